From an optimization exercise on the open Yosys and OpenROAD flow, aimed at a short achievable clock period and few clock cycles; shortcuts taken in it are not production practice.
RTL that was checked went through simulation tests only; none was proved equivalent to the original.
Order is by start time. A run may have started before the one above it ended, and the first run may already hold edits.
Some runs may be left out. An edit can pass the tests and still lose a function that they never use.
No functional check of the RTL was part of runs 2, 3, 6 to 13, 16, 19 and 23.
No activity file was given, so power comes from the tool's default toggle rates.

==> flow/design.v <==
`default_nettype none
package mips_pkg;
    localparam int XLEN = 32;
    localparam int RLEN = 5;
    typedef logic [XLEN-1:0] word_t;
    typedef logic [RLEN-1:0] reg_addr_t;
    typedef logic [1:0]      tick_t;
    localparam tick_t T_USE_NONE = 2'd3;
    typedef enum logic [5:0] {
        OP_SPECIAL = 6'h00,
        OP_J       = 6'h02,
        OP_JAL     = 6'h03,
        OP_BEQ     = 6'h04,
        OP_BNE     = 6'h05,
        OP_ADDIU   = 6'h09,
        OP_ORI     = 6'h0d,
        OP_LUI     = 6'h0f,
        OP_LW      = 6'h23,
        OP_SW      = 6'h2b
    } opcode_e;
    typedef enum logic [5:0] {
        FN_JR   = 6'h08,
        FN_ADDU = 6'h21,
        FN_SUBU = 6'h23,
        FN_AND  = 6'h24,
        FN_OR   = 6'h25,
        FN_SLT  = 6'h2a
    } funct_e;
    typedef enum logic [2:0] {ALU_ADD, ALU_SUB, ALU_AND, ALU_OR, ALU_SLT, ALU_LUI} alu_op_e;
    typedef enum logic [1:0] {NPC_SEQ, NPC_BRANCH, NPC_JUMP, NPC_JREG} npc_sel_e;
    typedef enum logic [1:0] {CMP_NONE, CMP_EQ, CMP_NE} cmp_op_e;
    typedef enum logic [1:0] {WB_ALU, WB_MEM, WB_PC8} wb_src_e;
    typedef enum logic [1:0] {FWD_NONE, FROM_E, FROM_M, FROM_W} fwd_sel_e;
    typedef struct packed {
        alu_op_e   alu_op;
        logic      b_is_imm;
        logic      sign_ext;
        npc_sel_e  npc_sel;
        cmp_op_e   cmp_op;
        wb_src_e   wb_src;
        logic      reg_we;
        logic      mem_we;
        reg_addr_t dest;
        tick_t     t_use_rs;
        tick_t     t_use_rt;
        tick_t     t_new;
    } ctrl_t;
    typedef struct packed {
        word_t pc;
        word_t instr;
        word_t v1;
        word_t v2;
        word_t imm32;
        ctrl_t ctrl;
    } de_reg_t;
    typedef struct packed {
        word_t pc;
        word_t instr;
        word_t alu;
        word_t wdata;
        ctrl_t ctrl;
    } em_reg_t;
    typedef struct packed {
        word_t pc;
        word_t alu;
        word_t rdata;
        ctrl_t ctrl;
    } mw_reg_t;
    function automatic tick_t tick_dec(input tick_t t);
        tick_dec = (t == 2'd0) ? 2'd0 : t - 2'd1;
    endfunction
endpackage
`default_nettype wire
`timescale 1ns/1ps
`default_nettype none
module mips_alu (
    input  mips_pkg::word_t   a,
    input  mips_pkg::word_t   b,
    input  mips_pkg::alu_op_e op,
    output mips_pkg::word_t   y
);
    logic lt;
    assign lt = $signed(a) < $signed(b);
    always_comb begin
        case (op)
            mips_pkg::ALU_ADD: y = a + b;
            mips_pkg::ALU_SUB: y = a - b;
            mips_pkg::ALU_AND: y = a & b;
            mips_pkg::ALU_OR:  y = a | b;
            mips_pkg::ALU_SLT: y = {{(mips_pkg::XLEN-1){1'b0}}, lt};
            mips_pkg::ALU_LUI: y = {b[15:0], 16'h0000};
            default: y = '0;
        endcase
    end
endmodule
`default_nettype wire
`timescale 1ns/1ps
`default_nettype none
module mips_decoder (
    input  mips_pkg::word_t instr,
    output mips_pkg::ctrl_t ctrl
);
    mips_pkg::opcode_e   opcode;
    mips_pkg::funct_e    funct;
    mips_pkg::reg_addr_t rt;
    mips_pkg::reg_addr_t rd;
    assign opcode = mips_pkg::opcode_e'(instr[31:26]);
    assign funct  = mips_pkg::funct_e'(instr[5:0]);
    assign rt     = instr[20:16];
    assign rd     = instr[15:11];
    always_comb begin
        ctrl          = '0;
        ctrl.t_use_rs = mips_pkg::T_USE_NONE;
        ctrl.t_use_rt = mips_pkg::T_USE_NONE;
        case (opcode)
            mips_pkg::OP_SPECIAL: begin
                ctrl.reg_we   = 1'b1;
                ctrl.dest     = rd;
                ctrl.t_use_rs = 2'd1;
                ctrl.t_use_rt = 2'd1;
                case (funct)
                    mips_pkg::FN_ADDU: ctrl.alu_op = mips_pkg::ALU_ADD;
                    mips_pkg::FN_SUBU: ctrl.alu_op = mips_pkg::ALU_SUB;
                    mips_pkg::FN_AND:  ctrl.alu_op = mips_pkg::ALU_AND;
                    mips_pkg::FN_OR:   ctrl.alu_op = mips_pkg::ALU_OR;
                    mips_pkg::FN_SLT:  ctrl.alu_op = mips_pkg::ALU_SLT;
                    mips_pkg::FN_JR: begin
                        ctrl.reg_we   = 1'b0;
                        ctrl.dest     = '0;
                        ctrl.npc_sel  = mips_pkg::NPC_JREG;
                        ctrl.t_use_rs = 2'd0;
                        ctrl.t_use_rt = mips_pkg::T_USE_NONE;
                    end
                    default: begin
                        ctrl.reg_we   = 1'b0;
                        ctrl.dest     = '0;
                        ctrl.t_use_rs = mips_pkg::T_USE_NONE;
                        ctrl.t_use_rt = mips_pkg::T_USE_NONE;
                    end
                endcase
            end
            mips_pkg::OP_ADDIU, mips_pkg::OP_ORI, mips_pkg::OP_LUI, mips_pkg::OP_LW: begin
                ctrl.b_is_imm = 1'b1;
                ctrl.sign_ext = (opcode != mips_pkg::OP_ORI);
                ctrl.reg_we   = 1'b1;
                ctrl.dest     = rt;
                ctrl.t_use_rs = (opcode == mips_pkg::OP_LUI) ? mips_pkg::T_USE_NONE : 2'd1;
                ctrl.alu_op   = (opcode == mips_pkg::OP_ORI) ? mips_pkg::ALU_OR :
                                (opcode == mips_pkg::OP_LUI) ? mips_pkg::ALU_LUI : mips_pkg::ALU_ADD;
                ctrl.wb_src   = (opcode == mips_pkg::OP_LW) ? mips_pkg::WB_MEM : mips_pkg::WB_ALU;
            end
            mips_pkg::OP_SW: begin
                ctrl.b_is_imm = 1'b1;
                ctrl.sign_ext = 1'b1;
                ctrl.mem_we   = 1'b1;
                ctrl.t_use_rs = 2'd1;
                ctrl.t_use_rt = 2'd2;
            end
            mips_pkg::OP_BEQ, mips_pkg::OP_BNE: begin
                ctrl.sign_ext = 1'b1;
                ctrl.npc_sel  = mips_pkg::NPC_BRANCH;
                ctrl.cmp_op   = (opcode == mips_pkg::OP_BEQ) ? mips_pkg::CMP_EQ : mips_pkg::CMP_NE;
                ctrl.t_use_rs = 2'd0;
                ctrl.t_use_rt = 2'd0;
            end
            mips_pkg::OP_J, mips_pkg::OP_JAL: begin
                ctrl.npc_sel = mips_pkg::NPC_JUMP;
                ctrl.reg_we  = (opcode == mips_pkg::OP_JAL);
                ctrl.dest    = (opcode == mips_pkg::OP_JAL) ? mips_pkg::reg_addr_t'(31) : mips_pkg::reg_addr_t'(0);
                ctrl.wb_src  = mips_pkg::WB_PC8;
            end
            default: ;
        endcase
        case (ctrl.wb_src)
            mips_pkg::WB_MEM:  ctrl.t_new = 2'd2;
            mips_pkg::WB_ALU:  ctrl.t_new = 2'd1;
            default: ctrl.t_new = 2'd0;
        endcase
    end
endmodule
`default_nettype wire
`timescale 1ns/1ps
`default_nettype none
module mips_regfile (
    input  logic      clk,
    input  logic      arst_n,
    input  mips_pkg::reg_addr_t ra1,
    input  mips_pkg::reg_addr_t ra2,
    input  logic      we,
    input  mips_pkg::reg_addr_t wa,
    input  mips_pkg::word_t     wd,
    output mips_pkg::word_t     rd1,
    output mips_pkg::word_t     rd2
);
    mips_pkg::word_t regs [0:31];
    always_ff @(posedge clk or negedge arst_n) begin
        if (!arst_n) begin
            for (int i = 0; i < 32; i++) begin
                regs[i] <= '0;
            end
        end else if (we && wa != '0) begin
            regs[wa] <= wd;
        end
    end
    assign rd1 = (we && wa != '0 && wa == ra1) ? wd : regs[ra1];
    assign rd2 = (we && wa != '0 && wa == ra2) ? wd : regs[ra2];
endmodule
`default_nettype wire
`timescale 1ns/1ps
`default_nettype none
module mips_hazard_unit (
    input  mips_pkg::reg_addr_t d_rs,
    input  mips_pkg::reg_addr_t d_rt,
    input  mips_pkg::tick_t     d_t_use_rs,
    input  mips_pkg::tick_t     d_t_use_rt,
    input  mips_pkg::reg_addr_t e_rs,
    input  mips_pkg::reg_addr_t e_rt,
    input  mips_pkg::reg_addr_t m_rt,
    input  mips_pkg::reg_addr_t e_dest,
    input  mips_pkg::reg_addr_t m_dest,
    input  mips_pkg::reg_addr_t w_dest,
    input  logic      e_we,
    input  logic      m_we,
    input  logic      w_we,
    input  mips_pkg::tick_t     e_t_new,
    input  mips_pkg::tick_t     m_t_new,
    output logic      stall,
    output mips_pkg::fwd_sel_e  fwd_d_rs,
    output mips_pkg::fwd_sel_e  fwd_d_rt,
    output mips_pkg::fwd_sel_e  fwd_e_a,
    output mips_pkg::fwd_sel_e  fwd_e_b,
    output mips_pkg::fwd_sel_e  fwd_m_wd
);
    function automatic logic must_wait(input mips_pkg::reg_addr_t src, input mips_pkg::tick_t t_use);
        must_wait = (src != 5'd0) &&
                    ((e_we && e_dest == src && e_t_new > t_use) ||
                     (m_we && m_dest == src && m_t_new > t_use));
    endfunction
    function automatic mips_pkg::fwd_sel_e pick(input mips_pkg::reg_addr_t src, input logic see_e,
                                      input logic see_m);
        if (src == 5'd0) begin
            pick = mips_pkg::FWD_NONE;
        end else if (see_e && e_we && e_dest == src) begin
            pick = (e_t_new == 2'd0) ? mips_pkg::FROM_E : mips_pkg::FWD_NONE;
        end else if (see_m && m_we && m_dest == src) begin
            pick = (m_t_new == 2'd0) ? mips_pkg::FROM_M : mips_pkg::FWD_NONE;
        end else begin
            pick = (w_we && w_dest == src) ? mips_pkg::FROM_W : mips_pkg::FWD_NONE;
        end
    endfunction
    always_comb begin
        stall    = must_wait(d_rs, d_t_use_rs) || must_wait(d_rt, d_t_use_rt);
        fwd_d_rs = pick(d_rs, 1'b1, 1'b1);
        fwd_d_rt = pick(d_rt, 1'b1, 1'b1);
        fwd_e_a  = pick(e_rs, 1'b0, 1'b1);
        fwd_e_b  = pick(e_rt, 1'b0, 1'b1);
        fwd_m_wd = pick(m_rt, 1'b0, 1'b0);
    end
endmodule
`default_nettype wire
`timescale 1ns/1ps
`default_nettype none
module mips_core #(
    parameter mips_pkg::word_t RESET_PC = 32'h0000_3000
) (
    input  logic       clk,
    input  logic       arst_n,
    output mips_pkg::word_t      i_inst_addr,
    input  mips_pkg::word_t      i_inst_rdata,
    output mips_pkg::word_t      m_data_addr,
    input  mips_pkg::word_t      m_data_rdata,
    output mips_pkg::word_t      m_data_wdata,
    output logic [3:0] m_data_byteen,
    output logic       w_grf_we,
    output mips_pkg::reg_addr_t  w_grf_addr,
    output mips_pkg::word_t      w_grf_wdata,
    output mips_pkg::word_t      w_inst_addr
);
    mips_pkg::word_t     f_pc;
    mips_pkg::word_t     f_npc;
    mips_pkg::word_t     fd_pc;
    mips_pkg::word_t     fd_instr;
    mips_pkg::reg_addr_t d_rs;
    mips_pkg::reg_addr_t d_rt;
    mips_pkg::ctrl_t     d_ctrl;
    mips_pkg::word_t     d_rf1;
    mips_pkg::word_t     d_rf2;
    mips_pkg::word_t     d_v1;
    mips_pkg::word_t     d_v2;
    mips_pkg::word_t     d_imm32;
    mips_pkg::word_t     d_pc4;
    logic      d_taken;
    mips_pkg::de_reg_t   de;
    mips_pkg::ctrl_t     e_ctrl;
    mips_pkg::word_t     e_a;
    mips_pkg::word_t     e_b_fwd;
    mips_pkg::word_t     e_alu;
    mips_pkg::word_t     e_pc8;
    mips_pkg::em_reg_t   em;
    mips_pkg::ctrl_t     m_ctrl;
    mips_pkg::word_t     m_result;
    mips_pkg::mw_reg_t   mw;
    mips_pkg::word_t     w_wd;
    logic      stall;
    mips_pkg::fwd_sel_e  fwd_d_rs;
    mips_pkg::fwd_sel_e  fwd_d_rt;
    mips_pkg::fwd_sel_e  fwd_e_a;
    mips_pkg::fwd_sel_e  fwd_e_b;
    mips_pkg::fwd_sel_e  fwd_m_wd;
    function automatic mips_pkg::word_t fwd_pick(input mips_pkg::fwd_sel_e sel, input mips_pkg::word_t own,
                                       input mips_pkg::word_t from_e, input mips_pkg::word_t from_m,
                                       input mips_pkg::word_t from_w);
        case (sel)
            mips_pkg::FROM_E:  fwd_pick = from_e;
            mips_pkg::FROM_M:  fwd_pick = from_m;
            mips_pkg::FROM_W:  fwd_pick = from_w;
            default: fwd_pick = own;
        endcase
    endfunction
    always_ff @(posedge clk or negedge arst_n) begin
        if (!arst_n) begin
            f_pc     <= RESET_PC;
            fd_pc    <= '0;
            fd_instr <= '0;
        end else if (!stall) begin
            f_pc     <= f_npc;
            fd_pc    <= f_pc;
            fd_instr <= i_inst_rdata;
        end
    end
    assign i_inst_addr = f_pc;
    assign d_rs = fd_instr[25:21];
    assign d_rt = fd_instr[20:16];
    mips_decoder u_decoder (.instr(fd_instr), .ctrl(d_ctrl));
    mips_regfile u_regfile (
        .clk    (clk),
        .arst_n (arst_n),
        .ra1    (d_rs),
        .ra2    (d_rt),
        .we     (mw.ctrl.reg_we),
        .wa     (mw.ctrl.dest),
        .wd     (w_wd),
        .rd1    (d_rf1),
        .rd2    (d_rf2)
    );
    assign d_v1    = fwd_pick(fwd_d_rs, d_rf1, e_pc8, m_result, w_wd);
    assign d_v2    = fwd_pick(fwd_d_rt, d_rf2, e_pc8, m_result, w_wd);
    assign d_imm32 = d_ctrl.sign_ext ? {{16{fd_instr[15]}}, fd_instr[15:0]}
                                     : {16'h0000, fd_instr[15:0]};
    assign d_pc4   = fd_pc + 32'd4;
    always_comb begin
        case (d_ctrl.cmp_op)
            mips_pkg::CMP_EQ:  d_taken = (d_v1 == d_v2);
            mips_pkg::CMP_NE:  d_taken = (d_v1 != d_v2);
            default: d_taken = 1'b0;
        endcase
        case (d_ctrl.npc_sel)
            mips_pkg::NPC_BRANCH: f_npc = d_taken ? d_pc4 + {d_imm32[29:0], 2'b00} : f_pc + 32'd4;
            mips_pkg::NPC_JUMP:   f_npc = {d_pc4[31:28], fd_instr[25:0], 2'b00};
            mips_pkg::NPC_JREG:   f_npc = d_v1;
            default:    f_npc = f_pc + 32'd4;
        endcase
    end
    always_ff @(posedge clk or negedge arst_n) begin
        if (!arst_n) begin
            de <= '0;
        end else if (stall) begin
            de <= '0;
        end else begin
            de.pc    <= fd_pc;
            de.instr <= fd_instr;
            de.v1    <= d_v1;
            de.v2    <= d_v2;
            de.imm32 <= d_imm32;
            de.ctrl  <= d_ctrl;
        end
    end
    assign e_pc8   = de.pc + 32'd8;
    assign e_a     = fwd_pick(fwd_e_a, de.v1, de.v1, m_result, w_wd);
    assign e_b_fwd = fwd_pick(fwd_e_b, de.v2, de.v2, m_result, w_wd);
    mips_alu u_alu (
        .a  (e_a),
        .b  (de.ctrl.b_is_imm ? de.imm32 : e_b_fwd),
        .op (de.ctrl.alu_op),
        .y  (e_alu)
    );
    always_comb begin
        e_ctrl       = de.ctrl;
        e_ctrl.t_new = mips_pkg::tick_dec(de.ctrl.t_new);
    end
    always_ff @(posedge clk or negedge arst_n) begin
        if (!arst_n) begin
            em <= '0;
        end else begin
            em.pc    <= de.pc;
            em.instr <= de.instr;
            em.alu   <= e_alu;
            em.wdata <= e_b_fwd;
            em.ctrl  <= e_ctrl;
        end
    end
    assign m_result      = (em.ctrl.wb_src == mips_pkg::WB_PC8) ? em.pc + 32'd8 : em.alu;
    assign m_data_addr   = em.alu;
    assign m_data_wdata  = fwd_pick(fwd_m_wd, em.wdata, em.wdata, em.wdata, w_wd);
    assign m_data_byteen = {4{em.ctrl.mem_we}};
    always_comb begin
        m_ctrl       = em.ctrl;
        m_ctrl.t_new = mips_pkg::tick_dec(em.ctrl.t_new);
    end
    always_ff @(posedge clk or negedge arst_n) begin
        if (!arst_n) begin
            mw <= '0;
        end else begin
            mw.pc    <= em.pc;
            mw.alu   <= em.alu;
            mw.rdata <= m_data_rdata;
            mw.ctrl  <= m_ctrl;
        end
    end
    always_comb begin
        case (mw.ctrl.wb_src)
            mips_pkg::WB_MEM:  w_wd = mw.rdata;
            mips_pkg::WB_PC8:  w_wd = mw.pc + 32'd8;
            default: w_wd = mw.alu;
        endcase
    end
    assign w_grf_we    = mw.ctrl.reg_we;
    assign w_grf_addr  = mw.ctrl.dest;
    assign w_grf_wdata = w_wd;
    assign w_inst_addr = mw.pc;
    mips_hazard_unit u_hazard (
        .d_rs       (d_rs),
        .d_rt       (d_rt),
        .d_t_use_rs (d_ctrl.t_use_rs),
        .d_t_use_rt (d_ctrl.t_use_rt),
        .e_rs       (de.instr[25:21]),
        .e_rt       (de.instr[20:16]),
        .m_rt       (em.instr[20:16]),
        .e_dest     (de.ctrl.dest),
        .m_dest     (em.ctrl.dest),
        .w_dest     (mw.ctrl.dest),
        .e_we       (de.ctrl.reg_we),
        .m_we       (em.ctrl.reg_we),
        .w_we       (mw.ctrl.reg_we),
        .e_t_new    (de.ctrl.t_new),
        .m_t_new    (em.ctrl.t_new),
        .stall      (stall),
        .fwd_d_rs   (fwd_d_rs),
        .fwd_d_rt   (fwd_d_rt),
        .fwd_e_a    (fwd_e_a),
        .fwd_e_b    (fwd_e_b),
        .fwd_m_wd   (fwd_m_wd)
    );
endmodule
`default_nettype wire
==> flow/run.sh <==
#!/bin/bash
# synth_recipe.tcl (not shown) runs the flow's synth.tcl, then flattens the netlist and writes it again
# the make line also repeats each setting of config.mk as NAME=value (left out here)
make -C /OpenROAD-flow-scripts/flow DESIGN_CONFIG=/design/flow/config.mk WORK_HOME=/design/flow/orfs CLKGATE_MAP_FILE= SYNTH_SCRIPT=/design/flow/synth_recipe.tcl finish
==> flow/config.mk <==
export PLATFORM = sky130hd
export DESIGN_NAME = mips_core
export DESIGN_NICKNAME = mips_core
export VERILOG_FILES = /design/flow/design.v
export SDC_FILE = /design/flow/constraint.sdc
export NUM_CORES = 8
export LEC_CHECK = 0
export CAP_MARGIN = 20
export CORE_MARGIN = 2
export CORE_UTILIZATION = 25
export PLACE_DENSITY = 0.45
export SLEW_MARGIN = 20
==> flow/constraint.sdc <==
create_clock -name core_clock -period 8.0 [get_ports {clk}]
set_input_delay 1.6000 -clock core_clock [delete_from_list [all_inputs] [get_ports {clk}]]
set_output_delay 1.6000 -clock core_clock [all_outputs]
set_load 0.01 [all_outputs]
==> implementation parameters, run 1 <==
Parameter                              Value

Global route
  First-pass GRT wire length ... 673,000 um
  Vias in the first global route ... 76.4k
  Remaining global-route overflow ... 0
  Initial antenna violation count ... between 60 and 70
  Total global routing track utilization ... 0.297
  Maximum number of pins on one net before global-route repair ... roughly 160

Floorplan
  Initial standard-cell utilization of the core ... 0.251
  Std cell rows ... between 200 and 250
  DIE WIDTH ... about 570 um
  Die Area ... 0.326 mm2
  Placeable Area ... between 0.3 and 0.4 mm2
  Die Span Y ... 571 um
  Count of boundary I/O pins ... 236

Power
  Total power divided by cell area ... 216 mW/mm2
  Worst-case vdd ir drop ... 0.160 mV
  Total Power Consumption ... 20,400 uW
  Net Switching ... 6610 uW
  Leakage component of the power ... 0.0399 uW
  Switch share ... 0.324
  Portion of total power attributed to sequential cells ... 0.426
  Clk network pwr share ... 0.409
  Logic gate share of total power ... 0.164
  Internal Power ... approximately 14,000 uW

Worst setup path
  Largest fanout on the critical path ... 34
  Data arrival time of the critical path ... 8220 ps
  CP Class ... reg2reg
  Element type at the critical path start ... register
  Worst endpoint required time ... 8760 ps
  Element type at the critical path end ... register

Drt
  Via-per-instance ratio ... 5.95
  Amount of wire on met2 after detailed routing ... 205,000 um
  Initial DRC count ... 14.2k
  DRT met1 WL ... 200,000 um
  Wire length per cell after detailed routing ... 36.7 um
  Routed wl met3 ... about 58,000 um
  Antenna Violating Nets Remaining ... 0
  Overall via count from detail_route ... 81.2k
  Max layer used ... met5
  DRC errors left ... 0
  Number of detailed-route iterations in the first pass ... 8
  Routed wire length ... 501,000 um

Placement
  Global placer's final weighted congestion ... a little over 1
  Post-DP HPWL ... 347,000 um
  Count of input and output buffers ... between 200 and 250
  Cell area reported after detailed placement ... ~0.09 mm2

STA
  Actual slew at the worst max-slew pin ... 1380 ps
  Remaining max-slew budget at the tightest pin ... 0.0735
  Share of the clock period used by the worst path ... 0.932
  Setup repair after global routing missed its margin ... false
  Fin. Hold Viols ... 0
  Minimum period implied by the final worst setup slack ... 7460 ps
  Maximum clock frequency ... 0.134 GHz
  Final total negative setup slack ... 0 ps
  Setup clock skew after layout ... 89.8 ps
  Worst hold margin ... 353 ps
  Final Max Slew Viols ... 0
  Setup-violating endpoint count in the final report ... 0

Yosys
  Post-synth ARST share ... 1.00
  Mean post-synth cell area ... about 8.7 um2
  EDFF count, synth ... 0
  Yosys reg bits ... 1,474
  Warning count from the yosys run ... 6
  Count of mapped cells out of synthesis ... 9,258
  Post-synth cell types ... 112
  Part of the Yosys area used for sequential elements ... 0.459
  Synth Flop Type ... sky130_fd_sc_hd__dfrtp_1
  Post-synthesis instance area ... around 0.080 mm2

Clock network
  Number of cells upsized or downsized after cts ... 0
  Skew-Pair Late Insertion Delay ... 930 ps
  Clock Pin Slew Worst Setup and Hold Paths ... 60 ps
  Total CTS buffers ... 181
  Number of buffers added for setup after CTS ... 0
  CTS tree ... built
  Count of hold-fix buffers inserted at cts ... 0
  Clk sinks ... roughly 1.5k
  Maximum root-to-sink buffer count ... 4
  Clk Tree Root Cell ... sky130_fd_sc_hd__clkbuf_16
  CTS H-Tree Depth ... 4

Run status
  Status ... complete, no violations

Final layout
  Final-stage net count ... 9,381
  Sequential cell area ... 0.0369 mm2
  Cell area after layout ... 0.0944 mm2
  Fill cell total of the finished layout ... between 30k and 40k
  Proportion of layout cells with a drive suffix above 1 ... 0.0992
  Top library cells by usage in the layout, fill and taps aside ... sky130_fd_sc_hd__nand2_1, sky130_fd_sc_hd__dfrtp_1, sky130_fd_sc_hd__o21ai_0
  Area added between synthesis and finish ... 17.4%
  Footprint of the multi-input gates ... roughly 0.040 mm2
  Most common cell after layout, fill and taps aside ... sky130_fd_sc_hd__nand2_1

Job
  Max_cap viols ... 0

Min path
  Path type of the worst min-delay path ... reg2reg
==> metal layers <==
| metal | vias to the layer above | track usage |
|---|---|---|
| li1 | 33000 | - |
| met1 | 40400 | 0.386 |
| met2 | 5972 | 0.425 |
| met3 | 1763 | 0.0964 |
| met4 | 37 | 0.184 |
| met5 | - | 0.000882 |
==> sequential cells by signal, indices dropped and copies added (netlist names) <==
| name | count |
|---|---|
| em | 112 |
| fd_instr | 32 |
| fd_pc | 32 |
| u_regfile.regs | 1024 |
| de | 138 |
| mw | 104 |
| f_pc | 32 |
==> critical path, stage by stage (launching register included) <==
cell and delay (ps):
sky130_fd_sc_hd__dfrtp_2 680, sky130_fd_sc_hd__buf_4 370, sky130_fd_sc_hd__or3b_1 560, sky130_fd_sc_hd__nor2_4 1040, sky130_fd_sc_hd__buf_4 520, sky130_fd_sc_hd__a22oi_1 150
sky130_fd_sc_hd__nand4_1 110, sky130_fd_sc_hd__or4_1 370, sky130_fd_sc_hd__a211oi_1 210, sky130_fd_sc_hd__a221oi_1 880, sky130_fd_sc_hd__xnor2_1 200, sky130_fd_sc_hd__nand4_1 130
sky130_fd_sc_hd__nor4_2 400, sky130_fd_sc_hd__nand4_2 400, sky130_fd_sc_hd__mux2_4 610, sky130_fd_sc_hd__or3_1 440, sky130_fd_sc_hd__a32o_1 250
==> power by group through the flow <==
stage | clock, uW | combinational (uW) | sequential (uW)
after floorplan | 0 | 1860 | 8360
after global placement | 0 | 3270 | 8800
after detailed placement | 0 | 3280 | 8810
after CTS | 8440 | 3300 | 8680
after global routing | 8730 | 3550 | 8730
final | 8340 | 3350 | 8700
==> cell type report <==
| class | count | area share |
|---|---|---|
| flip-flops and latches | 1474 | 0.391 |
| clock inverters | 69 | 0.00751 |
| multi-input cells | 6712 | 0.423 |
| diodes | 37 | 0.000981 |
| repair buffers | 615 | 0.0596 |
| inverters | 182 | 0.00723 |
| clock buffers | 243 | 0.0536 |
| well taps | 4305 | 0.0570 |
==> stage by stage <==
stage,util,worst slack (ps),std cells
detailed placement,0.276,643,13300
global placement,0.276,598,13300
CTS,0.294,650,13600
floorplan,-,2370,9258
global route,0.294,326,13600
finish,0.295,543,13600
==> cell usage after synthesis (171+ instances only) <==
library cell / count / area (um2)
sky130_fd_sc_hd__and3_1: 343 / 2150
sky130_fd_sc_hd__o21ai_0: 1251 / 6260
sky130_fd_sc_hd__nand3_1: 420 / 2100
sky130_fd_sc_hd__a21oi_1: 242 / 1210
sky130_fd_sc_hd__nor2_1: 413 / 1550
sky130_fd_sc_hd__xnor2_1: 171 / 1500
sky130_fd_sc_hd__dfrtp_1: 1472 / 36800
sky130_fd_sc_hd__nand2_1: 1561 / 5860
sky130_fd_sc_hd__nand4_1: 219 / 1370
sky130_fd_sc_hd__clkbuf_1: 612 / 2300
sky130_fd_sc_hd__inv_1: 178 / 668
sky130_fd_sc_hd__a22oi_1: 572 / 4290
==> path summary, 6_finish.rpt <==
check | start | endpoint | slack (ps) | depth (start not counted)
worst max-delay path | fd_instr[21] | f_pc[25] | 540 | 16
worst min-delay path | de[13] | em[13] | 350 | 0
worst max register to register | fd_instr[21] | f_pc[25] | 540 | 16
worst min register to register | de[13] | em[13] | 350 | 0
max in group asynchronous | arst_n | u_regfile.regs[27][26] | 5300 | 3
min in group asynchronous | arst_n | u_regfile.regs[30][1] | 750 | 1
==> cell families (layout without fill, tap and decap cells) <==
family | count (synthesis) | count (layout) | synth area share
simple gates | 3473 | 3473 | 0.205
compound gates | 2733 | 2733 | 0.215
flops | 1474 | 1474 | 0.459
buf+inv | 1072 | 1109 | 0.0571
xor+xnor | 270 | 270 | 0.0294
fa+ha+maj | 149 | 149 | 0.0235
mux | 87 | 87 | 0.0114
other cells | 0 | 37 | 0
Testbench counts, summed over its fixed seeds: cycles 49,390.
==> run 2, diff against run 1 <==
==> flow/design.v (replaced) <==
`default_nettype none
package mips_pkg;
    localparam int XLEN = 32;
    localparam int RLEN = 5;
    typedef logic [XLEN-1:0] word_t;
    typedef logic [RLEN-1:0] reg_addr_t;
    localparam logic [5:0] OP_SPECIAL = 6'h00;
    localparam logic [5:0] OP_J       = 6'h02;
    localparam logic [5:0] OP_JAL     = 6'h03;
    localparam logic [5:0] OP_BEQ     = 6'h04;
    localparam logic [5:0] OP_BNE     = 6'h05;
    localparam logic [5:0] OP_ADDIU   = 6'h09;
    localparam logic [5:0] OP_ORI     = 6'h0d;
    localparam logic [5:0] OP_LUI     = 6'h0f;
    localparam logic [5:0] OP_LW      = 6'h23;
    localparam logic [5:0] OP_SW      = 6'h2b;
    localparam logic [5:0] FN_JR   = 6'h08;
    localparam logic [5:0] FN_ADDU = 6'h21;
    localparam logic [5:0] FN_SUBU = 6'h23;
    localparam logic [5:0] FN_AND  = 6'h24;
    localparam logic [5:0] FN_OR   = 6'h25;
    localparam logic [5:0] FN_SLT  = 6'h2a;
endpackage
`default_nettype wire
`timescale 1ns/1ps
`default_nettype none
module mips_alu (
    input  mips_pkg::word_t a,
    input  mips_pkg::word_t b,
    input  logic            op_add,
    input  logic            op_sub,
    input  logic            op_and,
    input  logic            op_or,
    input  logic            op_slt,
    output mips_pkg::word_t sum,
    output mips_pkg::word_t y
);
    mips_pkg::word_t diff;
    logic            lt;
    assign sum  = a + b;
    assign diff = a - b;
    assign lt   = (a[31] ^ b[31]) ? a[31] : diff[31];
    assign y = ({32{op_add}} & sum)
             | ({32{op_sub}} & diff)
             | ({32{op_and}} & (a & b))
             | ({32{op_or}}  & (a | b))
             | {31'd0, op_slt & lt};
endmodule
`default_nettype wire
`timescale 1ns/1ps
`default_nettype none
module mips_decoder (
    input  mips_pkg::word_t     instr,
    output logic                uses_a,    
    output logic                uses_t,    
    output logic                uses_s,    
    output logic                a_zero,    
    output logic                b_imm,     
    output logic                we,        
    output mips_pkg::reg_addr_t dest,
    output logic                is_load,
    output logic                is_store,
    output logic                is_beq,
    output logic                is_bne,
    output logic                is_jr,
    output logic                is_j,      
    output logic                is_jal,
    output logic                is_lui,
    output logic                is_ori,
    output logic                op_add,
    output logic                op_sub,
    output logic                op_and,
    output logic                op_or,
    output logic                op_slt
);
    logic [5:0] op;
    logic [5:0] fn;
    logic       r_type;
    logic       r_add, r_sub, r_and, r_or, r_slt, r_alu;
    logic       addiu, ori, lui, lw, sw, beq, bne, j, jal, jr;
    logic       we_any;
    assign op     = instr[31:26];
    assign fn     = instr[5:0];
    assign r_type = (op == mips_pkg::OP_SPECIAL);
    assign r_add  = r_type && (fn == mips_pkg::FN_ADDU);
    assign r_sub  = r_type && (fn == mips_pkg::FN_SUBU);
    assign r_and  = r_type && (fn == mips_pkg::FN_AND);
    assign r_or   = r_type && (fn == mips_pkg::FN_OR);
    assign r_slt  = r_type && (fn == mips_pkg::FN_SLT);
    assign jr     = r_type && (fn == mips_pkg::FN_JR);
    assign r_alu  = r_add | r_sub | r_and | r_or | r_slt;
    assign addiu  = (op == mips_pkg::OP_ADDIU);
    assign ori    = (op == mips_pkg::OP_ORI);
    assign lui    = (op == mips_pkg::OP_LUI);
    assign lw     = (op == mips_pkg::OP_LW);
    assign sw     = (op == mips_pkg::OP_SW);
    assign beq    = (op == mips_pkg::OP_BEQ);
    assign bne    = (op == mips_pkg::OP_BNE);
    assign j      = (op == mips_pkg::OP_J);
    assign jal    = (op == mips_pkg::OP_JAL);
    assign uses_a   = r_alu | jr | addiu | ori | lw | sw | beq | bne;
    assign uses_t   = r_alu | beq | bne;
    assign uses_s   = sw;
    assign a_zero   = lui | jal;
    assign b_imm    = addiu | ori | lui | lw | sw | jal;
    assign is_load  = lw;
    assign is_store = sw;
    assign is_beq   = beq;
    assign is_bne   = bne;
    assign is_jr    = jr;
    assign is_j     = j | jal;
    assign is_jal   = jal;
    assign is_lui   = lui;
    assign is_ori   = ori;
    assign op_sub   = r_sub;
    assign op_and   = r_and;
    assign op_or    = r_or | ori;
    assign op_slt   = r_slt;
    assign op_add   = r_add | addiu | lui | lw | sw | jal;
    assign dest   = r_type ? instr[15:11] : jal ? 5'd31 : instr[20:16];
    assign we_any = r_alu | addiu | ori | lui | lw | jal;
    assign we     = we_any && (dest != 5'd0);
endmodule
`default_nettype wire
`timescale 1ns/1ps
`default_nettype none
module mips_regfile (
    input  logic                clk,
    input  logic                arst_n,
    input  mips_pkg::reg_addr_t ra1,
    input  mips_pkg::reg_addr_t ra2,
    input  logic                we,
    input  mips_pkg::reg_addr_t wa,
    input  mips_pkg::word_t     wd,
    output mips_pkg::word_t     rd1,
    output mips_pkg::word_t     rd2
);
    mips_pkg::word_t regs [1:31];
    always_ff @(posedge clk or negedge arst_n) begin
        if (!arst_n) begin
            for (int i = 1; i < 32; i++) begin
                regs[i] <= '0;
            end
        end else if (we) begin
            for (int i = 1; i < 32; i++) begin
                if (wa == i[4:0]) regs[i] <= wd;
            end
        end
    end
    always_comb begin
        rd1 = '0;
        rd2 = '0;
        for (int i = 1; i < 32; i++) begin
            if (ra1 == i[4:0]) rd1 = regs[i];
            if (ra2 == i[4:0]) rd2 = regs[i];
        end
    end
endmodule
`default_nettype wire
`timescale 1ns/1ps
`default_nettype none
module mips_hazard_unit (
    input  mips_pkg::reg_addr_t f_rs,
    input  mips_pkg::reg_addr_t f_rt,
    input  logic                f_uses_a,
    input  logic                f_uses_t,
    input  logic                f_uses_s,
    input  logic                f_a_zero,
    input  logic                f_b_imm,
    input  mips_pkg::reg_addr_t x_dest,
    input  logic                x_we,
    input  logic                x_load,
    input  mips_pkg::reg_addr_t m_dest,
    input  logic                m_we,
    output logic                stall,
    output logic [2:0]          sel_a,    
    output logic [2:0]          sel_t,    
    output logic [3:0]          sel_b,    
    output logic                sel_s_ld  
);
    logic a_x, a_m, t_x, t_m;
    assign a_x = x_we && (x_dest == f_rs);
    assign a_m = m_we && (m_dest == f_rs);
    assign t_x = x_we && (x_dest == f_rt);
    assign t_m = m_we && (m_dest == f_rt);
    assign stall = x_load && ((f_uses_a && a_x) || (f_uses_t && t_x));
    assign sel_a    = f_a_zero ? 3'b000 : {~a_x & ~a_m, ~a_x & a_m, a_x};
    assign sel_t    = {~t_x & ~t_m, ~t_x & t_m, t_x};
    assign sel_b    = f_b_imm ? 4'b1000 : {1'b0, ~t_x & ~t_m, ~t_x & t_m, t_x};
    assign sel_s_ld = f_uses_s && t_x && x_load;
endmodule
`default_nettype wire
`timescale 1ns/1ps
`default_nettype none
module mips_core #(
    parameter mips_pkg::word_t RESET_PC = 32'h0000_3000
) (
    input  logic       clk,
    input  logic       arst_n,
    output mips_pkg::word_t      i_inst_addr,
    input  mips_pkg::word_t      i_inst_rdata,
    output mips_pkg::word_t      m_data_addr,
    input  mips_pkg::word_t      m_data_rdata,
    output mips_pkg::word_t      m_data_wdata,
    output logic [3:0] m_data_byteen,
    output logic       w_grf_we,
    output mips_pkg::reg_addr_t  w_grf_addr,
    output mips_pkg::word_t      w_grf_wdata,
    output mips_pkg::word_t      w_inst_addr
);
    mips_pkg::word_t     f_pc;
    mips_pkg::word_t     f_pc4;
    mips_pkg::word_t     f_pc8;
    mips_pkg::word_t     f_instr;
    mips_pkg::word_t     f_rf1;
    mips_pkg::word_t     f_rf2;
    mips_pkg::word_t     f_imm;
    logic                f_uses_a, f_uses_t, f_uses_s, f_a_zero, f_b_imm, f_we;
    mips_pkg::reg_addr_t f_dest;
    logic                f_load, f_store, f_beq, f_bne, f_jr, f_j, f_jal, f_lui, f_ori;
    logic                f_add, f_sub, f_and, f_or, f_slt;
    logic                f_stall;
    logic [2:0]          f_sel_a, f_sel_t;
    logic [3:0]          f_sel_b;
    logic                f_sel_s_ld;
    mips_pkg::word_t     f_npc;
    mips_pkg::word_t     x_pc;
    mips_pkg::word_t     x_pc4;
    mips_pkg::word_t     x_rf1;
    mips_pkg::word_t     x_rf2;
    mips_pkg::word_t     x_imm;
    mips_pkg::word_t     x_jt;
    logic [2:0]          x_sel_a, x_sel_t;
    logic [3:0]          x_sel_b;
    logic                x_sel_s_ld;
    logic                x_we;
    mips_pkg::reg_addr_t x_dest;
    logic                x_load, x_store, x_beq, x_bne, x_jr, x_j;
    logic                x_add, x_sub, x_and, x_or, x_slt;
    mips_pkg::word_t     x_a, x_t, x_b;
    mips_pkg::word_t     x_sum, x_y;
    mips_pkg::word_t     x_btgt;
    logic                x_eq, x_redirect;
    mips_pkg::word_t     x_tgt;
    mips_pkg::word_t     m_pc;
    mips_pkg::word_t     m_res;
    mips_pkg::word_t     m_addr;
    mips_pkg::word_t     m_wdata;
    logic                m_we;
    mips_pkg::reg_addr_t m_dest;
    logic                m_load;
    logic                m_store;
    mips_pkg::word_t     m_wd;
    mips_pkg::word_t     w_pc;
    mips_pkg::word_t     w_res;
    logic                w_we;
    mips_pkg::reg_addr_t w_dest;
    assign i_inst_addr = f_pc;
    assign f_instr     = i_inst_rdata;
    assign f_pc4       = f_pc + 32'd4;
    assign f_pc8       = f_pc + 32'd8;
    mips_decoder u_decoder (
        .instr    (f_instr),
        .uses_a   (f_uses_a),
        .uses_t   (f_uses_t),
        .uses_s   (f_uses_s),
        .a_zero   (f_a_zero),
        .b_imm    (f_b_imm),
        .we       (f_we),
        .dest     (f_dest),
        .is_load  (f_load),
        .is_store (f_store),
        .is_beq   (f_beq),
        .is_bne   (f_bne),
        .is_jr    (f_jr),
        .is_j     (f_j),
        .is_jal   (f_jal),
        .is_lui   (f_lui),
        .is_ori   (f_ori),
        .op_add   (f_add),
        .op_sub   (f_sub),
        .op_and   (f_and),
        .op_or    (f_or),
        .op_slt   (f_slt)
    );
    mips_regfile u_regfile (
        .clk    (clk),
        .arst_n (arst_n),
        .ra1    (f_instr[25:21]),
        .ra2    (f_instr[20:16]),
        .we     (m_we),
        .wa     (m_dest),
        .wd     (m_wd),
        .rd1    (f_rf1),
        .rd2    (f_rf2)
    );
    mips_hazard_unit u_hazard (
        .f_rs     (f_instr[25:21]),
        .f_rt     (f_instr[20:16]),
        .f_uses_a (f_uses_a),
        .f_uses_t (f_uses_t),
        .f_uses_s (f_uses_s),
        .f_a_zero (f_a_zero),
        .f_b_imm  (f_b_imm),
        .x_dest   (x_dest),
        .x_we     (x_we),
        .x_load   (x_load),
        .m_dest   (m_dest),
        .m_we     (m_we),
        .stall    (f_stall),
        .sel_a    (f_sel_a),
        .sel_t    (f_sel_t),
        .sel_b    (f_sel_b),
        .sel_s_ld (f_sel_s_ld)
    );
    always_comb begin
        if (f_jal)      f_imm = f_pc8;
        else if (f_lui) f_imm = {f_instr[15:0], 16'h0000};
        else if (f_ori) f_imm = {16'h0000, f_instr[15:0]};
        else            f_imm = {{16{f_instr[15]}}, f_instr[15:0]};
    end
    always_ff @(posedge clk or negedge arst_n) begin
        if (!arst_n) begin
            x_we    <= 1'b0;
            x_dest  <= '0;
            x_load  <= 1'b0;
            x_store <= 1'b0;
            x_beq   <= 1'b0;
            x_bne   <= 1'b0;
            x_jr    <= 1'b0;
            x_j     <= 1'b0;
        end else begin
            x_we    <= f_we    & ~f_stall;
            x_dest  <= f_dest;
            x_load  <= f_load  & ~f_stall;
            x_store <= f_store & ~f_stall;
            x_beq   <= f_beq   & ~f_stall;
            x_bne   <= f_bne   & ~f_stall;
            x_jr    <= f_jr    & ~f_stall;
            x_j     <= f_j     & ~f_stall;
        end
    end
    always_ff @(posedge clk) begin
        x_pc       <= f_pc;
        x_pc4      <= f_pc4;
        x_rf1      <= f_rf1;
        x_rf2      <= f_rf2;
        x_imm      <= f_imm;
        x_jt       <= {f_pc4[31:28], f_instr[25:0], 2'b00};
        x_sel_a    <= f_sel_a;
        x_sel_t    <= f_sel_t;
        x_sel_b    <= f_sel_b;
        x_sel_s_ld <= f_sel_s_ld;
        x_add      <= f_add;
        x_sub      <= f_sub;
        x_and      <= f_and;
        x_or       <= f_or;
        x_slt      <= f_slt;
    end
    assign x_a = ({32{x_sel_a[0]}} & m_res)
               | ({32{x_sel_a[1]}} & w_res)
               | ({32{x_sel_a[2]}} & x_rf1);
    assign x_t = ({32{x_sel_t[0]}} & m_res)
               | ({32{x_sel_t[1]}} & w_res)
               | ({32{x_sel_t[2]}} & x_rf2);
    assign x_b = ({32{x_sel_b[0]}} & m_res)
               | ({32{x_sel_b[1]}} & w_res)
               | ({32{x_sel_b[2]}} & x_rf2)
               | ({32{x_sel_b[3]}} & x_imm);
    mips_alu u_alu (
        .a      (x_a),
        .b      (x_b),
        .op_add (x_add),
        .op_sub (x_sub),
        .op_and (x_and),
        .op_or  (x_or),
        .op_slt (x_slt),
        .sum    (x_sum),
        .y      (x_y)
    );
    assign x_eq       = (x_a == x_t);
    assign x_btgt     = x_pc4 + {x_imm[29:0], 2'b00};
    assign x_redirect = x_j | x_jr | (x_beq & x_eq) | (x_bne & ~x_eq);
    assign x_tgt      = x_jr ? x_a : x_j ? x_jt : x_btgt;
    assign f_npc = x_redirect ? x_tgt : f_stall ? f_pc : f_pc4;
    always_ff @(posedge clk or negedge arst_n) begin
        if (!arst_n) begin
            f_pc <= RESET_PC;
        end else begin
            f_pc <= f_npc;
        end
    end
    always_ff @(posedge clk or negedge arst_n) begin
        if (!arst_n) begin
            m_we    <= 1'b0;
            m_dest  <= '0;
            m_load  <= 1'b0;
            m_store <= 1'b0;
        end else begin
            m_we    <= x_we;
            m_dest  <= x_dest;
            m_load  <= x_load;
            m_store <= x_store;
        end
    end
    always_ff @(posedge clk) begin
        m_pc    <= x_pc;
        m_res   <= x_y;
        m_addr  <= x_sum;
        m_wdata <= x_sel_s_ld ? m_data_rdata : x_t;
    end
    assign m_data_addr   = m_addr;
    assign m_data_wdata  = m_wdata;
    assign m_data_byteen = {4{m_store}};
    assign m_wd = m_load ? m_data_rdata : m_res;
    always_ff @(posedge clk or negedge arst_n) begin
        if (!arst_n) begin
            w_we   <= 1'b0;
            w_dest <= '0;
        end else begin
            w_we   <= m_we;
            w_dest <= m_dest;
        end
    end
    always_ff @(posedge clk) begin
        w_pc  <= m_pc;
        w_res <= m_wd;
    end
    assign w_grf_we    = w_we;
    assign w_grf_addr  = w_dest;
    assign w_grf_wdata = w_res;
    assign w_inst_addr = w_pc;
endmodule
`default_nettype wire
--- a/flow/config.mk
+++ b/flow/config.mk
@@ -10,3 +10,4 @@
 export CORE_UTILIZATION = 25
 export PLACE_DENSITY = 0.45
+export SETUP_SLACK_MARGIN = 5
 export SLEW_MARGIN = 20
==> run 2 against run 1 <==
  * Critical endpoint is now m_res[31]
  * Sequential power grew 11%
  * First-iteration DRC count shrank 36%
  * Cell area is essentially flat
  * Cell count shrank 9.5%
  * Routed wire length shrank 28%
  * Global-route usage shrank 5.3 points
  * Fmax grew 64%
  * Area after synthesis shrank 13%
  * Clock-buffer cell count grew 8
  * Clock power shrank 4.8%
==> implementation parameters, run 2 <==
Parameter                              Value

Drt
  Overall via count from detail_route ... 68.9k (-15%)
  Routed wire length ... 362,000 um (-28%)
  Number of detailed-route iterations in the first pass ... 9 (+1)
  Initial DRC count ... 9,025 (-36%)
  Via-per-instance ratio ... 5.59 (-6.2%)
  Amount of wire on met2 after detailed routing ... 157,000 um (-23%)
  Wire length per cell after detailed routing ... 29.3 um (-20%)
  Routed wl met3 ... 30,700 um (-47%)
  Antenna Violating Nets Remaining ... 0 (unchanged)
  Max layer used ... met4
  DRT met1 WL ... 153,000 um (-23%)
  DRC errors left ... 0 (unchanged)

Run status
  Status ... complete, no violations

Global route
  Vias in the first global route ... 64.9k (-15%)
  First-pass GRT wire length ... 508,000 um (-25%)
  Maximum number of pins on one net before global-route repair ... 150 (-5.1%)
  Remaining global-route overflow ... 0 (unchanged)
  Initial antenna violation count ... 11 (-83%)
  Total global routing track utilization ... 0.244 (-0.0533)

Final layout
  Most common cell after layout, fill and taps aside ... sky130_fd_sc_hd__dfrtp_1
  Area added between synthesis and finish ... 34.8%
  Proportion of layout cells with a drive suffix above 1 ... 0.259 (+0.160)
  Utilization after layout ... 0.338 (+0.0438)
  Final-stage net count ... 8,662 (-7.7%)
  Number of flip-flops in the largest register ... 992 (-3.1%)
  Top library cells by usage in the layout, fill and taps aside ... sky130_fd_sc_hd__dfrtp_1, sky130_fd_sc_hd__nor2_1, sky130_fd_sc_hd__nand2_1
  Register with the most flip-flops ... u_regfile.regs

Clock network
  Count of hold-fix buffers inserted at cts ... 0 (unchanged)
  Skew-Pair Late Insertion Delay ... 850 ps (-80 ps)
  Clock Pin Slew Worst Setup and Hold Paths ... 60 ps (about the same)
  Clk sinks ... 1,442 (-2.2%)
  Total CTS buffers ... 167 (-7.7%)
  CTS H-Tree Depth ... 4 (unchanged)
  Clk Tree Root Cell ... sky130_fd_sc_hd__clkbuf_16
  CTS tree ... built
  Maximum root-to-sink buffer count ... 3 (-1)

Power
  Total power divided by cell area ... 266 mW/mm2 (+23%)
  Worst-case vdd ir drop ... 0.253 mV (+57%)
  Leakage component of the power ... 0.0369 uW (-7.4%)

STA
  Final Max Slew Viols ... 0 (unchanged)
  Setup clock skew after layout ... 36.1 ps (-53.7 ps)
  Maximum clock frequency ... 0.219 GHz (+64%)
  Final total negative setup slack ... 0 ps (unchanged)
  Remaining max-slew budget at the tightest pin ... 0.337 (+0.264)
  Actual slew at the worst max-slew pin ... 993 ps (-392 ps)
  Setup repair after global routing missed its margin ... true
  Fin. Hold Viols ... 0 (unchanged)
  Share of the clock period used by the worst path ... 0.570 (-0.363)
  Fin worst setup slack ... 3440 ps (+2900 ps)
  Setup-violating endpoint count in the final report ... 0 (unchanged)
  Minimum period implied by the final worst setup slack ... 4560 ps (-2900 ps)

Floorplan
  Count of boundary I/O pins ... 236 (unchanged)
  DIE WIDTH ... 533 um (-6.6%)
  Std cell rows ... 194 (-6.7%)
  Initial standard-cell utilization of the core ... 0.251 (about the same)
  Placeable Area ... 0.279 mm2 (-13%)
  Die Span Y ... 533 um (-6.6%)
  Die Area ... 0.284 mm2 (-13%)

Worst setup path
  Element type at the critical path end ... register
  Dominant delay contributor by cell family on the critical path ... compound AO/OA/AOI/OAI gates
  Chain of cells forming the critical path ... buf_6 > a222oi_1 > buf_4 > clkinvlp_4 > buf_4 > ha_4 > a21oi_1 > a21oi_2 > a211oi_2 > buf_4 > o41ai_4 > o211ai_1 > a31oi_2 > a221oi_4 > a211o_1 > a221oi_4 > fa_1 > inv_1 > a221o_1
  Master of the slowest instance on the critical path ... sky130_fd_sc_hd__fa_1
  Number of buffers and inverters on the critical path ... 6 (+4)
  Largest fanout on the critical path ... 8 (-76%)
  Critical Path Most Common Cell ... sky130_fd_sc_hd__buf_4
  Setup slack on the worst flop-to-flop path ... 3440 ps (+2900 ps)
  Data arrival time of the critical path ... 5340 ps (-2880 ps)
  Worst endpoint required time ... 8780 ps (+20 ps)
  Max incr delay on CP ... 480 ps (-560 ps)
  Element type at the critical path start ... register
  CP Class ... reg2reg

Yosys
  Yosys reg bits ... 1,442 (-2.2%)
  Count of mapped cells out of synthesis ... 7,908 (-15%)
  Synth Flop Type ... sky130_fd_sc_hd__dfrtp_1
  Commonest cells in the netlist ... sky130_fd_sc_hd__dfrtp_1, sky130_fd_sc_hd__nor2_1, sky130_fd_sc_hd__a21oi_1, sky130_fd_sc_hd__nand2_1, sky130_fd_sc_hd__o21ai_0
  Post-synthesis instance area ... 0.0701 mm2 (-13%)
  Share of the synthesized area in the top cell type ... 0.374 (-0.0836)
  Leading post-synthesis cells by cell area ... sky130_fd_sc_hd__dfrtp_1, sky130_fd_sc_hd__dfxtp_1, sky130_fd_sc_hd__a21oi_1, sky130_fd_sc_hd__nor2_1, sky130_fd_sc_hd__nand2_1
  EDFF count, synth ... 0 (unchanged)
  Mean post-synth cell area ... 8.86 um2 (+2.0%)
  Post-synth cell types ... 89 (-21%)
  Post-synth ARST share ... 0.728 (-0.272)
  Most common cell in the synthesized netlist ... sky130_fd_sc_hd__dfrtp_1
  Warning count from the yosys run ... 3 (-3)
  Largest area contributor in the netlist ... sky130_fd_sc_hd__dfrtp_1
  Part of the Yosys area used for sequential elements ... 0.487 (+0.0285)

Placement
  Worst setup slack after placement ... 2080 ps (+1440 ps)
  Global placer's final weighted congestion ... 0.929 (-7.8%)
  Count of input and output buffers ... 235 (unchanged)
  Post-DP HPWL ... 235,000 um (-32%)

Job
  Max_cap viols ... 0 (unchanged)

Min path
  Path type of the worst min-delay path ... reg2reg
[run 2: cell type report]
class	instances	area, um2
fillers	28400	185000
flip-flops and latches	1442	34300
clock inverters	62	671
clock buffers	251	4960
multi-input cells	5639	38500
repair buffers	1053	10700
diodes	7	17.5
inverters	163	631
well taps	3724	4660
[run 2: metal layers]
| layer | vias to the layer above | track usage |
|---|---|---|
| met5 | - | 0 |
| li1 | 29700 | - |
| met4 | 0 | 0.115 |
| met3 | 828 | 0.0450 |
| met1 | 34500 | 0.332 |
| met2 | 3979 | 0.373 |
[run 2: worst paths after layout]
path                            depth (start not counted)               endpoint        from
worst max-delay path                                   19              m_res[31]  x_sel_a[0]
worst min-delay path                                    0               m_pc[25]    x_pc[25]
worst max register to register                         19              m_res[31]  x_sel_a[0]
worst min register to register                          0               m_pc[25]    x_pc[25]
max in group asynchronous                               3  u_regfile.regs[5][25]      arst_n
min in group asynchronous                               1  u_regfile.regs[9][21]      arst_n
[run 2: timing repair]
action	in CTS	in global routing
resized for setup	1688	305
gates cloned	37	2
setup endpoints to repair	375	295
setup buffers	452	129
pin swaps	291	285
[run 2: per-stage QoR]
step                      hold WS [ps]  instance area, um2  std cells  total power, uW
after detailed placement           312               77500      11400            15600
after CTS                          326               91900      12200            24600
after global routing               329               94400      12300            26100
after global placement             311               77500      11400            15600
after floorplan                    310               71500       7908            12700
final                              325               94400      12300            25100
[run 2: power by group]
group          leakage, uW  internal [uW]  total, uW  switching, uW
logic               0.0210           3130       7510           4370
registers           0.0132           8500       9660           1160
clock network      0.00276           4540       7940           3410
total               0.0369          16200      25100           8940
[run 2: kinds of logic (layout without fill, tap and decap cells)]
group | Yosys count | after routing | share of synthesized area
AND/OR/NAND/NOR | 2337 | 2352 | 0.140
flip-flops | 1442 | 1442 | 0.487
XOR/XNOR | 201 | 201 | 0.0251
AO/OA/AOI/OAI | 2773 | 2773 | 0.249
adder cells (fa/ha/maj) | 130 | 130 | 0.0236
multiplexers | 183 | 183 | 0.0295
buffers and inverters | 842 | 1529 | 0.0462
other | 0 | 7 | 0
==> run 3, diff against run 2 <==
--- a/flow/design.v
+++ b/flow/design.v
@@ -52,7 +52,6 @@
 module mips_decoder (
     input  mips_pkg::word_t     instr,
-    output logic                uses_a,    
-    output logic                uses_t,    
-    output logic                uses_s,    
+    output logic                alu_a,     
+    output logic                alu_t,     
     output logic                a_zero,    
     output logic                b_imm,     
@@ -99,7 +98,6 @@
     assign j      = (op == mips_pkg::OP_J);
     assign jal    = (op == mips_pkg::OP_JAL);
-    assign uses_a   = r_alu | jr | addiu | ori | lw | sw | beq | bne;
-    assign uses_t   = r_alu | beq | bne;
-    assign uses_s   = sw;
+    assign alu_a    = r_alu | addiu | ori | lw | sw;
+    assign alu_t    = r_alu;
     assign a_zero   = lui | jal;
     assign b_imm    = addiu | ori | lui | lw | sw | jal;
@@ -137,10 +135,16 @@
 );
     mips_pkg::word_t regs [1:31];
+    logic [31:1]     valid;
     always_ff @(posedge clk or negedge arst_n) begin
         if (!arst_n) begin
+            valid <= '0;
+        end else if (we) begin
             for (int i = 1; i < 32; i++) begin
-                regs[i] <= '0;
+                if (wa == i[4:0]) valid[i] <= 1'b1;
             end
-        end else if (we) begin
+        end
+    end
+    always_ff @(posedge clk) begin
+        if (we) begin
             for (int i = 1; i < 32; i++) begin
                 if (wa == i[4:0]) regs[i] <= wd;
@@ -152,6 +156,6 @@
         rd2 = '0;
         for (int i = 1; i < 32; i++) begin
-            if (ra1 == i[4:0]) rd1 = regs[i];
-            if (ra2 == i[4:0]) rd2 = regs[i];
+            if (ra1 == i[4:0] && valid[i]) rd1 = regs[i];
+            if (ra2 == i[4:0] && valid[i]) rd2 = regs[i];
         end
     end
@@ -163,9 +167,6 @@
     input  mips_pkg::reg_addr_t f_rs,
     input  mips_pkg::reg_addr_t f_rt,
-    input  logic                f_uses_a,
-    input  logic                f_uses_t,
-    input  logic                f_uses_s,
-    input  logic                f_a_zero,
-    input  logic                f_b_imm,
+    input  logic                f_alu_a,
+    input  logic                f_alu_t,
     input  mips_pkg::reg_addr_t x_dest,
     input  logic                x_we,
@@ -174,19 +175,21 @@
     input  logic                m_we,
     output logic                stall,
-    output logic [2:0]          sel_a,    
-    output logic [2:0]          sel_t,    
-    output logic [3:0]          sel_b,    
-    output logic                sel_s_ld  
+    output logic                a_x,      
+    output logic                a_m,      
+    output logic                a_ld,     
+    output logic                t_x,
+    output logic                t_m,
+    output logic                t_ld
 );
-    logic a_x, a_m, t_x, t_m;
-    assign a_x = x_we && (x_dest == f_rs);
-    assign a_m = m_we && (m_dest == f_rs);
-    assign t_x = x_we && (x_dest == f_rt);
-    assign t_m = m_we && (m_dest == f_rt);
-    assign stall = x_load && ((f_uses_a && a_x) || (f_uses_t && t_x));
-    assign sel_a    = f_a_zero ? 3'b000 : {~a_x & ~a_m, ~a_x & a_m, a_x};
-    assign sel_t    = {~t_x & ~t_m, ~t_x & t_m, t_x};
-    assign sel_b    = f_b_imm ? 4'b1000 : {1'b0, ~t_x & ~t_m, ~t_x & t_m, t_x};
-    assign sel_s_ld = f_uses_s && t_x && x_load;
+    logic hit_a_x, hit_t_x;
+    assign hit_a_x = x_we && (x_dest == f_rs);
+    assign hit_t_x = x_we && (x_dest == f_rt);
+    assign a_x  = hit_a_x;
+    assign t_x  = hit_t_x;
+    assign a_m  = m_we && (m_dest == f_rs);
+    assign t_m  = m_we && (m_dest == f_rt);
+    assign a_ld = hit_a_x && x_load;
+    assign t_ld = hit_t_x && x_load;
+    assign stall = (a_ld && f_alu_a) || (t_ld && f_alu_t);
 endmodule
 `default_nettype wire
@@ -216,31 +219,26 @@
     mips_pkg::word_t     f_rf2;
     mips_pkg::word_t     f_imm;
-    logic                f_uses_a, f_uses_t, f_uses_s, f_a_zero, f_b_imm, f_we;
+    mips_pkg::word_t     f_tgt;
+    logic                f_alu_a, f_alu_t, f_a_zero, f_b_imm, f_we;
     mips_pkg::reg_addr_t f_dest;
     logic                f_load, f_store, f_beq, f_bne, f_jr, f_j, f_jal, f_lui, f_ori;
     logic                f_add, f_sub, f_and, f_or, f_slt;
     logic                f_stall;
-    logic [2:0]          f_sel_a, f_sel_t;
-    logic [3:0]          f_sel_b;
-    logic                f_sel_s_ld;
+    logic                f_a_x, f_a_m, f_a_ld, f_t_x, f_t_m, f_t_ld;
+    mips_pkg::word_t     f_pre_a, f_pre_t;
+    mips_pkg::word_t     f_opa, f_opb, f_opt;
     mips_pkg::word_t     f_npc;
     mips_pkg::word_t     x_pc;
-    mips_pkg::word_t     x_pc4;
-    mips_pkg::word_t     x_rf1;
-    mips_pkg::word_t     x_rf2;
-    mips_pkg::word_t     x_imm;
-    mips_pkg::word_t     x_jt;
-    logic [2:0]          x_sel_a, x_sel_t;
-    logic [3:0]          x_sel_b;
-    logic                x_sel_s_ld;
+    mips_pkg::word_t     x_opa, x_opb, x_opt;
+    mips_pkg::word_t     x_tgt;
+    logic                x_a_ld, x_t_ld;
     logic                x_we;
     mips_pkg::reg_addr_t x_dest;
     logic                x_load, x_store, x_beq, x_bne, x_jr, x_j;
     logic                x_add, x_sub, x_and, x_or, x_slt;
-    mips_pkg::word_t     x_a, x_t, x_b;
     mips_pkg::word_t     x_sum, x_y;
-    mips_pkg::word_t     x_btgt;
+    mips_pkg::word_t     x_cmp_a, x_cmp_t;
     logic                x_eq, x_redirect;
-    mips_pkg::word_t     x_tgt;
+    mips_pkg::word_t     x_npc;
     mips_pkg::word_t     m_pc;
     mips_pkg::word_t     m_res;
@@ -262,7 +260,6 @@
     mips_decoder u_decoder (
         .instr    (f_instr),
-        .uses_a   (f_uses_a),
-        .uses_t   (f_uses_t),
-        .uses_s   (f_uses_s),
+        .alu_a    (f_alu_a),
+        .alu_t    (f_alu_t),
         .a_zero   (f_a_zero),
         .b_imm    (f_b_imm),
@@ -296,21 +293,20 @@
     );
     mips_hazard_unit u_hazard (
-        .f_rs     (f_instr[25:21]),
-        .f_rt     (f_instr[20:16]),
-        .f_uses_a (f_uses_a),
-        .f_uses_t (f_uses_t),
-        .f_uses_s (f_uses_s),
-        .f_a_zero (f_a_zero),
-        .f_b_imm  (f_b_imm),
-        .x_dest   (x_dest),
-        .x_we     (x_we),
-        .x_load   (x_load),
-        .m_dest   (m_dest),
-        .m_we     (m_we),
-        .stall    (f_stall),
-        .sel_a    (f_sel_a),
-        .sel_t    (f_sel_t),
-        .sel_b    (f_sel_b),
-        .sel_s_ld (f_sel_s_ld)
+        .f_rs    (f_instr[25:21]),
+        .f_rt    (f_instr[20:16]),
+        .f_alu_a (f_alu_a),
+        .f_alu_t (f_alu_t),
+        .x_dest  (x_dest),
+        .x_we    (x_we),
+        .x_load  (x_load),
+        .m_dest  (m_dest),
+        .m_we    (m_we),
+        .stall   (f_stall),
+        .a_x     (f_a_x),
+        .a_m     (f_a_m),
+        .a_ld    (f_a_ld),
+        .t_x     (f_t_x),
+        .t_m     (f_t_m),
+        .t_ld    (f_t_ld)
     );
     always_comb begin
@@ -320,8 +316,14 @@
         else            f_imm = {{16{f_instr[15]}}, f_instr[15:0]};
     end
+    assign f_tgt = f_j ? {f_pc4[31:28], f_instr[25:0], 2'b00}
+                       : f_pc4 + {{14{f_instr[15]}}, f_instr[15:0], 2'b00};
+    assign f_pre_a = f_a_m ? m_wd : f_rf1;
+    assign f_pre_t = f_t_m ? m_wd : f_rf2;
+    assign f_opa   = f_a_zero ? '0 : f_a_x ? x_y : f_pre_a;
+    assign f_opt   = f_t_x ? x_y : f_pre_t;
+    assign f_opb   = f_b_imm ? f_imm : f_opt;
     always_ff @(posedge clk or negedge arst_n) begin
         if (!arst_n) begin
             x_we    <= 1'b0;
-            x_dest  <= '0;
             x_load  <= 1'b0;
             x_store <= 1'b0;
@@ -332,5 +334,4 @@
         end else begin
             x_we    <= f_we    & ~f_stall;
-            x_dest  <= f_dest;
             x_load  <= f_load  & ~f_stall;
             x_store <= f_store & ~f_stall;
@@ -342,33 +343,21 @@
     end
     always_ff @(posedge clk) begin
-        x_pc       <= f_pc;
-        x_pc4      <= f_pc4;
-        x_rf1      <= f_rf1;
-        x_rf2      <= f_rf2;
-        x_imm      <= f_imm;
-        x_jt       <= {f_pc4[31:28], f_instr[25:0], 2'b00};
-        x_sel_a    <= f_sel_a;
-        x_sel_t    <= f_sel_t;
-        x_sel_b    <= f_sel_b;
-        x_sel_s_ld <= f_sel_s_ld;
-        x_add      <= f_add;
-        x_sub      <= f_sub;
-        x_and      <= f_and;
-        x_or       <= f_or;
-        x_slt      <= f_slt;
-    end
-    assign x_a = ({32{x_sel_a[0]}} & m_res)
-               | ({32{x_sel_a[1]}} & w_res)
-               | ({32{x_sel_a[2]}} & x_rf1);
-    assign x_t = ({32{x_sel_t[0]}} & m_res)
-               | ({32{x_sel_t[1]}} & w_res)
-               | ({32{x_sel_t[2]}} & x_rf2);
-    assign x_b = ({32{x_sel_b[0]}} & m_res)
-               | ({32{x_sel_b[1]}} & w_res)
-               | ({32{x_sel_b[2]}} & x_rf2)
-               | ({32{x_sel_b[3]}} & x_imm);
+        x_dest <= f_dest;
+        x_pc   <= f_pc;
+        x_opa  <= f_opa;
+        x_opb  <= f_opb;
+        x_opt  <= f_opt;
+        x_tgt  <= f_tgt;
+        x_a_ld <= f_a_ld;
+        x_t_ld <= f_t_ld;
+        x_add  <= f_add;
+        x_sub  <= f_sub;
+        x_and  <= f_and;
+        x_or   <= f_or;
+        x_slt  <= f_slt;
+    end
     mips_alu u_alu (
-        .a      (x_a),
-        .b      (x_b),
+        .a      (x_opa),
+        .b      (x_opb),
         .op_add (x_add),
         .op_sub (x_sub),
@@ -379,9 +368,10 @@
         .y      (x_y)
     );
-    assign x_eq       = (x_a == x_t);
-    assign x_btgt     = x_pc4 + {x_imm[29:0], 2'b00};
+    assign x_cmp_a    = x_a_ld ? m_data_rdata : x_opa;
+    assign x_cmp_t    = x_t_ld ? m_data_rdata : x_opt;
+    assign x_eq       = (x_cmp_a == x_cmp_t);
     assign x_redirect = x_j | x_jr | (x_beq & x_eq) | (x_bne & ~x_eq);
-    assign x_tgt      = x_jr ? x_a : x_j ? x_jt : x_btgt;
-    assign f_npc = x_redirect ? x_tgt : f_stall ? f_pc : f_pc4;
+    assign x_npc      = x_jr ? x_cmp_a : x_tgt;
+    assign f_npc = x_redirect ? x_npc : f_stall ? f_pc : f_pc4;
     always_ff @(posedge clk or negedge arst_n) begin
         if (!arst_n) begin
@@ -394,10 +384,8 @@
         if (!arst_n) begin
             m_we    <= 1'b0;
-            m_dest  <= '0;
             m_load  <= 1'b0;
             m_store <= 1'b0;
         end else begin
             m_we    <= x_we;
-            m_dest  <= x_dest;
             m_load  <= x_load;
             m_store <= x_store;
@@ -405,8 +393,9 @@
     end
     always_ff @(posedge clk) begin
+        m_dest  <= x_dest;
         m_pc    <= x_pc;
         m_res   <= x_y;
         m_addr  <= x_sum;
-        m_wdata <= x_sel_s_ld ? m_data_rdata : x_t;
+        m_wdata <= x_cmp_t;
     end
     assign m_data_addr   = m_addr;
@@ -416,14 +405,13 @@
     always_ff @(posedge clk or negedge arst_n) begin
         if (!arst_n) begin
-            w_we   <= 1'b0;
-            w_dest <= '0;
+            w_we <= 1'b0;
         end else begin
-            w_we   <= m_we;
-            w_dest <= m_dest;
+            w_we <= m_we;
         end
     end
     always_ff @(posedge clk) begin
-        w_pc  <= m_pc;
-        w_res <= m_wd;
+        w_dest <= m_dest;
+        w_pc   <= m_pc;
+        w_res  <= m_wd;
     end
     assign w_grf_we    = w_we;
==> run 3 against run 2 <==
  * Still clean on timing, DRC and antenna
  * Global-route usage is 1.4 points lower
  * Power decreased by 12%
  * Sequential power down 6.6%
  * Cell count decreased by 20%
  * Area after synthesis fell by 7.5%
  * Combinational power fell by 29%
  * Critical path depth down 8
  * Clock power decreased by 2%
  * Critical path type is now in2reg
==> implementation parameters, run 3 <==
Parameter                              Value

Final layout
  Register with the most flip-flops ... u_regfile.regs
  Top library cells by usage in the layout, fill and taps aside ... sky130_fd_sc_hd__edfxtp_1, sky130_fd_sc_hd__buf_4, sky130_fd_sc_hd__dfxtp_1
  Most common cell after layout, fill and taps aside ... sky130_fd_sc_hd__edfxtp_1
  Number of flip-flops in the largest register ... 992 (unchanged)
  Area added between synthesis and finish ... 40.4%
  Sequential cell area ... 0.0393 mm2 (+14%)
  Proportion of layout cells with a drive suffix above 1 ... 0.377 (+0.117)
  Utilization after layout ... 0.354 (+0.0152)
  Footprint of the multi-input gates ... 0.0312 mm2 (-19%)
  Final-stage net count ... 6,533 (-25%)
  Cell area after layout ... 0.0910 mm2 (-3.6%)
  Fill cell total of the finished layout ... 25.0k (-12%)

Worst setup path
  Worst endpoint required time ... 8740 ps (-40 ps)
  Setup slack on the worst flop-to-flop path ... 4060 ps (+620 ps)
  Data arrival time of the critical path ... 4820 ps (-520 ps)
  Largest fanout on the critical path ... 18 (+10)
  Chain of cells forming the critical path ... bufbuf_16 > and2_4 > nand3_1 > buf_4 > nand2_1 > nor3_1 > o221ai_1 > a21oi_1 > o21ai_1 > a211oi_2 > o21a_1
  Reg2Reg Launch Point ... x_opa[1]
  Max incr delay on CP ... 470 ps (about the same)
  Element type at the critical path start ... input port
  CP Class ... in2reg
  Number of buffers and inverters on the critical path ... 2 (-4)
  Element type at the critical path end ... register
  Reg-to-reg endpoint ... x_opb[31]
  Depth of the most critical reg-to-reg path ... 16 (-3)
  Dominant delay contributor by cell family on the critical path ... compound AO/OA/AOI/OAI gates
  Master of the slowest instance on the critical path ... sky130_fd_sc_hd__a21oi_1

Clock network
  Maximum root-to-sink buffer count ... 3 (unchanged)
  CTS tree ... built
  Total CTS buffers ... 158 (-5.4%)
  Clk sinks ... 1,440 (-0.14%)
  Clock Pin Slew Worst Setup and Hold Paths ... 60 ps (about the same)
  Clk Tree Root Cell ... sky130_fd_sc_hd__clkbuf_16
  CTS H-Tree Depth ... 4 (unchanged)
  Count of hold-fix buffers inserted at cts ... 0 (unchanged)
  Skew-Pair Late Insertion Delay ... 850 ps (about the same)

Power
  Logic gate share of total power ... 0.241 (-0.058)
  Net Switching ... 6660 uW (-25%)
  Worst-case vdd ir drop ... 0.229 mV (-9.4%)
  Internal Power ... 15,500 uW (-3.9%)
  Switch share ... 0.300 (-0.0561)
  Leakage component of the power ... 0.0323 uW (-13%)
  Clk network pwr share ... 0.352 (+0.036)
  Portion of total power attributed to sequential cells ... 0.406 (+0.021)
  Total power divided by cell area ... 244 mW/mm2 (-8.2%)
  Total Power Consumption ... 22,200 uW (-12%)

Yosys
  Post-synthesis instance area ... 0.0648 mm2 (-7.5%)
  EDFF count, synth ... 992 (+992)
  Synth Flop Type ... sky130_fd_sc_hd__edfxtp_1
  Leading post-synthesis cells by cell area ... sky130_fd_sc_hd__edfxtp_1, sky130_fd_sc_hd__dfxtp_1, sky130_fd_sc_hd__a22oi_1, sky130_fd_sc_hd__dfrtp_1, sky130_fd_sc_hd__ha_1
  Share of the synthesized area in the top cell type ... 0.460 (+0.0853)
  Yosys reg bits ... 1,440 (-0.14%)
  Post-synth cell types ... 99 (+11%)
  Part of the Yosys area used for sequential elements ... 0.604 (+0.117)
  Largest area contributor in the netlist ... sky130_fd_sc_hd__edfxtp_1
  Mean post-synth cell area ... 11.8 um2 (+33%)
  Most common cell in the synthesized netlist ... sky130_fd_sc_hd__edfxtp_1
  Warning count from the yosys run ... 3 (unchanged)
  Commonest cells in the netlist ... sky130_fd_sc_hd__edfxtp_1, sky130_fd_sc_hd__dfxtp_1, sky130_fd_sc_hd__nor2_1, sky130_fd_sc_hd__clkbuf_1
  Count of mapped cells out of synthesis ... 5,493 (-31%)
  Post-synth ARST share ... 0.0514 (-0.677)

Min path
  Path type of the worst min-delay path ... reg2reg
  Worst hold path startpoint ... m_pc[30]
  Worst Hold Depth ... 0 (unchanged)
  Worst Hold Path EP ... w_pc[30]

Global route
  Maximum number of pins on one net before global-route repair ... 65 (-57%)
  Initial antenna violation count ... 9 (-2)
  Remaining global-route overflow ... 0 (unchanged)
  Vias in the first global route ... 53.0k (-18%)
  Total global routing track utilization ... 0.230 (-0.0136)
  First-pass GRT wire length ... 436,000 um (-14%)

Floorplan
  Initial standard-cell utilization of the core ... 0.252 (+0.000836)
  Placeable Area ... 0.257 mm2 (-7.8%)
  Std cell rows ... 186 (-4.1%)
  DIE WIDTH ... 513 um (-3.8%)
  Die Area ... 0.263 mm2 (-7.4%)
  Die Span Y ... 513 um (-3.8%)
  Count of boundary I/O pins ... 236 (unchanged)

Placement
  Global placer's final weighted congestion ... 0.961 (+3.4%)
  Count of input and output buffers ... 235 (unchanged)
  Post-DP HPWL ... 209,000 um (-11%)
  Cell area reported after detailed placement ... 0.0723 mm2 (-6.7%)

Drt
  Antenna Violating Nets Remaining ... 0 (unchanged)
  Routed wire length ... 317,000 um (-12%)
  Initial DRC count ... 8,421 (-6.7%)
  Overall via count from detail_route ... 55.9k (-19%)
  Number of detailed-route iterations in the first pass ... 8 (-1)
  Wire length per cell after detailed routing ... 32.1 um (+9.5%)
  Via-per-instance ratio ... 5.67 (+1.5%)
  DRC errors left ... 0 (unchanged)

Run status
  Status ... complete, no violations

STA
  Setup clock skew after layout ... 60.7 ps (+24.6 ps)
  Actual slew at the worst max-slew pin ... 1150 ps (+157 ps)
  Share of the clock period used by the worst path ... 0.510 (-0.0595)
  Final total negative setup slack ... 0 ps (unchanged)
  Fin. Hold Viols ... 0 (unchanged)
  Setup-violating endpoint count in the final report ... 0 (unchanged)
  Maximum clock frequency ... 0.245 GHz (+12%)
  Minimum period implied by the final worst setup slack ... 4080 ps (-476 ps)
  Remaining max-slew budget at the tightest pin ... 0.229 (-0.109)
  Final Max Slew Viols ... 0 (unchanged)
  Setup repair after global routing missed its margin ... true

Job
  Max_cap viols ... 0 (unchanged)
## run 3: cell count changes after synthesis, sizes merged, moves of 306 or more
cell | previous run | this run
edfxtp | 0 | 992
dfrtp | 1048 | 72
nor2 | 1012 | 340
a21oi | 874 | 244
nand2 | 871 | 286
o21ai | 660 | 232
clkbuf | 610 | 304
## run 3: metrics by stage
stage | hold WS (ps) | worst slack, ps | std cells
floorplan | 310 | 4280 | 5493
global placement | 310 | 1420 | 8900
detailed placement | 312 | 1450 | 8900
CTS | 293 | 3980 | 9748
global route | 309 | 3960 | 9858
finish | 294 | 3920 | 9862
## run 3: timing repair
action                                  4_1_cts  5_1_grt
pin swaps                                   429      372
setup buffers                               512      108
gates cloned                                 40        1
endpoints found under the setup margin      361      222
gates resized for setup                    2186      419
## run 3: kinds of logic after synthesis
logic type               Yosys count  share of synthesized area
AO/OA/AOI/OAI                   1782                      0.195
flip-flops                      1440                      0.604
AND/OR/NAND/NOR                 1294                     0.0980
buffers and inverters            534                     0.0323
XOR/XNOR                         204                     0.0276
adder cells (fa/ha/maj)          130                     0.0256
multiplexers                     109                     0.0181
## run 3: area by class of cell
type,instances,share of cell area
timing repair buffer,1056,0.113
clock buffer,214,0.0479
sequential,1440,0.431
antenna,5,0.000138
tap,3384,0.0465
inverter,138,0.00579
clock inverter,82,0.0128
multi-input combinational,3543,0.343
## run 3: how the worst max path moves through the flow
| stage | from | end | slack, ps | depth (start not counted) |
|---|---|---|---|---|
| after floorplan | i_inst_rdata[18] | x_opb[5] | 4280 | 12 |
| after global placement | i_inst_rdata[24] | x_opa[1] | 1420 | 11 |
| after detailed placement | i_inst_rdata[17] | x_opb[20] | 1450 | 10 |
| after CTS | x_opa[1] | x_opb[31] | 3980 | 16 |
| after global routing | x_opa[24] | x_opb[31] | 3960 | 16 |
| final | i_inst_rdata[17] | x_opb[31] | 3920 | 11 |
## run 3: metal layers
| metal | routed length, um | part of all wire | vias to the layer above | GRT usage |
|---|---|---|---|---|
| met4 | 16000 | 0.050 | 6 | 0.0985 |
| met1 | 136000 | 0.43 | 28500 | 0.323 |
| met5 | 39 | 0.00012 | - | 0 |
| li1 | - | - | 23400 | - |
| met3 | 28900 | 0.091 | 549 | 0.0442 |
| met2 | 136000 | 0.43 | 3465 | 0.345 |
## run 3: power groups by stage
stage / Sequential (uW) / Combinational (uW) / Clock, uW
after CTS: 9010 / 4870 / 7920
after floorplan: 9120 / 2070 / 0
after detailed placement: 9290 / 3530 / 0
final: 9020 / 5360 / 7820
after global routing: 9060 / 5640 / 8230
after global placement: 9280 / 3520 / 0
==> run 4, diff against run 3 <==
--- a/flow/design.v
+++ b/flow/design.v
@@ -25,25 +25,144 @@
 `timescale 1ns/1ps
 `default_nettype none
+module mips_ks_lvl_n #(
+    parameter int D = 1
+) (
+    input  logic [31:0] g,
+    input  logic [31:0] p,
+    output logic [31:0] gn,
+    output logic [31:0] pn
+);
+    always_comb begin
+        for (int i = 0; i < 32; i++) begin
+            if (i >= D) begin
+                gn[i] = ~(g[i] | (p[i] & g[i-D]));
+                pn[i] = ~(p[i] & p[i-D]);
+            end else begin
+                gn[i] = ~g[i];
+                pn[i] = ~p[i];
+            end
+        end
+    end
+endmodule
+module mips_ks_lvl_p #(
+    parameter int D = 1
+) (
+    input  logic [31:0] gn,
+    input  logic [31:0] pn,
+    output logic [31:0] g,
+    output logic [31:0] p
+);
+    always_comb begin
+        for (int i = 0; i < 32; i++) begin
+            if (i >= D) begin
+                g[i] = ~(gn[i] & (pn[i] | gn[i-D]));
+                p[i] = ~(pn[i] | pn[i-D]);
+            end else begin
+                g[i] = ~gn[i];
+                p[i] = ~pn[i];
+            end
+        end
+    end
+endmodule
+module mips_ks_add #(
+    parameter bit SUB = 1'b0
+) (
+    input  mips_pkg::word_t a,
+    input  mips_pkg::word_t b,
+    output mips_pkg::word_t y
+);
+    logic [31:0] bb, g0, p0, x0;
+    logic [31:0] g1n, p1n, g2, p2, g3n, p3n, g4, p4, g5n, p5n;
+    assign bb = SUB ? ~b : b;
+    assign x0 = a ^ bb;
+    assign g0 = SUB ? ((a & bb) | {31'd0, x0[0]}) : (a & bb);
+    assign p0 = x0;
+    mips_ks_lvl_n #(.D(1))  u_l1 (.g(g0),   .p(p0),   .gn(g1n), .pn(p1n));
+    mips_ks_lvl_p #(.D(2))  u_l2 (.gn(g1n), .pn(p1n), .g(g2),   .p(p2));
+    mips_ks_lvl_n #(.D(4))  u_l3 (.g(g2),   .p(p2),   .gn(g3n), .pn(p3n));
+    mips_ks_lvl_p #(.D(8))  u_l4 (.gn(g3n), .pn(p3n), .g(g4),   .p(p4));
+    mips_ks_lvl_n #(.D(16)) u_l5 (.g(g4),   .p(p4),   .gn(g5n), .pn(p5n));
+    assign y = x0 ^ {~g5n[30:0], SUB};
+endmodule
 module mips_alu (
     input  mips_pkg::word_t a,
     input  mips_pkg::word_t b,
-    input  logic            op_add,
-    input  logic            op_sub,
-    input  logic            op_and,
-    input  logic            op_or,
-    input  logic            op_slt,
     output mips_pkg::word_t sum,
+    output mips_pkg::word_t diff,
+    output mips_pkg::word_t and_y,
+    output mips_pkg::word_t or_y,
+    output logic            lt
+);
+    mips_ks_add #(.SUB(1'b0)) u_sum  (.a(a), .b(b), .y(sum));
+    mips_ks_add #(.SUB(1'b1)) u_diff (.a(a), .b(b), .y(diff));
+    assign and_y = a & b;
+    assign or_y  = a | b;
+    assign lt    = (a[31] ^ b[31]) ? a[31] : diff[31];
+endmodule
+module mips_opmux_alu (
+    input  mips_pkg::word_t sum,
+    input  mips_pkg::word_t diff,
+    input  mips_pkg::word_t and_y,
+    input  mips_pkg::word_t or_y,
+    input  logic            lt,
+    input  logic [4:0]      sel,    
+    output mips_pkg::word_t pa_n,
+    output mips_pkg::word_t pb_n
+);
+    assign pa_n = ~(({32{sel[0]}} & sum) | ({32{sel[1]}} & diff) | {31'd0, sel[4] & lt});
+    assign pb_n = ~(({32{sel[2]}} & and_y) | ({32{sel[3]}} & or_y));
+endmodule
+module mips_opmux_side (
+    input  mips_pkg::word_t w1,
+    input  mips_pkg::word_t w2,
+    input  mips_pkg::word_t w3_n,
+    input  logic [2:0]      sel,    
+    output mips_pkg::word_t side_n
+);
+    assign side_n = ~(({32{sel[0]}} & w1) | ({32{sel[1]}} & w2) | ({32{sel[2]}} & ~w3_n));
+endmodule
+module mips_opmux_fin (
+    input  mips_pkg::word_t pa_n,
+    input  mips_pkg::word_t pb_n,
+    input  mips_pkg::word_t side_n,
+    output mips_pkg::word_t y
+);
+    assign y = ~(pa_n & pb_n & side_n);
+endmodule
+module mips_opmux (
+    input  mips_pkg::word_t sum,
+    input  mips_pkg::word_t diff,
+    input  mips_pkg::word_t and_y,
+    input  mips_pkg::word_t or_y,
+    input  logic            lt,
+    input  mips_pkg::word_t w1,
+    input  mips_pkg::word_t w2,
+    input  mips_pkg::word_t w3_n,
+    input  logic [7:0]      sel,    
     output mips_pkg::word_t y
 );
-    mips_pkg::word_t diff;
-    logic            lt;
-    assign sum  = a + b;
-    assign diff = a - b;
-    assign lt   = (a[31] ^ b[31]) ? a[31] : diff[31];
-    assign y = ({32{op_add}} & sum)
-             | ({32{op_sub}} & diff)
-             | ({32{op_and}} & (a & b))
-             | ({32{op_or}}  & (a | b))
-             | {31'd0, op_slt & lt};
+    mips_pkg::word_t pa_n, pb_n, side_n;
+    mips_opmux_alu u_alu (
+        .sum (sum), .diff (diff), .and_y (and_y), .or_y (or_y), .lt (lt),
+        .sel (sel[4:0]), .pa_n (pa_n), .pb_n (pb_n)
+    );
+    mips_opmux_side u_side (
+        .w1 (w1), .w2 (w2), .w3_n (w3_n), .sel (sel[7:5]), .side_n (side_n)
+    );
+    mips_opmux_fin u_fin (.pa_n (pa_n), .pb_n (pb_n), .side_n (side_n), .y (y));
+endmodule
+module mips_cmp (
+    input  mips_pkg::word_t a,
+    input  mips_pkg::word_t t,
+    input  mips_pkg::word_t ld,
+    input  logic            a_ld,
+    input  logic            t_ld,
+    output logic            eq
+);
+    logic eq_at, eq_lt, eq_al;
+    assign eq_at = (a == t);
+    assign eq_lt = (ld == t);
+    assign eq_al = (a == ld);
+    assign eq = a_ld ? (t_ld | eq_lt) : (t_ld ? eq_al : eq_at);
 endmodule
 `default_nettype wire
@@ -123,4 +242,29 @@
 `timescale 1ns/1ps
 `default_nettype none
+module mips_rf_dec (
+    input  mips_pkg::reg_addr_t ra,
+    input  logic [31:1]         valid,
+    output logic [31:1]         sel
+);
+    always_comb begin
+        for (int i = 1; i < 32; i++) begin
+            sel[i] = (ra == i[4:0]) && valid[i];
+        end
+    end
+endmodule
+module mips_rf_mux (
+    input  logic [31*32-1:0] regs,
+    input  logic [31:1]      sel,
+    output mips_pkg::word_t  rd_n
+);
+    mips_pkg::word_t rd;
+    always_comb begin
+        rd = '0;
+        for (int i = 1; i < 32; i++) begin
+            rd = rd | ({32{sel[i]}} & regs[(i-1)*32 +: 32]);
+        end
+    end
+    assign rd_n = ~rd;
+endmodule
 module mips_regfile (
     input  logic                clk,
@@ -131,9 +275,10 @@
     input  mips_pkg::reg_addr_t wa,
     input  mips_pkg::word_t     wd,
-    output mips_pkg::word_t     rd1,
-    output mips_pkg::word_t     rd2
+    output mips_pkg::word_t     rd1_n,
+    output mips_pkg::word_t     rd2_n
 );
-    mips_pkg::word_t regs [1:31];
-    logic [31:1]     valid;
+    logic [31*32-1:0] regs;
+    logic [31:1]      valid;
+    logic [31:1]      sel1, sel2;
     always_ff @(posedge clk or negedge arst_n) begin
         if (!arst_n) begin
@@ -148,16 +293,12 @@
         if (we) begin
             for (int i = 1; i < 32; i++) begin
-                if (wa == i[4:0]) regs[i] <= wd;
+                if (wa == i[4:0]) regs[(i-1)*32 +: 32] <= wd;
             end
         end
     end
-    always_comb begin
-        rd1 = '0;
-        rd2 = '0;
-        for (int i = 1; i < 32; i++) begin
-            if (ra1 == i[4:0] && valid[i]) rd1 = regs[i];
-            if (ra2 == i[4:0] && valid[i]) rd2 = regs[i];
-        end
-    end
+    mips_rf_dec u_dec1 (.ra(ra1), .valid(valid), .sel(sel1));
+    mips_rf_dec u_dec2 (.ra(ra2), .valid(valid), .sel(sel2));
+    mips_rf_mux u_mux1 (.regs(regs), .sel(sel1), .rd_n(rd1_n));
+    mips_rf_mux u_mux2 (.regs(regs), .sel(sel2), .rd_n(rd2_n));
 endmodule
 `default_nettype wire
@@ -212,12 +353,13 @@
     output mips_pkg::word_t      w_inst_addr
 );
+    mips_pkg::word_t     f_pc_out;
+    mips_pkg::word_t     f_pc_in;
     mips_pkg::word_t     f_pc;
     mips_pkg::word_t     f_pc4;
     mips_pkg::word_t     f_pc8;
     mips_pkg::word_t     f_instr;
-    mips_pkg::word_t     f_rf1;
-    mips_pkg::word_t     f_rf2;
+    mips_pkg::word_t     f_rf1_n;
+    mips_pkg::word_t     f_rf2_n;
     mips_pkg::word_t     f_imm;
-    mips_pkg::word_t     f_tgt;
     logic                f_alu_a, f_alu_t, f_a_zero, f_b_imm, f_we;
     mips_pkg::reg_addr_t f_dest;
@@ -226,10 +368,14 @@
     logic                f_stall;
     logic                f_a_x, f_a_m, f_a_ld, f_t_x, f_t_m, f_t_ld;
-    mips_pkg::word_t     f_pre_a, f_pre_t;
+    logic [4:0]          x_ops;
+    logic [7:0]          f_sel_a, f_sel_t, f_sel_b;
     mips_pkg::word_t     f_opa, f_opb, f_opt;
     mips_pkg::word_t     f_npc;
     mips_pkg::word_t     x_pc;
     mips_pkg::word_t     x_opa, x_opb, x_opt;
-    mips_pkg::word_t     x_tgt;
+    mips_pkg::word_t     x_pc4;
+    mips_pkg::word_t     x_off;
+    mips_pkg::word_t     x_jt;
+    mips_pkg::word_t     x_btgt;
     logic                x_a_ld, x_t_ld;
     logic                x_we;
@@ -237,5 +383,6 @@
     logic                x_load, x_store, x_beq, x_bne, x_jr, x_j;
     logic                x_add, x_sub, x_and, x_or, x_slt;
-    mips_pkg::word_t     x_sum, x_y;
+    mips_pkg::word_t     x_sum, x_diff, x_and_y, x_or_y, x_y;
+    logic                x_lt;
     mips_pkg::word_t     x_cmp_a, x_cmp_t;
     logic                x_eq, x_redirect;
@@ -254,5 +401,6 @@
     logic                w_we;
     mips_pkg::reg_addr_t w_dest;
-    assign i_inst_addr = f_pc;
+    assign i_inst_addr = f_pc_out ^ RESET_PC;
+    assign f_pc        = ~f_pc_in ^ RESET_PC;
     assign f_instr     = i_inst_rdata;
     assign f_pc4       = f_pc + 32'd4;
@@ -289,6 +437,6 @@
         .wa     (m_dest),
         .wd     (m_wd),
-        .rd1    (f_rf1),
-        .rd2    (f_rf2)
+        .rd1_n  (f_rf1_n),
+        .rd2_n  (f_rf2_n)
     );
     mips_hazard_unit u_hazard (
@@ -316,11 +464,25 @@
         else            f_imm = {{16{f_instr[15]}}, f_instr[15:0]};
     end
-    assign f_tgt = f_j ? {f_pc4[31:28], f_instr[25:0], 2'b00}
-                       : f_pc4 + {{14{f_instr[15]}}, f_instr[15:0], 2'b00};
-    assign f_pre_a = f_a_m ? m_wd : f_rf1;
-    assign f_pre_t = f_t_m ? m_wd : f_rf2;
-    assign f_opa   = f_a_zero ? '0 : f_a_x ? x_y : f_pre_a;
-    assign f_opt   = f_t_x ? x_y : f_pre_t;
-    assign f_opb   = f_b_imm ? f_imm : f_opt;
+    assign x_ops = {x_slt, x_or, x_and, x_sub, x_add};
+    assign f_sel_a = f_a_zero ? 8'd0
+                   : f_a_x    ? {3'b000, x_ops}
+                   : f_a_m    ? 8'b00100000
+                   :            8'b10000000;
+    assign f_sel_t = f_t_x    ? {3'b000, x_ops}
+                   : f_t_m    ? 8'b00100000
+                   :            8'b10000000;
+    assign f_sel_b = f_b_imm  ? 8'b01000000 : f_sel_t;
+    mips_opmux u_opa (
+        .sum (x_sum), .diff (x_diff), .and_y (x_and_y), .or_y (x_or_y), .lt (x_lt),
+        .w1 (m_wd), .w2 ('0), .w3_n (f_rf1_n), .sel (f_sel_a), .y (f_opa)
+    );
+    mips_opmux u_opt (
+        .sum (x_sum), .diff (x_diff), .and_y (x_and_y), .or_y (x_or_y), .lt (x_lt),
+        .w1 (m_wd), .w2 ('0), .w3_n (f_rf2_n), .sel (f_sel_t), .y (f_opt)
+    );
+    mips_opmux u_opb (
+        .sum (x_sum), .diff (x_diff), .and_y (x_and_y), .or_y (x_or_y), .lt (x_lt),
+        .w1 (m_wd), .w2 (f_imm), .w3_n (f_rf2_n), .sel (f_sel_b), .y (f_opb)
+    );
     always_ff @(posedge clk or negedge arst_n) begin
         if (!arst_n) begin
@@ -348,5 +510,7 @@
         x_opb  <= f_opb;
         x_opt  <= f_opt;
-        x_tgt  <= f_tgt;
+        x_pc4  <= f_pc4;
+        x_off  <= {{14{f_instr[15]}}, f_instr[15:0], 2'b00};
+        x_jt   <= {f_pc4[31:28], f_instr[25:0], 2'b00};
         x_a_ld <= f_a_ld;
         x_t_ld <= f_t_ld;
@@ -358,25 +522,37 @@
     end
     mips_alu u_alu (
-        .a      (x_opa),
-        .b      (x_opb),
-        .op_add (x_add),
-        .op_sub (x_sub),
-        .op_and (x_and),
-        .op_or  (x_or),
-        .op_slt (x_slt),
-        .sum    (x_sum),
-        .y      (x_y)
-    );
-    assign x_cmp_a    = x_a_ld ? m_data_rdata : x_opa;
-    assign x_cmp_t    = x_t_ld ? m_data_rdata : x_opt;
-    assign x_eq       = (x_cmp_a == x_cmp_t);
-    assign x_redirect = x_j | x_jr | (x_beq & x_eq) | (x_bne & ~x_eq);
-    assign x_npc      = x_jr ? x_cmp_a : x_tgt;
+        .a     (x_opa),
+        .b     (x_opb),
+        .sum   (x_sum),
+        .diff  (x_diff),
+        .and_y (x_and_y),
+        .or_y  (x_or_y),
+        .lt    (x_lt)
+    );
+    mips_opmux u_res (
+        .sum (x_sum), .diff (x_diff), .and_y (x_and_y), .or_y (x_or_y), .lt (x_lt),
+        .w1 ('0), .w2 ('0), .w3_n ('1), .sel ({3'b000, x_ops}), .y (x_y)
+    );
+    assign x_cmp_a = x_a_ld ? m_data_rdata : x_opa;
+    assign x_cmp_t = x_t_ld ? m_data_rdata : x_opt;
+    mips_cmp u_cmp (
+        .a    (x_opa),
+        .t    (x_opt),
+        .ld   (m_data_rdata),
+        .a_ld (x_a_ld),
+        .t_ld (x_t_ld),
+        .eq   (x_eq)
+    );
+    mips_ks_add #(.SUB(1'b0)) u_btgt (.a(x_pc4), .b(x_off), .y(x_btgt));
+    assign x_redirect = x_j | x_jr | (x_eq ? x_beq : x_bne);
+    assign x_npc      = x_jr ? x_cmp_a : x_j ? x_jt : x_btgt;
     assign f_npc = x_redirect ? x_npc : f_stall ? f_pc : f_pc4;
     always_ff @(posedge clk or negedge arst_n) begin
         if (!arst_n) begin
-            f_pc <= RESET_PC;
+            f_pc_out <= '0;
+            f_pc_in  <= '1;
         end else begin
-            f_pc <= f_npc;
+            f_pc_out <= f_npc ^ RESET_PC;
+            f_pc_in  <= ~(f_npc ^ RESET_PC);
         end
     end
--- a/flow/config.mk
+++ b/flow/config.mk
@@ -12,2 +12,4 @@
 export SETUP_SLACK_MARGIN = 5
 export SLEW_MARGIN = 20
+export SYNTH_HIERARCHICAL = 1
+export SYNTH_MINIMUM_KEEP_SIZE = 0
==> run 4 against run 3 <==
  * Still clean
  * Global-route usage rose by 1.5 points
  * Cell area fell by 1.3%
  * Sequential power rose by 8.2%
  * Routed wire length rose by 16%
  * Fmax rose by 9.6%
  * Critical path depth fell by 1
  * Area after synthesis rose by 8.7%
  * Via count rose by 7.3%
  * Flip-flop and latch count rose by 56
  * Clock skew rose by 12 ps
  * Critical endpoint is now x_opa[17]
==> implementation parameters, run 4 <==
Parameter                              Value

Run status
  Status ... complete, no violations

STA
  Share of the clock period used by the worst path ... 0.466 (-0.0445)
  Minimum period implied by the final worst setup slack ... 3730 ps (-356 ps)
  Setup-violating endpoint count in the final report ... 0 (unchanged)
  Final total negative setup slack ... 0 ps (unchanged)
  Actual slew at the worst max-slew pin ... 1250 ps (+94.9 ps)
  Maximum clock frequency ... 0.268 GHz (+9.6%)
  Setup clock skew after layout ... 72.8 ps (+12.1 ps)
  Final Max Slew Viols ... 0 (unchanged)
  Setup repair after global routing missed its margin ... true
  Worst hold margin ... 306 ps (+12.6 ps)
  Remaining max-slew budget at the tightest pin ... 0.146 (-0.0824)
  Fin. Hold Viols ... 0 (unchanged)

Drt
  Routed wire length ... 368,000 um (+16%)
  Via-per-instance ratio ... 5.80 (+2.2%)
  Antenna Violating Nets Remaining ... 0 (unchanged)
  Initial DRC count ... 9,737 (+16%)
  DRC errors left ... 0 (unchanged)
  Number of detailed-route iterations in the first pass ... 12 (+4)
  Wire length per cell after detailed routing ... 35.5 um (+11%)
  Overall via count from detail_route ... 60.0k (+7.3%)

Worst setup path
  CP Class ... in2reg
  Reg-to-reg endpoint ... x_opt[1]
  Data arrival time of the critical path ... 4400 ps (-420 ps)
  Element type at the critical path end ... register
  Element type at the critical path start ... input port
  Worst endpoint required time ... 8680 ps (-60 ps)
  Depth of the most critical reg-to-reg path ... 9 (-7)
  Setup slack on the worst flop-to-flop path ... 4560 ps (+500 ps)
  Largest fanout on the critical path ... 7 (-11)
  Reg2Reg Launch Point ... u_regfile.valid[2]

Final layout
  Proportion of layout cells with a drive suffix above 1 ... 0.265 (-0.112)
  Fill cell total of the finished layout ... 28.0k (+12%)
  Register with the most flip-flops ... u_regfile.regs
  Final-stage net count ... 6,639 (+1.6%)
  Top library cells by usage in the layout, fill and taps aside ... sky130_fd_sc_hd__edfxtp_1, sky130_fd_sc_hd__a22oi_1, sky130_fd_sc_hd__dfxtp_1
  Most common cell after layout, fill and taps aside ... sky130_fd_sc_hd__edfxtp_1
  Number of flip-flops in the largest register ... 992 (unchanged)
  Area added between synthesis and finish ... 27.5%

Power
  Worst-case vdd ir drop ... 0.148 mV (-35%)
  Total power divided by cell area ... 258 mW/mm2 (+5.7%)
  Leakage component of the power ... 0.0314 uW (-2.7%)

Global route
  Maximum number of pins on one net before global-route repair ... 64 (-1.5%)
  First-pass GRT wire length ... 491,000 um (+13%)
  Initial antenna violation count ... 25 (+16)
  Total global routing track utilization ... 0.246 (+0.0154)
  Vias in the first global route ... 57.4k (+8.3%)
  Remaining global-route overflow ... 0 (unchanged)

Clock network
  Skew-Pair Late Insertion Delay ... 880 ps (+30 ps)
  Clk sinks ... 1,496 (+3.9%)
  CTS tree ... built
  Clk Tree Root Cell ... sky130_fd_sc_hd__clkbuf_16
  Maximum root-to-sink buffer count ... 4 (+1)
  CTS H-Tree Depth ... 4 (unchanged)
  Clock Pin Slew Worst Setup and Hold Paths ... 60 ps (about the same)
  Total CTS buffers ... 181 (+15%)

Yosys
  Count of mapped cells out of synthesis ... 5,796 (+5.5%)
  Warning count from the yosys run ... 15 (+12)
  Mean post-synth cell area ... 12.2 um2 (+3.0%)
  Post-synthesis instance area ... 0.0704 mm2 (+8.7%)

Job
  Max_cap viols ... 0 (unchanged)

Placement
  Count of input and output buffers ... 235 (unchanged)
  Post-DP HPWL ... 214,000 um (+2.4%)
  Global placer's final weighted congestion ... 0.955 (-0.65%)

Min path
  Worst Hold Depth ... 0 (unchanged)
  Worst Hold Path EP ... w_pc[23]
  Path type of the worst min-delay path ... reg2reg
  Worst hold path startpoint ... m_pc[23]

Floorplan
  Die Span Y ... 535 um (+4.2%)
  Placeable Area ... 0.280 mm2 (+8.7%)
  Std cell rows ... 194 (+4.3%)
  DIE WIDTH ... 535 um (+4.2%)
  Count of boundary I/O pins ... 236 (unchanged)
  Die Area ... 0.286 mm2 (+8.6%)
  Initial standard-cell utilization of the core ... 0.252 (about the same)
## run 4: cell type report
class,instances,area [um2],area share
diodes,17,42.5,0.000474
well taps,3724,4660,0.0519
multi-input cells,3841,30800,0.344
clock buffers,239,4990,0.0556
clock inverters,86,832,0.00927
repair buffers,656,6750,0.0752
flip-flops and latches,1496,40500,0.451
repair inverters,1,7.51,0.0000836
inverters,296,1110,0.0124
## run 4: worst max-delay path, cell delays in order
cell and delay [ps]:
sky130_fd_sc_hd__buf_12 110, sky130_fd_sc_hd__and2_4 230, sky130_fd_sc_hd__and3_4 290, sky130_fd_sc_hd__buf_4 180, sky130_fd_sc_hd__a222oi_1 310, sky130_fd_sc_hd__nand4_1 560, sky130_fd_sc_hd__nor3_2 340, sky130_fd_sc_hd__inv_1 70
sky130_fd_sc_hd__a222oi_1 520, sky130_fd_sc_hd__nand3_1 160
## run 4: per-layer routing
layer	up-vias	global-route usage	wire length, um
met4	14	0.148	27200
met5	-	0	98
met2	4157	0.379	161000
met3	1070	0.0597	37200
met1	30300	0.311	142000
li1	24500	-	-
## run 4: how the worst max path moves through the flow
stage / slack [ps] / cells past startpoint / startpoint / endpoint
after CTS: 4420 / 11 / i_inst_rdata[21] / x_opa[17]
final: 4270 / 10 / i_inst_rdata[21] / x_opa[17]
after global routing: 4260 / 10 / i_inst_rdata[21] / x_opa[11]
after floorplan: 4430 / 11 / i_inst_rdata[30] / f_pc_out[15]
after detailed placement: 2260 / 11 / m_data_rdata[16] / register
after global placement: 2130 / 12 / i_inst_rdata[28] / x_opb[18]
## run 4: power breakdown
part           switching (uW)  internal, uW  total (uW)
registers                 684          9070        9760
clock network            3490          4840        8330
logic                    3300          1760        5060
total                    7480         15700       23200
## run 4: metrics by stage
step                setup slack, ps   util  total power [uW]  std cells  cell area (um2)
floorplan                      4430      -             12400       5981            72400
global placement               2130  0.279             14700       9659            78000
detailed placement             2260  0.279             14600       9660            78000
CTS                            4420  0.316             23100      10300            88400
global route                   4260  0.321             23900      10300            89700
finish                         4270  0.321             23200      10400            89800
## run 4: timing repair
item,CTS,global route
pin swaps,299,196
endpoints found under the setup margin,392,246
setup buffers,213,68
gates cloned,67,5
gates resized for setup,1393,204
hold buffers,0,0
Testbench counts for the RTL of run 4, summed over its fixed seeds: cycles 44,340.
==> run 5, diff against run 4 <==
--- a/flow/design.v
+++ b/flow/design.v
@@ -116,17 +116,18 @@
     input  mips_pkg::word_t w1,
     input  mips_pkg::word_t w2,
-    input  mips_pkg::word_t w3_n,
-    input  logic [2:0]      sel,    
-    output mips_pkg::word_t side_n
+    input  logic [1:0]      sel,    
+    output mips_pkg::word_t pc_n
 );
-    assign side_n = ~(({32{sel[0]}} & w1) | ({32{sel[1]}} & w2) | ({32{sel[2]}} & ~w3_n));
+    assign pc_n = ~(({32{sel[0]}} & w1) | ({32{sel[1]}} & w2));
 endmodule
 module mips_opmux_fin (
     input  mips_pkg::word_t pa_n,
     input  mips_pkg::word_t pb_n,
-    input  mips_pkg::word_t side_n,
+    input  mips_pkg::word_t pc_n,
+    input  mips_pkg::word_t rd_n,
+    input  logic            sel_rf_n,
     output mips_pkg::word_t y
 );
-    assign y = ~(pa_n & pb_n & side_n);
+    assign y = ~(pa_n & pb_n & pc_n & ({32{sel_rf_n}} | rd_n));
 endmodule
 module mips_opmux (
@@ -142,27 +143,13 @@
     output mips_pkg::word_t y
 );
-    mips_pkg::word_t pa_n, pb_n, side_n;
+    mips_pkg::word_t pa_n, pb_n, pc_n;
     mips_opmux_alu u_alu (
         .sum (sum), .diff (diff), .and_y (and_y), .or_y (or_y), .lt (lt),
         .sel (sel[4:0]), .pa_n (pa_n), .pb_n (pb_n)
     );
-    mips_opmux_side u_side (
-        .w1 (w1), .w2 (w2), .w3_n (w3_n), .sel (sel[7:5]), .side_n (side_n)
+    mips_opmux_side u_side (.w1 (w1), .w2 (w2), .sel (sel[6:5]), .pc_n (pc_n));
+    mips_opmux_fin u_fin (
+        .pa_n (pa_n), .pb_n (pb_n), .pc_n (pc_n), .rd_n (w3_n), .sel_rf_n (~sel[7]), .y (y)
     );
-    mips_opmux_fin u_fin (.pa_n (pa_n), .pb_n (pb_n), .side_n (side_n), .y (y));
-endmodule
-module mips_cmp (
-    input  mips_pkg::word_t a,
-    input  mips_pkg::word_t t,
-    input  mips_pkg::word_t ld,
-    input  logic            a_ld,
-    input  logic            t_ld,
-    output logic            eq
-);
-    logic eq_at, eq_lt, eq_al;
-    assign eq_at = (a == t);
-    assign eq_lt = (ld == t);
-    assign eq_al = (a == ld);
-    assign eq = a_ld ? (t_ld | eq_lt) : (t_ld ? eq_al : eq_at);
 endmodule
 `default_nettype wire
@@ -173,4 +160,5 @@
     output logic                alu_a,     
     output logic                alu_t,     
+    output logic                cmp,       
     output logic                a_zero,    
     output logic                b_imm,     
@@ -219,4 +207,5 @@
     assign alu_a    = r_alu | addiu | ori | lw | sw;
     assign alu_t    = r_alu;
+    assign cmp      = beq | bne;
     assign a_zero   = lui | jal;
     assign b_imm    = addiu | ori | lui | lw | sw | jal;
@@ -253,4 +242,33 @@
     end
 endmodule
+module mips_rf_l1 (
+    input  logic [32*32-1:0] regs,    
+    input  logic [31:0]      sel,
+    output logic [16*32-1:0] g_n
+);
+    always_comb begin
+        for (int k = 0; k < 16; k++) begin
+            g_n[k*32 +: 32] = ~(({32{sel[2*k]}}   & regs[(2*k)*32   +: 32])
+                              | ({32{sel[2*k+1]}} & regs[(2*k+1)*32 +: 32]));
+        end
+    end
+endmodule
+module mips_rf_l2 (
+    input  logic [16*32-1:0] g_n,
+    output logic [4*32-1:0]  h
+);
+    always_comb begin
+        for (int k = 0; k < 4; k++) begin
+            h[k*32 +: 32] = ~(g_n[(4*k)*32 +: 32] & g_n[(4*k+1)*32 +: 32]
+                            & g_n[(4*k+2)*32 +: 32] & g_n[(4*k+3)*32 +: 32]);
+        end
+    end
+endmodule
+module mips_rf_l3 (
+    input  logic [4*32-1:0] h,
+    output mips_pkg::word_t rd_n
+);
+    assign rd_n = ~(h[0 +: 32] | h[32 +: 32] | h[64 +: 32] | h[96 +: 32]);
+endmodule
 module mips_rf_mux (
     input  logic [31*32-1:0] regs,
@@ -258,12 +276,9 @@
     output mips_pkg::word_t  rd_n
 );
-    mips_pkg::word_t rd;
-    always_comb begin
-        rd = '0;
-        for (int i = 1; i < 32; i++) begin
-            rd = rd | ({32{sel[i]}} & regs[(i-1)*32 +: 32]);
-        end
-    end
-    assign rd_n = ~rd;
+    logic [16*32-1:0] g_n;
+    logic [4*32-1:0]  h;
+    mips_rf_l1 u_l1 (.regs({regs, 32'd0}), .sel({sel, 1'b0}), .g_n(g_n));
+    mips_rf_l2 u_l2 (.g_n(g_n), .h(h));
+    mips_rf_l3 u_l3 (.h(h), .rd_n(rd_n));
 endmodule
 module mips_regfile (
@@ -310,4 +325,5 @@
     input  logic                f_alu_a,
     input  logic                f_alu_t,
+    input  logic                f_cmp,
     input  mips_pkg::reg_addr_t x_dest,
     input  logic                x_we,
@@ -332,5 +348,5 @@
     assign a_ld = hit_a_x && x_load;
     assign t_ld = hit_t_x && x_load;
-    assign stall = (a_ld && f_alu_a) || (t_ld && f_alu_t);
+    assign stall = (a_ld && (f_alu_a || f_cmp)) || (t_ld && (f_alu_t || f_cmp));
 endmodule
 `default_nettype wire
@@ -362,5 +378,5 @@
     mips_pkg::word_t     f_rf2_n;
     mips_pkg::word_t     f_imm;
-    logic                f_alu_a, f_alu_t, f_a_zero, f_b_imm, f_we;
+    logic                f_alu_a, f_alu_t, f_cmp, f_a_zero, f_b_imm, f_we;
     mips_pkg::reg_addr_t f_dest;
     logic                f_load, f_store, f_beq, f_bne, f_jr, f_j, f_jal, f_lui, f_ori;
@@ -410,4 +426,5 @@
         .alu_a    (f_alu_a),
         .alu_t    (f_alu_t),
+        .cmp      (f_cmp),
         .a_zero   (f_a_zero),
         .b_imm    (f_b_imm),
@@ -445,4 +462,5 @@
         .f_alu_a (f_alu_a),
         .f_alu_t (f_alu_t),
+        .f_cmp   (f_cmp),
         .x_dest  (x_dest),
         .x_we    (x_we),
@@ -536,12 +554,5 @@
     assign x_cmp_a = x_a_ld ? m_data_rdata : x_opa;
     assign x_cmp_t = x_t_ld ? m_data_rdata : x_opt;
-    mips_cmp u_cmp (
-        .a    (x_opa),
-        .t    (x_opt),
-        .ld   (m_data_rdata),
-        .a_ld (x_a_ld),
-        .t_ld (x_t_ld),
-        .eq   (x_eq)
-    );
+    assign x_eq    = (x_opa == x_opt);
     mips_ks_add #(.SUB(1'b0)) u_btgt (.a(x_pc4), .b(x_off), .y(x_btgt));
     assign x_redirect = x_j | x_jr | (x_eq ? x_beq : x_bne);
--- a/flow/config.mk
+++ b/flow/config.mk
@@ -8,6 +8,6 @@
 export CAP_MARGIN = 20
 export CORE_MARGIN = 2
-export CORE_UTILIZATION = 25
-export PLACE_DENSITY = 0.45
+export CORE_UTILIZATION = 40
+export PLACE_DENSITY = 0.55
 export SETUP_SLACK_MARGIN = 5
 export SLEW_MARGIN = 20
==> run 5 against run 4 <==
  * Still clean on timing, DRC and antenna
  * Flip-flop and latch count unchanged
  * Combinational power fell by 3%
  * Cell area decreased by 5.1%
  * Largest power group unchanged
==> implementation parameters, run 5 <==
Parameter                              Value

Yosys
  Warning count from the yosys run ... 16 (+1)
  Post-synthesis instance area ... 0.0699 mm2 (-0.71%)
  Mean post-synth cell area ... 12.3 um2 (+1.1%)
  Count of mapped cells out of synthesis ... 5,691 (-1.8%)

Power
  Total power divided by cell area ... 263 mW/mm2 (+2.1%)
  Switch share ... 0.318 (-0.00539)
  Logic gate share of total power ... 0.219 (about the same)
  Internal Power ... 15,300 uW (-2.4%)
  Net Switching ... 7120 uW (-4.8%)
  Clk network pwr share ... 0.350 (-0.010)
  Leakage component of the power ... 0.0282 uW (-10%)
  Portion of total power attributed to sequential cells ... 0.432 (+0.011)
  Worst-case vdd ir drop ... 0.236 mV (+60%)
  Total Power Consumption ... 22,400 uW (-3.1%)

Final layout
  Area added between synthesis and finish ... 21.8%
  Fill cell total of the finished layout ... 15.4k (-45%)
  Proportion of layout cells with a drive suffix above 1 ... 0.225 (-0.0402)
  Number of flip-flops in the largest register ... 992 (unchanged)
  Most common cell after layout, fill and taps aside ... sky130_fd_sc_hd__a22oi_1
  Final-stage net count ... 6,421 (-3.3%)
  Top library cells by usage in the layout, fill and taps aside ... sky130_fd_sc_hd__a22oi_1, sky130_fd_sc_hd__edfxtp_1, sky130_fd_sc_hd__dfxtp_1
  Register with the most flip-flops ... u_regfile.regs

STA
  Remaining max-slew budget at the tightest pin ... 0.136 (-0.00992)
  Setup-violating endpoint count in the final report ... 0 (unchanged)
  Share of the clock period used by the worst path ... 0.394 (-0.0712)
  Final Max Slew Viols ... 0 (unchanged)
  Minimum period implied by the final worst setup slack ... 3160 ps (-569 ps)
  Worst hold margin ... 325 ps (+18.7 ps)
  Final total negative setup slack ... 0 ps (unchanged)
  Actual slew at the worst max-slew pin ... 1290 ps (+41.2 ps)
  Maximum clock frequency ... 0.317 GHz (+18%)
  Setup repair after global routing missed its margin ... true
  Fin. Hold Viols ... 0 (unchanged)
  Setup clock skew after layout ... 38.1 ps (-34.7 ps)

Floorplan
  Std cell rows ... 153 (-21%)
  DIE WIDTH ... 422 um (-21%)
  Die Span Y ... 422 um (-21%)
  Initial standard-cell utilization of the core ... 0.402 (+0.151)
  Die Area ... 0.178 mm2 (-38%)
  Count of boundary I/O pins ... 236 (unchanged)
  Placeable Area ... 0.174 mm2 (-38%)

Clock network
  CTS tree ... built
  Total CTS buffers ... 164 (-9.4%)
  Clk Tree Root Cell ... sky130_fd_sc_hd__clkbuf_16
  Clock Pin Slew Worst Setup and Hold Paths ... 60 ps (about the same)
  Count of hold-fix buffers inserted at cts ... 0 (unchanged)
  Skew-Pair Late Insertion Delay ... 850 ps (-30 ps)
  CTS H-Tree Depth ... 4 (unchanged)
  Maximum root-to-sink buffer count ... 3 (-1)
  Clk sinks ... 1,496 (unchanged)

Drt
  Overall via count from detail_route ... 58.5k (-2.5%)
  Via-per-instance ratio ... 6.71 (+16%)
  Routed wire length ... 319,000 um (-13%)
  Number of detailed-route iterations in the first pass ... 8 (-4)
  Antenna Violating Nets Remaining ... 0 (unchanged)
  Wire length per cell after detailed routing ... 36.5 um (+2.9%)
  DRC errors left ... 0 (unchanged)
  Initial DRC count ... 9,701 (-0.37%)

Run status
  Status ... complete, no violations

Global route
  First-pass GRT wire length ... 422,000 um (-14%)
  Maximum number of pins on one net before global-route repair ... 65 (+1.6%)
  Remaining global-route overflow ... 0 (unchanged)
  Vias in the first global route ... 54.3k (-5.4%)
  Total global routing track utilization ... 0.332 (+0.0859)
  Initial antenna violation count ... 6 (-76%)

Worst setup path
  Element type at the critical path end ... register
  Element type at the critical path start ... input port
  CP Class ... in2reg
  Largest fanout on the critical path ... 16 (+9)
  Depth of the most critical reg-to-reg path ... 7 (-2)
  Worst endpoint required time ... 8700 ps (+20 ps)
  Data arrival time of the critical path ... 3860 ps (-540 ps)

Placement
  Global placer's final weighted congestion ... 1.02 (+7.1%)
  Count of input and output buffers ... 235 (unchanged)
  Post-DP HPWL ... 196,000 um (-8.5%)

Job
  Max_cap viols ... 0 (unchanged)

Min path
  Worst Hold Depth ... 0 (unchanged)
  Path type of the worst min-delay path ... reg2reg
[run 5: layout make-up]
cell class,count,area (um2),share of cell area
Multi-Input combinational cell,3902,29700,0.349
Antenna cell,5,12.5,0.000147
Tap cell,2325,2910,0.0342
Clock inverter,99,1120,0.0132
Clock buffer,204,4410,0.0518
Sequential cell,1496,40500,0.476
Inverter,170,648,0.00761
Timing Repair Buffer,521,5820,0.0683
[run 5: final timing paths]
kind                                   from             endpoint  slack (ps)
hold reg to reg                    m_pc[17]             w_pc[17]         330
setup / recovery           i_inst_rdata[21]             x_opa[9]        4840
hold / removal                     m_pc[17]             w_pc[17]         330
setup reg to reg                  x_opa[19]         f_pc_out[28]        4950
min in group asynchronous            arst_n          f_pc_out[0]         800
max in group asynchronous            arst_n  u_regfile.valid[13]        5790
[run 5: through the flow]
stage,worst slack (ps),util,area (um2),cells
global placement,2800,0.430,74800,8237
finish,4840,0.490,85200,8722
detailed placement,2780,0.430,74800,8237
CTS,4920,0.476,82800,8633
floorplan,4310,-,71300,5944
global route,4870,0.490,85200,8717
[run 5: layer usage]
layer | GRT usage | vias to the layer above | wire length (um)
li1 | - | 23700 | -
met1 | 0.423 | 29200 | 117000
met2 | 0.506 | 4640 | 140000
met3 | 0.0891 | 1021 | 38800
met4 | 0.194 | 4 | 22500
met5 | 0 | - | 95
[run 5: worst max-delay path, stage by stage]
cell and delay (ps):
sky130_fd_sc_hd__clkbuf_16 150, sky130_fd_sc_hd__and2_2 250, sky130_fd_sc_hd__and3_4 220, sky130_fd_sc_hd__buf_12 160, sky130_fd_sc_hd__a22oi_1 210, sky130_fd_sc_hd__nand4_1 440
sky130_fd_sc_hd__nor4_4 640, sky130_fd_sc_hd__o2111ai_1 150
[run 5: power by group through the flow]
stage | registers, uW | logic [uW] | clock network [uW]
CTS | 9650 | 4610 | 7920
finish | 9680 | 4900 | 7840
detailed placement | 9790 | 4580 | 0
global placement | 9800 | 4590 | 0
floorplan | 9510 | 2760 | 0
global route | 9720 | 5140 | 8230
[run 5: repair_timing]
action	in CTS	in global routing
pin swaps	98	164
setup buffers	64	58
cloned	29	26
setup endpoints to repair	358	192
gates resized for setup	1186	332
Testbench counts for the RTL of run 5, summed over its fixed seeds: cycles 44,457.
==> run 6, diff against run 5 <==
--- a/flow/design.v
+++ b/flow/design.v
@@ -158,7 +158,6 @@
 module mips_decoder (
     input  mips_pkg::word_t     instr,
-    output logic                alu_a,     
-    output logic                alu_t,     
-    output logic                cmp,       
+    output logic                hold_a,    
+    output logic                hold_t,    
     output logic                a_zero,    
     output logic                b_imm,     
@@ -205,7 +204,6 @@
     assign j      = (op == mips_pkg::OP_J);
     assign jal    = (op == mips_pkg::OP_JAL);
-    assign alu_a    = r_alu | addiu | ori | lw | sw;
-    assign alu_t    = r_alu;
-    assign cmp      = beq | bne;
+    assign hold_a   = ~(j | jal | lui | jr);
+    assign hold_t   = r_type | beq | bne;
     assign a_zero   = lui | jal;
     assign b_imm    = addiu | ori | lui | lw | sw | jal;
@@ -323,7 +321,6 @@
     input  mips_pkg::reg_addr_t f_rs,
     input  mips_pkg::reg_addr_t f_rt,
-    input  logic                f_alu_a,
-    input  logic                f_alu_t,
-    input  logic                f_cmp,
+    input  logic                f_hold_a,
+    input  logic                f_hold_t,
     input  mips_pkg::reg_addr_t x_dest,
     input  logic                x_we,
@@ -348,5 +345,5 @@
     assign a_ld = hit_a_x && x_load;
     assign t_ld = hit_t_x && x_load;
-    assign stall = (a_ld && (f_alu_a || f_cmp)) || (t_ld && (f_alu_t || f_cmp));
+    assign stall = (a_ld && f_hold_a) || (t_ld && f_hold_t);
 endmodule
 `default_nettype wire
@@ -378,5 +375,5 @@
     mips_pkg::word_t     f_rf2_n;
     mips_pkg::word_t     f_imm;
-    logic                f_alu_a, f_alu_t, f_cmp, f_a_zero, f_b_imm, f_we;
+    logic                f_hold_a, f_hold_t, f_a_zero, f_b_imm, f_we;
     mips_pkg::reg_addr_t f_dest;
     logic                f_load, f_store, f_beq, f_bne, f_jr, f_j, f_jal, f_lui, f_ori;
@@ -424,7 +421,6 @@
     mips_decoder u_decoder (
         .instr    (f_instr),
-        .alu_a    (f_alu_a),
-        .alu_t    (f_alu_t),
-        .cmp      (f_cmp),
+        .hold_a   (f_hold_a),
+        .hold_t   (f_hold_t),
         .a_zero   (f_a_zero),
         .b_imm    (f_b_imm),
@@ -460,7 +456,6 @@
         .f_rs    (f_instr[25:21]),
         .f_rt    (f_instr[20:16]),
-        .f_alu_a (f_alu_a),
-        .f_alu_t (f_alu_t),
-        .f_cmp   (f_cmp),
+        .f_hold_a (f_hold_a),
+        .f_hold_t (f_hold_t),
         .x_dest  (x_dest),
         .x_we    (x_we),
@@ -558,5 +553,12 @@
     assign x_redirect = x_j | x_jr | (x_eq ? x_beq : x_bne);
     assign x_npc      = x_jr ? x_cmp_a : x_j ? x_jt : x_btgt;
-    assign f_npc = x_redirect ? x_npc : f_stall ? f_pc : f_pc4;
+    mips_npc u_npc (
+        .redirect (x_redirect),
+        .tgt      (x_npc),
+        .stall    (f_stall),
+        .pc       (f_pc),
+        .pc4      (f_pc4),
+        .npc      (f_npc)
+    );
     always_ff @(posedge clk or negedge arst_n) begin
         if (!arst_n) begin
@@ -607,3 +609,13 @@
     assign w_inst_addr = w_pc;
 endmodule
+module mips_npc (
+    input  logic            redirect,
+    input  mips_pkg::word_t tgt,
+    input  logic            stall,
+    input  mips_pkg::word_t pc,
+    input  mips_pkg::word_t pc4,
+    output mips_pkg::word_t npc
+);
+    assign npc = stall ? pc : (redirect ? tgt : pc4);
+endmodule
 `default_nettype wire
==> flow/flow/run.sh (new file) <==
#!/bin/bash
set -euo pipefail
bash standard.sh synth > synth.log 2>&1
bash standard.sh SETUP_SLACK_MARGIN=5.6 finish > layout.log 2>&1
==> flow/standard.sh (new file) <==
#!/bin/bash
# synth_recipe.tcl (not shown) runs the flow's synth.tcl, then flattens the netlist and writes it again
# the make line also repeats each setting of config.mk as NAME=value (left out here)
make -C /OpenROAD-flow-scripts/flow DESIGN_CONFIG=/design/flow/config.mk WORK_HOME=/design/flow/orfs CLKGATE_MAP_FILE= SYNTH_SCRIPT=/design/flow/synth_recipe.tcl "${@:-finish}"
--- a/flow/config.mk
+++ b/flow/config.mk
@@ -9,4 +9,6 @@
 export CORE_MARGIN = 2
 export CORE_UTILIZATION = 40
+export CTS_CLUSTER_DIAMETER = 100
+export CTS_CLUSTER_SIZE = 30
 export PLACE_DENSITY = 0.55
 export SETUP_SLACK_MARGIN = 5
removed: flow/run.sh
==> run 6 against run 5 <==
  * Non-clock buffer count grew 142
  * Setup slack worse by 84 ps
  * Sequential share of layout area down 1.4 points
  * Fmax shrank 2.6%
  * Still clean on timing, DRC and antenna
  * Critical path type unchanged
  * Clock skew up 48 ps
  * Cell count is essentially flat
  * Largest power group unchanged
==> implementation parameters, run 6 <==
Parameter                              Value

Run status
  Status ... complete, no violations

Clock network
  CTS tree ... built
  Clock Pin Slew Worst Setup and Hold Paths ... 120 ps (+60 ps)
  Maximum root-to-sink buffer count ... 3 (unchanged)
  Clk Tree Root Cell ... sky130_fd_sc_hd__clkbuf_16
  Skew-Pair Late Insertion Delay ... 850 ps (about the same)
  Count of hold-fix buffers inserted at cts ... 0 (unchanged)
  Clk sinks ... 1,496 (unchanged)
  CTS H-Tree Depth ... 2 (-2)
  Total CTS buffers ... 61 (-63%)

Global route
  Total global routing track utilization ... 0.359 (+0.0273)
  Initial antenna violation count ... 17 (+11)
  Met1 track utilization from global routing ... 0.447 (+0.0240)
  GRT met3 Usage ... 0.0977 (+0.00856)
  Vias in the first global route ... 55.8k (+2.9%)
  Maximum number of pins on one net before global-route repair ... 66 (+1.5%)
  Routing usage on met2 ... 0.546 (+0.0392)
  Remaining global-route overflow ... 0 (unchanged)
  Routing layer with the top usage in global route ... met2
  First-pass GRT wire length ... 452,000 um (+7.2%)

Placement
  Global placer's final weighted congestion ... 1.06 (+3.9%)
  Count of input and output buffers ... 235 (unchanged)
  Worst setup slack after placement ... 2630 ps (-149 ps)
  Post-DP HPWL ... 195,000 um (-0.48%)
  Cell area reported after detailed placement ... 0.0747 mm2 (-0.13%)

Final layout
  Area added between synthesis and finish ... 26.8%
  Top library cells by usage in the layout, fill and taps aside ... sky130_fd_sc_hd__a22oi_1, sky130_fd_sc_hd__edfxtp_1, sky130_fd_sc_hd__nand4_1
  Final-stage net count ... 6,513 (+1.4%)
  Cell area after layout ... 0.0882 mm2 (+3.5%)
  Proportion of layout cells with a drive suffix above 1 ... 0.333 (+0.108)
  Utilization after layout ... 0.509 (+0.0189)
  Register with the most flip-flops ... u_regfile.regs
  Most common cell after layout, fill and taps aside ... sky130_fd_sc_hd__a22oi_1
  Number of flip-flops in the largest register ... 992 (unchanged)

Floorplan
  Die Area ... 0.177 mm2 (-0.55%)
  Std cell rows ... 153 (unchanged)
  Count of boundary I/O pins ... 236 (unchanged)
  Placeable Area ... 0.173 mm2 (-0.33%)
  Initial standard-cell utilization of the core ... 0.401 (-0.000919)
  Die Span Y ... 421 um (-0.28%)
  DIE WIDTH ... 421 um (-0.28%)

Drt
  Initial DRC count ... 9,122 (-6.0%)
  Via-per-instance ratio ... 6.79 (+1.3%)
  Overall via count from detail_route ... 59.3k (+1.4%)
  Wire length per cell after detailed routing ... 38.2 um (+4.6%)
  Routed wire length ... 333,000 um (+4.7%)
  DRC errors left ... 0 (unchanged)
  Number of detailed-route iterations in the first pass ... 9 (+1)
  Antenna Violating Nets Remaining ... 0 (unchanged)

STA
  Actual slew at the worst max-slew pin ... 978 ps (-308 ps)
  Fin worst setup slack ... 4760 ps (-84.2 ps)
  Setup-violating endpoint count in the final report ... 0 (unchanged)
  Fin. Hold Viols ... 0 (unchanged)
  Share of the clock period used by the worst path ... 0.405 (+0.0105)
  Final Max Slew Viols ... 0 (unchanged)
  Maximum clock frequency ... 0.309 GHz (-2.6%)
  Setup clock skew after layout ... 86.1 ps (+48.0 ps)
  Final total negative setup slack ... 0 ps (unchanged)
  Minimum period implied by the final worst setup slack ... 3240 ps (+84.2 ps)
  Remaining max-slew budget at the tightest pin ... 0.344 (+0.207)
  Setup repair after global routing missed its margin ... true

Power
  Leakage component of the power ... 0.0286 uW (+1.5%)
  Total power divided by cell area ... 221 mW/mm2 (-16%)
  Worst-case vdd ir drop ... 0.223 mV (-5.3%)
  Total Power Consumption ... 19,500 uW (-13%)

Worst setup path
  Element type at the critical path start ... input port
  Number of buffers and inverters on the critical path ... 5 (+3)
  Max incr delay on CP ... 460 ps (-180 ps)
  Dominant delay contributor by cell family on the critical path ... simple AND/OR/NAND/NOR gates
  Element type at the critical path end ... register
  Largest fanout on the critical path ... 8 (-8)
  Chain of cells forming the critical path ... buf_16 > and3b_2 > buf_6 > and3_4 > buf_12 > buf_4 > a22oi_2 > nand4_1 > nor4_4 > buf_4 > o2111ai_2
  Worst endpoint required time ... 8710 ps (about the same)
  Critical Path Most Common Cell ... sky130_fd_sc_hd__buf_4
  Master of the slowest instance on the critical path ... sky130_fd_sc_hd__nand4_1
  CP Class ... in2reg
  Data arrival time of the critical path ... 3950 ps (+90 ps)

Yosys
  Count of mapped cells out of synthesis ... 5,699 (+0.14%)
  Post-synthesis instance area ... 0.0696 mm2 (-0.56%)
  Warning count from the yosys run ... 16 (unchanged)
  Mean post-synth cell area ... 12.2 um2 (-0.70%)

Job
  Max_cap viols ... 0 (unchanged)

Min path
  Path type of the worst min-delay path ... reg2reg
## run 6: through the flow
stage                     std cells  hold WS [ps]
after floorplan                5952           310
after global placement         8226           311
after detailed placement       8226           312
after CTS                      8651           333
after global routing           8727           330
final                          8729           330
## run 6: cell type report
type,count,area (um2)
fill,15000,85100
clock inverter,18,274
sequential,1496,40800
inverter,206,779
multi-input combinational,3919,33900
tap,2325,2910
clock buffer,98,1700
timing repair buffer,663,7790
antenna,4,10.0
## run 6: what timing repair did
item                                     CTS  global route
cloned                                    97             7
endpoints found under the setup margin  2090           559
resized for setup                       2074           439
setup buffers                            212            67
pin swaps                                304           179
## run 6: where the power goes
part	leakage [uW]	switching, uW	internal (uW)
sequential	0.0134	590	9080
combinational	0.0143	3450	2210
clock	0.000933	2640	1540
## run 6: per-layer routing
metal  vias to the layer above  share of wire
met3                      1152           0.12
met4                        20          0.087
met2                      4581           0.43
li1                      23800              -
met5                         -        0.00088
met1                     29700           0.36
## run 6: final timing paths
| check | from | endpoint | slack [ps] | cells after the start |
|---|---|---|---|---|
| max | i_inst_rdata[17] | x_opt[25] | 4760 | 11 |
| max in group asynchronous | arst_n | u_regfile.valid[15] | 6040 | 2 |
| min in group asynchronous | arst_n | f_pc_out[9] | 860 | 1 |
| min reg2reg | m_pc[24] | w_pc[24] | 330 | 0 |
| max reg2reg | x_opa[6] | f_pc_out[19] | 4820 | 11 |
| min | m_pc[24] | w_pc[24] | 330 | 0 |
==> run 7, diff against run 6 <==
==> flow/run.sh (new file) <==
#!/bin/bash
# synth_recipe.tcl (not shown) runs the flow's synth.tcl, then flattens the netlist and writes it again
# the make line also repeats each setting of config.mk as NAME=value (left out here)
make -C /OpenROAD-flow-scripts/flow DESIGN_CONFIG=/design/flow/config.mk WORK_HOME=/design/flow/orfs CLKGATE_MAP_FILE= SYNTH_SCRIPT=/design/flow/synth_recipe.tcl finish
--- a/flow/config.mk
+++ b/flow/config.mk
@@ -9,6 +9,4 @@
 export CORE_MARGIN = 2
 export CORE_UTILIZATION = 40
-export CTS_CLUSTER_DIAMETER = 100
-export CTS_CLUSTER_SIZE = 30
 export PLACE_DENSITY = 0.55
 export SETUP_SLACK_MARGIN = 5
removed: flow/flow/run.sh
removed: flow/standard.sh
==> run 7 against run 6 <==
  * Still clean
  * Register-to-register slack better by 160 ps
  * Combinational power is 22% lower
  * Cell area decreased by 5.3%
  * Synthesized cell count stayed put
  * Non-clock buffer count fell by 175
  * Power rose by 12%
  * Critical path type unchanged
  * Critical endpoint is now x_opa[4]
==> implementation parameters, run 7 <==
Parameter                              Value

Worst setup path
  Reg2Reg Launch Point ... x_opa[4]
  Setup slack on the worst flop-to-flop path ... 4980 ps (+160 ps)
  Element type at the critical path start ... input port
  CP Class ... in2reg
  Reg-to-reg endpoint ... x_opb[27]
  Data arrival time of the critical path ... 3940 ps (about the same)
  Largest fanout on the critical path ... 11 (+3)
  Worst endpoint required time ... 8690 ps (-20 ps)
  Depth of the most critical reg-to-reg path ... 9 (-2)
  Element type at the critical path end ... register

STA
  Setup clock skew after layout ... 56.4 ps (-29.6 ps)
  Actual slew at the worst max-slew pin ... 1190 ps (+208 ps)
  Maximum clock frequency ... 0.308 GHz (-0.15%)
  Fin worst setup slack ... 4760 ps (-4.95 ps)
  Share of the clock period used by the worst path ... 0.406 (+0.000619)
  Setup repair after global routing missed its margin ... true
  Final total negative setup slack ... 0 ps (unchanged)
  Fin. Hold Viols ... 0 (unchanged)
  Remaining max-slew budget at the tightest pin ... 0.204 (-0.140)
  Setup-violating endpoint count in the final report ... 0 (unchanged)
  Worst hold margin ... 323 ps (-6.63 ps)
  Final Max Slew Viols ... 0 (unchanged)
  Minimum period implied by the final worst setup slack ... 3240 ps (+4.95 ps)

Placement
  # placed instances ... 8,245 (+0.23%)
  Count of input and output buffers ... 235 (unchanged)
  Global placer's final weighted congestion ... 0.995 (-6.3%)
  Post-DP HPWL ... 188,000 um (-3.6%)
  Worst setup slack after placement ... 2550 ps (-85.1 ps)

Drt
  Routed wire length ... 296,000 um (-11%)
  DRC errors left ... 0 (unchanged)
  Wire length per cell after detailed routing ... 34.0 um (-11%)
  Initial DRC count ... 9,141 (+0.21%)
  Overall via count from detail_route ... 57.0k (-3.9%)
  Via-per-instance ratio ... 6.55 (-3.6%)
  Antenna Violating Nets Remaining ... 0 (unchanged)
  Number of detailed-route iterations in the first pass ... 9 (unchanged)

Global route
  Initial antenna violation count ... 10 (-7)
  Maximum number of pins on one net before global-route repair ... 64 (-3.0%)
  Total global routing track utilization ... 0.314 (-0.0450)
  First-pass GRT wire length ... 402,000 um (-11%)
  Vias in the first global route ... 52.5k (-6.0%)
  Remaining global-route overflow ... 0 (unchanged)

Clock network
  Total CTS buffers ... 162 (+170%)
  Clock Pin Slew Worst Setup and Hold Paths ... 60 ps (-60 ps)
  Clk sinks ... 1,496 (unchanged)
  CTS tree ... built
  CTS H-Tree Depth ... 4 (+2)
  Clk Tree Root Cell ... sky130_fd_sc_hd__clkbuf_16
  Skew-Pair Late Insertion Delay ... 850 ps (about the same)
  Maximum root-to-sink buffer count ... 3 (unchanged)
  Count of hold-fix buffers inserted at cts ... 0 (unchanged)

Power
  Leakage component of the power ... 0.0279 uW (-2.7%)
  Internal Power ... 15,200 uW (+18%)
  Portion of total power attributed to sequential cells ... 0.439 (-0.057)
  Clk network pwr share ... 0.360 (+0.145)
  Worst-case vdd ir drop ... 0.160 mV (-29%)
  Net Switching ... 6660 uW (-0.20%)
  Logic gate share of total power ... 0.201 (-0.089)
  Total power divided by cell area ... 262 mW/mm2 (+18%)
  Switch share ... 0.305 (-0.0373)

Final layout
  Proportion of layout cells with a drive suffix above 1 ... 0.202 (-0.131)
  Register with the most flip-flops ... u_regfile.regs
  Most common cell after layout, fill and taps aside ... sky130_fd_sc_hd__a22oi_1
  Fill cell total of the finished layout ... 15.3k (+2.3%)
  Number of flip-flops in the largest register ... 992 (unchanged)
  Top library cells by usage in the layout, fill and taps aside ... sky130_fd_sc_hd__a22oi_1, sky130_fd_sc_hd__edfxtp_1, sky130_fd_sc_hd__dfxtp_1
  Layout Cells excl Fill ... 8,698 (-0.36%)
  Area added between synthesis and finish ... 20.0%
  Final-stage net count ... 6,396 (-1.8%)
  Utilization after layout ... 0.482 (-0.0270)

Min path
  Worst Hold Depth ... 0 (unchanged)
  Path type of the worst min-delay path ... reg2reg
  Worst hold path startpoint ... x_pc[10]
  Worst Hold Path EP ... m_pc[10]

Floorplan
  Die Area ... 0.177 mm2 (unchanged)
  Std cell rows ... 153 (unchanged)
  Placeable Area ... 0.173 mm2 (unchanged)
  DIE WIDTH ... 421 um (unchanged)
  Initial standard-cell utilization of the core ... 0.401 (unchanged)
  Die Span Y ... 421 um (unchanged)
  Count of boundary I/O pins ... 236 (unchanged)

Run status
  Status ... complete, no violations

Yosys
  Mean post-synth cell area ... 12.2 um2 (unchanged)
  Count of mapped cells out of synthesis ... 5,699 (unchanged)
  Warning count from the yosys run ... 16 (unchanged)
  Post-synthesis instance area ... 0.0696 mm2 (unchanged)

Job
  Max_cap viols ... 0 (unchanged)
-- run 7: changes by cell type in the layout (fill, tap and decap cells not counted), moves of 83 or more --
cell,delta
sky130_fd_sc_hd__a22oi_1,+168
sky130_fd_sc_hd__a22oi_2,-168
sky130_fd_sc_hd__clkbuf_16,+113
sky130_fd_sc_hd__a21oi_1,+97
sky130_fd_sc_hd__dfxtp_1,+92
sky130_fd_sc_hd__o21ai_1,+83
-- run 7: what timing repair did --
item                                    CTS  global route
endpoints found under the setup margin  349           184
gates cloned                             18            14
pin swaps                                71           119
setup buffers                            51            63
resized for setup                       989           269
-- run 7: layout make-up --
type	instances	area (um2)	area share
clock inverter	86	1090	0.0130
antenna	7	17.5	0.000210
sequential	1496	40500	0.485
multi-input combinational	3876	28700	0.344
inverter	206	779	0.00934
clock buffer	214	4490	0.0538
timing repair buffer	488	4940	0.0592
tap	2325	2910	0.0348
-- run 7: power groups by stage --
stage / clock network (uW) / registers [uW] / logic [uW]
CTS: 7950 / 9570 / 4170
global route: 8240 / 9630 / 4650
finish: 7860 / 9590 / 4390
floorplan: 0 / 9530 / 2520
detailed placement: 0 / 9720 / 4200
global placement: 0 / 9730 / 4210
-- run 7: worst max-delay path by stage --
stage                           from              to  slack [ps]  cells past startpoint
floorplan           i_inst_rdata[28]            x_we        4660                      6
global placement    i_inst_rdata[29]       x_opb[16]        2500                     10
detailed placement  i_inst_rdata[29]       x_opb[16]        2550                     10
CTS                      f_pc_out[9]  i_inst_addr[9]        4930                      1
global route        i_inst_rdata[23]        x_opa[6]        4830                      8
finish              i_inst_rdata[23]        x_opa[4]        4760                      9
-- run 7: stage by stage --
step | total power, uW | instance area [um2]
after detailed placement | 13900 | 74300
after global routing | 22500 | 83500
final | 21800 | 83500
after global placement | 13900 | 74300
after CTS | 21700 | 81500
after floorplan | 12100 | 70700
-- run 7: worst max-delay path, cell delays in order --
cell and delay [ps]:
sky130_fd_sc_hd__buf_12 130, sky130_fd_sc_hd__and3b_2 270, sky130_fd_sc_hd__and3_4 250, sky130_fd_sc_hd__buf_12 150, sky130_fd_sc_hd__buf_16 150, sky130_fd_sc_hd__a22oi_1 190, sky130_fd_sc_hd__nand4_1 360, sky130_fd_sc_hd__nor4_4 600
sky130_fd_sc_hd__o2111ai_1 190
-- run 7: per-layer routing --
| metal | part of all wire | vias to the layer above | wire (um) | GRT usage |
|---|---|---|---|---|
| li1 | - | 23600 | - | - |
| met1 | 0.39 | 28700 | 115000 | 0.414 |
| met2 | 0.45 | 3966 | 132000 | 0.484 |
| met3 | 0.11 | 703 | 32200 | 0.0794 |
| met4 | 0.056 | 6 | 16600 | 0.148 |
| met5 | 0.00012 | - | 35 | 0 |
==> run 8, diff against run 7 <==
--- a/flow/config.mk
+++ b/flow/config.mk
@@ -8,6 +8,6 @@
 export CAP_MARGIN = 20
 export CORE_MARGIN = 2
-export CORE_UTILIZATION = 40
-export PLACE_DENSITY = 0.55
+export CORE_UTILIZATION = 50
+export PLACE_DENSITY = 0.62
 export SETUP_SLACK_MARGIN = 5
 export SLEW_MARGIN = 20
==> run 8 against run 7 <==
  * Still clean
  * Critical path depth stayed put
  * Sequential power hardly changed
  * Clock power is 5.2% lower
  * Area after synthesis stayed put
  * Cell count is 6.4% lower
  * Die area is 20% lower
  * Clock skew is 7.5 ps lower
  * Core utilization is 12 points higher
  * Global-route usage is 7.3 points higher
  * Critical path type unchanged
  * Largest power group unchanged
  * Highest routed layer unchanged
==> implementation parameters, run 8 <==
Parameter                              Value

Clock network
  CTS H-Tree Depth ... 4 (unchanged)
  CTS tree ... built
  Clock Pin Slew Worst Setup and Hold Paths ... 60 ps (about the same)
  Maximum root-to-sink buffer count ... 3 (unchanged)
  Count of hold-fix buffers inserted at cts ... 0 (unchanged)
  Total CTS buffers ... 159 (-1.9%)
  Skew-Pair Late Insertion Delay ... 820 ps (-30 ps)
  Clk Tree Root Cell ... sky130_fd_sc_hd__clkbuf_16
  Clk sinks ... 1,496 (unchanged)

Worst setup path
  Master of the slowest instance on the critical path ... sky130_fd_sc_hd__nor4_4
  Setup slack on the worst flop-to-flop path ... 4960 ps (-20 ps)
  Largest fanout on the critical path ... 11 (unchanged)
  Number of buffers and inverters on the critical path ... 3 (unchanged)
  Data arrival time of the critical path ... 3830 ps (-110 ps)
  Element type at the critical path start ... input port
  Chain of cells forming the critical path ... buf_12 > and3b_2 > and3_4 > buf_16 > buf_6 > a22oi_1 > nand4_1 > nor4_4 > o2111ai_1
  Dominant delay contributor by cell family on the critical path ... simple AND/OR/NAND/NOR gates
  CP Class ... in2reg
  Worst endpoint required time ... 8680 ps (about the same)
  Element type at the critical path end ... register
  Max incr delay on CP ... 520 ps (-80 ps)

Floorplan
  Count of boundary I/O pins ... 236 (unchanged)
  Die Area ... 0.142 mm2 (-20%)
  DIE WIDTH ... 377 um (-10%)
  Placeable Area ... 0.138 mm2 (-20%)
  Die Span Y ... 377 um (-10%)
  Std cell rows ... 136 (-11%)
  Initial standard-cell utilization of the core ... 0.505 (+0.103)

Drt
  Routed wire length ... 291,000 um (-1.7%)
  Overall via count from detail_route ... 58.0k (+1.9%)
  DRC errors left ... 0 (unchanged)
  Number of detailed-route iterations in the first pass ... 14 (+5)
  Initial DRC count ... 9,871 (+8.0%)
  Antenna Violating Nets Remaining ... 0 (unchanged)
  Via-per-instance ratio ... 7.13 (+8.8%)
  Wire length per cell after detailed routing ... 35.7 um (+5.0%)

Final layout
  Register with the most flip-flops ... u_regfile.regs
  Top library cells by usage in the layout, fill and taps aside ... sky130_fd_sc_hd__a22oi_1, sky130_fd_sc_hd__edfxtp_1, sky130_fd_sc_hd__dfxtp_1
  Area added between synthesis and finish ... 19.1%
  Final-stage net count ... 6,372 (-0.38%)
  Most common cell after layout, fill and taps aside ... sky130_fd_sc_hd__a22oi_1
  Proportion of layout cells with a drive suffix above 1 ... 0.196 (-0.00596)
  Layout Cells excl Fill ... 8,142 (-6.4%)
  Number of flip-flops in the largest register ... 992 (unchanged)
  Utilization after layout ... 0.601 (+0.119)

STA
  Minimum period implied by the final worst setup slack ... 3150 ps (-92.9 ps)
  Setup-violating endpoint count in the final report ... 0 (unchanged)
  Worst hold margin ... 314 ps (-9.05 ps)
  Actual slew at the worst max-slew pin ... 1260 ps (+76.3 ps)
  Setup clock skew after layout ... 48.9 ps (-7.54 ps)
  Final total negative setup slack ... 0 ps (unchanged)
  Maximum clock frequency ... 0.317 GHz (+2.9%)
  Setup repair after global routing missed its margin ... true
  Final Max Slew Viols ... 0 (unchanged)
  Remaining max-slew budget at the tightest pin ... 0.159 (-0.0452)
  Share of the clock period used by the worst path ... 0.394 (-0.0116)
  Fin. Hold Viols ... 0 (unchanged)

Global route
  Maximum number of pins on one net before global-route repair ... 66 (+3.1%)
  Initial antenna violation count ... 11 (+1)
  First-pass GRT wire length ... 394,000 um (-1.9%)
  Remaining global-route overflow ... 0 (unchanged)
  Total global routing track utilization ... 0.387 (+0.0730)
  Vias in the first global route ... 53.0k (+1.0%)

Job
  Max_cap viols ... 0 (unchanged)

Placement
  Post-DP HPWL ... 184,000 um (-1.9%)
  Count of input and output buffers ... 235 (unchanged)
  # placed instances ... 7,707 (-6.5%)
  Global placer's final weighted congestion ... 1.04 (+4.5%)

Yosys
  Mean post-synth cell area ... 12.2 um2 (unchanged)
  Warning count from the yosys run ... 16 (unchanged)
  Count of mapped cells out of synthesis ... 5,699 (unchanged)
  Post-synthesis instance area ... 0.0696 mm2 (unchanged)

Min path
  Path type of the worst min-delay path ... reg2reg

Run status
  Status ... complete, no violations

Power
  Leakage component of the power ... 0.0276 uW (-0.77%)
  Total power divided by cell area ... 260 mW/mm2 (-0.43%)
  Worst-case vdd ir drop ... 0.205 mV (+28%)
[run 8: what timing repair did]
item,in CTS,in global routing
pin swaps,82,116
setup endpoints to repair,344,187
resized for setup,829,368
setup buffers,58,34
gates cloned,22,18
[run 8: where the power goes]
group	switching (uW)	leakage (uW)	internal, uW
registers	519	0.0134	9080
logic	2970	0.0117	1550
clock network	3250	0.00258	4200
[run 8: layout make-up]
type | count | area (um2)
well taps | 1794 | 2240
clock buffers | 218 | 4450
fillers | 11000 | 55000
diodes | 8 | 20.0
repair buffers | 456 | 4810
multi-input cells | 3887 | 29100
clock inverters | 77 | 835
inverters | 206 | 783
flip-flops and latches | 1496 | 40600
[run 8: worst register-to-register path: cells and delay by family (launching register included)]
| kind | cells | cell delay [ps] |
|---|---|---|
| fa+ha+maj | 1 | 390 |
| xor+xnor | 1 | 940 |
| flops | 1 | 420 |
| compound gates | 4 | 760 |
| buf+inv | 3 | 310 |
| simple gates | 1 | 130 |
[run 8: path summary, 6_finish.rpt]
path | startpoint | end | depth (start not counted)
max | i_inst_rdata[22] | x_opa[8] | 9
min | m_pc[4] | w_pc[4] | 0
max reg2reg | x_opb[2] | x_opa[7] | 10
min reg2reg | m_pc[4] | w_pc[4] | 0
max in group asynchronous | arst_n | u_regfile.valid[3] | 2
min in group asynchronous | arst_n | f_pc_out[0] | 1
[run 8: metal layers]
layer | wire, um | global-route usage
met5 | 40 | 0.000343
met4 | 19600 | 0.191
met3 | 36400 | 0.0897
met2 | 128000 | 0.592
met1 | 107000 | 0.519
[run 8: through the flow]
stage               total power (uW)  setup slack, ps  instance area, um2
floorplan                      12100             4660               70700
global placement               13900             2670               73600
detailed placement             13900             2630               73600
CTS                            21300             4990               80800
global route                   22200             4890               82800
finish                         21600             4850               82800
==> run 9, diff against run 8 <==
==> flow/flow/run.sh (new file) <==
#!/bin/bash
set -euo pipefail
bash standard.sh synth > synth.log 2>&1
bash standard.sh SETUP_SLACK_MARGIN=5.8 MATCH_CELL_FOOTPRINT=0 finish > layout.log 2>&1
==> flow/standard.sh (new file) <==
#!/bin/bash
# synth_recipe.tcl (not shown) runs the flow's synth.tcl, then flattens the netlist and writes it again
# the make line also repeats each setting of config.mk as NAME=value (left out here)
make -C /OpenROAD-flow-scripts/flow DESIGN_CONFIG=/design/flow/config.mk WORK_HOME=/design/flow/orfs CLKGATE_MAP_FILE= SYNTH_SCRIPT=/design/flow/synth_recipe.tcl "${@:-finish}"
--- a/flow/config.mk
+++ b/flow/config.mk
@@ -8,6 +8,6 @@
 export CAP_MARGIN = 20
 export CORE_MARGIN = 2
-export CORE_UTILIZATION = 50
-export PLACE_DENSITY = 0.62
+export CORE_UTILIZATION = 40
+export PLACE_DENSITY = 0.55
 export SETUP_SLACK_MARGIN = 5
 export SLEW_MARGIN = 20
removed: flow/run.sh
==> run 9 against run 8 <==
  * Fmax shrank 3.5%
  * Global-route usage shrank 1.9 points
  * Clock power grew 5.8%
  * Clock skew grew 30 ps
  * Critical path type unchanged
==> implementation parameters, run 9 <==
Parameter                              Value

Clock network
  CTS H-Tree Depth ... 4 (unchanged)
  Count of hold-fix buffers inserted at cts ... 0 (unchanged)
  Total CTS buffers ... 165 (+3.8%)
  Maximum root-to-sink buffer count ... 3 (unchanged)
  Clk Tree Root Cell ... sky130_fd_sc_hd__clkbuf_16
  CTS tree ... built
  Clk sinks ... 1,496 (unchanged)
  Skew-Pair Late Insertion Delay ... 860 ps (+40 ps)
  Clock Pin Slew Worst Setup and Hold Paths ... 60 ps (about the same)

Drt
  Initial DRC count ... 9,450 (-4.3%)
  Via-per-instance ratio ... 6.78 (-4.9%)
  Routed wire length ... 344,000 um (+18%)
  Number of detailed-route iterations in the first pass ... 10 (-4)
  DRC errors left ... 0 (unchanged)
  Antenna Violating Nets Remaining ... 0 (unchanged)
  Overall via count from detail_route ... 61.1k (+5.2%)
  Wire length per cell after detailed routing ... 38.2 um (+6.9%)

Power
  Worst-case vdd ir drop ... 0.187 mV (-8.6%)
  Net Switching ... 7650 uW (+13%)
  Leakage component of the power ... 0.0314 uW (+14%)
  Portion of total power attributed to sequential cells ... 0.412 (-0.033)
  Clk network pwr share ... 0.334 (-0.011)
  Internal Power ... 15,900 uW (+7.3%)
  Total Power Consumption ... 23,600 uW (+9.2%)
  Logic gate share of total power ... 0.254 (+0.044)
  Total power divided by cell area ... 250 mW/mm2 (-4.0%)
  Switch share ... 0.324 (+0.0120)

STA
  Setup-violating endpoint count in the final report ... 0 (unchanged)
  Final total negative setup slack ... 0 ps (unchanged)
  Setup clock skew after layout ... 78.7 ps (+29.8 ps)
  Minimum period implied by the final worst setup slack ... 3270 ps (+114 ps)
  Maximum clock frequency ... 0.306 GHz (-3.5%)
  Final Max Slew Viols ... 0 (unchanged)
  Remaining max-slew budget at the tightest pin ... 0.148 (-0.0107)
  Fin. Hold Viols ... 0 (unchanged)
  Setup repair after global routing missed its margin ... true
  Worst hold margin ... 321 ps (+7.20 ps)
  Actual slew at the worst max-slew pin ... 1270 ps (+7.49 ps)
  Share of the clock period used by the worst path ... 0.408 (+0.0143)

Worst setup path
  Element type at the critical path start ... input port
  Largest fanout on the critical path ... 32 (+21)
  Element type at the critical path end ... register
  Reg-to-reg endpoint ... f_pc_out[23]
  Reg2Reg Launch Point ... x_opt[29]
  Worst endpoint required time ... 8680 ps (about the same)
  Data arrival time of the critical path ... 3940 ps (+110 ps)
  Setup slack on the worst flop-to-flop path ... 5100 ps (+140 ps)
  CP Class ... in2reg
  Depth of the most critical reg-to-reg path ... 11 (+1)

Final layout
  Number of flip-flops in the largest register ... 992 (unchanged)
  Most common cell after layout, fill and taps aside ... sky130_fd_sc_hd__a22oi_1
  Register with the most flip-flops ... u_regfile.regs
  Area added between synthesis and finish ... 35.5%
  Top library cells by usage in the layout, fill and taps aside ... sky130_fd_sc_hd__a22oi_1, sky130_fd_sc_hd__edfxtp_1, sky130_fd_sc_hd__a22oi_2
  Proportion of layout cells with a drive suffix above 1 ... 0.390 (+0.195)
  Fill cell total of the finished layout ... 14.2k (+29%)
  Final-stage net count ... 6,694 (+5.1%)

Global route
  First-pass GRT wire length ... 460,000 um (+17%)
  Vias in the first global route ... 57.1k (+7.7%)
  Maximum number of pins on one net before global-route repair ... 66 (unchanged)
  Remaining global-route overflow ... 0 (unchanged)
  Total global routing track utilization ... 0.368 (-0.0189)
  Initial antenna violation count ... 15 (+4)

Floorplan
  Die Span Y ... 421 um (+12%)
  Initial standard-cell utilization of the core ... 0.401 (-0.103)
  Count of boundary I/O pins ... 236 (unchanged)
  Placeable Area ... 0.173 mm2 (+26%)
  Std cell rows ... 153 (+13%)
  DIE WIDTH ... 421 um (+12%)
  Die Area ... 0.177 mm2 (+25%)

Job
  Max_cap viols ... 0 (unchanged)

Min path
  Worst hold path startpoint ... m_pc[23]
  Worst Hold Path EP ... w_pc[23]
  Worst Hold Depth ... 0 (unchanged)
  Path type of the worst min-delay path ... reg2reg

Yosys
  Count of mapped cells out of synthesis ... 5,699 (unchanged)
  Mean post-synth cell area ... 12.2 um2 (unchanged)
  Warning count from the yosys run ... 16 (unchanged)
  Post-synthesis instance area ... 0.0696 mm2 (unchanged)

Placement
  Post-DP HPWL ... 190,000 um (+3.4%)
  Count of input and output buffers ... 235 (unchanged)
  Global placer's final weighted congestion ... 0.995 (-4.2%)

Run status
  Status ... complete, no violations
run 9: final cells by class:
class | instances | area (um2) | share of cell area
repair buffers | 732 | 8500 | 0.0902
diodes | 13 | 32.5 | 0.000345
clock inverters | 96 | 1110 | 0.0118
inverters | 206 | 813 | 0.00863
clock buffers | 210 | 4460 | 0.0473
well taps | 2325 | 2910 | 0.0309
multi-input cells | 3927 | 35700 | 0.379
flip-flops and latches | 1496 | 40700 | 0.432
run 9: what timing repair did:
action,in CTS,in global routing
pin swaps,368,276
setup buffers,246,97
gates resized for setup,1938,653
cloned,109,9
endpoints found under the setup margin,1569,1090
run 9: how the worst max path moves through the flow:
stage                           from                to  slack [ps]  depth (start not counted)
floorplan           i_inst_rdata[28]              x_we        4660                          6
global placement    i_inst_rdata[29]         x_opb[18]        2420                         10
detailed placement  i_inst_rdata[29]         x_opb[18]        2420                         10
CTS                          m_store  m_data_byteen[3]        4920                          1
global route        i_inst_rdata[22]          x_opa[7]        4880                          8
finish              i_inst_rdata[22]         x_opa[27]        4730                          9
run 9: per-layer routing:
metal	GRT usage	routed length (um)
met2	0.545	147000
met1	0.461	122000
met3	0.0940	41200
met4	0.284	33900
met5	0	42
run 9: per-stage QoR:
| step | util | area [um2] | worst slack, ps | instances |
|---|---|---|---|---|
| final | 0.544 | 94200 | 4730 | 9005 |
| after global routing | 0.544 | 94200 | 4880 | 8992 |
| after CTS | 0.521 | 90300 | 4920 | 8886 |
| after detailed placement | 0.434 | 75200 | 2420 | 8225 |
| after global placement | 0.434 | 75200 | 2420 | 8224 |
| after floorplan | - | 72200 | 4660 | 5952 |
run 9: worst max-delay path: stages:
cell and delay, ps:
sky130_fd_sc_hd__buf_16 130, sky130_fd_sc_hd__buf_4 120, sky130_fd_sc_hd__nor2b_1 120, sky130_fd_sc_hd__and3_4 230, sky130_fd_sc_hd__buf_12 170, sky130_fd_sc_hd__a22oi_1 230, sky130_fd_sc_hd__nand4_1 430, sky130_fd_sc_hd__nor4_4 640
sky130_fd_sc_hd__o2111ai_1 210
run 9: power by group through the flow:
stage          Clock, uW  Combinational (uW)  Sequential (uW)
2_1_floorplan          0                2580             9540
3_3_place_gp           0                4290             9700
3_5_place_dp           0                4280             9710
4_1_cts             7940                5050             9640
5_1_grt             8250                6210             9740
6_report            7880                5980             9710
==> run 10, diff against run 9 <==
--- a/flow/design.v
+++ b/flow/design.v
@@ -234,8 +234,10 @@
     output logic [31:1]         sel
 );
+    logic [3:0] hi;
+    logic [7:0] lo;
     always_comb begin
-        for (int i = 1; i < 32; i++) begin
-            sel[i] = (ra == i[4:0]) && valid[i];
-        end
+        for (int i = 0; i < 4; i++) hi[i] = (ra[4:3] == i[1:0]);
+        for (int i = 0; i < 8; i++) lo[i] = (ra[2:0] == i[2:0]);
+        for (int i = 1; i < 32; i++) sel[i] = hi[i >> 3] & lo[i & 7] & valid[i];
     end
 endmodule
@@ -382,14 +384,17 @@
     logic                f_a_x, f_a_m, f_a_ld, f_t_x, f_t_m, f_t_ld;
     logic [4:0]          x_ops;
-    logic [7:0]          f_sel_a, f_sel_t, f_sel_b;
-    mips_pkg::word_t     f_opa, f_opb, f_opt;
+    logic [7:0]          f_sel_a, f_sel_b;
+    mips_pkg::word_t     f_opa, f_opb;
     mips_pkg::word_t     f_npc;
     mips_pkg::word_t     x_pc;
-    mips_pkg::word_t     x_opa, x_opb, x_opt;
+    mips_pkg::word_t     x_opa, x_opb;
+    mips_pkg::word_t     x_rt_rf;
+    logic                x_sd_x, x_sd_m;
+    mips_pkg::word_t     x_sd;
     mips_pkg::word_t     x_pc4;
     mips_pkg::word_t     x_off;
     mips_pkg::word_t     x_jt;
     mips_pkg::word_t     x_btgt;
-    logic                x_a_ld, x_t_ld;
+    logic                x_a_ld;
     logic                x_we;
     mips_pkg::reg_addr_t x_dest;
@@ -398,5 +403,5 @@
     mips_pkg::word_t     x_sum, x_diff, x_and_y, x_or_y, x_y;
     logic                x_lt;
-    mips_pkg::word_t     x_cmp_a, x_cmp_t;
+    mips_pkg::word_t     x_cmp_a;
     logic                x_eq, x_redirect;
     mips_pkg::word_t     x_npc;
@@ -482,16 +487,12 @@
                    : f_a_m    ? 8'b00100000
                    :            8'b10000000;
-    assign f_sel_t = f_t_x    ? {3'b000, x_ops}
+    assign f_sel_b = f_b_imm  ? 8'b01000000
+                   : f_t_x    ? {3'b000, x_ops}
                    : f_t_m    ? 8'b00100000
                    :            8'b10000000;
-    assign f_sel_b = f_b_imm  ? 8'b01000000 : f_sel_t;
     mips_opmux u_opa (
         .sum (x_sum), .diff (x_diff), .and_y (x_and_y), .or_y (x_or_y), .lt (x_lt),
         .w1 (m_wd), .w2 ('0), .w3_n (f_rf1_n), .sel (f_sel_a), .y (f_opa)
     );
-    mips_opmux u_opt (
-        .sum (x_sum), .diff (x_diff), .and_y (x_and_y), .or_y (x_or_y), .lt (x_lt),
-        .w1 (m_wd), .w2 ('0), .w3_n (f_rf2_n), .sel (f_sel_t), .y (f_opt)
-    );
     mips_opmux u_opb (
         .sum (x_sum), .diff (x_diff), .and_y (x_and_y), .or_y (x_or_y), .lt (x_lt),
@@ -522,10 +523,11 @@
         x_opa  <= f_opa;
         x_opb  <= f_opb;
-        x_opt  <= f_opt;
+        x_rt_rf <= ~f_rf2_n;
+        x_sd_x  <= f_t_x;
+        x_sd_m  <= f_t_m;
         x_pc4  <= f_pc4;
         x_off  <= {{14{f_instr[15]}}, f_instr[15:0], 2'b00};
         x_jt   <= {f_pc4[31:28], f_instr[25:0], 2'b00};
         x_a_ld <= f_a_ld;
-        x_t_ld <= f_t_ld;
         x_add  <= f_add;
         x_sub  <= f_sub;
@@ -548,6 +550,6 @@
     );
     assign x_cmp_a = x_a_ld ? m_data_rdata : x_opa;
-    assign x_cmp_t = x_t_ld ? m_data_rdata : x_opt;
-    assign x_eq    = (x_opa == x_opt);
+    assign x_eq    = (x_opa == x_opb);
+    assign x_sd = x_sd_x ? m_wd : x_sd_m ? w_res : x_rt_rf;
     mips_ks_add #(.SUB(1'b0)) u_btgt (.a(x_pc4), .b(x_off), .y(x_btgt));
     assign x_redirect = x_j | x_jr | (x_eq ? x_beq : x_bne);
@@ -586,5 +588,5 @@
         m_res   <= x_y;
         m_addr  <= x_sum;
-        m_wdata <= x_cmp_t;
+        m_wdata <= x_sd;
     end
     assign m_data_addr   = m_addr;
==> flow/run.sh (new file) <==
#!/bin/bash
# synth_recipe.tcl (not shown) runs the flow's synth.tcl, then flattens the netlist and writes it again
# the make line also repeats each setting of config.mk as NAME=value (left out here)
make -C /OpenROAD-flow-scripts/flow DESIGN_CONFIG=/design/flow/config.mk WORK_HOME=/design/flow/orfs CLKGATE_MAP_FILE= SYNTH_SCRIPT=/design/flow/synth_recipe.tcl finish
removed: flow/flow/run.sh
removed: flow/standard.sh
==> run 10 against run 9 <==
  * Area after synthesis down 1.1%
  * Combinational power is 27% lower
  * Setup slack improved by 68 ps
  * Die area down 1.1%
  * Cell area is 10% lower
  * Register-to-register slack got worse by 130 ps
  * Routed wire length is 7.3% lower
  * Via count down 5.6%
  * Synthesized cell count decreased by 0.86%
  * Critical path depth shrank 1
  * Power fell by 8.0%
  * Critical endpoint is now x_opa[7]
  * Largest cell class unchanged
==> implementation parameters, run 10 <==
Parameter                              Value

Floorplan
  DIE WIDTH ... 419 um (-0.53%)
  Std cell rows ... 152 (-0.65%)
  Die Span Y ... 419 um (-0.53%)
  Initial standard-cell utilization of the core ... 0.402 (about the same)
  Count of boundary I/O pins ... 236 (unchanged)
  Placeable Area ... 0.171 mm2 (-1.1%)
  Die Area ... 0.175 mm2 (-1.1%)

Clock network
  CTS H-Tree Depth ... 4 (unchanged)
  Clk Tree Root Cell ... sky130_fd_sc_hd__clkbuf_16
  CTS tree ... built
  Clock Pin Slew Worst Setup and Hold Paths ... 60 ps (about the same)
  Total CTS buffers ... 160 (-3.0%)
  Skew-Pair Late Insertion Delay ... 840 ps (-20 ps)
  Maximum root-to-sink buffer count ... 3 (unchanged)
  Count of hold-fix buffers inserted at cts ... 0 (unchanged)
  Clk sinks ... 1,497 (+0.067%)

Power
  Clk network pwr share ... 0.355 (+0.021)
  Switch share ... 0.306 (-0.0185)
  Net Switching ... 6630 uW (-13%)
  Worst-case vdd ir drop ... 0.155 mV (-17%)
  Total power divided by cell area ... 257 mW/mm2 (+2.7%)
  Portion of total power attributed to sequential cells ... 0.443 (+0.031)
  Logic gate share of total power ... 0.201 (-0.053)
  Leakage component of the power ... 0.0283 uW (-9.8%)
  Internal Power ... 15,000 uW (-5.5%)

Drt
  Initial DRC count ... 9,519 (+0.73%)
  Antenna Violating Nets Remaining ... 0 (unchanged)
  Routed wire length ... 319,000 um (-7.3%)
  Overall via count from detail_route ... 57.6k (-5.6%)
  Number of detailed-route iterations in the first pass ... 8 (-2)
  Wire length per cell after detailed routing ... 36.7 um (-3.9%)
  Via-per-instance ratio ... 6.64 (-2.2%)
  DRC errors left ... 0 (unchanged)

Worst setup path
  Reg-to-reg endpoint ... x_opb[27]
  Element type at the critical path start ... input port
  Critical Path Most Common Cell ... sky130_fd_sc_hd__buf_12
  Setup slack on the worst flop-to-flop path ... 4970 ps (-130 ps)
  Master of the slowest instance on the critical path ... sky130_fd_sc_hd__nor4_4
  Data arrival time of the critical path ... 3890 ps (-50 ps)
  Number of buffers and inverters on the critical path ... 2 (-1)
  Largest fanout on the critical path ... 16 (-50%)
  Depth of the most critical reg-to-reg path ... 9 (-2)
  CP Class ... in2reg
  Chain of cells forming the critical path ... buf_12 > nor2b_4 > and3_4 > buf_12 > a22oi_1 > nand4_1 > nor4_4 > o2111ai_2
  Worst endpoint required time ... 8690 ps (about the same)
  Dominant delay contributor by cell family on the critical path ... simple AND/OR/NAND/NOR gates
  Crit. Startpoint ... i_inst_rdata[23]
  Element type at the critical path end ... register
  Max incr delay on CP ... 770 ps (+130 ps)
  Reg2Reg Launch Point ... f_pc_in[3]

Global route
  Vias in the first global route ... 52.4k (-8.2%)
  Total global routing track utilization ... 0.332 (-0.0359)
  First-pass GRT wire length ... 410,000 um (-11%)
  Remaining global-route overflow ... 0 (unchanged)
  Maximum number of pins on one net before global-route repair ... 66 (unchanged)
  Initial antenna violation count ... 6 (-9)

STA
  Remaining max-slew budget at the tightest pin ... 0.151 (+0.00295)
  Share of the clock period used by the worst path ... 0.400 (-0.00852)
  Setup repair after global routing missed its margin ... true
  Fin. Hold Viols ... 0 (unchanged)
  Minimum period implied by the final worst setup slack ... 3200 ps (-68.2 ps)
  Setup clock skew after layout ... 51.5 ps (-27.2 ps)
  Final total negative setup slack ... 0 ps (unchanged)
  Actual slew at the worst max-slew pin ... 1240 ps (-31.3 ps)
  Setup-violating endpoint count in the final report ... 0 (unchanged)
  Final Max Slew Viols ... 0 (unchanged)
  Maximum clock frequency ... 0.313 GHz (+2.1%)
  Worst hold margin ... 312 ps (-8.87 ps)

Final layout
  Number of flip-flops in the largest register ... 992 (unchanged)
  Register with the most flip-flops ... u_regfile.regs
  Final-stage net count ... 6,403 (-4.3%)
  Area added between synthesis and finish ... 22.7%
  Top library cells by usage in the layout, fill and taps aside ... sky130_fd_sc_hd__a22oi_1, sky130_fd_sc_hd__edfxtp_1, sky130_fd_sc_hd__dfxtp_1
  Utilization after layout ... 0.493 (-0.0513)
  Most common cell after layout, fill and taps aside ... sky130_fd_sc_hd__a22oi_1
  Proportion of layout cells with a drive suffix above 1 ... 0.224 (-0.166)
  Layout Cells excl Fill ... 8,684 (-3.6%)

Min path
  Worst hold path startpoint ... x_pc[4]
  Worst Hold Path EP ... m_pc[4]
  Worst Hold Depth ... 0 (unchanged)
  Path type of the worst min-delay path ... reg2reg

Yosys
  Count of mapped cells out of synthesis ... 5,650 (-0.86%)
  Warning count from the yosys run ... 16 (unchanged)
  Mean post-synth cell area ... 12.2 um2 (-0.21%)
  Post-synthesis instance area ... 0.0688 mm2 (-1.1%)

Placement
  Post-DP HPWL ... 195,000 um (+2.4%)
  # placed instances ... 8,160 (-0.79%)
  Count of input and output buffers ... 235 (unchanged)
  Global placer's final weighted congestion ... 0.993 (-0.19%)

Job
  Max_cap viols ... 0 (unchanged)

Run status
  Status ... complete, no violations
## run 10: cell types whose count changed in the layout (fill, tap and decap cells not counted), sizes merged, moves of 37 or more
cell	change
a22oi	-95
and3	-39
buf	-179
clkbuf	-47
clkdlybuf4s15	+44
conb	-37
mux2	-41
## run 10: what timing repair did
item                       4_1_cts  5_1_grt
cloned                          23       41
gates resized for setup       1093      394
setup buffers                   59      102
pin swaps                       92      174
setup endpoints to repair      339      156
## run 10: final cells by class
cell class,count,area [um2]
clock buffer,202,4350
antenna,8,20.0
clock inverter,89,1020
fill,15000,86900
multi-input combinational,3778,28200
timing repair buffer,564,6440
sequential,1497,40600
tap,2310,2890
inverter,236,892
## run 10: routing by layer
| metal | wire [um] | part of all wire | vias up | track usage |
|---|---|---|---|---|
| li1 | - | - | 23300 | - |
| met1 | 113000 | 0.35 | 28800 | 0.418 |
| met2 | 142000 | 0.44 | 4520 | 0.515 |
| met3 | 39000 | 0.12 | 961 | 0.0873 |
| met4 | 25000 | 0.079 | 2 | 0.197 |
| met5 | 14 | 0.000044 | - | 0 |
## run 10: how the worst max path moves through the flow
stage	end	cells after the start
after floorplan	x_we	6
after global placement	x_opa[25]	8
after detailed placement	x_opa[29]	9
after CTS	x_opa[27]	9
after global routing	x_opa[24]	10
final	x_opa[7]	8
## run 10: power groups by stage
stage                     registers (uW)  logic [uW]  clock network, uW
after global placement              9730        4180                  0
after floorplan                     9550        2480                  0
final                               9610        4370               7710
after detailed placement            9740        4170                  0
after CTS                           9590        4140               7780
after global routing                9660        4620               8070
## run 10: through the flow
step / setup WS [ps] / total power [uW] / instance area [um2]
2_1_floorplan: 4650 / 12000 / 69900
3_3_place_gp: 2680 / 13900 / 73500
3_5_place_dp: 2660 / 13900 / 73500
4_1_cts: 4940 / 21500 / 80900
5_1_grt: 4820 / 22400 / 84400
6_report: 4800 / 21700 / 84400
==> run 11, diff against run 10 <==
==> flow/flow/run.sh (new file) <==
#!/bin/bash
set -euo pipefail
bash standard.sh synth > synth.log 2>&1
bash standard.sh SETUP_SLACK_MARGIN=5.6 MATCH_CELL_FOOTPRINT=0 finish > layout.log 2>&1
==> flow/standard.sh (new file) <==
#!/bin/bash
# synth_recipe.tcl (not shown) runs the flow's synth.tcl, then flattens the netlist and writes it again
# the make line also repeats each setting of config.mk as NAME=value (left out here)
make -C /OpenROAD-flow-scripts/flow DESIGN_CONFIG=/design/flow/config.mk WORK_HOME=/design/flow/orfs CLKGATE_MAP_FILE= SYNTH_SCRIPT=/design/flow/synth_recipe.tcl "${@:-finish}"
removed: flow/run.sh
==> run 11 against run 10 <==
  * Sequential power rose by 1%
  * Core utilization rose by 5.1 points
  * Clock skew is 10 ps lower
  * Area after synthesis unchanged
  * Cell count grew 3.9%
  * Cell area is 10% higher
  * Fmax fell by 4.9%
  * Combinational power increased by 41%
==> implementation parameters, run 11 <==
Parameter                              Value

Final layout
  Final-stage net count ... 6,738 (+5.2%)
  Top library cells by usage in the layout, fill and taps aside ... sky130_fd_sc_hd__a22oi_1, sky130_fd_sc_hd__edfxtp_1, sky130_fd_sc_hd__buf_4
  Proportion of layout cells with a drive suffix above 1 ... 0.388 (+0.163)
  Number of flip-flops in the largest register ... 992 (unchanged)
  Most common cell after layout, fill and taps aside ... sky130_fd_sc_hd__a22oi_1
  Fill cell total of the finished layout ... 14.2k (-5.3%)
  Area added between synthesis and finish ... 35.4%
  Register with the most flip-flops ... u_regfile.regs
  Cell area after layout ... 0.0931 mm2 (+10%)

Clock network
  CTS H-Tree Depth ... 4 (unchanged)
  Maximum root-to-sink buffer count ... 3 (unchanged)
  Clk sinks ... 1,497 (unchanged)
  Total CTS buffers ... 163 (+1.9%)
  CTS tree ... built
  Clk Tree Root Cell ... sky130_fd_sc_hd__clkbuf_16
  Skew-Pair Late Insertion Delay ... 860 ps (+20 ps)
  Clock Pin Slew Worst Setup and Hold Paths ... 70 ps (about the same)

Global route
  Initial antenna violation count ... 18 (+12)
  Total global routing track utilization ... 0.389 (+0.0572)
  First-pass GRT wire length ... 471,000 um (+15%)
  Maximum number of pins on one net before global-route repair ... 66 (unchanged)
  Remaining global-route overflow ... 0 (unchanged)
  Vias in the first global route ... 57.3k (+9.3%)

STA
  Remaining max-slew budget at the tightest pin ... 0.214 (+0.0626)
  Setup-violating endpoint count in the final report ... 0 (unchanged)
  Final Max Slew Viols ... 0 (unchanged)
  Fin worst setup slack ... 4640 ps (-163 ps)
  Setup clock skew after layout ... 41.4 ps (-10.1 ps)
  Final total negative setup slack ... 0 ps (unchanged)
  Worst hold margin ... 319 ps (+6.87 ps)
  Minimum period implied by the final worst setup slack ... 3360 ps (+163 ps)
  Setup repair after global routing missed its margin ... true
  Share of the clock period used by the worst path ... 0.420 (+0.0204)
  Maximum clock frequency ... 0.298 GHz (-4.9%)
  Fin. Hold Viols ... 0 (unchanged)
  Actual slew at the worst max-slew pin ... 1180 ps (-58.5 ps)

Power
  Worst-case vdd ir drop ... 0.199 mV (+28%)
  Total power divided by cell area ... 251 mW/mm2 (-2.4%)
  Leakage component of the power ... 0.0314 uW (+11%)

Job
  Max_cap viols ... 0 (unchanged)

Floorplan
  Std cell rows ... 152 (unchanged)
  Die Area ... 0.175 mm2 (unchanged)
  Initial standard-cell utilization of the core ... 0.402 (unchanged)
  Placeable Area ... 0.171 mm2 (unchanged)
  Count of boundary I/O pins ... 236 (unchanged)
  DIE WIDTH ... 419 um (unchanged)
  Die Span Y ... 419 um (unchanged)

Worst setup path
  Element type at the critical path end ... register
  Reg-to-reg endpoint ... x_opa[10]
  CP Class ... in2reg
  Largest fanout on the critical path ... 8 (-8)
  Setup slack on the worst flop-to-flop path ... 5150 ps (+180 ps)
  Depth of the most critical reg-to-reg path ... 6 (-3)
  Worst endpoint required time ... 8710 ps (+20 ps)
  Data arrival time of the critical path ... 4070 ps (+180 ps)
  Reg2Reg Launch Point ... u_regfile.valid[9]
  Element type at the critical path start ... input port

Yosys
  Count of mapped cells out of synthesis ... 5,650 (unchanged)
  Warning count from the yosys run ... 16 (unchanged)
  Post-synthesis instance area ... 0.0688 mm2 (unchanged)
  Mean post-synth cell area ... 12.2 um2 (unchanged)

Run status
  Status ... complete, no violations

Drt
  DRC errors left ... 0 (unchanged)
  Initial DRC count ... 10.9k (+15%)
  Overall via count from detail_route ... 62.2k (+7.9%)
  Number of detailed-route iterations in the first pass ... 9 (+1)
  Antenna Violating Nets Remaining ... 0 (unchanged)
  Wire length per cell after detailed routing ... 40.2 um (+9.6%)
  Via-per-instance ratio ... 6.89 (+3.8%)
  Routed wire length ... 363,000 um (+14%)

Placement
  Post-DP HPWL ... 193,000 um (-0.94%)
  Count of input and output buffers ... 235 (unchanged)
  Global placer's final weighted congestion ... 1.01 (+1.6%)
  Cell area reported after detailed placement ... 0.0737 mm2 (+0.23%)
  Worst setup slack after placement ... 2660 ps (+2.82 ps)

Min path
  Worst Hold Depth ... 0 (unchanged)
  Worst hold path startpoint ... x_pc[9]
  Worst Hold Path EP ... m_pc[9]
  Path type of the worst min-delay path ... reg2reg
## run 11: repair_timing
item,4_1_cts,5_1_grt
gates resized for setup,2064,636
setup buffers,299,143
pin swaps,360,255
hold buffers,0,0
cloned,117,21
endpoints found under the setup margin,1778,550
## run 11: how the worst max path moves through the flow
stage | start | cells after the start | to
floorplan | i_inst_rdata[28] | 6 | x_we
global placement | i_inst_rdata[26] | 10 | x_opb[1]
detailed placement | i_inst_rdata[26] | 10 | x_opb[1]
CTS | f_pc_out[13] | 2 | i_inst_addr[13]
global route | i_inst_rdata[25] | 9 | x_opa[11]
finish | i_inst_rdata[25] | 10 | x_opa[5]
## run 11: where the power goes
group          internal, uW  switching [uW]
clock network          4130            3310
logic                  2470            3690
registers              9100             640
total                 15700            7640
## run 11: metal layers
layer | up-vias | track usage | part of all wire
met1 | 30800 | 0.454 | 0.33
met2 | 5448 | 0.587 | 0.43
met4 | 18 | 0.294 | 0.11
li1 | 24200 | - | -
met5 | - | 0 | 0.00069
met3 | 1725 | 0.141 | 0.14
## run 11: through the flow
step	utilization	total power, uW	std cells
finish	0.544	23300	9027
global route	0.543	23900	9015
CTS	0.518	22400	8850
detailed placement	0.430	14000	8137
global placement	0.430	14000	8137
floorplan	-	12000	5866
## run 11: worst max-delay path, cell delays in order
cell                        delay, ps
sky130_fd_sc_hd__buf_12           110
sky130_fd_sc_hd__buf_12           140
sky130_fd_sc_hd__and3b_2          260
sky130_fd_sc_hd__and3_4           220
sky130_fd_sc_hd__buf_12           150
sky130_fd_sc_hd__clkbuf_16        190
sky130_fd_sc_hd__a22oi_2          130
sky130_fd_sc_hd__nand4_1          390
sky130_fd_sc_hd__nor4_4           660
sky130_fd_sc_hd__o2111ai_1        200
## run 11: cell type report
cell class / count / area (um2) / area share
tap: 2310 / 2890 / 0.0310
sequential: 1497 / 40800 / 0.438
timing repair buffer: 838 / 9480 / 0.102
inverter: 236 / 898 / 0.00965
multi-input combinational: 3836 / 33800 / 0.363
antenna: 13 / 32.5 / 0.000349
clock buffer: 215 / 4410 / 0.0473
clock inverter: 82 / 777 / 0.00834
==> run 12, diff against run 11 <==
--- a/flow/design.v
+++ b/flow/design.v
@@ -256,18 +256,18 @@
 module mips_rf_l2 (
     input  logic [16*32-1:0] g_n,
-    output logic [4*32-1:0]  h
+    output logic [4*32-1:0]  h_n
 );
     always_comb begin
         for (int k = 0; k < 4; k++) begin
-            h[k*32 +: 32] = ~(g_n[(4*k)*32 +: 32] & g_n[(4*k+1)*32 +: 32]
-                            & g_n[(4*k+2)*32 +: 32] & g_n[(4*k+3)*32 +: 32]);
+            h_n[k*32 +: 32] = g_n[(4*k)*32 +: 32] & g_n[(4*k+1)*32 +: 32]
+                            & g_n[(4*k+2)*32 +: 32] & g_n[(4*k+3)*32 +: 32];
         end
     end
 endmodule
 module mips_rf_l3 (
-    input  logic [4*32-1:0] h,
+    input  logic [4*32-1:0] h_n,
     output mips_pkg::word_t rd_n
 );
-    assign rd_n = ~(h[0 +: 32] | h[32 +: 32] | h[64 +: 32] | h[96 +: 32]);
+    assign rd_n = h_n[0 +: 32] & h_n[32 +: 32] & h_n[64 +: 32] & h_n[96 +: 32];
 endmodule
 module mips_rf_mux (
@@ -277,8 +277,8 @@
 );
     logic [16*32-1:0] g_n;
-    logic [4*32-1:0]  h;
+    logic [4*32-1:0]  h_n;
     mips_rf_l1 u_l1 (.regs({regs, 32'd0}), .sel({sel, 1'b0}), .g_n(g_n));
-    mips_rf_l2 u_l2 (.g_n(g_n), .h(h));
-    mips_rf_l3 u_l3 (.h(h), .rd_n(rd_n));
+    mips_rf_l2 u_l2 (.g_n(g_n), .h_n(h_n));
+    mips_rf_l3 u_l3 (.h_n(h_n), .rd_n(rd_n));
 endmodule
 module mips_regfile (
==> flow/run.sh (new file) <==
#!/bin/bash
# synth_recipe.tcl (not shown) runs the flow's synth.tcl, then flattens the netlist and writes it again
# the make line also repeats each setting of config.mk as NAME=value (left out here)
make -C /OpenROAD-flow-scripts/flow DESIGN_CONFIG=/design/flow/config.mk WORK_HOME=/design/flow/orfs CLKGATE_MAP_FILE= SYNTH_SCRIPT=/design/flow/synth_recipe.tcl finish
removed: flow/flow/run.sh
removed: flow/standard.sh
==> run 12 against run 11 <==
  * Cell count decreased by 5.6%
  * Sequential share of layout area increased by 6.4 points
  * Combinational power fell by 29%
  * Highest routed layer unchanged
  * Fmax rose by 8.0%
  * Non-clock buffer count is 435 lower
  * Core utilization shrank 7.2 points
  * Still clean
  * Clock-buffer cell count down 5
==> implementation parameters, run 12 <==
Parameter                              Value

Yosys
  Warning count from the yosys run ... 16 (unchanged)
  Count of mapped cells out of synthesis ... 5,650 (unchanged)
  Post-synthesis instance area ... 0.0692 mm2 (+0.58%)
  Mean post-synth cell area ... 12.3 um2 (+0.58%)

STA
  Minimum period implied by the final worst setup slack ... 3110 ps (-248 ps)
  Maximum clock frequency ... 0.321 GHz (+8.0%)
  Setup-violating endpoint count in the final report ... 0 (unchanged)
  Final total negative setup slack ... 0 ps (unchanged)
  Remaining max-slew budget at the tightest pin ... 0.138 (-0.0753)
  Share of the clock period used by the worst path ... 0.389 (-0.0310)
  Final Max Slew Viols ... 0 (unchanged)
  Setup repair after global routing missed its margin ... true
  Setup clock skew after layout ... 31.3 ps (-10.1 ps)
  Fin worst setup slack ... 4890 ps (+248 ps)
  Actual slew at the worst max-slew pin ... 1260 ps (+77.0 ps)
  Fin. Hold Viols ... 0 (unchanged)
  Worst hold margin ... 323 ps (+4.14 ps)

Job
  Max_cap viols ... 0 (unchanged)

Drt
  Number of detailed-route iterations in the first pass ... 7 (-2)
  DRC errors left ... 0 (unchanged)
  Overall via count from detail_route ... 54.8k (-12%)
  Wire length per cell after detailed routing ... 34.1 um (-15%)
  Antenna Violating Nets Remaining ... 0 (unchanged)
  Initial DRC count ... 7,673 (-30%)
  Via-per-instance ratio ... 6.43 (-6.7%)
  Routed wire length ... 291,000 um (-20%)

Floorplan
  Std cell rows ... 152 (unchanged)
  Count of boundary I/O pins ... 236 (unchanged)
  Initial standard-cell utilization of the core ... 0.403 (+0.00144)
  Die Area ... 0.176 mm2 (+0.58%)
  Placeable Area ... 0.172 mm2 (+0.22%)
  DIE WIDTH ... 420 um (+0.29%)
  Die Span Y ... 420 um (+0.29%)

Clock network
  Skew-Pair Late Insertion Delay ... 820 ps (-40 ps)
  Maximum root-to-sink buffer count ... 3 (unchanged)
  CTS tree ... built
  Clk sinks ... 1,497 (unchanged)
  Count of hold-fix buffers inserted at cts ... 0 (unchanged)
  Clk Tree Root Cell ... sky130_fd_sc_hd__clkbuf_16
  CTS H-Tree Depth ... 4 (unchanged)
  Clock Pin Slew Worst Setup and Hold Paths ... 60 ps (about the same)
  Total CTS buffers ... 162 (-0.61%)

Final layout
  Most common cell after layout, fill and taps aside ... sky130_fd_sc_hd__a22oi_1
  Area added between synthesis and finish ... 16.9%
  Number of flip-flops in the largest register ... 992 (unchanged)
  Layout Cells excl Fill ... 8,519 (-5.6%)
  Top library cells by usage in the layout, fill and taps aside ... sky130_fd_sc_hd__a22oi_1, sky130_fd_sc_hd__edfxtp_1, sky130_fd_sc_hd__dfxtp_1
  Utilization after layout ... 0.471 (-0.0725)
  Final-stage net count ... 6,245 (-7.3%)
  Proportion of layout cells with a drive suffix above 1 ... 0.177 (-0.210)
  Register with the most flip-flops ... u_regfile.regs

Worst setup path
  Element type at the critical path start ... input port
  CP Class ... in2reg
  Element type at the critical path end ... register
  Worst endpoint required time ... 8680 ps (-30 ps)
  Data arrival time of the critical path ... 3800 ps (-270 ps)
  Reg2Reg Launch Point ... x_opa[0]
  Reg-to-reg endpoint ... x_opa[16]
  Setup slack on the worst flop-to-flop path ... 4950 ps (-200 ps)
  Depth of the most critical reg-to-reg path ... 9 (+3)
  Largest fanout on the critical path ... 32 (+24)

Placement
  Post-DP HPWL ... 191,000 um (-1.2%)
  # placed instances ... 8,157 (+0.25%)
  Count of input and output buffers ... 235 (unchanged)
  Worst setup slack after placement ... 2570 ps (-87.9 ps)
  Global placer's final weighted congestion ... 1.03 (+2.3%)

Power
  Worst-case vdd ir drop ... 0.172 mV (-14%)
  Leakage component of the power ... 0.0258 uW (-18%)
  Total power divided by cell area ... 267 mW/mm2 (+6.5%)

Global route
  Remaining global-route overflow ... 0 (unchanged)
  First-pass GRT wire length ... 400,000 um (-15%)
  Vias in the first global route ... 51.8k (-9.6%)
  Total global routing track utilization ... 0.320 (-0.0695)
  Initial antenna violation count ... 18 (unchanged)
  Maximum number of pins on one net before global-route repair ... 66 (unchanged)

Min path
  Path type of the worst min-delay path ... reg2reg
  Worst hold path startpoint ... x_pc[11]
  Worst Hold Depth ... 0 (unchanged)
  Worst Hold Path EP ... m_pc[11]

Run status
  Status ... complete, no violations
[run 12: cell count changes in the layout (fill, tap and decap cells not counted), sizes merged, moves of 5 or more]
cell | before | now
and3 | 123 | 65
and4 | 2 | 322
buf | 711 | 276
bufinv | 7 | 15
clkbuf | 296 | 226
clkdlybuf4s15 | 0 | 63
clkdlybuf4s50 | 35 | 42
clkinv | 60 | 54
diode | 13 | 2
dlygate4sd2 | 0 | 5
dlymetal6s2s | 11 | 0
mux2 | 40 | 35
nand4 | 271 | 15
nor4 | 77 | 13
[run 12: layout make-up]
class                   instances  area (um2)
inverters                     236         892
well taps                    2310        2890
clock inverters                82         867
multi-input cells            3779       27500
diodes                          2        5.00
clock buffers                 210        4400
flip-flops and latches       1497       40600
fillers                     15500       90800
repair buffers                403        3730
[run 12: worst max-delay path by stage]
stage / slack (ps) / from / endpoint
after global placement: 2570 / i_inst_rdata[29] / x_opb[19]
after floorplan: 4650 / i_inst_rdata[28] / x_we
final: 4890 / i_inst_rdata[17] / x_opb[18]
after global routing: 4860 / m_store / m_data_byteen[3]
after detailed placement: 2570 / i_inst_rdata[29] / x_opb[19]
after CTS: 4860 / m_store / m_data_byteen[3]
[run 12: metrics by stage]
step	total power [uW]	area, um2
detailed placement	14000	73900
CTS	21500	80200
global placement	14000	73900
floorplan	12000	70300
global route	22300	80900
finish	21600	80900
[run 12: repair_timing]
action                                   CTS  global route
endpoints found under the setup margin   351           160
gates resized for setup                 1004           210
setup buffers                             38            11
pin swaps                                 20            26
cloned                                    17             2
[run 12: worst max-delay path, cell delays in order]
cell and delay [ps]:
sky130_fd_sc_hd__buf_6 230, sky130_fd_sc_hd__and3b_2 310, sky130_fd_sc_hd__and3_1 200, sky130_fd_sc_hd__buf_6 210
sky130_fd_sc_hd__a22oi_1 240, sky130_fd_sc_hd__and4_1 380, sky130_fd_sc_hd__and4_2 420, sky130_fd_sc_hd__o2111ai_1 130
[run 12: where the power goes]
| part | switching (uW) | leakage, uW | internal [uW] | total, uW |
|---|---|---|---|---|
| Clock | 3180 | 0.00255 | 4370 | 7550 |
| Sequential | 538 | 0.0134 | 9090 | 9630 |
| Combinational | 2900 | 0.00983 | 1500 | 4400 |
[run 12: layer usage]
layer	share of wire	track usage	wire, um
met5	0.00018	0	53
met1	0.39	0.417	112000
met3	0.098	0.0640	28400
met4	0.060	0.168	17500
met2	0.46	0.503	133000
==> run 13, diff against run 12 <==
--- a/flow/design.v
+++ b/flow/design.v
@@ -254,20 +254,23 @@
     end
 endmodule
-module mips_rf_l2 (
-    input  logic [16*32-1:0] g_n,
-    output logic [4*32-1:0]  h_n
+module mips_rf_nand2 #(
+    parameter int N = 16
+) (
+    input  logic [N*32-1:0]   a_n,
+    output logic [N/2*32-1:0] y
 );
     always_comb begin
-        for (int k = 0; k < 4; k++) begin
-            h_n[k*32 +: 32] = g_n[(4*k)*32 +: 32] & g_n[(4*k+1)*32 +: 32]
-                            & g_n[(4*k+2)*32 +: 32] & g_n[(4*k+3)*32 +: 32];
-        end
+        for (int k = 0; k < N/2; k++) y[k*32 +: 32] = ~(a_n[(2*k)*32 +: 32] & a_n[(2*k+1)*32 +: 32]);
     end
 endmodule
-module mips_rf_l3 (
-    input  logic [4*32-1:0] h_n,
-    output mips_pkg::word_t rd_n
+module mips_rf_nor2 #(
+    parameter int N = 8
+) (
+    input  logic [N*32-1:0]   a,
+    output logic [N/2*32-1:0] y_n
 );
-    assign rd_n = h_n[0 +: 32] & h_n[32 +: 32] & h_n[64 +: 32] & h_n[96 +: 32];
+    always_comb begin
+        for (int k = 0; k < N/2; k++) y_n[k*32 +: 32] = ~(a[(2*k)*32 +: 32] | a[(2*k+1)*32 +: 32]);
+    end
 endmodule
 module mips_rf_mux (
@@ -277,8 +280,12 @@
 );
     logic [16*32-1:0] g_n;
-    logic [4*32-1:0]  h_n;
+    logic [8*32-1:0]  h2;
+    logic [4*32-1:0]  h3_n;
+    logic [2*32-1:0]  h4;
     mips_rf_l1 u_l1 (.regs({regs, 32'd0}), .sel({sel, 1'b0}), .g_n(g_n));
-    mips_rf_l2 u_l2 (.g_n(g_n), .h_n(h_n));
-    mips_rf_l3 u_l3 (.h_n(h_n), .rd_n(rd_n));
+    mips_rf_nand2 #(.N(16)) u_l2 (.a_n(g_n), .y(h2));
+    mips_rf_nor2  #(.N(8))  u_l3 (.a(h2), .y_n(h3_n));
+    mips_rf_nand2 #(.N(4))  u_l4 (.a_n(h3_n), .y(h4));
+    mips_rf_nor2  #(.N(2))  u_l5 (.a(h4), .y_n(rd_n));
 endmodule
 module mips_regfile (
==> run 13 against run 12 <==
  * Still clean
  * Clock-buffer cell count is 5 higher
  * Via count is 5.2% higher
  * Setup slack better by 89 ps
  * Sequential share of layout area is 0.60 points lower
==> implementation parameters, run 13 <==
Parameter                              Value

STA
  Fin. Hold Viols ... 0 (unchanged)
  Setup-violating endpoint count in the final report ... 0 (unchanged)
  Maximum clock frequency ... 0.331 GHz (+2.9%)
  Final total negative setup slack ... 0 ps (unchanged)
  Setup clock skew after layout ... 56.3 ps (+25.0 ps)
  Share of the clock period used by the worst path ... 0.378 (-0.0111)
  Remaining max-slew budget at the tightest pin ... 0.156 (+0.0173)
  Setup repair after global routing missed its margin ... true
  Actual slew at the worst max-slew pin ... 1230 ps (-25.2 ps)
  Minimum period implied by the final worst setup slack ... 3020 ps (-88.6 ps)
  Final Max Slew Viols ... 0 (unchanged)

Final layout
  Proportion of layout cells with a drive suffix above 1 ... 0.170 (-0.00696)
  Utilization after layout ... 0.471 (-0.000553)
  Number of flip-flops in the largest register ... 992 (unchanged)
  Fill cell total of the finished layout ... 16.0k (+3.6%)
  Area added between synthesis and finish ... 16.8% (about the same)
  Register with the most flip-flops ... u_regfile.regs
  Final-stage net count ... 6,897 (+10%)
  Top library cells by usage in the layout, fill and taps aside ... sky130_fd_sc_hd__a22oi_1, sky130_fd_sc_hd__edfxtp_1, sky130_fd_sc_hd__nand2_1
  Most common cell after layout, fill and taps aside ... sky130_fd_sc_hd__a22oi_1

Global route
  Remaining global-route overflow ... 0 (unchanged)
  Total global routing track utilization ... 0.322 (+0.00189)
  Maximum number of pins on one net before global-route repair ... 66 (unchanged)
  Vias in the first global route ... 54.8k (+5.7%)
  First-pass GRT wire length ... 410,000 um (+2.6%)
  Initial antenna violation count ... 13 (-5)

Worst setup path
  Number of buffers and inverters on the critical path ... 2 (unchanged)
  Setup slack on the worst flop-to-flop path ... 5010 ps (+60 ps)
  Element type at the critical path end ... register
  Element type at the critical path start ... input port
  Chain of cells forming the critical path ... clkbuf_4 > xor2_1 > nor3_2 > nand2_1 > nor2_4 > buf_12 > nor2b_4 > and2_4 > a22oi_1 > o2111ai_1
  CP Class ... in2reg
  Max incr delay on CP ... 360 ps (-60 ps)
  Largest fanout on the critical path ... 13 (-59%)
  Depth of the most critical reg-to-reg path ... 11 (+2)
  Data arrival time of the critical path ... 3790 ps (about the same)
  Worst endpoint required time ... 8770 ps (+90 ps)
  Reg2Reg Launch Point ... x_opb[20]
  Master of the slowest instance on the critical path ... sky130_fd_sc_hd__and2_4
  Reg-to-reg endpoint ... x_opa[0]
  Dominant delay contributor by cell family on the critical path ... simple AND/OR/NAND/NOR gates

Min path
  Path type of the worst min-delay path ... reg2reg
  Worst Hold Depth ... 0 (unchanged)
  Worst hold path startpoint ... m_pc[2]
  Worst Hold Path EP ... w_pc[2]

Power
  Worst-case vdd ir drop ... 0.208 mV (+21%)
  Leakage component of the power ... 0.0302 uW (+17%)
  Total power divided by cell area ... 262 mW/mm2 (-1.7%)

Clock network
  CTS tree ... built
  Skew-Pair Late Insertion Delay ... 860 ps (+40 ps)
  Clk sinks ... 1,497 (unchanged)
  Total CTS buffers ... 164 (+1.2%)
  Clock Pin Slew Worst Setup and Hold Paths ... 60 ps (about the same)
  Maximum root-to-sink buffer count ... 3 (unchanged)
  CTS H-Tree Depth ... 4 (unchanged)
  Clk Tree Root Cell ... sky130_fd_sc_hd__clkbuf_16

Floorplan
  Die Span Y ... 422 um (+0.57%)
  Initial standard-cell utilization of the core ... 0.403 (about the same)
  Placeable Area ... 0.174 mm2 (+1.2%)
  Std cell rows ... 153 (+0.66%)
  DIE WIDTH ... 422 um (+0.57%)
  Count of boundary I/O pins ... 236 (unchanged)
  Die Area ... 0.178 mm2 (+1.1%)

Yosys
  Post-synthesis instance area ... 0.0700 mm2 (+1.2%)
  Mean post-synth cell area ... 11.1 um2 (-9.1%)
  Warning count from the yosys run ... 19 (+3)
  Count of mapped cells out of synthesis ... 6,290 (+11%)

Drt
  Antenna Violating Nets Remaining ... 0 (unchanged)
  Overall via count from detail_route ... 57.6k (+5.2%)
  DRC errors left ... 0 (unchanged)
  Via-per-instance ratio ... 6.26 (-2.6%)
  Number of detailed-route iterations in the first pass ... 8 (+1)
  Initial DRC count ... 8,120 (+5.8%)
  Routed wire length ... 300,000 um (+3.1%)
  Wire length per cell after detailed routing ... 32.6 um (-4.5%)

Placement
  Count of input and output buffers ... 235 (unchanged)
  Global placer's final weighted congestion ... 0.993 (-3.8%)
  Post-DP HPWL ... 188,000 um (-1.6%)

Run status
  Status ... complete, no violations

Job
  Max_cap viols ... 0 (unchanged)
run 13: through the flow:
step / total power (uW) / area [um2] / hold slack [ps] / cells / worst slack [ps]
floorplan: 12000 / 71100 / 310 / 6506 / 4650
global placement: 13900 / 74700 / 310 / 8807 / 2860
detailed placement: 13900 / 74700 / 312 / 8807 / 2810
CTS: 21300 / 81000 / 319 / 9168 / 4930
global route: 22200 / 81800 / 324 / 9191 / 4940
finish: 21500 / 81800 / 319 / 9198 / 4980
run 13: worst reg2reg max path: stages (launching register included):
cell	delay (ps)
sky130_fd_sc_hd__dfxtp_2	430
sky130_fd_sc_hd__inv_1	70
sky130_fd_sc_hd__ha_1	370
sky130_fd_sc_hd__a21oi_1	240
sky130_fd_sc_hd__o21ai_1	130
sky130_fd_sc_hd__a21oi_2	160
sky130_fd_sc_hd__o21ai_1	120
sky130_fd_sc_hd__a21oi_4	230
sky130_fd_sc_hd__xnor2_2	170
sky130_fd_sc_hd__mux2_4	310
sky130_fd_sc_hd__a222oi_1	440
sky130_fd_sc_hd__o2111ai_1	170
run 13: how the worst max path moves through the flow:
| stage | startpoint | end | slack [ps] | cells past startpoint |
|---|---|---|---|---|
| 3_3_place_gp | i_inst_rdata[17] | x_opb[16] | 2860 | 10 |
| 2_1_floorplan | i_inst_rdata[28] | x_we | 4650 | 6 |
| 4_1_cts | m_store | m_data_byteen[3] | 4930 | 1 |
| 6_report | i_inst_rdata[16] | x_opb[3] | 4980 | 10 |
| 3_5_place_dp | i_inst_rdata[22] | x_opa[0] | 2810 | 9 |
| 5_1_grt | m_store | m_data_byteen[3] | 4940 | 1 |
run 13: area by class of cell:
type,count,area [um2],share of cell area
timing repair buffer,410,3420,0.0418
tap,2325,2910,0.0356
inverter,236,893,0.0109
clock inverter,86,860,0.0105
antenna,7,17.5,0.000214
multi-input combinational,4422,28600,0.350
clock buffer,215,4490,0.0549
sequential,1497,40600,0.496
run 13: metal layers:
layer	global-route usage	vias to the layer above	share of wire
met4	0.193	2	0.068
met1	0.403	28600	0.37
met3	0.0654	812	0.10
met2	0.514	3819	0.46
li1	-	24300	-
met5	0	-	0.000063
run 13: report_power, final:
part           internal (uW)  switching, uW
Combinational           1430           2850
Clock                   4310           3280
Sequential              9080            505
Total                  14800           6630
run 13: what timing repair did:
action,in CTS,in global routing
cloned,15,5
hold buffers,0,0
gates resized for setup,1083,187
pin swaps,18,30
setup buffers,45,18
endpoints found under the hold margin,0,0
endpoints found under the setup margin,339,132
==> run 14, diff against run 13 <==
--- a/flow/design.v
+++ b/flow/design.v
@@ -422,8 +422,11 @@
     logic                m_store;
     mips_pkg::word_t     m_wd;
-    mips_pkg::word_t     w_pc;
     mips_pkg::word_t     w_res;
-    logic                w_we;
-    mips_pkg::reg_addr_t w_dest;
+    logic                m_rep;
+    logic                rep_m, rep_x;
+    mips_pkg::word_t     p_pc;
+    mips_pkg::word_t     p_res;
+    logic                p_we;
+    mips_pkg::reg_addr_t p_dest;
     assign i_inst_addr = f_pc_out ^ RESET_PC;
     assign f_pc        = ~f_pc_in ^ RESET_PC;
@@ -601,20 +604,27 @@
     assign m_data_byteen = {4{m_store}};
     assign m_wd = m_load ? m_data_rdata : m_res;
+    always_ff @(posedge clk) begin
+        w_res <= m_wd;
+    end
+    assign rep_m = m_we & ~m_rep;
+    assign rep_x = ~rep_m & x_we & ~x_load;
     always_ff @(posedge clk or negedge arst_n) begin
         if (!arst_n) begin
-            w_we <= 1'b0;
+            p_we  <= 1'b0;
+            m_rep <= 1'b0;
         end else begin
-            w_we <= m_we;
+            p_we  <= rep_m | rep_x;
+            m_rep <= rep_x;
         end
     end
     always_ff @(posedge clk) begin
-        w_dest <= m_dest;
-        w_pc   <= m_pc;
-        w_res  <= m_wd;
-    end
-    assign w_grf_we    = w_we;
-    assign w_grf_addr  = w_dest;
-    assign w_grf_wdata = w_res;
-    assign w_inst_addr = w_pc;
+        p_dest <= rep_m ? m_dest : x_dest;
+        p_pc   <= rep_m ? m_pc   : x_pc;
+        p_res  <= rep_m ? m_wd   : x_y;
+    end
+    assign w_grf_we    = p_we;
+    assign w_grf_addr  = p_dest;
+    assign w_grf_wdata = p_res;
+    assign w_inst_addr = p_pc;
 endmodule
 module mips_npc (
==> run 14 against run 13 <==
  * Still clean
  * Clock-buffer cell count rose by 7
  * Flip-flop and latch count increased by 33
  * Area after synthesis rose by 2.1%
  * Via count grew 2.6%
  * Non-clock buffer count increased by 91
  * Critical endpoint is now x_opb[0]
  * Largest power group unchanged
==> implementation parameters, run 14 <==
Parameter                              Value

Run status
  Status ... complete, no violations

Drt
  Initial DRC count ... 8,328 (+2.6%)
  DRC errors left ... 0 (unchanged)
  Via-per-instance ratio ... 6.27 (about the same)
  Antenna Violating Nets Remaining ... 0 (unchanged)
  Routed wire length ... 314,000 um (+4.7%)
  Overall via count from detail_route ... 59.1k (+2.6%)
  Wire length per cell after detailed routing ... 33.3 um (+2.1%)
  Number of detailed-route iterations in the first pass ... 8 (unchanged)

Clock network
  Total CTS buffers ... 166 (+1.2%)
  Maximum root-to-sink buffer count ... 3 (unchanged)
  Clk Tree Root Cell ... sky130_fd_sc_hd__clkbuf_16
  Clk sinks ... 1,530 (+2.2%)
  CTS tree ... built
  Clock Pin Slew Worst Setup and Hold Paths ... 60 ps (about the same)
  CTS H-Tree Depth ... 4 (unchanged)
  Skew-Pair Late Insertion Delay ... 830 ps (-30 ps)

Global route
  Routing usage on met2 ... 0.504 (-0.0105)
  First-pass GRT wire length ... 425,000 um (+3.7%)
  Met1 track utilization from global routing ... 0.427 (+0.0247)
  Initial antenna violation count ... 9 (-4)
  Maximum number of pins on one net before global-route repair ... 69 (+4.5%)
  Vias in the first global route ... 56.4k (+2.9%)
  Total global routing track utilization ... 0.329 (+0.00755)
  Routing layer with the top usage in global route ... met2
  Remaining global-route overflow ... 0 (unchanged)
  GRT met3 Usage ... 0.0709 (+0.00553)

Power
  Worst-case vdd ir drop ... 0.227 mV (+9.1%)
  Total Power Consumption ... 22,200 uW (+3.4%)
  Total power divided by cell area ... 260 mW/mm2 (-0.87%)
  Leakage component of the power ... 0.0314 uW (+4.0%)

Yosys
  Post-synthesis instance area ... 0.0715 mm2 (+2.1%)
  Mean post-synth cell area ... 11.2 um2 (+0.35%)
  Warning count from the yosys run ... 19 (unchanged)
  Count of mapped cells out of synthesis ... 6,401 (+1.8%)

STA
  Remaining max-slew budget at the tightest pin ... 0.209 (+0.0530)
  Share of the clock period used by the worst path ... 0.391 (+0.0129)
  Final total negative setup slack ... 0 ps (unchanged)
  Fin. Hold Viols ... 0 (unchanged)
  Setup-violating endpoint count in the final report ... 0 (unchanged)
  Actual slew at the worst max-slew pin ... 1190 ps (-44.2 ps)
  Setup clock skew after layout ... 41.6 ps (-14.8 ps)
  Setup repair after global routing missed its margin ... true
  Minimum period implied by the final worst setup slack ... 3130 ps (+103 ps)
  Maximum clock frequency ... 0.320 GHz (-3.3%)
  Final Max Slew Viols ... 0 (unchanged)
  Worst hold margin ... 328 ps (+9.14 ps)

Worst setup path
  Depth of the most critical reg-to-reg path ... 11 (unchanged)
  CP Class ... in2reg
  Element type at the critical path end ... register
  Worst endpoint required time ... 8660 ps (-110 ps)
  Largest fanout on the critical path ... 32 (+19)
  Element type at the critical path start ... input port
  Data arrival time of the critical path ... 3790 ps (about the same)

Final layout
  Fill cell total of the finished layout ... 16.3k (+1.5%)
  Register with the most flip-flops ... u_regfile.regs
  Top library cells by usage in the layout, fill and taps aside ... sky130_fd_sc_hd__a22oi_1, sky130_fd_sc_hd__edfxtp_1, sky130_fd_sc_hd__nand2_1
  Proportion of layout cells with a drive suffix above 1 ... 0.214 (+0.0436)
  Number of flip-flops in the largest register ... 992 (unchanged)
  Final-stage net count ... 7,094 (+2.9%)
  Most common cell after layout, fill and taps aside ... sky130_fd_sc_hd__a22oi_1
  Area added between synthesis and finish ... 19.3%

Placement
  Post-DP HPWL ... 205,000 um (+9.2%)
  Global placer's final weighted congestion ... 1.00 (+0.94%)
  Count of input and output buffers ... 235 (unchanged)

Floorplan
  Initial standard-cell utilization of the core ... 0.402 (-0.00119)
  Placeable Area ... 0.178 mm2 (+2.4%)
  Count of boundary I/O pins ... 236 (unchanged)
  Die Area ... 0.182 mm2 (+2.1%)
  DIE WIDTH ... 427 um (+1.0%)
  Die Span Y ... 427 um (+1.0%)
  Std cell rows ... 155 (+1.3%)

Min path
  Worst Hold Depth ... 0 (unchanged)
  Path type of the worst min-delay path ... reg2reg

Job
  Max_cap viols ... 0 (unchanged)
-- run 14: routing by layer --
layer | vias up | wire length (um)
met5 | - | 56
met4 | 6 | 23100
met3 | 817 | 30700
met2 | 3736 | 138000
met1 | 29600 | 122000
li1 | 24900 | -
-- run 14: timing repair --
| action | 4_1_cts | 5_1_grt |
|---|---|---|
| setup buffers | 59 | 50 |
| hold buffers | 0 | 0 |
| pin swaps | 33 | 57 |
| cloned | 12 | 12 |
| gates resized for setup | 1185 | 294 |
| endpoints found under the setup margin | 364 | 175 |
-- run 14: worst max-delay path, cell delays in order --
cell and delay (ps):
sky130_fd_sc_hd__buf_4 200, sky130_fd_sc_hd__and2b_2 320, sky130_fd_sc_hd__and3_1 230, sky130_fd_sc_hd__buf_6 200, sky130_fd_sc_hd__a22oi_1 270, sky130_fd_sc_hd__nand2_1 80
sky130_fd_sc_hd__nor2_1 150, sky130_fd_sc_hd__nand2_1 220, sky130_fd_sc_hd__nor2_4 260, sky130_fd_sc_hd__o2111ai_1 140
-- run 14: stage by stage --
stage	instance area (um2)	setup WS, ps	instances	utilization
6_report	85300	4870	9429	0.479
5_1_grt	85300	4920	9422	0.479
4_1_cts	83700	4950	9358	0.470
3_5_place_dp	76500	2640	8980	0.430
3_3_place_gp	76500	2740	8980	0.430
2_1_floorplan	72600	4650	6617	-
-- run 14: cell type report --
type,count,area (um2),share of cell area
flip-flops and latches,1530,41400,0.485
multi-input cells,4492,30300,0.355
clock buffers,222,4660,0.0547
repair buffers,501,4300,0.0504
well taps,2355,2950,0.0346
inverters,237,900,0.0105
clock inverters,85,781,0.00916
diodes,7,17.5,0.000205
-- run 14: final timing paths --
check | slack [ps] | endpoint | start
worst max-delay path | 4870 | x_opb[0] | i_inst_rdata[16]
worst min-delay path | 330 | m_pc[3] | x_pc[3]
worst max register to register | 4890 | p_res[24] | x_opa[19]
worst min register to register | 330 | m_pc[3] | x_pc[3]
max in group asynchronous | 5790 | x_jr | arst_n
min in group asynchronous | 740 | f_pc_out[20] | arst_n
-- run 14: report_power, final --
part / internal [uW] / switching (uW)
Sequential: 9270 / 494
Clock: 4350 / 3360
Combinational: 1650 / 3050
Testbench counts for the RTL of run 14, summed over its fixed seeds: cycles 44,413.
==> run 15, diff against run 14 <==
==> flow/flow/run.sh (new file) <==
#!/bin/bash
set -euo pipefail
bash standard.sh synth > synth.log 2>&1
bash standard.sh SETUP_SLACK_MARGIN=5.3 MATCH_CELL_FOOTPRINT=0 finish > layout.log 2>&1
==> flow/standard.sh (new file) <==
#!/bin/bash
# synth_recipe.tcl (not shown) runs the flow's synth.tcl, then flattens the netlist and writes it again
# the make line also repeats each setting of config.mk as NAME=value (left out here)
make -C /OpenROAD-flow-scripts/flow DESIGN_CONFIG=/design/flow/config.mk WORK_HOME=/design/flow/orfs CLKGATE_MAP_FILE= SYNTH_SCRIPT=/design/flow/synth_recipe.tcl "${@:-finish}"
removed: flow/run.sh
==> run 15 against run 14 <==
  * Clock power rose by 2%
  * Setup slack improved by 8.0 ps
  * Via count rose by 9.3%
  * Now fails the layout checks on antenna violations
  * Sequential power rose by 2%
  * Register-to-register slack barely moved
  * Global-route usage rose by 5.2 points
==> implementation parameters, run 15 <==
Parameter                              Value

Run status
  Status ... finished with violations
  Reasons for failing layout checks ... antenna violations

Worst setup path
  CP Class ... reg2reg
  Number of buffers and inverters on the critical path ... 1 (-1)
  Worst endpoint required time ... 8710 ps (+50 ps)
  Master of the slowest instance on the critical path ... sky130_fd_sc_hd__a222oi_1
  Max incr delay on CP ... 440 ps (+120 ps)
  Data arrival time of the critical path ... 3830 ps (+40 ps)
  Element type at the critical path start ... register
  Chain of cells forming the critical path ... inv_4 > ha_4 > a21oi_4 > o21ai_4 > a21oi_4 > o21ai_4 > a21oi_4 > xnor2_2 > mux2_4 > a222oi_1 > o2111ai_1 > mux2_4
  Dominant delay contributor by cell family on the critical path ... compound AO/OA/AOI/OAI gates
  Critical Path Most Common Cell ... sky130_fd_sc_hd__a21oi_4
  Largest fanout on the critical path ... 4 (-88%)
  Element type at the critical path end ... register

Yosys
  Post-synthesis instance area ... 0.0715 mm2 (unchanged)
  Count of mapped cells out of synthesis ... 6,401 (unchanged)
  Mean post-synth cell area ... 11.2 um2 (unchanged)
  Warning count from the yosys run ... 19 (unchanged)

STA
  Share of the clock period used by the worst path ... 0.390 (-0.000994)
  Final total negative setup slack ... 0 ps (unchanged)
  Remaining max-slew budget at the tightest pin ... 0.247 (+0.0388)
  Final Max Slew Viols ... 0 (unchanged)
  Maximum clock frequency ... 0.321 GHz (+0.25%)
  Setup repair after global routing missed its margin ... true
  Actual slew at the worst max-slew pin ... 1120 ps (-70.1 ps)
  Minimum period implied by the final worst setup slack ... 3120 ps (-7.95 ps)
  Fin. Hold Viols ... 0 (unchanged)
  Setup-violating endpoint count in the final report ... 0 (unchanged)
  Setup clock skew after layout ... 43.0 ps (+1.46 ps)

Global route
  Vias in the first global route ... 61.3k (+8.8%)
  First-pass GRT wire length ... 482,000 um (+13%)
  Total global routing track utilization ... 0.382 (+0.0523)
  Initial antenna violation count ... 19 (+10)
  Remaining global-route overflow ... 0 (unchanged)
  Maximum number of pins on one net before global-route repair ... 65 (-5.8%)

Final layout
  Most common cell after layout, fill and taps aside ... sky130_fd_sc_hd__edfxtp_1
  Number of flip-flops in the largest register ... 992 (unchanged)
  Area added between synthesis and finish ... 35.0%
  Proportion of layout cells with a drive suffix above 1 ... 0.390 (+0.176)
  Cell area after layout ... 0.0965 mm2 (+13%)
  Top library cells by usage in the layout, fill and taps aside ... sky130_fd_sc_hd__edfxtp_1, sky130_fd_sc_hd__a22oi_1, sky130_fd_sc_hd__nand2_1
  Register with the most flip-flops ... u_regfile.regs
  Final-stage net count ... 7,434 (+4.8%)
  Fill cell total of the finished layout ... 15.0k (-7.9%)

Clock network
  Total CTS buffers ... 167 (+0.60%)
  Clk Tree Root Cell ... sky130_fd_sc_hd__clkbuf_16
  Clock Pin Slew Worst Setup and Hold Paths ... 60 ps (about the same)
  Count of hold-fix buffers inserted at cts ... 0 (unchanged)
  Clk sinks ... 1,530 (unchanged)
  CTS tree ... built
  Maximum root-to-sink buffer count ... 3 (unchanged)
  Skew-Pair Late Insertion Delay ... 860 ps (+30 ps)
  CTS H-Tree Depth ... 4 (unchanged)

Drt
  DRC errors left ... 0 (unchanged)
  Number of detailed-route iterations in the first pass ... 12 (+4)
  Via-per-instance ratio ... 6.60 (+5.2%)
  Routed wire length ... 365,000 um (+16%)
  Wire length per cell after detailed routing ... 37.2 um (+12%)
  Overall via count from detail_route ... 64.6k (+9.3%)
  Initial DRC count ... 9,801 (+18%)
  Antenna Violating Nets Remaining ... 1 (+1)

Floorplan
  Die Area ... 0.182 mm2 (unchanged)
  Std cell rows ... 155 (unchanged)
  Placeable Area ... 0.178 mm2 (unchanged)
  DIE WIDTH ... 427 um (unchanged)
  Initial standard-cell utilization of the core ... 0.402 (unchanged)
  Count of boundary I/O pins ... 236 (unchanged)
  Die Span Y ... 427 um (unchanged)

Power
  Worst-case vdd ir drop ... 0.247 mV (+9.0%)
  Total power divided by cell area ... 246 mW/mm2 (-5.3%)
  Leakage component of the power ... 0.0350 uW (+12%)

Job
  Max_cap viols ... 0 (unchanged)

Placement
  Global placer's final weighted congestion ... 1.01 (+0.78%)
  Post-DP HPWL ... 192,000 um (-6.6%)
  Count of input and output buffers ... 235 (unchanged)
  Cell area reported after detailed placement ... 0.0765 mm2 (about the same)

Min path
  Path type of the worst min-delay path ... reg2reg
run 15: where the power goes:
| part | total [uW] | switching (uW) | internal [uW] |
|---|---|---|---|
| Clock | 7900 | 3460 | 4440 |
| Combinational | 5940 | 3580 | 2360 |
| Sequential | 9930 | 635 | 9290 |
run 15: final cells by class:
cell class              count  area (um2)  share of cell area
flip-flops and latches   1530       41500               0.430
multi-input cells        4553       36500               0.379
repair buffers            779        9020              0.0934
clock buffers             236        4660              0.0483
well taps                2355        2950              0.0305
clock inverters            78         910             0.00942
inverters                 237         905             0.00937
diodes                     24        60.1            0.000622
run 15: per-stage QoR:
step | util | instances | total power (uW) | hold slack, ps | setup WS, ps
3_5_place_dp | 0.430 | 8935 | 14300 | 333 | 2780
4_1_cts | 0.514 | 9630 | 22600 | 348 | 4880
2_1_floorplan | - | 6617 | 12300 | 326 | 4650
5_1_grt | 0.542 | 9769 | 24400 | 355 | 4860
3_3_place_gp | 0.430 | 8935 | 14300 | 331 | 2830
6_report | 0.542 | 9792 | 23800 | 348 | 4880
run 15: path summary, 6_finish.rpt:
| kind | from | endpoint | slack [ps] | depth (start not counted) |
|---|---|---|---|---|
| worst max-delay path | x_opb[2] | p_res[0] | 4880 | 12 |
| worst min-delay path | x_pc[26] | m_pc[26] | 350 | 0 |
| worst max register to register | x_opb[2] | p_res[0] | 4880 | 12 |
| worst min register to register | x_pc[26] | m_pc[26] | 350 | 0 |
| max in group asynchronous | arst_n | u_regfile.valid[1] | 5640 | 3 |
| min in group asynchronous | arst_n | f_pc_out[18] | 780 | 1 |
run 15: metal layers:
metal | share of wire | GRT usage | routed length (um)
met1 | 0.33 | 0.432 | 121000
met2 | 0.44 | 0.592 | 160000
met3 | 0.12 | 0.118 | 42600
met4 | 0.11 | 0.314 | 40200
met5 | 0.0011 | 0.00661 | 386
run 15: timing repair:
item / in CTS / in global routing
setup buffers: 256 / 125
pin swaps: 489 / 373
gates cloned: 125 / 13
setup endpoints to repair: 1227 / 448
resized for setup: 2043 / 830
==> run 16, diff against run 15 <==
--- a/flow/design.v
+++ b/flow/design.v
@@ -244,11 +244,14 @@
 module mips_rf_l1 (
     input  logic [32*32-1:0] regs,    
-    input  logic [31:0]      sel,
+    input  logic [31:0]      sel_lo,  
+    input  logic [31:0]      sel_hi,  
     output logic [16*32-1:0] g_n
 );
     always_comb begin
         for (int k = 0; k < 16; k++) begin
-            g_n[k*32 +: 32] = ~(({32{sel[2*k]}}   & regs[(2*k)*32   +: 32])
-                              | ({32{sel[2*k+1]}} & regs[(2*k+1)*32 +: 32]));
+            g_n[k*32 +: 16] = ~(({16{sel_lo[2*k]}}   & regs[(2*k)*32        +: 16])
+                              | ({16{sel_lo[2*k+1]}} & regs[(2*k+1)*32      +: 16]));
+            g_n[k*32+16 +: 16] = ~(({16{sel_hi[2*k]}}   & regs[(2*k)*32+16   +: 16])
+                                 | ({16{sel_hi[2*k+1]}} & regs[(2*k+1)*32+16 +: 16]));
         end
     end
@@ -276,5 +279,6 @@
 module mips_rf_mux (
     input  logic [31*32-1:0] regs,
-    input  logic [31:1]      sel,
+    input  logic [31:1]      sel_lo,
+    input  logic [31:1]      sel_hi,
     output mips_pkg::word_t  rd_n
 );
@@ -283,5 +287,5 @@
     logic [4*32-1:0]  h3_n;
     logic [2*32-1:0]  h4;
-    mips_rf_l1 u_l1 (.regs({regs, 32'd0}), .sel({sel, 1'b0}), .g_n(g_n));
+    mips_rf_l1 u_l1 (.regs({regs, 32'd0}), .sel_lo({sel_lo, 1'b0}), .sel_hi({sel_hi, 1'b0}), .g_n(g_n));
     mips_rf_nand2 #(.N(16)) u_l2 (.a_n(g_n), .y(h2));
     mips_rf_nor2  #(.N(8))  u_l3 (.a(h2), .y_n(h3_n));
@@ -302,5 +306,5 @@
     logic [31*32-1:0] regs;
     logic [31:1]      valid;
-    logic [31:1]      sel1, sel2;
+    logic [31:1]      sel1_lo, sel1_hi, sel2_lo, sel2_hi;
     always_ff @(posedge clk or negedge arst_n) begin
         if (!arst_n) begin
@@ -319,8 +323,10 @@
         end
     end
-    mips_rf_dec u_dec1 (.ra(ra1), .valid(valid), .sel(sel1));
-    mips_rf_dec u_dec2 (.ra(ra2), .valid(valid), .sel(sel2));
-    mips_rf_mux u_mux1 (.regs(regs), .sel(sel1), .rd_n(rd1_n));
-    mips_rf_mux u_mux2 (.regs(regs), .sel(sel2), .rd_n(rd2_n));
+    mips_rf_dec u_dec1l (.ra(ra1), .valid(valid), .sel(sel1_lo));
+    mips_rf_dec u_dec1h (.ra(ra1), .valid(valid), .sel(sel1_hi));
+    mips_rf_dec u_dec2l (.ra(ra2), .valid(valid), .sel(sel2_lo));
+    mips_rf_dec u_dec2h (.ra(ra2), .valid(valid), .sel(sel2_hi));
+    mips_rf_mux u_mux1 (.regs(regs), .sel_lo(sel1_lo), .sel_hi(sel1_hi), .rd_n(rd1_n));
+    mips_rf_mux u_mux2 (.regs(regs), .sel_lo(sel2_lo), .sel_hi(sel2_hi), .rd_n(rd2_n));
 endmodule
 `default_nettype wire
==> flow/run.sh (new file) <==
#!/bin/bash
# synth_recipe.tcl (not shown) runs the flow's synth.tcl, then flattens the netlist and writes it again
# the make line also repeats each setting of config.mk as NAME=value (left out here)
make -C /OpenROAD-flow-scripts/flow DESIGN_CONFIG=/design/flow/config.mk WORK_HOME=/design/flow/orfs CLKGATE_MAP_FILE= SYNTH_SCRIPT=/design/flow/synth_recipe.tcl finish
removed: flow/flow/run.sh
removed: flow/standard.sh
==> run 16 against run 15 <==
  * The run now finishes clean
  * Sequential share of layout area rose by 3.5 points
  * Cell count fell by 1.3%
  * Synthesized cell count rose by 2.5%
  * Flip-flop and latch count did not move
  * Clock power rose by 2%
  * Area after synthesis rose by 5.1%
  * Critical path type unchanged
  * Clock skew fell by 5.9 ps
  * Highest routed layer unchanged
==> implementation parameters, run 16 <==
Parameter                              Value

Run status
  Status ... complete, no violations

Drt
  Via-per-instance ratio ... 6.14 (-6.9%)
  Number of detailed-route iterations in the first pass ... 6 (-6)
  Antenna Violating Nets Remaining ... 0 (-1)
  Overall via count from detail_route ... 59.3k (-8.1%)
  Routed wire length ... 321,000 um (-12%)
  Wire length per cell after detailed routing ... 33.2 um (-11%)
  DRC errors left ... 0 (unchanged)
  Initial DRC count ... 7,329 (-25%)

Clock network
  Clock Pin Slew Worst Setup and Hold Paths ... 60 ps (about the same)
  Clk Tree Root Cell ... sky130_fd_sc_hd__clkbuf_16
  Skew-Pair Late Insertion Delay ... 840 ps (-20 ps)
  CTS tree ... built
  Maximum root-to-sink buffer count ... 3 (unchanged)
  CTS H-Tree Depth ... 4 (unchanged)
  Count of hold-fix buffers inserted at cts ... 0 (unchanged)
  Clk sinks ... 1,530 (unchanged)
  Total CTS buffers ... 167 (unchanged)

STA
  Final total negative setup slack ... 0 ps (unchanged)
  Share of the clock period used by the worst path ... 0.404 (+0.0140)
  Setup repair after global routing missed its margin ... true
  Worst hold margin ... 346 ps (-2.19 ps)
  Maximum clock frequency ... 0.309 GHz (-3.5%)
  Fin worst setup slack ... 4770 ps (-112 ps)
  Final Max Slew Viols ... 0 (unchanged)
  Setup-violating endpoint count in the final report ... 0 (unchanged)
  Remaining max-slew budget at the tightest pin ... 0.141 (-0.106)
  Minimum period implied by the final worst setup slack ... 3230 ps (+112 ps)
  Actual slew at the worst max-slew pin ... 1270 ps (+158 ps)
  Fin. Hold Viols ... 0 (unchanged)
  Setup clock skew after layout ... 37.2 ps (-5.87 ps)

Floorplan
  DIE WIDTH ... 437 um (+2.5%)
  Count of boundary I/O pins ... 236 (unchanged)
  Std cell rows ... 159 (+2.6%)
  Die Span Y ... 437 um (+2.5%)
  Initial standard-cell utilization of the core ... 0.401 (about the same)
  Die Area ... 0.191 mm2 (+5.1%)
  Placeable Area ... 0.187 mm2 (+5.2%)

Worst setup path
  Largest fanout on the critical path ... 5 (+1)
  Reg-to-reg endpoint ... p_res[0]
  Worst endpoint required time ... 8710 ps (about the same)
  Depth of the most critical reg-to-reg path ... 12 (unchanged)
  Reg2Reg Launch Point ... x_opb[14]
  Setup slack on the worst flop-to-flop path ... 4770 ps (-110 ps)
  Element type at the critical path end ... register
  Data arrival time of the critical path ... 3950 ps (+120 ps)
  Worst setup path endpoint ... p_res[0]
  Crit. Startpoint ... x_opb[14]
  CP Class ... reg2reg
  Element type at the critical path start ... register

Final layout
  Top library cells by usage in the layout, fill and taps aside ... sky130_fd_sc_hd__edfxtp_1, sky130_fd_sc_hd__a22oi_1, sky130_fd_sc_hd__nand2_1
  Area added between synthesis and finish ... 18.5%
  Most common cell after layout, fill and taps aside ... sky130_fd_sc_hd__edfxtp_1
  Register with the most flip-flops ... u_regfile.regs
  Fill cell total of the finished layout ... 17.0k (+13%)
  Final-stage net count ... 7,183 (-3.4%)
  Layout Cells excl Fill ... 9,661 (-1.3%)
  Footprint of the multi-input gates ... 0.0332 mm2 (-9.2%)
  Number of flip-flops in the largest register ... 992 (unchanged)
  Sequential cell area ... 0.0413 mm2 (-0.31%)
  Proportion of layout cells with a drive suffix above 1 ... 0.276 (-0.114)

Job
  Max_cap viols ... 0 (unchanged)

Placement
  Global placer's final weighted congestion ... 0.972 (-3.8%)
  Worst setup slack after placement ... 2720 ps (-58.0 ps)
  # placed instances ... 9,184 (+2.8%)
  Post-DP HPWL ... 210,000 um (+9.7%)
  Count of input and output buffers ... 235 (unchanged)

Min path
  Path type of the worst min-delay path ... reg2reg

Global route
  Total global routing track utilization ... 0.325 (-0.0569)
  Maximum number of pins on one net before global-route repair ... 66 (+1.5%)
  Initial antenna violation count ... 13 (-6)
  Vias in the first global route ... 58.1k (-5.2%)
  Remaining global-route overflow ... 0 (unchanged)
  First-pass GRT wire length ... 442,000 um (-8.2%)

Power
  Worst-case vdd ir drop ... 0.228 mV (-7.6%)
  Leakage component of the power ... 0.0324 uW (-7.7%)
  Total power divided by cell area ... 257 mW/mm2 (+4.3%)

Yosys
  Count of mapped cells out of synthesis ... 6,559 (+2.5%)
  Post-synthesis instance area ... 0.0751 mm2 (+5.1%)
  Warning count from the yosys run ... 19 (unchanged)
  Mean post-synth cell area ... 11.5 um2 (+2.6%)
run 16: how the worst min path moves through the flow:
stage,start,end,slack [ps],depth (start not counted)
2_1_floorplan,x_pc[10],m_pc[10],330,0
3_3_place_gp,x_pc[23],m_pc[23],330,0
3_5_place_dp,x_pc[4],m_pc[4],330,0
4_1_cts,x_pc[23],m_pc[23],350,0
5_1_grt,x_pc[21],m_pc[21],360,0
6_report,x_pc[6],m_pc[6],350,0
run 16: final cells by class:
class	count	area share
multi-input cells	4569	0.373
clock inverters	95	0.0131
flip-flops and latches	1530	0.465
inverters	237	0.0101
well taps	2495	0.0351
clock buffers	218	0.0506
diodes	5	0.000141
repair buffers	512	0.0536
run 16: power breakdown:
part	total [uW]	switching [uW]	internal (uW)
clock network	8020	3420	4610
logic	4950	3210	1750
registers	9880	609	9270
total	22900	7240	15600
run 16: worst max-delay path, cell delays in order, from the launching register on:
cell,delay [ps]
sky130_fd_sc_hd__dfxtp_4,400
sky130_fd_sc_hd__inv_1,90
sky130_fd_sc_hd__ha_4,300
sky130_fd_sc_hd__nand2_4,80
sky130_fd_sc_hd__nor2_4,140
sky130_fd_sc_hd__nand2_2,90
sky130_fd_sc_hd__o21ai_2,180
sky130_fd_sc_hd__a21oi_2,90
sky130_fd_sc_hd__xnor2_2,150
sky130_fd_sc_hd__mux2_4,330
sky130_fd_sc_hd__a222oi_1,590
sky130_fd_sc_hd__o2111ai_2,310
sky130_fd_sc_hd__mux2_4,330
run 16: routing by layer:
layer	up-vias	global-route usage	wire, um
li1	25300	-	-
met1	29900	0.398	122000
met2	3342	0.537	151000
met3	844	0.0698	27400
met4	12	0.170	20200
met5	-	0	67
run 16: through the flow:
step / area (um2) / utilization / total power (uW)
final: 89000 / 0.475 / 22900
after global routing: 89000 / 0.475 / 23600
after global placement: 78700 / 0.421 / 14600
after CTS: 87800 / 0.469 / 22700
after floorplan: 76200 / - / 12300
after detailed placement: 78800 / 0.421 / 14500
run 16: what timing repair did:
action,4_1_cts,5_1_grt
endpoints found under the setup margin,534,213
setup buffers,101,34
gates resized for setup,1500,237
gates cloned,21,1
hold endpoints to repair,0,0
pin swaps,87,70
==> run 17, diff against run 16 <==
--- a/flow/design.v
+++ b/flow/design.v
@@ -244,14 +244,11 @@
 module mips_rf_l1 (
     input  logic [32*32-1:0] regs,    
-    input  logic [31:0]      sel_lo,  
-    input  logic [31:0]      sel_hi,  
+    input  logic [31:0]      sel,
     output logic [16*32-1:0] g_n
 );
     always_comb begin
         for (int k = 0; k < 16; k++) begin
-            g_n[k*32 +: 16] = ~(({16{sel_lo[2*k]}}   & regs[(2*k)*32        +: 16])
-                              | ({16{sel_lo[2*k+1]}} & regs[(2*k+1)*32      +: 16]));
-            g_n[k*32+16 +: 16] = ~(({16{sel_hi[2*k]}}   & regs[(2*k)*32+16   +: 16])
-                                 | ({16{sel_hi[2*k+1]}} & regs[(2*k+1)*32+16 +: 16]));
+            g_n[k*32 +: 32] = ~(({32{sel[2*k]}}   & regs[(2*k)*32   +: 32])
+                              | ({32{sel[2*k+1]}} & regs[(2*k+1)*32 +: 32]));
         end
     end
@@ -279,6 +276,5 @@
 module mips_rf_mux (
     input  logic [31*32-1:0] regs,
-    input  logic [31:1]      sel_lo,
-    input  logic [31:1]      sel_hi,
+    input  logic [31:1]      sel,
     output mips_pkg::word_t  rd_n
 );
@@ -287,5 +283,5 @@
     logic [4*32-1:0]  h3_n;
     logic [2*32-1:0]  h4;
-    mips_rf_l1 u_l1 (.regs({regs, 32'd0}), .sel_lo({sel_lo, 1'b0}), .sel_hi({sel_hi, 1'b0}), .g_n(g_n));
+    mips_rf_l1 u_l1 (.regs({regs, 32'd0}), .sel({sel, 1'b0}), .g_n(g_n));
     mips_rf_nand2 #(.N(16)) u_l2 (.a_n(g_n), .y(h2));
     mips_rf_nor2  #(.N(8))  u_l3 (.a(h2), .y_n(h3_n));
@@ -306,5 +302,5 @@
     logic [31*32-1:0] regs;
     logic [31:1]      valid;
-    logic [31:1]      sel1_lo, sel1_hi, sel2_lo, sel2_hi;
+    logic [31:1]      sel1, sel2;
     always_ff @(posedge clk or negedge arst_n) begin
         if (!arst_n) begin
@@ -323,10 +319,8 @@
         end
     end
-    mips_rf_dec u_dec1l (.ra(ra1), .valid(valid), .sel(sel1_lo));
-    mips_rf_dec u_dec1h (.ra(ra1), .valid(valid), .sel(sel1_hi));
-    mips_rf_dec u_dec2l (.ra(ra2), .valid(valid), .sel(sel2_lo));
-    mips_rf_dec u_dec2h (.ra(ra2), .valid(valid), .sel(sel2_hi));
-    mips_rf_mux u_mux1 (.regs(regs), .sel_lo(sel1_lo), .sel_hi(sel1_hi), .rd_n(rd1_n));
-    mips_rf_mux u_mux2 (.regs(regs), .sel_lo(sel2_lo), .sel_hi(sel2_hi), .rd_n(rd2_n));
+    mips_rf_dec u_dec1 (.ra(ra1), .valid(valid), .sel(sel1));
+    mips_rf_dec u_dec2 (.ra(ra2), .valid(valid), .sel(sel2));
+    mips_rf_mux u_mux1 (.regs(regs), .sel(sel1), .rd_n(rd1_n));
+    mips_rf_mux u_mux2 (.regs(regs), .sel(sel2), .rd_n(rd2_n));
 endmodule
 `default_nettype wire
@@ -433,4 +427,5 @@
     mips_pkg::word_t     p_pc;
     mips_pkg::word_t     p_res;
+    mips_pkg::word_t     p_res_d;
     logic                p_we;
     mips_pkg::reg_addr_t p_dest;
@@ -615,4 +610,9 @@
     assign rep_m = m_we & ~m_rep;
     assign rep_x = ~rep_m & x_we & ~x_load;
+    mips_opmux u_rep (
+        .sum (x_sum), .diff (x_diff), .and_y (x_and_y), .or_y (x_or_y), .lt (x_lt),
+        .w1 (m_wd), .w2 ('0), .w3_n ('1),
+        .sel ({2'b00, rep_m, x_ops & {5{~rep_m}}}), .y (p_res_d)
+    );
     always_ff @(posedge clk or negedge arst_n) begin
         if (!arst_n) begin
@@ -627,5 +627,5 @@
         p_dest <= rep_m ? m_dest : x_dest;
         p_pc   <= rep_m ? m_pc   : x_pc;
-        p_res  <= rep_m ? m_wd   : x_y;
+        p_res  <= p_res_d;
     end
     assign w_grf_we    = p_we;
==> run 17 against run 16 <==
  * Clock power is essentially flat
  * Combinational power decreased by 4.2%
  * Die area is 3.8% lower
  * Register-to-register slack better by 220 ps
  * Sequential power is 1% lower
  * Area after synthesis shrank 3.9%
  * Routed wire length grew 3.3%
  * Cell count is 0.56% lower
  * Largest power group unchanged
  * Highest routed layer is now met4
  * Non-clock buffer count is 1 lower
==> implementation parameters, run 17 <==
Parameter                              Value

Drt
  Overall via count from detail_route ... 61.1k (+3.0%)
  Number of detailed-route iterations in the first pass ... 7 (+1)
  Via-per-instance ratio ... 6.36 (+3.5%)
  Antenna Violating Nets Remaining ... 0 (unchanged)
  Wire length per cell after detailed routing ... 34.5 um (+3.9%)
  Routed wire length ... 331,000 um (+3.3%)
  DRC errors left ... 0 (unchanged)
  Initial DRC count ... 8,611 (+17%)

Yosys
  Count of mapped cells out of synthesis ... 6,510 (-0.75%)
  Post-synthesis instance area ... 0.0722 mm2 (-3.9%)
  Mean post-synth cell area ... 11.1 um2 (-3.1%)
  Warning count from the yosys run ... 19 (unchanged)

Clock network
  Count of hold-fix buffers inserted at cts ... 0 (unchanged)
  CTS H-Tree Depth ... 4 (unchanged)
  Clock Pin Slew Worst Setup and Hold Paths ... 60 ps (about the same)
  Clk sinks ... 1,530 (unchanged)
  Maximum root-to-sink buffer count ... 3 (unchanged)
  CTS tree ... built
  Clk Tree Root Cell ... sky130_fd_sc_hd__clkbuf_16
  Skew-Pair Late Insertion Delay ... 860 ps (+20 ps)
  Total CTS buffers ... 168 (+0.60%)

Worst setup path
  Max incr delay on CP ... 330 ps (-260 ps)
  Number of buffers and inverters on the critical path ... 2 (+1)
  Chain of cells forming the critical path ... buf_6 > and3b_2 > and3_1 > buf_6 > a22oi_1 > nand2_1 > nor2_1 > nand2_1 > nor2_4 > o2111ai_1
  Master of the slowest instance on the critical path ... sky130_fd_sc_hd__nor2_4
  Element type at the critical path start ... input port
  Dominant delay contributor by cell family on the critical path ... simple AND/OR/NAND/NOR gates
  Element type at the critical path end ... register
  Worst endpoint required time ... 8700 ps (about the same)
  CP Class ... in2reg
  Largest fanout on the critical path ... 32 (+27)
  Data arrival time of the critical path ... 3830 ps (-120 ps)

Final layout
  Proportion of layout cells with a drive suffix above 1 ... 0.218 (-0.0582)
  Sequential cell area ... 0.0414 mm2 (about the same)
  Area added between synthesis and finish ... 21.2%
  Layout Cells excl Fill ... 9,607 (-0.56%)
  Most common cell after layout, fill and taps aside ... sky130_fd_sc_hd__a22oi_1
  Register with the most flip-flops ... u_regfile.regs
  Footprint of the multi-input gates ... 0.0317 mm2 (-4.4%)
  Fill cell total of the finished layout ... 16.2k (-4.5%)
  Number of flip-flops in the largest register ... 992 (unchanged)
  Top library cells by usage in the layout, fill and taps aside ... sky130_fd_sc_hd__a22oi_1, sky130_fd_sc_hd__edfxtp_1, sky130_fd_sc_hd__nand2_1
  Final-stage net count ... 7,267 (+1.2%)

Run status
  Status ... complete, no violations

Global route
  Vias in the first global route ... 57.0k (-1.9%)
  Maximum number of pins on one net before global-route repair ... 65 (-1.5%)
  Remaining global-route overflow ... 0 (unchanged)
  Total global routing track utilization ... 0.341 (+0.0166)
  First-pass GRT wire length ... 445,000 um (+0.65%)
  Initial antenna violation count ... 19 (+6)

Floorplan
  DIE WIDTH ... 429 um (-1.9%)
  Initial standard-cell utilization of the core ... 0.404 (+0.00215)
  Count of boundary I/O pins ... 236 (unchanged)
  Std cell rows ... 155 (-2.5%)
  Die Span Y ... 429 um (-1.9%)
  Die Area ... 0.184 mm2 (-3.8%)
  Placeable Area ... 0.179 mm2 (-4.4%)

Job
  Max_cap viols ... 0 (unchanged)

STA
  Setup repair after global routing missed its margin ... true
  Setup-violating endpoint count in the final report ... 0 (unchanged)
  Fin. Hold Viols ... 0 (unchanged)
  Fin worst setup slack ... 4870 ps (+104 ps)
  Setup clock skew after layout ... 55.9 ps (+18.7 ps)
  Remaining max-slew budget at the tightest pin ... 0.175 (+0.0343)
  Final total negative setup slack ... 0 ps (unchanged)
  Minimum period implied by the final worst setup slack ... 3130 ps (-104 ps)
  Final Max Slew Viols ... 0 (unchanged)
  Actual slew at the worst max-slew pin ... 1240 ps (-38.0 ps)
  Maximum clock frequency ... 0.320 GHz (+3.3%)
  Share of the clock period used by the worst path ... 0.391 (-0.0130)

Power
  Leakage component of the power ... 0.0323 uW (-0.19%)
  Worst-case vdd ir drop ... 0.208 mV (-8.9%)
  Total power divided by cell area ... 257 mW/mm2 (+0.18%)
  Total Power Consumption ... 22,500 uW (-1.4%)

Placement
  Count of input and output buffers ... 235 (unchanged)
  Global placer's final weighted congestion ... 1.00 (+3.3%)
  # placed instances ... 9,136 (-0.52%)
  Worst setup slack after placement ... 2410 ps (-313 ps)
  Post-DP HPWL ... 211,000 um (+0.41%)

Min path
  Path type of the worst min-delay path ... reg2reg
## run 17: layout make-up
class                           count  area share
Antenna cell                        9    0.000257
Clock buffer                      214      0.0524
Clock inverter                     98      0.0122
Inverter                          237      0.0102
Multi-Input combinational cell   4653       0.362
Sequential cell                  1530       0.472
Tap cell                         2355      0.0336
Timing Repair Buffer              511      0.0567
## run 17: what timing repair did
item | CTS | global route
setup buffers | 75 | 34
gates cloned | 25 | 15
pin swaps | 84 | 92
gates resized for setup | 1537 | 257
endpoints found under the hold margin | 0 | 0
endpoints found under the setup margin | 372 | 297
## run 17: stage by stage
stage | utilization | area, um2 | hold WS (ps)
2_1_floorplan | - | 73400 | 327
3_3_place_gp | 0.431 | 77200 | 332
3_5_place_dp | 0.431 | 77200 | 335
4_1_cts | 0.480 | 86000 | 334
5_1_grt | 0.489 | 87600 | 338
6_report | 0.489 | 87600 | 321
## run 17: path summary, 6_finish.rpt
path | slack (ps) | depth (start not counted) | startpoint | end
max in group asynchronous | 5760 | 2 | arst_n | x_j
setup / recovery | 4870 | 10 | i_inst_rdata[17] | x_opb[2]
min in group asynchronous | 790 | 1 | arst_n | f_pc_out[29]
hold reg to reg | 320 | 0 | x_pc[5] | m_pc[5]
setup reg to reg | 4990 | 11 | x_opa[0] | p_res[28]
hold / removal | 320 | 0 | x_pc[5] | m_pc[5]
## run 17: report_power, final
part           internal, uW  total [uW]  switching (uW)  leakage (uW)
clock                  4640        8040            3400       0.00274
sequential             9270        9750             487        0.0137
combinational          1590        4740            3150        0.0159
total                 15500       22500            7040        0.0323
## run 17: routing by layer
metal | track usage | routed length [um]
met1 | 0.456 | 129000
met2 | 0.504 | 142000
met3 | 0.0942 | 39500
met4 | 0.181 | 20500
met5 | 0 | 0
Testbench counts for the RTL of run 17, summed over its fixed seeds: cycles 44,413.
==> run 18, diff against run 17 <==
==> flow/flow/run.sh (new file) <==
#!/bin/bash
set -euo pipefail
bash standard.sh synth > synth.log 2>&1
bash standard.sh SETUP_SLACK_MARGIN=5.3 MATCH_CELL_FOOTPRINT=0 finish > layout.log 2>&1
==> flow/standard.sh (new file) <==
#!/bin/bash
# synth_recipe.tcl (not shown) runs the flow's synth.tcl, then flattens the netlist and writes it again
# the make line also repeats each setting of config.mk as NAME=value (left out here)
make -C /OpenROAD-flow-scripts/flow DESIGN_CONFIG=/design/flow/config.mk WORK_HOME=/design/flow/orfs CLKGATE_MAP_FILE= SYNTH_SCRIPT=/design/flow/synth_recipe.tcl "${@:-finish}"
removed: flow/run.sh
==> run 18 against run 17 <==
  * Routed wire length up 14%
  * Via count up 6.5%
  * Setup slack gained 130 ps
  * Critical path type is now reg2out
  * Register-to-register slack improved by 30 ps
  * Critical path depth is 9 lower
  * Clock power rose by 1%
  * Clock-buffer cell count up 25
  * Worst hold slack better by 22 ps
  * Largest cell class unchanged
  * Sequential share of layout area down 3.7 points
  * Die area is the same
  * Still clean on timing, DRC and antenna
  * Cell area grew 9.1%
==> implementation parameters, run 18 <==
Parameter                              Value

Clock network
  CTS H-Tree Depth ... 4 (unchanged)
  Skew-Pair Late Insertion Delay ... 870 ps (about the same)
  CTS tree ... built
  Clock Pin Slew Worst Setup and Hold Paths ... 60 ps (about the same)
  Clk sinks ... 1,530 (unchanged)
  Maximum root-to-sink buffer count ... 3 (unchanged)
  Clk Tree Root Cell ... sky130_fd_sc_hd__clkbuf_16
  Total CTS buffers ... 170 (+1.2%)
  Count of hold-fix buffers inserted at cts ... 0 (unchanged)

Power
  Clk network pwr share ... 0.337 (-0.020)
  Worst-case vdd ir drop ... 0.226 mV (+8.5%)
  Logic gate share of total power ... 0.252 (+0.042)
  Internal Power ... 16,200 uW (+4.6%)
  Total power divided by cell area ... 253 mW/mm2 (-1.9%)
  Portion of total power attributed to sequential cells ... 0.411 (-0.022)
  Switch share ... 0.328 (+0.0157)
  Leakage component of the power ... 0.0348 uW (+7.8%)
  Net Switching ... 7920 uW (+12%)

Job
  Max_cap viols ... 0 (unchanged)

STA
  Minimum period implied by the final worst setup slack ... 3000 ps (-127 ps)
  Setup repair after global routing missed its margin ... true
  Actual slew at the worst max-slew pin ... 1180 ps (-59.1 ps)
  Remaining max-slew budget at the tightest pin ... 0.209 (+0.0337)
  Share of the clock period used by the worst path ... 0.375 (-0.0159)
  Maximum clock frequency ... 0.333 GHz (+4.2%)
  Final Max Slew Viols ... 0 (unchanged)
  Setup clock skew after layout ... 82.1 ps (+26.2 ps)
  Final total negative setup slack ... 0 ps (unchanged)
  Fin. Hold Viols ... 0 (unchanged)
  Setup-violating endpoint count in the final report ... 0 (unchanged)

Yosys
  Count of mapped cells out of synthesis ... 6,510 (unchanged)
  Mean post-synth cell area ... 11.1 um2 (unchanged)
  Warning count from the yosys run ... 19 (unchanged)
  Post-synthesis instance area ... 0.0722 mm2 (unchanged)

Worst setup path
  Element type at the critical path start ... register
  Master of the slowest instance on the critical path ... sky130_fd_sc_hd__dfrtp_1
  Data arrival time of the critical path ... 1400 ps (-2430 ps)
  Max incr delay on CP ... 410 ps (+80 ps)
  Element type at the critical path end ... output pin
  Depth of the most critical reg-to-reg path ... 11 (unchanged)
  Reg-to-reg endpoint ... p_res[0]
  Worst endpoint required time ... 6400 ps (-2300 ps)
  CP Class ... reg2out
  Number of buffers and inverters on the critical path ... 1 (-1)
  Largest fanout on the critical path ... 4 (-88%)
  Dominant delay contributor by cell family on the critical path ... flip-flops
  Reg2Reg Launch Point ... x_opb[29]
  Setup slack on the worst flop-to-flop path ... 5020 ps (+30 ps)
  Chain of cells forming the critical path ... buf_2

Final layout
  Register with the most flip-flops ... u_regfile.regs
  Most common cell after layout, fill and taps aside ... sky130_fd_sc_hd__a22oi_1
  Final-stage net count ... 7,510 (+3.3%)
  Proportion of layout cells with a drive suffix above 1 ... 0.345 (+0.127)
  Top library cells by usage in the layout, fill and taps aside ... sky130_fd_sc_hd__a22oi_1, sky130_fd_sc_hd__edfxtp_1, sky130_fd_sc_hd__nand2_1
  Number of flip-flops in the largest register ... 992 (unchanged)
  Cell area after layout ... 0.0955 mm2 (+9.1%)
  Area added between synthesis and finish ... 32.2%
  Utilization after layout ... 0.534 (+0.0444)

Drt
  Wire length per cell after detailed routing ... 38.3 um (+11%)
  Number of detailed-route iterations in the first pass ... 9 (+2)
  Via-per-instance ratio ... 6.60 (+3.7%)
  Overall via count from detail_route ... 65.0k (+6.5%)
  Routed wire length ... 377,000 um (+14%)
  Antenna Violating Nets Remaining ... 0 (unchanged)
  Initial DRC count ... 10.1k (+18%)
  DRC errors left ... 0 (unchanged)

Floorplan
  Initial standard-cell utilization of the core ... 0.404 (unchanged)
  Std cell rows ... 155 (unchanged)
  Die Area ... 0.184 mm2 (unchanged)
  DIE WIDTH ... 429 um (unchanged)
  Die Span Y ... 429 um (unchanged)
  Count of boundary I/O pins ... 236 (unchanged)
  Placeable Area ... 0.179 mm2 (unchanged)

Placement
  Cell area reported after detailed placement ... 0.0774 mm2 (+0.29%)
  Global placer's final weighted congestion ... 0.996 (-0.78%)
  Count of input and output buffers ... 235 (unchanged)
  Post-DP HPWL ... 216,000 um (+2.2%)

Global route
  Total global routing track utilization ... 0.384 (+0.0426)
  Vias in the first global route ... 59.8k (+4.9%)
  Initial antenna violation count ... 28 (+9)
  Maximum number of pins on one net before global-route repair ... 66 (+1.5%)
  Remaining global-route overflow ... 0 (unchanged)
  First-pass GRT wire length ... 492,000 um (+10%)

Min path
  Path type of the worst min-delay path ... reg2reg
  Worst Hold Depth ... 0 (unchanged)
  Worst Hold Path EP ... m_pc[9]
  Worst hold path startpoint ... x_pc[9]

Run status
  Status ... complete, no violations
## run 18: cell types whose count changed in the layout (fill, tap and decap cells not counted), sizes merged, moves of 6 or more
cell	change
and3	+48
clkdlybuf4s15	-13
clkbuf	+64
diode	+10
buf	+157
inv	-6
and2	+6
clkinv	-10
## run 18: routing by layer
| metal | GRT usage | routed length [um] | up-vias |
|---|---|---|---|
| met5 | 0 | 222 | - |
| met3 | 0.127 | 50700 | 1398 |
| met4 | 0.273 | 33700 | 14 |
| met2 | 0.552 | 157000 | 5089 |
| met1 | 0.485 | 136000 | 32400 |
| li1 | - | - | 26200 |
## run 18: worst register-to-register path, delay by kind of cell, from the launching register on
| kind | cells | cell delay (ps) |
|---|---|---|
| and+or+nand+nor | 1 | 120 |
| DFF | 1 | 430 |
| muxes | 1 | 330 |
| adders and majority gates | 1 | 370 |
| buffers and inverters | 1 | 70 |
| AOI/OAI and AO/OA | 6 | 1270 |
| xor gates and xnor gates | 1 | 170 |
## run 18: how the worst max path moves through the flow
stage	start	end	slack, ps	cells past startpoint
4_1_cts	f_pc_out[12]	i_inst_addr[12]	4950	2
6_report	m_store	m_data_byteen[0]	5000	1
2_1_floorplan	i_inst_rdata[28]	x_we	4660	6
5_1_grt	m_store	m_data_byteen[3]	4940	1
3_3_place_gp	i_inst_rdata[28]	x_opb[18]	2760	10
3_5_place_dp	i_inst_rdata[29]	x_opb[0]	2710	9
## run 18: area by class of cell
| type | count | area, um2 |
|---|---|---|
| Tap cell | 2355 | 2950 |
| Clock inverter | 74 | 966 |
| Clock buffer | 239 | 4770 |
| Inverter | 237 | 905 |
| Timing Repair Buffer | 693 | 7810 |
| Multi-Input combinational cell | 4712 | 36500 |
| Sequential cell | 1530 | 41500 |
| Fill cell | 15400 | 83500 |
| Antenna cell | 19 | 47.5 |
## run 18: repair_timing
item	in CTS	in global routing
gates resized for setup	1818	958
setup endpoints to repair	502	421
cloned	78	23
setup buffers	194	113
hold endpoints to repair	0	0
pin swaps	215	306
## run 18: power by group through the flow
stage | Sequential (uW) | Combinational (uW) | Clock, uW
after global placement | 9920 | 4560 | 0
after floorplan | 9740 | 2590 | 0
after global routing | 9950 | 6290 | 8480
after detailed placement | 9920 | 4540 | 0
final | 9920 | 6080 | 8120
after CTS | 9850 | 5090 | 8170
## run 18: stage by stage
| stage | std cells | setup WS [ps] | hold WS, ps | total power [uW] |
|---|---|---|---|---|
| final | 9859 | 5000 | 343 | 24100 |
| after global routing | 9842 | 4940 | 347 | 24700 |
| after CTS | 9704 | 4950 | 347 | 23100 |
| after detailed placement | 9119 | 2710 | 333 | 14500 |
| after global placement | 9118 | 2760 | 333 | 14500 |
| after floorplan | 6796 | 4660 | 327 | 12300 |
==> run 19, diff against run 18 <==
--- a/flow/design.v
+++ b/flow/design.v
@@ -296,5 +296,7 @@
     input  logic                we,
     input  mips_pkg::reg_addr_t wa,
-    input  mips_pkg::word_t     wd,
+    input  logic                wd_ld,    
+    input  mips_pkg::word_t     wd_data,
+    input  mips_pkg::word_t     wd_res,
     output mips_pkg::word_t     rd1_n,
     output mips_pkg::word_t     rd2_n
@@ -302,4 +304,6 @@
     logic [31*32-1:0] regs;
     logic [31:1]      valid;
+    mips_pkg::word_t  wd;
+    assign wd = wd_ld ? wd_data : wd_res;
     logic [31:1]      sel1, sel2;
     always_ff @(posedge clk or negedge arst_n) begin
@@ -465,5 +469,7 @@
         .we     (m_we),
         .wa     (m_dest),
-        .wd     (m_wd),
+        .wd_ld  (m_load),
+        .wd_data(m_data_rdata),
+        .wd_res (m_res),
         .rd1_n  (f_rf1_n),
         .rd2_n  (f_rf2_n)
==> run 19 against run 18 <==
  * Cell area fell by 2.4%
  * Largest cell class unchanged
  * Flip-flop and latch count did not move
  * Highest routed layer unchanged
  * Register-to-register slack improved by 60 ps
  * Largest power group unchanged
==> implementation parameters, run 19 <==
Parameter                              Value

Run status
  Status ... complete, no violations

Clock network
  Count of hold-fix buffers inserted at cts ... 0 (unchanged)
  Clock Pin Slew Worst Setup and Hold Paths ... 60 ps (about the same)
  Clk sinks ... 1,530 (unchanged)
  CTS tree ... built
  Total CTS buffers ... 166 (-2.4%)
  Clk Tree Root Cell ... sky130_fd_sc_hd__clkbuf_16
  CTS H-Tree Depth ... 4 (unchanged)
  Skew-Pair Late Insertion Delay ... 890 ps (+20 ps)
  Maximum root-to-sink buffer count ... 3 (unchanged)

Global route
  Initial antenna violation count ... 16 (-43%)
  Remaining global-route overflow ... 0 (unchanged)
  Maximum number of pins on one net before global-route repair ... 66 (unchanged)
  Vias in the first global route ... 58.6k (-2.1%)
  Total global routing track utilization ... 0.362 (-0.0217)
  First-pass GRT wire length ... 469,000 um (-4.7%)

Floorplan
  Count of boundary I/O pins ... 236 (unchanged)
  Die Area ... 0.185 mm2 (+0.52%)
  Std cell rows ... 156 (+0.65%)
  DIE WIDTH ... 430 um (+0.26%)
  Initial standard-cell utilization of the core ... 0.402 (-0.00135)
  Die Span Y ... 430 um (+0.26%)
  Placeable Area ... 0.181 mm2 (+0.86%)

Final layout
  Register with the most flip-flops ... u_regfile.regs
  Number of flip-flops in the largest register ... 992 (unchanged)
  Area added between synthesis and finish ... 28.3%
  Most common cell after layout, fill and taps aside ... sky130_fd_sc_hd__a22oi_1
  Proportion of layout cells with a drive suffix above 1 ... 0.315 (-0.0298)
  Final-stage net count ... 7,447 (-0.84%)
  Layout Cells excl Fill ... 9,796 (-0.64%)
  Top library cells by usage in the layout, fill and taps aside ... sky130_fd_sc_hd__a22oi_1, sky130_fd_sc_hd__edfxtp_1, sky130_fd_sc_hd__nand2_1

Yosys
  Warning count from the yosys run ... 19 (unchanged)
  Mean post-synth cell area ... 11.1 um2 (about the same)
  Post-synthesis instance area ... 0.0726 mm2 (+0.52%)
  Count of mapped cells out of synthesis ... 6,546 (+0.55%)

Worst setup path
  Chain of cells forming the critical path ... clkbuf_2
  Data arrival time of the critical path ... 1410 ps (about the same)
  Number of buffers and inverters on the critical path ... 1 (unchanged)
  Max incr delay on CP ... 410 ps (about the same)
  Worst endpoint required time ... 6400 ps (about the same)
  CP Class ... reg2out
  Dominant delay contributor by cell family on the critical path ... flip-flops
  Element type at the critical path end ... output pin
  Element type at the critical path start ... register
  Largest fanout on the critical path ... 1 (-3)
  Master of the slowest instance on the critical path ... sky130_fd_sc_hd__dfrtp_1
  Setup slack on the worst flop-to-flop path ... 5080 ps (+60 ps)

Job
  Max_cap viols ... 0 (unchanged)

Power
  Total power divided by cell area ... 248 mW/mm2 (-1.6%)
  Worst-case vdd ir drop ... 0.246 mV (+9.1%)
  Leakage component of the power ... 0.0338 uW (-2.8%)

Drt
  DRC errors left ... 0 (unchanged)
  Initial DRC count ... 9,838 (-3.0%)
  Amount of wire on met2 after detailed routing ... 151,000 um (-3.5%)
  Wire length per cell after detailed routing ... 36.4 um (-4.8%)
  DRT met1 WL ... 126,000 um (-7.2%)
  Routed wl met3 ... 43,300 um (-15%)
  Antenna Violating Nets Remaining ... 0 (unchanged)
  Max layer used ... met5
  Routed wire length ... 357,000 um (-5.4%)
  Overall via count from detail_route ... 63.8k (-1.9%)
  Number of detailed-route iterations in the first pass ... 10 (+1)
  Via-per-instance ratio ... 6.51 (-1.3%)

STA
  Setup-violating endpoint count in the final report ... 0 (unchanged)
  Fin. Hold Viols ... 0 (unchanged)
  Setup repair after global routing missed its margin ... true
  Remaining max-slew budget at the tightest pin ... 0.184 (-0.0254)
  Final total negative setup slack ... 0 ps (unchanged)
  Maximum clock frequency ... 0.333 GHz (-0.22%)
  Actual slew at the worst max-slew pin ... 1210 ps (+33.8 ps)
  Final Max Slew Viols ... 0 (unchanged)
  Setup clock skew after layout ... 72.2 ps (-9.89 ps)
  Minimum period implied by the final worst setup slack ... 3010 ps (+6.72 ps)
  Share of the clock period used by the worst path ... 0.376 (+0.000840)

Placement
  Count of input and output buffers ... 235 (unchanged)
  # placed instances ... 9,148 (+0.32%)
  Global placer's final weighted congestion ... 1.04 (+4.3%)
  Post-DP HPWL ... 206,000 um (-4.6%)

Min path
  Path type of the worst min-delay path ... reg2reg
==> run 19: path summary, 6_finish.rpt <==
path | startpoint | end | cells after the start
max | f_pc_out[7] | i_inst_addr[7] | 1
min | x_pc[10] | m_pc[10] | 0
max reg2reg | x_opb[24] | p_res[0] | 11
min reg2reg | x_pc[10] | m_pc[10] | 0
max in group asynchronous | arst_n | f_pc_out[23] | 2
min in group asynchronous | arst_n | u_regfile.valid[21] | 1
==> run 19: per-layer routing <==
layer	vias to the layer above	GRT usage
li1	26100	-
met4	4	0.290
met1	31400	0.446
met2	4992	0.533
met3	1324	0.100
met5	-	0
==> run 19: repair_timing <==
| action | CTS | global route |
|---|---|---|
| pin swaps | 143 | 258 |
| endpoints found under the hold margin | 0 | 0 |
| gates cloned | 71 | 22 |
| setup endpoints to repair | 497 | 542 |
| resized for setup | 1640 | 822 |
| setup buffers | 147 | 95 |
==> run 19: layout make-up <==
type	instances	area, um2
Antenna cell	10	25.0
Multi-Input combinational cell	4734	36000
Clock inverter	84	847
Inverter	237	903
Sequential cell	1530	41500
Clock buffer	219	4520
Timing Repair Buffer	612	6480
Tap cell	2370	2970
Fill cell	15600	87300
==> run 19: through the flow <==
step                power (uW)   util  setup slack (ps)  cell area (um2)  hold WS (ps)
floorplan                12300      -              4660            74200           327
global placement         14400  0.430              2850            77700           333
detailed placement       14400  0.430              2750            77700           334
CTS                      22300  0.490              4970            88400           347
global route             23800  0.516              4960            93200           352
finish                   23100  0.516              4990            93200           343
==> run 19: power breakdown <==
part	switching [uW]	leakage (uW)	internal, uW
clock network	3430	0.00260	4240
logic	3540	0.0175	2060
registers	589	0.0137	9280
==> run 20, diff against run 19 <==
--- a/flow/design.v
+++ b/flow/design.v
@@ -296,7 +296,5 @@
     input  logic                we,
     input  mips_pkg::reg_addr_t wa,
-    input  logic                wd_ld,    
-    input  mips_pkg::word_t     wd_data,
-    input  mips_pkg::word_t     wd_res,
+    input  mips_pkg::word_t     wd,
     output mips_pkg::word_t     rd1_n,
     output mips_pkg::word_t     rd2_n
@@ -304,6 +302,4 @@
     logic [31*32-1:0] regs;
     logic [31:1]      valid;
-    mips_pkg::word_t  wd;
-    assign wd = wd_ld ? wd_data : wd_res;
     logic [31:1]      sel1, sel2;
     always_ff @(posedge clk or negedge arst_n) begin
@@ -469,7 +465,5 @@
         .we     (m_we),
         .wa     (m_dest),
-        .wd_ld  (m_load),
-        .wd_data(m_data_rdata),
-        .wd_res (m_res),
+        .wd     (m_wd),
         .rd1_n  (f_rf1_n),
         .rd2_n  (f_rf2_n)
==> flow/flow/run.sh (replaced) <==
#!/bin/bash
set -euo pipefail
bash standard.sh synth > synth.log 2>&1
bash standard.sh SETUP_SLACK_MARGIN=5.6 MATCH_CELL_FOOTPRINT=0 finish > layout.log 2>&1
==> run 20 against run 19 <==
  * Combinational power up 21%
  * Clock-buffer cell count down 10
  * Sequential share of layout area decreased by 4.1 points
  * Clock skew increased by 4.7 ps
==> implementation parameters, run 20 <==
Parameter                              Value

Run status
  Status ... complete, no violations

Floorplan
  Initial standard-cell utilization of the core ... 0.404 (+0.00135)
  Die Span Y ... 429 um (-0.26%)
  Placeable Area ... 0.179 mm2 (-0.86%)
  Std cell rows ... 155 (-0.64%)
  Count of boundary I/O pins ... 236 (unchanged)
  Die Area ... 0.184 mm2 (-0.52%)
  DIE WIDTH ... 429 um (-0.26%)

Global route
  Maximum number of pins on one net before global-route repair ... 66 (unchanged)
  Total global routing track utilization ... 0.417 (+0.0547)
  Initial antenna violation count ... 37 (+21)
  Remaining global-route overflow ... 0 (unchanged)
  Vias in the first global route ... 64.4k (+9.9%)
  First-pass GRT wire length ... 532,000 um (+14%)

Drt
  DRC errors left ... 0 (unchanged)
  Number of detailed-route iterations in the first pass ... 13 (+3)
  Wire length per cell after detailed routing ... 39.4 um (+8.2%)
  Via-per-instance ratio ... 6.76 (+3.7%)
  Overall via count from detail_route ... 68.8k (+7.8%)
  Antenna Violating Nets Remaining ... 0 (unchanged)
  Routed wire length ... 401,000 um (+12%)
  Initial DRC count ... 12.0k (+22%)

Final layout
  Cell area after layout ... 0.103 mm2 (+10%)
  Top library cells by usage in the layout, fill and taps aside ... sky130_fd_sc_hd__edfxtp_1, sky130_fd_sc_hd__a22oi_1, sky130_fd_sc_hd__nand2_1
  Utilization after layout ... 0.574 (+0.0577)
  Proportion of layout cells with a drive suffix above 1 ... 0.436 (+0.121)
  Fill cell total of the finished layout ... 14.6k (-6.5%)
  Most common cell after layout, fill and taps aside ... sky130_fd_sc_hd__edfxtp_1
  Layout Cells excl Fill ... 10.2k (+3.9%)
  Register with the most flip-flops ... u_regfile.regs
  Area added between synthesis and finish ... 42.2%
  Number of flip-flops in the largest register ... 992 (unchanged)
  Final-stage net count ... 7,834 (+5.2%)

Placement
  Post-DP HPWL ... 211,000 um (+2.5%)
  Global placer's final weighted congestion ... 0.974 (-6.3%)
  Cell area reported after detailed placement ... 0.0774 mm2 (-0.31%)
  Count of input and output buffers ... 235 (unchanged)
  # placed instances ... 9,101 (-0.51%)

Worst setup path
  Max incr delay on CP ... 410 ps (about the same)
  Element type at the critical path end ... register
  Depth of the most critical reg-to-reg path ... 11 (unchanged)
  Number of buffers and inverters on the critical path ... 1 (unchanged)
  Master of the slowest instance on the critical path ... sky130_fd_sc_hd__a222oi_1
  Reg2Reg Launch Point ... x_opb[7]
  Crit. Startpoint ... x_opb[7]
  Largest fanout on the critical path ... 4 (+3)
  Setup slack on the worst flop-to-flop path ... 4880 ps (-200 ps)
  Data arrival time of the critical path ... 3710 ps (+2300 ps)
  CP Class ... reg2reg
  Reg-to-reg endpoint ... p_res[0]
  Chain of cells forming the critical path ... inv_1 > ha_4 > nand2_2 > nor2_4 > nand2_1 > o21ai_2 > a21oi_4 > xnor2_2 > mux2_4 > a222oi_1 > o2111ai_2
  Dominant delay contributor by cell family on the critical path ... compound AO/OA/AOI/OAI gates
  Worst setup path endpoint ... p_res[0]
  Element type at the critical path start ... register
  Worst path depth ... 11 (+10)
  Worst endpoint required time ... 8590 ps (+2190 ps)

STA
  Setup clock skew after layout ... 76.9 ps (+4.75 ps)
  Fin. Hold Viols ... 0 (unchanged)
  Setup-violating endpoint count in the final report ... 0 (unchanged)
  Minimum period implied by the final worst setup slack ... 3120 ps (+109 ps)
  Share of the clock period used by the worst path ... 0.390 (+0.0137)
  Remaining max-slew budget at the tightest pin ... 0.248 (+0.0642)
  Maximum clock frequency ... 0.321 GHz (-3.5%)
  Final total negative setup slack ... 0 ps (unchanged)
  Setup repair after global routing missed its margin ... true
  Final Max Slew Viols ... 0 (unchanged)
  Actual slew at the worst max-slew pin ... 1120 ps (-88.6 ps)

Clock network
  Skew-Pair Late Insertion Delay ... 900 ps (about the same)
  Clk Tree Root Cell ... sky130_fd_sc_hd__clkbuf_16
  Clk sinks ... 1,530 (unchanged)
  Total CTS buffers ... 166 (unchanged)
  Clock Pin Slew Worst Setup and Hold Paths ... 70 ps (about the same)
  Count of hold-fix buffers inserted at cts ... 0 (unchanged)
  CTS tree ... built
  CTS H-Tree Depth ... 4 (unchanged)
  Maximum root-to-sink buffer count ... 3 (unchanged)

Job
  Max_cap viols ... 0 (unchanged)

Yosys
  Mean post-synth cell area ... 11.1 um2 (about the same)
  Count of mapped cells out of synthesis ... 6,510 (-0.55%)
  Warning count from the yosys run ... 19 (unchanged)
  Post-synthesis instance area ... 0.0722 mm2 (-0.52%)

Power
  Worst-case vdd ir drop ... 0.271 mV (+10%)
  Total power divided by cell area ... 242 mW/mm2 (-2.6%)
  Leakage component of the power ... 0.0378 uW (+12%)

Min path
  Path type of the worst min-delay path ... reg2reg
  Worst Hold Depth ... 0 (unchanged)
  Worst hold path startpoint ... x_pc[30]
-- run 20: cell count changes in the layout (fill, tap and decap cells not counted), moves of 81 or more --
cell	delta
sky130_fd_sc_hd__nor2_1	-86
sky130_fd_sc_hd__a22oi_1	-228
sky130_fd_sc_hd__buf_6	+123
sky130_fd_sc_hd__nand2_4	+81
sky130_fd_sc_hd__nand2_1	-156
sky130_fd_sc_hd__a22oi_2	+228
sky130_fd_sc_hd__buf_4	+176
-- run 20: layout make-up --
cell class,instances,area (um2),share of cell area
flip-flops and latches,1530,41500,0.404
multi-input cells,4777,41300,0.402
repair buffers,956,10300,0.101
clock buffers,209,4420,0.0430
well taps,2355,2950,0.0287
clock inverters,101,1240,0.0121
inverters,237,926,0.00901
diodes,11,27.5,0.000268
-- run 20: per-layer routing --
metal | vias to the layer above | track usage | routed length [um]
met5 | - | 0.00963 | 164
met4 | 18 | 0.336 | 42600
met3 | 1924 | 0.155 | 55600
met2 | 5975 | 0.607 | 167000
met1 | 33900 | 0.493 | 136000
li1 | 26900 | - | -
-- run 20: timing repair --
item | CTS | global route
setup endpoints to repair | 1453 | 894
setup buffers | 441 | 138
endpoints found under the hold margin | 0 | 0
resized for setup | 3018 | 595
pin swaps | 681 | 461
gates cloned | 164 | 11
-- run 20: worst min-delay path by stage --
stage | to | slack [ps]
2_1_floorplan | m_pc[10] | 330
3_5_place_dp | m_pc[30] | 340
6_report | m_pc[30] | 350
5_1_grt | m_pc[30] | 350
4_1_cts | m_pc[30] | 350
3_3_place_gp | m_pc[9] | 330
-- run 20: stage by stage --
| step | total power, uW | worst slack [ps] | hold WS [ps] |
|---|---|---|---|
| final | 24900 | 4880 | 346 |
| after global routing | 25400 | 4970 | 349 |
| after CTS | 24100 | 4960 | 349 |
| after detailed placement | 14500 | 2420 | 336 |
| after global placement | 14500 | 2350 | 332 |
| after floorplan | 12300 | 4660 | 327 |
-- run 20: report_power, final --
part	leakage (uW)	internal, uW	switching, uW	total, uW
clock	0.00275	4690	3450	8140
combinational	0.0213	2620	4200	6810
sequential	0.0137	9280	624	9900
total	0.0378	16600	8270	24900
Testbench counts for the RTL of run 20, summed over its fixed seeds: cycles 44,413.
==> run 21, diff against run 20 <==
==> flow/flow/run.sh (replaced) <==
#!/bin/bash
set -euo pipefail
bash standard.sh synth > synth.log 2>&1
bash standard.sh SETUP_SLACK_MARGIN=5.3 MATCH_CELL_FOOTPRINT=0 finish > layout.log 2>&1
--- a/flow/config.mk
+++ b/flow/config.mk
@@ -8,6 +8,6 @@
 export CAP_MARGIN = 20
 export CORE_MARGIN = 2
-export CORE_UTILIZATION = 40
-export PLACE_DENSITY = 0.55
+export CORE_UTILIZATION = 50
+export PLACE_DENSITY = 0.62
 export SETUP_SLACK_MARGIN = 5
 export SLEW_MARGIN = 20
==> run 21 against run 20 <==
  * Still clean on timing, DRC and antenna
  * Routed wire length shrank 13%
  * Die area is 20% lower
  * Flip-flop and latch count unchanged
  * Cell count fell by 8.3%
  * Sequential share of layout area increased by 4.4 points
  * Clock skew down 40 ps
  * Core utilization rose by 7.2 points
  * Non-clock buffer count fell by 348
  * Fmax is 1.5% higher
  * Critical path type is now in2reg
  * Largest power group unchanged
==> implementation parameters, run 21 <==
Parameter                              Value

Run status
  Status ... complete, no violations

Final layout
  Layout Cells excl Fill ... 9,333 (-8.3%)
  Fill cell total of the finished layout ... 11.1k (-24%)
  Utilization after layout ... 0.646 (+0.0718)
  Footprint of the multi-input gates ... 0.0359 mm2 (-13%)
  Register with the most flip-flops ... u_regfile.regs
  Number of flip-flops in the largest register ... 992 (unchanged)
  Most common cell after layout, fill and taps aside ... sky130_fd_sc_hd__a22oi_1
  Area added between synthesis and finish ... 28.3%
  Top library cells by usage in the layout, fill and taps aside ... sky130_fd_sc_hd__a22oi_1, sky130_fd_sc_hd__edfxtp_1, sky130_fd_sc_hd__nand2_1
  Final-stage net count ... 7,442 (-5.0%)
  Sequential cell area ... 0.0415 mm2 (about the same)
  Proportion of layout cells with a drive suffix above 1 ... 0.315 (-0.121)
  Cell area after layout ... 0.0926 mm2 (-9.8%)

STA
  Final total negative setup slack ... 0 ps (unchanged)
  Maximum clock frequency ... 0.326 GHz (+1.5%)
  Final Max Slew Viols ... 0 (unchanged)
  Setup-violating endpoint count in the final report ... 0 (unchanged)
  Setup repair after global routing missed its margin ... true
  Setup clock skew after layout ... 36.9 ps (-40.1 ps)
  Share of the clock period used by the worst path ... 0.384 (-0.00585)
  Minimum period implied by the final worst setup slack ... 3070 ps (-46.8 ps)
  Fin worst setup slack ... 4930 ps (+46.8 ps)
  Fin. Hold Viols ... 0 (unchanged)
  Remaining max-slew budget at the tightest pin ... 0.223 (-0.0252)
  Actual slew at the worst max-slew pin ... 1160 ps (+37.7 ps)

Power
  Total power divided by cell area ... 253 mW/mm2 (+4.6%)
  Leakage component of the power ... 0.0340 uW (-9.9%)
  Worst-case vdd ir drop ... 0.228 mV (-16%)

Yosys
  Mean post-synth cell area ... 11.1 um2 (unchanged)
  Count of mapped cells out of synthesis ... 6,510 (unchanged)
  Warning count from the yosys run ... 19 (unchanged)
  Post-synthesis instance area ... 0.0722 mm2 (unchanged)

Drt
  Initial DRC count ... 11.3k (-5.6%)
  DRC errors left ... 0 (unchanged)
  Number of detailed-route iterations in the first pass ... 10 (-3)
  Via-per-instance ratio ... 6.96 (+3.0%)
  Antenna Violating Nets Remaining ... 0 (unchanged)
  Overall via count from detail_route ... 64.9k (-5.6%)
  Wire length per cell after detailed routing ... 37.4 um (-5.1%)
  Routed wire length ... 349,000 um (-13%)

Floorplan
  Count of boundary I/O pins ... 236 (unchanged)
  Initial standard-cell utilization of the core ... 0.503 (+0.0999)
  DIE WIDTH ... 384 um (-10%)
  Std cell rows ... 139 (-10%)
  Die Area ... 0.148 mm2 (-20%)
  Placeable Area ... 0.143 mm2 (-20%)
  Die Span Y ... 384 um (-10%)

Placement
  Cell area reported after detailed placement ... 0.0767 mm2 (-0.99%)
  Worst setup slack after placement ... 2670 ps (+252 ps)
  Post-DP HPWL ... 198,000 um (-6.0%)
  Global placer's final weighted congestion ... 1.00 (+3.2%)
  # placed instances ... 8,643 (-5.0%)
  Count of input and output buffers ... 235 (unchanged)

Global route
  Remaining global-route overflow ... 0 (unchanged)
  Initial antenna violation count ... 13 (-65%)
  Total global routing track utilization ... 0.447 (+0.0303)
  First-pass GRT wire length ... 461,000 um (-13%)
  Maximum number of pins on one net before global-route repair ... 66 (unchanged)
  Vias in the first global route ... 60.3k (-6.3%)

Min path
  Path type of the worst min-delay path ... reg2reg

Clock network
  Clock Pin Slew Worst Setup and Hold Paths ... 70 ps (about the same)
  Total CTS buffers ... 163 (-1.8%)
  Clk Tree Root Cell ... sky130_fd_sc_hd__clkbuf_16
  Skew-Pair Late Insertion Delay ... 830 ps (-70 ps)
  Count of hold-fix buffers inserted at cts ... 0 (unchanged)
  Maximum root-to-sink buffer count ... 3 (unchanged)
  CTS tree ... built
  CTS H-Tree Depth ... 4 (unchanged)
  Clk sinks ... 1,530 (unchanged)

Job
  Max_cap viols ... 0 (unchanged)

Worst setup path
  Element type at the critical path end ... register
  Data arrival time of the critical path ... 3780 ps (+70 ps)
  Worst endpoint required time ... 8710 ps (+120 ps)
  Element type at the critical path start ... input port
  CP Class ... in2reg
  Largest fanout on the critical path ... 5 (+1)
  Setup slack on the worst flop-to-flop path ... 5210 ps (+330 ps)
-- run 21: repair_timing --
item	in CTS	in global routing
gates resized for setup	1817	669
cloned	91	29
endpoints found under the setup margin	707	495
setup buffers	147	104
pin swaps	176	233
-- run 21: area by class of cell --
class / count / share of cell area
Antenna cell: 16 / 0.000432
Sequential cell: 1530 / 0.448
Timing Repair Buffer: 608 / 0.0681
Multi-Input combinational cell: 4736 / 0.388
Clock buffer: 209 / 0.0489
Inverter: 237 / 0.00968
Clock inverter: 94 / 0.0116
Tap cell: 1903 / 0.0257
-- run 21: worst max-delay path, cell delays in order --
cell and delay, ps:
sky130_fd_sc_hd__buf_12 100, sky130_fd_sc_hd__or4_4 580, sky130_fd_sc_hd__nor2_4 160, sky130_fd_sc_hd__buf_12 120, sky130_fd_sc_hd__clkinvlp_4 170, sky130_fd_sc_hd__o21ai_4 140
sky130_fd_sc_hd__buf_6 140, sky130_fd_sc_hd__a21oi_4 40, sky130_fd_sc_hd__a21oi_4 460, sky130_fd_sc_hd__a22oi_2 140, sky130_fd_sc_hd__o2111ai_1 120
-- run 21: path summary, 6_finish.rpt --
kind / start / endpoint / depth (start not counted)
max: i_inst_rdata[28] / x_opb[28] / 11
min: x_pc[7] / m_pc[7] / 0
max reg2reg: f_pc_in[3] / x_opb[11] / 10
min reg2reg: x_pc[7] / m_pc[7] / 0
max in group asynchronous: arst_n / u_regfile.valid[11] / 2
min in group asynchronous: arst_n / f_pc_out[20] / 1
-- run 21: routing by layer --
metal  vias to the layer above  wire length, um  global-route usage  part of all wire
met5                         -              276             0.00357           0.00079
met4                        16            34600               0.341             0.099
met3                      1501            50300               0.151              0.14
met2                      5528           145000               0.642              0.41
met1                     31800           119000               0.556              0.34
li1                      26100                -                   -                 -
-- run 21: power by group --
group          total [uW]  leakage, uW  internal [uW]  switching (uW)
Sequential           9850       0.0137           9280             570
Clock                7990      0.00274           4640            3350
Combinational        5610       0.0176           2050            3550
-- run 21: through the flow --
step | total power [uW] | hold slack [ps]
after CTS | 22600 | 346
after floorplan | 12300 | 327
final | 23500 | 343
after global placement | 14400 | 332
after detailed placement | 14400 | 335
after global routing | 24000 | 347
==> run 22, diff against run 21 <==
--- a/flow/design.v
+++ b/flow/design.v
@@ -70,5 +70,6 @@
     input  mips_pkg::word_t a,
     input  mips_pkg::word_t b,
-    output mips_pkg::word_t y
+    output mips_pkg::word_t y,
+    output logic            c31     
 );
     logic [31:0] bb, g0, p0, x0;
@@ -83,5 +84,6 @@
     mips_ks_lvl_p #(.D(8))  u_l4 (.gn(g3n), .pn(p3n), .g(g4),   .p(p4));
     mips_ks_lvl_n #(.D(16)) u_l5 (.g(g4),   .p(p4),   .gn(g5n), .pn(p5n));
-    assign y = x0 ^ {~g5n[30:0], SUB};
+    assign y   = x0 ^ {~g5n[30:0], SUB};
+    assign c31 = ~g5n[30];
 endmodule
 module mips_alu (
@@ -94,9 +96,10 @@
     output logic            lt
 );
-    mips_ks_add #(.SUB(1'b0)) u_sum  (.a(a), .b(b), .y(sum));
-    mips_ks_add #(.SUB(1'b1)) u_diff (.a(a), .b(b), .y(diff));
+    logic c31_sum, c31_diff;
+    mips_ks_add #(.SUB(1'b0)) u_sum  (.a(a), .b(b), .y(sum),  .c31(c31_sum));
+    mips_ks_add #(.SUB(1'b1)) u_diff (.a(a), .b(b), .y(diff), .c31(c31_diff));
     assign and_y = a & b;
     assign or_y  = a | b;
-    assign lt    = (a[31] ^ b[31]) ? a[31] : diff[31];
+    assign lt    = (a[31] ^ b[31]) ? a[31] : ~c31_diff;
 endmodule
 module mips_opmux_alu (
@@ -563,5 +566,6 @@
     assign x_eq    = (x_opa == x_opb);
     assign x_sd = x_sd_x ? m_wd : x_sd_m ? w_res : x_rt_rf;
-    mips_ks_add #(.SUB(1'b0)) u_btgt (.a(x_pc4), .b(x_off), .y(x_btgt));
+    logic x_btgt_c31;
+    mips_ks_add #(.SUB(1'b0)) u_btgt (.a(x_pc4), .b(x_off), .y(x_btgt), .c31(x_btgt_c31));
     assign x_redirect = x_j | x_jr | (x_eq ? x_beq : x_bne);
     assign x_npc      = x_jr ? x_cmp_a : x_j ? x_jt : x_btgt;
--- a/flow/config.mk
+++ b/flow/config.mk
@@ -8,6 +8,6 @@
 export CAP_MARGIN = 20
 export CORE_MARGIN = 2
-export CORE_UTILIZATION = 50
-export PLACE_DENSITY = 0.62
+export CORE_UTILIZATION = 40
+export PLACE_DENSITY = 0.55
 export SETUP_SLACK_MARGIN = 5
 export SLEW_MARGIN = 20
==> run 22 against run 21 <==
  * Now fails the layout checks on antenna violations
  * Area after synthesis about the same
  * Routed wire length is 4.3% higher
  * Clock skew hardly changed
  * Worst hold slack worse by 2.3 ps
  * Sequential share of layout area is 0.82 points lower
  * Sequential power up 0.9%
  * Via count decreased by 0.77%
  * Die area up 25%
  * Setup slack improved by 66 ps
  * Cell area grew 2.0%
  * First-iteration DRC count decreased by 15%
  * Flip-flop and latch count is the same
  * Critical path type is now reg2out
  * Largest power group unchanged
  * Highest routed layer unchanged
==> implementation parameters, run 22 <==
Parameter                              Value

Final layout
  Top library cells by usage in the layout, fill and taps aside ... sky130_fd_sc_hd__a22oi_1, sky130_fd_sc_hd__edfxtp_1, sky130_fd_sc_hd__nand2_1
  Sequential cell area ... 0.0415 mm2 (+0.14%)
  Area added between synthesis and finish ... 30.7%
  Proportion of layout cells with a drive suffix above 1 ... 0.339 (+0.0245)
  Most common cell after layout, fill and taps aside ... sky130_fd_sc_hd__a22oi_1
  Fill cell total of the finished layout ... 15.7k (+42%)
  Utilization after layout ... 0.525 (-0.121)
  Final-stage net count ... 7,484 (+0.56%)
  Number of flip-flops in the largest register ... 992 (unchanged)
  Register with the most flip-flops ... u_regfile.regs
  Footprint of the multi-input gates ... 0.0362 mm2 (+0.74%)
  Layout Cells excl Fill ... 9,848 (+5.5%)

Clock network
  Total CTS buffers ... 167 (+2.5%)
  Skew-Pair Late Insertion Delay ... 860 ps (+30 ps)
  Count of hold-fix buffers inserted at cts ... 0 (unchanged)
  CTS tree ... built
  Clock Pin Slew Worst Setup and Hold Paths ... 70 ps (about the same)
  Clk Tree Root Cell ... sky130_fd_sc_hd__clkbuf_16
  Clk sinks ... 1,530 (unchanged)
  CTS H-Tree Depth ... 4 (unchanged)
  Maximum root-to-sink buffer count ... 3 (unchanged)

STA
  Share of the clock period used by the worst path ... 0.376 (-0.00821)
  Actual slew at the worst max-slew pin ... 1100 ps (-63.1 ps)
  Final Max Slew Viols ... 0 (unchanged)
  Setup repair after global routing missed its margin ... true
  Final total negative setup slack ... 0 ps (unchanged)
  Remaining max-slew budget at the tightest pin ... 0.263 (+0.0403)
  Fin. Hold Viols ... 0 (unchanged)
  Setup clock skew after layout ... 36.8 ps (-0.0544 ps)
  Maximum clock frequency ... 0.333 GHz (+2.2%)
  Minimum period implied by the final worst setup slack ... 3000 ps (-65.7 ps)
  Fin worst setup slack ... 5000 ps (+65.7 ps)
  Setup-violating endpoint count in the final report ... 0 (unchanged)

Drt
  Routed wire length ... 364,000 um (+4.3%)
  Wire length per cell after detailed routing ... 37.0 um (-1.2%)
  Via-per-instance ratio ... 6.54 (-6.0%)
  Antenna Violating Nets Remaining ... 1 (+1)
  Initial DRC count ... 9,616 (-15%)
  Overall via count from detail_route ... 64.4k (-0.77%)
  Number of detailed-route iterations in the first pass ... 7 (-3)
  DRC errors left ... 0 (unchanged)

Placement
  Worst setup slack after placement ... 2730 ps (+57.8 ps)
  # placed instances ... 9,136 (+5.7%)
  Global placer's final weighted congestion ... 1.00 (about the same)
  Post-DP HPWL ... 213,000 um (+7.4%)
  Count of input and output buffers ... 235 (unchanged)

Worst setup path
  Setup slack on the worst flop-to-flop path ... 5200 ps (about the same)
  Chain of cells forming the critical path ... inv_1 > buf_2
  Worst endpoint required time ... 6400 ps (-2310 ps)
  Master of the slowest instance on the critical path ... sky130_fd_sc_hd__dfrtp_1
  Element type at the critical path start ... register
  Element type at the critical path end ... output pin
  Depth of the most critical reg-to-reg path ... 11 (+1)
  Reg-to-reg endpoint ... p_res[31]
  Max incr delay on CP ... 380 ps (-200 ps)
  Largest fanout on the critical path ... 1 (-4)
  Reg2Reg Launch Point ... x_opb[12]
  CP Class ... reg2out
  Data arrival time of the critical path ... 1400 ps (-2380 ps)

Floorplan
  Initial standard-cell utilization of the core ... 0.401 (-0.102)
  Placeable Area ... 0.180 mm2 (+26%)
  Std cell rows ... 156 (+12%)
  Count of boundary I/O pins ... 236 (unchanged)
  DIE WIDTH ... 429 um (+12%)
  Die Span Y ... 429 um (+12%)
  Die Area ... 0.184 mm2 (+25%)

Run status
  Reasons for failing layout checks ... antenna violations
  Status ... finished with violations

Power
  Total power divided by cell area ... 252 mW/mm2 (-0.43%)
  Worst-case vdd ir drop ... 0.194 mV (-15%)
  Leakage component of the power ... 0.0345 uW (+1.2%)

Min path
  Path type of the worst min-delay path ... reg2reg
  Worst hold path startpoint ... x_pc[12]
  Worst Hold Path EP ... m_pc[12]
  Worst Hold Depth ... 0 (unchanged)

Yosys
  Post-synthesis instance area ... 0.0723 mm2 (about the same)
  Count of mapped cells out of synthesis ... 6,511 (+0.015%)
  Mean post-synth cell area ... 11.1 um2 (about the same)
  Warning count from the yosys run ... 19 (unchanged)

Global route
  Vias in the first global route ... 59.8k (-0.80%)
  Remaining global-route overflow ... 0 (unchanged)
  Total global routing track utilization ... 0.375 (-0.0720)
  Maximum number of pins on one net before global-route repair ... 66 (unchanged)
  First-pass GRT wire length ... 483,000 um (+4.8%)
  Initial antenna violation count ... 25 (+12)

Job
  Max_cap viols ... 0 (unchanged)
## run 22: stage by stage
step	instance area, um2	hold WS [ps]	total power (uW)
final	94500	340	23800
after detailed placement	77500	336	14400
after global routing	94500	352	24400
after floorplan	73900	327	12300
after CTS	89600	340	22800
after global placement	77500	332	14500
## run 22: worst max-delay path, delay by kind of cell (launching register included)
kind	cells	cell delay, ps
flops	1	380
buf+inv	2	180
## run 22: worst max path at each step
stage | cells after the start | start | end | slack, ps
6_report | 2 | f_pc_out[13] | i_inst_addr[13] | 5000
5_1_grt | 2 | f_pc_out[13] | i_inst_addr[13] | 4960
4_1_cts | 2 | f_pc_out[13] | i_inst_addr[13] | 4950
3_5_place_dp | 9 | i_inst_rdata[29] | x_opb[0] | 2730
3_3_place_gp | 10 | i_inst_rdata[28] | x_opb[19] | 2830
2_1_floorplan | 6 | i_inst_rdata[28] | x_we | 4660
## run 22: layer usage
metal,wire length (um),up-vias,global-route usage,share of wire
met5,175,-,0.00364,0.00048
met4,31200,16,0.264,0.086
met3,47100,1253,0.111,0.13
met2,153000,4950,0.546,0.42
met1,133000,32100,0.477,0.37
li1,-,26100,-,-
## run 22: report_power, final
group	internal, uW	switching, uW	leakage, uW
Sequential	9290	646	0.0137
Combinational	2200	3710	0.0180
Clock	4530	3430	0.00273
## run 22: cell type report
| type | instances | share of cell area |
|---|---|---|
| clock buffers | 223 | 0.0495 |
| multi-input cells | 4703 | 0.383 |
| repair buffers | 678 | 0.0769 |
| flip-flops and latches | 1530 | 0.439 |
| clock inverters | 85 | 0.00940 |
| inverters | 238 | 0.00960 |
| well taps | 2370 | 0.0314 |
| diodes | 21 | 0.000556 |
## run 22: timing repair
item                                     CTS  global route
endpoints found under the setup margin   627           387
cloned                                    65            16
resized for setup                       1750           876
pin swaps                                195           309
setup buffers                            209            93
Testbench counts for the RTL of run 22, summed over its fixed seeds: cycles 44,413.
==> run 23, diff against run 22 <==
--- a/flow/design.v
+++ b/flow/design.v
@@ -299,5 +299,7 @@
     input  logic                we,
     input  mips_pkg::reg_addr_t wa,
-    input  mips_pkg::word_t     wd,
+    input  logic                wd_ld,    
+    input  mips_pkg::word_t     wd_data,
+    input  mips_pkg::word_t     wd_res,
     output mips_pkg::word_t     rd1_n,
     output mips_pkg::word_t     rd2_n
@@ -305,4 +307,6 @@
     logic [31*32-1:0] regs;
     logic [31:1]      valid;
+    mips_pkg::word_t  wd;
+    assign wd = wd_ld ? wd_data : wd_res;
     logic [31:1]      sel1, sel2;
     always_ff @(posedge clk or negedge arst_n) begin
@@ -468,5 +472,7 @@
         .we     (m_we),
         .wa     (m_dest),
-        .wd     (m_wd),
+        .wd_ld  (m_load),
+        .wd_data(m_data_rdata),
+        .wd_res (m_res),
         .rd1_n  (f_rf1_n),
         .rd2_n  (f_rf2_n)
==> flow/flow/run.sh (replaced) <==
#!/bin/bash
set -euo pipefail
bash standard.sh synth > synth.log 2>&1
bash standard.sh SETUP_SLACK_MARGIN=5.3 MATCH_CELL_FOOTPRINT=0 \
  MAX_REPAIR_ANTENNAS_ITER_GRT=10 \
  POST_DETAIL_ROUTE_TCL="$PWD/flow/antenna.tcl" finish > layout.log 2>&1
==> flow/flow/antenna.tcl (new file) <==
# After the standard antenna repair: while the check still finds
# violations, repair again with a margin on the ratios and reroute.
set my_iter 0
while {[check_antennas] && $my_iter < 6} {
  repair_antennas -ratio_margin 20
  detailed_route {*}$::all_args
  incr my_iter
}
==> run 23 against run 22 <==
  * The run now finishes clean
  * Synthesized cell count is 0.55% higher
  * Sequential power is 0.6% lower
  * Clock-buffer cell count is 8 higher
  * Register-to-register slack worse by 60 ps
  * Worst hold slack better by 7.1 ps
  * Die area is 0.52% higher
  * Global-route usage is 3.1 points lower
  * Highest routed layer is now met4
==> implementation parameters, run 23 <==
Parameter                              Value

Final layout
  Area added between synthesis and finish ... 26.4%
  Cell area after layout ... 0.0918 mm2 (-2.8%)
  Proportion of layout cells with a drive suffix above 1 ... 0.286 (-0.0531)
  Top library cells by usage in the layout, fill and taps aside ... sky130_fd_sc_hd__a22oi_1, sky130_fd_sc_hd__edfxtp_1, sky130_fd_sc_hd__nand2_1
  Final-stage net count ... 7,370 (-1.5%)
  Most common cell after layout, fill and taps aside ... sky130_fd_sc_hd__a22oi_1
  Register with the most flip-flops ... u_regfile.regs
  Number of flip-flops in the largest register ... 992 (unchanged)

Min path
  Worst Hold Depth ... 0 (unchanged)
  Path type of the worst min-delay path ... reg2reg
  Worst hold path startpoint ... x_pc[19]
  Worst Hold Path EP ... m_pc[19]

Clock network
  Clock Pin Slew Worst Setup and Hold Paths ... 60 ps (about the same)
  CTS tree ... built
  Total CTS buffers ... 168 (+0.60%)
  CTS H-Tree Depth ... 4 (unchanged)
  Maximum root-to-sink buffer count ... 3 (unchanged)
  Count of hold-fix buffers inserted at cts ... 0 (unchanged)
  Skew-Pair Late Insertion Delay ... 870 ps (about the same)
  Clk Tree Root Cell ... sky130_fd_sc_hd__clkbuf_16
  Clk sinks ... 1,530 (unchanged)

Floorplan
  Die Area ... 0.185 mm2 (+0.52%)
  Initial standard-cell utilization of the core ... 0.402 (+0.00123)
  Placeable Area ... 0.181 mm2 (+0.22%)
  Count of boundary I/O pins ... 236 (unchanged)
  Die Span Y ... 430 um (+0.26%)
  Std cell rows ... 156 (unchanged)
  DIE WIDTH ... 430 um (+0.26%)

Power
  Worst-case vdd ir drop ... 0.169 mV (-13%)
  Leakage component of the power ... 0.0333 uW (-3.5%)
  Switch share ... 0.318 (-0.00958)
  Portion of total power attributed to sequential cells ... 0.426 (+0.009)
  Clk network pwr share ... 0.342 (+0.008)
  Total Power Consumption ... 23,200 uW (-2.6%)
  Logic gate share of total power ... 0.232 (-0.016)
  Net Switching ... 7360 uW (-5.5%)
  Internal Power ... 15,800 uW (-1.2%)
  Total power divided by cell area ... 253 mW/mm2 (+0.21%)

Yosys
  Mean post-synth cell area ... 11.1 um2 (about the same)
  Warning count from the yosys run ... 19 (unchanged)
  Count of mapped cells out of synthesis ... 6,547 (+0.55%)
  Post-synthesis instance area ... 0.0727 mm2 (+0.52%)

Drt
  DRC errors left ... 0 (unchanged)
  Routed wire length ... 338,000 um (-7.2%)
  Routed wl met3 ... 32,700 um (-31%)
  Overall via count from detail_route ... 61.7k (-4.2%)
  Max layer used ... met4
  Number of detailed-route iterations in the first pass ... 7 (unchanged)
  Wire length per cell after detailed routing ... 34.8 um (-6.0%)
  Antenna Violating Nets Remaining ... 0 (-1)
  DRT met1 WL ... 126,000 um (-5.4%)
  Via-per-instance ratio ... 6.35 (-2.9%)
  Amount of wire on met2 after detailed routing ... 149,000 um (-2.4%)
  Initial DRC count ... 8,204 (-15%)

STA
  Setup clock skew after layout ... 59.3 ps (+22.5 ps)
  Remaining max-slew budget at the tightest pin ... 0.175 (-0.0885)
  Setup-violating endpoint count in the final report ... 0 (unchanged)
  Setup repair after global routing missed its margin ... true
  Minimum period implied by the final worst setup slack ... 3050 ps (+46.7 ps)
  Maximum clock frequency ... 0.328 GHz (-1.5%)
  Fin. Hold Viols ... 0 (unchanged)
  Actual slew at the worst max-slew pin ... 1230 ps (+135 ps)
  Final Max Slew Viols ... 0 (unchanged)
  Share of the clock period used by the worst path ... 0.381 (+0.00584)
  Final total negative setup slack ... 0 ps (unchanged)

Worst setup path
  Chain of cells forming the critical path ... clkbuf_2
  Element type at the critical path start ... register
  Dominant delay contributor by cell family on the critical path ... flip-flops
  CP Class ... reg2out
  Worst endpoint required time ... 6400 ps (about the same)
  Largest fanout on the critical path ... 1 (unchanged)
  Data arrival time of the critical path ... 1450 ps (+50 ps)
  Max incr delay on CP ... 430 ps (+50 ps)
  Element type at the critical path end ... output pin
  Setup slack on the worst flop-to-flop path ... 5140 ps (-60 ps)
  Number of buffers and inverters on the critical path ... 1 (-1)
  Master of the slowest instance on the critical path ... sky130_fd_sc_hd__dfrtp_1
  Reg2Reg Launch Point ... x_opa[31]
  Reg-to-reg endpoint ... f_pc_out[29]
  Depth of the most critical reg-to-reg path ... 11 (unchanged)

Placement
  Count of input and output buffers ... 235 (unchanged)
  Cell area reported after detailed placement ... 0.0777 mm2 (+0.19%)
  Global placer's final weighted congestion ... 1.00 (-0.25%)
  Post-DP HPWL ... 198,000 um (-7.0%)

Global route
  Maximum number of pins on one net before global-route repair ... 66 (unchanged)
  Vias in the first global route ... 58.0k (-2.9%)
  Total global routing track utilization ... 0.344 (-0.0308)
  Remaining global-route overflow ... 0 (unchanged)
  Initial antenna violation count ... 8 (-68%)
  First-pass GRT wire length ... 451,000 um (-6.6%)

Job
  Max_cap viols ... 0 (unchanged)

Run status
  Status ... complete, no violations
## run 23: metal layers
metal / vias up / track usage
li1: 25900 / -
met1: 30800 / 0.438
met2: 4076 / 0.528
met3: 952 / 0.0637
met4: 0 / 0.249
met5: - / 0
## run 23: cell type report
class	count	area, um2
clock inverters	77	977
well taps	2370	2970
diodes	5	12.5
clock buffers	231	4610
repair buffers	529	5880
flip-flops and latches	1530	41400
fillers	15800	88700
multi-input cells	4737	35000
inverters	238	908
## run 23: stage by stage
step / hold WS, ps / setup slack (ps) / utilization / instances
after detailed placement: 336 / 2810 / 0.430 / 9149
after floorplan: 327 / 4660 / - / 6833
after CTS: 348 / 4920 / 0.484 / 9614
after global routing: 354 / 4930 / 0.509 / 9714
after global placement: 331 / 2830 / 0.430 / 9149
final: 347 / 4950 / 0.509 / 9717
## run 23: power groups by stage
stage | Sequential [uW] | Clock [uW] | Combinational (uW)
finish | 9880 | 7940 | 5370
global route | 9930 | 8340 | 5610
CTS | 9820 | 8010 | 4660
detailed placement | 9880 | 0 | 4390
global placement | 9880 | 0 | 4420
floorplan | 9740 | 0 | 2600
## run 23: how the worst max path moves through the flow
stage / depth (start not counted) / endpoint / slack, ps / start
after detailed placement: 10 / x_opb[20] / 2810 / i_inst_rdata[28]
after floorplan: 6 / x_we / 4660 / i_inst_rdata[28]
final: 1 / i_inst_addr[31] / 4950 / f_pc_out[31]
after global routing: 1 / i_inst_addr[31] / 4930 / f_pc_out[31]
after global placement: 10 / x_opb[20] / 2830 / i_inst_rdata[28]
after CTS: 1 / i_inst_addr[31] / 4920 / f_pc_out[31]
## run 23: repair_timing
action,4_1_cts,5_1_grt
cloned,59,29
gates resized for setup,1442,755
endpoints found under the setup margin,443,382
setup buffers,98,69
pin swaps,112,218
==> run 24, diff against run 23 <==
--- a/flow/design.v
+++ b/flow/design.v
@@ -299,7 +299,5 @@
     input  logic                we,
     input  mips_pkg::reg_addr_t wa,
-    input  logic                wd_ld,    
-    input  mips_pkg::word_t     wd_data,
-    input  mips_pkg::word_t     wd_res,
+    input  mips_pkg::word_t     wd,
     output mips_pkg::word_t     rd1_n,
     output mips_pkg::word_t     rd2_n
@@ -307,6 +305,4 @@
     logic [31*32-1:0] regs;
     logic [31:1]      valid;
-    mips_pkg::word_t  wd;
-    assign wd = wd_ld ? wd_data : wd_res;
     logic [31:1]      sel1, sel2;
     always_ff @(posedge clk or negedge arst_n) begin
@@ -472,7 +468,5 @@
         .we     (m_we),
         .wa     (m_dest),
-        .wd_ld  (m_load),
-        .wd_data(m_data_rdata),
-        .wd_res (m_res),
+        .wd     (m_wd),
         .rd1_n  (f_rf1_n),
         .rd2_n  (f_rf2_n)
==> flow/flow/run.sh (replaced) <==
#!/bin/bash
set -euo pipefail
bash standard.sh synth > synth.log 2>&1
bash standard.sh SETUP_SLACK_MARGIN=5.2 MATCH_CELL_FOOTPRINT=0 finish > layout.log 2>&1
removed: flow/flow/antenna.tcl
==> run 24 against run 23 <==
  * Still clean
  * Register-to-register slack got worse by 50 ps
  * Fmax grew 2.2%
  * Core utilization down 1.7 points
  * Clock-buffer cell count fell by 8
  * First-iteration DRC count grew 12%
  * Clock skew down 16 ps
  * Largest cell class unchanged
  * Largest power group unchanged
==> implementation parameters, run 24 <==
Parameter                              Value

STA
  Fin worst setup slack ... 5020 ps (+66.5 ps)
  Remaining max-slew budget at the tightest pin ... 0.164 (-0.0109)
  Actual slew at the worst max-slew pin ... 1250 ps (+19.2 ps)
  Share of the clock period used by the worst path ... 0.373 (-0.00831)
  Setup-violating endpoint count in the final report ... 0 (unchanged)
  Final Max Slew Viols ... 0 (unchanged)
  Setup repair after global routing missed its margin ... true
  Maximum clock frequency ... 0.335 GHz (+2.2%)
  Final total negative setup slack ... 0 ps (unchanged)
  Setup clock skew after layout ... 43.3 ps (-16.0 ps)
  Minimum period implied by the final worst setup slack ... 2980 ps (-66.5 ps)
  Fin. Hold Viols ... 0 (unchanged)

Final layout
  Final-stage net count ... 7,250 (-1.6%)
  Register with the most flip-flops ... u_regfile.regs
  Number of flip-flops in the largest register ... 992 (unchanged)
  Layout Cells excl Fill ... 9,600 (-1.2%)
  Top library cells by usage in the layout, fill and taps aside ... sky130_fd_sc_hd__a22oi_1, sky130_fd_sc_hd__edfxtp_1, sky130_fd_sc_hd__nand2_1
  Area added between synthesis and finish ... 22.6%
  Proportion of layout cells with a drive suffix above 1 ... 0.249 (-0.0372)
  Most common cell after layout, fill and taps aside ... sky130_fd_sc_hd__a22oi_1

Floorplan
  Die Area ... 0.184 mm2 (-0.52%)
  DIE WIDTH ... 429 um (-0.26%)
  Std cell rows ... 156 (unchanged)
  Die Span Y ... 429 um (-0.26%)
  Count of boundary I/O pins ... 236 (unchanged)
  Initial standard-cell utilization of the core ... 0.401 (-0.00123)
  Placeable Area ... 0.180 mm2 (-0.22%)

Drt
  Antenna Violating Nets Remaining ... 0 (unchanged)
  Via-per-instance ratio ... 6.36 (about the same)
  Wire length per cell after detailed routing ... 34.7 um (-0.32%)
  DRC errors left ... 0 (unchanged)
  Number of detailed-route iterations in the first pass ... 9 (+2)
  Overall via count from detail_route ... 61.0k (-1.2%)
  Initial DRC count ... 9,167 (+12%)
  Routed wire length ... 333,000 um (-1.5%)

Worst setup path
  Depth of the most critical reg-to-reg path ... 10 (-1)
  Worst endpoint required time ... 6400 ps (about the same)
  Reg-to-reg endpoint ... p_res[25]
  Largest fanout on the critical path ... 1 (unchanged)
  Element type at the critical path end ... output pin
  Data arrival time of the critical path ... 1380 ps (-70 ps)
  Reg2Reg Launch Point ... x_opb[16]
  CP Class ... reg2out
  Setup slack on the worst flop-to-flop path ... 5090 ps (-50 ps)
  Element type at the critical path start ... register

Yosys
  Post-synthesis instance area ... 0.0723 mm2 (-0.52%)
  Count of mapped cells out of synthesis ... 6,511 (-0.55%)
  Mean post-synth cell area ... 11.1 um2 (about the same)
  Warning count from the yosys run ... 19 (unchanged)

Clock network
  Skew-Pair Late Insertion Delay ... 860 ps (about the same)
  CTS tree ... built
  Clock Pin Slew Worst Setup and Hold Paths ... 60 ps (about the same)
  Maximum root-to-sink buffer count ... 3 (unchanged)
  CTS H-Tree Depth ... 4 (unchanged)
  Clk Tree Root Cell ... sky130_fd_sc_hd__clkbuf_16
  Total CTS buffers ... 167 (-0.60%)
  Clk sinks ... 1,530 (unchanged)

Power
  Total power divided by cell area ... 256 mW/mm2 (+1.2%)
  Worst-case vdd ir drop ... 0.203 mV (+20%)
  Leakage component of the power ... 0.0326 uW (-2.1%)

Placement
  Count of input and output buffers ... 235 (unchanged)
  Global placer's final weighted congestion ... 0.988 (-1.4%)
  Worst setup slack after placement ... 2240 ps (-575 ps)
  # placed instances ... 9,128 (-0.23%)
  Post-DP HPWL ... 209,000 um (+5.8%)

Global route
  Routing layer with the top usage in global route ... met2
  Met1 track utilization from global routing ... 0.454 (+0.0167)
  Remaining global-route overflow ... 0 (unchanged)
  Maximum number of pins on one net before global-route repair ... 65 (-1.5%)
  GRT met3 Usage ... 0.0981 (+0.0344)
  Vias in the first global route ... 56.8k (-2.2%)
  Total global routing track utilization ... 0.342 (-0.00224)
  Initial antenna violation count ... 19 (+11)
  Routing usage on met2 ... 0.504 (-0.0236)
  First-pass GRT wire length ... 445,000 um (-1.3%)

Min path
  Worst Hold Depth ... 0 (unchanged)
  Worst hold path startpoint ... x_pc[26]
  Path type of the worst min-delay path ... reg2reg
  Worst Hold Path EP ... m_pc[26]

Run status
  Status ... complete, no violations

Job
  Max_cap viols ... 0 (unchanged)
run 24: power by group:
| part | internal, uW | total, uW | leakage (uW) | switching, uW |
|---|---|---|---|---|
| registers | 9290 | 9860 | 0.0137 | 568 |
| logic | 1790 | 5030 | 0.0162 | 3230 |
| clock network | 4390 | 7760 | 0.00267 | 3370 |
| total | 15500 | 22700 | 0.0326 | 7170 |
run 24: worst max path at each step:
stage | startpoint | endpoint
3_3_place_gp | i_inst_rdata[17] | x_opb[5]
5_1_grt | f_pc_out[12] | i_inst_addr[12]
4_1_cts | f_pc_out[12] | i_inst_addr[12]
3_5_place_dp | i_inst_rdata[18] | x_opb[5]
2_1_floorplan | i_inst_rdata[28] | x_we
6_report | f_pc_out[12] | i_inst_addr[12]
run 24: area by class of cell:
type                    instances  area (um2)
multi-input cells            4670       32900
well taps                    2370        2970
flip-flops and latches       1530       41400
diodes                          5        12.5
clock buffers                 223        4650
repair buffers                477        4920
inverters                     238         908
clock inverters                87         815
fillers                     16200       91600
run 24: worst max-delay path, stage by stage, from the launching register on:
cell                      delay, ps
sky130_fd_sc_hd__dfrtp_1        370
sky130_fd_sc_hd__inv_2           80
sky130_fd_sc_hd__buf_6          100
run 24: metrics by stage:
| stage | util | power (uW) | hold slack [ps] | area (um2) |
|---|---|---|---|---|
| floorplan | - | 12300 | 327 | 73500 |
| global placement | 0.428 | 14400 | 335 | 77200 |
| detailed placement | 0.428 | 14400 | 335 | 77200 |
| CTS | 0.476 | 22300 | 343 | 85800 |
| global route | 0.492 | 23300 | 351 | 88600 |
| finish | 0.492 | 22700 | 339 | 88600 |
run 24: timing repair:
item                                     CTS  global route
pin swaps                                 56           108
resized for setup                       1485           540
hold buffers                               0             0
gates cloned                              26            16
endpoints found under the setup margin   481           347
setup buffers                             55            60
run 24: metal layers:
metal	vias up	wire length (um)	share of wire
li1	25500	-	-
met1	30500	130000	0.39
met2	4122	142000	0.43
met3	837	39800	0.12
met4	6	21100	0.063
met5	-	30	0.000090
Testbench counts for the RTL of run 24, summed over its fixed seeds: cycles 44,413.

-- port drivers added, routing unchanged --
In the flow no input, the clock included, has a driving cell. The finished layouts below were timed again as built, in two steps. Step 1: set_driving_cell puts a clkbuf_16 on clk and a buf_2 on each other input, an assumption about the parent block. Step 2 times the ports against the registers' clock, not the clock port: input delays grow and output delays shrink by t, the midpoint of the rising clock arrivals with the driver on. Three values: ideal, step 1, step 2; two values: the first two.
| run | t, ns | setup WS [ns] | hold WS [ns] | pins driven straight from the clock port |
|---|---|---|---|---|
| run 1 | 0.991 | 0.543 / 0.543 / 0.543 | 0.353 / 0.353 / 0.353 | 1 |
| run 2 | 0.925 | 3.443 / 3.443 / 3.191 | 0.325 / 0.325 / 0.325 | 1 |
| run 3 | 0.912 | 3.919 / 3.905 / 2.993 | 0.294 / 0.294 / 0.294 | 1 |
| run 4 | 0.939 | 4.275 / 4.213 / 3.274 | 0.306 / 0.306 / 0.306 | 1 |
| run 5 | 0.931 | 4.844 / 4.734 / 3.802 | 0.325 / 0.325 / 0.325 | 1 |
| run 6 | 0.892 | 4.760 / 4.568 / 3.675 | 0.330 / 0.330 / 0.330 | 1 |
| run 7 | 0.917 | 4.755 / 4.712 / 3.795 | 0.323 / 0.323 / 0.323 | 1 |
| run 8 | 0.885 | 4.848 / 4.862 / 3.977 | 0.314 / 0.314 / 0.314 | 1 |
| run 9 | 0.909 | 4.734 / 4.712 / 3.803 | 0.321 / 0.321 / 0.321 | 1 |
| run 10 | 0.901 | 4.802 / 4.764 / 3.863 | 0.312 / 0.312 / 0.312 | 1 |
| run 11 | 0.931 | 4.639 / 4.621 / 3.689 | 0.319 / 0.319 / 0.319 | 1 |
| run 12 | 0.883 | 4.887 / 4.841 / 4.047 | 0.323 / 0.323 / 0.323 | 1 |
| run 13 | 0.921 | 4.976 / 4.908 / 4.078 | 0.319 / 0.319 / 0.319 | 1 |
| run 14 | 0.894 | 4.872 / 4.887 / 4.029 | 0.328 / 0.328 / 0.328 | 1 |
| run 15 | 0.929 | 4.880 / 4.880 / 4.052 | 0.348 / 0.348 / 0.348 | 1 |
| run 16 | 0.923 | 4.768 / 4.768 / 4.050 | 0.346 / 0.346 / 0.346 | 1 |
| run 17 | 0.926 | 4.872 / 4.914 / 3.988 | 0.321 / 0.321 / 0.321 | 1 |
| run 18 | 0.924 | 4.999 / 4.903 / 4.133 | 0.343 / 0.343 / 0.343 | 1 |
| run 19 | 0.950 | 4.993 / 4.896 / 4.134 | 0.343 / 0.343 / 0.343 | 1 |
| run 20 | 0.948 | 4.883 / 4.883 / 4.037 | 0.346 / 0.346 / 0.346 | 1 |
| run 21 | 0.901 | 4.930 / 4.927 / 4.040 | 0.343 / 0.343 / 0.343 | 1 |
| run 22 | 0.931 | 4.996 / 4.909 / 4.109 | 0.340 / 0.340 / 0.340 | 1 |
| run 23 | 0.925 | 4.949 / 4.866 / 4.082 | 0.347 / 0.347 / 0.347 | 1 |
| run 24 | 0.915 | 5.015 / 4.934 / 4.194 | 0.339 / 0.339 / 0.339 | 1 |
For run 6, which loses most, drivers alone change the setup slack by -0.192 ns; drivers and shift together by -1.085 ns.
